This is an optimization exercise on Yosys and OpenROAD, whose aim is small area, a short achievable clock period and few clock cycles, not a production implementation.
RTL that was checked went through simulation tests only; none was proved equivalent to the original.
The runs stand in the order in which they began. Some may have run side by side, so a run need not build on the results above it, and the first need not be the original design.
Some runs may be left out. An edit can pass the tests and still lose a function that they never use.
No functional check of the RTL was part of runs 7, 8, 12 to 14, 17 and 28 to 30.

==> design/flow/design.v <==
package mulPkg;
	localparam int OperandWidth = 32;
	localparam int ProductWidth = 2 * OperandWidth;
	localparam int DefaultRowsPerStage = 8;
	typedef logic [OperandWidth-1:0] operandT;
	typedef struct packed {
		logic valid;
		operandT a;
		operandT b;
	} mulReqT;
	typedef struct packed {
		operandT hi;
		operandT lo;
	} productHalvesT;
	typedef union packed {
		logic [ProductWidth-1:0] full;
		productHalvesT half;
	} productT;
	typedef struct packed {
		logic valid;
		productT product;
	} mulRspT;
endpackage
package apbPkg;
	localparam int AddrWidth = 8;
	localparam int DataWidth = 32;
	typedef struct packed {
		logic psel;
		logic penable;
		logic pwrite;
		logic [AddrWidth-1:0] paddr;
		logic [DataWidth-1:0] pwdata;
	} apbReqT;
	typedef struct packed {
		logic [DataWidth-1:0] prdata;
		logic pready;
		logic pslverr;
	} apbRspT;
	localparam logic [AddrWidth-1:0] AddrOpA = 8'h00;
	localparam logic [AddrWidth-1:0] AddrOpB = 8'h04;
	localparam logic [AddrWidth-1:0] AddrCtrl = 8'h08;
	localparam logic [AddrWidth-1:0] AddrStatus = 8'h0C;
	localparam logic [AddrWidth-1:0] AddrResLo = 8'h10;
	localparam logic [AddrWidth-1:0] AddrResHi = 8'h14;
	localparam int CtrlStartBit = 0;
	localparam int StatusBusyBit = 0;
	localparam int StatusDoneBit = 1;
endpackage
`timescale 1ns/1ps
module prefixAdder #(
	parameter int Width = mulPkg::OperandWidth
) (
	input logic [Width-1:0] a,
	input logic [Width-1:0] b,
	output logic [Width-1:0] sum,
	output logic cout
);
	localparam int Levels = $clog2(Width);
	logic [Width-1:0] genBits;
	logic [Width-1:0] propBits;
	assign genBits = a & b;
	assign propBits = a ^ b;
	for (genvar lvl = 0; lvl < Levels; lvl++) begin : genLevel
		localparam int Span = 1 << lvl;
		logic [Width-1:0] gIn;
		logic [Width-1:0] pIn;
		logic [Width-1:0] gOut;
		if (lvl == 0) begin : genLeaf
			assign gIn = genBits;
			assign pIn = propBits;
		end else begin : genNode
			assign pIn = genLevel[lvl-1].pIn & (genLevel[lvl-1].pIn << (Span / 2));
			assign gIn = genLevel[lvl-1].gOut;
		end
		assign gOut = gIn | (pIn & (gIn << Span));
	end
	assign sum = propBits ^ {genLevel[Levels-1].gOut[Width-2:0], 1'b0};
	assign cout = genLevel[Levels-1].gOut[Width-1];
endmodule
`timescale 1ns/1ps
module mulRow #(
	parameter int Width = mulPkg::OperandWidth
) (
	input logic [Width-1:0] acc,
	input logic accCarry,
	input logic [Width-1:0] a,
	input logic bBit,
	output logic [Width-1:0] sum,
	output logic cout,
	output logic productBit
);
	logic [Width-1:0] partial;
	logic [Width-1:0] shifted;
	assign partial = a & {Width{bBit}};
	assign shifted = {accCarry, acc[Width-1:1]};
	assign productBit = acc[0];
	prefixAdder #(
		.Width(Width)
	) prefixAdder_i (
		.a(shifted),
		.b(partial),
		.sum(sum),
		.cout(cout)
	);
endmodule
`timescale 1ns/1ps
module mulArray #(
	parameter int Width = mulPkg::OperandWidth,
	parameter int RowsPerStage = mulPkg::DefaultRowsPerStage
) (
	input logic clk,
	input logic arstN,
	input mulPkg::mulReqT req,
	output mulPkg::mulRspT rsp
);
	logic inValid;
	logic [Width-1:0] inA;
	logic [Width-1:0] inB;
	logic outValid;
	logic [2*Width-1:0] outProduct;
	always_ff @(posedge clk or negedge arstN) begin
		if (!arstN) begin
			inValid <= 1'b0;
		end else begin
			inValid <= req.valid;
		end
	end
	always_ff @(posedge clk) begin
		if (req.valid) begin
			inA <= req.a[Width-1:0];
			inB <= req.b[Width-1:0];
		end
	end
	for (genvar k = 0; k < Width; k++) begin : genRow
		logic [Width-1:0] sumD;
		logic carryD;
		logic [Width-2:0] lowD;
		logic validD;
		logic [Width-1:0] aQ;
		logic [Width-1:0] bQ;
		if (k == 0) begin : genFirst
			assign aQ = inA;
			assign bQ = inB;
			assign sumD = aQ & {Width{bQ[0]}};
			assign carryD = 1'b0;
			assign lowD = '0;
			assign validD = inValid;
		end else begin : genChain
			logic [Width-1:0] sumQ;
			logic carryQ;
			logic [Width-2:0] lowQ;
			logic productBit;
			if (k > 1 && (k - 1) % RowsPerStage == 0) begin : genStageReg
				always_ff @(posedge clk or negedge arstN) begin
					if (!arstN) begin
						validD <= 1'b0;
					end else begin
						validD <= genRow[k-1].validD;
					end
				end
				always_ff @(posedge clk) begin
					if (genRow[k-1].validD) begin
						sumQ <= genRow[k-1].sumD;
						carryQ <= genRow[k-1].carryD;
						lowQ <= genRow[k-1].lowD;
						aQ <= genRow[k-1].aQ;
						bQ <= genRow[k-1].bQ >> 1;
					end
				end
			end else begin : genStageWire
				assign validD = genRow[k-1].validD;
				assign sumQ = genRow[k-1].sumD;
				assign carryQ = genRow[k-1].carryD;
				assign lowQ = genRow[k-1].lowD;
				assign aQ = genRow[k-1].aQ;
				assign bQ = genRow[k-1].bQ >> 1;
			end
			mulRow #(
				.Width(Width)
			) mulRow_i (
				.acc(sumQ),
				.accCarry(carryQ),
				.a(aQ),
				.bBit(bQ[0]),
				.sum(sumD),
				.cout(carryD),
				.productBit(productBit)
			);
			assign lowD = {productBit, lowQ[Width-2:1]};
		end
	end
	always_ff @(posedge clk or negedge arstN) begin
		if (!arstN) begin
			outValid <= 1'b0;
		end else begin
			outValid <= genRow[Width-1].validD;
		end
	end
	always_ff @(posedge clk) begin
		if (genRow[Width-1].validD) begin
			outProduct <= {genRow[Width-1].carryD, genRow[Width-1].sumD, genRow[Width-1].lowD};
		end
	end
	always_comb begin
		rsp.valid = outValid;
		rsp.product.full = mulPkg::ProductWidth'(outProduct);
	end
endmodule
`timescale 1ns/1ps
module mulApbRegs (
	input logic clk,
	input logic arstN,
	input apbPkg::apbReqT apbReq,
	output apbPkg::apbRspT apbRsp,
	output mulPkg::mulReqT mulReq,
	input mulPkg::mulRspT mulRsp
);
	mulPkg::operandT opA;
	mulPkg::operandT opB;
	mulPkg::productT result;
	logic busy;
	logic done;
	logic access;
	logic wrAccess;
	logic rdAccess;
	logic mapped;
	logic startReq;
	logic startOk;
	logic [apbPkg::DataWidth-1:0] readWord;
	assign access = apbReq.psel & apbReq.penable;
	assign wrAccess = access & apbReq.pwrite;
	assign rdAccess = access & ~apbReq.pwrite;
	assign startReq = wrAccess && (apbReq.paddr == apbPkg::AddrCtrl) && apbReq.pwdata[apbPkg::CtrlStartBit];
	assign startOk = startReq & ~busy;
	always_comb begin
		mapped = 1'b1;
		readWord = '0;
		case (apbReq.paddr)
			apbPkg::AddrOpA: begin
				readWord = opA;
			end
			apbPkg::AddrOpB: begin
				readWord = opB;
			end
			apbPkg::AddrCtrl: begin
				readWord = '0;
			end
			apbPkg::AddrStatus: begin
				readWord[apbPkg::StatusBusyBit] = busy;
				readWord[apbPkg::StatusDoneBit] = done;
			end
			apbPkg::AddrResLo: begin
				readWord = result.half.lo;
			end
			apbPkg::AddrResHi: begin
				readWord = result.half.hi;
			end
			default: begin
				mapped = 1'b0;
			end
		endcase
	end
	always_comb begin
		apbRsp.prdata = rdAccess ? readWord : '0;
		apbRsp.pready = 1'b1;
		apbRsp.pslverr = access & (~mapped | (startReq & busy));
	end
	always_ff @(posedge clk or negedge arstN) begin
		if (!arstN) begin
			opA <= '0;
			opB <= '0;
		end else if (wrAccess) begin
			if (apbReq.paddr == apbPkg::AddrOpA) begin
				opA <= apbReq.pwdata;
			end
			if (apbReq.paddr == apbPkg::AddrOpB) begin
				opB <= apbReq.pwdata;
			end
		end
	end
	always_ff @(posedge clk or negedge arstN) begin
		if (!arstN) begin
			busy <= 1'b0;
			done <= 1'b0;
		end else if (startOk) begin
			busy <= 1'b1;
			done <= 1'b0;
		end else if (mulRsp.valid) begin
			busy <= 1'b0;
			done <= 1'b1;
		end
	end
	always_ff @(posedge clk or negedge arstN) begin
		if (!arstN) begin
			result <= '0;
		end else if (mulRsp.valid) begin
			result <= mulRsp.product;
		end
	end
	always_comb begin
		mulReq.valid = startOk;
		mulReq.a = opA;
		mulReq.b = opB;
	end
endmodule
`timescale 1ns/1ps
module mulApbTop (
	input logic clk,
	input logic arstN,
	input apbPkg::apbReqT apbReq,
	output apbPkg::apbRspT apbRsp
);
	mulPkg::mulReqT mulReq;
	mulPkg::mulRspT mulRsp;
	mulApbRegs mulApbRegs_i (
		.clk(clk),
		.arstN(arstN),
		.apbReq(apbReq),
		.apbRsp(apbRsp),
		.mulReq(mulReq),
		.mulRsp(mulRsp)
	);
	mulArray #(
		.Width(mulPkg::OperandWidth),
		.RowsPerStage(mulPkg::DefaultRowsPerStage)
	) mulArray_i (
		.clk(clk),
		.arstN(arstN),
		.req(mulReq),
		.rsp(mulRsp)
	);
endmodule
`timescale 1ns/1ps
module mulApbChip (
	input logic clk,
	input logic arstN,
	input logic psel,
	input logic penable,
	input logic pwrite,
	input logic [7:0] paddr,
	input logic [31:0] pwdata,
	output logic [31:0] prdata,
	output logic pready,
	output logic pslverr
);
	apbPkg::apbReqT apbReq;
	apbPkg::apbRspT apbRsp;
	assign apbReq.psel = psel;
	assign apbReq.penable = penable;
	assign apbReq.pwrite = pwrite;
	assign apbReq.paddr = paddr;
	assign apbReq.pwdata = pwdata;
	assign prdata = apbRsp.prdata;
	assign pready = apbRsp.pready;
	assign pslverr = apbRsp.pslverr;
	mulApbTop mulApbTop_i (
		.clk(clk),
		.arstN(arstN),
		.apbReq(apbReq),
		.apbRsp(apbRsp)
	);
endmodule
==> design/flow/run.sh <==
#!/bin/bash
# synth_recipe.tcl (not shown) runs the flow's synth.tcl, then flattens the netlist and writes it again
# the make line also repeats each setting of config.mk as NAME=value (left out here)
make -C /OpenROAD-flow-scripts/flow DESIGN_CONFIG=/design/flow/config.mk WORK_HOME=/design/flow/orfs CLKGATE_MAP_FILE= SYNTH_SCRIPT=/design/flow/synth_recipe.tcl finish
==> design/flow/config.mk <==
export PLATFORM = sky130hd
export DESIGN_NAME = mulApbChip
export DESIGN_NICKNAME = mulApbChip
export VERILOG_FILES = /design/flow/design.v
export SDC_FILE = /design/flow/constraint.sdc
export NUM_CORES = 4
export LEC_CHECK = 0
export CAP_MARGIN = 20
export CORE_MARGIN = 2
export CORE_UTILIZATION = 40
export SLEW_MARGIN = 20
==> design/flow/constraint.sdc <==
create_clock -name core_clock -period 13.0 [get_ports {clk}]
set_input_delay 2.6000 -clock core_clock [delete_from_list [all_inputs] [get_ports {clk}]]
set_output_delay 2.6000 -clock core_clock [all_outputs]
set_load 0.01 [all_outputs]
==> results of run 1 <==
==> what timing repair did <==
item,in CTS,in global routing
setup buffers,2,68
gates cloned,0,0
resized for setup,2,262
hold buffers,0,0
pin swaps,0,73
setup endpoints to repair,5,38
==> cells in the final DEF (no fill, tap or decap), types with 63 or more instances in the layout <==
cell             count
a211oi_1            78
a21o_1             519
a21oi_1            770
a22oi_1             64
a31oi_1             63
and2_1            1041
buf_4              266
clkdlybuf4s50_1     76
dfrtp_1            130
edfxtp_1           416
ha_1               951
inv_1              281
mux2_2             128
nand2_1            379
nand2b_1            99
nand3_1            166
nand4_1             91
nor2_1             485
nor2b_1            137
nor3_1              89
o21a_1             141
o21ai_0            361
o21bai_1           117
xnor2_1            600
xor2_1             242
==> per-stage QoR <==
step	cell area [um2]	setup slack [ns]	instances
final	80200	0.674	11064
after CTS	78600	0.00480	10993
after global placement	76500	-0.0316	10878
after floorplan	72100	0.832	8470
after global routing	80200	-0.107	11061
after detailed placement	76500	-0.169	10878
==> worst max path at each step <==
stage / startpoint / to / slack, ns / depth (start not counted)
global placement: mulApbTop_i.mulArray_i.genRow[9].aQ[0] / flop / -0.03 / 65
floorplan: mulApbTop_i.mulArray_i.genRow[17].bQ[0] / flop / 0.83 / 67
CTS: mulApbTop_i.mulArray_i.genRow[9].bQ[0] / flop / 0.005 / 67
finish: mulApbTop_i.mulArray_i.genRow[9].bQ[0] / mulApbTop_i.mulArray_i.genRow[17].genChain.carryQ / 0.67 / 67
global route: mulApbTop_i.mulArray_i.inB[0] / mulApbTop_i.mulArray_i.genRow[9].genChain.sumQ[31] / -0.11 / 60
detailed placement: mulApbTop_i.mulArray_i.genRow[9].aQ[0] / flop / -0.17 / 65
==> cell type report <==
class	instances	area [um2]
Fill cell	17717	98600
Multi-Input combinational cell	7412	55300
Sequential cell	551	15900
Tap cell	2355	2950
Timing Repair Buffer	348	2830
Clock buffer	71	1560
Inverter	282	1060
Clock inverter	42	586
Antenna cell	3	7.51
==> worst max-delay path: cells and delay by family, from the launching register on <==
family	cells	cell delay, ns
and+or+nand+nor	15	1.50
DFF	1	0.41
AOI/OAI and AO/OA	34	6.04
adders and majority gates	8	2.73
xor gates and xnor gates	7	0.89
buffers and inverters	3	0.48
==> sequential cells by signal (all words and copies together) (netlist names), 3 cells and up <==
register and count:
mulApbTop_i.mulApbRegs_i.result 64, mulApbTop_i.mulArray_i.outProduct 64, mulApbTop_i.mulArray_i.genRow.genChain.carryQ 3, mulApbTop_i.mulArray_i.inA 32, mulApbTop_i.mulArray_i.genRow.validD 3, mulApbTop_i.mulArray_i.genRow.genChain.lowQ 48
mulApbTop_i.mulArray_i.inB 32, mulApbTop_i.mulArray_i.genRow.aQ 96, mulApbTop_i.mulArray_i.genRow.genChain.sumQ 96, mulApbTop_i.mulArray_i.genRow.bQ 45, mulApbTop_i.mulApbRegs_i.opA 32, mulApbTop_i.mulApbRegs_i.opB 32
==> logic make-up after synthesis <==
group	Yosys count	share of synthesized area, %
AO/OA/AOI/OAI	2703	24.7
XOR/XNOR	842	10.2
adder cells (fa/ha/maj)	1022	18.1
buffers and inverters	507	2.65
flip-flops	551	22.0
multiplexers	132	2.06
other	1	0.00520
AND/OR/NAND/NOR	2712	20.2
==> routing by layer <==
metal | share of wire, % | wire length (um) | vias up
li1 | - | - | 31478
met5 | 0 | 0 | -
met2 | 50 | 93800 | 903
met4 | 2.1 | 3910 | 0
met3 | 3.1 | 5770 | 242
met1 | 45 | 84700 | 29725
==> results.sh, run 1 <==
export IMPL_synth_top_flop_cell="edfxtp_1"
export IMPL_drtPass1Iterations=5
export IMPL_cp_max_fo=31
export IMPL_reg2reg_from="mulApbTop_i.mulArray_i.genRow[9].bQ[0]"
export IMPL_ff2ff_setup_slack_ns=0.67
export IMPL_slew_limit_headroom_pct=34.5
export IMPL_setup_viol=0
export IMPL_avgViaCountPerCell=5.64
export IMPL_hold_ws_ns=0.386
export IMPL_io_pins=79
export IMPL_rsz0062_at_grt="yes"
export IMPL_antenna_found_initial=7
export IMPL_slowest_stage="edfxtp_1"
export IMPL_holdCritPathClass="flop to flop"
export IMPL_r2r_end="mulApbTop_i.mulArray_i.genRow[17].genChain.carryQ"
export IMPL_hold_violations=0
export IMPL_synth_most_common_cell="and2_1"
export IMPL_ys_seq_elements=551
export IMPL_grt_max_degree=81
export IMPL_period_needed_ns=12.33
export IMPL_crit_top_cell="a21o_1"
export IMPL_area_delta_synth_final_pct=11.3
export IMPL_fin_tns_setup_ns=0
export IMPL_synth_area_leaders="edfxtp_1, ha_1, and2_1, xnor2_1, a21oi_1"
export IMPL_crit_type="flop to flop"
export IMPL_num_vias=62348
export IMPL_io_buffers=77
export IMPL_insertion_delay_ns=0.69
export IMPL_initial_utilization_pct=40.3
export IMPL_synth_async_reset_ratio_pct=24.5
export IMPL_dp_hpwl_mm=150
export IMPL_syn_area_per_cell_um2=8.51
export IMPL_gp_congestion=0.895
export IMPL_rows=155
export IMPL_cts_buffers=60
export IMPL_htreeDepth=2
export IMPL_cp_required_ns=13.40
export IMPL_fin_util_pct=44.8
export IMPL_worst_r2r_cell_count=67
export IMPL_cap_violations=0
export IMPL_drc=0
export IMPL_cp_end_kind="flop"
export IMPL_clock_skew_final_ns=0.0658
export IMPL_grt_use_met1_pct=24.9
export IMPL_cts_tree="built"
export IMPL_drt_iter0_markers=3298
export IMPL_nets=9722
export IMPL_use_met2_pct=36.1
export IMPL_fp_coreArea_um2=179000
export IMPL_die_h_um=428
export IMPL_gr_usage_met3_pct=1.67
export IMPL_cp_start_kind="flop"
export IMPL_detail_route_antenna_nets=0
export IMPL_synth_common_cells="and2_1, ha_1, a21oi_1"
export IMPL_critPathMaxStageDelay_ns=0.41
export IMPL_netlist_area_leader_share_pct=17.3
export IMPL_clock_sinks=551
export IMPL_tightest_slew_ns=0.982
export IMPL_fin_crit_sh_pct=94.8
export IMPL_synth_edf_count=416
export IMPL_synth_seq_area_share_pct=22.0
export IMPL_grt_pass1_wl_mm=307
export IMPL_cts_buffer_depth=3
export IMPL_path_clk_slew_ns=0.06
export IMPL_yosys_warnings=2
export IMPL_synth_cells=8470
export IMPL_outcome="no timing/DRC/antenna violations"
export IMPL_wl_mm=188
export IMPL_die_area_um2=184000
export IMPL_grt_util_all_layers_pct=19.7
export IMPL_synth_distinct_cells=101
export IMPL_grt_overflow=0
export IMPL_grt_busiest_layer="met2"
export IMPL_cp_arrival_ns=12.72
export IMPL_slew_viol_final=0
export IMPL_drive_gt1_share_pct=9.26
export IMPL_syn_cell_area_um2=72100
export IMPL_root_buffer="clkbuf_16"
export IMPL_synth_area_leader_cell="edfxtp_1"
export IMPL_max_freq_mhz=81.1
export IMPL_grt_pass1_vias=60529
export IMPL_wl_per_cell_um=17.0
export IMPL_holdPathEnd="mulApbTop_i.mulArray_i.outProduct[19]"
export IMPL_hold_depth=0
export IMPL_die_x_um=428
Testbench counts, summed over its fixed seeds: cycles 19,200.
Power of run 1 is not shown: the default activity estimate is doubtful for this run.
==> inputs of run 2 (changes only) <==
==> design/flow/design.v (replaced) <==
package mulPkg;
	localparam int OperandWidth = 32;
	localparam int ProductWidth = 2 * OperandWidth;
	localparam int DefaultRowsPerStage = 8;
	typedef logic [OperandWidth-1:0] operandT;
	typedef struct packed {
		logic valid;
		operandT a;
		operandT b;
	} mulReqT;
	typedef struct packed {
		operandT hi;
		operandT lo;
	} productHalvesT;
	typedef union packed {
		logic [ProductWidth-1:0] full;
		productHalvesT half;
	} productT;
	typedef struct packed {
		logic valid;
		productT product;
	} mulRspT;
endpackage
package apbPkg;
	localparam int AddrWidth = 8;
	localparam int DataWidth = 32;
	typedef struct packed {
		logic psel;
		logic penable;
		logic pwrite;
		logic [AddrWidth-1:0] paddr;
		logic [DataWidth-1:0] pwdata;
	} apbReqT;
	typedef struct packed {
		logic [DataWidth-1:0] prdata;
		logic pready;
		logic pslverr;
	} apbRspT;
	localparam logic [AddrWidth-1:0] AddrOpA = 8'h00;
	localparam logic [AddrWidth-1:0] AddrOpB = 8'h04;
	localparam logic [AddrWidth-1:0] AddrCtrl = 8'h08;
	localparam logic [AddrWidth-1:0] AddrStatus = 8'h0C;
	localparam logic [AddrWidth-1:0] AddrResLo = 8'h10;
	localparam logic [AddrWidth-1:0] AddrResHi = 8'h14;
	localparam int CtrlStartBit = 0;
	localparam int StatusBusyBit = 0;
	localparam int StatusDoneBit = 1;
endpackage
`timescale 1ns/1ps
module prefixAdder #(
	parameter int Width = mulPkg::OperandWidth
) (
	input logic [Width-1:0] a,
	input logic [Width-1:0] b,
	input logic cin,
	output logic [Width-1:0] sum
);
	assign sum = a + b + Width'(cin);
endmodule
`timescale 1ns/1ps
module mulRow (
	input logic [31:0] accS,
	input logic [31:0] accC,
	input logic [31:0] a,
	input logic [7:0] d,
	output logic [39:0] rowX,
	output logic [39:0] rowY
);
	logic [31:0] pp0;
	logic [31:0] pp1;
	logic [31:0] pp2;
	logic [31:0] pp3;
	logic [31:0] pp4;
	logic [31:0] pp5;
	logic [31:0] pp6;
	logic [31:0] pp7;
	assign pp0 = a & {32{d[0]}};
	assign pp1 = a & {32{d[1]}};
	assign pp2 = a & {32{d[2]}};
	assign pp3 = a & {32{d[3]}};
	assign pp4 = a & {32{d[4]}};
	assign pp5 = a & {32{d[5]}};
	assign pp6 = a & {32{d[6]}};
	assign pp7 = a & {32{d[7]}};
	logic fs0, fc0, fs1, fc1, fs2, fc2, fs3, fc3, fs4, fc4, fs5, fc5, fs6, fc6, fs7, fc7, fs8, fc8, fs9, fc9, fs10, fc10, fs11, fc11, fs12, fc12, fs13, fc13, fs14, fc14, fs15, fc15, fs16, fc16, fs17, fc17, fs18, fc18, fs19, fc19, fs20, fc20, fs21, fc21, fs22, fc22, fs23, fc23, fs24, fc24, fs25, fc25, fs26, fc26, fs27, fc27, fs28, fc28, fs29, fc29, fs30, fc30, fs31, fc31, fs32, fc32, fs33, fc33, fs34, fc34, fs35, fc35, fs36, fc36, fs37, fc37, fs38, fc38, fs39, fc39, fs40, fc40, fs41, fc41, fs42, fc42, fs43, fc43, fs44, fc44, fs45, fc45, fs46, fc46, fs47, fc47, fs48, fc48, fs49, fc49, fs50, fc50, fs51, fc51, fs52, fc52, fs53, fc53, fs54, fc54, fs55, fc55, fs56, fc56, fs57, fc57, fs58, fc58, fs59, fc59, fs60, fc60, fs61, fc61, fs62, fc62, fs63, fc63, fs64, fc64, fs65, fc65, fs66, fc66, fs67, fc67, fs68, fc68, fs69, fc69, fs70, fc70, fs71, fc71, fs72, fc72, fs73, fc73, fs74, fc74, fs75, fc75, fs76, fc76, fs77, fc77, fs78, fc78, fs79, fc79, fs80, fc80, fs81, fc81, fs82, fc82, fs83, fc83, fs84, fc84, fs85, fc85, fs86, fc86, fs87, fc87, fs88, fc88, fs89, fc89, fs90, fc90, fs91, fc91, fs92, fc92, fs93, fc93, fs94, fc94, fs95, fc95, fs96, fc96, fs97, fc97, fs98, fc98, fs99, fc99, fs100, fc100, fs101, fc101, fs102, fc102, fs103, fc103, fs104, fc104, fs105, fc105, fs106, fc106, fs107, fc107, fs108, fc108, fs109, fc109, fs110, fc110, fs111, fc111, fs112, fc112, fs113, fc113, fs114, fc114, fs115, fc115, fs116, fc116, fs117, fc117, fs118, fc118, fs119, fc119, fs120, fc120, fs121, fc121, fs122, fc122, fs123, fc123, fs124, fc124, fs125, fc125, fs126, fc126, fs127, fc127, fs128, fc128, fs129, fc129, fs130, fc130, fs131, fc131, fs132, fc132, fs133, fc133, fs134, fc134, fs135, fc135, fs136, fc136, fs137, fc137, fs138, fc138, fs139, fc139, fs140, fc140, fs141, fc141, fs142, fc142, fs143, fc143, fs144, fc144, fs145, fc145, fs146, fc146, fs147, fc147, fs148, fc148, fs149, fc149, fs150, fc150, fs151, fc151, fs152, fc152, fs153, fc153, fs154, fc154, fs155, fc155, fs156, fc156, fs157, fc157, fs158, fc158, fs159, fc159, fs160, fc160, fs161, fc161, fs162, fc162, fs163, fc163, fs164, fc164, fs165, fc165, fs166, fc166, fs167, fc167, fs168, fc168, fs169, fc169, fs170, fc170, fs171, fc171, fs172, fc172, fs173, fc173, fs174, fc174, fs175, fc175, fs176, fc176, fs177, fc177, fs178, fc178, fs179, fc179, fs180, fc180, fs181, fc181, fs182, fc182, fs183, fc183, fs184, fc184, fs185, fc185, fs186, fc186, fs187, fc187, fs188, fc188, fs189, fc189, fs190, fc190, fs191, fc191, fs192, fc192, fs193, fc193, fs194, fc194, fs195, fc195, fs196, fc196, fs197, fc197, fs198, fc198, fs199, fc199, fs200, fc200, fs201, fc201, fs202, fc202, fs203, fc203, fs204, fc204, fs205, fc205, fs206, fc206, fs207, fc207, fs208, fc208, fs209, fc209, fs210, fc210, fs211, fc211, fs212, fc212, fs213, fc213, fs214, fc214, fs215, fc215, fs216, fc216, fs217, fc217, fs218, fc218, fs219, fc219, fs220, fc220, fs221, fc221, fs222, fc222, fs223, fc223, fs224, fc224, fs225, fc225, fs226, fc226, fs227, fc227, fs228, fc228, fs229, fc229, fs230, fc230, fs231, fc231, fs232, fc232, fs233, fc233, fs234, fc234, fs235, fc235, fs236, fc236, fs237, fc237, fs238, fc238, fs239, fc239, fs240, fc240, hs0, hc0, hs1, hc1, hs2, hc2, hs3, hc3, hs4, hc4, hs5, hc5, hs6, hc6, hs7, hc7, hs8, hc8, hs9, hc9, hs10, hc10, hs11, hc11, hs12, hc12, hs13, hc13, hs14, hc14;
	assign hs0 = accS[7] ^ accC[7];
	assign hc0 = accS[7] & accC[7];
	assign fs0 = accS[8] ^ accC[8] ^ pp0[8];
	assign fc0 = (accS[8] & accC[8]) | (accS[8] & pp0[8]) | (accC[8] & pp0[8]);
	assign fs1 = accS[9] ^ accC[9] ^ pp0[9];
	assign fc1 = (accS[9] & accC[9]) | (accS[9] & pp0[9]) | (accC[9] & pp0[9]);
	assign fs2 = accS[10] ^ accC[10] ^ pp0[10];
	assign fc2 = (accS[10] & accC[10]) | (accS[10] & pp0[10]) | (accC[10] & pp0[10]);
	assign fs3 = accS[11] ^ accC[11] ^ pp0[11];
	assign fc3 = (accS[11] & accC[11]) | (accS[11] & pp0[11]) | (accC[11] & pp0[11]);
	assign fs4 = accS[12] ^ accC[12] ^ pp0[12];
	assign fc4 = (accS[12] & accC[12]) | (accS[12] & pp0[12]) | (accC[12] & pp0[12]);
	assign fs5 = accS[13] ^ accC[13] ^ pp0[13];
	assign fc5 = (accS[13] & accC[13]) | (accS[13] & pp0[13]) | (accC[13] & pp0[13]);
	assign fs6 = accS[14] ^ accC[14] ^ pp0[14];
	assign fc6 = (accS[14] & accC[14]) | (accS[14] & pp0[14]) | (accC[14] & pp0[14]);
	assign fs7 = accS[15] ^ accC[15] ^ pp0[15];
	assign fc7 = (accS[15] & accC[15]) | (accS[15] & pp0[15]) | (accC[15] & pp0[15]);
	assign fs8 = accS[16] ^ accC[16] ^ pp0[16];
	assign fc8 = (accS[16] & accC[16]) | (accS[16] & pp0[16]) | (accC[16] & pp0[16]);
	assign fs9 = accS[17] ^ accC[17] ^ pp0[17];
	assign fc9 = (accS[17] & accC[17]) | (accS[17] & pp0[17]) | (accC[17] & pp0[17]);
	assign fs10 = accS[18] ^ accC[18] ^ pp0[18];
	assign fc10 = (accS[18] & accC[18]) | (accS[18] & pp0[18]) | (accC[18] & pp0[18]);
	assign fs11 = accS[19] ^ accC[19] ^ pp0[19];
	assign fc11 = (accS[19] & accC[19]) | (accS[19] & pp0[19]) | (accC[19] & pp0[19]);
	assign fs12 = accS[20] ^ accC[20] ^ pp0[20];
	assign fc12 = (accS[20] & accC[20]) | (accS[20] & pp0[20]) | (accC[20] & pp0[20]);
	assign fs13 = accS[21] ^ accC[21] ^ pp0[21];
	assign fc13 = (accS[21] & accC[21]) | (accS[21] & pp0[21]) | (accC[21] & pp0[21]);
	assign fs14 = accS[22] ^ accC[22] ^ pp0[22];
	assign fc14 = (accS[22] & accC[22]) | (accS[22] & pp0[22]) | (accC[22] & pp0[22]);
	assign fs15 = accS[23] ^ accC[23] ^ pp0[23];
	assign fc15 = (accS[23] & accC[23]) | (accS[23] & pp0[23]) | (accC[23] & pp0[23]);
	assign fs16 = accS[24] ^ accC[24] ^ pp0[24];
	assign fc16 = (accS[24] & accC[24]) | (accS[24] & pp0[24]) | (accC[24] & pp0[24]);
	assign fs17 = accS[25] ^ accC[25] ^ pp0[25];
	assign fc17 = (accS[25] & accC[25]) | (accS[25] & pp0[25]) | (accC[25] & pp0[25]);
	assign fs18 = accS[26] ^ accC[26] ^ pp0[26];
	assign fc18 = (accS[26] & accC[26]) | (accS[26] & pp0[26]) | (accC[26] & pp0[26]);
	assign fs19 = accS[27] ^ accC[27] ^ pp0[27];
	assign fc19 = (accS[27] & accC[27]) | (accS[27] & pp0[27]) | (accC[27] & pp0[27]);
	assign fs20 = accS[28] ^ accC[28] ^ pp0[28];
	assign fc20 = (accS[28] & accC[28]) | (accS[28] & pp0[28]) | (accC[28] & pp0[28]);
	assign fs21 = accS[29] ^ accC[29] ^ pp0[29];
	assign fc21 = (accS[29] & accC[29]) | (accS[29] & pp0[29]) | (accC[29] & pp0[29]);
	assign fs22 = accS[30] ^ accC[30] ^ pp0[30];
	assign fc22 = (accS[30] & accC[30]) | (accS[30] & pp0[30]) | (accC[30] & pp0[30]);
	assign fs23 = accS[31] ^ accC[31] ^ pp0[31];
	assign fc23 = (accS[31] & accC[31]) | (accS[31] & pp0[31]) | (accC[31] & pp0[31]);
	assign hs1 = accS[4] ^ accC[4];
	assign hc1 = accS[4] & accC[4];
	assign fs24 = accS[5] ^ accC[5] ^ pp0[5];
	assign fc24 = (accS[5] & accC[5]) | (accS[5] & pp0[5]) | (accC[5] & pp0[5]);
	assign hs2 = pp1[4] ^ pp2[3];
	assign hc2 = pp1[4] & pp2[3];
	assign fs25 = accS[6] ^ accC[6] ^ pp0[6];
	assign fc25 = (accS[6] & accC[6]) | (accS[6] & pp0[6]) | (accC[6] & pp0[6]);
	assign fs26 = pp1[5] ^ pp2[4] ^ pp3[3];
	assign fc26 = (pp1[5] & pp2[4]) | (pp1[5] & pp3[3]) | (pp2[4] & pp3[3]);
	assign hs3 = pp4[2] ^ pp5[1];
	assign hc3 = pp4[2] & pp5[1];
	assign fs27 = hs0 ^ pp0[7] ^ pp1[6];
	assign fc27 = (hs0 & pp0[7]) | (hs0 & pp1[6]) | (pp0[7] & pp1[6]);
	assign fs28 = pp2[5] ^ pp3[4] ^ pp4[3];
	assign fc28 = (pp2[5] & pp3[4]) | (pp2[5] & pp4[3]) | (pp3[4] & pp4[3]);
	assign fs29 = pp5[2] ^ pp6[1] ^ pp7[0];
	assign fc29 = (pp5[2] & pp6[1]) | (pp5[2] & pp7[0]) | (pp6[1] & pp7[0]);
	assign fs30 = hc0 ^ pp1[7] ^ pp2[6];
	assign fc30 = (hc0 & pp1[7]) | (hc0 & pp2[6]) | (pp1[7] & pp2[6]);
	assign fs31 = pp3[5] ^ pp4[4] ^ pp5[3];
	assign fc31 = (pp3[5] & pp4[4]) | (pp3[5] & pp5[3]) | (pp4[4] & pp5[3]);
	assign fs32 = pp6[2] ^ pp7[1] ^ fs0;
	assign fc32 = (pp6[2] & pp7[1]) | (pp6[2] & fs0) | (pp7[1] & fs0);
	assign fs33 = pp1[8] ^ pp2[7] ^ pp3[6];
	assign fc33 = (pp1[8] & pp2[7]) | (pp1[8] & pp3[6]) | (pp2[7] & pp3[6]);
	assign fs34 = pp4[5] ^ pp5[4] ^ pp6[3];
	assign fc34 = (pp4[5] & pp5[4]) | (pp4[5] & pp6[3]) | (pp5[4] & pp6[3]);
	assign fs35 = pp7[2] ^ fc0 ^ fs1;
	assign fc35 = (pp7[2] & fc0) | (pp7[2] & fs1) | (fc0 & fs1);
	assign fs36 = pp1[9] ^ pp2[8] ^ pp3[7];
	assign fc36 = (pp1[9] & pp2[8]) | (pp1[9] & pp3[7]) | (pp2[8] & pp3[7]);
	assign fs37 = pp4[6] ^ pp5[5] ^ pp6[4];
	assign fc37 = (pp4[6] & pp5[5]) | (pp4[6] & pp6[4]) | (pp5[5] & pp6[4]);
	assign fs38 = pp7[3] ^ fc1 ^ fs2;
	assign fc38 = (pp7[3] & fc1) | (pp7[3] & fs2) | (fc1 & fs2);
	assign fs39 = pp1[10] ^ pp2[9] ^ pp3[8];
	assign fc39 = (pp1[10] & pp2[9]) | (pp1[10] & pp3[8]) | (pp2[9] & pp3[8]);
	assign fs40 = pp4[7] ^ pp5[6] ^ pp6[5];
	assign fc40 = (pp4[7] & pp5[6]) | (pp4[7] & pp6[5]) | (pp5[6] & pp6[5]);
	assign fs41 = pp7[4] ^ fc2 ^ fs3;
	assign fc41 = (pp7[4] & fc2) | (pp7[4] & fs3) | (fc2 & fs3);
	assign fs42 = pp1[11] ^ pp2[10] ^ pp3[9];
	assign fc42 = (pp1[11] & pp2[10]) | (pp1[11] & pp3[9]) | (pp2[10] & pp3[9]);
	assign fs43 = pp4[8] ^ pp5[7] ^ pp6[6];
	assign fc43 = (pp4[8] & pp5[7]) | (pp4[8] & pp6[6]) | (pp5[7] & pp6[6]);
	assign fs44 = pp7[5] ^ fc3 ^ fs4;
	assign fc44 = (pp7[5] & fc3) | (pp7[5] & fs4) | (fc3 & fs4);
	assign fs45 = pp1[12] ^ pp2[11] ^ pp3[10];
	assign fc45 = (pp1[12] & pp2[11]) | (pp1[12] & pp3[10]) | (pp2[11] & pp3[10]);
	assign fs46 = pp4[9] ^ pp5[8] ^ pp6[7];
	assign fc46 = (pp4[9] & pp5[8]) | (pp4[9] & pp6[7]) | (pp5[8] & pp6[7]);
	assign fs47 = pp7[6] ^ fc4 ^ fs5;
	assign fc47 = (pp7[6] & fc4) | (pp7[6] & fs5) | (fc4 & fs5);
	assign fs48 = pp1[13] ^ pp2[12] ^ pp3[11];
	assign fc48 = (pp1[13] & pp2[12]) | (pp1[13] & pp3[11]) | (pp2[12] & pp3[11]);
	assign fs49 = pp4[10] ^ pp5[9] ^ pp6[8];
	assign fc49 = (pp4[10] & pp5[9]) | (pp4[10] & pp6[8]) | (pp5[9] & pp6[8]);
	assign fs50 = pp7[7] ^ fc5 ^ fs6;
	assign fc50 = (pp7[7] & fc5) | (pp7[7] & fs6) | (fc5 & fs6);
	assign fs51 = pp1[14] ^ pp2[13] ^ pp3[12];
	assign fc51 = (pp1[14] & pp2[13]) | (pp1[14] & pp3[12]) | (pp2[13] & pp3[12]);
	assign fs52 = pp4[11] ^ pp5[10] ^ pp6[9];
	assign fc52 = (pp4[11] & pp5[10]) | (pp4[11] & pp6[9]) | (pp5[10] & pp6[9]);
	assign fs53 = pp7[8] ^ fc6 ^ fs7;
	assign fc53 = (pp7[8] & fc6) | (pp7[8] & fs7) | (fc6 & fs7);
	assign fs54 = pp1[15] ^ pp2[14] ^ pp3[13];
	assign fc54 = (pp1[15] & pp2[14]) | (pp1[15] & pp3[13]) | (pp2[14] & pp3[13]);
	assign fs55 = pp4[12] ^ pp5[11] ^ pp6[10];
	assign fc55 = (pp4[12] & pp5[11]) | (pp4[12] & pp6[10]) | (pp5[11] & pp6[10]);
	assign fs56 = pp7[9] ^ fc7 ^ fs8;
	assign fc56 = (pp7[9] & fc7) | (pp7[9] & fs8) | (fc7 & fs8);
	assign fs57 = pp1[16] ^ pp2[15] ^ pp3[14];
	assign fc57 = (pp1[16] & pp2[15]) | (pp1[16] & pp3[14]) | (pp2[15] & pp3[14]);
	assign fs58 = pp4[13] ^ pp5[12] ^ pp6[11];
	assign fc58 = (pp4[13] & pp5[12]) | (pp4[13] & pp6[11]) | (pp5[12] & pp6[11]);
	assign fs59 = pp7[10] ^ fc8 ^ fs9;
	assign fc59 = (pp7[10] & fc8) | (pp7[10] & fs9) | (fc8 & fs9);
	assign fs60 = pp1[17] ^ pp2[16] ^ pp3[15];
	assign fc60 = (pp1[17] & pp2[16]) | (pp1[17] & pp3[15]) | (pp2[16] & pp3[15]);
	assign fs61 = pp4[14] ^ pp5[13] ^ pp6[12];
	assign fc61 = (pp4[14] & pp5[13]) | (pp4[14] & pp6[12]) | (pp5[13] & pp6[12]);
	assign fs62 = pp7[11] ^ fc9 ^ fs10;
	assign fc62 = (pp7[11] & fc9) | (pp7[11] & fs10) | (fc9 & fs10);
	assign fs63 = pp1[18] ^ pp2[17] ^ pp3[16];
	assign fc63 = (pp1[18] & pp2[17]) | (pp1[18] & pp3[16]) | (pp2[17] & pp3[16]);
	assign fs64 = pp4[15] ^ pp5[14] ^ pp6[13];
	assign fc64 = (pp4[15] & pp5[14]) | (pp4[15] & pp6[13]) | (pp5[14] & pp6[13]);
	assign fs65 = pp7[12] ^ fc10 ^ fs11;
	assign fc65 = (pp7[12] & fc10) | (pp7[12] & fs11) | (fc10 & fs11);
	assign fs66 = pp1[19] ^ pp2[18] ^ pp3[17];
	assign fc66 = (pp1[19] & pp2[18]) | (pp1[19] & pp3[17]) | (pp2[18] & pp3[17]);
	assign fs67 = pp4[16] ^ pp5[15] ^ pp6[14];
	assign fc67 = (pp4[16] & pp5[15]) | (pp4[16] & pp6[14]) | (pp5[15] & pp6[14]);
	assign fs68 = pp7[13] ^ fc11 ^ fs12;
	assign fc68 = (pp7[13] & fc11) | (pp7[13] & fs12) | (fc11 & fs12);
	assign fs69 = pp1[20] ^ pp2[19] ^ pp3[18];
	assign fc69 = (pp1[20] & pp2[19]) | (pp1[20] & pp3[18]) | (pp2[19] & pp3[18]);
	assign fs70 = pp4[17] ^ pp5[16] ^ pp6[15];
	assign fc70 = (pp4[17] & pp5[16]) | (pp4[17] & pp6[15]) | (pp5[16] & pp6[15]);
	assign fs71 = pp7[14] ^ fc12 ^ fs13;
	assign fc71 = (pp7[14] & fc12) | (pp7[14] & fs13) | (fc12 & fs13);
	assign fs72 = pp1[21] ^ pp2[20] ^ pp3[19];
	assign fc72 = (pp1[21] & pp2[20]) | (pp1[21] & pp3[19]) | (pp2[20] & pp3[19]);
	assign fs73 = pp4[18] ^ pp5[17] ^ pp6[16];
	assign fc73 = (pp4[18] & pp5[17]) | (pp4[18] & pp6[16]) | (pp5[17] & pp6[16]);
	assign fs74 = pp7[15] ^ fc13 ^ fs14;
	assign fc74 = (pp7[15] & fc13) | (pp7[15] & fs14) | (fc13 & fs14);
	assign fs75 = pp1[22] ^ pp2[21] ^ pp3[20];
	assign fc75 = (pp1[22] & pp2[21]) | (pp1[22] & pp3[20]) | (pp2[21] & pp3[20]);
	assign fs76 = pp4[19] ^ pp5[18] ^ pp6[17];
	assign fc76 = (pp4[19] & pp5[18]) | (pp4[19] & pp6[17]) | (pp5[18] & pp6[17]);
	assign fs77 = pp7[16] ^ fc14 ^ fs15;
	assign fc77 = (pp7[16] & fc14) | (pp7[16] & fs15) | (fc14 & fs15);
	assign fs78 = pp1[23] ^ pp2[22] ^ pp3[21];
	assign fc78 = (pp1[23] & pp2[22]) | (pp1[23] & pp3[21]) | (pp2[22] & pp3[21]);
	assign fs79 = pp4[20] ^ pp5[19] ^ pp6[18];
	assign fc79 = (pp4[20] & pp5[19]) | (pp4[20] & pp6[18]) | (pp5[19] & pp6[18]);
	assign fs80 = pp7[17] ^ fc15 ^ fs16;
	assign fc80 = (pp7[17] & fc15) | (pp7[17] & fs16) | (fc15 & fs16);
	assign fs81 = pp1[24] ^ pp2[23] ^ pp3[22];
	assign fc81 = (pp1[24] & pp2[23]) | (pp1[24] & pp3[22]) | (pp2[23] & pp3[22]);
	assign fs82 = pp4[21] ^ pp5[20] ^ pp6[19];
	assign fc82 = (pp4[21] & pp5[20]) | (pp4[21] & pp6[19]) | (pp5[20] & pp6[19]);
	assign fs83 = pp7[18] ^ fc16 ^ fs17;
	assign fc83 = (pp7[18] & fc16) | (pp7[18] & fs17) | (fc16 & fs17);
	assign fs84 = pp1[25] ^ pp2[24] ^ pp3[23];
	assign fc84 = (pp1[25] & pp2[24]) | (pp1[25] & pp3[23]) | (pp2[24] & pp3[23]);
	assign fs85 = pp4[22] ^ pp5[21] ^ pp6[20];
	assign fc85 = (pp4[22] & pp5[21]) | (pp4[22] & pp6[20]) | (pp5[21] & pp6[20]);
	assign fs86 = pp7[19] ^ fc17 ^ fs18;
	assign fc86 = (pp7[19] & fc17) | (pp7[19] & fs18) | (fc17 & fs18);
	assign fs87 = pp1[26] ^ pp2[25] ^ pp3[24];
	assign fc87 = (pp1[26] & pp2[25]) | (pp1[26] & pp3[24]) | (pp2[25] & pp3[24]);
	assign fs88 = pp4[23] ^ pp5[22] ^ pp6[21];
	assign fc88 = (pp4[23] & pp5[22]) | (pp4[23] & pp6[21]) | (pp5[22] & pp6[21]);
	assign fs89 = pp7[20] ^ fc18 ^ fs19;
	assign fc89 = (pp7[20] & fc18) | (pp7[20] & fs19) | (fc18 & fs19);
	assign fs90 = pp1[27] ^ pp2[26] ^ pp3[25];
	assign fc90 = (pp1[27] & pp2[26]) | (pp1[27] & pp3[25]) | (pp2[26] & pp3[25]);
	assign fs91 = pp4[24] ^ pp5[23] ^ pp6[22];
	assign fc91 = (pp4[24] & pp5[23]) | (pp4[24] & pp6[22]) | (pp5[23] & pp6[22]);
	assign fs92 = pp7[21] ^ fc19 ^ fs20;
	assign fc92 = (pp7[21] & fc19) | (pp7[21] & fs20) | (fc19 & fs20);
	assign fs93 = pp1[28] ^ pp2[27] ^ pp3[26];
	assign fc93 = (pp1[28] & pp2[27]) | (pp1[28] & pp3[26]) | (pp2[27] & pp3[26]);
	assign fs94 = pp4[25] ^ pp5[24] ^ pp6[23];
	assign fc94 = (pp4[25] & pp5[24]) | (pp4[25] & pp6[23]) | (pp5[24] & pp6[23]);
	assign fs95 = pp7[22] ^ fc20 ^ fs21;
	assign fc95 = (pp7[22] & fc20) | (pp7[22] & fs21) | (fc20 & fs21);
	assign fs96 = pp1[29] ^ pp2[28] ^ pp3[27];
	assign fc96 = (pp1[29] & pp2[28]) | (pp1[29] & pp3[27]) | (pp2[28] & pp3[27]);
	assign fs97 = pp4[26] ^ pp5[25] ^ pp6[24];
	assign fc97 = (pp4[26] & pp5[25]) | (pp4[26] & pp6[24]) | (pp5[25] & pp6[24]);
	assign fs98 = pp7[23] ^ fc21 ^ fs22;
	assign fc98 = (pp7[23] & fc21) | (pp7[23] & fs22) | (fc21 & fs22);
	assign fs99 = pp1[30] ^ pp2[29] ^ pp3[28];
	assign fc99 = (pp1[30] & pp2[29]) | (pp1[30] & pp3[28]) | (pp2[29] & pp3[28]);
	assign fs100 = pp4[27] ^ pp5[26] ^ pp6[25];
	assign fc100 = (pp4[27] & pp5[26]) | (pp4[27] & pp6[25]) | (pp5[26] & pp6[25]);
	assign fs101 = pp7[24] ^ fc22 ^ fs23;
	assign fc101 = (pp7[24] & fc22) | (pp7[24] & fs23) | (fc22 & fs23);
	assign fs102 = pp1[31] ^ pp2[30] ^ pp3[29];
	assign fc102 = (pp1[31] & pp2[30]) | (pp1[31] & pp3[29]) | (pp2[30] & pp3[29]);
	assign fs103 = pp4[28] ^ pp5[27] ^ pp6[26];
	assign fc103 = (pp4[28] & pp5[27]) | (pp4[28] & pp6[26]) | (pp5[27] & pp6[26]);
	assign hs4 = pp7[25] ^ fc23;
	assign hc4 = pp7[25] & fc23;
	assign fs104 = pp2[31] ^ pp3[30] ^ pp4[29];
	assign fc104 = (pp2[31] & pp3[30]) | (pp2[31] & pp4[29]) | (pp3[30] & pp4[29]);
	assign hs5 = pp5[28] ^ pp6[27];
	assign hc5 = pp5[28] & pp6[27];
	assign hs6 = pp3[31] ^ pp4[30];
	assign hc6 = pp3[31] & pp4[30];
	assign hs7 = accS[2] ^ accC[2];
	assign hc7 = accS[2] & accC[2];
	assign fs105 = accS[3] ^ accC[3] ^ pp0[3];
	assign fc105 = (accS[3] & accC[3]) | (accS[3] & pp0[3]) | (accC[3] & pp0[3]);
	assign hs8 = pp1[2] ^ pp2[1];
	assign hc8 = pp1[2] & pp2[1];
	assign fs106 = hs1 ^ pp0[4] ^ pp1[3];
	assign fc106 = (hs1 & pp0[4]) | (hs1 & pp1[3]) | (pp0[4] & pp1[3]);
	assign fs107 = pp2[2] ^ pp3[1] ^ pp4[0];
	assign fc107 = (pp2[2] & pp3[1]) | (pp2[2] & pp4[0]) | (pp3[1] & pp4[0]);
	assign fs108 = hc1 ^ pp3[2] ^ pp4[1];
	assign fc108 = (hc1 & pp3[2]) | (hc1 & pp4[1]) | (pp3[2] & pp4[1]);
	assign fs109 = pp5[0] ^ fs24 ^ hs2;
	assign fc109 = (pp5[0] & fs24) | (pp5[0] & hs2) | (fs24 & hs2);
	assign fs110 = pp6[0] ^ fc24 ^ hc2;
	assign fc110 = (pp6[0] & fc24) | (pp6[0] & hc2) | (fc24 & hc2);
	assign fs111 = fs25 ^ fs26 ^ hs3;
	assign fc111 = (fs25 & fs26) | (fs25 & hs3) | (fs26 & hs3);
	assign fs112 = fc25 ^ fc26 ^ hc3;
	assign fc112 = (fc25 & fc26) | (fc25 & hc3) | (fc26 & hc3);
	assign fs113 = fs27 ^ fs28 ^ fs29;
	assign fc113 = (fs27 & fs28) | (fs27 & fs29) | (fs28 & fs29);
	assign fs114 = fc27 ^ fc28 ^ fc29;
	assign fc114 = (fc27 & fc28) | (fc27 & fc29) | (fc28 & fc29);
	assign fs115 = fs30 ^ fs31 ^ fs32;
	assign fc115 = (fs30 & fs31) | (fs30 & fs32) | (fs31 & fs32);
	assign fs116 = fc30 ^ fc31 ^ fs33;
	assign fc116 = (fc30 & fc31) | (fc30 & fs33) | (fc31 & fs33);
	assign fs117 = fs34 ^ fc32 ^ fs35;
	assign fc117 = (fs34 & fc32) | (fs34 & fs35) | (fc32 & fs35);
	assign fs118 = fc33 ^ fc34 ^ fs36;
	assign fc118 = (fc33 & fc34) | (fc33 & fs36) | (fc34 & fs36);
	assign fs119 = fs37 ^ fc35 ^ fs38;
	assign fc119 = (fs37 & fc35) | (fs37 & fs38) | (fc35 & fs38);
	assign fs120 = fc36 ^ fc37 ^ fs39;
	assign fc120 = (fc36 & fc37) | (fc36 & fs39) | (fc37 & fs39);
	assign fs121 = fs40 ^ fc38 ^ fs41;
	assign fc121 = (fs40 & fc38) | (fs40 & fs41) | (fc38 & fs41);
	assign fs122 = fc39 ^ fc40 ^ fs42;
	assign fc122 = (fc39 & fc40) | (fc39 & fs42) | (fc40 & fs42);
	assign fs123 = fs43 ^ fc41 ^ fs44;
	assign fc123 = (fs43 & fc41) | (fs43 & fs44) | (fc41 & fs44);
	assign fs124 = fc42 ^ fc43 ^ fs45;
	assign fc124 = (fc42 & fc43) | (fc42 & fs45) | (fc43 & fs45);
	assign fs125 = fs46 ^ fc44 ^ fs47;
	assign fc125 = (fs46 & fc44) | (fs46 & fs47) | (fc44 & fs47);
	assign fs126 = fc45 ^ fc46 ^ fs48;
	assign fc126 = (fc45 & fc46) | (fc45 & fs48) | (fc46 & fs48);
	assign fs127 = fs49 ^ fc47 ^ fs50;
	assign fc127 = (fs49 & fc47) | (fs49 & fs50) | (fc47 & fs50);
	assign fs128 = fc48 ^ fc49 ^ fs51;
	assign fc128 = (fc48 & fc49) | (fc48 & fs51) | (fc49 & fs51);
	assign fs129 = fs52 ^ fc50 ^ fs53;
	assign fc129 = (fs52 & fc50) | (fs52 & fs53) | (fc50 & fs53);
	assign fs130 = fc51 ^ fc52 ^ fs54;
	assign fc130 = (fc51 & fc52) | (fc51 & fs54) | (fc52 & fs54);
	assign fs131 = fs55 ^ fc53 ^ fs56;
	assign fc131 = (fs55 & fc53) | (fs55 & fs56) | (fc53 & fs56);
	assign fs132 = fc54 ^ fc55 ^ fs57;
	assign fc132 = (fc54 & fc55) | (fc54 & fs57) | (fc55 & fs57);
	assign fs133 = fs58 ^ fc56 ^ fs59;
	assign fc133 = (fs58 & fc56) | (fs58 & fs59) | (fc56 & fs59);
	assign fs134 = fc57 ^ fc58 ^ fs60;
	assign fc134 = (fc57 & fc58) | (fc57 & fs60) | (fc58 & fs60);
	assign fs135 = fs61 ^ fc59 ^ fs62;
	assign fc135 = (fs61 & fc59) | (fs61 & fs62) | (fc59 & fs62);
	assign fs136 = fc60 ^ fc61 ^ fs63;
	assign fc136 = (fc60 & fc61) | (fc60 & fs63) | (fc61 & fs63);
	assign fs137 = fs64 ^ fc62 ^ fs65;
	assign fc137 = (fs64 & fc62) | (fs64 & fs65) | (fc62 & fs65);
	assign fs138 = fc63 ^ fc64 ^ fs66;
	assign fc138 = (fc63 & fc64) | (fc63 & fs66) | (fc64 & fs66);
	assign fs139 = fs67 ^ fc65 ^ fs68;
	assign fc139 = (fs67 & fc65) | (fs67 & fs68) | (fc65 & fs68);
	assign fs140 = fc66 ^ fc67 ^ fs69;
	assign fc140 = (fc66 & fc67) | (fc66 & fs69) | (fc67 & fs69);
	assign fs141 = fs70 ^ fc68 ^ fs71;
	assign fc141 = (fs70 & fc68) | (fs70 & fs71) | (fc68 & fs71);
	assign fs142 = fc69 ^ fc70 ^ fs72;
	assign fc142 = (fc69 & fc70) | (fc69 & fs72) | (fc70 & fs72);
	assign fs143 = fs73 ^ fc71 ^ fs74;
	assign fc143 = (fs73 & fc71) | (fs73 & fs74) | (fc71 & fs74);
	assign fs144 = fc72 ^ fc73 ^ fs75;
	assign fc144 = (fc72 & fc73) | (fc72 & fs75) | (fc73 & fs75);
	assign fs145 = fs76 ^ fc74 ^ fs77;
	assign fc145 = (fs76 & fc74) | (fs76 & fs77) | (fc74 & fs77);
	assign fs146 = fc75 ^ fc76 ^ fs78;
	assign fc146 = (fc75 & fc76) | (fc75 & fs78) | (fc76 & fs78);
	assign fs147 = fs79 ^ fc77 ^ fs80;
	assign fc147 = (fs79 & fc77) | (fs79 & fs80) | (fc77 & fs80);
	assign fs148 = fc78 ^ fc79 ^ fs81;
	assign fc148 = (fc78 & fc79) | (fc78 & fs81) | (fc79 & fs81);
	assign fs149 = fs82 ^ fc80 ^ fs83;
	assign fc149 = (fs82 & fc80) | (fs82 & fs83) | (fc80 & fs83);
	assign fs150 = fc81 ^ fc82 ^ fs84;
	assign fc150 = (fc81 & fc82) | (fc81 & fs84) | (fc82 & fs84);
	assign fs151 = fs85 ^ fc83 ^ fs86;
	assign fc151 = (fs85 & fc83) | (fs85 & fs86) | (fc83 & fs86);
	assign fs152 = fc84 ^ fc85 ^ fs87;
	assign fc152 = (fc84 & fc85) | (fc84 & fs87) | (fc85 & fs87);
	assign fs153 = fs88 ^ fc86 ^ fs89;
	assign fc153 = (fs88 & fc86) | (fs88 & fs89) | (fc86 & fs89);
	assign fs154 = fc87 ^ fc88 ^ fs90;
	assign fc154 = (fc87 & fc88) | (fc87 & fs90) | (fc88 & fs90);
	assign fs155 = fs91 ^ fc89 ^ fs92;
	assign fc155 = (fs91 & fc89) | (fs91 & fs92) | (fc89 & fs92);
	assign fs156 = fc90 ^ fc91 ^ fs93;
	assign fc156 = (fc90 & fc91) | (fc90 & fs93) | (fc91 & fs93);
	assign fs157 = fs94 ^ fc92 ^ fs95;
	assign fc157 = (fs94 & fc92) | (fs94 & fs95) | (fc92 & fs95);
	assign fs158 = fc93 ^ fc94 ^ fs96;
	assign fc158 = (fc93 & fc94) | (fc93 & fs96) | (fc94 & fs96);
	assign fs159 = fs97 ^ fc95 ^ fs98;
	assign fc159 = (fs97 & fc95) | (fs97 & fs98) | (fc95 & fs98);
	assign fs160 = fc96 ^ fc97 ^ fs99;
	assign fc160 = (fc96 & fc97) | (fc96 & fs99) | (fc97 & fs99);
	assign fs161 = fs100 ^ fc98 ^ fs101;
	assign fc161 = (fs100 & fc98) | (fs100 & fs101) | (fc98 & fs101);
	assign fs162 = fc99 ^ fc100 ^ fs102;
	assign fc162 = (fc99 & fc100) | (fc99 & fs102) | (fc100 & fs102);
	assign fs163 = fs103 ^ fc101 ^ hs4;
	assign fc163 = (fs103 & fc101) | (fs103 & hs4) | (fc101 & hs4);
	assign fs164 = pp7[26] ^ fc102 ^ fc103;
	assign fc164 = (pp7[26] & fc102) | (pp7[26] & fc103) | (fc102 & fc103);
	assign fs165 = fs104 ^ hs5 ^ hc4;
	assign fc165 = (fs104 & hs5) | (fs104 & hc4) | (hs5 & hc4);
	assign fs166 = pp5[29] ^ pp6[28] ^ pp7[27];
	assign fc166 = (pp5[29] & pp6[28]) | (pp5[29] & pp7[27]) | (pp6[28] & pp7[27]);
	assign fs167 = fc104 ^ hc5 ^ hs6;
	assign fc167 = (fc104 & hc5) | (fc104 & hs6) | (hc5 & hs6);
	assign fs168 = pp4[31] ^ pp5[30] ^ pp6[29];
	assign fc168 = (pp4[31] & pp5[30]) | (pp4[31] & pp6[29]) | (pp5[30] & pp6[29]);
	assign hs9 = pp7[28] ^ hc6;
	assign hc9 = pp7[28] & hc6;
	assign hs10 = pp5[31] ^ pp6[30];
	assign hc10 = pp5[31] & pp6[30];
	assign hs11 = accS[1] ^ accC[1];
	assign hc11 = accS[1] & accC[1];
	assign fs169 = hs7 ^ pp0[2] ^ pp1[1];
	assign fc169 = (hs7 & pp0[2]) | (hs7 & pp1[1]) | (pp0[2] & pp1[1]);
	assign fs170 = hc7 ^ pp3[0] ^ fs105;
	assign fc170 = (hc7 & pp3[0]) | (hc7 & fs105) | (pp3[0] & fs105);
	assign fs171 = fc105 ^ hc8 ^ fs106;
	assign fc171 = (fc105 & hc8) | (fc105 & fs106) | (hc8 & fs106);
	assign fs172 = fc106 ^ fc107 ^ fs108;
	assign fc172 = (fc106 & fc107) | (fc106 & fs108) | (fc107 & fs108);
	assign fs173 = fc108 ^ fc109 ^ fs110;
	assign fc173 = (fc108 & fc109) | (fc108 & fs110) | (fc109 & fs110);
	assign fs174 = fc110 ^ fc111 ^ fs112;
	assign fc174 = (fc110 & fc111) | (fc110 & fs112) | (fc111 & fs112);
	assign fs175 = fc112 ^ fc113 ^ fs114;
	assign fc175 = (fc112 & fc113) | (fc112 & fs114) | (fc113 & fs114);
	assign fs176 = fc114 ^ fs116 ^ fc115;
	assign fc176 = (fc114 & fs116) | (fc114 & fc115) | (fs116 & fc115);
	assign fs177 = fc116 ^ fs118 ^ fc117;
	assign fc177 = (fc116 & fs118) | (fc116 & fc117) | (fs118 & fc117);
	assign fs178 = fc118 ^ fs120 ^ fc119;
	assign fc178 = (fc118 & fs120) | (fc118 & fc119) | (fs120 & fc119);
	assign fs179 = fc120 ^ fs122 ^ fc121;
	assign fc179 = (fc120 & fs122) | (fc120 & fc121) | (fs122 & fc121);
	assign fs180 = fc122 ^ fs124 ^ fc123;
	assign fc180 = (fc122 & fs124) | (fc122 & fc123) | (fs124 & fc123);
	assign fs181 = fc124 ^ fs126 ^ fc125;
	assign fc181 = (fc124 & fs126) | (fc124 & fc125) | (fs126 & fc125);
	assign fs182 = fc126 ^ fs128 ^ fc127;
	assign fc182 = (fc126 & fs128) | (fc126 & fc127) | (fs128 & fc127);
	assign fs183 = fc128 ^ fs130 ^ fc129;
	assign fc183 = (fc128 & fs130) | (fc128 & fc129) | (fs130 & fc129);
	assign fs184 = fc130 ^ fs132 ^ fc131;
	assign fc184 = (fc130 & fs132) | (fc130 & fc131) | (fs132 & fc131);
	assign fs185 = fc132 ^ fs134 ^ fc133;
	assign fc185 = (fc132 & fs134) | (fc132 & fc133) | (fs134 & fc133);
	assign fs186 = fc134 ^ fs136 ^ fc135;
	assign fc186 = (fc134 & fs136) | (fc134 & fc135) | (fs136 & fc135);
	assign fs187 = fc136 ^ fs138 ^ fc137;
	assign fc187 = (fc136 & fs138) | (fc136 & fc137) | (fs138 & fc137);
	assign fs188 = fc138 ^ fs140 ^ fc139;
	assign fc188 = (fc138 & fs140) | (fc138 & fc139) | (fs140 & fc139);
	assign fs189 = fc140 ^ fs142 ^ fc141;
	assign fc189 = (fc140 & fs142) | (fc140 & fc141) | (fs142 & fc141);
	assign fs190 = fc142 ^ fs144 ^ fc143;
	assign fc190 = (fc142 & fs144) | (fc142 & fc143) | (fs144 & fc143);
	assign fs191 = fc144 ^ fs146 ^ fc145;
	assign fc191 = (fc144 & fs146) | (fc144 & fc145) | (fs146 & fc145);
	assign fs192 = fc146 ^ fs148 ^ fc147;
	assign fc192 = (fc146 & fs148) | (fc146 & fc147) | (fs148 & fc147);
	assign fs193 = fc148 ^ fs150 ^ fc149;
	assign fc193 = (fc148 & fs150) | (fc148 & fc149) | (fs150 & fc149);
	assign fs194 = fc150 ^ fs152 ^ fc151;
	assign fc194 = (fc150 & fs152) | (fc150 & fc151) | (fs152 & fc151);
	assign fs195 = fc152 ^ fs154 ^ fc153;
	assign fc195 = (fc152 & fs154) | (fc152 & fc153) | (fs154 & fc153);
	assign fs196 = fc154 ^ fs156 ^ fc155;
	assign fc196 = (fc154 & fs156) | (fc154 & fc155) | (fs156 & fc155);
	assign fs197 = fc156 ^ fs158 ^ fc157;
	assign fc197 = (fc156 & fs158) | (fc156 & fc157) | (fs158 & fc157);
	assign fs198 = fc158 ^ fs160 ^ fc159;
	assign fc198 = (fc158 & fs160) | (fc158 & fc159) | (fs160 & fc159);
	assign fs199 = fc160 ^ fs162 ^ fc161;
	assign fc199 = (fc160 & fs162) | (fc160 & fc161) | (fs162 & fc161);
	assign fs200 = fc162 ^ fs164 ^ fc163;
	assign fc200 = (fc162 & fs164) | (fc162 & fc163) | (fs164 & fc163);
	assign fs201 = fs166 ^ fc164 ^ fs167;
	assign fc201 = (fs166 & fc164) | (fs166 & fs167) | (fc164 & fs167);
	assign fs202 = fc166 ^ fs168 ^ fc167;
	assign fc202 = (fc166 & fs168) | (fc166 & fc167) | (fs168 & fc167);
	assign fs203 = pp7[29] ^ fc168 ^ hs10;
	assign fc203 = (pp7[29] & fc168) | (pp7[29] & hs10) | (fc168 & hs10);
	assign hs12 = pp6[31] ^ pp7[30];
	assign hc12 = pp6[31] & pp7[30];
	assign hs13 = accS[0] ^ accC[0];
	assign hc13 = accS[0] & accC[0];
	assign fs204 = hs11 ^ pp0[1] ^ pp1[0];
	assign fc204 = (hs11 & pp0[1]) | (hs11 & pp1[0]) | (pp0[1] & pp1[0]);
	assign fs205 = hc11 ^ pp2[0] ^ fs169;
	assign fc205 = (hc11 & pp2[0]) | (hc11 & fs169) | (pp2[0] & fs169);
	assign fs206 = fc169 ^ hs8 ^ fs170;
	assign fc206 = (fc169 & hs8) | (fc169 & fs170) | (hs8 & fs170);
	assign fs207 = fs107 ^ fc170 ^ fs171;
	assign fc207 = (fs107 & fc170) | (fs107 & fs171) | (fc170 & fs171);
	assign fs208 = fc171 ^ fs172 ^ fs109;
	assign fc208 = (fc171 & fs172) | (fc171 & fs109) | (fs172 & fs109);
	assign fs209 = fc172 ^ fs111 ^ fs173;
	assign fc209 = (fc172 & fs111) | (fc172 & fs173) | (fs111 & fs173);
	assign fs210 = fs113 ^ fc173 ^ fs174;
	assign fc210 = (fs113 & fc173) | (fs113 & fs174) | (fc173 & fs174);
	assign fs211 = fc174 ^ fs175 ^ fs115;
	assign fc211 = (fc174 & fs175) | (fc174 & fs115) | (fs175 & fs115);
	assign fs212 = fc175 ^ fs117 ^ fs176;
	assign fc212 = (fc175 & fs117) | (fc175 & fs176) | (fs117 & fs176);
	assign fs213 = fs119 ^ fc176 ^ fs177;
	assign fc213 = (fs119 & fc176) | (fs119 & fs177) | (fc176 & fs177);
	assign fs214 = fs121 ^ fc177 ^ fs178;
	assign fc214 = (fs121 & fc177) | (fs121 & fs178) | (fc177 & fs178);
	assign fs215 = fs123 ^ fc178 ^ fs179;
	assign fc215 = (fs123 & fc178) | (fs123 & fs179) | (fc178 & fs179);
	assign fs216 = fs125 ^ fc179 ^ fs180;
	assign fc216 = (fs125 & fc179) | (fs125 & fs180) | (fc179 & fs180);
	assign fs217 = fs127 ^ fc180 ^ fs181;
	assign fc217 = (fs127 & fc180) | (fs127 & fs181) | (fc180 & fs181);
	assign fs218 = fs129 ^ fc181 ^ fs182;
	assign fc218 = (fs129 & fc181) | (fs129 & fs182) | (fc181 & fs182);
	assign fs219 = fs131 ^ fc182 ^ fs183;
	assign fc219 = (fs131 & fc182) | (fs131 & fs183) | (fc182 & fs183);
	assign fs220 = fs133 ^ fc183 ^ fs184;
	assign fc220 = (fs133 & fc183) | (fs133 & fs184) | (fc183 & fs184);
	assign fs221 = fs135 ^ fc184 ^ fs185;
	assign fc221 = (fs135 & fc184) | (fs135 & fs185) | (fc184 & fs185);
	assign fs222 = fs137 ^ fc185 ^ fs186;
	assign fc222 = (fs137 & fc185) | (fs137 & fs186) | (fc185 & fs186);
	assign fs223 = fs139 ^ fc186 ^ fs187;
	assign fc223 = (fs139 & fc186) | (fs139 & fs187) | (fc186 & fs187);
	assign fs224 = fs141 ^ fc187 ^ fs188;
	assign fc224 = (fs141 & fc187) | (fs141 & fs188) | (fc187 & fs188);
	assign fs225 = fs143 ^ fc188 ^ fs189;
	assign fc225 = (fs143 & fc188) | (fs143 & fs189) | (fc188 & fs189);
	assign fs226 = fs145 ^ fc189 ^ fs190;
	assign fc226 = (fs145 & fc189) | (fs145 & fs190) | (fc189 & fs190);
	assign fs227 = fs147 ^ fc190 ^ fs191;
	assign fc227 = (fs147 & fc190) | (fs147 & fs191) | (fc190 & fs191);
	assign fs228 = fs149 ^ fc191 ^ fs192;
	assign fc228 = (fs149 & fc191) | (fs149 & fs192) | (fc191 & fs192);
	assign fs229 = fs151 ^ fc192 ^ fs193;
	assign fc229 = (fs151 & fc192) | (fs151 & fs193) | (fc192 & fs193);
	assign fs230 = fs153 ^ fc193 ^ fs194;
	assign fc230 = (fs153 & fc193) | (fs153 & fs194) | (fc193 & fs194);
	assign fs231 = fs155 ^ fc194 ^ fs195;
	assign fc231 = (fs155 & fc194) | (fs155 & fs195) | (fc194 & fs195);
	assign fs232 = fs157 ^ fc195 ^ fs196;
	assign fc232 = (fs157 & fc195) | (fs157 & fs196) | (fc195 & fs196);
	assign fs233 = fs159 ^ fc196 ^ fs197;
	assign fc233 = (fs159 & fc196) | (fs159 & fs197) | (fc196 & fs197);
	assign fs234 = fs161 ^ fc197 ^ fs198;
	assign fc234 = (fs161 & fc197) | (fs161 & fs198) | (fc197 & fs198);
	assign fs235 = fs163 ^ fc198 ^ fs199;
	assign fc235 = (fs163 & fc198) | (fs163 & fs199) | (fc198 & fs199);
	assign fs236 = fs165 ^ fc199 ^ fs200;
	assign fc236 = (fs165 & fc199) | (fs165 & fs200) | (fc199 & fs200);
	assign fs237 = fs201 ^ fc165 ^ fc200;
	assign fc237 = (fs201 & fc165) | (fs201 & fc200) | (fc165 & fc200);
	assign fs238 = hs9 ^ fc201 ^ fs202;
	assign fc238 = (hs9 & fc201) | (hs9 & fs202) | (fc201 & fs202);
	assign fs239 = fs203 ^ hc9 ^ fc202;
	assign fc239 = (fs203 & hc9) | (fs203 & fc202) | (hc9 & fc202);
	assign fs240 = hs12 ^ hc10 ^ fc203;
	assign fc240 = (hs12 & hc10) | (hs12 & fc203) | (hc10 & fc203);
	assign hs14 = pp7[31] ^ hc12;
	assign hc14 = pp7[31] & hc12;
	assign rowX[0] = hs13;
	assign rowY[0] = pp0[0];
	assign rowX[1] = hc13;
	assign rowY[1] = fs204;
	assign rowX[2] = fc204;
	assign rowY[2] = fs205;
	assign rowX[3] = fc205;
	assign rowY[3] = fs206;
	assign rowX[4] = fc206;
	assign rowY[4] = fs207;
	assign rowX[5] = fc207;
	assign rowY[5] = fs208;
	assign rowX[6] = fc208;
	assign rowY[6] = fs209;
	assign rowX[7] = fc209;
	assign rowY[7] = fs210;
	assign rowX[8] = fc210;
	assign rowY[8] = fs211;
	assign rowX[9] = fc211;
	assign rowY[9] = fs212;
	assign rowX[10] = fc212;
	assign rowY[10] = fs213;
	assign rowX[11] = fc213;
	assign rowY[11] = fs214;
	assign rowX[12] = fc214;
	assign rowY[12] = fs215;
	assign rowX[13] = fc215;
	assign rowY[13] = fs216;
	assign rowX[14] = fc216;
	assign rowY[14] = fs217;
	assign rowX[15] = fc217;
	assign rowY[15] = fs218;
	assign rowX[16] = fc218;
	assign rowY[16] = fs219;
	assign rowX[17] = fc219;
	assign rowY[17] = fs220;
	assign rowX[18] = fc220;
	assign rowY[18] = fs221;
	assign rowX[19] = fc221;
	assign rowY[19] = fs222;
	assign rowX[20] = fc222;
	assign rowY[20] = fs223;
	assign rowX[21] = fc223;
	assign rowY[21] = fs224;
	assign rowX[22] = fc224;
	assign rowY[22] = fs225;
	assign rowX[23] = fc225;
	assign rowY[23] = fs226;
	assign rowX[24] = fc226;
	assign rowY[24] = fs227;
	assign rowX[25] = fc227;
	assign rowY[25] = fs228;
	assign rowX[26] = fc228;
	assign rowY[26] = fs229;
	assign rowX[27] = fc229;
	assign rowY[27] = fs230;
	assign rowX[28] = fc230;
	assign rowY[28] = fs231;
	assign rowX[29] = fc231;
	assign rowY[29] = fs232;
	assign rowX[30] = fc232;
	assign rowY[30] = fs233;
	assign rowX[31] = fc233;
	assign rowY[31] = fs234;
	assign rowX[32] = fc234;
	assign rowY[32] = fs235;
	assign rowX[33] = fc235;
	assign rowY[33] = fs236;
	assign rowX[34] = fc236;
	assign rowY[34] = fs237;
	assign rowX[35] = fc237;
	assign rowY[35] = fs238;
	assign rowX[36] = fc238;
	assign rowY[36] = fs239;
	assign rowX[37] = fc239;
	assign rowY[37] = fs240;
	assign rowX[38] = fc240;
	assign rowY[38] = hs14;
	assign rowX[39] = hc14;
	assign rowY[39] = 1'b0;
endmodule
`timescale 1ns/1ps
module mulArray (
	input logic clk,
	input logic arstN,
	input logic [31:0] a,
	input logic [31:0] b,
	input logic go,
	output mulPkg::productT product
);
	logic running;
	logic [1:0] cnt;
	logic step;
	logic [31:0] accS;
	logic [31:0] accC;
	logic [31:0] lowQ;
	logic lowCarry;
	logic [7:0] digit;
	logic [39:0] rowX;
	logic [39:0] rowY;
	logic [8:0] lowSum;
	logic [31:0] hiSum;
	assign step = running | go;
	always_comb begin
		case (cnt)
			2'd0: digit = b[7:0];
			2'd1: digit = b[15:8];
			2'd2: digit = b[23:16];
			default: digit = b[31:24];
		endcase
	end
	mulRow mulRow_i (
		.accS(accS & {32{running}}),
		.accC(accC & {32{running}}),
		.a(a),
		.d(digit),
		.rowX(rowX),
		.rowY(rowY)
	);
	assign lowSum = {1'b0, rowX[7:0]} + {1'b0, rowY[7:0]} + {8'd0, lowCarry & running};
	always_ff @(posedge clk or negedge arstN) begin
		if (!arstN) begin
			running <= 1'b0;
			cnt <= 2'd0;
		end else if (step) begin
			cnt <= cnt + 2'd1;
			running <= (cnt != 2'd3);
		end
	end
	always_ff @(posedge clk) begin
		if (step) begin
			accS <= rowX[39:8];
			accC <= rowY[39:8];
			lowQ <= {lowSum[7:0], lowQ[31:8]};
			lowCarry <= lowSum[8];
		end
	end
	prefixAdder #(
		.Width(32)
	) prefixAdder_i (
		.a(accS),
		.b(accC),
		.cin(lowCarry),
		.sum(hiSum)
	);
	assign product.half.hi = hiSum;
	assign product.half.lo = lowQ;
endmodule
`timescale 1ns/1ps
module mulApbRegs (
	input logic clk,
	input logic arstN,
	input apbPkg::apbReqT apbReq,
	output apbPkg::apbRspT apbRsp,
	output mulPkg::operandT opA,
	output mulPkg::operandT opB,
	output logic go,
	input mulPkg::productT product
);
	logic setup;
	logic done;
	logic mapped;
	logic wrOpA;
	logic wrOpB;
	logic [apbPkg::DataWidth-1:0] readWord;
	logic [apbPkg::DataWidth-1:0] prdataQ;
	logic pslverrQ;
	assign setup = apbReq.psel & ~apbReq.penable;
	assign go = setup && apbReq.pwrite && (apbReq.paddr == apbPkg::AddrCtrl) &&
		apbReq.pwdata[apbPkg::CtrlStartBit];
	always_comb begin
		mapped = 1'b1;
		readWord = '0;
		case (apbReq.paddr)
			apbPkg::AddrOpA: begin
				readWord = opA;
			end
			apbPkg::AddrOpB: begin
				readWord = opB;
			end
			apbPkg::AddrCtrl: begin
				readWord = '0;
			end
			apbPkg::AddrStatus: begin
				readWord[apbPkg::StatusDoneBit] = done;
			end
			apbPkg::AddrResLo: begin
				readWord = product.half.lo & {apbPkg::DataWidth{done}};
			end
			apbPkg::AddrResHi: begin
				readWord = product.half.hi & {apbPkg::DataWidth{done}};
			end
			default: begin
				mapped = 1'b0;
			end
		endcase
	end
	always_ff @(posedge clk) begin
		prdataQ <= readWord;
		pslverrQ <= ~mapped;
	end
	always_comb begin
		apbRsp.prdata = prdataQ;
		apbRsp.pready = 1'b1;
		apbRsp.pslverr = pslverrQ;
	end
	always_ff @(posedge clk or negedge arstN) begin
		if (!arstN) begin
			wrOpA <= 1'b0;
			wrOpB <= 1'b0;
			done <= 1'b0;
		end else begin
			wrOpA <= setup && apbReq.pwrite && (apbReq.paddr == apbPkg::AddrOpA);
			wrOpB <= setup && apbReq.pwrite && (apbReq.paddr == apbPkg::AddrOpB);
			if (go) begin
				done <= 1'b1;
			end
		end
	end
	always_ff @(posedge clk or negedge arstN) begin
		if (!arstN) begin
			opA <= '0;
			opB <= '0;
		end else begin
			if (wrOpA) begin
				opA <= apbReq.pwdata;
			end
			if (wrOpB) begin
				opB <= apbReq.pwdata;
			end
		end
	end
endmodule
`timescale 1ns/1ps
module mulApbTop (
	input logic clk,
	input logic arstN,
	input apbPkg::apbReqT apbReq,
	output apbPkg::apbRspT apbRsp
);
	mulPkg::operandT opA;
	mulPkg::operandT opB;
	logic go;
	mulPkg::productT product;
	mulApbRegs mulApbRegs_i (
		.clk(clk),
		.arstN(arstN),
		.apbReq(apbReq),
		.apbRsp(apbRsp),
		.opA(opA),
		.opB(opB),
		.go(go),
		.product(product)
	);
	mulArray mulArray_i (
		.clk(clk),
		.arstN(arstN),
		.a(opA),
		.b(opB),
		.go(go),
		.product(product)
	);
endmodule
`timescale 1ns/1ps
module mulApbChip (
	input logic clk,
	input logic arstN,
	input logic psel,
	input logic penable,
	input logic pwrite,
	input logic [7:0] paddr,
	input logic [31:0] pwdata,
	output logic [31:0] prdata,
	output logic pready,
	output logic pslverr
);
	apbPkg::apbReqT apbReq;
	apbPkg::apbRspT apbRsp;
	assign apbReq.psel = psel;
	assign apbReq.penable = penable;
	assign apbReq.pwrite = pwrite;
	assign apbReq.paddr = paddr;
	assign apbReq.pwdata = pwdata;
	assign prdata = apbRsp.prdata;
	assign pready = apbRsp.pready;
	assign pslverr = apbRsp.pslverr;
	mulApbTop mulApbTop_i (
		.clk(clk),
		.arstN(arstN),
		.apbReq(apbReq),
		.apbRsp(apbRsp)
	);
endmodule
==> results.sh, run 2 <==
export IMPL_holdCritPathClass="flop to flop"
export IMPL_drc=0
export IMPL_avgViaCountPerCell=5.27
export IMPL_slew_limit_headroom_pct=36.2
export IMPL_synth_async_reset_ratio_pct=35.2
export IMPL_grt_pass1_wl_mm=74.9
export IMPL_synth_area_leaders="fa_1, edfxtp_1, dfrtp_1, inv_1, nand2_1"
export IMPL_nets=2056
export IMPL_clock_sinks=199
export IMPL_critPathTopFamily="adder cells"
export IMPL_dpl_worst_slack_ns=7.28
export IMPL_grt_overflow=0
export IMPL_cp_start_kind="flop"
export IMPL_syn_cell_area_um2=17400
export IMPL_root_buffer="clkbuf_16"
export IMPL_num_vias=12151
export IMPL_area_delta_synth_final_pct=10.2
export IMPL_period_needed_ns=5.36
export IMPL_tightest_slew_ns=0.957
export IMPL_wl_mm=48.0
export IMPL_multiInputGateArea_um2=10500
export IMPL_layout_commonest_cell="inv_1"
export IMPL_max_freq_mhz=187
export IMPL_cp_required_ns=13.18
export IMPL_die_area_um2=45100
export IMPL_gp_congestion=0.888
export IMPL_drive_gt1_share_pct=7.72
export IMPL_wl_per_cell_um=20.8
export IMPL_synth_area_leader_cell="fa_1"
export IMPL_antenna_found_initial=3
export IMPL_rsz0062_at_grt="no"
export IMPL_drtPass1Iterations=8
export IMPL_critPathMaxStageDelay_ns=0.83
export IMPL_synth_top_flop_cell="edfxtp_1"
export IMPL_insertion_delay_ns=0.45
export IMPL_io_buffers=77
export IMPL_synth_cells=1708
export IMPL_cap_violations=0
export IMPL_worstPathBufferInverterCount=5
export IMPL_hold_violations=0
export IMPL_grt_util_all_layers_pct=22.3
export IMPL_yosys_warnings=2
export IMPL_crit_path_cell_trace="ha_1, mux2i_4, buf_4, and2_1, ha_1, inv_1, fa_1, inv_1, fa_1, inv_1, fa_1, inv_1, ha_1, a21oi_1, o21ai_0, xor2_1"
export IMPL_ys_seq_elements=199
export IMPL_postCtsSetupBuffers=0
export IMPL_drt_iter0_markers=1099
export IMPL_crit_top_cell="inv_1"
export IMPL_grt_max_degree=71
export IMPL_fin_crit_sh_pct=41.2
export IMPL_postCtsHoldBufs=0
export IMPL_synth_seq_area_share_pct=30.5
export IMPL_die_x_um=212
export IMPL_cts_buffer_depth=2
export IMPL_crit_type="flop to flop"
export IMPL_fillers=4146
export IMPL_fin_tns_setup_ns=0
export IMPL_cts_resized=0
export IMPL_syn_area_per_cell_um2=10.2
export IMPL_initial_utilization_pct=40.4
export IMPL_synth_most_common_cell="inv_1"
export IMPL_antenna_cells=0
export IMPL_path_clk_slew_ns=0.08
export IMPL_clock_skew_final_ns=0.0166
export IMPL_synth_edf_count=96
export IMPL_setup_viol=0
export IMPL_grt_pass1_vias=12791
export IMPL_outcome="no timing/DRC/antenna violations"
export IMPL_most_common_layout_cells="inv_1, nand2_1, fa_1"
export IMPL_cp_arrival_ns=5.54
export IMPL_io_pins=79
export IMPL_cts_tree="built"
export IMPL_rows=76
export IMPL_regArea_um2=5300
export IMPL_die_h_um=212
export IMPL_detail_route_antenna_nets=0
export IMPL_cts_buffers=17
export IMPL_slowest_stage="ha_1"
export IMPL_cp_max_fo=17
export IMPL_netlist_area_leader_share_pct=28.1
export IMPL_htreeDepth=4
export IMPL_cp_end_kind="flop"
export IMPL_fp_coreArea_um2=43000
export IMPL_fin_ws_ns=7.64
export IMPL_synth_distinct_cells=75
export IMPL_synth_common_cells="inv_1, nand2_1, fa_1"
export IMPL_dp_hpwl_mm=36.6
export IMPL_slew_viol_final=0
-- run 2: cell types whose count changed in the layout (fill, tap and decap cells not counted), moves of 133 or more --
cell | before | now
fa_1 | 29 | 244
o21a_1 | 141 | 8
buf_4 | 266 | 15
nor2_1 | 485 | 39
nand3_1 | 166 | 10
o21ai_0 | 361 | 46
xnor2_1 | 600 | 19
and2_1 | 1041 | 131
xor2_1 | 242 | 10
a21o_1 | 519 | 13
edfxtp_1 | 416 | 96
ha_1 | 951 | 58
a21oi_1 | 770 | 39
-- run 2: metal layers --
metal	vias up	track usage [%]	share of wire, %
li1	5403	-	-
met1	6255	30.5	42
met2	446	36.7	48
met3	47	3.99	7.8
met4	0	6.27	2.4
met5	-	0	0
-- run 2: logic make-up (layout without fill, tap and decap cells) --
logic type / after synthesis / count (layout) / share of synthesized area (%)
adder cells (fa/ha/maj): 302 / 302 / 32.3
buffers and inverters: 411 / 425 / 9.35
XOR/XNOR: 29 / 29 / 1.46
other: 1 / 1 / 0.0216
flip-flops: 199 / 199 / 30.5
multiplexers: 69 / 69 / 4.40
AND/OR/NAND/NOR: 478 / 478 / 13.2
AO/OA/AOI/OAI: 219 / 219 / 8.74
-- run 2: layout make-up --
type	count	share of cell area (%)
multi-input combinational	1098	55.0
sequential	199	27.7
inverter	302	5.94
timing repair buffer	91	4.54
tap	585	3.83
clock buffer	18	2.24
clock inverter	14	0.700
-- run 2: path summary, 6_finish.rpt --
kind | start | end | slack, ns | cells past startpoint
max | mulApbTop_i.mulArray_i.cnt[0] | mulApbTop_i.mulArray_i.lowQ[31] | 7.64 | 16
min | mulApbTop_i.mulArray_i.lowQ[18] | mulApbTop_i.mulArray_i.lowQ[10] | 0.46 | 0
max reg2reg | mulApbTop_i.mulArray_i.cnt[0] | mulApbTop_i.mulArray_i.lowQ[31] | 7.64 | 16
min reg2reg | mulApbTop_i.mulArray_i.lowQ[18] | mulApbTop_i.mulArray_i.lowQ[10] | 0.46 | 0
max in group asynchronous | arstN | mulApbTop_i.mulArray_i.running | 10.05 | 1
min in group asynchronous | arstN | mulApbTop_i.mulApbRegs_i.wrOpA | 2.28 | 1
-- run 2: metrics by stage --
stage,utilization (%),area [um2],hold WS (ns),std cells
global route,44.5,19100,0.469,2307
finish,44.5,19100,0.461,2307
detailed placement,43.2,18600,0.439,2275
floorplan,-,17400,0.427,1708
global placement,43.1,18500,0.435,2275
CTS,44.5,19100,0.458,2307
-- run 2: worst reg2reg max path, cell delays in order (launching register included) --
cell     delay (ns)
dfrtp_1        0.45
ha_1           0.83
mux2i_4        0.77
buf_4          0.36
and2_1         0.18
ha_1           0.15
inv_1          0.05
fa_1           0.47
inv_1          0.05
fa_1           0.47
inv_1          0.05
fa_1           0.47
inv_1          0.04
ha_1           0.32
a21oi_1        0.15
o21ai_0        0.12
xor2_1         0.18
Testbench counts for the RTL of run 2, summed over its fixed seeds: cycles 14,400.
Power of run 2 is not shown: the default activity estimate is doubtful for this run.
==> inputs of run 3 (changes only) <==
--- a/design/flow/design.v
+++ b/design/flow/design.v
@@ -683,27 +683,46 @@
 	input logic [31:0] a,
 	input logic [31:0] b,
+	input logic [7:0] bLoNext,
 	input logic go,
 	output mulPkg::productT product
 );
+	logic run1;
+	logic run2;
+	logic run3;
 	logic running;
-	logic [1:0] cnt;
-	logic step;
+	logic first;
+	logic [7:0] digitQ;
 	logic [31:0] accS;
 	logic [31:0] accC;
 	logic [31:0] lowQ;
 	logic lowCarry;
-	logic [7:0] digit;
 	logic [39:0] rowX;
 	logic [39:0] rowY;
 	logic [8:0] lowSum;
 	logic [31:0] hiSum;
-	assign step = running | go;
-	always_comb begin
-		case (cnt)
-			2'd0: digit = b[7:0];
-			2'd1: digit = b[15:8];
-			2'd2: digit = b[23:16];
-			default: digit = b[31:24];
-		endcase
+	assign first = go & ~running;
+	always_ff @(posedge clk or negedge arstN) begin
+		if (!arstN) begin
+			run1 <= 1'b0;
+			run2 <= 1'b0;
+			run3 <= 1'b0;
+			running <= 1'b0;
+		end else begin
+			running <= first | run1 | run2;
+			run1 <= first;
+			run2 <= run1;
+			run3 <= run2;
+		end
+	end
+	always_ff @(posedge clk) begin
+		if (first) begin
+			digitQ <= b[15:8];
+		end else if (run1) begin
+			digitQ <= b[23:16];
+		end else if (run2) begin
+			digitQ <= b[31:24];
+		end else begin
+			digitQ <= bLoNext;
+		end
 	end
 	mulRow mulRow_i (
@@ -711,25 +730,27 @@
 		.accC(accC & {32{running}}),
 		.a(a),
-		.d(digit),
+		.d(digitQ),
 		.rowX(rowX),
 		.rowY(rowY)
 	);
 	assign lowSum = {1'b0, rowX[7:0]} + {1'b0, rowY[7:0]} + {8'd0, lowCarry & running};
-	always_ff @(posedge clk or negedge arstN) begin
-		if (!arstN) begin
-			running <= 1'b0;
-			cnt <= 2'd0;
-		end else if (step) begin
-			cnt <= cnt + 2'd1;
-			running <= (cnt != 2'd3);
-		end
-	end
 	always_ff @(posedge clk) begin
-		if (step) begin
+		if (go | running) begin
 			accS <= rowX[39:8];
 			accC <= rowY[39:8];
-			lowQ <= {lowSum[7:0], lowQ[31:8]};
 			lowCarry <= lowSum[8];
 		end
+		if (first) begin
+			lowQ[7:0] <= lowSum[7:0];
+		end
+		if (run1) begin
+			lowQ[15:8] <= lowSum[7:0];
+		end
+		if (run2) begin
+			lowQ[23:16] <= lowSum[7:0];
+		end
+		if (run3) begin
+			lowQ[31:24] <= lowSum[7:0];
+		end
 	end
 	prefixAdder #(
@@ -752,4 +773,5 @@
 	output mulPkg::operandT opA,
 	output mulPkg::operandT opB,
+	output logic [7:0] opBLoNext,
 	output logic go,
 	input mulPkg::productT product
@@ -815,4 +837,5 @@
 		end
 	end
+	assign opBLoNext = wrOpB ? apbReq.pwdata[7:0] : opB[7:0];
 	always_ff @(posedge clk or negedge arstN) begin
 		if (!arstN) begin
@@ -839,4 +862,5 @@
 	mulPkg::operandT opB;
 	logic go;
+	logic [7:0] opBLoNext;
 	mulPkg::productT product;
 	mulApbRegs mulApbRegs_i (
@@ -847,4 +871,5 @@
 		.opA(opA),
 		.opB(opB),
+		.opBLoNext(opBLoNext),
 		.go(go),
 		.product(product)
@@ -855,4 +880,5 @@
 		.a(opA),
 		.b(opB),
+		.bLoNext(opBLoNext),
 		.go(go),
 		.product(product)
==> results.sh, run 3 <==
export IMPL_outcome="no timing/DRC/antenna violations"
export IMPL_dpl_worst_slack_ns=7.63
export IMPL_wl_mm=46.3
export IMPL_synth_async_reset_ratio_pct=34.1
export IMPL_synth_common_cells="inv_1, fa_1, nand2_1"
export IMPL_final_cell_area_um2=19200
export IMPL_root_buffer="clkbuf_16"
export IMPL_rows=75
export IMPL_insertion_delay_ns=0.54
export IMPL_wl_met2_mm=22.3
export IMPL_cts_tree="built"
export IMPL_cts_resized=0
export IMPL_die_x_um=211
export IMPL_htreeDepth=1
export IMPL_top_layer="met4"
export IMPL_clock_sinks=208
export IMPL_holdCritPathClass="flop to flop"
export IMPL_cp_arrival_ns=5.32
export IMPL_postCtsHoldBufs=0
export IMPL_grt_util_all_layers_pct=21.5
export IMPL_layout_commonest_cell="inv_1"
export IMPL_slew_viol_final=0
export IMPL_fin_crit_sh_pct=37.3
export IMPL_initial_utilization_pct=40.8
export IMPL_cts_buffer_depth=3
export IMPL_die_h_um=211
export IMPL_cp_required_ns=13.47
export IMPL_synth_seq_area_share_pct=31.9
export IMPL_postCtsSetupBuffers=0
export IMPL_grt_pass1_vias=12338
export IMPL_cp_start_kind="input pin"
export IMPL_synth_most_common_cell="inv_1"
export IMPL_setup_viol=0
export IMPL_max_freq_mhz=206
export IMPL_ys_seq_elements=208
export IMPL_die_area_um2=44600
export IMPL_cap_violations=0
export IMPL_fin_ws_ns=8.15
export IMPL_antenna_cells=0
export IMPL_slew_limit_headroom_pct=32.1
export IMPL_detail_route_antenna_nets=0
export IMPL_crit_type="input pin to flop"
export IMPL_tightest_slew_ns=1.02
export IMPL_most_common_layout_cells="inv_1, fa_1, nand2_1"
export IMPL_worst_r2r_cell_count=12
export IMPL_fin_tns_setup_ns=0
export IMPL_rsz0062_at_grt="no"
export IMPL_drive_gt1_share_pct=7.79
export IMPL_cp_end_kind="flop"
export IMPL_syn_cell_area_um2=17200
export IMPL_netlist_area_leader_share_pct=28.4
export IMPL_grt_pass1_wl_mm=72.6
export IMPL_clock_skew_final_ns=0.0227
export IMPL_synth_area_leaders="fa_1, edfxtp_1, dfrtp_1, inv_1, and2_1"
export IMPL_avgViaCountPerCell=5.25
export IMPL_synth_top_flop_cell="edfxtp_1"
export IMPL_grt_max_degree=72
export IMPL_hold_violations=0
export IMPL_dp_hpwl_mm=34.5
export IMPL_area_delta_synth_final_pct=11.6
export IMPL_yosys_warnings=2
export IMPL_syn_area_per_cell_um2=10.4
export IMPL_synth_cells=1651
export IMPL_path_clk_slew_ns=0.06
export IMPL_io_pins=79
export IMPL_drc=0
export IMPL_hold_depth=2
export IMPL_route_met3_wl_mm=2.23
export IMPL_synth_distinct_cells=53
export IMPL_drtPass1Iterations=5
export IMPL_io_buffers=77
export IMPL_antenna_found_initial=0
export IMPL_fp_coreArea_um2=42100
export IMPL_wl_per_cell_um=20.9
export IMPL_ff2ff_setup_slack_ns=8.29
export IMPL_synth_edf_count=96
export IMPL_grt_overflow=0
export IMPL_cp_max_fo=29
export IMPL_period_needed_ns=4.85
export IMPL_routedLengthMet1_mm=20.8
export IMPL_cts_buffers=24
export IMPL_place_area_um2=18300
export IMPL_drt_iter0_markers=853
export IMPL_num_vias=11671
export IMPL_gp_congestion=0.851
export IMPL_nets=2006
export IMPL_synth_area_leader_cell="fa_1"
## run 3: area by class of cell
| type | count | area (um2) |
|---|---|---|
| timing repair buffer | 88 | 846 |
| clock inverter | 13 | 174 |
| multi-input combinational | 1050 | 10200 |
| tap | 539 | 674 |
| clock buffer | 31 | 658 |
| sequential | 208 | 5490 |
| fill | 3924 | 23000 |
| inverter | 292 | 1100 |
## run 3: worst max-delay path, stage by stage
cell	delay [ns]
clkdlybuf4s50_1	0.40
nor3_1	0.18
nand2_1	0.20
nor3_2	0.21
buf_4	0.37
nand2_1	0.68
o311a_1	0.59
o21ai_1	0.08
## run 3: kinds of logic after synthesis
logic type	Yosys count	synth area share [%]
compound gates	202	8.06
xor+xnor	30	1.53
fa+ha+maj	297	32.3
buf+inv	393	8.65
flops	208	31.9
mux	81	5.19
other cells	1	0.0218
simple gates	439	12.3
## run 3: routing by layer
layer	up-vias	track usage, %
li1	5253	-
met1	6030	30.5
met2	326	35.9
met3	62	2.39
met4	0	4.40
met5	-	0
## run 3: path summary, 6_finish.rpt
check	start	endpoint
max in group asynchronous	arstN	mulApbTop_i.mulArray_i.running
hold / removal	mulApbTop_i.mulApbRegs_i.opB[6]	mulApbTop_i.mulApbRegs_i.prdataQ[6]
setup / recovery	paddr[1]	mulApbTop_i.mulApbRegs_i.prdataQ[31]
min in group asynchronous	arstN	mulApbTop_i.mulApbRegs_i.opB[22]
setup reg to reg	mulApbTop_i.mulArray_i.running	mulApbTop_i.mulArray_i.lowQ[15]
hold reg to reg	mulApbTop_i.mulApbRegs_i.opB[6]	mulApbTop_i.mulApbRegs_i.prdataQ[6]
## run 3: metrics by stage
step	hold slack, ns	utilization [%]	instances
after global routing	0.543	45.5	2221
final	0.502	45.5	2221
after detailed placement	0.489	43.5	2177
after CTS	0.503	45.5	2221
after floorplan	0.451	-	1651
after global placement	0.489	43.5	2177
Testbench counts for the RTL of run 3, summed over its fixed seeds: cycles 14,400.
Power of run 3 is not shown: the default activity estimate is doubtful for this run.
==> inputs of run 4 (changes only) <==
==> design/flow/flow/run.sh (new file) <==
#!/bin/bash
# The standard layout, with timing repair aimed at a path delay well below
# the clock period: the clock and the constraints are unchanged, only
# repair_timing's setup margin is raised (and kept to the worst endpoints).
set -euo pipefail
export SETUP_SLACK_MARGIN="${FLOW_SETUP_MARGIN:-9.2}"
export TNS_END_PERCENT="${FLOW_TNS_END:-10}"
bash standard.sh > flow_standard.log 2>&1
==> design/flow/standard.sh (new file) <==
#!/bin/bash
# synth_recipe.tcl (not shown) runs the flow's synth.tcl, then flattens the netlist and writes it again
# the make line also repeats each setting of config.mk as NAME=value (left out here)
make -C /OpenROAD-flow-scripts/flow DESIGN_CONFIG=/design/flow/config.mk WORK_HOME=/design/flow/orfs CLKGATE_MAP_FILE= SYNTH_SCRIPT=/design/flow/synth_recipe.tcl "${@:-finish}"
removed: design/flow/run.sh
==> results.sh, run 4 <==
export IMPL_htreeDepth=1
export IMPL_crit_path_cell_trace="clkdlybuf4s50_1"
export IMPL_fin_crit_sh_pct=31.2
export IMPL_slowest_stage="clkdlybuf4s50_1"
export IMPL_cp_max_fo=1
export IMPL_cp_start_kind="flop"
export IMPL_holdCritPathClass="flop to flop"
export IMPL_insertion_delay_ns=0.54
export IMPL_postCtsHoldBufs=0
export IMPL_cts_buffer_depth=3
export IMPL_ys_seq_elements=208
export IMPL_synth_most_common_cell="inv_1"
export IMPL_grt_pass1_wl_mm=74.0
export IMPL_wl_mm=48.3
export IMPL_synth_area_leader_cell="fa_1"
export IMPL_synth_distinct_cells=53
export IMPL_grt_util_all_layers_pct=22.1
export IMPL_syn_cell_area_um2=17200
export IMPL_cp_required_ns=10.40
export IMPL_outcome="no timing/DRC/antenna violations"
export IMPL_synth_seq_area_share_pct=31.9
export IMPL_path_clk_slew_ns=0.06
export IMPL_setup_viol=0
export IMPL_synth_cells=1651
export IMPL_critPathMaxStageDelay_ns=0.56
export IMPL_slew_viol_final=0
export IMPL_grt_max_degree=72
export IMPL_rows=75
export IMPL_io_pins=79
export IMPL_num_vias=11914
export IMPL_rsz0062_at_grt="yes"
export IMPL_period_needed_ns=4.06
export IMPL_dp_hpwl_mm=34.3
export IMPL_tightest_slew_ns=0.977
export IMPL_cp_arrival_ns=1.46
export IMPL_synth_edf_count=96
export IMPL_max_freq_mhz=246
export IMPL_layout_commonest_cell="inv_1"
export IMPL_netlist_area_leader_share_pct=28.4
export IMPL_antenna_cells=0
export IMPL_cts_buffers=24
export IMPL_die_x_um=211
export IMPL_cap_violations=0
export IMPL_grt_pass1_vias=12608
export IMPL_nets=2025
export IMPL_yosys_warnings=2
export IMPL_area_delta_synth_final_pct=14.4
export IMPL_drt_iter0_markers=868
export IMPL_clock_sinks=208
export IMPL_slew_limit_headroom_pct=34.9
export IMPL_synth_top_flop_cell="edfxtp_1"
export IMPL_most_common_layout_cells="inv_1, fa_1, nand2_1"
export IMPL_hold_violations=0
export IMPL_wl_per_cell_um=21.6
export IMPL_syn_area_per_cell_um2=10.4
export IMPL_avgViaCountPerCell=5.32
export IMPL_synth_common_cells="inv_1, fa_1, nand2_1"
export IMPL_fp_coreArea_um2=42100
export IMPL_clock_skew_final_ns=0.0112
export IMPL_drive_gt1_share_pct=10.5
export IMPL_die_area_um2=44600
export IMPL_synth_async_reset_ratio_pct=34.1
export IMPL_initial_utilization_pct=40.8
export IMPL_fin_tns_setup_ns=0
export IMPL_root_buffer="clkbuf_16"
export IMPL_crit_type="flop to primary output"
export IMPL_io_buffers=77
export IMPL_worstPathBufferInverterCount=1
export IMPL_die_h_um=211
export IMPL_grt_overflow=0
export IMPL_cts_tree="built"
export IMPL_drtPass1Iterations=7
export IMPL_synth_area_leaders="fa_1, edfxtp_1, dfrtp_1, inv_1, and2_1"
export IMPL_gp_congestion=0.859
export IMPL_drc=0
export IMPL_critPathTopFamily="buffers and inverters"
export IMPL_antenna_found_initial=1
export IMPL_cp_end_kind="primary output"
export IMPL_detail_route_antenna_nets=0
-- run 4: routing by layer --
| layer | wire length [um] | global-route usage (%) | vias up |
|---|---|---|---|
| met5 | 13 | 0 | - |
| met4 | 1140 | 5.17 | 2 |
| met3 | 3710 | 4.46 | 69 |
| met2 | 23200 | 36.6 | 392 |
| met1 | 20200 | 29.9 | 6160 |
| li1 | - | - | 5291 |
-- run 4: metrics by stage --
stage / util [%] / std cells / worst slack, ns / hold WS [ns] / cell area, um2
6_report: 46.6 / 2240 / 8.94 / 0.505 / 19600
5_1_grt: 46.6 / 2240 / 8.91 / 0.556 / 19600
4_1_cts: 46.0 / 2228 / 8.93 / 0.508 / 19400
3_5_place_dp: 43.5 / 2176 / 7.68 / 0.492 / 18300
3_3_place_gp: 43.5 / 2176 / 7.75 / 0.488 / 18300
2_1_floorplan: - / 1651 / 8.93 / 0.451 / 17200
-- run 4: cell families after synthesis --
kind of cell | synth area share, %
simple gates | 12.3
buf+inv | 8.65
fa+ha+maj | 32.3
flops | 31.9
compound gates | 8.06
mux | 5.19
xor+xnor | 1.53
other cells | 0.0218
-- run 4: area by class of cell --
class / count / area (um2)
tap: 539 / 674
multi-input combinational: 1054 / 10400
clock inverter: 11 / 126
inverter: 292 / 1100
timing repair buffer: 103 / 1090
fill: 3918 / 22500
sequential: 208 / 5510
clock buffer: 33 / 727
-- run 4: worst paths after layout --
path	cells after the start	to	slack [ns]	from
min in group asynchronous	1	mulApbTop_i.mulApbRegs_i.opA[22]	2.19	arstN
hold reg to reg	1	mulApbTop_i.mulApbRegs_i.done	0.51	mulApbTop_i.mulApbRegs_i.done
hold / removal	1	mulApbTop_i.mulApbRegs_i.done	0.51	mulApbTop_i.mulApbRegs_i.done
setup reg to reg	10	mulApbTop_i.mulArray_i.lowQ[13]	9.14	mulApbTop_i.mulApbRegs_i.opA[3]
setup / recovery	1	prdata[30]	8.94	mulApbTop_i.mulApbRegs_i.prdataQ[30]
max in group asynchronous	1	mulApbTop_i.mulArray_i.running	10.05	arstN
-- run 4: repair_timing --
| action | CTS | global route |
|---|---|---|
| endpoints found under the hold margin | 0 | 0 |
| setup endpoints to repair | 193 | 205 |
| resized for setup | 38 | 35 |
| pin swaps | 2 | 6 |
| gates cloned | 3 | 3 |
| setup buffers | 5 | 9 |
Power of run 4 is not shown: the default activity estimate is doubtful for this run.
==> inputs of run 5 (changes only) <==
--- a/design/flow/flow/run.sh
+++ b/design/flow/flow/run.sh
@@ -6,3 +6,4 @@
 export SETUP_SLACK_MARGIN="${FLOW_SETUP_MARGIN:-9.2}"
 export TNS_END_PERCENT="${FLOW_TNS_END:-10}"
+export BUFFER_PORTS_ARGS="-buffer_cell sky130_fd_sc_hd__buf_4"
 bash standard.sh > flow_standard.log 2>&1
==> results.sh, run 5 <==
export IMPL_outcome="no timing/DRC/antenna violations"
export IMPL_cts_tree="built"
export IMPL_path_clk_slew_ns=0.06
export IMPL_synth_most_common_cell="inv_1"
export IMPL_cp_max_fo=7
export IMPL_netlist_area_leader_share_pct=28.4
export IMPL_slowest_stage="xor2_1"
export IMPL_synth_common_cells="inv_1, fa_1, nand2_1"
export IMPL_nets=2023
export IMPL_synth_async_reset_ratio_pct=34.1
export IMPL_fp_coreArea_um2=42100
export IMPL_initial_utilization_pct=40.8
export IMPL_cp_start_kind="flop"
export IMPL_syn_area_per_cell_um2=10.4
export IMPL_slew_viol_final=0
export IMPL_synth_area_leader_cell="fa_1"
export IMPL_drtPass1Iterations=5
export IMPL_clock_skew_final_ns=0.0135
export IMPL_drive_gt1_share_pct=14.6
export IMPL_synth_seq_area_share_pct=31.9
export IMPL_hold_violations=0
export IMPL_synth_top_flop_cell="edfxtp_1"
export IMPL_critPathMaxStageDelay_ns=0.62
export IMPL_fin_crit_sh_pct=29.3
export IMPL_crit_type="flop to flop"
export IMPL_ys_seq_elements=208
export IMPL_tightest_slew_ns=0.994
export IMPL_cp_required_ns=13.23
export IMPL_drt_iter0_markers=852
export IMPL_die_area_um2=44600
export IMPL_max_freq_mhz=262
export IMPL_io_buffers=77
export IMPL_r2r_end="mulApbTop_i.mulArray_i.lowQ[4]"
export IMPL_synth_area_leaders="fa_1, edfxtp_1, dfrtp_1, inv_1, and2_1"
export IMPL_die_x_um=211
export IMPL_clock_sinks=208
export IMPL_fillers=3930
export IMPL_holdPathEnd="mulApbTop_i.mulApbRegs_i.done"
export IMPL_grt_pass1_wl_mm=74.2
export IMPL_reg2reg_from="mulApbTop_i.mulArray_i.running"
export IMPL_die_h_um=211
export IMPL_avgViaCountPerCell=5.34
export IMPL_crit_path_cell_trace="buf_12, and2_4, ha_4, inv_2, fa_2, inv_1, fa_1, fa_1, ha_4, xor2_1"
export IMPL_hold_depth=1
export IMPL_htreeDepth=1
export IMPL_fin_tns_setup_ns=0
export IMPL_ff2ff_setup_slack_ns=9.19
export IMPL_cp_end_kind="flop"
export IMPL_synth_cells=1651
export IMPL_dp_hpwl_mm=34.2
export IMPL_hp_start="mulApbTop_i.mulApbRegs_i.done"
export IMPL_syn_cell_area_um2=17200
export IMPL_yosys_warnings=2
export IMPL_period_needed_ns=3.81
export IMPL_grt_overflow=0
export IMPL_layout_commonest_cell="inv_1"
export IMPL_insertion_delay_ns=0.54
export IMPL_holdCritPathClass="flop to flop"
export IMPL_drc=0
export IMPL_grt_pass1_vias=12701
export IMPL_worst_r2r_cell_count=10
export IMPL_root_buffer="clkbuf_16"
export IMPL_antenna_found_initial=1
export IMPL_rsz0062_at_grt="yes"
export IMPL_cp_arrival_ns=4.04
export IMPL_area_delta_synth_final_pct=12.7
export IMPL_synth_distinct_cells=53
export IMPL_grt_max_degree=72
export IMPL_wl_per_cell_um=21.6
export IMPL_rows=75
export IMPL_most_common_layout_cells="inv_1, fa_1, nand2_1"
export IMPL_antenna_cells=0
export IMPL_cts_buffer_depth=3
export IMPL_wl_mm=48.3
export IMPL_synth_edf_count=96
export IMPL_setup_viol=0
export IMPL_cap_violations=0
export IMPL_num_vias=11950
export IMPL_cts_buffers=23
export IMPL_io_pins=79
export IMPL_detail_route_antenna_nets=0
export IMPL_grt_util_all_layers_pct=21.9
export IMPL_gp_congestion=0.867
export IMPL_slew_limit_headroom_pct=33.7
==> run 5: cell counts after synthesis <==
Identical to the previous run, type by type.
==> run 5: per-stage QoR <==
stage,setup WS (ns),cells,instance area [um2],hold slack [ns],util (%)
2_1_floorplan,8.93,1651,17200,0.451,-
3_3_place_gp,8.37,2177,18200,0.491,43.1
3_5_place_dp,8.33,2177,18200,0.484,43.1
4_1_cts,8.99,2231,19200,0.500,45.5
5_1_grt,9.09,2237,19400,0.534,46.0
6_report,9.19,2237,19400,0.497,46.0
==> run 5: cell families after synthesis <==
family / share of synthesized area [%]
xor+xnor: 1.53
mux: 5.19
buf+inv: 8.65
other cells: 0.0218
compound gates: 8.06
fa+ha+maj: 32.3
simple gates: 12.3
flops: 31.9
==> run 5: cell type report <==
| cell class | instances | area (um2) | area share (%) |
|---|---|---|---|
| inverter | 292 | 1100 | 5.66 |
| sequential | 208 | 5500 | 28.4 |
| multi-input combinational | 1051 | 10400 | 53.6 |
| clock buffer | 34 | 658 | 3.40 |
| tap | 539 | 674 | 3.48 |
| clock inverter | 8 | 109 | 0.562 |
| timing repair buffer | 105 | 938 | 4.85 |
==> run 5: worst max path at each step <==
stage	start	cells past startpoint	to
floorplan	paddr[1]	5	mulApbTop_i.mulArray_i.accC[0]
global placement	paddr[1]	9	mulApbTop_i.mulApbRegs_i.prdataQ[31]
detailed placement	paddr[1]	9	mulApbTop_i.mulApbRegs_i.prdataQ[31]
CTS	paddr[1]	9	mulApbTop_i.mulApbRegs_i.prdataQ[31]
global route	paddr[1]	7	mulApbTop_i.mulArray_i.lowQ[3]
finish	mulApbTop_i.mulArray_i.running	10	mulApbTop_i.mulArray_i.lowQ[4]
==> run 5: worst max-delay path: cells and delay by family (launching register included) <==
family                     cells  cell delay, ns
adders and majority gates      5            2.07
xor gates and xnor gates       1            0.62
DFF                            1            0.43
buffers and inverters          3            0.23
and+or+nand+nor                1            0.14
==> run 5: layer usage <==
metal	routed length, um	vias up	global-route usage (%)
met5	0	-	0
met4	1620	0	5.56
met3	2840	85	2.51
met2	22800	364	36.5
met1	21000	6215	30.7
li1	-	5286	-
==> run 5: repair_timing <==
item	4_1_cts	5_1_grt
setup endpoints to repair	116	119
endpoints found under the hold margin	0	0
gates cloned	3	2
hold buffers	0	0
pin swaps	9	10
setup buffers	9	4
resized for setup	19	26
Power of run 5 is not shown: the default activity estimate is doubtful for this run.
==> inputs of run 6 (changes only) <==
--- a/design/flow/config.mk
+++ b/design/flow/config.mk
@@ -6,4 +6,5 @@
 export NUM_CORES = 4
 export LEC_CHECK = 0
+export ABC_AREA = 1
 export CAP_MARGIN = 20
 export CORE_MARGIN = 2
==> results.sh, run 6 <==
export IMPL_outcome="no timing/DRC/antenna violations"
export IMPL_io_pins=79
export IMPL_fillers=4486
export IMPL_synth_cells=2234
export IMPL_cp_max_fo=18
export IMPL_postCtsHoldBufs=0
export IMPL_crit_path_cell_trace="buf_4, nor2_4, nand2_2, nor2_4, nand4_2, nor3_2, nand2_2, clkinvlp_4"
export IMPL_cp_end_kind="flop"
export IMPL_fin_tns_setup_ns=0
export IMPL_num_vias=14185
export IMPL_grt_max_degree=72
export IMPL_netlist_area_leader_share_pct=26.9
export IMPL_clock_skew_final_ns=0.0130
export IMPL_io_buffers=77
export IMPL_antenna_cells=0
export IMPL_synth_seq_area_share_pct=30.2
export IMPL_most_common_layout_cells="nand2_1, inv_1, fa_1"
export IMPL_cp_start_kind="input pin"
export IMPL_synth_area_leader_cell="fa_1"
export IMPL_ys_seq_elements=208
export IMPL_slew_viol_final=0
export IMPL_drtPass1Iterations=5
export IMPL_period_needed_ns=3.79
export IMPL_die_h_um=217
export IMPL_routedLengthMet1_mm=23.0
export IMPL_yosys_warnings=2
export IMPL_crit_type="input pin to flop"
export IMPL_gp_congestion=0.934
export IMPL_worstPathBufferInverterCount=2
export IMPL_htreeDepth=1
export IMPL_wl_mm=53.5
export IMPL_drive_gt1_share_pct=9.64
export IMPL_nets=2616
export IMPL_antenna_found_initial=0
export IMPL_hold_violations=0
export IMPL_rsz0062_at_grt="yes"
export IMPL_cts_tree="built"
export IMPL_syn_area_per_cell_um2=8.12
export IMPL_synth_top_flop_cell="edfxtp_1"
export IMPL_drc=0
export IMPL_fp_coreArea_um2=45100
export IMPL_detail_route_antenna_nets=0
export IMPL_layout_commonest_cell="nand2_1"
export IMPL_top_layer="met4"
export IMPL_insertion_delay_ns=0.52
export IMPL_critPathTopFamily="simple AND/OR/NAND/NOR gates"
export IMPL_cap_violations=0
export IMPL_area_delta_synth_final_pct=12.6
export IMPL_path_clk_slew_ns=0.06
export IMPL_wl_met2_mm=26.2
export IMPL_root_buffer="clkbuf_16"
export IMPL_clock_sinks=208
export IMPL_cts_buffers=24
export IMPL_cts_buffer_depth=3
export IMPL_ff2ff_setup_slack_ns=9.21
export IMPL_cp_required_ns=13.21
export IMPL_fin_ws_ns=9.21
export IMPL_grt_overflow=0
export IMPL_dp_cells=2825
export IMPL_synth_most_common_cell="nand2_1"
export IMPL_synth_common_cells="nand2_1, inv_1, fa_1"
export IMPL_final_cell_area_um2=20400
export IMPL_route_met3_wl_mm=2.64
export IMPL_synth_async_reset_ratio_pct=34.1
export IMPL_setup_viol=0
export IMPL_grt_pass1_wl_mm=83.0
export IMPL_drt_iter0_markers=1118
export IMPL_die_area_um2=47100
export IMPL_critPathMaxStageDelay_ns=0.32
export IMPL_slowest_stage="nand2_2"
export IMPL_wl_per_cell_um=18.5
export IMPL_initial_utilization_pct=40.2
export IMPL_avgViaCountPerCell=4.90
export IMPL_synth_distinct_cells=42
export IMPL_final_cells=2892
export IMPL_fin_crit_sh_pct=29.2
export IMPL_slew_limit_headroom_pct=35.2
export IMPL_tightest_slew_ns=0.973
export IMPL_synth_edf_count=96
export IMPL_dpl_worst_slack_ns=8.55
export IMPL_cp_arrival_ns=4.00
export IMPL_place_area_um2=19200
export IMPL_synth_area_leaders="fa_1, edfxtp_1, nand2_1, inv_1, dfrtp_1"
export IMPL_holdCritPathClass="flop to flop"
export IMPL_max_freq_mhz=264
export IMPL_grt_util_all_layers_pct=23.1
export IMPL_dp_hpwl_mm=39.7
export IMPL_grt_pass1_vias=14689
export IMPL_syn_cell_area_um2=18100
export IMPL_die_x_um=217
export IMPL_rows=78
==> run 6: cell types whose count changed after synthesis, moves of 14 or more <==
cell / before / now
a21o_1: 16 / 2
a22oi_1: 18 / 1
and2_1: 145 / 3
clkbuf_1: 88 / 72
inv_1: 292 / 610
mux2_2: 65 / 0
mux2i_1: 16 / 0
nand2_1: 202 / 670
nand3_1: 12 / 60
o21ai_0: 22 / 86
o22ai_1: 12 / 31
xnor2_1: 19 / 4
==> run 6: worst register-to-register path, cell delays in order (launching register included) <==
cell	delay (ns)
dfrtp_2	0.42
buf_12	0.15
buf_8	0.13
nand2_4	0.05
fa_1	0.44
fa_1	0.52
inv_1	0.05
fa_1	0.56
ha_4	0.23
buf_4	0.14
nand2_1	0.06
o211ai_1	0.13
a21oi_1	0.19
nor2_1	0.07
nor2_2	0.15
xnor2_2	0.10
buf_6	0.14
==> run 6: final cells by class <==
cell class / instances / area, um2 / area share [%]
Timing Repair Buffer: 106 / 948 / 4.64
Clock inverter: 11 / 93.8 / 0.459
Multi-Input combinational cell: 1323 / 10100 / 49.6
Clock buffer: 33 / 677 / 3.31
Sequential cell: 208 / 5510 / 27.0
Inverter: 611 / 2300 / 11.3
Tap cell: 600 / 751 / 3.68
==> run 6: repair_timing <==
item / CTS / global route
setup buffers: 2 / 18
setup endpoints to repair: 25 / 120
resized for setup: 22 / 38
endpoints found under the hold margin: 0 / 0
cloned: 3 / 0
pin swaps: 1 / 19
==> run 6: routing by layer <==
metal / up-vias / track usage [%]
met3: 90 / 2.12
met1: 7084 / 30.9
li1: 6597 / -
met4: 0 / 6.46
met2: 414 / 40.0
met5: - / 0
==> run 6: worst paths after layout <==
check,from,to,cells past startpoint
setup / recovery,paddr[5],mulApbTop_i.mulArray_i.lowQ[4],8
hold / removal,mulApbTop_i.mulArray_i.lowQ[18],mulApbTop_i.mulApbRegs_i.prdataQ[18],2
setup reg to reg,mulApbTop_i.mulArray_i.running,mulApbTop_i.mulArray_i.lowQ[14],16
hold reg to reg,mulApbTop_i.mulArray_i.lowQ[18],mulApbTop_i.mulApbRegs_i.prdataQ[18],2
max in group asynchronous,arstN,mulApbTop_i.mulApbRegs_i.wrOpA,1
min in group asynchronous,arstN,mulApbTop_i.mulApbRegs_i.opB[24],1
==> run 6: kinds of logic (layout without fill, tap and decap cells) <==
logic type	Yosys count	count (layout)	share of synthesized area, %
buf+inv	703	761	14.8
flops	208	208	30.2
other cells	1	1	0.0207
fa+ha+maj	297	297	30.6
compound gates	199	199	6.01
xor+xnor	7	7	0.338
simple gates	819	819	18.0
==> run 6: per-stage QoR <==
| stage | hold slack [ns] | utilization (%) |
|---|---|---|
| final | 0.463 | 45.3 |
| after global routing | 0.477 | 45.3 |
| after floorplan | 0.422 | - |
| after detailed placement | 0.446 | 42.5 |
| after CTS | 0.456 | 44.7 |
| after global placement | 0.435 | 42.5 |
Power of run 6 is not shown: the default activity estimate is doubtful for this run.
==> inputs of run 7 (changes only) <==
==> design/flow/design.v (replaced) <==
package mulPkg;
	localparam int OperandWidth = 32;
	localparam int ProductWidth = 2 * OperandWidth;
	localparam int DefaultRowsPerStage = 8;
	typedef logic [OperandWidth-1:0] operandT;
	typedef struct packed {
		logic valid;
		operandT a;
		operandT b;
	} mulReqT;
	typedef struct packed {
		operandT hi;
		operandT lo;
	} productHalvesT;
	typedef union packed {
		logic [ProductWidth-1:0] full;
		productHalvesT half;
	} productT;
	typedef struct packed {
		logic valid;
		productT product;
	} mulRspT;
endpackage
package apbPkg;
	localparam int AddrWidth = 8;
	localparam int DataWidth = 32;
	typedef struct packed {
		logic psel;
		logic penable;
		logic pwrite;
		logic [AddrWidth-1:0] paddr;
		logic [DataWidth-1:0] pwdata;
	} apbReqT;
	typedef struct packed {
		logic [DataWidth-1:0] prdata;
		logic pready;
		logic pslverr;
	} apbRspT;
	localparam logic [AddrWidth-1:0] AddrOpA = 8'h00;
	localparam logic [AddrWidth-1:0] AddrOpB = 8'h04;
	localparam logic [AddrWidth-1:0] AddrCtrl = 8'h08;
	localparam logic [AddrWidth-1:0] AddrStatus = 8'h0C;
	localparam logic [AddrWidth-1:0] AddrResLo = 8'h10;
	localparam logic [AddrWidth-1:0] AddrResHi = 8'h14;
	localparam int CtrlStartBit = 0;
	localparam int StatusBusyBit = 0;
	localparam int StatusDoneBit = 1;
endpackage
`timescale 1ns/1ps
module prefixAdder #(
	parameter int Width = mulPkg::OperandWidth
) (
	input logic [Width-1:0] a,
	input logic [Width-1:0] b,
	input logic cin,
	output logic [Width-1:0] sum
);
	assign sum = a + b + Width'(cin);
endmodule
`timescale 1ns/1ps
module mulRow (
	input logic [32:0] accS,
	input logic [32:0] accC,
	input logic idle,
	input logic [31:0] a,
	input logic [3:0] one,
	input logic [3:0] two,
	input logic [3:0] neg,
	input logic d16,
	output logic [40:0] rowX,
	output logic [40:0] rowY
);
	logic [33:0] aExt;
	logic [3:0] negN;
	logic [31:0] top;
	logic [32:0] pp0;
	logic [32:0] pp1;
	logic [32:0] pp2;
	logic [32:0] pp3;
	assign aExt = {1'b0, a, 1'b0};
	assign negN = ~neg;
	assign top = a & {32{d16}};
	assign pp0 = (aExt[33:1] & {33{one[0]}} | aExt[32:0] & {33{two[0]}}) ^ {33{neg[0]}};
	assign pp1 = (aExt[33:1] & {33{one[1]}} | aExt[32:0] & {33{two[1]}}) ^ {33{neg[1]}};
	assign pp2 = (aExt[33:1] & {33{one[2]}} | aExt[32:0] & {33{two[2]}}) ^ {33{neg[2]}};
	assign pp3 = (aExt[33:1] & {33{one[3]}} | aExt[32:0] & {33{two[3]}}) ^ {33{neg[3]}};
	logic fs0, fc0, fs1, fc1, fs2, fc2, fs3, fc3, fs4, fc4, fs5, fc5, fs6, fc6, fs7, fc7;
	logic fs8, fc8, fs9, fc9, fs10, fc10, fs11, fc11, fs12, fc12, fs13, fc13, fs14, fc14, fs15, fc15;
	logic fs16, fc16, fs17, fc17, fs18, fc18, fs19, fc19, fs20, fc20, fs21, fc21, fs22, fc22, fs23, fc23;
	logic fs24, fc24, fs25, fc25, fs26, fc26, fs27, fc27, fs28, fc28, fs29, fc29, fs30, fc30, fs31, fc31;
	logic fs32, fc32, fs33, fc33, fs34, fc34, fs35, fc35, fs36, fc36, fs37, fc37, fs38, fc38, fs39, fc39;
	logic fs40, fc40, fs41, fc41, fs42, fc42, fs43, fc43, fs44, fc44, fs45, fc45, fs46, fc46, fs47, fc47;
	logic fs48, fc48, fs49, fc49, fs50, fc50, fs51, fc51, fs52, fc52, fs53, fc53, fs54, fc54, fs55, fc55;
	logic fs56, fc56, fs57, fc57, fs58, fc58, fs59, fc59, fs60, fc60, fs61, fc61, fs62, fc62, fs63, fc63;
	logic fs64, fc64, fs65, fc65, fs66, fc66, fs67, fc67, fs68, fc68, fs69, fc69, fs70, fc70, fs71, fc71;
	logic fs72, fc72, fs73, fc73, fs74, fc74, fs75, fc75, fs76, fc76, fs77, fc77, fs78, fc78, fs79, fc79;
	logic fs80, fc80, fs81, fc81, fs82, fc82, fs83, fc83, fs84, fc84, fs85, fc85, fs86, fc86, fs87, fc87;
	logic fs88, fc88, fs89, fc89, fs90, fc90, fs91, fc91, fs92, fc92, fs93, fc93, fs94, fc94, fs95, fc95;
	logic fs96, fc96, fs97, fc97, fs98, fc98, fs99, fc99, fs100, fc100, fs101, fc101, fs102, fc102, fs103, fc103;
	logic fs104, fc104, fs105, fc105, fs106, fc106, fs107, fc107, fs108, fc108, fs109, fc109, fs110, fc110, fs111, fc111;
	logic fs112, fc112, fs113, fc113, fs114, fc114, fs115, fc115, fs116, fc116, fs117, fc117, fs118, fc118, fs119, fc119;
	logic fs120, fc120, fs121, fc121, fs122, fc122, fs123, fc123, fs124, fc124, fs125, fc125, fs126, fc126, fs127, fc127;
	logic fs128, fc128, fs129, fc129, fs130, fc130, fs131, fc131, fs132, fc132, fs133, fc133, fs134, fc134, fs135, fc135;
	logic fs136, fc136, fs137, fc137, fs138, fc138, fs139, fc139, fs140, fc140, fs141, fc141, fs142, fc142, fs143, fc143;
	logic fs144, fc144, fs145, fc145, fs146, fc146, fs147, fc147, fs148, fc148, fs149, fc149, fs150, fc150, fs151, fc151;
	logic fs152, fc152, fs153, fc153, fs154, fc154, fs155, fc155, fs156, fc156, fs157, fc157, fs158, fc158, fs159, fc159;
	logic fs160, fc160, fs161, fc161, hs0, hc0, hs1, hc1, hs2, hc2, hs3, hc3, hs4, hc4, hs5, hc5;
	logic hs6, hc6, hs7, hc7, hs8, hc8, hs9, hc9, hs10, hc10, hs11, hc11;
	assign hs0 = accS[6] ^ accC[6];
	assign hc0 = accS[6] & accC[6];
	assign hs1 = accS[7] ^ accC[7];
	assign hc1 = accS[7] & accC[7];
	assign fs0 = accS[8] ^ accC[8] ^ top[0];
	assign fc0 = (accS[8] & accC[8]) | (accS[8] & top[0]) | (accC[8] & top[0]);
	assign fs1 = accS[9] ^ accC[9] ^ top[1];
	assign fc1 = (accS[9] & accC[9]) | (accS[9] & top[1]) | (accC[9] & top[1]);
	assign fs2 = accS[10] ^ accC[10] ^ top[2];
	assign fc2 = (accS[10] & accC[10]) | (accS[10] & top[2]) | (accC[10] & top[2]);
	assign fs3 = accS[11] ^ accC[11] ^ top[3];
	assign fc3 = (accS[11] & accC[11]) | (accS[11] & top[3]) | (accC[11] & top[3]);
	assign fs4 = accS[12] ^ accC[12] ^ top[4];
	assign fc4 = (accS[12] & accC[12]) | (accS[12] & top[4]) | (accC[12] & top[4]);
	assign fs5 = accS[13] ^ accC[13] ^ top[5];
	assign fc5 = (accS[13] & accC[13]) | (accS[13] & top[5]) | (accC[13] & top[5]);
	assign fs6 = accS[14] ^ accC[14] ^ top[6];
	assign fc6 = (accS[14] & accC[14]) | (accS[14] & top[6]) | (accC[14] & top[6]);
	assign fs7 = accS[15] ^ accC[15] ^ top[7];
	assign fc7 = (accS[15] & accC[15]) | (accS[15] & top[7]) | (accC[15] & top[7]);
	assign fs8 = accS[16] ^ accC[16] ^ top[8];
	assign fc8 = (accS[16] & accC[16]) | (accS[16] & top[8]) | (accC[16] & top[8]);
	assign fs9 = accS[17] ^ accC[17] ^ top[9];
	assign fc9 = (accS[17] & accC[17]) | (accS[17] & top[9]) | (accC[17] & top[9]);
	assign fs10 = accS[18] ^ accC[18] ^ top[10];
	assign fc10 = (accS[18] & accC[18]) | (accS[18] & top[10]) | (accC[18] & top[10]);
	assign fs11 = accS[19] ^ accC[19] ^ top[11];
	assign fc11 = (accS[19] & accC[19]) | (accS[19] & top[11]) | (accC[19] & top[11]);
	assign fs12 = accS[20] ^ accC[20] ^ top[12];
	assign fc12 = (accS[20] & accC[20]) | (accS[20] & top[12]) | (accC[20] & top[12]);
	assign fs13 = accS[21] ^ accC[21] ^ top[13];
	assign fc13 = (accS[21] & accC[21]) | (accS[21] & top[13]) | (accC[21] & top[13]);
	assign fs14 = accS[22] ^ accC[22] ^ top[14];
	assign fc14 = (accS[22] & accC[22]) | (accS[22] & top[14]) | (accC[22] & top[14]);
	assign fs15 = accS[23] ^ accC[23] ^ top[15];
	assign fc15 = (accS[23] & accC[23]) | (accS[23] & top[15]) | (accC[23] & top[15]);
	assign fs16 = accS[24] ^ accC[24] ^ top[16];
	assign fc16 = (accS[24] & accC[24]) | (accS[24] & top[16]) | (accC[24] & top[16]);
	assign fs17 = accS[25] ^ accC[25] ^ top[17];
	assign fc17 = (accS[25] & accC[25]) | (accS[25] & top[17]) | (accC[25] & top[17]);
	assign fs18 = accS[26] ^ accC[26] ^ top[18];
	assign fc18 = (accS[26] & accC[26]) | (accS[26] & top[18]) | (accC[26] & top[18]);
	assign fs19 = accS[27] ^ accC[27] ^ top[19];
	assign fc19 = (accS[27] & accC[27]) | (accS[27] & top[19]) | (accC[27] & top[19]);
	assign fs20 = accS[28] ^ accC[28] ^ top[20];
	assign fc20 = (accS[28] & accC[28]) | (accS[28] & top[20]) | (accC[28] & top[20]);
	assign fs21 = accS[29] ^ accC[29] ^ top[21];
	assign fc21 = (accS[29] & accC[29]) | (accS[29] & top[21]) | (accC[29] & top[21]);
	assign fs22 = accS[30] ^ accC[30] ^ top[22];
	assign fc22 = (accS[30] & accC[30]) | (accS[30] & top[22]) | (accC[30] & top[22]);
	assign fs23 = accS[31] ^ accC[31] ^ top[23];
	assign fc23 = (accS[31] & accC[31]) | (accS[31] & top[23]) | (accC[31] & top[23]);
	assign fs24 = 1'b1 ^ accS[32] ^ accC[32];
	assign fc24 = (1'b1 & accS[32]) | (1'b1 & accC[32]) | (accS[32] & accC[32]);
	assign fs25 = idle ^ top[24] ^ pp0[32];
	assign fc25 = (idle & top[24]) | (idle & pp0[32]) | (top[24] & pp0[32]);
	assign hs2 = negN[0] ^ top[25];
	assign hc2 = negN[0] & top[25];
	assign hs3 = accS[2] ^ accC[2];
	assign hc3 = accS[2] & accC[2];
	assign hs4 = accS[3] ^ accC[3];
	assign hc4 = accS[3] & accC[3];
	assign fs26 = accS[4] ^ accC[4] ^ neg[2];
	assign fc26 = (accS[4] & accC[4]) | (accS[4] & neg[2]) | (accC[4] & neg[2]);
	assign hs5 = pp0[4] ^ pp1[2];
	assign hc5 = pp0[4] & pp1[2];
	assign fs27 = accS[5] ^ accC[5] ^ pp0[5];
	assign fc27 = (accS[5] & accC[5]) | (accS[5] & pp0[5]) | (accC[5] & pp0[5]);
	assign hs6 = pp1[3] ^ pp2[1];
	assign hc6 = pp1[3] & pp2[1];
	assign fs28 = neg[3] ^ hs0 ^ pp0[6];
	assign fc28 = (neg[3] & hs0) | (neg[3] & pp0[6]) | (hs0 & pp0[6]);
	assign fs29 = pp1[4] ^ pp2[2] ^ pp3[0];
	assign fc29 = (pp1[4] & pp2[2]) | (pp1[4] & pp3[0]) | (pp2[2] & pp3[0]);
	assign fs30 = hc0 ^ hs1 ^ pp0[7];
	assign fc30 = (hc0 & hs1) | (hc0 & pp0[7]) | (hs1 & pp0[7]);
	assign fs31 = pp1[5] ^ pp2[3] ^ pp3[1];
	assign fc31 = (pp1[5] & pp2[3]) | (pp1[5] & pp3[1]) | (pp2[3] & pp3[1]);
	assign fs32 = hc1 ^ fs0 ^ pp0[8];
	assign fc32 = (hc1 & fs0) | (hc1 & pp0[8]) | (fs0 & pp0[8]);
	assign fs33 = pp1[6] ^ pp2[4] ^ pp3[2];
	assign fc33 = (pp1[6] & pp2[4]) | (pp1[6] & pp3[2]) | (pp2[4] & pp3[2]);
	assign fs34 = fc0 ^ fs1 ^ pp0[9];
	assign fc34 = (fc0 & fs1) | (fc0 & pp0[9]) | (fs1 & pp0[9]);
	assign fs35 = pp1[7] ^ pp2[5] ^ pp3[3];
	assign fc35 = (pp1[7] & pp2[5]) | (pp1[7] & pp3[3]) | (pp2[5] & pp3[3]);
	assign fs36 = fc1 ^ fs2 ^ pp0[10];
	assign fc36 = (fc1 & fs2) | (fc1 & pp0[10]) | (fs2 & pp0[10]);
	assign fs37 = pp1[8] ^ pp2[6] ^ pp3[4];
	assign fc37 = (pp1[8] & pp2[6]) | (pp1[8] & pp3[4]) | (pp2[6] & pp3[4]);
	assign fs38 = fc2 ^ fs3 ^ pp0[11];
	assign fc38 = (fc2 & fs3) | (fc2 & pp0[11]) | (fs3 & pp0[11]);
	assign fs39 = pp1[9] ^ pp2[7] ^ pp3[5];
	assign fc39 = (pp1[9] & pp2[7]) | (pp1[9] & pp3[5]) | (pp2[7] & pp3[5]);
	assign fs40 = fc3 ^ fs4 ^ pp0[12];
	assign fc40 = (fc3 & fs4) | (fc3 & pp0[12]) | (fs4 & pp0[12]);
	assign fs41 = pp1[10] ^ pp2[8] ^ pp3[6];
	assign fc41 = (pp1[10] & pp2[8]) | (pp1[10] & pp3[6]) | (pp2[8] & pp3[6]);
	assign fs42 = fc4 ^ fs5 ^ pp0[13];
	assign fc42 = (fc4 & fs5) | (fc4 & pp0[13]) | (fs5 & pp0[13]);
	assign fs43 = pp1[11] ^ pp2[9] ^ pp3[7];
	assign fc43 = (pp1[11] & pp2[9]) | (pp1[11] & pp3[7]) | (pp2[9] & pp3[7]);
	assign fs44 = fc5 ^ fs6 ^ pp0[14];
	assign fc44 = (fc5 & fs6) | (fc5 & pp0[14]) | (fs6 & pp0[14]);
	assign fs45 = pp1[12] ^ pp2[10] ^ pp3[8];
	assign fc45 = (pp1[12] & pp2[10]) | (pp1[12] & pp3[8]) | (pp2[10] & pp3[8]);
	assign fs46 = fc6 ^ fs7 ^ pp0[15];
	assign fc46 = (fc6 & fs7) | (fc6 & pp0[15]) | (fs7 & pp0[15]);
	assign fs47 = pp1[13] ^ pp2[11] ^ pp3[9];
	assign fc47 = (pp1[13] & pp2[11]) | (pp1[13] & pp3[9]) | (pp2[11] & pp3[9]);
	assign fs48 = fc7 ^ fs8 ^ pp0[16];
	assign fc48 = (fc7 & fs8) | (fc7 & pp0[16]) | (fs8 & pp0[16]);
	assign fs49 = pp1[14] ^ pp2[12] ^ pp3[10];
	assign fc49 = (pp1[14] & pp2[12]) | (pp1[14] & pp3[10]) | (pp2[12] & pp3[10]);
	assign fs50 = fc8 ^ fs9 ^ pp0[17];
	assign fc50 = (fc8 & fs9) | (fc8 & pp0[17]) | (fs9 & pp0[17]);
	assign fs51 = pp1[15] ^ pp2[13] ^ pp3[11];
	assign fc51 = (pp1[15] & pp2[13]) | (pp1[15] & pp3[11]) | (pp2[13] & pp3[11]);
	assign fs52 = fc9 ^ fs10 ^ pp0[18];
	assign fc52 = (fc9 & fs10) | (fc9 & pp0[18]) | (fs10 & pp0[18]);
	assign fs53 = pp1[16] ^ pp2[14] ^ pp3[12];
	assign fc53 = (pp1[16] & pp2[14]) | (pp1[16] & pp3[12]) | (pp2[14] & pp3[12]);
	assign fs54 = fc10 ^ fs11 ^ pp0[19];
	assign fc54 = (fc10 & fs11) | (fc10 & pp0[19]) | (fs11 & pp0[19]);
	assign fs55 = pp1[17] ^ pp2[15] ^ pp3[13];
	assign fc55 = (pp1[17] & pp2[15]) | (pp1[17] & pp3[13]) | (pp2[15] & pp3[13]);
	assign fs56 = fc11 ^ fs12 ^ pp0[20];
	assign fc56 = (fc11 & fs12) | (fc11 & pp0[20]) | (fs12 & pp0[20]);
	assign fs57 = pp1[18] ^ pp2[16] ^ pp3[14];
	assign fc57 = (pp1[18] & pp2[16]) | (pp1[18] & pp3[14]) | (pp2[16] & pp3[14]);
	assign fs58 = fc12 ^ fs13 ^ pp0[21];
	assign fc58 = (fc12 & fs13) | (fc12 & pp0[21]) | (fs13 & pp0[21]);
	assign fs59 = pp1[19] ^ pp2[17] ^ pp3[15];
	assign fc59 = (pp1[19] & pp2[17]) | (pp1[19] & pp3[15]) | (pp2[17] & pp3[15]);
	assign fs60 = fc13 ^ fs14 ^ pp0[22];
	assign fc60 = (fc13 & fs14) | (fc13 & pp0[22]) | (fs14 & pp0[22]);
	assign fs61 = pp1[20] ^ pp2[18] ^ pp3[16];
	assign fc61 = (pp1[20] & pp2[18]) | (pp1[20] & pp3[16]) | (pp2[18] & pp3[16]);
	assign fs62 = fc14 ^ fs15 ^ pp0[23];
	assign fc62 = (fc14 & fs15) | (fc14 & pp0[23]) | (fs15 & pp0[23]);
	assign fs63 = pp1[21] ^ pp2[19] ^ pp3[17];
	assign fc63 = (pp1[21] & pp2[19]) | (pp1[21] & pp3[17]) | (pp2[19] & pp3[17]);
	assign fs64 = fc15 ^ fs16 ^ pp0[24];
	assign fc64 = (fc15 & fs16) | (fc15 & pp0[24]) | (fs16 & pp0[24]);
	assign fs65 = pp1[22] ^ pp2[20] ^ pp3[18];
	assign fc65 = (pp1[22] & pp2[20]) | (pp1[22] & pp3[18]) | (pp2[20] & pp3[18]);
	assign fs66 = fc16 ^ fs17 ^ pp0[25];
	assign fc66 = (fc16 & fs17) | (fc16 & pp0[25]) | (fs17 & pp0[25]);
	assign fs67 = pp1[23] ^ pp2[21] ^ pp3[19];
	assign fc67 = (pp1[23] & pp2[21]) | (pp1[23] & pp3[19]) | (pp2[21] & pp3[19]);
	assign fs68 = fc17 ^ fs18 ^ pp0[26];
	assign fc68 = (fc17 & fs18) | (fc17 & pp0[26]) | (fs18 & pp0[26]);
	assign fs69 = pp1[24] ^ pp2[22] ^ pp3[20];
	assign fc69 = (pp1[24] & pp2[22]) | (pp1[24] & pp3[20]) | (pp2[22] & pp3[20]);
	assign fs70 = fc18 ^ fs19 ^ pp0[27];
	assign fc70 = (fc18 & fs19) | (fc18 & pp0[27]) | (fs19 & pp0[27]);
	assign fs71 = pp1[25] ^ pp2[23] ^ pp3[21];
	assign fc71 = (pp1[25] & pp2[23]) | (pp1[25] & pp3[21]) | (pp2[23] & pp3[21]);
	assign fs72 = fc19 ^ fs20 ^ pp0[28];
	assign fc72 = (fc19 & fs20) | (fc19 & pp0[28]) | (fs20 & pp0[28]);
	assign fs73 = pp1[26] ^ pp2[24] ^ pp3[22];
	assign fc73 = (pp1[26] & pp2[24]) | (pp1[26] & pp3[22]) | (pp2[24] & pp3[22]);
	assign fs74 = fc20 ^ fs21 ^ pp0[29];
	assign fc74 = (fc20 & fs21) | (fc20 & pp0[29]) | (fs21 & pp0[29]);
	assign fs75 = pp1[27] ^ pp2[25] ^ pp3[23];
	assign fc75 = (pp1[27] & pp2[25]) | (pp1[27] & pp3[23]) | (pp2[25] & pp3[23]);
	assign fs76 = fc21 ^ fs22 ^ pp0[30];
	assign fc76 = (fc21 & fs22) | (fc21 & pp0[30]) | (fs22 & pp0[30]);
	assign fs77 = pp1[28] ^ pp2[26] ^ pp3[24];
	assign fc77 = (pp1[28] & pp2[26]) | (pp1[28] & pp3[24]) | (pp2[26] & pp3[24]);
	assign fs78 = fc22 ^ fs23 ^ pp0[31];
	assign fc78 = (fc22 & fs23) | (fc22 & pp0[31]) | (fs23 & pp0[31]);
	assign fs79 = pp1[29] ^ pp2[27] ^ pp3[25];
	assign fc79 = (pp1[29] & pp2[27]) | (pp1[29] & pp3[25]) | (pp2[27] & pp3[25]);
	assign fs80 = fc23 ^ fs24 ^ pp1[30];
	assign fc80 = (fc23 & fs24) | (fc23 & pp1[30]) | (fs24 & pp1[30]);
	assign fs81 = pp2[28] ^ pp3[26] ^ fs25;
	assign fc81 = (pp2[28] & pp3[26]) | (pp2[28] & fs25) | (pp3[26] & fs25);
	assign fs82 = fc24 ^ hs2 ^ pp1[31];
	assign fc82 = (fc24 & hs2) | (fc24 & pp1[31]) | (hs2 & pp1[31]);
	assign fs83 = pp2[29] ^ pp3[27] ^ fc25;
	assign fc83 = (pp2[29] & pp3[27]) | (pp2[29] & fc25) | (pp3[27] & fc25);
	assign fs84 = 1'b1 ^ top[26] ^ hc2;
	assign fc84 = (1'b1 & top[26]) | (1'b1 & hc2) | (top[26] & hc2);
	assign fs85 = pp1[32] ^ pp2[30] ^ pp3[28];
	assign fc85 = (pp1[32] & pp2[30]) | (pp1[32] & pp3[28]) | (pp2[30] & pp3[28]);
	assign fs86 = negN[1] ^ top[27] ^ pp2[31];
	assign fc86 = (negN[1] & top[27]) | (negN[1] & pp2[31]) | (top[27] & pp2[31]);
	assign hs7 = 1'b1 ^ top[28];
	assign hc7 = 1'b1 & top[28];
	assign hs8 = accS[0] ^ accC[0];
	assign hc8 = accS[0] & accC[0];
	assign hs9 = accS[1] ^ accC[1];
	assign hc9 = accS[1] & accC[1];
	assign fs87 = neg[1] ^ hs3 ^ pp0[2];
	assign fc87 = (neg[1] & hs3) | (neg[1] & pp0[2]) | (hs3 & pp0[2]);
	assign fs88 = hc3 ^ hs4 ^ pp0[3];
	assign fc88 = (hc3 & hs4) | (hc3 & pp0[3]) | (hs4 & pp0[3]);
	assign fs89 = hc4 ^ fs26 ^ pp2[0];
	assign fc89 = (hc4 & fs26) | (hc4 & pp2[0]) | (fs26 & pp2[0]);
	assign fs90 = fc26 ^ hc5 ^ fs27;
	assign fc90 = (fc26 & hc5) | (fc26 & fs27) | (hc5 & fs27);
	assign fs91 = fc27 ^ hc6 ^ fs28;
	assign fc91 = (fc27 & hc6) | (fc27 & fs28) | (hc6 & fs28);
	assign fs92 = fc28 ^ fc29 ^ fs30;
	assign fc92 = (fc28 & fc29) | (fc28 & fs30) | (fc29 & fs30);
	assign fs93 = fc30 ^ fc31 ^ fs32;
	assign fc93 = (fc30 & fc31) | (fc30 & fs32) | (fc31 & fs32);
	assign fs94 = fc32 ^ fc33 ^ fs34;
	assign fc94 = (fc32 & fc33) | (fc32 & fs34) | (fc33 & fs34);
	assign fs95 = fc34 ^ fc35 ^ fs36;
	assign fc95 = (fc34 & fc35) | (fc34 & fs36) | (fc35 & fs36);
	assign fs96 = fc36 ^ fc37 ^ fs38;
	assign fc96 = (fc36 & fc37) | (fc36 & fs38) | (fc37 & fs38);
	assign fs97 = fc38 ^ fc39 ^ fs40;
	assign fc97 = (fc38 & fc39) | (fc38 & fs40) | (fc39 & fs40);
	assign fs98 = fc40 ^ fc41 ^ fs42;
	assign fc98 = (fc40 & fc41) | (fc40 & fs42) | (fc41 & fs42);
	assign fs99 = fc42 ^ fc43 ^ fs44;
	assign fc99 = (fc42 & fc43) | (fc42 & fs44) | (fc43 & fs44);
	assign fs100 = fc44 ^ fc45 ^ fs46;
	assign fc100 = (fc44 & fc45) | (fc44 & fs46) | (fc45 & fs46);
	assign fs101 = fc46 ^ fc47 ^ fs48;
	assign fc101 = (fc46 & fc47) | (fc46 & fs48) | (fc47 & fs48);
	assign fs102 = fc48 ^ fc49 ^ fs50;
	assign fc102 = (fc48 & fc49) | (fc48 & fs50) | (fc49 & fs50);
	assign fs103 = fc50 ^ fc51 ^ fs52;
	assign fc103 = (fc50 & fc51) | (fc50 & fs52) | (fc51 & fs52);
	assign fs104 = fc52 ^ fc53 ^ fs54;
	assign fc104 = (fc52 & fc53) | (fc52 & fs54) | (fc53 & fs54);
	assign fs105 = fc54 ^ fc55 ^ fs56;
	assign fc105 = (fc54 & fc55) | (fc54 & fs56) | (fc55 & fs56);
	assign fs106 = fc56 ^ fc57 ^ fs58;
	assign fc106 = (fc56 & fc57) | (fc56 & fs58) | (fc57 & fs58);
	assign fs107 = fc58 ^ fc59 ^ fs60;
	assign fc107 = (fc58 & fc59) | (fc58 & fs60) | (fc59 & fs60);
	assign fs108 = fc60 ^ fc61 ^ fs62;
	assign fc108 = (fc60 & fc61) | (fc60 & fs62) | (fc61 & fs62);
	assign fs109 = fc62 ^ fc63 ^ fs64;
	assign fc109 = (fc62 & fc63) | (fc62 & fs64) | (fc63 & fs64);
	assign fs110 = fc64 ^ fc65 ^ fs66;
	assign fc110 = (fc64 & fc65) | (fc64 & fs66) | (fc65 & fs66);
	assign fs111 = fc66 ^ fc67 ^ fs68;
	assign fc111 = (fc66 & fc67) | (fc66 & fs68) | (fc67 & fs68);
	assign fs112 = fc68 ^ fc69 ^ fs70;
	assign fc112 = (fc68 & fc69) | (fc68 & fs70) | (fc69 & fs70);
	assign fs113 = fc70 ^ fc71 ^ fs72;
	assign fc113 = (fc70 & fc71) | (fc70 & fs72) | (fc71 & fs72);
	assign fs114 = fc72 ^ fc73 ^ fs74;
	assign fc114 = (fc72 & fc73) | (fc72 & fs74) | (fc73 & fs74);
	assign fs115 = fc74 ^ fc75 ^ fs76;
	assign fc115 = (fc74 & fc75) | (fc74 & fs76) | (fc75 & fs76);
	assign fs116 = fc76 ^ fc77 ^ fs78;
	assign fc116 = (fc76 & fc77) | (fc76 & fs78) | (fc77 & fs78);
	assign fs117 = fc78 ^ fc79 ^ fs80;
	assign fc117 = (fc78 & fc79) | (fc78 & fs80) | (fc79 & fs80);
	assign fs118 = fc80 ^ fs82 ^ fc81;
	assign fc118 = (fc80 & fs82) | (fc80 & fc81) | (fs82 & fc81);
	assign fs119 = fc82 ^ fs84 ^ fs85;
	assign fc119 = (fc82 & fs84) | (fc82 & fs85) | (fs84 & fs85);
	assign fs120 = pp3[29] ^ fc84 ^ fc85;
	assign fc120 = (pp3[29] & fc84) | (pp3[29] & fc85) | (fc84 & fc85);
	assign fs121 = hs7 ^ pp2[32] ^ pp3[30];
	assign fc121 = (hs7 & pp2[32]) | (hs7 & pp3[30]) | (pp2[32] & pp3[30]);
	assign fs122 = negN[2] ^ top[29] ^ hc7;
	assign fc122 = (negN[2] & top[29]) | (negN[2] & hc7) | (top[29] & hc7);
	assign hs10 = 1'b1 ^ top[30];
	assign hc10 = 1'b1 & top[30];
	assign hs11 = neg[0] ^ hs8;
	assign hc11 = neg[0] & hs8;
	assign fs123 = hc8 ^ hs9 ^ pp0[1];
	assign fc123 = (hc8 & hs9) | (hc8 & pp0[1]) | (hs9 & pp0[1]);
	assign fs124 = hc9 ^ pp1[0] ^ fs87;
	assign fc124 = (hc9 & pp1[0]) | (hc9 & fs87) | (pp1[0] & fs87);
	assign fs125 = pp1[1] ^ fc87 ^ fs88;
	assign fc125 = (pp1[1] & fc87) | (pp1[1] & fs88) | (fc87 & fs88);
	assign fs126 = fc88 ^ fs89 ^ hs5;
	assign fc126 = (fc88 & fs89) | (fc88 & hs5) | (fs89 & hs5);
	assign fs127 = fc89 ^ hs6 ^ fs90;
	assign fc127 = (fc89 & hs6) | (fc89 & fs90) | (hs6 & fs90);
	assign fs128 = fs29 ^ fc90 ^ fs91;
	assign fc128 = (fs29 & fc90) | (fs29 & fs91) | (fc90 & fs91);
	assign fs129 = fs31 ^ fc91 ^ fs92;
	assign fc129 = (fs31 & fc91) | (fs31 & fs92) | (fc91 & fs92);
	assign fs130 = fs33 ^ fc92 ^ fs93;
	assign fc130 = (fs33 & fc92) | (fs33 & fs93) | (fc92 & fs93);
	assign fs131 = fs35 ^ fc93 ^ fs94;
	assign fc131 = (fs35 & fc93) | (fs35 & fs94) | (fc93 & fs94);
	assign fs132 = fs37 ^ fc94 ^ fs95;
	assign fc132 = (fs37 & fc94) | (fs37 & fs95) | (fc94 & fs95);
	assign fs133 = fs39 ^ fc95 ^ fs96;
	assign fc133 = (fs39 & fc95) | (fs39 & fs96) | (fc95 & fs96);
	assign fs134 = fs41 ^ fc96 ^ fs97;
	assign fc134 = (fs41 & fc96) | (fs41 & fs97) | (fc96 & fs97);
	assign fs135 = fs43 ^ fc97 ^ fs98;
	assign fc135 = (fs43 & fc97) | (fs43 & fs98) | (fc97 & fs98);
	assign fs136 = fs45 ^ fc98 ^ fs99;
	assign fc136 = (fs45 & fc98) | (fs45 & fs99) | (fc98 & fs99);
	assign fs137 = fs47 ^ fc99 ^ fs100;
	assign fc137 = (fs47 & fc99) | (fs47 & fs100) | (fc99 & fs100);
	assign fs138 = fs49 ^ fc100 ^ fs101;
	assign fc138 = (fs49 & fc100) | (fs49 & fs101) | (fc100 & fs101);
	assign fs139 = fs51 ^ fc101 ^ fs102;
	assign fc139 = (fs51 & fc101) | (fs51 & fs102) | (fc101 & fs102);
	assign fs140 = fs53 ^ fc102 ^ fs103;
	assign fc140 = (fs53 & fc102) | (fs53 & fs103) | (fc102 & fs103);
	assign fs141 = fs55 ^ fc103 ^ fs104;
	assign fc141 = (fs55 & fc103) | (fs55 & fs104) | (fc103 & fs104);
	assign fs142 = fs57 ^ fc104 ^ fs105;
	assign fc142 = (fs57 & fc104) | (fs57 & fs105) | (fc104 & fs105);
	assign fs143 = fs59 ^ fc105 ^ fs106;
	assign fc143 = (fs59 & fc105) | (fs59 & fs106) | (fc105 & fs106);
	assign fs144 = fs61 ^ fc106 ^ fs107;
	assign fc144 = (fs61 & fc106) | (fs61 & fs107) | (fc106 & fs107);
	assign fs145 = fs63 ^ fc107 ^ fs108;
	assign fc145 = (fs63 & fc107) | (fs63 & fs108) | (fc107 & fs108);
	assign fs146 = fs65 ^ fc108 ^ fs109;
	assign fc146 = (fs65 & fc108) | (fs65 & fs109) | (fc108 & fs109);
	assign fs147 = fs67 ^ fc109 ^ fs110;
	assign fc147 = (fs67 & fc109) | (fs67 & fs110) | (fc109 & fs110);
	assign fs148 = fs69 ^ fc110 ^ fs111;
	assign fc148 = (fs69 & fc110) | (fs69 & fs111) | (fc110 & fs111);
	assign fs149 = fs71 ^ fc111 ^ fs112;
	assign fc149 = (fs71 & fc111) | (fs71 & fs112) | (fc111 & fs112);
	assign fs150 = fs73 ^ fc112 ^ fs113;
	assign fc150 = (fs73 & fc112) | (fs73 & fs113) | (fc112 & fs113);
	assign fs151 = fs75 ^ fc113 ^ fs114;
	assign fc151 = (fs75 & fc113) | (fs75 & fs114) | (fc113 & fs114);
	assign fs152 = fs77 ^ fc114 ^ fs115;
	assign fc152 = (fs77 & fc114) | (fs77 & fs115) | (fc114 & fs115);
	assign fs153 = fs79 ^ fc115 ^ fs116;
	assign fc153 = (fs79 & fc115) | (fs79 & fs116) | (fc115 & fs116);
	assign fs154 = fc116 ^ fs117 ^ fs81;
	assign fc154 = (fc116 & fs117) | (fc116 & fs81) | (fs117 & fs81);
	assign fs155 = fc117 ^ fs83 ^ fs118;
	assign fc155 = (fc117 & fs83) | (fc117 & fs118) | (fs83 & fs118);
	assign fs156 = fs119 ^ fc83 ^ fc118;
	assign fc156 = (fs119 & fc83) | (fs119 & fc118) | (fc83 & fc118);
	assign fs157 = fs86 ^ fc119 ^ fs120;
	assign fc157 = (fs86 & fc119) | (fs86 & fs120) | (fc119 & fs120);
	assign fs158 = fs121 ^ fc86 ^ fc120;
	assign fc158 = (fs121 & fc86) | (fs121 & fc120) | (fc86 & fc120);
	assign fs159 = pp3[31] ^ fc121 ^ fs122;
	assign fc159 = (pp3[31] & fc121) | (pp3[31] & fs122) | (fc121 & fs122);
	assign fs160 = hs10 ^ pp3[32] ^ fc122;
	assign fc160 = (hs10 & pp3[32]) | (hs10 & fc122) | (pp3[32] & fc122);
	assign fs161 = negN[3] ^ top[31] ^ hc10;
	assign fc161 = (negN[3] & top[31]) | (negN[3] & hc10) | (top[31] & hc10);
	assign rowX[0] = hs11;
	assign rowY[0] = pp0[0];
	assign rowX[1] = hc11;
	assign rowY[1] = fs123;
	assign rowX[2] = fc123;
	assign rowY[2] = fs124;
	assign rowX[3] = fc124;
	assign rowY[3] = fs125;
	assign rowX[4] = fc125;
	assign rowY[4] = fs126;
	assign rowX[5] = fc126;
	assign rowY[5] = fs127;
	assign rowX[6] = fc127;
	assign rowY[6] = fs128;
	assign rowX[7] = fc128;
	assign rowY[7] = fs129;
	assign rowX[8] = fc129;
	assign rowY[8] = fs130;
	assign rowX[9] = fc130;
	assign rowY[9] = fs131;
	assign rowX[10] = fc131;
	assign rowY[10] = fs132;
	assign rowX[11] = fc132;
	assign rowY[11] = fs133;
	assign rowX[12] = fc133;
	assign rowY[12] = fs134;
	assign rowX[13] = fc134;
	assign rowY[13] = fs135;
	assign rowX[14] = fc135;
	assign rowY[14] = fs136;
	assign rowX[15] = fc136;
	assign rowY[15] = fs137;
	assign rowX[16] = fc137;
	assign rowY[16] = fs138;
	assign rowX[17] = fc138;
	assign rowY[17] = fs139;
	assign rowX[18] = fc139;
	assign rowY[18] = fs140;
	assign rowX[19] = fc140;
	assign rowY[19] = fs141;
	assign rowX[20] = fc141;
	assign rowY[20] = fs142;
	assign rowX[21] = fc142;
	assign rowY[21] = fs143;
	assign rowX[22] = fc143;
	assign rowY[22] = fs144;
	assign rowX[23] = fc144;
	assign rowY[23] = fs145;
	assign rowX[24] = fc145;
	assign rowY[24] = fs146;
	assign rowX[25] = fc146;
	assign rowY[25] = fs147;
	assign rowX[26] = fc147;
	assign rowY[26] = fs148;
	assign rowX[27] = fc148;
	assign rowY[27] = fs149;
	assign rowX[28] = fc149;
	assign rowY[28] = fs150;
	assign rowX[29] = fc150;
	assign rowY[29] = fs151;
	assign rowX[30] = fc151;
	assign rowY[30] = fs152;
	assign rowX[31] = fc152;
	assign rowY[31] = fs153;
	assign rowX[32] = fc153;
	assign rowY[32] = fs154;
	assign rowX[33] = fc154;
	assign rowY[33] = fs155;
	assign rowX[34] = fc155;
	assign rowY[34] = fs156;
	assign rowX[35] = fc156;
	assign rowY[35] = fs157;
	assign rowX[36] = fc157;
	assign rowY[36] = fs158;
	assign rowX[37] = fc158;
	assign rowY[37] = fs159;
	assign rowX[38] = fc159;
	assign rowY[38] = fs160;
	assign rowX[39] = fc160;
	assign rowY[39] = fs161;
	assign rowX[40] = fc161;
	assign rowY[40] = 1'b0;
endmodule
`timescale 1ns/1ps
module mulArray (
	input logic clk,
	input logic arstN,
	input logic [31:0] a,
	input logic [31:0] b,
	input logic [7:0] bLoNext,
	input logic go,
	output mulPkg::productT product
);
	logic run1;
	logic run2;
	logic run3;
	logic running;
	logic first;
	logic [3:0] oneQ;
	logic [3:0] twoQ;
	logic [3:0] negQ;
	logic d16Q;
	logic [7:0] group;
	logic groupPrev;
	logic [3:0] oneD;
	logic [3:0] twoD;
	logic [3:0] negD;
	logic [32:0] accS;
	logic [32:0] accC;
	logic [31:0] lowQ;
	logic lowCarry;
	logic [40:0] rowX;
	logic [40:0] rowY;
	logic [8:0] lowSum;
	logic [31:0] hiSum;
	assign first = go & ~running;
	always_ff @(posedge clk or negedge arstN) begin
		if (!arstN) begin
			run1 <= 1'b0;
			run2 <= 1'b0;
			run3 <= 1'b0;
			running <= 1'b0;
		end else begin
			run1 <= first;
			run2 <= run1;
			run3 <= run2;
			running <= first | run1 | run2;
		end
	end
	always_comb begin
		if (first) begin
			group = b[15:8];
			groupPrev = b[7];
		end else if (run1) begin
			group = b[23:16];
			groupPrev = b[15];
		end else if (run2) begin
			group = b[31:24];
			groupPrev = b[23];
		end else begin
			group = bLoNext;
			groupPrev = 1'b0;
		end
	end
	always_comb begin
		for (int j = 0; j < 4; j++) begin
			logic hi;
			logic mid;
			logic lo;
			hi = group[2*j+1];
			mid = group[2*j];
			lo = (j == 0) ? groupPrev : group[2*j-1];
			negD[j] = hi;
			oneD[j] = mid ^ lo;
			twoD[j] = (hi & ~mid & ~lo) | (~hi & mid & lo);
		end
	end
	always_ff @(posedge clk) begin
		oneQ <= oneD;
		twoQ <= twoD;
		negQ <= negD;
		d16Q <= run2 & b[31];
	end
	mulRow mulRow_i (
		.accS(accS & {33{running}}),
		.accC(accC & {33{running}}),
		.idle(~running),
		.a(a),
		.one(oneQ),
		.two(twoQ),
		.neg(negQ),
		.d16(d16Q),
		.rowX(rowX),
		.rowY(rowY)
	);
	assign lowSum = {1'b0, rowX[7:0]} + {1'b0, rowY[7:0]} + {8'd0, lowCarry & running};
	always_ff @(posedge clk) begin
		if (go | running) begin
			accS <= rowX[40:8];
			accC <= rowY[40:8];
			lowCarry <= lowSum[8];
		end
		if (first) begin
			lowQ[7:0] <= lowSum[7:0];
		end
		if (run1) begin
			lowQ[15:8] <= lowSum[7:0];
		end
		if (run2) begin
			lowQ[23:16] <= lowSum[7:0];
		end
		if (run3) begin
			lowQ[31:24] <= lowSum[7:0];
		end
	end
	prefixAdder #(
		.Width(32)
	) prefixAdder_i (
		.a(accS[31:0]),
		.b(accC[31:0]),
		.cin(lowCarry),
		.sum(hiSum)
	);
	assign product.half.hi = hiSum;
	assign product.half.lo = lowQ;
endmodule
`timescale 1ns/1ps
module mulApbRegs (
	input logic clk,
	input logic arstN,
	input apbPkg::apbReqT apbReq,
	output apbPkg::apbRspT apbRsp,
	output mulPkg::operandT opA,
	output mulPkg::operandT opB,
	output logic [7:0] opBLoNext,
	output logic go,
	input mulPkg::productT product
);
	logic setup;
	logic done;
	logic mapped;
	logic wrOpA;
	logic wrOpB;
	logic [apbPkg::DataWidth-1:0] readWord;
	logic [apbPkg::DataWidth-1:0] prdataQ;
	logic pslverrQ;
	assign setup = apbReq.psel & ~apbReq.penable;
	assign go = setup && apbReq.pwrite && (apbReq.paddr == apbPkg::AddrCtrl) &&
		apbReq.pwdata[apbPkg::CtrlStartBit];
	always_comb begin
		mapped = 1'b1;
		readWord = '0;
		case (apbReq.paddr)
			apbPkg::AddrOpA: begin
				readWord = opA;
			end
			apbPkg::AddrOpB: begin
				readWord = opB;
			end
			apbPkg::AddrCtrl: begin
				readWord = '0;
			end
			apbPkg::AddrStatus: begin
				readWord[apbPkg::StatusDoneBit] = done;
			end
			apbPkg::AddrResLo: begin
				readWord = product.half.lo & {apbPkg::DataWidth{done}};
			end
			apbPkg::AddrResHi: begin
				readWord = product.half.hi & {apbPkg::DataWidth{done}};
			end
			default: begin
				mapped = 1'b0;
			end
		endcase
	end
	always_ff @(posedge clk) begin
		prdataQ <= readWord;
		pslverrQ <= ~mapped;
	end
	always_comb begin
		apbRsp.prdata = prdataQ;
		apbRsp.pready = 1'b1;
		apbRsp.pslverr = pslverrQ;
	end
	always_ff @(posedge clk or negedge arstN) begin
		if (!arstN) begin
			wrOpA <= 1'b0;
			wrOpB <= 1'b0;
			done <= 1'b0;
		end else begin
			wrOpA <= setup && apbReq.pwrite && (apbReq.paddr == apbPkg::AddrOpA);
			wrOpB <= setup && apbReq.pwrite && (apbReq.paddr == apbPkg::AddrOpB);
			if (go) begin
				done <= 1'b1;
			end
		end
	end
	assign opBLoNext = wrOpB ? apbReq.pwdata[7:0] : opB[7:0];
	always_ff @(posedge clk or negedge arstN) begin
		if (!arstN) begin
			opA <= '0;
			opB <= '0;
		end else begin
			if (wrOpA) begin
				opA <= apbReq.pwdata;
			end
			if (wrOpB) begin
				opB <= apbReq.pwdata;
			end
		end
	end
endmodule
`timescale 1ns/1ps
module mulApbTop (
	input logic clk,
	input logic arstN,
	input apbPkg::apbReqT apbReq,
	output apbPkg::apbRspT apbRsp
);
	mulPkg::operandT opA;
	mulPkg::operandT opB;
	logic go;
	logic [7:0] opBLoNext;
	mulPkg::productT product;
	mulApbRegs mulApbRegs_i (
		.clk(clk),
		.arstN(arstN),
		.apbReq(apbReq),
		.apbRsp(apbRsp),
		.opA(opA),
		.opB(opB),
		.opBLoNext(opBLoNext),
		.go(go),
		.product(product)
	);
	mulArray mulArray_i (
		.clk(clk),
		.arstN(arstN),
		.a(opA),
		.b(opB),
		.bLoNext(opBLoNext),
		.go(go),
		.product(product)
	);
endmodule
`timescale 1ns/1ps
module mulApbChip (
	input logic clk,
	input logic arstN,
	input logic psel,
	input logic penable,
	input logic pwrite,
	input logic [7:0] paddr,
	input logic [31:0] pwdata,
	output logic [31:0] prdata,
	output logic pready,
	output logic pslverr
);
	apbPkg::apbReqT apbReq;
	apbPkg::apbRspT apbRsp;
	assign apbReq.psel = psel;
	assign apbReq.penable = penable;
	assign apbReq.pwrite = pwrite;
	assign apbReq.paddr = paddr;
	assign apbReq.pwdata = pwdata;
	assign prdata = apbRsp.prdata;
	assign pready = apbRsp.pready;
	assign pslverr = apbRsp.pslverr;
	mulApbTop mulApbTop_i (
		.clk(clk),
		.arstN(arstN),
		.apbReq(apbReq),
		.apbRsp(apbRsp)
	);
endmodule
--- a/design/flow/config.mk
+++ b/design/flow/config.mk
@@ -6,5 +6,4 @@
 export NUM_CORES = 4
 export LEC_CHECK = 0
-export ABC_AREA = 1
 export CAP_MARGIN = 20
 export CORE_MARGIN = 2
==> results.sh, run 7 <==
export IMPL_die_x_um=209
export IMPL_cp_arrival_ns=4.38
export IMPL_wl_per_cell_um=24.2
export IMPL_hold_violations=0
export IMPL_grt_max_degree=72
export IMPL_crit_type="input pin to flop"
export IMPL_grt_overflow=0
export IMPL_syn_area_per_cell_um2=10.6
export IMPL_detail_route_antenna_nets=0
export IMPL_largest_register_ffs=33
export IMPL_synth_distinct_cells=73
export IMPL_grt_util_all_layers_pct=24.0
export IMPL_cap_violations=0
export IMPL_drive_gt1_share_pct=15.5
export IMPL_cp_required_ns=13.42
export IMPL_gp_congestion=0.915
export IMPL_insertion_delay_ns=0.53
export IMPL_fin_tns_setup_ns=0
export IMPL_rows=74
export IMPL_die_area_um2=43500
export IMPL_num_vias=12184
export IMPL_multiInputGateArea_um2=10100
export IMPL_syn_cell_area_um2=16800
export IMPL_postCtsHoldBufs=0
export IMPL_cts_buffer_depth=3
export IMPL_root_buffer="clkbuf_16"
export IMPL_cp_max_fo=7
export IMPL_final_cell_area_um2=18700
export IMPL_fp_coreArea_um2=41100
export IMPL_regArea_um2=5660
export IMPL_antenna_found_initial=2
export IMPL_grt_pass1_vias=12815
export IMPL_synth_seq_area_share_pct=33.7
export IMPL_die_h_um=209
export IMPL_synth_edf_count=98
export IMPL_avgViaCountPerCell=5.70
export IMPL_initial_utilization_pct=40.8
export IMPL_slew_viol_final=0
export IMPL_clock_sinks=215
export IMPL_fin_util_pct=45.5
export IMPL_netlist_area_leader_share_pct=19.6
export IMPL_io_buffers=77
export IMPL_holdCritPathClass="flop to flop"
export IMPL_grt_pass1_wl_mm=79.1
export IMPL_max_freq_mhz=253
export IMPL_cp_start_kind="input pin"
export IMPL_synth_area_leader_cell="fa_1"
export IMPL_cp_end_kind="flop"
export IMPL_synth_common_cells="inv_1, fa_1, a22oi_1"
export IMPL_setup_viol=0
export IMPL_drc=0
export IMPL_slew_limit_headroom_pct=30.0
export IMPL_dp_hpwl_mm=35.9
export IMPL_wl_mm=51.7
export IMPL_antenna_cells=0
export IMPL_synth_most_common_cell="inv_1"
export IMPL_tightest_slew_ns=1.05
export IMPL_drtPass1Iterations=5
export IMPL_htreeDepth=1
export IMPL_fin_crit_sh_pct=30.4
export IMPL_nets=1843
export IMPL_synth_cells=1579
export IMPL_synth_async_reset_ratio_pct=33.0
export IMPL_drt_iter0_markers=1124
export IMPL_ys_seq_elements=215
export IMPL_path_clk_slew_ns=0.06
export IMPL_synth_area_leaders="fa_1, edfxtp_1, dfrtp_1, xnor2_1, a22oi_1"
export IMPL_area_delta_synth_final_pct=11.6
export IMPL_rsz0062_at_grt="yes"
export IMPL_hold_ws_ns=0.512
export IMPL_fillers=3870
export IMPL_top_register="mulApbTop_i.mulArray_i.accS"
export IMPL_clock_skew_final_ns=0.0157
export IMPL_most_common_layout_cells="inv_1, fa_1, a22oi_1"
export IMPL_period_needed_ns=3.95
export IMPL_cts_tree="built"
export IMPL_cts_buffers=25
export IMPL_place_area_um2=17600
export IMPL_synth_top_flop_cell="edfxtp_1"
export IMPL_io_pins=79
export IMPL_outcome="no timing/DRC/antenna violations"
export IMPL_yosys_warnings=2
export IMPL_layout_commonest_cell="inv_1"
run 7: cell types whose count changed after synthesis, sizes merged, moves of 26 or more:
| cell | change |
|---|---|
| nand2 | -594 |
| xnor2 | +127 |
| a22oi | +146 |
| nand3 | -46 |
| o21ai | -53 |
| mux2 | +61 |
| and2 | +83 |
| xor2 | +33 |
| fa | -80 |
| clkbuf | +26 |
| inv | -425 |
| o22ai | -27 |
run 7: cell families after synthesis:
family | Yosys count | share of synthesized area [%]
compound gates | 332 | 14.1
buf+inv | 308 | 7.09
xor+xnor | 167 | 8.73
flops | 215 | 33.7
simple gates | 269 | 8.28
other cells | 1 | 0.0224
mux | 75 | 4.94
fa+ha+maj | 212 | 23.2
run 7: cell type report:
type / count / share of cell area [%]
clock buffer: 35 / 3.77
clock inverter: 11 / 0.448
inverter: 187 / 3.81
multi-input combinational: 1060 / 54.0
sequential: 215 / 30.3
tap: 532 / 3.56
timing repair buffer: 97 / 4.08
run 7: critical path: stages:
cell and delay, ns:
buf_6 0.09, nand3b_4 0.15, nand2b_4 0.16, or4_4 0.61, nand2b_4 0.23, o21ai_2 0.27
nor3_2 0.08, a31o_1 0.18
run 7: worst paths after layout:
path | cells past startpoint | end | slack [ns] | from
hold / removal | 2 | mulApbTop_i.mulApbRegs_i.prdataQ[6] | 0.51 | mulApbTop_i.mulApbRegs_i.opB[6]
min in group asynchronous | 1 | mulApbTop_i.mulApbRegs_i.opA[26] | 2.24 | arstN
setup / recovery | 8 | mulApbTop_i.mulArray_i.twoQ[3] | 9.05 | penable
hold reg to reg | 2 | mulApbTop_i.mulApbRegs_i.prdataQ[6] | 0.51 | mulApbTop_i.mulApbRegs_i.opB[6]
max in group asynchronous | 1 | mulApbTop_i.mulArray_i.running | 10.02 | arstN
setup reg to reg | 9 | mulApbTop_i.mulArray_i.lowQ[14] | 9.13 | mulApbTop_i.mulArray_i.oneQ[1]
run 7: metal layers:
layer | global-route usage [%] | routed length [um] | part of all wire (%)
met4 | 8.30 | 1590 | 3.1
met2 | 39.6 | 24600 | 47
met3 | 2.84 | 3380 | 6.5
met1 | 32.8 | 22200 | 43
met5 | 0 | 13 | 0.025
run 7: timing repair:
item	CTS	global route
cloned	4	0
pin swaps	8	5
resized for setup	36	12
hold endpoints to repair	0	0
endpoints found under the setup margin	146	107
setup buffers	7	1
run 7: metrics by stage:
stage,std cells,setup slack (ns)
after floorplan,1579,8.67
after global placement,2079,7.97
after detailed placement,2079,7.87
after CTS,2136,9.06
after global routing,2137,9.02
final,2137,9.05
Power of run 7 is not shown: the default activity estimate is doubtful for this run.
==> inputs of run 8 (changes only) <==
--- a/design/flow/design.v
+++ b/design/flow/design.v
@@ -56,5 +56,43 @@
 	output logic [Width-1:0] sum
 );
-	assign sum = a + b + Width'(cin);
+	localparam int Levels = $clog2(Width);
+	logic [Width-1:0] p0;
+	logic [Width-1:0] g0;
+	logic [Width-1:0] gUp [Levels+1];
+	logic [Width-1:0] pUp [Levels+1];
+	logic [Width-1:0] gDn [Levels+1];
+	logic [Width-1:0] pDn [Levels+1];
+	logic [Width:0] carry;
+	assign p0 = a ^ b;
+	assign g0 = (a & b) | {{(Width-1){1'b0}}, p0[0] & cin};
+	assign gUp[0] = g0;
+	assign pUp[0] = p0;
+	for (genvar l = 1; l <= Levels; l++) begin : genUp
+		for (genvar i = 0; i < Width; i++) begin : genBit
+			if ((i + 1) % (1 << l) == 0) begin : genNode
+				assign gUp[l][i] = gUp[l-1][i] | (pUp[l-1][i] & gUp[l-1][i - (1 << (l-1))]);
+				assign pUp[l][i] = pUp[l-1][i] & pUp[l-1][i - (1 << (l-1))];
+			end else begin : genPass
+				assign gUp[l][i] = gUp[l-1][i];
+				assign pUp[l][i] = pUp[l-1][i];
+			end
+		end
+	end
+	assign gDn[Levels] = gUp[Levels];
+	assign pDn[Levels] = pUp[Levels];
+	for (genvar l = Levels - 1; l >= 1; l--) begin : genDn
+		for (genvar i = 0; i < Width; i++) begin : genBit
+			if ((i + 1) % (1 << l) == (1 << (l-1)) && i >= (1 << l)) begin : genNode
+				assign gDn[l][i] = gDn[l+1][i] | (pDn[l+1][i] & gDn[l+1][i - (1 << (l-1))]);
+				assign pDn[l][i] = pDn[l+1][i] & pDn[l+1][i - (1 << (l-1))];
+			end else begin : genPass
+				assign gDn[l][i] = gDn[l+1][i];
+				assign pDn[l][i] = pDn[l+1][i];
+			end
+		end
+	end
+	assign carry[0] = cin;
+	assign carry[Width:1] = gDn[1];
+	assign sum = p0 ^ carry[Width-1:0];
 endmodule
 `timescale 1ns/1ps
@@ -545,4 +583,6 @@
 	input logic [31:0] b,
 	input logic [7:0] bLoNext,
+	input logic aValidNext,
+	input logic bValidNext,
 	input logic go,
 	output mulPkg::productT product
@@ -562,12 +602,15 @@
 	logic [3:0] twoD;
 	logic [3:0] negD;
+	logic digitsOn;
 	logic [32:0] accS;
 	logic [32:0] accC;
-	logic [31:0] lowQ;
+	logic [7:0] byteS;
+	logic [7:0] byteC;
+	logic [23:0] lowQ;
 	logic lowCarry;
 	logic [40:0] rowX;
 	logic [40:0] rowY;
-	logic [8:0] lowSum;
-	logic [31:0] hiSum;
+	logic [8:0] byteSum;
+	logic [39:0] topSum;
 	assign first = go & ~running;
 	always_ff @(posedge clk or negedge arstN) begin
@@ -599,4 +642,5 @@
 		end
 	end
+	assign digitsOn = aValidNext & bValidNext;
 	always_comb begin
 		for (int j = 0; j < 4; j++) begin
@@ -607,7 +651,7 @@
 			mid = group[2*j];
 			lo = (j == 0) ? groupPrev : group[2*j-1];
-			negD[j] = hi;
-			oneD[j] = mid ^ lo;
-			twoD[j] = (hi & ~mid & ~lo) | (~hi & mid & lo);
+			negD[j] = hi & digitsOn;
+			oneD[j] = (mid ^ lo) & digitsOn;
+			twoD[j] = ((hi & ~mid & ~lo) | (~hi & mid & lo)) & digitsOn;
 		end
 	end
@@ -616,5 +660,5 @@
 		twoQ <= twoD;
 		negQ <= negD;
-		d16Q <= run2 & b[31];
+		d16Q <= run2 & b[31] & digitsOn;
 	end
 	mulRow mulRow_i (
@@ -630,34 +674,35 @@
 		.rowY(rowY)
 	);
-	assign lowSum = {1'b0, rowX[7:0]} + {1'b0, rowY[7:0]} + {8'd0, lowCarry & running};
+	assign byteSum = {1'b0, byteS} + {1'b0, byteC} + {8'd0, lowCarry & (run2 | run3)};
 	always_ff @(posedge clk) begin
 		if (go | running) begin
 			accS <= rowX[40:8];
 			accC <= rowY[40:8];
-			lowCarry <= lowSum[8];
+			byteS <= rowX[7:0];
+			byteC <= rowY[7:0];
 		end
-		if (first) begin
-			lowQ[7:0] <= lowSum[7:0];
+		if (running) begin
+			lowCarry <= byteSum[8];
 		end
 		if (run1) begin
-			lowQ[15:8] <= lowSum[7:0];
+			lowQ[7:0] <= byteSum[7:0];
 		end
 		if (run2) begin
-			lowQ[23:16] <= lowSum[7:0];
+			lowQ[15:8] <= byteSum[7:0];
 		end
 		if (run3) begin
-			lowQ[31:24] <= lowSum[7:0];
+			lowQ[23:16] <= byteSum[7:0];
 		end
 	end
 	prefixAdder #(
-		.Width(32)
+		.Width(40)
 	) prefixAdder_i (
-		.a(accS[31:0]),
-		.b(accC[31:0]),
+		.a({accS[31:0], byteS}),
+		.b({accC[31:0], byteC}),
 		.cin(lowCarry),
-		.sum(hiSum)
+		.sum(topSum)
 	);
-	assign product.half.hi = hiSum;
-	assign product.half.lo = lowQ;
+	assign product.half.hi = topSum[39:8];
+	assign product.half.lo = {topSum[7:0], lowQ};
 endmodule
 `timescale 1ns/1ps
@@ -670,4 +715,6 @@
 	output mulPkg::operandT opB,
 	output logic [7:0] opBLoNext,
+	output logic opAValidNext,
+	output logic opBValidNext,
 	output logic go,
 	input mulPkg::productT product
@@ -675,7 +722,13 @@
 	logic setup;
 	logic done;
+	logic inMap;
 	logic mapped;
 	logic wrOpA;
 	logic wrOpB;
+	logic opAValid;
+	logic opBValid;
+	mulPkg::operandT opARead;
+	mulPkg::operandT opBRead;
+	mulPkg::productT result;
 	logic [apbPkg::DataWidth-1:0] readWord;
 	logic [apbPkg::DataWidth-1:0] prdataQ;
@@ -684,30 +737,23 @@
 	assign go = setup && apbReq.pwrite && (apbReq.paddr == apbPkg::AddrCtrl) &&
 		apbReq.pwdata[apbPkg::CtrlStartBit];
+	assign inMap = (apbReq.paddr[7:5] == 3'b000) && (apbReq.paddr[1:0] == 2'b00);
+	assign mapped = inMap & ~(apbReq.paddr[4] & apbReq.paddr[3]);
+	assign opARead = opA & {32{opAValid}};
+	assign opBRead = opB & {32{opBValid}};
+	assign result = product & {64{done}};
 	always_comb begin
-		mapped = 1'b1;
-		readWord = '0;
-		case (apbReq.paddr)
-			apbPkg::AddrOpA: begin
-				readWord = opA;
-			end
-			apbPkg::AddrOpB: begin
-				readWord = opB;
-			end
-			apbPkg::AddrCtrl: begin
-				readWord = '0;
-			end
-			apbPkg::AddrStatus: begin
-				readWord[apbPkg::StatusDoneBit] = done;
-			end
-			apbPkg::AddrResLo: begin
-				readWord = product.half.lo & {apbPkg::DataWidth{done}};
-			end
-			apbPkg::AddrResHi: begin
-				readWord = product.half.hi & {apbPkg::DataWidth{done}};
-			end
-			default: begin
-				mapped = 1'b0;
-			end
+		case ({apbReq.paddr[4], apbReq.paddr[2]})
+			2'b00: readWord = opARead;
+			2'b01: readWord = opBRead;
+			2'b10: readWord = result.half.lo;
+			default: readWord = result.half.hi;
 		endcase
+		if (apbReq.paddr[3]) begin
+			readWord = '0;
+			readWord[apbPkg::StatusDoneBit] = done & apbReq.paddr[2] & ~apbReq.paddr[4];
+		end
+		if (!inMap) begin
+			readWord = '0;
+		end
 	end
 	always_ff @(posedge clk) begin
@@ -724,8 +770,16 @@
 			wrOpA <= 1'b0;
 			wrOpB <= 1'b0;
+			opAValid <= 1'b0;
+			opBValid <= 1'b0;
 			done <= 1'b0;
 		end else begin
 			wrOpA <= setup && apbReq.pwrite && (apbReq.paddr == apbPkg::AddrOpA);
 			wrOpB <= setup && apbReq.pwrite && (apbReq.paddr == apbPkg::AddrOpB);
+			if (wrOpA) begin
+				opAValid <= 1'b1;
+			end
+			if (wrOpB) begin
+				opBValid <= 1'b1;
+			end
 			if (go) begin
 				done <= 1'b1;
@@ -733,18 +787,15 @@
 		end
 	end
-	assign opBLoNext = wrOpB ? apbReq.pwdata[7:0] : opB[7:0];
-	always_ff @(posedge clk or negedge arstN) begin
-		if (!arstN) begin
-			opA <= '0;
-			opB <= '0;
-		end else begin
-			if (wrOpA) begin
-				opA <= apbReq.pwdata;
-			end
-			if (wrOpB) begin
-				opB <= apbReq.pwdata;
-			end
+	always_ff @(posedge clk) begin
+		if (wrOpA) begin
+			opA <= apbReq.pwdata;
+		end
+		if (wrOpB) begin
+			opB <= apbReq.pwdata;
 		end
 	end
+	assign opBLoNext = wrOpB ? apbReq.pwdata[7:0] : opB[7:0];
+	assign opAValidNext = opAValid | wrOpA;
+	assign opBValidNext = opBValid | wrOpB;
 endmodule
 `timescale 1ns/1ps
@@ -759,4 +810,6 @@
 	logic go;
 	logic [7:0] opBLoNext;
+	logic opAValidNext;
+	logic opBValidNext;
 	mulPkg::productT product;
 	mulApbRegs mulApbRegs_i (
@@ -768,4 +821,6 @@
 		.opB(opB),
 		.opBLoNext(opBLoNext),
+		.opAValidNext(opAValidNext),
+		.opBValidNext(opBValidNext),
 		.go(go),
 		.product(product)
@@ -777,4 +832,6 @@
 		.b(opB),
 		.bLoNext(opBLoNext),
+		.aValidNext(opAValidNext),
+		.bValidNext(opBValidNext),
 		.go(go),
 		.product(product)
==> results.sh, run 8 <==
export IMPL_antenna_cells=0
export IMPL_synth_top_flop_cell="edfxtp_1"
export IMPL_area_delta_synth_final_pct=15.3
export IMPL_insertion_delay_ns=0.54
export IMPL_crit_type="input pin to flop"
export IMPL_cts_buffers=26
export IMPL_synth_edf_count=170
export IMPL_crit_top_cell="buf_12"
export IMPL_max_freq_mhz=236
export IMPL_cp_start_kind="input pin"
export IMPL_wl_per_cell_um=24.4
export IMPL_synth_area_leaders="edfxtp_1, fa_1, a22oi_1, xnor2_1, dfxtp_1"
export IMPL_initial_utilization_pct=40.4
export IMPL_grt_overflow=0
export IMPL_layout_commonest_cell="inv_1"
export IMPL_clock_sinks=225
export IMPL_grt_pass1_vias=12169
export IMPL_reg2reg_from="mulApbTop_i.mulArray_i.negQ[0]"
export IMPL_grt_max_degree=44
export IMPL_path_clk_slew_ns=0.06
export IMPL_hold_depth=1
export IMPL_wl_mm=50.4
export IMPL_cp_end_kind="flop"
export IMPL_die_x_um=207
export IMPL_fp_coreArea_um2=40700
export IMPL_drtPass1Iterations=5
export IMPL_cts_buffer_depth=3
export IMPL_die_h_um=207
export IMPL_rows=74
export IMPL_dp_cells=1979
export IMPL_slew_viol_final=0
export IMPL_synth_distinct_cells=56
export IMPL_period_needed_ns=4.24
export IMPL_clock_skew_final_ns=0.0144
export IMPL_yosys_warnings=7
export IMPL_io_buffers=77
export IMPL_hp_start="mulApbTop_i.mulApbRegs_i.opAValid"
export IMPL_slowest_stage="or4_4"
export IMPL_worst_r2r_cell_count=7
export IMPL_fin_tns_setup_ns=0
export IMPL_most_common_layout_cells="inv_1, fa_1, a22oi_1, edfxtp_1, xnor2_1"
export IMPL_holdPathEnd="mulApbTop_i.mulApbRegs_i.opAValid"
export IMPL_ff2ff_setup_slack_ns=9.09
export IMPL_dp_hpwl_mm=34.4
export IMPL_rsz0062_at_grt="yes"
export IMPL_setup_viol=0
export IMPL_synth_cells=1464
export IMPL_holdCritPathClass="flop to flop"
export IMPL_cp_max_fo=4
export IMPL_top_register="mulApbTop_i.mulArray_i.accS"
export IMPL_outcome="no timing/DRC/antenna violations"
export IMPL_cts_tree="built"
export IMPL_fin_crit_sh_pct=32.6
export IMPL_synth_area_leader_cell="edfxtp_1"
export IMPL_antenna_found_initial=0
export IMPL_io_pins=79
export IMPL_synth_async_reset_ratio_pct=4.00
export IMPL_largest_register_ffs=33
export IMPL_drive_gt1_share_pct=14.5
export IMPL_crit_path_cell_trace="buf_6, or4_4, nor4_4, buf_4, buf_4, buf_12, or2_4, buf_12, buf_8, buf_12, buf_16"
export IMPL_synth_seq_area_share_pct=38.0
export IMPL_slew_limit_headroom_pct=27.4
export IMPL_grt_util_all_layers_pct=23.9
export IMPL_detail_route_antenna_nets=0
export IMPL_gp_congestion=0.864
export IMPL_die_area_um2=42800
export IMPL_ys_seq_elements=225
export IMPL_hold_violations=0
export IMPL_nets=1785
export IMPL_drt_iter0_markers=1142
export IMPL_avgViaCountPerCell=5.58
export IMPL_drc=0
export IMPL_final_cells=2061
export IMPL_syn_area_per_cell_um2=11.2
export IMPL_num_vias=11500
export IMPL_cp_arrival_ns=4.49
export IMPL_cap_violations=0
export IMPL_grt_pass1_wl_mm=75.3
export IMPL_htreeDepth=1
export IMPL_root_buffer="clkbuf_16"
export IMPL_netlist_area_leader_share_pct=31.0
export IMPL_synth_common_cells="inv_1, fa_1, a22oi_1, edfxtp_1, xnor2_1"
export IMPL_cp_required_ns=13.25
export IMPL_tightest_slew_ns=1.09
export IMPL_syn_cell_area_um2=16500
export IMPL_r2r_end="mulApbTop_i.mulArray_i.accC[26]"
export IMPL_synth_most_common_cell="inv_1"
export IMPL_critPathMaxStageDelay_ns=0.54
run 8: changes by cell type after synthesis, sizes merged, moves of 16 or more:
cell | before | now
edfxtp | 98 | 170
dfrtp | 71 | 9
mux2 | 61 | 8
nand2 | 80 | 45
a21oi | 46 | 69
a22oi | 147 | 170
o21ai | 42 | 21
and2 | 86 | 66
nor2 | 45 | 65
fa | 164 | 183
inv | 186 | 202
run 8: kinds of logic (layout without fill, tap and decap cells):
| kind of cell | Yosys count | after routing | share of synthesized area [%] |
|---|---|---|---|
| buffers and inverters | 310 | 374 | 7.24 |
| AO/OA/AOI/OAI | 295 | 295 | 12.1 |
| adder cells (fa/ha/maj) | 231 | 231 | 25.9 |
| flip-flops | 225 | 225 | 38.0 |
| AND/OR/NAND/NOR | 219 | 220 | 6.78 |
| XOR/XNOR | 162 | 162 | 8.62 |
| multiplexers | 21 | 21 | 1.34 |
| other | 1 | 1 | 0.0228 |
run 8: stage by stage:
stage / util [%] / hold WS, ns / worst slack, ns / cell area [um2]
CTS: 46.0 / 0.503 / 8.79 / 18800
global route: 46.6 / 0.529 / 8.66 / 19000
global placement: 42.7 / 0.469 / 7.73 / 17400
finish: 46.6 / 0.508 / 8.76 / 19000
detailed placement: 42.8 / 0.477 / 7.72 / 17400
floorplan: - / 0.440 / 8.45 / 16500
run 8: worst max-delay path by stage:
stage / depth (start not counted) / slack (ns) / from / end
final: 11 / 8.76 / paddr[0] / mulApbTop_i.mulArray_i.accC[9]
after global routing: 8 / 8.66 / paddr[0] / mulApbTop_i.mulArray_i.twoQ[0]
after CTS: 15 / 8.79 / mulApbTop_i.mulArray_i.byteC[0] / mulApbTop_i.mulApbRegs_i.prdataQ[31]
after detailed placement: 5 / 7.72 / paddr[5] / mulApbTop_i.mulArray_i.accS[3]
after global placement: 8 / 7.73 / paddr[5] / mulApbTop_i.mulArray_i.twoQ[2]
after floorplan: 9 / 8.45 / paddr[5] / mulApbTop_i.mulArray_i.twoQ[1]
run 8: timing repair:
item                                    4_1_cts  5_1_grt
hold buffers                                  0        0
resized for setup                            21       28
pin swaps                                     4        6
gates cloned                                  6        2
endpoints found under the setup margin      112      139
setup buffers                                18        8
run 8: final cells by class:
class                   instances  area, um2
inverters                     203        762
repair buffers                123       1180
multi-input cells             930       9220
clock buffers                  35        788
clock inverters                13        100
fillers                      3726      21800
flip-flops and latches        225       6260
well taps                     532        666
run 8: critical path: cells and delay by family:
kind | cells | cell delay [ns]
simple gates | 3 | 0.94
buf+inv | 8 | 0.94
run 8: metal layers:
metal  wire length, um  up-vias  share of wire, %  track usage, %
li1                  -     4986                 -               -
met1             20500     5901                41            31.6
met2             24100      510                48            40.1
met3              3970      103               7.9            3.80
met4              1800        0               3.6            8.38
met5                 0        -                 0               0
Power of run 8 is not shown: the default activity estimate is doubtful for this run.
==> inputs of run 9 (changes only) <==
--- a/design/flow/design.v
+++ b/design/flow/design.v
@@ -582,4 +582,5 @@
 	input logic [31:0] a,
 	input logic [31:0] b,
+	input logic wrB,
 	input logic [7:0] bLoNext,
 	input logic aValidNext,
@@ -597,6 +598,4 @@
 	logic [3:0] negQ;
 	logic d16Q;
-	logic [7:0] group;
-	logic groupPrev;
 	logic [3:0] oneD;
 	logic [3:0] twoD;
@@ -627,33 +626,39 @@
 		end
 	end
-	always_comb begin
-		if (first) begin
-			group = b[15:8];
-			groupPrev = b[7];
-		end else if (run1) begin
-			group = b[23:16];
-			groupPrev = b[15];
-		end else if (run2) begin
-			group = b[31:24];
-			groupPrev = b[23];
-		end else begin
-			group = bLoNext;
-			groupPrev = 1'b0;
-		end
-	end
-	assign digitsOn = aValidNext & bValidNext;
-	always_comb begin
+	function automatic logic [11:0] booth(input logic [7:0] g, input logic below);
+		logic [3:0] one;
+		logic [3:0] two;
+		logic [3:0] neg;
 		for (int j = 0; j < 4; j++) begin
 			logic hi;
 			logic mid;
 			logic lo;
-			hi = group[2*j+1];
-			mid = group[2*j];
-			lo = (j == 0) ? groupPrev : group[2*j-1];
-			negD[j] = hi & digitsOn;
-			oneD[j] = (mid ^ lo) & digitsOn;
-			twoD[j] = ((hi & ~mid & ~lo) | (~hi & mid & lo)) & digitsOn;
+			hi = g[2*j+1];
+			mid = g[2*j];
+			lo = (j == 0) ? below : g[2*j-1];
+			neg[j] = hi;
+			one[j] = mid ^ lo;
+			two[j] = (hi & ~mid & ~lo) | (~hi & mid & lo);
+		end
+		booth = {neg, two, one};
+	endfunction
+	logic [11:0] digitsFirst;
+	logic [11:0] digitsRun;
+	logic [11:0] digitsIdle;
+	logic [11:0] digitsD;
+	assign digitsFirst = booth(b[15:8], b[7]);
+	assign digitsIdle = wrB ? booth(bLoNext, 1'b0) : booth(b[7:0], 1'b0);
+	always_comb begin
+		if (run1) begin
+			digitsRun = booth(b[23:16], b[15]);
+		end else if (run2) begin
+			digitsRun = booth(b[31:24], b[23]);
+		end else begin
+			digitsRun = digitsIdle;
 		end
+		digitsD = first ? digitsFirst : digitsRun;
 	end
+	assign digitsOn = aValidNext & bValidNext;
+	assign {negD, twoD, oneD} = digitsD & {12{digitsOn}};
 	always_ff @(posedge clk) begin
 		oneQ <= oneD;
@@ -714,4 +719,5 @@
 	output mulPkg::operandT opA,
 	output mulPkg::operandT opB,
+	output logic opBWrite,
 	output logic [7:0] opBLoNext,
 	output logic opAValidNext,
@@ -795,5 +801,6 @@
 		end
 	end
-	assign opBLoNext = wrOpB ? apbReq.pwdata[7:0] : opB[7:0];
+	assign opBWrite = wrOpB;
+	assign opBLoNext = apbReq.pwdata[7:0];
 	assign opAValidNext = opAValid | wrOpA;
 	assign opBValidNext = opBValid | wrOpB;
@@ -809,4 +816,5 @@
 	mulPkg::operandT opB;
 	logic go;
+	logic opBWrite;
 	logic [7:0] opBLoNext;
 	logic opAValidNext;
@@ -820,4 +828,5 @@
 		.opA(opA),
 		.opB(opB),
+		.opBWrite(opBWrite),
 		.opBLoNext(opBLoNext),
 		.opAValidNext(opAValidNext),
@@ -831,4 +840,5 @@
 		.a(opA),
 		.b(opB),
+		.wrB(opBWrite),
 		.bLoNext(opBLoNext),
 		.aValidNext(opAValidNext),
--- a/design/flow/config.mk
+++ b/design/flow/config.mk
@@ -6,6 +6,6 @@
 export NUM_CORES = 4
 export LEC_CHECK = 0
-export CAP_MARGIN = 20
+export CAP_MARGIN = 50
 export CORE_MARGIN = 2
 export CORE_UTILIZATION = 40
-export SLEW_MARGIN = 20
+export SLEW_MARGIN = 70
==> results.sh, run 9 <==
export IMPL_outcome="no timing/DRC/antenna violations"
export IMPL_place_area_um2=18400
export IMPL_synth_distinct_cells=55
export IMPL_reg2reg_from="mulApbTop_i.mulArray_i.lowCarry"
export IMPL_grt_overflow=0
export IMPL_period_needed_ns=3.75
export IMPL_gp_congestion=0.911
export IMPL_fin_crit_sh_pct=28.9
export IMPL_synth_seq_area_share_pct=37.0
export IMPL_synth_most_common_cell="inv_1"
export IMPL_root_buffer="clkbuf_16"
export IMPL_yosys_warnings=7
export IMPL_cts_tree="built"
export IMPL_synth_async_reset_ratio_pct=4.00
export IMPL_cts_buffers=26
export IMPL_insertion_delay_ns=0.55
export IMPL_drc=0
export IMPL_cp_arrival_ns=4.19
export IMPL_area_delta_synth_final_pct=15.5
export IMPL_worst_r2r_cell_count=15
export IMPL_synth_area_leader_cell="edfxtp_1"
export IMPL_ff2ff_setup_slack_ns=9.25
export IMPL_grt_pass1_wl_mm=78.2
export IMPL_clock_sinks=225
export IMPL_initial_utilization_pct=40.4
export IMPL_grt_util_all_layers_pct=23.9
export IMPL_postCtsHoldBufs=0
export IMPL_max_freq_mhz=267
export IMPL_fin_util_pct=46.7
export IMPL_worstSetupStartpoint="mulApbTop_i.mulArray_i.lowCarry"
export IMPL_antenna_cells=0
export IMPL_rsz0062_at_grt="yes"
export IMPL_netlist_area_leader_share_pct=30.2
export IMPL_fin_ws_ns=9.25
export IMPL_htreeDepth=1
export IMPL_ys_seq_elements=225
export IMPL_cap_violations=0
export IMPL_holdCritPathClass="flop to flop"
export IMPL_endpoint="mulApbTop_i.mulApbRegs_i.prdataQ[25]"
export IMPL_setup_viol=0
export IMPL_synth_common_cells="inv_1, fa_1, a22oi_1, edfxtp_1, xnor2_1"
export IMPL_rows=75
export IMPL_io_buffers=77
export IMPL_grt_pass1_vias=12851
export IMPL_top_register="mulApbTop_i.mulArray_i.accS"
export IMPL_slew_viol_final=0
export IMPL_cp_required_ns=13.43
export IMPL_grt_max_degree=52
export IMPL_die_x_um=209
export IMPL_wl_mm=51.4
export IMPL_clock_skew_final_ns=0.0114
export IMPL_fin_tns_setup_ns=0
export IMPL_die_area_um2=43900
export IMPL_hold_violations=0
export IMPL_num_vias=12124
export IMPL_avgViaCountPerCell=5.62
export IMPL_nets=1875
export IMPL_die_h_um=209
export IMPL_most_common_layout_cells="inv_1, fa_1, a22oi_1, edfxtp_1, xnor2_1"
export IMPL_crit_type="flop to flop"
export IMPL_synth_area_leaders="edfxtp_1, fa_1, a22oi_1, xnor2_1, dfxtp_1"
export IMPL_cp_start_kind="flop"
export IMPL_cp_end_kind="flop"
export IMPL_drtPass1Iterations=5
export IMPL_fp_coreArea_um2=41800
export IMPL_detail_route_antenna_nets=0
export IMPL_dp_hpwl_mm=38.1
export IMPL_drive_gt1_share_pct=15.1
export IMPL_drt_iter0_markers=1235
export IMPL_cts_buffer_depth=3
export IMPL_cp_max_fo=3
export IMPL_r2r_end="mulApbTop_i.mulApbRegs_i.prdataQ[25]"
export IMPL_synth_edf_count=170
export IMPL_synth_top_flop_cell="edfxtp_1"
export IMPL_syn_area_per_cell_um2=10.9
export IMPL_layout_commonest_cell="inv_1"
export IMPL_wl_per_cell_um=23.8
export IMPL_dpl_worst_slack_ns=8.71
export IMPL_syn_cell_area_um2=16900
export IMPL_io_pins=79
export IMPL_antenna_found_initial=0
export IMPL_path_clk_slew_ns=0.06
export IMPL_largest_register_ffs=33
export IMPL_final_cell_area_um2=19500
export IMPL_synth_cells=1544
## run 9: cell count changes after synthesis, moves of 4 or more
cell	previous run	this run
buf_1	10	14
clkbuf_1	94	102
or3b_2	0	5
nand3b_1	2	7
a211oi_1	1	22
nor2_1	65	86
mux2_2	8	1
mux2i_1	13	3
a21oi_1	69	82
xor2_1	23	34
## run 9: final cells by class
type                            instances  area (um2)
Multi-Input combinational cell        997        9660
Tap cell                              539         674
Clock buffer                           35         726
Fill cell                            3772       22300
Clock inverter                         13        91.3
Sequential cell                       225        6290
Inverter                              205         779
Timing Repair Buffer                  144        1280
## run 9: worst max-delay path, cell delays in order (launching register included)
cell and delay [ns]:
edfxtp_1 0.46, fa_2 0.42, inv_2 0.06, fa_2 0.25, nor2b_4 0.07, o2111ai_4 0.24, a21oi_4 0.11, o21a_1 0.24
o2bb2ai_4 0.19, a21o_4 0.25, buf_4 0.14, fa_1 0.43, xnor2_1 0.37, o22ai_1 0.12, a221oi_1 0.24, nor2_1 0.06
## run 9: through the flow
step / hold WS [ns] / instances
2_1_floorplan: 0.442 / 1544
3_3_place_gp: 0.480 / 2058
4_1_cts: 0.505 / 2145
5_1_grt: 0.516 / 2158
3_5_place_dp: 0.490 / 2096
6_report: 0.519 / 2158
## run 9: what timing repair did
item	in CTS	in global routing
resized for setup	10	10
setup buffers	1	4
setup endpoints to repair	8	72
pin swaps	6	18
## run 9: logic make-up (layout without fill, tap and decap cells)
kind of cell             count (synthesis)  after routing  share of synthesized area [%]
AND/OR/NAND/NOR                        249            249                           7.45
AO/OA/AOI/OAI                          336            336                           13.7
other                                    1              1                         0.0222
adder cells (fa/ha/maj)                231            231                           25.3
multiplexers                             4              4                          0.245
buffers and inverters                  322            397                           7.18
flip-flops                             225            225                           37.0
XOR/XNOR                               176            176                           9.13
## run 9: worst min path at each step
stage | startpoint | endpoint | cells after the start
finish | mulApbTop_i.mulArray_i.lowQ[8] | mulApbTop_i.mulApbRegs_i.prdataQ[8] | 2
floorplan | mulApbTop_i.mulApbRegs_i.opBValid | mulApbTop_i.mulApbRegs_i.opBValid | 1
global route | mulApbTop_i.mulApbRegs_i.opBValid | mulApbTop_i.mulApbRegs_i.opBValid | 1
detailed placement | mulApbTop_i.mulApbRegs_i.opBValid | mulApbTop_i.mulApbRegs_i.opBValid | 1
global placement | mulApbTop_i.mulApbRegs_i.opBValid | mulApbTop_i.mulApbRegs_i.opBValid | 1
CTS | mulApbTop_i.mulApbRegs_i.opBValid | mulApbTop_i.mulApbRegs_i.opBValid | 1
## run 9: metal layers
layer | vias to the layer above | global-route usage [%] | routed length, um
met3 | 118 | 5.69 | 4760
met4 | 0 | 9.75 | 2030
met5 | - | 0 | 0
met2 | 609 | 37.7 | 23700
met1 | 6112 | 31.8 | 20900
li1 | 5285 | - | -
Testbench counts for the RTL of run 9, summed over its fixed seeds: cycles 14,400.
Power of run 9 is not shown: the default activity estimate is doubtful for this run.
==> inputs of run 10 (changes only) <==
--- a/design/flow/config.mk
+++ b/design/flow/config.mk
@@ -6,6 +6,6 @@
 export NUM_CORES = 4
 export LEC_CHECK = 0
-export CAP_MARGIN = 50
+export CAP_MARGIN = 20
 export CORE_MARGIN = 2
 export CORE_UTILIZATION = 40
-export SLEW_MARGIN = 70
+export SLEW_MARGIN = 20
==> results.sh, run 10 <==
export IMPL_antenna_cells=0
export IMPL_synth_seq_area_share_pct=37.0
export IMPL_grt_max_degree=82
export IMPL_avgViaCountPerCell=5.67
export IMPL_root_buffer="clkbuf_16"
export IMPL_grt_overflow=0
export IMPL_cp_end_kind="primary output"
export IMPL_outcome="no timing/DRC/antenna violations"
export IMPL_holdCritPathClass="flop to flop"
export IMPL_worstSetupStartpoint="mulApbTop_i.mulApbRegs_i.prdataQ[14]"
export IMPL_yosys_warnings=7
export IMPL_slew_limit_headroom_pct=30.4
export IMPL_die_x_um=209
export IMPL_critPathTopFamily="flip-flops"
export IMPL_initial_utilization_pct=40.4
export IMPL_syn_area_per_cell_um2=10.9
export IMPL_cp_max_fo=1
export IMPL_synth_most_common_cell="inv_1"
export IMPL_worstPathBufferInverterCount=1
export IMPL_insertion_delay_ns=0.56
export IMPL_fin_crit_sh_pct=28.8
export IMPL_rows=75
export IMPL_cts_buffer_depth=3
export IMPL_grt_pass1_wl_mm=77.7
export IMPL_antenna_found_initial=0
export IMPL_postCtsHoldBufs=0
export IMPL_ff2ff_setup_slack_ns=9.27
export IMPL_num_vias=12005
export IMPL_cts_tree="built"
export IMPL_hold_violations=0
export IMPL_crit_type="flop to primary output"
export IMPL_grt_util_all_layers_pct=23.7
export IMPL_path_clk_slew_ns=0.06
export IMPL_layout_commonest_cell="inv_1"
export IMPL_synth_cells=1544
export IMPL_hold_ws_ns=0.502
export IMPL_period_needed_ns=3.74
export IMPL_slew_viol_final=0
export IMPL_rsz0062_at_grt="yes"
export IMPL_drc=0
export IMPL_worstSetupPathDepth=1
export IMPL_synth_top_flop_cell="edfxtp_1"
export IMPL_cp_start_kind="flop"
export IMPL_hp_start="mulApbTop_i.mulApbRegs_i.opAValid"
export IMPL_drive_gt1_share_pct=12.2
export IMPL_clock_sinks=225
export IMPL_syn_cell_area_um2=16900
export IMPL_fin_tns_setup_ns=0
export IMPL_synth_distinct_cells=55
export IMPL_area_delta_synth_final_pct=12.2
export IMPL_detail_route_antenna_nets=0
export IMPL_die_area_um2=43900
export IMPL_critPathMaxStageDelay_ns=0.43
export IMPL_fin_ws_ns=9.26
export IMPL_hold_depth=1
export IMPL_largest_register_ffs=33
export IMPL_setup_viol=0
export IMPL_io_buffers=77
export IMPL_worst_r2r_cell_count=16
export IMPL_synth_area_leader_cell="edfxtp_1"
export IMPL_nets=1833
export IMPL_htreeDepth=1
export IMPL_fp_coreArea_um2=41800
export IMPL_reg2reg_from="mulApbTop_i.mulArray_i.byteS[0]"
export IMPL_slowest_stage="dfxtp_1"
export IMPL_drtPass1Iterations=6
export IMPL_io_pins=79
export IMPL_max_freq_mhz=267
export IMPL_cts_buffers=26
export IMPL_crit_path_cell_trace="buf_4"
export IMPL_wl_per_cell_um=24.2
export IMPL_top_register="mulApbTop_i.mulArray_i.accS"
export IMPL_die_h_um=209
export IMPL_gp_congestion=0.911
export IMPL_synth_area_leaders="edfxtp_1, fa_1, a22oi_1, xnor2_1, dfxtp_1"
export IMPL_drt_iter0_markers=1311
export IMPL_netlist_area_leader_share_pct=30.2
export IMPL_ys_seq_elements=225
export IMPL_cap_violations=0
export IMPL_dpl_worst_slack_ns=8.30
export IMPL_cp_required_ns=10.40
export IMPL_cp_arrival_ns=1.14
export IMPL_dp_hpwl_mm=35.6
export IMPL_synth_common_cells="inv_1, fa_1, a22oi_1, edfxtp_1, xnor2_1"
export IMPL_synth_edf_count=170
export IMPL_wl_mm=51.2
export IMPL_clock_skew_final_ns=0.0177
export IMPL_synth_async_reset_ratio_pct=4.00
export IMPL_most_common_layout_cells="inv_1, fa_1, a22oi_1, edfxtp_1, xnor2_1"
export IMPL_tightest_slew_ns=1.04
export IMPL_grt_pass1_vias=12748
run 10: final cells by class:
| cell class | instances | area [um2] |
|---|---|---|
| well taps | 539 | 674 |
| repair buffers | 102 | 803 |
| flip-flops and latches | 225 | 6260 |
| multi-input cells | 997 | 9520 |
| clock buffers | 36 | 805 |
| fillers | 3826 | 22800 |
| clock inverters | 12 | 92.6 |
| inverters | 205 | 771 |
run 10: cell families (layout without fill, tap and decap cells):
kind of cell,count (synthesis),after routing,share of synthesized area [%]
xor gates and xnor gates,176,176,9.13
DFF,225,225,37.0
adders and majority gates,231,231,25.3
AOI/OAI and AO/OA,336,336,13.7
muxes,4,4,0.245
and+or+nand+nor,249,249,7.45
other,1,1,0.0222
buffers and inverters,322,355,7.18
run 10: timing repair:
action	4_1_cts	5_1_grt
gates cloned	0	1
pin swaps	9	11
setup endpoints to repair	90	101
resized for setup	12	8
setup buffers	4	5
run 10: per-stage QoR:
| stage | cell area, um2 | util, % | cells |
|---|---|---|---|
| floorplan | 16900 | - | 1544 |
| global placement | 17800 | 42.7 | 2058 |
| detailed placement | 17800 | 42.7 | 2058 |
| CTS | 18800 | 45.1 | 2110 |
| global route | 18900 | 45.3 | 2116 |
| finish | 18900 | 45.3 | 2116 |
run 10: path summary, 6_finish.rpt:
path | end
max | prdata[14]
min | mulApbTop_i.mulApbRegs_i.opAValid
max reg2reg | mulApbTop_i.mulApbRegs_i.prdataQ[15]
min reg2reg | mulApbTop_i.mulApbRegs_i.opAValid
max in group asynchronous | mulApbTop_i.mulApbRegs_i.wrOpB
min in group asynchronous | mulApbTop_i.mulApbRegs_i.wrOpB
run 10: metal layers:
metal / GRT usage, % / vias to the layer above / routed length (um)
met4: 7.54 / 0 / 1460
met5: 0 / - / 0
met2: 38.3 / 634 / 24000
li1: - / 5184 / -
met3: 4.83 / 97 / 4810
met1: 32.1 / 6090 / 20900
Power of run 10 is not shown: the default activity estimate is doubtful for this run.
==> inputs of run 11 (changes only) <==
--- a/design/flow/flow/run.sh
+++ b/design/flow/flow/run.sh
@@ -7,3 +7,4 @@
 export TNS_END_PERCENT="${FLOW_TNS_END:-10}"
 export BUFFER_PORTS_ARGS="-buffer_cell sky130_fd_sc_hd__buf_4"
+export CTS_ARGS="-sink_clustering_enable -repair_clock_nets -dont_use_dummy_load -buf_list {sky130_fd_sc_hd__clkbuf_4 sky130_fd_sc_hd__clkbuf_8}"
 bash standard.sh > flow_standard.log 2>&1
==> results.sh, run 11 <==
export IMPL_synth_distinct_cells=55
export IMPL_num_vias=12133
export IMPL_grt_busiest_layer="met2"
export IMPL_synth_area_leaders="edfxtp_1, fa_1, a22oi_1, xnor2_1, dfxtp_1"
export IMPL_hp_start="mulApbTop_i.mulApbRegs_i.opAValid"
export IMPL_synth_cells=1544
export IMPL_reg2reg_from="mulApbTop_i.mulArray_i.lowCarry"
export IMPL_synth_comb_area_leader="adder cells"
export IMPL_holdCritPathClass="flop to flop"
export IMPL_grt_overflow=0
export IMPL_root_buffer="clkbuf_8"
export IMPL_tightest_slew_ns=1.04
export IMPL_area_delta_synth_final_pct=10.5
export IMPL_drt_iter0_markers=1267
export IMPL_drc=0
export IMPL_slew_limit_headroom_pct=30.4
export IMPL_gr_usage_met3_pct=4.97
export IMPL_syn_cell_area_um2=16900
export IMPL_dp_hpwl_mm=35.6
export IMPL_synth_seq_area_share_pct=37.0
export IMPL_layout_commonest_cell="inv_1"
export IMPL_synth_common_cells="inv_1, fa_1, a22oi_1, edfxtp_1, xnor2_1"
export IMPL_insertion_delay_ns=0.57
export IMPL_cp_max_fo=1
export IMPL_worstPathBufferInverterCount=1
export IMPL_synth_edf_count=170
export IMPL_gp_congestion=0.911
export IMPL_use_met2_pct=38.1
export IMPL_synth_simple_gate_area_share_pct=7.45
export IMPL_r2r_end="mulApbTop_i.mulApbRegs_i.prdataQ[15]"
export IMPL_nets=1850
export IMPL_synth_area_leader_cell="edfxtp_1"
export IMPL_largest_register_ffs=33
export IMPL_period_needed_ns=3.74
export IMPL_grt_pass1_wl_mm=77.9
export IMPL_antenna_found_initial=1
export IMPL_cp_start_kind="flop"
export IMPL_fin_ws_ns=9.26
export IMPL_hold_depth=1
export IMPL_clock_skew_final_ns=0.0370
export IMPL_synth_most_common_cell="inv_1"
export IMPL_crit_type="flop to primary output"
export IMPL_rows=75
export IMPL_fin_tns_setup_ns=0
export IMPL_cts_buffers=42
export IMPL_detail_route_antenna_nets=0
export IMPL_ys_seq_elements=225
export IMPL_top_register="mulApbTop_i.mulArray_i.accS"
export IMPL_synthXorXnorAreaFrac_pct=9.13
export IMPL_avgViaCountPerCell=5.74
export IMPL_cap_violations=0
export IMPL_cts_buffer_depth=3
export IMPL_holdPathEnd="mulApbTop_i.mulApbRegs_i.opAValid"
export IMPL_slowest_stage="dfxtp_1"
export IMPL_max_freq_mhz=267
export IMPL_cts_tree="built"
export IMPL_drtPass1Iterations=7
export IMPL_critPathMaxStageDelay_ns=0.42
export IMPL_initial_utilization_pct=40.4
export IMPL_synth_mux_area_share_pct=0.245
export IMPL_fillers=3857
export IMPL_outcome="no timing/DRC/antenna violations"
export IMPL_worst_r2r_cell_count=16
export IMPL_critPathTopFamily="flip-flops"
export IMPL_fp_coreArea_um2=41800
export IMPL_die_h_um=209
export IMPL_ff2ff_setup_slack_ns=9.26
export IMPL_crit_path_cell_trace="buf_4"
export IMPL_io_buffers=77
export IMPL_cp_arrival_ns=1.14
export IMPL_final_cell_area_um2=18600
export IMPL_htreeDepth=2
export IMPL_clock_sinks=225
export IMPL_rsz0062_at_grt="yes"
export IMPL_die_x_um=209
export IMPL_synth_top_flop_cell="edfxtp_1"
export IMPL_grt_pass1_vias=12909
export IMPL_dpl_worst_slack_ns=8.30
export IMPL_die_area_um2=43900
export IMPL_grt_max_degree=82
export IMPL_hold_violations=0
export IMPL_wl_mm=51.5
export IMPL_io_pins=79
export IMPL_grt_util_all_layers_pct=23.9
export IMPL_drive_gt1_share_pct=12.4
export IMPL_grt_use_met1_pct=32.1
export IMPL_synth_async_reset_ratio_pct=4.00
export IMPL_path_clk_slew_ns=0.06
export IMPL_cp_required_ns=10.40
export IMPL_setup_viol=0
export IMPL_yosys_warnings=7
export IMPL_cp_end_kind="primary output"
export IMPL_place_area_um2=17800
export IMPL_most_common_layout_cells="inv_1, fa_1, a22oi_1, edfxtp_1, xnor2_1"
export IMPL_netlist_area_leader_share_pct=30.2
export IMPL_synth_fa_ha_area_share_pct=25.3
export IMPL_fin_crit_sh_pct=28.8
export IMPL_syn_area_per_cell_um2=10.9
export IMPL_slew_viol_final=0
export IMPL_synth_compound_area_share_pct=13.7
export IMPL_wl_per_cell_um=24.4
[run 11: kinds of logic (layout without fill, tap and decap cells)]
kind of cell / count (synthesis) / in the layout
compound gates: 336 / 336
xor+xnor: 176 / 176
fa+ha+maj: 231 / 231
buf+inv: 322 / 350
flops: 225 / 225
mux: 4 / 4
other cells: 1 / 2
simple gates: 249 / 249
[run 11: worst max path at each step]
stage,from,end,slack (ns),cells after the start
CTS,paddr[5],mulApbTop_i.mulArray_i.twoQ[0],9.19,7
floorplan,paddr[4],mulApbTop_i.mulArray_i.accC[0],8.82,5
global route,mulApbTop_i.mulArray_i.lowCarry,mulApbTop_i.mulApbRegs_i.prdataQ[15],9.08,16
global placement,paddr[5],mulApbTop_i.mulArray_i.accC[16],8.29,6
finish,mulApbTop_i.mulApbRegs_i.prdataQ[14],prdata[14],9.26,1
detailed placement,paddr[5],mulApbTop_i.mulArray_i.accS[31],8.30,6
[run 11: cell type report]
| cell class | instances | area [um2] | area share (%) |
|---|---|---|---|
| sequential | 225 | 6260 | 33.6 |
| antenna | 1 | 2.50 | 0.0134 |
| inverter | 205 | 771 | 4.13 |
| clock buffer | 42 | 578 | 3.10 |
| tap | 539 | 674 | 3.62 |
| multi-input combinational | 997 | 9540 | 51.2 |
| timing repair buffer | 103 | 811 | 4.35 |
[run 11: what timing repair did]
item	4_1_cts	5_1_grt
gates resized for setup	12	12
setup endpoints to repair	91	100
hold buffers	0	0
setup buffers	4	6
pin swaps	10	15
gates cloned	0	1
[run 11: per-layer routing]
| layer | part of all wire (%) | wire [um] |
|---|---|---|
| met4 | 3.5 | 1800 |
| met1 | 41 | 21100 |
| met2 | 46 | 23900 |
| met3 | 9.1 | 4690 |
| met5 | 0 | 0 |
[run 11: through the flow]
step / std cells / hold slack, ns / utilization, %
2_1_floorplan: 1544 / 0.442 / -
5_1_grt: 2112 / 0.513 / 44.6
6_report: 2112 / 0.501 / 44.6
3_3_place_gp: 2058 / 0.480 / 42.7
3_5_place_dp: 2058 / 0.482 / 42.7
4_1_cts: 2104 / 0.494 / 44.3
Power of run 11 is not shown: the default activity estimate is doubtful for this run.
==> inputs of run 12 (changes only) <==
==> design/flow/design.v (replaced) <==
package mulPkg;
	localparam int OperandWidth = 32;
	localparam int ProductWidth = 2 * OperandWidth;
	localparam int DefaultRowsPerStage = 8;
	typedef logic [OperandWidth-1:0] operandT;
	typedef struct packed {
		logic valid;
		operandT a;
		operandT b;
	} mulReqT;
	typedef struct packed {
		operandT hi;
		operandT lo;
	} productHalvesT;
	typedef union packed {
		logic [ProductWidth-1:0] full;
		productHalvesT half;
	} productT;
	typedef struct packed {
		logic valid;
		productT product;
	} mulRspT;
endpackage
package apbPkg;
	localparam int AddrWidth = 8;
	localparam int DataWidth = 32;
	typedef struct packed {
		logic psel;
		logic penable;
		logic pwrite;
		logic [AddrWidth-1:0] paddr;
		logic [DataWidth-1:0] pwdata;
	} apbReqT;
	typedef struct packed {
		logic [DataWidth-1:0] prdata;
		logic pready;
		logic pslverr;
	} apbRspT;
	localparam logic [AddrWidth-1:0] AddrOpA = 8'h00;
	localparam logic [AddrWidth-1:0] AddrOpB = 8'h04;
	localparam logic [AddrWidth-1:0] AddrCtrl = 8'h08;
	localparam logic [AddrWidth-1:0] AddrStatus = 8'h0C;
	localparam logic [AddrWidth-1:0] AddrResLo = 8'h10;
	localparam logic [AddrWidth-1:0] AddrResHi = 8'h14;
	localparam int CtrlStartBit = 0;
	localparam int StatusBusyBit = 0;
	localparam int StatusDoneBit = 1;
endpackage
`timescale 1ns/1ps
module prefixAdder #(
	parameter int Width = mulPkg::OperandWidth
) (
	input logic [Width-1:0] a,
	input logic [Width-1:0] b,
	input logic cin,
	output logic [Width-1:0] sum
);
	localparam int Levels = $clog2(Width);
	logic [Width-1:0] p0;
	logic [Width-1:0] g0;
	logic [Width-1:0] gUp [Levels+1];
	logic [Width-1:0] pUp [Levels+1];
	logic [Width-1:0] gDn [Levels+1];
	logic [Width-1:0] pDn [Levels+1];
	logic [Width:0] carry;
	assign p0 = a ^ b;
	assign g0 = (a & b) | {{(Width-1){1'b0}}, p0[0] & cin};
	assign gUp[0] = g0;
	assign pUp[0] = p0;
	for (genvar l = 1; l <= Levels; l++) begin : genUp
		for (genvar i = 0; i < Width; i++) begin : genBit
			if ((i + 1) % (1 << l) == 0) begin : genNode
				assign gUp[l][i] = gUp[l-1][i] | (pUp[l-1][i] & gUp[l-1][i - (1 << (l-1))]);
				assign pUp[l][i] = pUp[l-1][i] & pUp[l-1][i - (1 << (l-1))];
			end else begin : genPass
				assign gUp[l][i] = gUp[l-1][i];
				assign pUp[l][i] = pUp[l-1][i];
			end
		end
	end
	assign gDn[Levels] = gUp[Levels];
	assign pDn[Levels] = pUp[Levels];
	for (genvar l = Levels - 1; l >= 1; l--) begin : genDn
		for (genvar i = 0; i < Width; i++) begin : genBit
			if ((i + 1) % (1 << l) == (1 << (l-1)) && i >= (1 << l)) begin : genNode
				assign gDn[l][i] = gDn[l+1][i] | (pDn[l+1][i] & gDn[l+1][i - (1 << (l-1))]);
				assign pDn[l][i] = pDn[l+1][i] & pDn[l+1][i - (1 << (l-1))];
			end else begin : genPass
				assign gDn[l][i] = gDn[l+1][i];
				assign pDn[l][i] = pDn[l+1][i];
			end
		end
	end
	assign carry[0] = cin;
	assign carry[Width:1] = gDn[1];
	assign sum = p0 ^ carry[Width-1:0];
endmodule
`timescale 1ns/1ps
module mulRow (
	input logic [32:0] accS,
	input logic [32:0] accC,
	input logic idle,
	input logic [31:0] a,
	input logic [3:0] one,
	input logic [3:0] two,
	input logic [3:0] neg,
	input logic d16,
	output logic [40:0] rowX,
	output logic [40:0] rowY
);
	logic [33:0] aExt;
	logic [3:0] negN;
	logic [31:0] top;
	logic [32:0] pp0;
	logic [32:0] pp1;
	logic [32:0] pp2;
	logic [32:0] pp3;
	assign aExt = {1'b0, a, 1'b0};
	assign negN = ~neg;
	assign top = a & {32{d16}};
	assign pp0 = (aExt[33:1] & {33{one[0]}} | aExt[32:0] & {33{two[0]}}) ^ {33{neg[0]}};
	assign pp1 = (aExt[33:1] & {33{one[1]}} | aExt[32:0] & {33{two[1]}}) ^ {33{neg[1]}};
	assign pp2 = (aExt[33:1] & {33{one[2]}} | aExt[32:0] & {33{two[2]}}) ^ {33{neg[2]}};
	assign pp3 = (aExt[33:1] & {33{one[3]}} | aExt[32:0] & {33{two[3]}}) ^ {33{neg[3]}};
	logic fs0, fc0, fs1, fc1, fs2, fc2, fs3, fc3, fs4, fc4, fs5, fc5, fs6, fc6, fs7, fc7;
	logic fs8, fc8, fs9, fc9, fs10, fc10, fs11, fc11, fs12, fc12, fs13, fc13, fs14, fc14, fs15, fc15;
	logic fs16, fc16, fs17, fc17, fs18, fc18, fs19, fc19, fs20, fc20, fs21, fc21, fs22, fc22, fs23, fc23;
	logic fs24, fc24, fs25, fc25, fs26, fc26, fs27, fc27, fs28, fc28, fs29, fc29, fs30, fc30, fs31, fc31;
	logic fs32, fc32, fs33, fc33, fs34, fc34, fs35, fc35, fs36, fc36, fs37, fc37, fs38, fc38, fs39, fc39;
	logic fs40, fc40, fs41, fc41, fs42, fc42, fs43, fc43, fs44, fc44, fs45, fc45, fs46, fc46, fs47, fc47;
	logic fs48, fc48, fs49, fc49, fs50, fc50, fs51, fc51, fs52, fc52, fs53, fc53, fs54, fc54, fs55, fc55;
	logic fs56, fc56, fs57, fc57, fs58, fc58, fs59, fc59, fs60, fc60, fs61, fc61, fs62, fc62, fs63, fc63;
	logic fs64, fc64, fs65, fc65, fs66, fc66, fs67, fc67, fs68, fc68, fs69, fc69, fs70, fc70, fs71, fc71;
	logic fs72, fc72, fs73, fc73, fs74, fc74, fs75, fc75, fs76, fc76, fs77, fc77, fs78, fc78, fs79, fc79;
	logic fs80, fc80, fs81, fc81, fs82, fc82, fs83, fc83, fs84, fc84, fs85, fc85, fs86, fc86, fs87, fc87;
	logic fs88, fc88, fs89, fc89, fs90, fc90, fs91, fc91, fs92, fc92, fs93, fc93, fs94, fc94, fs95, fc95;
	logic fs96, fc96, fs97, fc97, fs98, fc98, fs99, fc99, fs100, fc100, fs101, fc101, fs102, fc102, fs103, fc103;
	logic fs104, fc104, fs105, fc105, fs106, fc106, fs107, fc107, fs108, fc108, fs109, fc109, fs110, fc110, fs111, fc111;
	logic fs112, fc112, fs113, fc113, fs114, fc114, fs115, fc115, fs116, fc116, fs117, fc117, fs118, fc118, fs119, fc119;
	logic fs120, fc120, fs121, fc121, fs122, fc122, fs123, fc123, fs124, fc124, fs125, fc125, fs126, fc126, fs127, fc127;
	logic fs128, fc128, fs129, fc129, fs130, fc130, fs131, fc131, fs132, fc132, fs133, fc133, fs134, fc134, fs135, fc135;
	logic fs136, fc136, fs137, fc137, fs138, fc138, fs139, fc139, fs140, fc140, fs141, fc141, fs142, fc142, fs143, fc143;
	logic fs144, fc144, fs145, fc145, fs146, fc146, fs147, fc147, fs148, fc148, fs149, fc149, fs150, fc150, fs151, fc151;
	logic fs152, fc152, fs153, fc153, fs154, fc154, fs155, fc155, fs156, fc156, fs157, fc157, fs158, fc158, fs159, fc159;
	logic fs160, fc160, fs161, fc161, hs0, hc0, hs1, hc1, hs2, hc2, hs3, hc3, hs4, hc4, hs5, hc5;
	logic hs6, hc6, hs7, hc7, hs8, hc8, hs9, hc9, hs10, hc10, hs11, hc11;
	assign hs0 = accS[6] ^ accC[6];
	assign hc0 = accS[6] & accC[6];
	assign hs1 = accS[7] ^ accC[7];
	assign hc1 = accS[7] & accC[7];
	fullAdd fa0 (.x(accS[8]), .y(accC[8]), .z(top[0]), .s(fs0), .c(fc0));
	fullAdd fa1 (.x(accS[9]), .y(accC[9]), .z(top[1]), .s(fs1), .c(fc1));
	fullAdd fa2 (.x(accS[10]), .y(accC[10]), .z(top[2]), .s(fs2), .c(fc2));
	fullAdd fa3 (.x(accS[11]), .y(accC[11]), .z(top[3]), .s(fs3), .c(fc3));
	fullAdd fa4 (.x(accS[12]), .y(accC[12]), .z(top[4]), .s(fs4), .c(fc4));
	fullAdd fa5 (.x(accS[13]), .y(accC[13]), .z(top[5]), .s(fs5), .c(fc5));
	fullAdd fa6 (.x(accS[14]), .y(accC[14]), .z(top[6]), .s(fs6), .c(fc6));
	fullAdd fa7 (.x(accS[15]), .y(accC[15]), .z(top[7]), .s(fs7), .c(fc7));
	fullAdd fa8 (.x(accS[16]), .y(accC[16]), .z(top[8]), .s(fs8), .c(fc8));
	fullAdd fa9 (.x(accS[17]), .y(accC[17]), .z(top[9]), .s(fs9), .c(fc9));
	fullAdd fa10 (.x(accS[18]), .y(accC[18]), .z(top[10]), .s(fs10), .c(fc10));
	fullAdd fa11 (.x(accS[19]), .y(accC[19]), .z(top[11]), .s(fs11), .c(fc11));
	fullAdd fa12 (.x(accS[20]), .y(accC[20]), .z(top[12]), .s(fs12), .c(fc12));
	fullAdd fa13 (.x(accS[21]), .y(accC[21]), .z(top[13]), .s(fs13), .c(fc13));
	fullAdd fa14 (.x(accS[22]), .y(accC[22]), .z(top[14]), .s(fs14), .c(fc14));
	fullAdd fa15 (.x(accS[23]), .y(accC[23]), .z(top[15]), .s(fs15), .c(fc15));
	fullAdd fa16 (.x(accS[24]), .y(accC[24]), .z(top[16]), .s(fs16), .c(fc16));
	fullAdd fa17 (.x(accS[25]), .y(accC[25]), .z(top[17]), .s(fs17), .c(fc17));
	fullAdd fa18 (.x(accS[26]), .y(accC[26]), .z(top[18]), .s(fs18), .c(fc18));
	fullAdd fa19 (.x(accS[27]), .y(accC[27]), .z(top[19]), .s(fs19), .c(fc19));
	fullAdd fa20 (.x(accS[28]), .y(accC[28]), .z(top[20]), .s(fs20), .c(fc20));
	fullAdd fa21 (.x(accS[29]), .y(accC[29]), .z(top[21]), .s(fs21), .c(fc21));
	fullAdd fa22 (.x(accS[30]), .y(accC[30]), .z(top[22]), .s(fs22), .c(fc22));
	fullAdd fa23 (.x(accS[31]), .y(accC[31]), .z(top[23]), .s(fs23), .c(fc23));
	fullAdd fa24 (.x(1'b1), .y(accS[32]), .z(accC[32]), .s(fs24), .c(fc24));
	fullAdd fa25 (.x(idle), .y(top[24]), .z(pp0[32]), .s(fs25), .c(fc25));
	assign hs2 = negN[0] ^ top[25];
	assign hc2 = negN[0] & top[25];
	assign hs3 = accS[2] ^ accC[2];
	assign hc3 = accS[2] & accC[2];
	assign hs4 = accS[3] ^ accC[3];
	assign hc4 = accS[3] & accC[3];
	fullAdd fa26 (.x(accS[4]), .y(accC[4]), .z(neg[2]), .s(fs26), .c(fc26));
	assign hs5 = pp0[4] ^ pp1[2];
	assign hc5 = pp0[4] & pp1[2];
	fullAdd fa27 (.x(accS[5]), .y(accC[5]), .z(pp0[5]), .s(fs27), .c(fc27));
	assign hs6 = pp1[3] ^ pp2[1];
	assign hc6 = pp1[3] & pp2[1];
	fullAdd fa28 (.x(neg[3]), .y(hs0), .z(pp0[6]), .s(fs28), .c(fc28));
	fullAdd fa29 (.x(pp1[4]), .y(pp2[2]), .z(pp3[0]), .s(fs29), .c(fc29));
	fullAdd fa30 (.x(hc0), .y(hs1), .z(pp0[7]), .s(fs30), .c(fc30));
	fullAdd fa31 (.x(pp1[5]), .y(pp2[3]), .z(pp3[1]), .s(fs31), .c(fc31));
	fullAdd fa32 (.x(hc1), .y(fs0), .z(pp0[8]), .s(fs32), .c(fc32));
	fullAdd fa33 (.x(pp1[6]), .y(pp2[4]), .z(pp3[2]), .s(fs33), .c(fc33));
	fullAdd fa34 (.x(fc0), .y(fs1), .z(pp0[9]), .s(fs34), .c(fc34));
	fullAdd fa35 (.x(pp1[7]), .y(pp2[5]), .z(pp3[3]), .s(fs35), .c(fc35));
	fullAdd fa36 (.x(fc1), .y(fs2), .z(pp0[10]), .s(fs36), .c(fc36));
	fullAdd fa37 (.x(pp1[8]), .y(pp2[6]), .z(pp3[4]), .s(fs37), .c(fc37));
	fullAdd fa38 (.x(fc2), .y(fs3), .z(pp0[11]), .s(fs38), .c(fc38));
	fullAdd fa39 (.x(pp1[9]), .y(pp2[7]), .z(pp3[5]), .s(fs39), .c(fc39));
	fullAdd fa40 (.x(fc3), .y(fs4), .z(pp0[12]), .s(fs40), .c(fc40));
	fullAdd fa41 (.x(pp1[10]), .y(pp2[8]), .z(pp3[6]), .s(fs41), .c(fc41));
	fullAdd fa42 (.x(fc4), .y(fs5), .z(pp0[13]), .s(fs42), .c(fc42));
	fullAdd fa43 (.x(pp1[11]), .y(pp2[9]), .z(pp3[7]), .s(fs43), .c(fc43));
	fullAdd fa44 (.x(fc5), .y(fs6), .z(pp0[14]), .s(fs44), .c(fc44));
	fullAdd fa45 (.x(pp1[12]), .y(pp2[10]), .z(pp3[8]), .s(fs45), .c(fc45));
	fullAdd fa46 (.x(fc6), .y(fs7), .z(pp0[15]), .s(fs46), .c(fc46));
	fullAdd fa47 (.x(pp1[13]), .y(pp2[11]), .z(pp3[9]), .s(fs47), .c(fc47));
	fullAdd fa48 (.x(fc7), .y(fs8), .z(pp0[16]), .s(fs48), .c(fc48));
	fullAdd fa49 (.x(pp1[14]), .y(pp2[12]), .z(pp3[10]), .s(fs49), .c(fc49));
	fullAdd fa50 (.x(fc8), .y(fs9), .z(pp0[17]), .s(fs50), .c(fc50));
	fullAdd fa51 (.x(pp1[15]), .y(pp2[13]), .z(pp3[11]), .s(fs51), .c(fc51));
	fullAdd fa52 (.x(fc9), .y(fs10), .z(pp0[18]), .s(fs52), .c(fc52));
	fullAdd fa53 (.x(pp1[16]), .y(pp2[14]), .z(pp3[12]), .s(fs53), .c(fc53));
	fullAdd fa54 (.x(fc10), .y(fs11), .z(pp0[19]), .s(fs54), .c(fc54));
	fullAdd fa55 (.x(pp1[17]), .y(pp2[15]), .z(pp3[13]), .s(fs55), .c(fc55));
	fullAdd fa56 (.x(fc11), .y(fs12), .z(pp0[20]), .s(fs56), .c(fc56));
	fullAdd fa57 (.x(pp1[18]), .y(pp2[16]), .z(pp3[14]), .s(fs57), .c(fc57));
	fullAdd fa58 (.x(fc12), .y(fs13), .z(pp0[21]), .s(fs58), .c(fc58));
	fullAdd fa59 (.x(pp1[19]), .y(pp2[17]), .z(pp3[15]), .s(fs59), .c(fc59));
	fullAdd fa60 (.x(fc13), .y(fs14), .z(pp0[22]), .s(fs60), .c(fc60));
	fullAdd fa61 (.x(pp1[20]), .y(pp2[18]), .z(pp3[16]), .s(fs61), .c(fc61));
	fullAdd fa62 (.x(fc14), .y(fs15), .z(pp0[23]), .s(fs62), .c(fc62));
	fullAdd fa63 (.x(pp1[21]), .y(pp2[19]), .z(pp3[17]), .s(fs63), .c(fc63));
	fullAdd fa64 (.x(fc15), .y(fs16), .z(pp0[24]), .s(fs64), .c(fc64));
	fullAdd fa65 (.x(pp1[22]), .y(pp2[20]), .z(pp3[18]), .s(fs65), .c(fc65));
	fullAdd fa66 (.x(fc16), .y(fs17), .z(pp0[25]), .s(fs66), .c(fc66));
	fullAdd fa67 (.x(pp1[23]), .y(pp2[21]), .z(pp3[19]), .s(fs67), .c(fc67));
	fullAdd fa68 (.x(fc17), .y(fs18), .z(pp0[26]), .s(fs68), .c(fc68));
	fullAdd fa69 (.x(pp1[24]), .y(pp2[22]), .z(pp3[20]), .s(fs69), .c(fc69));
	fullAdd fa70 (.x(fc18), .y(fs19), .z(pp0[27]), .s(fs70), .c(fc70));
	fullAdd fa71 (.x(pp1[25]), .y(pp2[23]), .z(pp3[21]), .s(fs71), .c(fc71));
	fullAdd fa72 (.x(fc19), .y(fs20), .z(pp0[28]), .s(fs72), .c(fc72));
	fullAdd fa73 (.x(pp1[26]), .y(pp2[24]), .z(pp3[22]), .s(fs73), .c(fc73));
	fullAdd fa74 (.x(fc20), .y(fs21), .z(pp0[29]), .s(fs74), .c(fc74));
	fullAdd fa75 (.x(pp1[27]), .y(pp2[25]), .z(pp3[23]), .s(fs75), .c(fc75));
	fullAdd fa76 (.x(fc21), .y(fs22), .z(pp0[30]), .s(fs76), .c(fc76));
	fullAdd fa77 (.x(pp1[28]), .y(pp2[26]), .z(pp3[24]), .s(fs77), .c(fc77));
	fullAdd fa78 (.x(fc22), .y(fs23), .z(pp0[31]), .s(fs78), .c(fc78));
	fullAdd fa79 (.x(pp1[29]), .y(pp2[27]), .z(pp3[25]), .s(fs79), .c(fc79));
	fullAdd fa80 (.x(fc23), .y(fs24), .z(pp1[30]), .s(fs80), .c(fc80));
	fullAdd fa81 (.x(pp2[28]), .y(pp3[26]), .z(fs25), .s(fs81), .c(fc81));
	fullAdd fa82 (.x(fc24), .y(hs2), .z(pp1[31]), .s(fs82), .c(fc82));
	fullAdd fa83 (.x(pp2[29]), .y(pp3[27]), .z(fc25), .s(fs83), .c(fc83));
	fullAdd fa84 (.x(1'b1), .y(top[26]), .z(hc2), .s(fs84), .c(fc84));
	fullAdd fa85 (.x(pp1[32]), .y(pp2[30]), .z(pp3[28]), .s(fs85), .c(fc85));
	fullAdd fa86 (.x(negN[1]), .y(top[27]), .z(pp2[31]), .s(fs86), .c(fc86));
	assign hs7 = 1'b1 ^ top[28];
	assign hc7 = 1'b1 & top[28];
	assign hs8 = accS[0] ^ accC[0];
	assign hc8 = accS[0] & accC[0];
	assign hs9 = accS[1] ^ accC[1];
	assign hc9 = accS[1] & accC[1];
	fullAdd fa87 (.x(neg[1]), .y(hs3), .z(pp0[2]), .s(fs87), .c(fc87));
	fullAdd fa88 (.x(hc3), .y(hs4), .z(pp0[3]), .s(fs88), .c(fc88));
	fullAdd fa89 (.x(hc4), .y(fs26), .z(pp2[0]), .s(fs89), .c(fc89));
	fullAdd fa90 (.x(fc26), .y(hc5), .z(fs27), .s(fs90), .c(fc90));
	fullAdd fa91 (.x(fc27), .y(hc6), .z(fs28), .s(fs91), .c(fc91));
	fullAdd fa92 (.x(fc28), .y(fc29), .z(fs30), .s(fs92), .c(fc92));
	fullAdd fa93 (.x(fc30), .y(fc31), .z(fs32), .s(fs93), .c(fc93));
	fullAdd fa94 (.x(fc32), .y(fc33), .z(fs34), .s(fs94), .c(fc94));
	fullAdd fa95 (.x(fc34), .y(fc35), .z(fs36), .s(fs95), .c(fc95));
	fullAdd fa96 (.x(fc36), .y(fc37), .z(fs38), .s(fs96), .c(fc96));
	fullAdd fa97 (.x(fc38), .y(fc39), .z(fs40), .s(fs97), .c(fc97));
	fullAdd fa98 (.x(fc40), .y(fc41), .z(fs42), .s(fs98), .c(fc98));
	fullAdd fa99 (.x(fc42), .y(fc43), .z(fs44), .s(fs99), .c(fc99));
	fullAdd fa100 (.x(fc44), .y(fc45), .z(fs46), .s(fs100), .c(fc100));
	fullAdd fa101 (.x(fc46), .y(fc47), .z(fs48), .s(fs101), .c(fc101));
	fullAdd fa102 (.x(fc48), .y(fc49), .z(fs50), .s(fs102), .c(fc102));
	fullAdd fa103 (.x(fc50), .y(fc51), .z(fs52), .s(fs103), .c(fc103));
	fullAdd fa104 (.x(fc52), .y(fc53), .z(fs54), .s(fs104), .c(fc104));
	fullAdd fa105 (.x(fc54), .y(fc55), .z(fs56), .s(fs105), .c(fc105));
	fullAdd fa106 (.x(fc56), .y(fc57), .z(fs58), .s(fs106), .c(fc106));
	fullAdd fa107 (.x(fc58), .y(fc59), .z(fs60), .s(fs107), .c(fc107));
	fullAdd fa108 (.x(fc60), .y(fc61), .z(fs62), .s(fs108), .c(fc108));
	fullAdd fa109 (.x(fc62), .y(fc63), .z(fs64), .s(fs109), .c(fc109));
	fullAdd fa110 (.x(fc64), .y(fc65), .z(fs66), .s(fs110), .c(fc110));
	fullAdd fa111 (.x(fc66), .y(fc67), .z(fs68), .s(fs111), .c(fc111));
	fullAdd fa112 (.x(fc68), .y(fc69), .z(fs70), .s(fs112), .c(fc112));
	fullAdd fa113 (.x(fc70), .y(fc71), .z(fs72), .s(fs113), .c(fc113));
	fullAdd fa114 (.x(fc72), .y(fc73), .z(fs74), .s(fs114), .c(fc114));
	fullAdd fa115 (.x(fc74), .y(fc75), .z(fs76), .s(fs115), .c(fc115));
	fullAdd fa116 (.x(fc76), .y(fc77), .z(fs78), .s(fs116), .c(fc116));
	fullAdd fa117 (.x(fc78), .y(fc79), .z(fs80), .s(fs117), .c(fc117));
	fullAdd fa118 (.x(fc80), .y(fs82), .z(fc81), .s(fs118), .c(fc118));
	fullAdd fa119 (.x(fc82), .y(fs84), .z(fs85), .s(fs119), .c(fc119));
	fullAdd fa120 (.x(pp3[29]), .y(fc84), .z(fc85), .s(fs120), .c(fc120));
	fullAdd fa121 (.x(hs7), .y(pp2[32]), .z(pp3[30]), .s(fs121), .c(fc121));
	fullAdd fa122 (.x(negN[2]), .y(top[29]), .z(hc7), .s(fs122), .c(fc122));
	assign hs10 = 1'b1 ^ top[30];
	assign hc10 = 1'b1 & top[30];
	assign hs11 = neg[0] ^ hs8;
	assign hc11 = neg[0] & hs8;
	fullAdd fa123 (.x(hc8), .y(hs9), .z(pp0[1]), .s(fs123), .c(fc123));
	fullAdd fa124 (.x(hc9), .y(pp1[0]), .z(fs87), .s(fs124), .c(fc124));
	fullAdd fa125 (.x(pp1[1]), .y(fc87), .z(fs88), .s(fs125), .c(fc125));
	fullAdd fa126 (.x(fc88), .y(fs89), .z(hs5), .s(fs126), .c(fc126));
	fullAdd fa127 (.x(fc89), .y(hs6), .z(fs90), .s(fs127), .c(fc127));
	fullAdd fa128 (.x(fs29), .y(fc90), .z(fs91), .s(fs128), .c(fc128));
	fullAdd fa129 (.x(fs31), .y(fc91), .z(fs92), .s(fs129), .c(fc129));
	fullAdd fa130 (.x(fs33), .y(fc92), .z(fs93), .s(fs130), .c(fc130));
	fullAdd fa131 (.x(fs35), .y(fc93), .z(fs94), .s(fs131), .c(fc131));
	fullAdd fa132 (.x(fs37), .y(fc94), .z(fs95), .s(fs132), .c(fc132));
	fullAdd fa133 (.x(fs39), .y(fc95), .z(fs96), .s(fs133), .c(fc133));
	fullAdd fa134 (.x(fs41), .y(fc96), .z(fs97), .s(fs134), .c(fc134));
	fullAdd fa135 (.x(fs43), .y(fc97), .z(fs98), .s(fs135), .c(fc135));
	fullAdd fa136 (.x(fs45), .y(fc98), .z(fs99), .s(fs136), .c(fc136));
	fullAdd fa137 (.x(fs47), .y(fc99), .z(fs100), .s(fs137), .c(fc137));
	fullAdd fa138 (.x(fs49), .y(fc100), .z(fs101), .s(fs138), .c(fc138));
	fullAdd fa139 (.x(fs51), .y(fc101), .z(fs102), .s(fs139), .c(fc139));
	fullAdd fa140 (.x(fs53), .y(fc102), .z(fs103), .s(fs140), .c(fc140));
	fullAdd fa141 (.x(fs55), .y(fc103), .z(fs104), .s(fs141), .c(fc141));
	fullAdd fa142 (.x(fs57), .y(fc104), .z(fs105), .s(fs142), .c(fc142));
	fullAdd fa143 (.x(fs59), .y(fc105), .z(fs106), .s(fs143), .c(fc143));
	fullAdd fa144 (.x(fs61), .y(fc106), .z(fs107), .s(fs144), .c(fc144));
	fullAdd fa145 (.x(fs63), .y(fc107), .z(fs108), .s(fs145), .c(fc145));
	fullAdd fa146 (.x(fs65), .y(fc108), .z(fs109), .s(fs146), .c(fc146));
	fullAdd fa147 (.x(fs67), .y(fc109), .z(fs110), .s(fs147), .c(fc147));
	fullAdd fa148 (.x(fs69), .y(fc110), .z(fs111), .s(fs148), .c(fc148));
	fullAdd fa149 (.x(fs71), .y(fc111), .z(fs112), .s(fs149), .c(fc149));
	fullAdd fa150 (.x(fs73), .y(fc112), .z(fs113), .s(fs150), .c(fc150));
	fullAdd fa151 (.x(fs75), .y(fc113), .z(fs114), .s(fs151), .c(fc151));
	fullAdd fa152 (.x(fs77), .y(fc114), .z(fs115), .s(fs152), .c(fc152));
	fullAdd fa153 (.x(fs79), .y(fc115), .z(fs116), .s(fs153), .c(fc153));
	fullAdd fa154 (.x(fc116), .y(fs117), .z(fs81), .s(fs154), .c(fc154));
	fullAdd fa155 (.x(fc117), .y(fs83), .z(fs118), .s(fs155), .c(fc155));
	fullAdd fa156 (.x(fs119), .y(fc83), .z(fc118), .s(fs156), .c(fc156));
	fullAdd fa157 (.x(fs86), .y(fc119), .z(fs120), .s(fs157), .c(fc157));
	fullAdd fa158 (.x(fs121), .y(fc86), .z(fc120), .s(fs158), .c(fc158));
	fullAdd fa159 (.x(pp3[31]), .y(fc121), .z(fs122), .s(fs159), .c(fc159));
	fullAdd fa160 (.x(hs10), .y(pp3[32]), .z(fc122), .s(fs160), .c(fc160));
	fullAdd fa161 (.x(negN[3]), .y(top[31]), .z(hc10), .s(fs161), .c(fc161));
	assign rowX[0] = hs11;
	assign rowY[0] = pp0[0];
	assign rowX[1] = hc11;
	assign rowY[1] = fs123;
	assign rowX[2] = fc123;
	assign rowY[2] = fs124;
	assign rowX[3] = fc124;
	assign rowY[3] = fs125;
	assign rowX[4] = fc125;
	assign rowY[4] = fs126;
	assign rowX[5] = fc126;
	assign rowY[5] = fs127;
	assign rowX[6] = fc127;
	assign rowY[6] = fs128;
	assign rowX[7] = fc128;
	assign rowY[7] = fs129;
	assign rowX[8] = fc129;
	assign rowY[8] = fs130;
	assign rowX[9] = fc130;
	assign rowY[9] = fs131;
	assign rowX[10] = fc131;
	assign rowY[10] = fs132;
	assign rowX[11] = fc132;
	assign rowY[11] = fs133;
	assign rowX[12] = fc133;
	assign rowY[12] = fs134;
	assign rowX[13] = fc134;
	assign rowY[13] = fs135;
	assign rowX[14] = fc135;
	assign rowY[14] = fs136;
	assign rowX[15] = fc136;
	assign rowY[15] = fs137;
	assign rowX[16] = fc137;
	assign rowY[16] = fs138;
	assign rowX[17] = fc138;
	assign rowY[17] = fs139;
	assign rowX[18] = fc139;
	assign rowY[18] = fs140;
	assign rowX[19] = fc140;
	assign rowY[19] = fs141;
	assign rowX[20] = fc141;
	assign rowY[20] = fs142;
	assign rowX[21] = fc142;
	assign rowY[21] = fs143;
	assign rowX[22] = fc143;
	assign rowY[22] = fs144;
	assign rowX[23] = fc144;
	assign rowY[23] = fs145;
	assign rowX[24] = fc145;
	assign rowY[24] = fs146;
	assign rowX[25] = fc146;
	assign rowY[25] = fs147;
	assign rowX[26] = fc147;
	assign rowY[26] = fs148;
	assign rowX[27] = fc148;
	assign rowY[27] = fs149;
	assign rowX[28] = fc149;
	assign rowY[28] = fs150;
	assign rowX[29] = fc150;
	assign rowY[29] = fs151;
	assign rowX[30] = fc151;
	assign rowY[30] = fs152;
	assign rowX[31] = fc152;
	assign rowY[31] = fs153;
	assign rowX[32] = fc153;
	assign rowY[32] = fs154;
	assign rowX[33] = fc154;
	assign rowY[33] = fs155;
	assign rowX[34] = fc155;
	assign rowY[34] = fs156;
	assign rowX[35] = fc156;
	assign rowY[35] = fs157;
	assign rowX[36] = fc157;
	assign rowY[36] = fs158;
	assign rowX[37] = fc158;
	assign rowY[37] = fs159;
	assign rowX[38] = fc159;
	assign rowY[38] = fs160;
	assign rowX[39] = fc160;
	assign rowY[39] = fs161;
	assign rowX[40] = fc161;
	assign rowY[40] = 1'b0;
endmodule
module fullAdd (
	input logic x,
	input logic y,
	input logic z,
	output logic s,
	output logic c
);
	assign s = x ^ y ^ z;
	assign c = (x & y) | (x & z) | (y & z);
endmodule
`timescale 1ns/1ps
module mulArray (
	input logic clk,
	input logic arstN,
	input logic [31:0] a,
	input logic [31:0] b,
	input logic wrB,
	input logic [7:0] bLoNext,
	input logic aValidNext,
	input logic bValidNext,
	input logic go,
	output mulPkg::productT product
);
	logic run1;
	logic run2;
	logic run3;
	logic running;
	logic first;
	logic [3:0] oneQ;
	logic [3:0] twoQ;
	logic [3:0] negQ;
	logic d16Q;
	logic [3:0] oneD;
	logic [3:0] twoD;
	logic [3:0] negD;
	logic digitsOn;
	logic [32:0] accS;
	logic [32:0] accC;
	logic [7:0] byteS;
	logic [7:0] byteC;
	logic [23:0] lowQ;
	logic lowCarry;
	logic [40:0] rowX;
	logic [40:0] rowY;
	logic [8:0] byteSum;
	logic [39:0] topSum;
	assign first = go & ~running;
	always_ff @(posedge clk or negedge arstN) begin
		if (!arstN) begin
			run1 <= 1'b0;
			run2 <= 1'b0;
			run3 <= 1'b0;
			running <= 1'b0;
		end else begin
			run1 <= first;
			run2 <= run1;
			run3 <= run2;
			running <= first | run1 | run2;
		end
	end
	function automatic logic [11:0] booth(input logic [7:0] g, input logic below);
		logic [3:0] one;
		logic [3:0] two;
		logic [3:0] neg;
		for (int j = 0; j < 4; j++) begin
			logic hi;
			logic mid;
			logic lo;
			hi = g[2*j+1];
			mid = g[2*j];
			lo = (j == 0) ? below : g[2*j-1];
			neg[j] = hi;
			one[j] = mid ^ lo;
			two[j] = (hi & ~mid & ~lo) | (~hi & mid & lo);
		end
		booth = {neg, two, one};
	endfunction
	logic [11:0] digitsFirst;
	logic [11:0] digitsRun;
	logic [11:0] digitsIdle;
	logic [11:0] digitsD;
	assign digitsFirst = booth(b[15:8], b[7]);
	assign digitsIdle = wrB ? booth(bLoNext, 1'b0) : booth(b[7:0], 1'b0);
	always_comb begin
		if (run1) begin
			digitsRun = booth(b[23:16], b[15]);
		end else if (run2) begin
			digitsRun = booth(b[31:24], b[23]);
		end else begin
			digitsRun = digitsIdle;
		end
		digitsD = first ? digitsFirst : digitsRun;
	end
	assign digitsOn = aValidNext & bValidNext;
	assign {negD, twoD, oneD} = digitsD & {12{digitsOn}};
	always_ff @(posedge clk) begin
		oneQ <= oneD;
		twoQ <= twoD;
		negQ <= negD;
		d16Q <= run2 & b[31] & digitsOn;
	end
	mulRow mulRow_i (
		.accS(accS & {33{running}}),
		.accC(accC & {33{running}}),
		.idle(~running),
		.a(a),
		.one(oneQ),
		.two(twoQ),
		.neg(negQ),
		.d16(d16Q),
		.rowX(rowX),
		.rowY(rowY)
	);
	assign byteSum = {1'b0, byteS} + {1'b0, byteC} + {8'd0, lowCarry & (run2 | run3)};
	always_ff @(posedge clk) begin
		if (go | running) begin
			accS <= rowX[40:8];
			accC <= rowY[40:8];
			byteS <= rowX[7:0];
			byteC <= rowY[7:0];
		end
		if (running) begin
			lowCarry <= byteSum[8];
		end
		if (run1) begin
			lowQ[7:0] <= byteSum[7:0];
		end
		if (run2) begin
			lowQ[15:8] <= byteSum[7:0];
		end
		if (run3) begin
			lowQ[23:16] <= byteSum[7:0];
		end
	end
	prefixAdder #(
		.Width(40)
	) prefixAdder_i (
		.a({accS[31:0], byteS}),
		.b({accC[31:0], byteC}),
		.cin(lowCarry),
		.sum(topSum)
	);
	assign product.half.hi = topSum[39:8];
	assign product.half.lo = {topSum[7:0], lowQ};
endmodule
`timescale 1ns/1ps
module mulApbRegs (
	input logic clk,
	input logic arstN,
	input apbPkg::apbReqT apbReq,
	output apbPkg::apbRspT apbRsp,
	output mulPkg::operandT opA,
	output mulPkg::operandT opB,
	output logic opBWrite,
	output logic [7:0] opBLoNext,
	output logic opAValidNext,
	output logic opBValidNext,
	output logic go,
	input mulPkg::productT product
);
	logic setup;
	logic done;
	logic inMap;
	logic mapped;
	logic wrOpA;
	logic wrOpB;
	logic opAValid;
	logic opBValid;
	mulPkg::operandT opARead;
	mulPkg::operandT opBRead;
	mulPkg::productT result;
	logic [apbPkg::DataWidth-1:0] readWord;
	logic [apbPkg::DataWidth-1:0] prdataQ;
	logic pslverrQ;
	assign setup = apbReq.psel & ~apbReq.penable;
	assign go = setup && apbReq.pwrite && (apbReq.paddr == apbPkg::AddrCtrl) &&
		apbReq.pwdata[apbPkg::CtrlStartBit];
	assign inMap = (apbReq.paddr[7:5] == 3'b000) && (apbReq.paddr[1:0] == 2'b00);
	assign mapped = inMap & ~(apbReq.paddr[4] & apbReq.paddr[3]);
	assign opARead = opA & {32{opAValid}};
	assign opBRead = opB & {32{opBValid}};
	assign result = product & {64{done}};
	always_comb begin
		case ({apbReq.paddr[4], apbReq.paddr[2]})
			2'b00: readWord = opARead;
			2'b01: readWord = opBRead;
			2'b10: readWord = result.half.lo;
			default: readWord = result.half.hi;
		endcase
		if (apbReq.paddr[3]) begin
			readWord = '0;
			readWord[apbPkg::StatusDoneBit] = done & apbReq.paddr[2] & ~apbReq.paddr[4];
		end
		if (!inMap) begin
			readWord = '0;
		end
	end
	always_ff @(posedge clk) begin
		prdataQ <= readWord;
		pslverrQ <= ~mapped;
	end
	always_comb begin
		apbRsp.prdata = prdataQ;
		apbRsp.pready = 1'b1;
		apbRsp.pslverr = pslverrQ;
	end
	always_ff @(posedge clk or negedge arstN) begin
		if (!arstN) begin
			wrOpA <= 1'b0;
			wrOpB <= 1'b0;
			opAValid <= 1'b0;
			opBValid <= 1'b0;
			done <= 1'b0;
		end else begin
			wrOpA <= setup && apbReq.pwrite && (apbReq.paddr == apbPkg::AddrOpA);
			wrOpB <= setup && apbReq.pwrite && (apbReq.paddr == apbPkg::AddrOpB);
			if (wrOpA) begin
				opAValid <= 1'b1;
			end
			if (wrOpB) begin
				opBValid <= 1'b1;
			end
			if (go) begin
				done <= 1'b1;
			end
		end
	end
	always_ff @(posedge clk) begin
		if (wrOpA) begin
			opA <= apbReq.pwdata;
		end
		if (wrOpB) begin
			opB <= apbReq.pwdata;
		end
	end
	assign opBWrite = wrOpB;
	assign opBLoNext = apbReq.pwdata[7:0];
	assign opAValidNext = opAValid | wrOpA;
	assign opBValidNext = opBValid | wrOpB;
endmodule
`timescale 1ns/1ps
module mulApbTop (
	input logic clk,
	input logic arstN,
	input apbPkg::apbReqT apbReq,
	output apbPkg::apbRspT apbRsp
);
	mulPkg::operandT opA;
	mulPkg::operandT opB;
	logic go;
	logic opBWrite;
	logic [7:0] opBLoNext;
	logic opAValidNext;
	logic opBValidNext;
	mulPkg::productT product;
	mulApbRegs mulApbRegs_i (
		.clk(clk),
		.arstN(arstN),
		.apbReq(apbReq),
		.apbRsp(apbRsp),
		.opA(opA),
		.opB(opB),
		.opBWrite(opBWrite),
		.opBLoNext(opBLoNext),
		.opAValidNext(opAValidNext),
		.opBValidNext(opBValidNext),
		.go(go),
		.product(product)
	);
	mulArray mulArray_i (
		.clk(clk),
		.arstN(arstN),
		.a(opA),
		.b(opB),
		.wrB(opBWrite),
		.bLoNext(opBLoNext),
		.aValidNext(opAValidNext),
		.bValidNext(opBValidNext),
		.go(go),
		.product(product)
	);
endmodule
`timescale 1ns/1ps
module mulApbChip (
	input logic clk,
	input logic arstN,
	input logic psel,
	input logic penable,
	input logic pwrite,
	input logic [7:0] paddr,
	input logic [31:0] pwdata,
	output logic [31:0] prdata,
	output logic pready,
	output logic pslverr
);
	apbPkg::apbReqT apbReq;
	apbPkg::apbRspT apbRsp;
	assign apbReq.psel = psel;
	assign apbReq.penable = penable;
	assign apbReq.pwrite = pwrite;
	assign apbReq.paddr = paddr;
	assign apbReq.pwdata = pwdata;
	assign prdata = apbRsp.prdata;
	assign pready = apbRsp.pready;
	assign pslverr = apbRsp.pslverr;
	mulApbTop mulApbTop_i (
		.clk(clk),
		.arstN(arstN),
		.apbReq(apbReq),
		.apbRsp(apbRsp)
	);
endmodule
--- a/design/flow/flow/run.sh
+++ b/design/flow/flow/run.sh
@@ -8,3 +8,7 @@
 export BUFFER_PORTS_ARGS="-buffer_cell sky130_fd_sc_hd__buf_4"
 export CTS_ARGS="-sink_clustering_enable -repair_clock_nets -dont_use_dummy_load -buf_list {sky130_fd_sc_hd__clkbuf_4 sky130_fd_sc_hd__clkbuf_8}"
+# keep each full adder of the multiplier step a module of its own through
+# synthesis, so that it maps to one full-adder cell without inverters around it;
+# the netlist is flattened at the end of synthesis as usual
+export SYNTH_KEEP_MODULES=fullAdd
 bash standard.sh > flow_standard.log 2>&1
==> results.sh, run 12 <==
export IMPL_rsz0062_at_grt="yes"
export IMPL_detail_route_antenna_nets=0
export IMPL_clock_skew_final_ns=0.0330
export IMPL_grt_max_degree=46
export IMPL_critPathMaxStageDelay_ns=0.59
export IMPL_outcome="no timing/DRC/antenna violations"
export IMPL_gp_congestion=0.854
export IMPL_tightest_slew_ns=1.18
export IMPL_worst_r2r_cell_count=7
export IMPL_synth_distinct_cells=50
export IMPL_antenna_found_initial=1
export IMPL_nets=1723
export IMPL_cap_violations=0
export IMPL_drc=0
export IMPL_cp_end_kind="flop"
export IMPL_die_h_um=207
export IMPL_drtPass1Iterations=6
export IMPL_yosys_warnings=7
export IMPL_postCtsHoldBufs=0
export IMPL_hp_start="mulApbTop_i.mulApbRegs_i.opAValid"
export IMPL_synth_comb_area_leader="adder cells"
export IMPL_io_buffers=77
export IMPL_synth_compound_area_share_pct=14.2
export IMPL_cts_tree="built"
export IMPL_fillers=3738
export IMPL_synth_mux_area_share_pct=0.305
export IMPL_hold_ws_ns=0.474
export IMPL_dp_hpwl_mm=35.0
export IMPL_fp_coreArea_um2=40600
export IMPL_synth_most_common_cell="fa_1"
export IMPL_slew_limit_headroom_pct=20.9
export IMPL_hold_violations=0
export IMPL_grt_util_all_layers_pct=24.1
export IMPL_drive_gt1_share_pct=12.4
export IMPL_synth_common_cells="fa_1, a22oi_1, edfxtp_1"
export IMPL_dpl_worst_slack_ns=8.50
export IMPL_r2r_end="mulApbTop_i.mulArray_i.accC[0]"
export IMPL_initial_utilization_pct=40.4
export IMPL_crit_path_cell_trace="clkinv_1, buf_4, nor2_1, fa_1, fa_1, fa_1, fa_1"
export IMPL_synth_fa_ha_area_share_pct=26.1
export IMPL_rows=74
export IMPL_drt_iter0_markers=1256
export IMPL_synth_area_leaders="edfxtp_1, fa_1, xnor2_1, a22oi_1, dfxtp_1"
export IMPL_period_needed_ns=3.86
export IMPL_grt_pass1_wl_mm=75.6
export IMPL_root_buffer="clkbuf_8"
export IMPL_num_vias=11501
export IMPL_crit_type="flop to flop"
export IMPL_synth_seq_area_share_pct=38.1
export IMPL_hold_depth=1
export IMPL_netlist_area_leader_share_pct=31.1
export IMPL_fin_tns_setup_ns=0
export IMPL_ys_seq_elements=225
export IMPL_cp_arrival_ns=4.11
export IMPL_top_register="mulApbTop_i.mulArray_i.accS"
export IMPL_insertion_delay_ns=0.56
export IMPL_worstPathBufferInverterCount=2
export IMPL_max_freq_mhz=259
export IMPL_largest_register_ffs=33
export IMPL_synth_edf_count=170
export IMPL_die_area_um2=42700
export IMPL_synth_area_leader_cell="edfxtp_1"
export IMPL_synth_async_reset_ratio_pct=4.00
export IMPL_syn_area_per_cell_um2=11.6
export IMPL_holdPathEnd="mulApbTop_i.mulApbRegs_i.opAValid"
export IMPL_synthXorXnorAreaFrac_pct=9.39
export IMPL_slowest_stage="fa_1"
export IMPL_crit_top_cell="fa_1"
export IMPL_reg2reg_from="mulApbTop_i.mulArray_i.running"
export IMPL_slew_viol_final=0
export IMPL_path_clk_slew_ns=0.05
export IMPL_synth_top_flop_cell="edfxtp_1"
export IMPL_critPathTopFamily="adder cells"
export IMPL_fin_ws_ns=9.14
export IMPL_avgViaCountPerCell=5.82
export IMPL_fin_crit_sh_pct=29.7
export IMPL_layout_commonest_cell="fa_1"
export IMPL_cp_start_kind="flop"
export IMPL_antenna_cells=0
export IMPL_htreeDepth=2
export IMPL_most_common_layout_cells="fa_1, a22oi_1, edfxtp_1"
export IMPL_setup_viol=0
export IMPL_synth_simple_gate_area_share_pct=7.68
export IMPL_syn_cell_area_um2=16400
export IMPL_clock_sinks=225
export IMPL_place_area_um2=17400
export IMPL_wl_mm=49.9
export IMPL_synth_cells=1419
export IMPL_wl_per_cell_um=25.2
export IMPL_holdCritPathClass="flop to flop"
export IMPL_ff2ff_setup_slack_ns=9.14
export IMPL_final_cell_area_um2=18100
export IMPL_io_pins=79
export IMPL_cp_required_ns=13.26
export IMPL_grt_pass1_vias=11923
export IMPL_die_x_um=207
export IMPL_cp_max_fo=14
export IMPL_area_delta_synth_final_pct=10.3
export IMPL_cts_buffers=42
export IMPL_cts_buffer_depth=3
export IMPL_grt_overflow=0
## run 12: worst max path at each step
| stage | cells past startpoint | slack (ns) | endpoint | from |
|---|---|---|---|---|
| after floorplan | 5 | 8.84 | mulApbTop_i.mulArray_i.accC[0] | paddr[4] |
| after global placement | 5 | 8.34 | mulApbTop_i.mulArray_i.accC[10] | paddr[1] |
| after detailed placement | 6 | 8.50 | mulApbTop_i.mulArray_i.accC[11] | paddr[1] |
| after CTS | 7 | 9.14 | mulApbTop_i.mulArray_i.accC[0] | mulApbTop_i.mulArray_i.running |
| after global routing | 16 | 9.02 | mulApbTop_i.mulApbRegs_i.prdataQ[31] | mulApbTop_i.mulArray_i.byteS[0] |
| final | 7 | 9.14 | mulApbTop_i.mulArray_i.accC[0] | mulApbTop_i.mulArray_i.running |
## run 12: per-module statistics from Yosys (local to each module, per instance)
module | area [um2] | flops+latches | times used | cells
mulApbChip | 13200 | 225 | 1 | 1257
fullAdd | 20.0 | 0 | 162 | 1
## run 12: cell families after synthesis
| group | count (synthesis) |
|---|---|
| and+or+nand+nor | 265 |
| xor gates and xnor gates | 176 |
| other | 2 |
| DFF | 225 |
| buffers and inverters | 178 |
| muxes | 5 |
| adders and majority gates | 232 |
| AOI/OAI and AO/OA | 336 |
## run 12: final cells by class
type                            instances  area (um2)  area share, %
Inverter                               54         203           1.12
Timing Repair Buffer                  103         823           4.55
Sequential cell                       225        6260           34.6
Multi-Input combinational cell       1020        9570           52.9
Tap cell                              532         666           3.68
Clock buffer                           42         578           3.19
## run 12: timing repair
item	CTS	global route
pin swaps	8	2
gates resized for setup	8	2
endpoints found under the setup margin	58	94
setup buffers	3	2
gates cloned	2	1
## run 12: metal layers
metal / global-route usage (%) / routed length (um) / up-vias
li1: - / - / 4961
met1: 33.7 / 21300 / 5919
met2: 38.9 / 23500 / 526
met3: 3.80 / 3770 / 95
met4: 7.04 / 1310 / 0
met5: 0 / 0 / -
## run 12: through the flow
step / util (%) / cells
6_report: 44.5 / 1976
5_1_grt: 44.5 / 1976
4_1_cts: 44.4 / 1973
3_5_place_dp: 42.8 / 1926
3_3_place_gp: 42.7 / 1925
2_1_floorplan: - / 1421
Power of run 12 is not shown: the default activity estimate is doubtful for this run.
==> inputs of run 13 (changes only) <==
--- a/design/flow/design.v
+++ b/design/flow/design.v
@@ -493,18 +493,22 @@
 	logic [11:0] digitsFirst;
 	logic [11:0] digitsRun;
-	logic [11:0] digitsIdle;
 	logic [11:0] digitsD;
+	logic [7:0] groupRest;
+	logic groupRestBelow;
 	assign digitsFirst = booth(b[15:8], b[7]);
-	assign digitsIdle = wrB ? booth(bLoNext, 1'b0) : booth(b[7:0], 1'b0);
 	always_comb begin
 		if (run1) begin
-			digitsRun = booth(b[23:16], b[15]);
+			groupRest = b[23:16];
+			groupRestBelow = b[15];
 		end else if (run2) begin
-			digitsRun = booth(b[31:24], b[23]);
+			groupRest = b[31:24];
+			groupRestBelow = b[23];
 		end else begin
-			digitsRun = digitsIdle;
+			groupRest = wrB ? bLoNext : b[7:0];
+			groupRestBelow = 1'b0;
 		end
-		digitsD = first ? digitsFirst : digitsRun;
 	end
+	assign digitsRun = booth(groupRest, groupRestBelow);
+	assign digitsD = first ? digitsFirst : digitsRun;
 	assign digitsOn = aValidNext & bValidNext;
 	assign {negD, twoD, oneD} = digitsD & {12{digitsOn}};
--- a/design/flow/flow/run.sh
+++ b/design/flow/flow/run.sh
@@ -6,5 +6,5 @@
 export SETUP_SLACK_MARGIN="${FLOW_SETUP_MARGIN:-9.2}"
 export TNS_END_PERCENT="${FLOW_TNS_END:-10}"
-export BUFFER_PORTS_ARGS="-buffer_cell sky130_fd_sc_hd__buf_4"
+export BUFFER_PORTS_ARGS="-buffer_cell sky130_fd_sc_hd__buf_2"
 export CTS_ARGS="-sink_clustering_enable -repair_clock_nets -dont_use_dummy_load -buf_list {sky130_fd_sc_hd__clkbuf_4 sky130_fd_sc_hd__clkbuf_8}"
 # keep each full adder of the multiplier step a module of its own through
==> results.sh, run 13 <==
export IMPL_outcome="no timing/DRC/antenna violations"
export IMPL_nets=1683
export IMPL_die_h_um=205
export IMPL_hold_violations=0
export IMPL_synth_area_leader_cell="edfxtp_1"
export IMPL_synth_seq_area_share_pct=38.8
export IMPL_fin_ws_ns=8.79
export IMPL_reg2reg_from="mulApbTop_i.mulArray_i.running"
export IMPL_ff2ff_setup_slack_ns=9.20
export IMPL_gp_congestion=0.885
export IMPL_rsz0062_at_grt="yes"
export IMPL_slowest_stage="or4_4"
export IMPL_grt_max_degree=45
export IMPL_insertion_delay_ns=0.57
export IMPL_wl_met2_mm=22.9
export IMPL_worstSetupStartpoint="paddr[6]"
export IMPL_synth_async_reset_ratio_pct=4.00
export IMPL_cts_buffer_depth=3
export IMPL_hold_ws_ns=0.473
export IMPL_detail_route_antenna_nets=0
export IMPL_crit_path_cell_trace="buf_6, or4_4, or2_4, nor4_4, and3_4, or2_4, buf_12, buf_12, buf_16"
export IMPL_setup_viol=0
export IMPL_grt_overflow=0
export IMPL_hp_start="mulApbTop_i.mulApbRegs_i.opAValid"
export IMPL_cp_end_kind="flop"
export IMPL_die_x_um=205
export IMPL_clock_sinks=225
export IMPL_syn_area_per_cell_um2=12.0
export IMPL_area_delta_synth_final_pct=11.9
export IMPL_dpl_worst_slack_ns=7.47
export IMPL_avgViaCountPerCell=5.81
export IMPL_cp_max_fo=6
export IMPL_critPathMaxStageDelay_ns=0.52
export IMPL_postCtsHoldBufs=0
export IMPL_grt_pass1_wl_mm=75.1
export IMPL_antenna_cells=0
export IMPL_routedLengthMet1_mm=20.5
export IMPL_top_register="mulApbTop_i.mulArray_i.accS"
export IMPL_synth_most_common_cell="fa_1"
export IMPL_r2r_end="mulApbTop_i.mulArray_i.accC[0]"
export IMPL_synth_edf_count=170
export IMPL_dp_hpwl_mm=34.4
export IMPL_rows=73
export IMPL_htreeDepth=2
export IMPL_crit_type="input pin to flop"
export IMPL_io_pins=79
export IMPL_slew_limit_headroom_pct=24.4
export IMPL_period_needed_ns=4.21
export IMPL_cts_buffers=41
export IMPL_yosys_warnings=7
export IMPL_final_cells=1929
export IMPL_tightest_slew_ns=1.13
export IMPL_synth_area_leaders="edfxtp_1, fa_1, xnor2_1, a22oi_1, dfxtp_1"
export IMPL_ys_seq_elements=225
export IMPL_synth_common_cells="fa_1, a22oi_1, edfxtp_1"
export IMPL_cp_arrival_ns=4.44
export IMPL_netlist_area_leader_share_pct=31.7
export IMPL_path_clk_slew_ns=0.06
export IMPL_most_common_layout_cells="fa_1, a22oi_1, edfxtp_1"
export IMPL_cp_required_ns=13.23
export IMPL_die_area_um2=41900
export IMPL_slew_viol_final=0
export IMPL_clock_skew_final_ns=0.0513
export IMPL_max_freq_mhz=238
export IMPL_syn_cell_area_um2=16100
export IMPL_antenna_found_initial=0
export IMPL_route_met3_wl_mm=4.25
export IMPL_dp_cells=1857
export IMPL_synth_distinct_cells=57
export IMPL_worst_r2r_cell_count=7
export IMPL_wl_per_cell_um=25.7
export IMPL_holdCritPathClass="flop to flop"
export IMPL_grt_util_all_layers_pct=24.3
export IMPL_fin_tns_setup_ns=0
export IMPL_synth_top_flop_cell="edfxtp_1"
export IMPL_drc=0
export IMPL_fillers=3628
export IMPL_cap_violations=0
export IMPL_root_buffer="clkbuf_8"
export IMPL_num_vias=11206
export IMPL_hold_depth=1
export IMPL_initial_utilization_pct=40.6
export IMPL_layout_commonest_cell="fa_1"
export IMPL_drtPass1Iterations=6
export IMPL_cp_start_kind="input pin"
export IMPL_holdPathEnd="mulApbTop_i.mulApbRegs_i.opAValid"
export IMPL_fp_coreArea_um2=39700
export IMPL_largest_register_ffs=33
export IMPL_cts_tree="built"
export IMPL_top_layer="met4"
export IMPL_fin_crit_sh_pct=32.4
export IMPL_grt_pass1_vias=11818
export IMPL_drt_iter0_markers=1084
export IMPL_synth_cells=1347
export IMPL_drive_gt1_share_pct=15.1
export IMPL_io_buffers=77
export IMPL_wl_mm=49.6
run 13: cell count changes in the layout (fill, tap and decap cells not counted), sizes merged, moves of 4 or more:
cell	change
a211oi	-20
a21oi	-5
buf	+23
mux2i	+8
nand2	-17
nor2	-23
o31ai	+5
xnor2	-4
xor2	-6
run 13: metrics by stage:
step                instance area (um2)  utilization (%)
finish                            18000             45.4
global route                      18000             45.4
CTS                               17900             45.1
detailed placement                16900             42.4
global placement                  16900             42.4
floorplan                         16100                -
run 13: area by class of cell:
cell class	instances	area (um2)	share of cell area, %
Multi-Input combinational cell	959	9350	51.8
Sequential cell	225	6260	34.7
Timing Repair Buffer	125	1000	5.56
Tap cell	525	657	3.64
Clock buffer	41	564	3.13
Inverter	54	203	1.12
run 13: worst max-delay path by stage:
stage,to,slack (ns)
2_1_floorplan,mulApbTop_i.mulArray_i.accC[0],8.18
3_3_place_gp,mulApbTop_i.mulArray_i.accS[30],7.53
3_5_place_dp,mulApbTop_i.mulArray_i.accS[30],7.47
4_1_cts,mulApbTop_i.mulArray_i.accC[15],8.84
5_1_grt,mulApbTop_i.mulArray_i.accC[15],8.78
6_report,mulApbTop_i.mulArray_i.accC[27],8.79
run 13: critical path, delay by kind of cell:
family / cells / cell delay [ns]
buffers and inverters: 4 / 0.48
and+or+nand+nor: 5 / 1.36
run 13: kinds of logic after synthesis:
family                   Yosys count  synth area share [%]
XOR/XNOR                         166                  9.02
flip-flops                       225                  38.8
AO/OA/AOI/OAI                    306                  13.0
buffers and inverters            168                  4.20
multiplexers                      14                 0.877
other                              2                0.0466
adder cells (fa/ha/maj)          232                  26.6
AND/OR/NAND/NOR                  234                  7.44
run 13: Yosys stat by module, one instance, submodules excluded:
module | flip-flops and latches | area (um2) | cells inside
fullAdd | 0 | 20.0 | 1
mulApbChip | 225 | 12900 | 1185
run 13: what timing repair did:
item                                    CTS  global route
gates cloned                              9             0
resized for setup                        26            14
pin swaps                                 5            16
setup buffers                            13             9
endpoints found under the setup margin  119           127
run 13: layer usage:
layer  GRT usage (%)  up-vias
met4            10.0        0
met1            33.4     5719
met3            4.95      113
met5               0        -
li1                -     4785
met2            37.7      589
Power of run 13 is not shown: the default activity estimate is doubtful for this run.
==> inputs of run 14 (changes only) <==
--- a/design/flow/config.mk
+++ b/design/flow/config.mk
@@ -6,4 +6,5 @@
 export NUM_CORES = 4
 export LEC_CHECK = 0
+export ABC_CLOCK_PERIOD_IN_PS = 3500
 export CAP_MARGIN = 20
 export CORE_MARGIN = 2
==> results.sh, run 14 <==
export IMPL_io_pins=79
export IMPL_netlist_area_leader_share_pct=31.7
export IMPL_grt_pass1_wl_mm=75.1
export IMPL_tightest_slew_ns=1.13
export IMPL_outcome="no timing/DRC/antenna violations"
export IMPL_fp_coreArea_um2=39700
export IMPL_largest_register_ffs=33
export IMPL_slew_limit_headroom_pct=24.4
export IMPL_io_buffers=77
export IMPL_detail_route_antenna_nets=0
export IMPL_syn_cell_area_um2=16100
export IMPL_setup_viol=0
export IMPL_path_clk_slew_ns=0.06
export IMPL_nets=1683
export IMPL_r2r_end="mulApbTop_i.mulArray_i.accC[0]"
export IMPL_grt_overflow=0
export IMPL_synth_common_cells="fa_1, a22oi_1, edfxtp_1"
export IMPL_synth_seq_area_share_pct=38.8
export IMPL_yosys_warnings=7
export IMPL_ff2ff_setup_slack_ns=9.20
export IMPL_avgViaCountPerCell=5.81
export IMPL_synth_distinct_cells=57
export IMPL_drt_iter0_markers=1084
export IMPL_worst_r2r_cell_count=7
export IMPL_synth_top_flop_cell="edfxtp_1"
export IMPL_htreeDepth=2
export IMPL_max_freq_mhz=238
export IMPL_cp_max_fo=6
export IMPL_grt_util_all_layers_pct=24.3
export IMPL_dp_cells=1857
export IMPL_clock_skew_final_ns=0.0513
export IMPL_die_x_um=205
export IMPL_top_register="mulApbTop_i.mulArray_i.accS"
export IMPL_rows=73
export IMPL_hp_start="mulApbTop_i.mulApbRegs_i.opAValid"
export IMPL_rsz0062_at_grt="yes"
export IMPL_layout_commonest_cell="fa_1"
export IMPL_initial_utilization_pct=40.6
export IMPL_fin_tns_setup_ns=0
export IMPL_synth_most_common_cell="fa_1"
export IMPL_most_common_layout_cells="fa_1, a22oi_1, edfxtp_1"
export IMPL_hold_violations=0
export IMPL_holdCritPathClass="flop to flop"
export IMPL_period_needed_ns=4.21
export IMPL_fin_crit_sh_pct=32.4
export IMPL_antenna_found_initial=0
export IMPL_root_buffer="clkbuf_8"
export IMPL_holdPathEnd="mulApbTop_i.mulApbRegs_i.opAValid"
export IMPL_drive_gt1_share_pct=15.1
export IMPL_grt_max_degree=45
export IMPL_dp_hpwl_mm=34.4
export IMPL_cts_buffer_depth=3
export IMPL_cp_required_ns=13.23
export IMPL_wl_mm=49.6
export IMPL_crit_type="input pin to flop"
export IMPL_synth_area_leader_cell="edfxtp_1"
export IMPL_synth_cells=1347
export IMPL_die_h_um=205
export IMPL_drtPass1Iterations=6
export IMPL_antenna_cells=0
export IMPL_num_vias=11206
export IMPL_cap_violations=0
export IMPL_synth_async_reset_ratio_pct=4.00
export IMPL_ys_seq_elements=225
export IMPL_synth_edf_count=170
export IMPL_synth_area_leaders="edfxtp_1, fa_1, xnor2_1, a22oi_1, dfxtp_1"
export IMPL_insertion_delay_ns=0.57
export IMPL_gp_congestion=0.885
export IMPL_drc=0
export IMPL_clock_sinks=225
export IMPL_hold_depth=1
export IMPL_fin_util_pct=45.4
export IMPL_area_delta_synth_final_pct=11.9
export IMPL_cts_buffers=41
export IMPL_grt_pass1_vias=11818
export IMPL_cts_tree="built"
export IMPL_final_cells=1929
export IMPL_cp_start_kind="input pin"
export IMPL_cp_end_kind="flop"
export IMPL_reg2reg_from="mulApbTop_i.mulArray_i.running"
export IMPL_cp_arrival_ns=4.44
export IMPL_wl_per_cell_um=25.7
export IMPL_die_area_um2=41900
export IMPL_slew_viol_final=0
export IMPL_syn_area_per_cell_um2=12.0
==> run 14: routing by layer <==
layer  track usage [%]  part of all wire [%]  vias up
li1                  -                     -     4785
met1              33.4                    41     5719
met2              37.7                    46      589
met3              4.95                   8.6      113
met4              10.0                   4.0        0
met5                 0                     0        -
==> run 14: stage by stage <==
stage	instance area, um2	hold slack, ns	setup slack [ns]
finish	18000	0.473	8.79
CTS	17900	0.478	8.84
global route	18000	0.503	8.78
floorplan	16100	0.444	8.18
detailed placement	16900	0.465	7.47
global placement	16900	0.461	7.53
==> run 14: worst max-delay path, cell delays in order <==
cell	delay, ns
buf_6	0.09
or4_4	0.52
or2_4	0.28
nor4_4	0.15
and3_4	0.22
or2_4	0.19
buf_12	0.14
buf_12	0.12
buf_16	0.13
==> run 14: modules after synthesis, one instance, submodules excluded <==
module / flip-flops and latches / copies in the design / area, um2
mulApbChip: 225 / 1 / 12900
fullAdd: 0 / 162 / 20.0
==> run 14: final cells by class <==
class                      instances  area [um2]
tap                              525         657
inverter                          54         203
multi-input combinational        959        9350
fill                            3628       21700
timing repair buffer             125        1000
clock buffer                      41         564
sequential                       225        6260
==> run 14: kinds of logic (layout without fill, tap and decap cells) <==
| logic type | Yosys count | in the layout | share of synthesized area [%] |
|---|---|---|---|
| XOR/XNOR | 166 | 166 | 9.02 |
| AO/OA/AOI/OAI | 306 | 306 | 13.0 |
| flip-flops | 225 | 225 | 38.8 |
| buffers and inverters | 168 | 220 | 4.20 |
| AND/OR/NAND/NOR | 234 | 237 | 7.44 |
| adder cells (fa/ha/maj) | 232 | 232 | 26.6 |
| other | 2 | 4 | 0.0466 |
| multiplexers | 14 | 14 | 0.877 |
==> run 14: how the worst max path moves through the flow <==
stage	cells after the start	endpoint	start	slack [ns]
after floorplan	5	mulApbTop_i.mulArray_i.accC[0]	paddr[0]	8.18
after global routing	9	mulApbTop_i.mulArray_i.accC[15]	paddr[6]	8.78
after global placement	7	mulApbTop_i.mulArray_i.accS[30]	paddr[0]	7.53
after CTS	9	mulApbTop_i.mulArray_i.accC[15]	paddr[6]	8.84
after detailed placement	7	mulApbTop_i.mulArray_i.accS[30]	paddr[0]	7.47
final	9	mulApbTop_i.mulArray_i.accC[27]	paddr[6]	8.79
==> run 14: timing repair <==
action | 4_1_cts | 5_1_grt
pin swaps | 5 | 16
setup buffers | 13 | 9
gates cloned | 9 | 0
hold buffers | 0 | 0
resized for setup | 26 | 14
endpoints found under the hold margin | 0 | 0
setup endpoints to repair | 119 | 127
Power of run 14 is not shown: the default activity estimate is doubtful for this run.
==> inputs of run 15 (changes only) <==
--- a/design/flow/design.v
+++ b/design/flow/design.v
@@ -593,6 +593,12 @@
 	logic pslverrQ;
 	assign setup = apbReq.psel & ~apbReq.penable;
-	assign go = setup && apbReq.pwrite && (apbReq.paddr == apbPkg::AddrCtrl) &&
-		apbReq.pwdata[apbPkg::CtrlStartBit];
+	startDetect startDetect_i (
+		.psel(apbReq.psel),
+		.penable(apbReq.penable),
+		.pwrite(apbReq.pwrite),
+		.paddr(apbReq.paddr),
+		.startBit(apbReq.pwdata[apbPkg::CtrlStartBit]),
+		.go(go)
+	);
 	assign inMap = (apbReq.paddr[7:5] == 3'b000) && (apbReq.paddr[1:0] == 2'b00);
 	assign mapped = inMap & ~(apbReq.paddr[4] & apbReq.paddr[3]);
@@ -658,4 +664,14 @@
 	assign opBValidNext = opBValid | wrOpB;
 endmodule
+module startDetect (
+	input logic psel,
+	input logic penable,
+	input logic pwrite,
+	input logic [apbPkg::AddrWidth-1:0] paddr,
+	input logic startBit,
+	output logic go
+);
+	assign go = psel & ~penable & pwrite & startBit & (paddr == apbPkg::AddrCtrl);
+endmodule
 `timescale 1ns/1ps
 module mulApbTop (
--- a/design/flow/flow/run.sh
+++ b/design/flow/flow/run.sh
@@ -4,5 +4,5 @@
 # repair_timing's setup margin is raised (and kept to the worst endpoints).
 set -euo pipefail
-export SETUP_SLACK_MARGIN="${FLOW_SETUP_MARGIN:-9.2}"
+export SETUP_SLACK_MARGIN="${FLOW_SETUP_MARGIN:-9.6}"
 export TNS_END_PERCENT="${FLOW_TNS_END:-10}"
 export BUFFER_PORTS_ARGS="-buffer_cell sky130_fd_sc_hd__buf_2"
@@ -11,4 +11,4 @@
 # synthesis, so that it maps to one full-adder cell without inverters around it;
 # the netlist is flattened at the end of synthesis as usual
-export SYNTH_KEEP_MODULES=fullAdd
+export SYNTH_KEEP_MODULES="fullAdd startDetect"
 bash standard.sh > flow_standard.log 2>&1
--- a/design/flow/config.mk
+++ b/design/flow/config.mk
@@ -6,5 +6,4 @@
 export NUM_CORES = 4
 export LEC_CHECK = 0
-export ABC_CLOCK_PERIOD_IN_PS = 3500
 export CAP_MARGIN = 20
 export CORE_MARGIN = 2
==> results.sh, run 15 <==
export IMPL_tightest_slew_ns=1.30
export IMPL_endpoint="mulApbTop_i.mulApbRegs_i.prdataQ[26]"
export IMPL_crit_path_cell_trace="fa_2, inv_2, fa_2, nand2b_4, a211oi_4, a21oi_4, o31ai_4, buf_6, a31oi_4, o21ai_4, a31oi_4, buf_6, o21ba_4, fa_2, nor2_1, a21oi_1, a21oi_1"
export IMPL_drive_gt1_share_pct=17.7
export IMPL_cts_buffers=40
export IMPL_cts_tree="built"
export IMPL_cp_arrival_ns=4.20
export IMPL_fin_crit_sh_pct=29.3
export IMPL_cp_required_ns=13.39
export IMPL_die_h_um=205
export IMPL_worstSetupStartpoint="mulApbTop_i.mulArray_i.byteS[0]"
export IMPL_slew_viol_final=0
export IMPL_die_x_um=205
export IMPL_grt_overflow=0
export IMPL_fin_tns_setup_ns=0
export IMPL_synth_cells=1348
export IMPL_synth_async_reset_ratio_pct=4.00
export IMPL_gr_usage_met3_pct=4.60
export IMPL_detail_route_antenna_nets=0
export IMPL_top_register="mulApbTop_i.mulArray_i.accS"
export IMPL_worstSetupPathDepth=17
export IMPL_num_vias=11200
export IMPL_grt_busiest_layer="met2"
export IMPL_synth_seq_area_share_pct=38.8
export IMPL_drc=0
export IMPL_largest_register_ffs=33
export IMPL_synth_area_leaders="edfxtp_1, fa_1, xnor2_1, a22oi_1, dfxtp_1"
export IMPL_use_met2_pct=38.1
export IMPL_syn_area_per_cell_um2=11.9
export IMPL_initial_utilization_pct=40.5
export IMPL_die_area_um2=41800
export IMPL_cts_buffer_depth=3
export IMPL_worst_r2r_cell_count=17
export IMPL_avgViaCountPerCell=5.81
export IMPL_max_freq_mhz=263
export IMPL_grt_pass1_vias=11720
export IMPL_clock_skew_final_ns=0.0624
export IMPL_dp_hpwl_mm=34.5
export IMPL_crit_top_cell="fa_2"
export IMPL_period_needed_ns=3.81
export IMPL_outcome="no timing/DRC/antenna violations"
export IMPL_reg2reg_from="mulApbTop_i.mulArray_i.byteS[0]"
export IMPL_root_buffer="clkbuf_8"
export IMPL_syn_cell_area_um2=16100
export IMPL_cap_violations=0
export IMPL_netlist_area_leader_share_pct=31.7
export IMPL_antenna_found_initial=0
export IMPL_nets=1682
export IMPL_grt_pass1_wl_mm=75.4
export IMPL_grt_use_met1_pct=33.8
export IMPL_ys_seq_elements=225
export IMPL_critPathTopFamily="compound AO/OA/AOI/OAI gates"
export IMPL_holdCritPathClass="flop to flop"
export IMPL_grt_util_all_layers_pct=24.6
export IMPL_wl_per_cell_um=25.9
export IMPL_synth_distinct_cells=53
export IMPL_setup_viol=0
export IMPL_most_common_layout_cells="fa_1, edfxtp_1, a22oi_1"
export IMPL_gp_congestion=0.876
export IMPL_cp_start_kind="flop"
export IMPL_ff2ff_setup_slack_ns=9.19
export IMPL_slowest_stage="fa_2"
export IMPL_r2r_end="mulApbTop_i.mulApbRegs_i.prdataQ[26]"
export IMPL_yosys_warnings=7
export IMPL_cp_end_kind="flop"
export IMPL_io_pins=79
export IMPL_rsz0062_at_grt="yes"
export IMPL_synth_common_cells="fa_1, a22oi_1, edfxtp_1"
export IMPL_io_buffers=77
export IMPL_synth_top_flop_cell="edfxtp_1"
export IMPL_critPathMaxStageDelay_ns=0.56
export IMPL_wl_mm=49.9
export IMPL_fp_coreArea_um2=39700
export IMPL_path_clk_slew_ns=0.06
export IMPL_synth_area_leader_cell="edfxtp_1"
export IMPL_crit_type="flop to flop"
export IMPL_antenna_cells=0
export IMPL_slew_limit_headroom_pct=13.1
export IMPL_final_cells=1928
export IMPL_dp_cells=1860
export IMPL_worstPathBufferInverterCount=3
export IMPL_hold_depth=1
export IMPL_grt_max_degree=45
export IMPL_hold_violations=0
export IMPL_insertion_delay_ns=0.59
export IMPL_cp_max_fo=3
export IMPL_clock_sinks=225
export IMPL_drtPass1Iterations=7
export IMPL_drt_iter0_markers=1200
export IMPL_htreeDepth=2
export IMPL_synth_edf_count=170
export IMPL_layout_commonest_cell="fa_1"
export IMPL_rows=73
export IMPL_area_delta_synth_final_pct=14.1
export IMPL_synth_most_common_cell="fa_1"
-- run 15: Yosys stat by module (local to each module, per instance) --
module	cells	cell area (um2)	flip-flops and latches
fullAdd	1	20.0	0
startDetect	4	32.5	0
mulApbChip	1182	12800	225
-- run 15: how the worst min path moves through the flow --
stage | startpoint | endpoint | slack (ns)
after floorplan | mulApbTop_i.mulApbRegs_i.opAValid | mulApbTop_i.mulApbRegs_i.opAValid | 0.44
after global placement | mulApbTop_i.mulApbRegs_i.opBValid | mulApbTop_i.mulApbRegs_i.opBValid | 0.48
after detailed placement | mulApbTop_i.mulApbRegs_i.opAValid | mulApbTop_i.mulApbRegs_i.opAValid | 0.47
after CTS | mulApbTop_i.mulApbRegs_i.opBValid | mulApbTop_i.mulApbRegs_i.opBValid | 0.48
after global routing | mulApbTop_i.mulApbRegs_i.opAValid | mulApbTop_i.mulApbRegs_i.opAValid | 0.50
final | mulApbTop_i.mulApbRegs_i.opAValid | mulApbTop_i.mulApbRegs_i.opAValid | 0.48
-- run 15: timing repair --
| item | CTS | global route |
|---|---|---|
| gates resized for setup | 59 | 52 |
| endpoints found under the setup margin | 216 | 167 |
| pin swaps | 28 | 33 |
| setup buffers | 13 | 9 |
| hold buffers | 0 | 0 |
| gates cloned | 6 | 0 |
-- run 15: cells by family (layout without fill, tap and decap cells) --
logic type	Yosys count	count (layout)	share of synthesized area (%)
compound gates	309	309	13.4
xor+xnor	166	166	9.04
fa+ha+maj	232	232	26.7
buf+inv	166	219	3.97
flops	225	225	38.8
mux	9	9	0.560
other cells	2	4	0.0467
simple gates	239	239	7.52
-- run 15: per-stage QoR --
step	hold WS [ns]	cell area [um2]	setup slack [ns]	utilization (%)
after CTS	0.481	18100	9.18	45.4
after detailed placement	0.465	16900	8.22	42.5
after global placement	0.476	16900	8.32	42.5
after global routing	0.501	18400	9.09	46.2
final	0.480	18400	9.19	46.2
after floorplan	0.443	16100	8.93	-
-- run 15: worst register-to-register path, cell delays in order, from the launching register on --
cell and delay (ns):
edfxtp_1 0.40, fa_2 0.23, inv_2 0.04, fa_2 0.33, nand2b_4 0.16, a211oi_4 0.28
a21oi_4 0.14, o31ai_4 0.19, buf_6 0.17, a31oi_4 0.14, o21ai_4 0.26, a31oi_4 0.13
buf_6 0.14, o21ba_4 0.20, fa_2 0.56, nor2_1 0.05, a21oi_1 0.15, a21oi_1 0.09
-- run 15: metal layers --
metal  routed length, um  vias up
met5                   0        -
met4                2250        0
met3                4110      112
met2               22800      585
met1               20700     5718
li1                    -     4785
-- run 15: final cells by class --
cell class                      count  area [um2]
Timing Repair Buffer              125        1060
Tap cell                          525         657
Sequential cell                   225        6260
Clock buffer                       40         551
Fill cell                        3555       21400
Multi-Input combinational cell    959        9620
Inverter                           54         218
Testbench counts for the RTL of run 15, summed over its fixed seeds: cycles 14,400.
Power of run 15 is not shown: the default activity estimate is doubtful for this run.
==> inputs of run 16 (changes only) <==
--- a/design/flow/flow/run.sh
+++ b/design/flow/flow/run.sh
@@ -4,5 +4,5 @@
 # repair_timing's setup margin is raised (and kept to the worst endpoints).
 set -euo pipefail
-export SETUP_SLACK_MARGIN="${FLOW_SETUP_MARGIN:-9.6}"
+export SETUP_SLACK_MARGIN="${FLOW_SETUP_MARGIN:-9.2}"
 export TNS_END_PERCENT="${FLOW_TNS_END:-10}"
 export BUFFER_PORTS_ARGS="-buffer_cell sky130_fd_sc_hd__buf_2"
==> results.sh, run 16 <==
export IMPL_yosys_warnings=7
export IMPL_synth_top_flop_cell="edfxtp_1"
export IMPL_rsz0062_at_grt="yes"
export IMPL_initial_utilization_pct=40.5
export IMPL_worstPathBufferInverterCount=2
export IMPL_largest_register_ffs=33
export IMPL_critPathMaxStageDelay_ns=0.61
export IMPL_crit_type="flop to flop"
export IMPL_ys_seq_elements=225
export IMPL_cp_required_ns=13.40
export IMPL_rows=73
export IMPL_synth_seq_area_share_pct=38.8
export IMPL_grt_max_degree=82
export IMPL_fillers=3619
export IMPL_fin_crit_sh_pct=29.2
export IMPL_synth_distinct_cells=53
export IMPL_gp_congestion=0.876
export IMPL_slew_viol_final=0
export IMPL_cp_end_kind="flop"
export IMPL_drc=0
export IMPL_cp_start_kind="flop"
export IMPL_synth_async_reset_ratio_pct=4.00
export IMPL_syn_cell_area_um2=16100
export IMPL_clock_skew_final_ns=0.0560
export IMPL_outcome="no timing/DRC/antenna violations"
export IMPL_synth_area_leader_cell="edfxtp_1"
export IMPL_netlist_area_leader_share_pct=31.7
export IMPL_drive_gt1_share_pct=14.0
export IMPL_regArea_um2=6260
export IMPL_slowest_stage="fa_2"
export IMPL_area_delta_synth_final_pct=9.91
export IMPL_nets=1660
export IMPL_num_vias=11056
export IMPL_cp_max_fo=3
export IMPL_postCtsHoldBufs=0
export IMPL_hold_violations=0
export IMPL_grt_overflow=0
export IMPL_root_buffer="clkbuf_8"
export IMPL_crit_top_cell="fa_2"
export IMPL_htreeDepth=2
export IMPL_die_x_um=205
export IMPL_fin_tns_setup_ns=0
export IMPL_synth_common_cells="fa_1, a22oi_1, edfxtp_1"
export IMPL_io_buffers=77
export IMPL_max_freq_mhz=263
export IMPL_path_clk_slew_ns=0.06
export IMPL_antenna_found_initial=0
export IMPL_setup_viol=0
export IMPL_cts_buffer_depth=3
export IMPL_detail_route_antenna_nets=0
export IMPL_tightest_slew_ns=1.07
export IMPL_ff2ff_setup_slack_ns=9.20
export IMPL_dp_hpwl_mm=34.5
export IMPL_die_area_um2=41800
export IMPL_final_cell_area_um2=17700
export IMPL_clock_sinks=225
export IMPL_cts_buffers=40
export IMPL_wl_mm=48.3
export IMPL_multiInputGateArea_um2=9390
export IMPL_fp_coreArea_um2=39700
export IMPL_insertion_delay_ns=0.58
export IMPL_period_needed_ns=3.80
export IMPL_endpoint="mulApbTop_i.mulApbRegs_i.prdataQ[26]"
export IMPL_grt_pass1_vias=11584
export IMPL_crit_path_cell_trace="fa_2, inv_2, fa_2, nand2b_4, a211oi_4, a21oi_4, o31ai_4, buf_6, a31oi_4, o21ai_4, a31oi_4, o21ba_1, fa_2, nor2_1, a21oi_1, a21oi_1"
export IMPL_grt_util_all_layers_pct=23.8
export IMPL_grt_pass1_wl_mm=73.6
export IMPL_layout_commonest_cell="fa_1"
export IMPL_top_register="mulApbTop_i.mulArray_i.accS"
export IMPL_synth_cells=1348
export IMPL_cap_violations=0
export IMPL_worst_r2r_cell_count=16
export IMPL_most_common_layout_cells="fa_1, a22oi_1, edfxtp_1"
export IMPL_drt_iter0_markers=1202
export IMPL_worstSetupStartpoint="mulApbTop_i.mulArray_i.lowCarry"
export IMPL_syn_area_per_cell_um2=11.9
export IMPL_cts_tree="built"
export IMPL_reg2reg_from="mulApbTop_i.mulArray_i.lowCarry"
export IMPL_cp_arrival_ns=4.19
export IMPL_r2r_end="mulApbTop_i.mulApbRegs_i.prdataQ[26]"
export IMPL_place_area_um2=16900
export IMPL_holdCritPathClass="flop to flop"
export IMPL_die_h_um=205
export IMPL_worstSetupPathDepth=16
export IMPL_avgViaCountPerCell=5.80
export IMPL_synth_most_common_cell="fa_1"
export IMPL_synth_area_leaders="edfxtp_1, fa_1, xnor2_1, a22oi_1, dfxtp_1"
export IMPL_synth_edf_count=170
export IMPL_slew_limit_headroom_pct=28.5
export IMPL_drtPass1Iterations=5
export IMPL_antenna_cells=0
export IMPL_critPathTopFamily="compound AO/OA/AOI/OAI gates"
export IMPL_wl_per_cell_um=25.3
export IMPL_io_pins=79
[run 16: cell counts after synthesis]
No cell type changed its count.
[run 16: worst reg2reg max path: cells and delay by family, from the launching register on]
| family | cells | cell delay, ns |
|---|---|---|
| flops | 1 | 0.38 |
| compound gates | 9 | 1.67 |
| simple gates | 2 | 0.21 |
| buf+inv | 2 | 0.21 |
| fa+ha+maj | 3 | 1.17 |
[run 16: how the worst min path moves through the flow]
| stage | end | slack, ns | cells past startpoint | startpoint |
|---|---|---|---|---|
| floorplan | mulApbTop_i.mulApbRegs_i.opAValid | 0.44 | 1 | mulApbTop_i.mulApbRegs_i.opAValid |
| detailed placement | mulApbTop_i.mulApbRegs_i.opAValid | 0.47 | 1 | mulApbTop_i.mulApbRegs_i.opAValid |
| CTS | mulApbTop_i.mulApbRegs_i.opBValid | 0.48 | 1 | mulApbTop_i.mulApbRegs_i.opBValid |
| global route | mulApbTop_i.mulApbRegs_i.opAValid | 0.50 | 1 | mulApbTop_i.mulApbRegs_i.opAValid |
| global placement | mulApbTop_i.mulApbRegs_i.opBValid | 0.48 | 1 | mulApbTop_i.mulApbRegs_i.opBValid |
| finish | mulApbTop_i.mulApbRegs_i.opBValid | 0.48 | 1 | mulApbTop_i.mulApbRegs_i.opBValid |
[run 16: through the flow]
step                      util [%]  hold slack (ns)  cells  setup slack, ns
after global placement        42.5            0.476   1859             8.32
after detailed placement      42.5            0.465   1860             8.22
after CTS                     44.4            0.481   1905             9.15
after global routing          44.5            0.501   1906             9.06
final                         44.5            0.481   1906             9.20
after floorplan                  -            0.443   1350             8.93
[run 16: area by class of cell]
class | instances | share of cell area, %
Sequential cell | 225 | 35.4
Tap cell | 525 | 3.71
Clock buffer | 40 | 3.11
Timing Repair Buffer | 103 | 3.49
Inverter | 54 | 1.17
Multi-Input combinational cell | 959 | 53.1
[run 16: modules after synthesis (local to each module, per instance)]
| module | area (um2) | copies in the design | cells inside |
|---|---|---|---|
| startDetect | 32.5 | 1 | 4 |
| fullAdd | 20.0 | 162 | 1 |
| mulApbChip | 12800 | 1 | 1182 |
[run 16: logic make-up (layout without fill, tap and decap cells)]
kind of cell,Yosys count,after routing,share of synthesized area [%]
XOR/XNOR,166,166,9.04
flip-flops,225,225,38.8
other,2,4,0.0467
buffers and inverters,166,197,3.97
AND/OR/NAND/NOR,239,239,7.52
multiplexers,9,9,0.560
adder cells (fa/ha/maj),232,232,26.7
AO/OA/AOI/OAI,309,309,13.4
[run 16: timing repair]
action                                  CTS  global route
pin swaps                                19             7
resized for setup                        28             9
setup buffers                             5             1
endpoints found under the setup margin  141            28
[run 16: routing by layer]
metal	up-vias	wire length, um	GRT usage, %
met2	573	21800	36.9
met3	102	3820	4.10
li1	4731	-	-
met5	-	0	0
met1	5650	20600	33.2
met4	0	2090	9.60
Power of run 16 is not shown: the default activity estimate is doubtful for this run.
==> inputs of run 17 (changes only) <==
--- a/design/flow/design.v
+++ b/design/flow/design.v
@@ -58,41 +58,22 @@
 	localparam int Levels = $clog2(Width);
 	logic [Width-1:0] p0;
-	logic [Width-1:0] g0;
-	logic [Width-1:0] gUp [Levels+1];
-	logic [Width-1:0] pUp [Levels+1];
-	logic [Width-1:0] gDn [Levels+1];
-	logic [Width-1:0] pDn [Levels+1];
-	logic [Width:0] carry;
+	logic [Width-1:0] g [Levels+1];
+	logic [Width-1:0] p [Levels+1];
 	assign p0 = a ^ b;
-	assign g0 = (a & b) | {{(Width-1){1'b0}}, p0[0] & cin};
-	assign gUp[0] = g0;
-	assign pUp[0] = p0;
-	for (genvar l = 1; l <= Levels; l++) begin : genUp
+	assign g[0] = (a & b) | {{(Width-1){1'b0}}, p0[0] & cin};
+	assign p[0] = p0;
+	for (genvar l = 1; l <= Levels; l++) begin : genLevel
 		for (genvar i = 0; i < Width; i++) begin : genBit
-			if ((i + 1) % (1 << l) == 0) begin : genNode
-				assign gUp[l][i] = gUp[l-1][i] | (pUp[l-1][i] & gUp[l-1][i - (1 << (l-1))]);
-				assign pUp[l][i] = pUp[l-1][i] & pUp[l-1][i - (1 << (l-1))];
+			if (((i >> (l-1)) & 1) == 1) begin : genNode
+				localparam int J = ((i >> (l-1)) << (l-1)) - 1;
+				assign g[l][i] = g[l-1][i] | (p[l-1][i] & g[l-1][J]);
+				assign p[l][i] = p[l-1][i] & p[l-1][J];
 			end else begin : genPass
-				assign gUp[l][i] = gUp[l-1][i];
-				assign pUp[l][i] = pUp[l-1][i];
+				assign g[l][i] = g[l-1][i];
+				assign p[l][i] = p[l-1][i];
 			end
 		end
 	end
-	assign gDn[Levels] = gUp[Levels];
-	assign pDn[Levels] = pUp[Levels];
-	for (genvar l = Levels - 1; l >= 1; l--) begin : genDn
-		for (genvar i = 0; i < Width; i++) begin : genBit
-			if ((i + 1) % (1 << l) == (1 << (l-1)) && i >= (1 << l)) begin : genNode
-				assign gDn[l][i] = gDn[l+1][i] | (pDn[l+1][i] & gDn[l+1][i - (1 << (l-1))]);
-				assign pDn[l][i] = pDn[l+1][i] & pDn[l+1][i - (1 << (l-1))];
-			end else begin : genPass
-				assign gDn[l][i] = gDn[l+1][i];
-				assign pDn[l][i] = pDn[l+1][i];
-			end
-		end
-	end
-	assign carry[0] = cin;
-	assign carry[Width:1] = gDn[1];
-	assign sum = p0 ^ carry[Width-1:0];
+	assign sum = p0 ^ {g[Levels][Width-2:0], cin};
 endmodule
 `timescale 1ns/1ps
==> results.sh, run 17 <==
export IMPL_outcome="no timing/DRC/antenna violations"
export IMPL_fin_ws_ns=9.20
export IMPL_netlist_area_leader_share_pct=31.9
export IMPL_wl_per_cell_um=26.6
export IMPL_syn_cell_area_um2=16000
export IMPL_cts_buffer_depth=3
export IMPL_setup_viol=0
export IMPL_die_area_um2=41700
export IMPL_nets=1641
export IMPL_synth_cells=1340
export IMPL_grt_util_all_layers_pct=24.5
export IMPL_grt_overflow=0
export IMPL_most_common_layout_cells="fa_1, edfxtp_1, xnor2_1"
export IMPL_area_delta_synth_final_pct=9.36
export IMPL_cts_tree="built"
export IMPL_final_cells=1902
export IMPL_dpl_worst_slack_ns=8.11
export IMPL_io_buffers=77
export IMPL_period_needed_ns=3.80
export IMPL_wl_mm=50.5
export IMPL_postCtsHoldBufs=0
export IMPL_insertion_delay_ns=0.58
export IMPL_slew_limit_headroom_pct=34.2
export IMPL_tightest_slew_ns=0.986
export IMPL_grt_pass1_wl_mm=74.9
export IMPL_grt_pass1_vias=11676
export IMPL_die_x_um=204
export IMPL_synth_async_reset_ratio_pct=4.00
export IMPL_io_pins=79
export IMPL_synth_top_flop_cell="edfxtp_1"
export IMPL_cp_start_kind="input pin"
export IMPL_top_register="mulApbTop_i.mulArray_i.accS"
export IMPL_drt_iter0_markers=1398
export IMPL_htreeDepth=2
export IMPL_drtPass1Iterations=9
export IMPL_fin_util_pct=44.2
export IMPL_cts_buffers=41
export IMPL_dp_hpwl_mm=34.9
export IMPL_initial_utilization_pct=40.4
export IMPL_crit_type="input pin to flop"
export IMPL_synth_seq_area_share_pct=39.0
export IMPL_die_h_um=204
export IMPL_hold_violations=0
export IMPL_synth_most_common_cell="fa_1"
export IMPL_drive_gt1_share_pct=12.9
export IMPL_largest_register_ffs=33
export IMPL_reg2reg_from="mulApbTop_i.mulArray_i.byteS[0]"
export IMPL_root_buffer="clkbuf_8"
export IMPL_synth_area_leader_cell="edfxtp_1"
export IMPL_cp_required_ns=13.48
export IMPL_clock_skew_final_ns=0.0357
export IMPL_cp_end_kind="flop"
export IMPL_slew_viol_final=0
export IMPL_synth_edf_count=170
export IMPL_holdPathEnd="mulApbTop_i.mulApbRegs_i.opBValid"
export IMPL_num_vias=11355
export IMPL_max_freq_mhz=263
export IMPL_dp_cells=1849
export IMPL_detail_route_antenna_nets=0
export IMPL_rows=73
export IMPL_worst_r2r_cell_count=12
export IMPL_synth_distinct_cells=62
export IMPL_fin_crit_sh_pct=29.2
export IMPL_cap_violations=0
export IMPL_path_clk_slew_ns=0.06
export IMPL_yosys_warnings=5
export IMPL_syn_area_per_cell_um2=12.0
export IMPL_synth_common_cells="fa_1, edfxtp_1, xnor2_1"
export IMPL_holdCritPathClass="flop to flop"
export IMPL_synth_area_leaders="edfxtp_1, fa_1, xnor2_1, a22oi_1, dfxtp_1"
export IMPL_gp_congestion=0.895
export IMPL_cp_max_fo=8
export IMPL_ff2ff_setup_slack_ns=9.30
export IMPL_fin_tns_setup_ns=0
export IMPL_layout_commonest_cell="fa_1"
export IMPL_clock_sinks=225
export IMPL_rsz0062_at_grt="yes"
export IMPL_drc=0
export IMPL_fp_coreArea_um2=39600
export IMPL_avgViaCountPerCell=5.97
export IMPL_ys_seq_elements=225
export IMPL_grt_max_degree=46
export IMPL_antenna_found_initial=0
export IMPL_hp_start="mulApbTop_i.mulApbRegs_i.opBValid"
export IMPL_hold_depth=1
export IMPL_r2r_end="mulApbTop_i.mulApbRegs_i.prdataQ[25]"
export IMPL_cp_arrival_ns=4.28
-- run 17: cell count changes after synthesis, moves of 12 or more --
cell and delta:
xor2_1 +12, nand2_1 +19, a22oi_1 -26, fa_1 -14, nor2_1 -34, o22ai_1 +13, a21oi_1 -26, inv_1 -25
and2_1 +24
-- run 17: worst max-delay path: stages --
cell and delay, ns:
buf_2 0.10, or4_4 0.54, or3_4 0.40, buf_12 0.15, nand2b_4 0.18, nor3_2 0.18, o21bai_1 0.12
-- run 17: worst max path at each step --
| stage | slack [ns] | cells after the start | endpoint | start |
|---|---|---|---|---|
| finish | 9.20 | 7 | mulApbTop_i.mulApbRegs_i.prdataQ[6] | paddr[6] |
| global route | 9.15 | 12 | mulApbTop_i.mulApbRegs_i.prdataQ[25] | mulApbTop_i.mulArray_i.byteS[0] |
| CTS | 9.05 | 7 | mulApbTop_i.mulApbRegs_i.prdataQ[6] | paddr[6] |
| detailed placement | 8.11 | 5 | mulApbTop_i.mulArray_i.accS[27] | paddr[3] |
| global placement | 8.14 | 5 | mulApbTop_i.mulArray_i.accS[14] | paddr[4] |
| floorplan | 8.92 | 6 | mulApbTop_i.mulApbRegs_i.prdataQ[6] | paddr[6] |
-- run 17: per-module statistics from Yosys (local to each module, per instance) --
module / flops+latches / cells / copies in the design / cell area [um2]
mulApbChip: 225 / 1174 / 1 / 12700
startDetect: 0 / 4 / 1 / 32.5
fullAdd: 0 / 1 / 162 / 20.0
-- run 17: area by class of cell --
class                           instances  area, um2
Sequential cell                       225       6270
Timing Repair Buffer                  102        623
Antenna cell                            2       5.00
Tap cell                              525        657
Fill cell                            3752      22100
Multi-Input combinational cell        979       9300
Inverter                               28        105
Clock buffer                           41        564
-- run 17: cell families (layout without fill, tap and decap cells) --
group	count (synthesis)	count (layout)	synth area share (%)
other	2	6	0.0469
buffers and inverters	141	171	3.34
and+or+nand+nor	260	263	8.59
xor gates and xnor gates	173	173	9.46
muxes	11	11	0.687
DFF	225	225	39.0
adders and majority gates	219	219	25.1
AOI/OAI and AO/OA	309	309	13.8
-- run 17: metrics by stage --
stage | hold slack (ns) | cell area [um2]
final | 0.478 | 17500
after global routing | 0.496 | 17500
after CTS | 0.480 | 17400
after detailed placement | 0.467 | 16800
after global placement | 0.465 | 16800
after floorplan | 0.444 | 16100
-- run 17: metal layers --
metal  vias to the layer above  global-route usage [%]  part of all wire, %
li1                       4813                       -                    -
met1                      5778                    33.7                   41
met2                       642                    36.7                   45
met3                       122                    5.63                  9.2
met4                         0                    11.4                  4.6
met5                         -                       0                    0
-- run 17: what timing repair did --
item,in CTS,in global routing
pin swaps,0,1
gates resized for setup,5,8
endpoints found under the setup margin,44,60
setup buffers,0,6
hold endpoints to repair,0,0
cloned,2,2
Power of run 17 is not shown: the default activity estimate is doubtful for this run.
==> inputs of run 18 (changes only) <==
--- a/design/flow/design.v
+++ b/design/flow/design.v
@@ -562,4 +562,6 @@
 	logic done;
 	logic inMap;
+	logic inMapHi;
+	logic inMapLo;
 	logic mapped;
 	logic wrOpA;
@@ -582,5 +584,10 @@
 		.go(go)
 	);
-	assign inMap = (apbReq.paddr[7:5] == 3'b000) && (apbReq.paddr[1:0] == 2'b00);
+	addrDecode addrDecode_i (
+		.paddr(apbReq.paddr),
+		.inMapHi(inMapHi),
+		.inMapLo(inMapLo)
+	);
+	assign inMap = inMapHi & inMapLo;
 	assign mapped = inMap & ~(apbReq.paddr[4] & apbReq.paddr[3]);
 	assign opARead = opA & {32{opAValid}};
@@ -655,4 +662,12 @@
 	assign go = psel & ~penable & pwrite & startBit & (paddr == apbPkg::AddrCtrl);
 endmodule
+module addrDecode (
+	input logic [apbPkg::AddrWidth-1:0] paddr,
+	output logic inMapHi,
+	output logic inMapLo
+);
+	assign inMapHi = (paddr[7:5] == 3'b000);
+	assign inMapLo = (paddr[1:0] == 2'b00);
+endmodule
 `timescale 1ns/1ps
 module mulApbTop (
==> design/flow/flow/run.sh (replaced) <==
#!/bin/bash
# The standard layout, with timing repair aimed at a path delay well below
# the clock period: the clock and the constraints are unchanged, only
# repair_timing's setup margin is raised (and kept to the worst endpoints).
set -euo pipefail
export SETUP_SLACK_MARGIN="${FLOW_SETUP_MARGIN:-9.2}"
export TNS_END_PERCENT="${FLOW_TNS_END:-10}"
export BUFFER_PORTS_ARGS="-buffer_cell sky130_fd_sc_hd__buf_2"
export CTS_ARGS="-sink_clustering_enable -repair_clock_nets -dont_use_dummy_load -sink_clustering_size 16 -sink_clustering_max_diameter 80 -buf_list {sky130_fd_sc_hd__clkbuf_4 sky130_fd_sc_hd__clkbuf_8}"
# keep each full adder of the multiplier step a module of its own through
# synthesis, so that it maps to one full-adder cell without inverters around it, and keep the
# two address decodes that gate many flip-flops short;
# the netlist is flattened at the end of synthesis as usual
export SYNTH_KEEP_MODULES="fullAdd startDetect addrDecode"
bash standard.sh > flow_standard.log 2>&1
==> results.sh, run 18 <==
export IMPL_outcome="no timing/DRC/antenna violations"
export IMPL_path_clk_slew_ns=0.10
export IMPL_synth_area_leader_cell="edfxtp_1"
export IMPL_hold_depth=1
export IMPL_crit_type="input pin to flop"
export IMPL_slowest_stage="or2_2"
export IMPL_synth_cells=1354
export IMPL_slew_viol_final=0
export IMPL_die_h_um=205
export IMPL_grt_overflow=0
export IMPL_top_register="mulApbTop_i.mulArray_i.accS"
export IMPL_avgViaCountPerCell=6.02
export IMPL_cp_max_fo=32
export IMPL_critPathTopFamily="simple AND/OR/NAND/NOR gates"
export IMPL_area_delta_synth_final_pct=6.45
export IMPL_worst_r2r_cell_count=6
export IMPL_htreeDepth=1
export IMPL_rows=73
export IMPL_synth_most_common_cell="fa_1"
export IMPL_wl_mm=49.9
export IMPL_cp_start_kind="input pin"
export IMPL_hold_violations=0
export IMPL_drtPass1Iterations=8
export IMPL_clock_skew_final_ns=0.0627
export IMPL_synth_seq_area_share_pct=38.7
export IMPL_crit_path_cell_trace="buf_2, nor3_2, nand2_1, or2_2, nor2_1, and4_1, or3_1"
export IMPL_layout_commonest_cell="fa_1"
export IMPL_gp_congestion=0.911
export IMPL_synth_area_leaders="edfxtp_1, fa_1, xnor2_1, a22oi_1, dfxtp_1"
export IMPL_synth_distinct_cells=66
export IMPL_cts_buffers=19
export IMPL_root_buffer="clkbuf_8"
export IMPL_tightest_slew_ns=1.04
export IMPL_r2r_end="mulApbTop_i.mulArray_i.accC[11]"
export IMPL_die_x_um=205
export IMPL_drt_iter0_markers=1336
export IMPL_reg2reg_from="mulApbTop_i.mulArray_i.running"
export IMPL_period_needed_ns=3.92
export IMPL_insertion_delay_ns=0.57
export IMPL_detail_route_antenna_nets=0
export IMPL_ys_seq_elements=225
export IMPL_fillers=3750
export IMPL_cp_arrival_ns=4.41
export IMPL_clock_sinks=225
export IMPL_syn_area_per_cell_um2=11.9
export IMPL_fin_tns_setup_ns=0
export IMPL_antenna_cells=0
export IMPL_postCtsHoldBufs=0
export IMPL_critPathMaxStageDelay_ns=0.55
export IMPL_grt_util_all_layers_pct=24.3
export IMPL_cts_tree="built"
export IMPL_synth_top_flop_cell="edfxtp_1"
export IMPL_rsz0062_at_grt="yes"
export IMPL_cp_required_ns=13.49
export IMPL_initial_utilization_pct=40.5
export IMPL_dp_hpwl_mm=35.2
export IMPL_die_area_um2=42000
export IMPL_synth_edf_count=170
export IMPL_nets=1621
export IMPL_most_common_layout_cells="fa_1, edfxtp_1, xnor2_1"
export IMPL_netlist_area_leader_share_pct=31.6
export IMPL_setup_viol=0
export IMPL_ff2ff_setup_slack_ns=9.34
export IMPL_cp_end_kind="flop"
export IMPL_worstPathBufferInverterCount=1
export IMPL_grt_pass1_vias=11725
export IMPL_slew_limit_headroom_pct=30.7
export IMPL_holdCritPathClass="flop to flop"
export IMPL_hp_start="mulApbTop_i.mulApbRegs_i.opAValid"
export IMPL_synth_async_reset_ratio_pct=4.00
export IMPL_io_buffers=77
export IMPL_drc=0
export IMPL_cts_buffer_depth=3
export IMPL_fp_coreArea_um2=39800
export IMPL_fin_crit_sh_pct=30.2
export IMPL_max_freq_mhz=255
export IMPL_drive_gt1_share_pct=10.9
export IMPL_largest_register_ffs=33
export IMPL_cap_violations=0
export IMPL_grt_pass1_wl_mm=75.3
export IMPL_multiInputGateArea_um2=9360
export IMPL_synth_common_cells="fa_1, edfxtp_1, xnor2_1"
export IMPL_holdPathEnd="mulApbTop_i.mulApbRegs_i.opAValid"
export IMPL_grt_max_degree=47
export IMPL_syn_cell_area_um2=16100
export IMPL_regArea_um2=6270
export IMPL_io_pins=79
export IMPL_wl_per_cell_um=26.5
export IMPL_worstSetupStartpoint="paddr[6]"
export IMPL_antenna_found_initial=0
export IMPL_num_vias=11321
export IMPL_yosys_warnings=5
==> run 18: metal layers <==
| metal | track usage [%] | share of wire [%] | up-vias |
|---|---|---|---|
| met2 | 37.7 | 45 | 650 |
| met4 | 9.46 | 4.2 | 0 |
| met3 | 4.18 | 8.9 | 118 |
| li1 | - | - | 4795 |
| met1 | 33.9 | 42 | 5758 |
| met5 | 0 | 0 | - |
==> run 18: timing repair <==
action                                  CTS  global route
gates resized for setup                   5             2
endpoints found under the setup margin   75            18
setup buffers                             1             0
cloned                                    1             0
==> run 18: worst max path at each step <==
stage | end | slack [ns] | cells past startpoint
detailed placement | mulApbTop_i.mulArray_i.accC[9] | 8.08 | 5
finish | mulApbTop_i.mulApbRegs_i.prdataQ[31] | 9.08 | 7
CTS | mulApbTop_i.mulApbRegs_i.prdataQ[31] | 9.13 | 7
global route | mulApbTop_i.mulApbRegs_i.prdataQ[31] | 8.94 | 7
floorplan | mulApbTop_i.mulArray_i.accC[0] | 8.93 | 3
global placement | mulApbTop_i.mulArray_i.accC[9] | 8.16 | 5
==> run 18: logic make-up (layout without fill, tap and decap cells) <==
family / after synthesis / count (layout) / share of synthesized area, %
buffers and inverters: 146 / 144 / 3.43
adders and majority gates: 219 / 219 / 24.9
AOI/OAI and AO/OA: 316 / 316 / 14.2
DFF: 225 / 225 / 38.7
muxes: 12 / 12 / 0.744
other: 2 / 4 / 0.0465
and+or+nand+nor: 266 / 267 / 8.82
xor gates and xnor gates: 168 / 168 / 9.12
==> run 18: area by class of cell <==
class | instances | share of cell area (%)
clock buffer | 19 | 1.52
tap | 525 | 3.82
sequential | 225 | 36.5
multi-input combinational | 986 | 54.5
timing repair buffer | 92 | 2.97
inverter | 33 | 0.721
==> run 18: through the flow <==
step / cells / util (%) / hold slack (ns) / setup WS [ns] / area, um2
finish: 1880 / 43.1 / 0.492 / 9.08 / 17200
global route: 1880 / 43.1 / 0.517 / 8.94 / 17200
CTS: 1880 / 43.1 / 0.502 / 9.13 / 17200
detailed placement: 1859 / 42.4 / 0.475 / 8.08 / 16900
global placement: 1859 / 42.4 / 0.472 / 8.16 / 16900
floorplan: 1356 / - / 0.444 / 8.93 / 16100
==> run 18: per-module statistics from Yosys, one instance, submodules excluded <==
module | cells | flip-flops and latches | cell area (um2) | times used
fullAdd | 1 | 0 | 20.0 | 162
mulApbChip | 1186 | 225 | 12800 | 1
startDetect | 4 | 0 | 32.5 | 1
addrDecode | 2 | 0 | 13.8 | 1
Testbench counts for the RTL of run 18, summed over its fixed seeds: cycles 14,400.
Power of run 18 is not shown: the default activity estimate is doubtful for this run.
==> inputs of run 19 (changes only) <==
--- a/design/flow/flow/run.sh
+++ b/design/flow/flow/run.sh
@@ -7,5 +7,5 @@
 export TNS_END_PERCENT="${FLOW_TNS_END:-10}"
 export BUFFER_PORTS_ARGS="-buffer_cell sky130_fd_sc_hd__buf_2"
-export CTS_ARGS="-sink_clustering_enable -repair_clock_nets -dont_use_dummy_load -sink_clustering_size 16 -sink_clustering_max_diameter 80 -buf_list {sky130_fd_sc_hd__clkbuf_4 sky130_fd_sc_hd__clkbuf_8}"
+export CTS_ARGS="-sink_clustering_enable -repair_clock_nets -dont_use_dummy_load -sink_clustering_size 20 -sink_clustering_max_diameter 80 -buf_list {sky130_fd_sc_hd__clkbuf_8 sky130_fd_sc_hd__clkbuf_16}"
 # keep each full adder of the multiplier step a module of its own through
 # synthesis, so that it maps to one full-adder cell without inverters around it, and keep the
==> results.sh, run 19 <==
export IMPL_htreeDepth=1
export IMPL_fillers=3721
export IMPL_avgViaCountPerCell=6.00
export IMPL_synthXorXnorAreaFrac_pct=9.12
export IMPL_slew_viol_final=0
export IMPL_hold_violations=0
export IMPL_drive_gt1_share_pct=10.9
export IMPL_synth_compound_area_share_pct=14.2
export IMPL_drtPass1Iterations=7
export IMPL_reg2reg_from="mulApbTop_i.mulArray_i.running"
export IMPL_syn_area_per_cell_um2=11.9
export IMPL_grt_pass1_vias=11649
export IMPL_cp_start_kind="input pin"
export IMPL_synth_mux_area_share_pct=0.744
export IMPL_top_register="mulApbTop_i.mulArray_i.accS"
export IMPL_grt_pass1_wl_mm=75.3
export IMPL_root_buffer="clkbuf_16"
export IMPL_area_delta_synth_final_pct=7.54
export IMPL_synth_fa_ha_area_share_pct=24.9
export IMPL_synth_distinct_cells=66
export IMPL_yosys_warnings=5
export IMPL_clock_skew_final_ns=0.0709
export IMPL_max_freq_mhz=263
export IMPL_fin_tns_setup_ns=0
export IMPL_worstSetupStartpoint="paddr[3]"
export IMPL_syn_cell_area_um2=16100
export IMPL_largest_register_ffs=33
export IMPL_grt_util_all_layers_pct=24.2
export IMPL_hold_ws_ns=0.486
export IMPL_worst_r2r_cell_count=6
export IMPL_gp_congestion=0.911
export IMPL_hp_start="mulApbTop_i.mulApbRegs_i.opAValid"
export IMPL_synth_seq_area_share_pct=38.7
export IMPL_cp_max_fo=46
export IMPL_wl_per_cell_um=26.6
export IMPL_rsz0062_at_grt="yes"
export IMPL_slew_limit_headroom_pct=31.7
export IMPL_nets=1619
export IMPL_cts_buffers=17
export IMPL_wl_mm=50.0
export IMPL_grt_max_degree=47
export IMPL_regArea_um2=6270
export IMPL_multiInputGateArea_um2=9370
export IMPL_synth_simple_gate_area_share_pct=8.82
export IMPL_die_h_um=205
export IMPL_num_vias=11269
export IMPL_rows=73
export IMPL_cp_arrival_ns=3.93
export IMPL_synth_common_cells="fa_1, edfxtp_1, xnor2_1"
export IMPL_layout_commonest_cell="fa_1"
export IMPL_most_common_layout_cells="fa_1, edfxtp_1, xnor2_1"
export IMPL_antenna_found_initial=0
export IMPL_fp_coreArea_um2=39800
export IMPL_crit_type="input pin to flop"
export IMPL_ff2ff_setup_slack_ns=9.29
export IMPL_netlist_area_leader_share_pct=31.6
export IMPL_detail_route_antenna_nets=0
export IMPL_cp_end_kind="flop"
export IMPL_fin_ws_ns=9.20
export IMPL_die_area_um2=42000
export IMPL_synth_top_flop_cell="edfxtp_1"
export IMPL_cap_violations=0
export IMPL_tightest_slew_ns=1.02
export IMPL_antenna_cells=0
export IMPL_final_cell_area_um2=17400
export IMPL_cp_required_ns=13.13
export IMPL_synth_async_reset_ratio_pct=4.00
export IMPL_grt_overflow=0
export IMPL_synth_area_leader_cell="edfxtp_1"
export IMPL_insertion_delay_ns=0.52
export IMPL_cts_tree="built"
export IMPL_cts_buffer_depth=3
export IMPL_path_clk_slew_ns=0.08
export IMPL_synth_edf_count=170
export IMPL_endpoint="mulApbTop_i.mulArray_i.accS[14]"
export IMPL_io_pins=79
export IMPL_synth_comb_area_leader="adder cells"
export IMPL_drc=0
export IMPL_synth_most_common_cell="fa_1"
export IMPL_synth_area_leaders="edfxtp_1, fa_1, xnor2_1, a22oi_1, dfxtp_1"
export IMPL_r2r_end="mulApbTop_i.mulArray_i.accC[11]"
export IMPL_dpl_worst_slack_ns=8.08
export IMPL_fin_crit_sh_pct=29.2
export IMPL_outcome="no timing/DRC/antenna violations"
export IMPL_place_area_um2=16900
export IMPL_initial_utilization_pct=40.5
export IMPL_synth_cells=1354
export IMPL_setup_viol=0
export IMPL_holdCritPathClass="flop to flop"
export IMPL_clock_sinks=225
export IMPL_ys_seq_elements=225
export IMPL_postCtsHoldBufs=0
export IMPL_period_needed_ns=3.80
export IMPL_drt_iter0_markers=1294
export IMPL_die_x_um=205
export IMPL_dp_hpwl_mm=35.2
export IMPL_io_buffers=77
[run 19: cell counts after synthesis]
Identical to the previous run, type by type.
[run 19: worst min-delay path by stage]
stage / to / slack, ns / depth (start not counted)
2_1_floorplan: mulApbTop_i.mulApbRegs_i.opBValid / 0.44 / 1
3_3_place_gp: mulApbTop_i.mulApbRegs_i.opAValid / 0.47 / 1
3_5_place_dp: mulApbTop_i.mulApbRegs_i.opB[1] / 0.47 / 0
4_1_cts: mulApbTop_i.mulApbRegs_i.opAValid / 0.50 / 1
5_1_grt: mulApbTop_i.mulApbRegs_i.opBValid / 0.51 / 1
6_report: mulApbTop_i.mulApbRegs_i.opAValid / 0.49 / 1
[run 19: worst max-delay path, cell delays in order]
cell      delay, ns
buf_2          0.16
nor4bb_1       0.30
and3_1         0.35
or2_4          0.20
buf_12         0.26
[run 19: what timing repair did]
action,CTS,global route
setup buffers,1,0
cloned,1,0
endpoints found under the setup margin,74,46
pin swaps,0,1
gates resized for setup,5,6
[run 19: logic make-up (layout without fill, tap and decap cells)]
group           after synthesis  count (layout)
compound gates              316             316
simple gates                266             267
flops                       225             225
fa+ha+maj                   219             219
xor+xnor                    168             168
buf+inv                     146             142
mux                          12              12
other cells                   2               4
[run 19: layout make-up]
cell class | count | share of cell area (%)
clock buffer | 17 | 2.45
inverter | 33 | 0.714
timing repair buffer | 92 | 2.94
multi-input combinational | 986 | 54.0
tap | 525 | 3.78
sequential | 225 | 36.1
[run 19: metrics by stage]
| step | utilization [%] | cells |
|---|---|---|
| final | 43.6 | 1878 |
| after global placement | 42.4 | 1859 |
| after CTS | 43.5 | 1878 |
| after detailed placement | 42.4 | 1859 |
| after floorplan | - | 1356 |
| after global routing | 43.6 | 1878 |
[run 19: metal layers]
layer	share of wire (%)	up-vias	track usage [%]	wire length, um
met1	42	5766	34.2	21200
met4	3.4	0	8.25	1690
met2	46	612	38.3	23000
li1	-	4792	-	-
met5	0	-	0.595	0
met3	8.0	99	3.44	4010
[run 19: Yosys stat by module (local to each module, per instance)]
module       flip-flops and latches  times used  area (um2)  cells inside
startDetect                       0           1        32.5             4
fullAdd                           0         162        20.0             1
addrDecode                        0           1        13.8             2
mulApbChip                      225           1       12800          1186
Power of run 19 is not shown: the default activity estimate is doubtful for this run.
==> inputs of run 20 (changes only) <==
--- a/design/flow/flow/run.sh
+++ b/design/flow/flow/run.sh
@@ -7,5 +7,5 @@
 export TNS_END_PERCENT="${FLOW_TNS_END:-10}"
 export BUFFER_PORTS_ARGS="-buffer_cell sky130_fd_sc_hd__buf_2"
-export CTS_ARGS="-sink_clustering_enable -repair_clock_nets -dont_use_dummy_load -sink_clustering_size 20 -sink_clustering_max_diameter 80 -buf_list {sky130_fd_sc_hd__clkbuf_8 sky130_fd_sc_hd__clkbuf_16}"
+export CTS_ARGS="-sink_clustering_enable -repair_clock_nets -dont_use_dummy_load -buf_list {sky130_fd_sc_hd__clkbuf_4 sky130_fd_sc_hd__clkbuf_8}"
 # keep each full adder of the multiplier step a module of its own through
 # synthesis, so that it maps to one full-adder cell without inverters around it, and keep the
==> results.sh, run 20 <==
export IMPL_cts_buffers=40
export IMPL_top_register="mulApbTop_i.mulArray_i.accS"
export IMPL_clock_skew_final_ns=0.0488
export IMPL_crit_path_cell_trace="buf_2, nor4bb_1, and3_1, or2_2"
export IMPL_period_needed_ns=3.75
export IMPL_fin_util_pct=43.9
export IMPL_die_x_um=205
export IMPL_grt_pass1_wl_mm=75.7
export IMPL_num_vias=11489
export IMPL_cp_required_ns=13.19
export IMPL_synth_common_cells="fa_1, edfxtp_1, xnor2_1"
export IMPL_synth_distinct_cells=66
export IMPL_most_common_layout_cells="fa_1, edfxtp_1, xnor2_1"
export IMPL_worstSetupPathDepth=4
export IMPL_cts_buffer_depth=3
export IMPL_drtPass1Iterations=8
export IMPL_drt_iter0_markers=1358
export IMPL_rows=73
export IMPL_max_freq_mhz=267
export IMPL_fin_tns_setup_ns=0
export IMPL_clock_sinks=225
export IMPL_drive_gt1_share_pct=12.4
export IMPL_cp_max_fo=18
export IMPL_synth_most_common_cell="fa_1"
export IMPL_worst_r2r_cell_count=6
export IMPL_netlist_area_leader_share_pct=31.6
export IMPL_setup_viol=0
export IMPL_initial_utilization_pct=40.5
export IMPL_drc=0
export IMPL_grt_max_degree=47
export IMPL_largest_register_ffs=33
export IMPL_cts_tree="built"
export IMPL_synth_cells=1354
export IMPL_io_pins=79
export IMPL_yosys_warnings=5
export IMPL_holdCritPathClass="flop to flop"
export IMPL_synth_top_flop_cell="edfxtp_1"
export IMPL_detail_route_antenna_nets=0
export IMPL_cp_arrival_ns=3.94
export IMPL_endpoint="mulApbTop_i.mulArray_i.accC[8]"
export IMPL_layout_commonest_cell="fa_1"
export IMPL_slew_limit_headroom_pct=32.9
export IMPL_htreeDepth=2
export IMPL_dp_hpwl_mm=35.2
export IMPL_regArea_um2=6270
export IMPL_grt_util_all_layers_pct=24.5
export IMPL_cp_end_kind="flop"
export IMPL_nets=1642
export IMPL_gp_congestion=0.911
export IMPL_postCtsHoldBufs=0
export IMPL_outcome="no timing/DRC/antenna violations"
export IMPL_root_buffer="clkbuf_8"
export IMPL_critPathTopFamily="simple AND/OR/NAND/NOR gates"
export IMPL_fillers=3724
export IMPL_crit_type="input pin to flop"
export IMPL_fp_coreArea_um2=39800
export IMPL_syn_cell_area_um2=16100
export IMPL_cap_violations=0
export IMPL_reg2reg_from="mulApbTop_i.mulArray_i.running"
export IMPL_worstSetupStartpoint="paddr[3]"
export IMPL_die_area_um2=42000
export IMPL_antenna_found_initial=0
export IMPL_synth_edf_count=170
export IMPL_insertion_delay_ns=0.57
export IMPL_syn_area_per_cell_um2=11.9
export IMPL_synth_area_leaders="edfxtp_1, fa_1, xnor2_1, a22oi_1, dfxtp_1"
export IMPL_rsz0062_at_grt="yes"
export IMPL_synth_seq_area_share_pct=38.7
export IMPL_multiInputGateArea_um2=9370
export IMPL_area_delta_synth_final_pct=8.32
export IMPL_tightest_slew_ns=1.01
export IMPL_synth_area_leader_cell="edfxtp_1"
export IMPL_wl_mm=50.2
export IMPL_io_buffers=77
export IMPL_grt_pass1_vias=11870
export IMPL_hold_violations=0
export IMPL_synth_async_reset_ratio_pct=4.00
export IMPL_antenna_cells=0
export IMPL_path_clk_slew_ns=0.05
export IMPL_critPathMaxStageDelay_ns=0.52
export IMPL_ys_seq_elements=225
export IMPL_r2r_end="mulApbTop_i.mulArray_i.accC[7]"
export IMPL_slowest_stage="or2_2"
export IMPL_ff2ff_setup_slack_ns=9.35
export IMPL_wl_per_cell_um=26.4
export IMPL_slew_viol_final=0
export IMPL_die_h_um=205
export IMPL_grt_overflow=0
export IMPL_worstPathBufferInverterCount=1
export IMPL_avgViaCountPerCell=6.04
export IMPL_cp_start_kind="input pin"
export IMPL_fin_crit_sh_pct=28.8
[run 20: worst reg2reg max path: cells and delay by family, from the launching register on]
| kind | cells | cell delay, ns |
|---|---|---|
| adder cells (fa/ha/maj) | 4 | 2.00 |
| flip-flops | 1 | 0.65 |
| buffers and inverters | 1 | 0.47 |
| AND/OR/NAND/NOR | 1 | 0.25 |
[run 20: routing by layer]
| metal | global-route usage, % | wire, um | up-vias |
|---|---|---|---|
| met2 | 38.5 | 23200 | 677 |
| met3 | 4.52 | 4290 | 124 |
| met1 | 33.7 | 20900 | 5843 |
| li1 | - | - | 4845 |
| met4 | 9.28 | 1830 | 0 |
| met5 | 0 | 0 | - |
[run 20: how the worst min path moves through the flow]
stage	cells past startpoint	to	startpoint
finish	1	mulApbTop_i.mulApbRegs_i.opAValid	mulApbTop_i.mulApbRegs_i.opAValid
global route	1	mulApbTop_i.mulApbRegs_i.opBValid	mulApbTop_i.mulApbRegs_i.opBValid
CTS	1	mulApbTop_i.mulApbRegs_i.opAValid	mulApbTop_i.mulApbRegs_i.opAValid
detailed placement	0	mulApbTop_i.mulApbRegs_i.opB[1]	mulApbTop_i.mulApbRegs_i.wrOpB
global placement	1	mulApbTop_i.mulApbRegs_i.opAValid	mulApbTop_i.mulApbRegs_i.opAValid
floorplan	1	mulApbTop_i.mulApbRegs_i.opBValid	mulApbTop_i.mulApbRegs_i.opBValid
[run 20: kinds of logic (layout without fill, tap and decap cells)]
| family | Yosys count | after routing | share of synthesized area [%] |
|---|---|---|---|
| and+or+nand+nor | 266 | 267 | 8.82 |
| adders and majority gates | 219 | 219 | 24.9 |
| muxes | 12 | 12 | 0.744 |
| DFF | 225 | 225 | 38.7 |
| xor gates and xnor gates | 168 | 168 | 9.12 |
| AOI/OAI and AO/OA | 316 | 316 | 14.2 |
| other | 2 | 4 | 0.0465 |
| buffers and inverters | 146 | 165 | 3.43 |
[run 20: area by class of cell]
type / count / share of cell area [%]
Clock buffer: 40 / 3.15
Inverter: 33 / 0.709
Multi-Input combinational cell: 986 / 53.6
Sequential cell: 225 / 35.9
Tap cell: 525 / 3.76
Timing Repair Buffer: 92 / 2.92
[run 20: stage by stage]
| step | hold slack, ns | instances | setup slack, ns | instance area [um2] |
|---|---|---|---|---|
| after floorplan | 0.444 | 1356 | 8.93 | 16100 |
| after global placement | 0.472 | 1859 | 8.16 | 16900 |
| after detailed placement | 0.475 | 1859 | 8.08 | 16900 |
| after CTS | 0.488 | 1901 | 9.13 | 17500 |
| after global routing | 0.503 | 1901 | 9.15 | 17500 |
| final | 0.479 | 1901 | 9.25 | 17500 |
[run 20: timing repair]
| action | in CTS | in global routing |
|---|---|---|
| setup buffers | 1 | 0 |
| resized for setup | 5 | 6 |
| endpoints found under the setup margin | 70 | 17 |
| gates cloned | 1 | 0 |
| pin swaps | 0 | 0 |
[run 20: Yosys stat by module, one instance, submodules excluded]
module / flops+latches / copies in the design / area, um2
mulApbChip: 225 / 1 / 12800
startDetect: 0 / 1 / 32.5
fullAdd: 0 / 162 / 20.0
addrDecode: 0 / 1 / 13.8
Power of run 20 is not shown: the default activity estimate is doubtful for this run.
==> inputs of run 21 (changes only) <==
--- a/design/flow/config.mk
+++ b/design/flow/config.mk
@@ -8,4 +8,4 @@
 export CAP_MARGIN = 20
 export CORE_MARGIN = 2
-export CORE_UTILIZATION = 40
+export CORE_UTILIZATION = 60
 export SLEW_MARGIN = 20
==> results.sh, run 21 <==
export IMPL_detail_route_antenna_nets=0
export IMPL_num_vias=11437
export IMPL_drt_iter0_markers=1355
export IMPL_outcome="no timing/DRC/antenna violations"
export IMPL_hold_violations=0
export IMPL_crit_path_cell_trace="buf_2, nor4bb_1, and3_2, or2_2"
export IMPL_cap_violations=0
export IMPL_fillers=2124
export IMPL_die_x_um=168
export IMPL_grt_pass1_vias=11718
export IMPL_postCtsHoldBufs=0
export IMPL_path_clk_slew_ns=0.06
export IMPL_wl_mm=49.1
export IMPL_yosys_warnings=5
export IMPL_period_needed_ns=3.83
export IMPL_setup_viol=0
export IMPL_critPathMaxStageDelay_ns=0.52
export IMPL_synth_top_flop_cell="edfxtp_1"
export IMPL_largest_register_ffs=33
export IMPL_avgViaCountPerCell=6.66
export IMPL_fin_tns_setup_ns=0
export IMPL_cts_tree="built"
export IMPL_drtPass1Iterations=10
export IMPL_grt_pass1_wl_mm=73.5
export IMPL_synth_async_reset_ratio_pct=4.00
export IMPL_cp_start_kind="input pin"
export IMPL_synth_common_cells="fa_1, edfxtp_1, xnor2_1"
export IMPL_synth_area_leaders="edfxtp_1, fa_1, xnor2_1, a22oi_1, dfxtp_1"
export IMPL_holdCritPathClass="flop to flop"
export IMPL_fin_crit_sh_pct=29.5
export IMPL_ys_seq_elements=225
export IMPL_layout_commonest_cell="fa_1"
export IMPL_slowest_stage="or2_2"
export IMPL_synth_area_leader_cell="edfxtp_1"
export IMPL_slew_viol_final=0
export IMPL_cp_max_fo=19
export IMPL_htreeDepth=2
export IMPL_synth_most_common_cell="fa_1"
export IMPL_netlist_area_leader_share_pct=31.6
export IMPL_most_common_layout_cells="fa_1, edfxtp_1, xnor2_1"
export IMPL_drive_gt1_share_pct=12.4
export IMPL_synth_distinct_cells=66
export IMPL_wl_per_cell_um=28.6
export IMPL_syn_cell_area_um2=16100
export IMPL_syn_area_per_cell_um2=11.9
export IMPL_crit_type="input pin to flop"
export IMPL_fp_coreArea_um2=26700
export IMPL_grt_overflow=0
export IMPL_drc=0
export IMPL_antenna_found_initial=1
export IMPL_cts_buffers=40
export IMPL_die_area_um2=28200
export IMPL_tightest_slew_ns=1.12
export IMPL_top_register="mulApbTop_i.mulArray_i.accS"
export IMPL_max_freq_mhz=261
export IMPL_rows=60
export IMPL_synth_seq_area_share_pct=38.7
export IMPL_nets=1642
export IMPL_synth_edf_count=170
export IMPL_root_buffer="clkbuf_8"
export IMPL_gp_congestion=0.897
export IMPL_clock_skew_final_ns=0.0937
export IMPL_grt_util_all_layers_pct=35.6
export IMPL_cp_required_ns=13.14
export IMPL_grt_max_degree=44
export IMPL_cts_buffer_depth=3
export IMPL_io_pins=79
export IMPL_rsz0062_at_grt="yes"
export IMPL_clock_sinks=225
export IMPL_insertion_delay_ns=0.58
export IMPL_cp_arrival_ns=3.97
export IMPL_dp_hpwl_mm=33.5
export IMPL_synth_cells=1354
export IMPL_slew_limit_headroom_pct=25.4
export IMPL_io_buffers=77
export IMPL_antenna_cells=0
export IMPL_initial_utilization_pct=60.6
export IMPL_area_delta_synth_final_pct=6.93
export IMPL_cp_end_kind="flop"
export IMPL_die_h_um=168
run 21: cell counts after synthesis:
Identical to the previous run, type by type.
run 21: cells by family (layout without fill, tap and decap cells):
kind of cell / after synthesis / count (layout) / share of synthesized area [%]
DFF: 225 / 225 / 38.7
xor gates and xnor gates: 168 / 168 / 9.12
other: 2 / 4 / 0.0465
muxes: 12 / 12 / 0.744
and+or+nand+nor: 266 / 268 / 8.82
adders and majority gates: 219 / 219 / 24.9
AOI/OAI and AO/OA: 316 / 316 / 14.2
buffers and inverters: 146 / 164 / 3.43
run 21: through the flow:
stage	utilization (%)	hold slack [ns]	instances	setup WS [ns]	cell area [um2]
after floorplan	-	0.444	1356	8.93	16100
after global placement	62.5	0.471	1674	8.14	16600
after detailed placement	62.5	0.467	1674	8.06	16600
after CTS	64.7	0.489	1717	8.95	17200
after global routing	64.8	0.510	1717	9.13	17300
final	64.8	0.490	1717	9.17	17300
run 21: final cells by class:
class                      count  area [um2]  share of cell area (%)
inverter                      33         124                   0.718
tap                          341         427                    2.47
sequential                   225        6270                    36.3
timing repair buffer          91         510                    2.96
multi-input combinational    987        9380                    54.3
clock buffer                  40         551                    3.19
run 21: timing repair:
item | in CTS | in global routing
setup buffers | 1 | 0
setup endpoints to repair | 68 | 62
gates cloned | 2 | 0
gates resized for setup | 6 | 6
pin swaps | 1 | 0
run 21: worst paths after layout:
path	depth (start not counted)	endpoint	startpoint	slack (ns)
setup / recovery	4	mulApbTop_i.mulArray_i.accC[23]	paddr[2]	9.17
hold / removal	1	mulApbTop_i.mulApbRegs_i.opBValid	mulApbTop_i.mulApbRegs_i.opBValid	0.49
setup reg to reg	6	mulApbTop_i.mulArray_i.accC[0]	mulApbTop_i.mulArray_i.running	9.32
hold reg to reg	1	mulApbTop_i.mulApbRegs_i.opBValid	mulApbTop_i.mulApbRegs_i.opBValid	0.49
max in group asynchronous	1	mulApbTop_i.mulArray_i.running	arstN	10.89
min in group asynchronous	1	mulApbTop_i.mulApbRegs_i.opBValid	arstN	1.87
run 21: critical path: cells and delay by family:
| family | cells | cell delay [ns] |
|---|---|---|
| AND/OR/NAND/NOR | 3 | 1.22 |
| buffers and inverters | 1 | 0.14 |
run 21: layer usage:
layer  vias up  part of all wire (%)  GRT usage [%]
met3       126                    11           8.18
met2       720                    45           54.5
li1       4836                     -              -
met5         -                 0.047              0
met4         4                   3.8           12.3
met1      5751                    41           50.7
run 21: Yosys stat by module, one instance, submodules excluded:
module	cell area, um2	flops+latches	cells	times used
mulApbChip	12800	225	1186	1
startDetect	32.5	0	4	1
fullAdd	20.0	0	1	162
addrDecode	13.8	0	2	1
Power of run 21 is not shown: the default activity estimate is doubtful for this run.
==> inputs of run 22 (changes only) <==
--- a/design/flow/flow/run.sh
+++ b/design/flow/flow/run.sh
@@ -4,5 +4,5 @@
 # repair_timing's setup margin is raised (and kept to the worst endpoints).
 set -euo pipefail
-export SETUP_SLACK_MARGIN="${FLOW_SETUP_MARGIN:-9.2}"
+export SETUP_SLACK_MARGIN="${FLOW_SETUP_MARGIN:-9.3}"
 export TNS_END_PERCENT="${FLOW_TNS_END:-10}"
 export BUFFER_PORTS_ARGS="-buffer_cell sky130_fd_sc_hd__buf_2"
--- a/design/flow/config.mk
+++ b/design/flow/config.mk
@@ -8,4 +8,4 @@
 export CAP_MARGIN = 20
 export CORE_MARGIN = 2
-export CORE_UTILIZATION = 60
+export CORE_UTILIZATION = 40
 export SLEW_MARGIN = 20
==> results.sh, run 22 <==
export IMPL_yosys_warnings=5
export IMPL_cts_buffers=40
export IMPL_synth_area_leader_cell="edfxtp_1"
export IMPL_layout_commonest_cell="fa_1"
export IMPL_crit_path_cell_trace="buf_2, nor4bb_1, and3_1, or2_4, buf_12"
export IMPL_holdCritPathClass="flop to flop"
export IMPL_initial_utilization_pct=40.5
export IMPL_cp_start_kind="input pin"
export IMPL_reg2reg_from="mulApbTop_i.mulArray_i.running"
export IMPL_nets=1642
export IMPL_synth_async_reset_ratio_pct=4.00
export IMPL_worstSetupPathDepth=5
export IMPL_tightest_slew_ns=1.06
export IMPL_drtPass1Iterations=6
export IMPL_path_clk_slew_ns=0.05
export IMPL_regArea_um2=6270
export IMPL_drc=0
export IMPL_fp_coreArea_um2=39800
export IMPL_grt_util_all_layers_pct=24.5
export IMPL_slew_limit_headroom_pct=29.3
export IMPL_clock_skew_final_ns=0.0521
export IMPL_antenna_cells=0
export IMPL_slew_viol_final=0
export IMPL_ys_seq_elements=225
export IMPL_fillers=3721
export IMPL_fin_crit_sh_pct=29.1
export IMPL_cts_buffer_depth=3
export IMPL_synth_comb_area_leader="adder cells"
export IMPL_insertion_delay_ns=0.57
export IMPL_grt_pass1_wl_mm=75.7
export IMPL_drive_gt1_share_pct=12.6
export IMPL_wl_mm=50.2
export IMPL_synth_common_cells="fa_1, edfxtp_1, xnor2_1"
export IMPL_cts_tree="built"
export IMPL_die_h_um=205
export IMPL_hold_ws_ns=0.479
export IMPL_rows=73
export IMPL_synth_most_common_cell="fa_1"
export IMPL_area_delta_synth_final_pct=8.43
export IMPL_synth_area_leaders="edfxtp_1, fa_1, xnor2_1, a22oi_1, dfxtp_1"
export IMPL_max_freq_mhz=265
export IMPL_num_vias=11419
export IMPL_critPathMaxStageDelay_ns=0.38
export IMPL_clock_sinks=225
export IMPL_fin_tns_setup_ns=0
export IMPL_synth_seq_area_share_pct=38.7
export IMPL_syn_area_per_cell_um2=11.9
export IMPL_die_x_um=205
export IMPL_synth_fa_ha_area_share_pct=24.9
export IMPL_synth_distinct_cells=66
export IMPL_synth_edf_count=170
export IMPL_grt_pass1_vias=11870
export IMPL_synth_compound_area_share_pct=14.2
export IMPL_cap_violations=0
export IMPL_hold_violations=0
export IMPL_synth_mux_area_share_pct=0.744
export IMPL_grt_overflow=0
export IMPL_slowest_stage="and3_1"
export IMPL_cp_arrival_ns=3.98
export IMPL_worstSetupStartpoint="paddr[3]"
export IMPL_io_buffers=77
export IMPL_gp_congestion=0.911
export IMPL_dp_hpwl_mm=35.2
export IMPL_final_cell_area_um2=17500
export IMPL_syn_cell_area_um2=16100
export IMPL_cp_required_ns=13.20
export IMPL_top_register="mulApbTop_i.mulArray_i.accS"
export IMPL_drt_iter0_markers=1353
export IMPL_grt_max_degree=47
export IMPL_htreeDepth=2
export IMPL_rsz0062_at_grt="yes"
export IMPL_io_pins=79
export IMPL_netlist_area_leader_share_pct=31.6
export IMPL_crit_type="input pin to flop"
export IMPL_avgViaCountPerCell=6.01
export IMPL_cp_max_fo=46
export IMPL_worst_r2r_cell_count=6
export IMPL_outcome="no timing/DRC/antenna violations"
export IMPL_wl_per_cell_um=26.4
export IMPL_final_cells=1901
export IMPL_detail_route_antenna_nets=0
export IMPL_hold_depth=1
export IMPL_critPathTopFamily="simple AND/OR/NAND/NOR gates"
export IMPL_synthXorXnorAreaFrac_pct=9.12
export IMPL_worstPathBufferInverterCount=2
export IMPL_die_area_um2=42000
export IMPL_dp_cells=1859
export IMPL_synth_simple_gate_area_share_pct=8.82
export IMPL_largest_register_ffs=33
export IMPL_synth_cells=1354
export IMPL_most_common_layout_cells="fa_1, edfxtp_1, xnor2_1"
export IMPL_synth_top_flop_cell="edfxtp_1"
export IMPL_postCtsHoldBufs=0
export IMPL_root_buffer="clkbuf_8"
export IMPL_multiInputGateArea_um2=9390
export IMPL_cp_end_kind="flop"
export IMPL_place_area_um2=16900
export IMPL_antenna_found_initial=0
export IMPL_hp_start="mulApbTop_i.mulApbRegs_i.opAValid"
export IMPL_setup_viol=0
export IMPL_period_needed_ns=3.78
==> run 22: cells by family after synthesis <==
family	count (synthesis)
simple gates	266
flops	225
xor+xnor	168
buf+inv	146
compound gates	316
other cells	2
mux	12
fa+ha+maj	219
==> run 22: worst register-to-register path, stage by stage, from the launching register on <==
cell     delay (ns)
dfrtp_2        0.65
buf_4          0.46
and2_1         0.23
fa_1           0.44
fa_1           0.61
fa_1           0.46
fa_1           0.50
==> run 22: layout make-up <==
cell class / instances / share of cell area, %
inverters: 33 / 0.708
multi-input cells: 986 / 53.7
clock buffers: 40 / 3.15
repair buffers: 92 / 2.92
flip-flops and latches: 225 / 35.8
well taps: 525 / 3.75
==> run 22: Yosys stat by module, one instance, submodules excluded <==
module	cells inside	flip-flops and latches	times used
fullAdd	1	0	162
mulApbChip	1186	225	1
startDetect	4	0	1
addrDecode	2	0	1
==> run 22: final timing paths <==
path / end / slack, ns
worst max-delay path: mulApbTop_i.mulArray_i.accS[10] / 9.22
worst min-delay path: mulApbTop_i.mulApbRegs_i.opAValid / 0.48
worst max register to register: mulApbTop_i.mulArray_i.accC[7] / 9.36
worst min register to register: mulApbTop_i.mulApbRegs_i.opAValid / 0.48
max in group asynchronous: mulApbTop_i.mulApbRegs_i.wrOpB / 10.87
min in group asynchronous: mulApbTop_i.mulArray_i.run2 / 1.90
==> run 22: per-layer routing <==
metal | vias to the layer above | track usage, % | routed length (um)
li1 | 4847 | - | -
met1 | 5766 | 33.7 | 20800
met2 | 697 | 38.5 | 23200
met3 | 109 | 4.52 | 4460
met4 | 0 | 9.28 | 1760
met5 | - | 0 | 0
==> run 22: timing repair <==
item / 4_1_cts / 5_1_grt
pin swaps: 0 / 1
setup buffers: 1 / 0
resized for setup: 5 / 11
endpoints found under the setup margin: 92 / 113
cloned: 1 / 0
==> run 22: through the flow <==
step / worst slack (ns) / utilization [%]
CTS: 9.13 / 43.9
floorplan: 8.93 / -
global route: 9.17 / 43.9
global placement: 8.16 / 42.4
detailed placement: 8.08 / 42.4
finish: 9.22 / 43.9
Power of run 22 is not shown: the default activity estimate is doubtful for this run.
==> inputs of run 23 (changes only) <==
--- a/design/flow/flow/run.sh
+++ b/design/flow/flow/run.sh
@@ -4,5 +4,5 @@
 # repair_timing's setup margin is raised (and kept to the worst endpoints).
 set -euo pipefail
-export SETUP_SLACK_MARGIN="${FLOW_SETUP_MARGIN:-9.3}"
+export SETUP_SLACK_MARGIN="${FLOW_SETUP_MARGIN:-9.2}"
 export TNS_END_PERCENT="${FLOW_TNS_END:-10}"
 export BUFFER_PORTS_ARGS="-buffer_cell sky130_fd_sc_hd__buf_2"
@@ -13,3 +13,4 @@
 # the netlist is flattened at the end of synthesis as usual
 export SYNTH_KEEP_MODULES="fullAdd startDetect addrDecode"
+export PRE_RESIZE_TCL="$PWD/flow/max_fanout.tcl"
 bash standard.sh > flow_standard.log 2>&1
==> design/flow/flow/max_fanout.tcl (new file) <==
# sourced before repair_design (after global placement): split nets that
# drive many pins, such as the accumulator's enable and clear, into buffer
# trees rather than leave them on one driver
set_max_fanout 16 [current_design]
==> results.sh, run 23 <==
export IMPL_io_pins=79
export IMPL_postCtsHoldBufs=0
export IMPL_die_h_um=205
export IMPL_fin_ws_ns=9.17
export IMPL_clock_sinks=225
export IMPL_top_register="mulApbTop_i.mulArray_i.accS"
export IMPL_holdPathEnd="mulApbTop_i.mulApbRegs_i.opB[1]"
export IMPL_htreeDepth=2
export IMPL_die_x_um=205
export IMPL_setup_viol=0
export IMPL_layout_commonest_cell="fa_1"
export IMPL_hold_depth=0
export IMPL_path_clk_slew_ns=0.06
export IMPL_wl_per_cell_um=27.5
export IMPL_grt_pass1_wl_mm=80.3
export IMPL_yosys_warnings=5
export IMPL_cp_arrival_ns=4.08
export IMPL_reg2reg_from="mulApbTop_i.mulArray_i.negQ[0]"
export IMPL_cts_buffer_depth=3
export IMPL_worst_r2r_cell_count=6
export IMPL_syn_cell_area_um2=16100
export IMPL_synth_cells=1354
export IMPL_max_freq_mhz=261
export IMPL_ff2ff_setup_slack_ns=9.21
export IMPL_detail_route_antenna_nets=0
export IMPL_cp_start_kind="input pin"
export IMPL_cp_max_fo=8
export IMPL_grt_pass1_vias=12137
export IMPL_dp_hpwl_mm=40.5
export IMPL_holdCritPathClass="flop to flop"
export IMPL_final_cells=1964
export IMPL_critPathMaxStageDelay_ns=0.27
export IMPL_cts_tree="built"
export IMPL_outcome="no timing/DRC/antenna violations"
export IMPL_io_buffers=77
export IMPL_largest_register_ffs=33
export IMPL_synth_common_cells="fa_1, edfxtp_1, xnor2_1"
export IMPL_grt_max_degree=17
export IMPL_synth_most_common_cell="fa_1"
export IMPL_synth_seq_area_share_pct=38.7
export IMPL_r2r_end="mulApbTop_i.mulArray_i.accC[7]"
export IMPL_cts_buffers=40
export IMPL_drc=0
export IMPL_grt_util_all_layers_pct=26.3
export IMPL_wl_mm=54.0
export IMPL_drt_iter0_markers=1543
export IMPL_synth_async_reset_ratio_pct=4.00
export IMPL_rows=73
export IMPL_dpl_worst_slack_ns=5.99
export IMPL_synth_distinct_cells=66
export IMPL_avgViaCountPerCell=6.07
export IMPL_slowest_stage="bufbuf_16"
export IMPL_period_needed_ns=3.83
export IMPL_fp_coreArea_um2=39800
export IMPL_antenna_found_initial=0
export IMPL_most_common_layout_cells="fa_1, edfxtp_1, xnor2_1"
export IMPL_clock_skew_final_ns=0.0793
export IMPL_fin_tns_setup_ns=0
export IMPL_root_buffer="clkbuf_8"
export IMPL_ys_seq_elements=225
export IMPL_hp_start="mulApbTop_i.mulApbRegs_i.wrOpB"
export IMPL_drive_gt1_share_pct=15.2
export IMPL_synth_top_flop_cell="edfxtp_1"
export IMPL_grt_overflow=0
export IMPL_hold_violations=0
export IMPL_dp_cells=1916
export IMPL_synth_area_leader_cell="edfxtp_1"
export IMPL_cap_violations=0
export IMPL_rsz0062_at_grt="yes"
export IMPL_die_area_um2=42000
export IMPL_area_delta_synth_final_pct=11.9
export IMPL_cp_required_ns=13.24
export IMPL_insertion_delay_ns=0.59
export IMPL_synth_area_leaders="edfxtp_1, fa_1, xnor2_1, a22oi_1, dfxtp_1"
export IMPL_syn_area_per_cell_um2=11.9
export IMPL_slew_viol_final=0
export IMPL_cp_end_kind="flop"
export IMPL_netlist_area_leader_share_pct=31.6
export IMPL_fin_crit_sh_pct=29.5
export IMPL_gp_congestion=0.911
export IMPL_crit_path_cell_trace="buf_2, nor4bb_1, and3_1, or2_4, buf_6, buf_12, buf_8, bufbuf_16"
export IMPL_crit_type="input pin to flop"
export IMPL_tightest_slew_ns=1.04
export IMPL_nets=1704
export IMPL_num_vias=11926
export IMPL_initial_utilization_pct=40.5
export IMPL_slew_limit_headroom_pct=30.5
export IMPL_fin_util_pct=45.4
export IMPL_drtPass1Iterations=11
export IMPL_synth_edf_count=170
[run 23: routing by layer]
metal,vias up,GRT usage (%),wire length [um]
met2,803,40.9,24400
met3,152,4.45,5190
li1,4972,-,-
met5,-,0,0
met1,5999,36.1,21600
met4,0,12.2,2790
[run 23: through the flow]
| stage | cell area (um2) | hold WS [ns] |
|---|---|---|
| 6_report | 18100 | 0.484 |
| 5_1_grt | 18100 | 0.506 |
| 4_1_cts | 18100 | 0.486 |
| 3_5_place_dp | 17500 | 0.472 |
| 3_3_place_gp | 16900 | 0.472 |
| 2_1_floorplan | 16100 | 0.444 |
[run 23: kinds of logic (layout without fill, tap and decap cells)]
group	count (synthesis)	count (layout)	share of synthesized area [%]
simple gates	266	266	8.82
other cells	2	5	0.0465
mux	12	12	0.744
buf+inv	146	228	3.43
flops	225	225	38.7
fa+ha+maj	219	219	24.9
compound gates	316	316	14.2
xor+xnor	168	168	9.12
[run 23: final cells by class]
cell class,count,area [um2]
fill,3712,21800
multi-input combinational,985,9370
sequential,225,6270
timing repair buffer,155,1090
tap,525,657
clock buffer,40,551
inverter,33,124
antenna,1,2.50
[run 23: worst max path at each step]
stage,start,endpoint,slack [ns],cells after the start
2_1_floorplan,penable,mulApbTop_i.mulArray_i.accC[0],8.93,3
3_3_place_gp,paddr[3],mulApbTop_i.mulArray_i.accC[9],8.16,5
3_5_place_dp,paddr[3],mulApbTop_i.mulArray_i.accS[32],5.99,8
4_1_cts,mulApbTop_i.mulArray_i.negQ[3],mulApbTop_i.mulArray_i.accC[26],9.05,7
5_1_grt,paddr[1],mulApbTop_i.mulArray_i.accS[26],9.08,8
6_report,paddr[2],mulApbTop_i.mulArray_i.accS[26],9.17,8
[run 23: repair_timing]
| item | 4_1_cts | 5_1_grt |
|---|---|---|
| setup buffers | 6 | 0 |
| gates cloned | 1 | 0 |
| gates resized for setup | 156 | 59 |
| setup endpoints to repair | 199 | 162 |
| pin swaps | 6 | 2 |
[run 23: critical path: cells and delay by family]
| family | cells | cell delay [ns] |
|---|---|---|
| buffers and inverters | 5 | 0.77 |
| and+or+nand+nor | 3 | 0.71 |
[run 23: per-module statistics from Yosys (local to each module, per instance)]
module	copies in the design	flops+latches	cells
startDetect	1	0	4
addrDecode	1	0	2
mulApbChip	1	225	1186
fullAdd	162	0	1
Power of run 23 is not shown: the default activity estimate is doubtful for this run.
==> inputs of run 24 (changes only) <==
--- a/design/flow/flow/run.sh
+++ b/design/flow/flow/run.sh
@@ -4,5 +4,5 @@
 # repair_timing's setup margin is raised (and kept to the worst endpoints).
 set -euo pipefail
-export SETUP_SLACK_MARGIN="${FLOW_SETUP_MARGIN:-9.2}"
+export SETUP_SLACK_MARGIN="${FLOW_SETUP_MARGIN:-9.4}"
 export TNS_END_PERCENT="${FLOW_TNS_END:-10}"
 export BUFFER_PORTS_ARGS="-buffer_cell sky130_fd_sc_hd__buf_2"
@@ -13,4 +13,3 @@
 # the netlist is flattened at the end of synthesis as usual
 export SYNTH_KEEP_MODULES="fullAdd startDetect addrDecode"
-export PRE_RESIZE_TCL="$PWD/flow/max_fanout.tcl"
 bash standard.sh > flow_standard.log 2>&1
removed: design/flow/flow/max_fanout.tcl
==> results.sh, run 24 <==
export IMPL_outcome="no timing/DRC/antenna violations"
export IMPL_synth_common_cells="fa_1, edfxtp_1, xnor2_1"
export IMPL_fp_coreArea_um2=39800
export IMPL_final_cell_area_um2=17600
export IMPL_die_area_um2=42000
export IMPL_htreeDepth=2
export IMPL_slew_limit_headroom_pct=28.6
export IMPL_most_common_layout_cells="fa_1, edfxtp_1, xnor2_1"
export IMPL_holdCritPathClass="flop to flop"
export IMPL_cp_arrival_ns=1.07
export IMPL_clock_sinks=225
export IMPL_dp_cells=1859
export IMPL_period_needed_ns=3.67
export IMPL_grt_pass1_wl_mm=76.0
export IMPL_largest_register_ffs=33
export IMPL_num_vias=11453
export IMPL_io_buffers=77
export IMPL_layout_commonest_cell="fa_1"
export IMPL_cp_end_kind="primary output"
export IMPL_clock_skew_final_ns=0.0490
export IMPL_hold_violations=0
export IMPL_cts_tree="built"
export IMPL_slew_viol_final=0
export IMPL_wl_mm=50.7
export IMPL_path_clk_slew_ns=0.05
export IMPL_critPathTopFamily="flip-flops"
export IMPL_fin_tns_setup_ns=0
export IMPL_use_met2_pct=38.8
export IMPL_antenna_cells=0
export IMPL_place_area_um2=16900
export IMPL_syn_area_per_cell_um2=11.9
export IMPL_avgViaCountPerCell=6.02
export IMPL_tightest_slew_ns=1.07
export IMPL_grt_max_degree=44
export IMPL_root_buffer="clkbuf_8"
export IMPL_fin_ws_ns=9.33
export IMPL_crit_type="flop to primary output"
export IMPL_drc=0
export IMPL_insertion_delay_ns=0.57
export IMPL_drt_iter0_markers=1457
export IMPL_detail_route_antenna_nets=0
export IMPL_hold_depth=1
export IMPL_synth_most_common_cell="fa_1"
export IMPL_gr_usage_met3_pct=4.47
export IMPL_setup_viol=0
export IMPL_ff2ff_setup_slack_ns=9.48
export IMPL_cp_required_ns=10.40
export IMPL_synth_distinct_cells=66
export IMPL_final_cells=1904
export IMPL_rsz0062_at_grt="yes"
export IMPL_cts_buffer_depth=3
export IMPL_dpl_worst_slack_ns=8.08
export IMPL_synth_cells=1354
export IMPL_area_delta_synth_final_pct=9.34
export IMPL_syn_cell_area_um2=16100
export IMPL_grt_overflow=0
export IMPL_cp_start_kind="flop"
export IMPL_grt_pass1_vias=11880
export IMPL_grt_use_met1_pct=33.7
export IMPL_grt_busiest_layer="met2"
export IMPL_ys_seq_elements=225
export IMPL_initial_utilization_pct=40.5
export IMPL_fin_crit_sh_pct=28.2
export IMPL_io_pins=79
export IMPL_die_x_um=205
export IMPL_max_freq_mhz=273
export IMPL_rows=73
export IMPL_synth_async_reset_ratio_pct=4.00
export IMPL_drive_gt1_share_pct=13.8
export IMPL_drtPass1Iterations=7
export IMPL_slowest_stage="dfxtp_1"
export IMPL_nets=1645
export IMPL_synth_area_leaders="edfxtp_1, fa_1, xnor2_1, a22oi_1, dfxtp_1"
export IMPL_worstSetupPathDepth=1
export IMPL_worstPathBufferInverterCount=1
export IMPL_dp_hpwl_mm=35.2
export IMPL_yosys_warnings=5
export IMPL_cp_max_fo=1
export IMPL_top_register="mulApbTop_i.mulArray_i.accS"
export IMPL_netlist_area_leader_share_pct=31.6
export IMPL_synth_area_leader_cell="edfxtp_1"
export IMPL_antenna_found_initial=0
export IMPL_gp_congestion=0.911
export IMPL_wl_per_cell_um=26.7
export IMPL_die_h_um=205
export IMPL_synth_seq_area_share_pct=38.7
export IMPL_worst_r2r_cell_count=11
export IMPL_crit_path_cell_trace="buf_2"
export IMPL_cts_buffers=40
export IMPL_grt_util_all_layers_pct=24.6
export IMPL_cap_violations=0
export IMPL_synth_edf_count=170
export IMPL_critPathMaxStageDelay_ns=0.39
export IMPL_synth_top_flop_cell="edfxtp_1"
==> run 24: what timing repair did <==
item,in CTS,in global routing
resized for setup,16,32
hold buffers,0,0
setup buffers,1,1
pin swaps,0,4
gates cloned,2,1
endpoints found under the setup margin,171,140
==> run 24: cell type report <==
cell class | instances | area, um2
clock buffers | 40 | 551
fillers | 3717 | 22200
inverters | 33 | 124
multi-input cells | 987 | 9440
flip-flops and latches | 225 | 6280
well taps | 525 | 657
repair buffers | 94 | 593
==> run 24: cell families after synthesis <==
kind of cell	after synthesis	share of synthesized area, %
AOI/OAI and AO/OA	316	14.2
and+or+nand+nor	266	8.82
DFF	225	38.7
adders and majority gates	219	24.9
xor gates and xnor gates	168	9.12
buffers and inverters	146	3.43
muxes	12	0.744
other	2	0.0465
==> run 24: path summary, 6_finish.rpt <==
path,startpoint,end
max in group asynchronous,arstN,mulApbTop_i.mulArray_i.running
worst min-delay path,mulApbTop_i.mulApbRegs_i.opAValid,mulApbTop_i.mulApbRegs_i.opAValid
worst min register to register,mulApbTop_i.mulApbRegs_i.opAValid,mulApbTop_i.mulApbRegs_i.opAValid
min in group asynchronous,arstN,mulApbTop_i.mulArray_i.run2
worst max-delay path,mulApbTop_i.mulApbRegs_i.prdataQ[23],prdata[23]
worst max register to register,mulApbTop_i.mulArray_i.accS[11],mulApbTop_i.mulApbRegs_i.prdataQ[25]
==> run 24: per-module statistics from Yosys, one instance, submodules excluded <==
module       area, um2  copies in the design  flops+latches
addrDecode        13.8                     1              0
fullAdd           20.0                   162              0
mulApbChip       12800                     1            225
startDetect       32.5                     1              0
==> run 24: routing by layer <==
layer / wire [um] / vias up
li1: - / 4857
met1: 20900 / 5790
met2: 23300 / 680
met3: 4620 / 126
met4: 1960 / 0
met5: 0 / -
==> run 24: stage by stage <==
| stage | utilization, % | hold slack [ns] |
|---|---|---|
| 2_1_floorplan | - | 0.444 |
| 3_3_place_gp | 42.4 | 0.472 |
| 4_1_cts | 44.0 | 0.488 |
| 5_1_grt | 44.3 | 0.503 |
| 3_5_place_dp | 42.4 | 0.475 |
| 6_report | 44.3 | 0.478 |
Power of run 24 is not shown: the default activity estimate is doubtful for this run.
==> inputs of run 25 (changes only) <==
--- a/design/flow/flow/run.sh
+++ b/design/flow/flow/run.sh
@@ -4,5 +4,5 @@
 # repair_timing's setup margin is raised (and kept to the worst endpoints).
 set -euo pipefail
-export SETUP_SLACK_MARGIN="${FLOW_SETUP_MARGIN:-9.4}"
+export SETUP_SLACK_MARGIN="${FLOW_SETUP_MARGIN:-9.5}"
 export TNS_END_PERCENT="${FLOW_TNS_END:-10}"
 export BUFFER_PORTS_ARGS="-buffer_cell sky130_fd_sc_hd__buf_2"
==> results.sh, run 25 <==
export IMPL_outcome="no timing/DRC/antenna violations"
export IMPL_nets=1650
export IMPL_die_x_um=205
export IMPL_insertion_delay_ns=0.57
export IMPL_critPathMaxStageDelay_ns=0.35
export IMPL_synth_area_leaders="edfxtp_1, fa_1, xnor2_1, a22oi_1, dfxtp_1"
export IMPL_critPathTopFamily="flip-flops"
export IMPL_tightest_slew_ns=1.09
export IMPL_cts_buffer_depth=3
export IMPL_grt_overflow=0
export IMPL_drt_iter0_markers=1499
export IMPL_layout_commonest_cell="fa_1"
export IMPL_slowest_stage="dfxtp_1"
export IMPL_dp_hpwl_mm=35.2
export IMPL_grt_pass1_vias=11884
export IMPL_crit_path_cell_trace="buf_2"
export IMPL_cap_violations=0
export IMPL_area_delta_synth_final_pct=10.0
export IMPL_fp_coreArea_um2=39800
export IMPL_initial_utilization_pct=40.5
export IMPL_drtPass1Iterations=9
export IMPL_worstSetupPathDepth=1
export IMPL_most_common_layout_cells="fa_1, edfxtp_1, xnor2_1"
export IMPL_slew_viol_final=0
export IMPL_cts_tree="built"
export IMPL_holdCritPathClass="flop to flop"
export IMPL_antenna_found_initial=0
export IMPL_synth_area_leader_cell="edfxtp_1"
export IMPL_setup_viol=0
export IMPL_grt_util_all_layers_pct=24.6
export IMPL_hold_depth=1
export IMPL_cp_start_kind="flop"
export IMPL_synth_async_reset_ratio_pct=4.00
export IMPL_fin_crit_sh_pct=28.0
export IMPL_die_h_um=205
export IMPL_postCtsHoldBufs=0
export IMPL_grt_max_degree=44
export IMPL_synthXorXnorAreaFrac_pct=9.12
export IMPL_period_needed_ns=3.64
export IMPL_synth_compound_area_share_pct=14.2
export IMPL_crit_type="flop to primary output"
export IMPL_grt_pass1_wl_mm=76.1
export IMPL_synth_most_common_cell="fa_1"
export IMPL_antenna_cells=0
export IMPL_fin_tns_setup_ns=0
export IMPL_io_pins=79
export IMPL_rsz0062_at_grt="yes"
export IMPL_worstPathBufferInverterCount=1
export IMPL_htreeDepth=2
export IMPL_num_vias=11461
export IMPL_path_clk_slew_ns=0.06
export IMPL_syn_cell_area_um2=16100
export IMPL_ys_seq_elements=225
export IMPL_io_buffers=77
export IMPL_yosys_warnings=5
export IMPL_max_freq_mhz=275
export IMPL_clock_sinks=225
export IMPL_gp_congestion=0.911
export IMPL_synth_cells=1354
export IMPL_slew_limit_headroom_pct=27.6
export IMPL_root_buffer="clkbuf_8"
export IMPL_drive_gt1_share_pct=15.2
export IMPL_drc=0
export IMPL_synth_comb_area_leader="adder cells"
export IMPL_synth_common_cells="fa_1, edfxtp_1, xnor2_1"
export IMPL_wl_per_cell_um=26.7
export IMPL_synth_top_flop_cell="edfxtp_1"
export IMPL_cp_end_kind="primary output"
export IMPL_synth_edf_count=170
export IMPL_detail_route_antenna_nets=0
export IMPL_clock_skew_final_ns=0.0491
export IMPL_cp_required_ns=10.40
export IMPL_largest_register_ffs=33
export IMPL_syn_area_per_cell_um2=11.9
export IMPL_wl_mm=51.0
export IMPL_synth_mux_area_share_pct=0.744
export IMPL_worst_r2r_cell_count=6
export IMPL_hold_violations=0
export IMPL_rows=73
export IMPL_top_register="mulApbTop_i.mulArray_i.accS"
export IMPL_synth_seq_area_share_pct=38.7
export IMPL_synth_simple_gate_area_share_pct=8.82
export IMPL_synth_distinct_cells=66
export IMPL_synth_fa_ha_area_share_pct=24.9
export IMPL_die_area_um2=42000
export IMPL_cts_buffers=40
export IMPL_netlist_area_leader_share_pct=31.6
export IMPL_cp_arrival_ns=1.04
export IMPL_cp_max_fo=1
export IMPL_avgViaCountPerCell=6.00
## run 25: per-layer routing
layer	wire length (um)	vias to the layer above	global-route usage, %
li1	-	4868	-
met1	20800	5756	33.7
met2	23500	707	38.8
met3	4780	130	4.85
met4	1980	0	9.25
met5	0	-	0
## run 25: layout make-up
cell class / instances / area, um2
fillers: 3701 / 22100
well taps: 525 / 657
inverters: 33 / 124
clock buffers: 40 / 551
multi-input cells: 987 / 9470
flip-flops and latches: 225 / 6300
repair buffers: 99 / 653
## run 25: per-module statistics from Yosys, one instance, submodules excluded
module,cell area [um2],copies in the design
startDetect,32.5,1
mulApbChip,12800,1
addrDecode,13.8,1
fullAdd,20.0,162
## run 25: kinds of logic after synthesis
logic type / after synthesis
other cells: 2
mux: 12
fa+ha+maj: 219
compound gates: 316
simple gates: 266
buf+inv: 146
xor+xnor: 168
flops: 225
## run 25: final timing paths
check	slack (ns)	from	end
max	9.36	mulApbTop_i.mulApbRegs_i.prdataQ[27]	prdata[27]
min	0.48	mulApbTop_i.mulApbRegs_i.opAValid	mulApbTop_i.mulApbRegs_i.opAValid
max reg2reg	9.62	mulApbTop_i.mulArray_i.running	mulApbTop_i.mulArray_i.accC[0]
min reg2reg	0.48	mulApbTop_i.mulApbRegs_i.opAValid	mulApbTop_i.mulApbRegs_i.opAValid
max in group asynchronous	10.87	arstN	mulApbTop_i.mulApbRegs_i.wrOpB
min in group asynchronous	1.90	arstN	mulApbTop_i.mulArray_i.run3
## run 25: metrics by stage
step / cells / instance area [um2] / util (%) / hold slack (ns) / setup WS [ns]
floorplan: 1356 / 16100 / - / 0.444 / 8.93
global placement: 1859 / 16900 / 42.4 / 0.472 / 8.16
detailed placement: 1859 / 16900 / 42.4 / 0.475 / 8.08
CTS: 1903 / 17600 / 44.1 / 0.488 / 9.33
global route: 1909 / 17800 / 44.6 / 0.503 / 9.33
finish: 1909 / 17800 / 44.6 / 0.479 / 9.36
## run 25: repair_timing
action,in CTS,in global routing
gates cloned,2,1
setup buffers,2,5
setup endpoints to repair,181,186
pin swaps,1,3
resized for setup,35,36
Power of run 25 is not shown: the default activity estimate is doubtful for this run.
==> inputs of run 26 (changes only) <==
--- a/design/flow/flow/run.sh
+++ b/design/flow/flow/run.sh
@@ -4,8 +4,8 @@
 # repair_timing's setup margin is raised (and kept to the worst endpoints).
 set -euo pipefail
-export SETUP_SLACK_MARGIN="${FLOW_SETUP_MARGIN:-9.5}"
+export SETUP_SLACK_MARGIN="${FLOW_SETUP_MARGIN:-9.4}"
 export TNS_END_PERCENT="${FLOW_TNS_END:-10}"
 export BUFFER_PORTS_ARGS="-buffer_cell sky130_fd_sc_hd__buf_2"
-export CTS_ARGS="-sink_clustering_enable -repair_clock_nets -dont_use_dummy_load -buf_list {sky130_fd_sc_hd__clkbuf_4 sky130_fd_sc_hd__clkbuf_8}"
+export CTS_ARGS="-sink_clustering_enable -repair_clock_nets -dont_use_dummy_load -sink_clustering_size 20 -sink_clustering_max_diameter 80 -buf_list {sky130_fd_sc_hd__clkbuf_8 sky130_fd_sc_hd__clkbuf_16}"
 # keep each full adder of the multiplier step a module of its own through
 # synthesis, so that it maps to one full-adder cell without inverters around it, and keep the
==> results.sh, run 26 <==
export IMPL_ys_seq_elements=225
export IMPL_fp_coreArea_um2=39800
export IMPL_clock_sinks=225
export IMPL_num_vias=11403
export IMPL_grt_util_all_layers_pct=24.2
export IMPL_fin_ws_ns=9.29
export IMPL_die_h_um=205
export IMPL_dpl_worst_slack_ns=8.08
export IMPL_fillers=3700
export IMPL_wl_per_cell_um=26.9
export IMPL_synth_edf_count=170
export IMPL_io_pins=79
export IMPL_io_buffers=77
export IMPL_gp_congestion=0.911
export IMPL_cp_start_kind="flop"
export IMPL_tightest_slew_ns=1.07
export IMPL_htreeDepth=1
export IMPL_synth_area_leader_cell="edfxtp_1"
export IMPL_synth_common_cells="fa_1, edfxtp_1, xnor2_1"
export IMPL_dp_cells=1859
export IMPL_area_delta_synth_final_pct=8.88
export IMPL_outcome="no timing/DRC/antenna violations"
export IMPL_grt_busiest_layer="met2"
export IMPL_syn_area_per_cell_um2=11.9
export IMPL_cts_tree="built"
export IMPL_worst_r2r_cell_count=6
export IMPL_die_x_um=205
export IMPL_root_buffer="clkbuf_16"
export IMPL_slew_limit_headroom_pct=29.0
export IMPL_fin_tns_setup_ns=0
export IMPL_yosys_warnings=5
export IMPL_synth_seq_area_share_pct=38.7
export IMPL_synth_most_common_cell="fa_1"
export IMPL_setup_viol=0
export IMPL_cts_buffer_depth=3
export IMPL_top_register="mulApbTop_i.mulArray_i.accS"
export IMPL_drt_iter0_markers=1424
export IMPL_synth_area_leaders="edfxtp_1, fa_1, xnor2_1, a22oi_1, dfxtp_1"
export IMPL_avgViaCountPerCell=6.04
export IMPL_nets=1628
export IMPL_drc=0
export IMPL_crit_path_cell_trace="buf_2"
export IMPL_period_needed_ns=3.71
export IMPL_synth_top_flop_cell="edfxtp_1"
export IMPL_grt_overflow=0
export IMPL_dp_hpwl_mm=35.2
export IMPL_netlist_area_leader_share_pct=31.6
export IMPL_holdCritPathClass="flop to flop"
export IMPL_antenna_found_initial=0
export IMPL_hold_depth=1
export IMPL_slowest_stage="dfxtp_1"
export IMPL_cap_violations=0
export IMPL_clock_skew_final_ns=0.0775
export IMPL_postCtsHoldBufs=0
export IMPL_cts_buffers=17
export IMPL_cp_arrival_ns=1.11
export IMPL_holdPathEnd="mulApbTop_i.mulApbRegs_i.opAValid"
export IMPL_critPathMaxStageDelay_ns=0.42
export IMPL_hold_violations=0
export IMPL_max_freq_mhz=270
export IMPL_reg2reg_from="mulApbTop_i.mulArray_i.running"
export IMPL_largest_register_ffs=33
export IMPL_layout_commonest_cell="fa_1"
export IMPL_hold_ws_ns=0.485
export IMPL_rows=73
export IMPL_synth_distinct_cells=66
export IMPL_final_cells=1888
export IMPL_grt_use_met1_pct=34.2
export IMPL_grt_pass1_wl_mm=75.3
export IMPL_crit_type="flop to primary output"
export IMPL_hp_start="mulApbTop_i.mulApbRegs_i.opAValid"
export IMPL_fin_crit_sh_pct=28.5
export IMPL_most_common_layout_cells="fa_1, edfxtp_1, xnor2_1"
export IMPL_slew_viol_final=0
export IMPL_syn_cell_area_um2=16100
export IMPL_use_met2_pct=38.3
export IMPL_cp_max_fo=1
export IMPL_drtPass1Iterations=8
export IMPL_initial_utilization_pct=40.5
export IMPL_critPathTopFamily="flip-flops"
export IMPL_wl_mm=50.9
export IMPL_worstPathBufferInverterCount=1
export IMPL_insertion_delay_ns=0.53
export IMPL_synth_cells=1354
export IMPL_detail_route_antenna_nets=0
export IMPL_die_area_um2=42000
export IMPL_grt_pass1_vias=11644
export IMPL_cp_end_kind="primary output"
export IMPL_gr_usage_met3_pct=3.44
export IMPL_rsz0062_at_grt="yes"
export IMPL_ff2ff_setup_slack_ns=9.41
export IMPL_grt_max_degree=47
export IMPL_path_clk_slew_ns=0.09
export IMPL_cp_required_ns=10.40
export IMPL_synth_async_reset_ratio_pct=4.00
export IMPL_r2r_end="mulApbTop_i.mulArray_i.accC[11]"
export IMPL_drive_gt1_share_pct=12.3
-- run 26: cell type report --
type | count | area, um2 | area share [%]
diodes | 1 | 2.50 | 0.0142
clock buffers | 17 | 425 | 2.42
inverters | 33 | 124 | 0.705
multi-input cells | 987 | 9440 | 53.7
flip-flops and latches | 225 | 6270 | 35.7
well taps | 525 | 657 | 3.74
repair buffers | 100 | 648 | 3.69
-- run 26: kinds of logic after synthesis --
| group | count (synthesis) | synth area share, % |
|---|---|---|
| AO/OA/AOI/OAI | 316 | 14.2 |
| XOR/XNOR | 168 | 9.12 |
| adder cells (fa/ha/maj) | 219 | 24.9 |
| buffers and inverters | 146 | 3.43 |
| flip-flops | 225 | 38.7 |
| multiplexers | 12 | 0.744 |
| other | 2 | 0.0465 |
| AND/OR/NAND/NOR | 266 | 8.82 |
-- run 26: through the flow --
stage / utilization, % / cell area [um2]
floorplan: - / 16100
global placement: 42.4 / 16900
detailed placement: 42.4 / 16900
CTS: 43.6 / 17400
global route: 44.1 / 17600
finish: 44.1 / 17600
-- run 26: how the worst max path moves through the flow --
stage                                               startpoint                                    to  cells after the start
after global routing           mulApbTop_i.mulArray_i.byteS[0]  mulApbTop_i.mulApbRegs_i.prdataQ[25]                     13
after global placement                                paddr[3]        mulApbTop_i.mulArray_i.accC[9]                      5
final                     mulApbTop_i.mulApbRegs_i.prdataQ[11]                            prdata[11]                      1
after floorplan                                        penable        mulApbTop_i.mulArray_i.accC[0]                      3
after detailed placement                              paddr[3]        mulApbTop_i.mulArray_i.accC[9]                      5
after CTS                                             paddr[3]       mulApbTop_i.mulArray_i.byteC[1]                      4
-- run 26: worst register-to-register path: stages (launching register included) --
cell and delay (ns):
dfrtp_2 0.67, buf_6 0.36, and2_1 0.23, fa_1 0.44, fa_1 0.61, fa_1 0.47, fa_1 0.49
-- run 26: Yosys stat by module (local to each module, per instance) --
module	area, um2	copies in the design	cells inside
mulApbChip	12800	1	1186
startDetect	32.5	1	4
fullAdd	20.0	162	1
addrDecode	13.8	1	2
-- run 26: layer usage --
layer,up-vias,part of all wire (%)
li1,4814,-
met4,2,3.8
met2,645,46
met3,108,8.3
met1,5834,42
met5,-,0.053
-- run 26: timing repair --
item,CTS,global route
gates cloned,1,3
setup buffers,1,6
endpoints found under the setup margin,165,145
gates resized for setup,14,23
endpoints found under the hold margin,0,0
pin swaps,0,5
Power of run 26 is not shown: the default activity estimate is doubtful for this run.
==> inputs of run 27 (changes only) <==
--- a/design/flow/flow/run.sh
+++ b/design/flow/flow/run.sh
@@ -6,6 +6,6 @@
 export SETUP_SLACK_MARGIN="${FLOW_SETUP_MARGIN:-9.4}"
 export TNS_END_PERCENT="${FLOW_TNS_END:-10}"
-export BUFFER_PORTS_ARGS="-buffer_cell sky130_fd_sc_hd__buf_2"
-export CTS_ARGS="-sink_clustering_enable -repair_clock_nets -dont_use_dummy_load -sink_clustering_size 20 -sink_clustering_max_diameter 80 -buf_list {sky130_fd_sc_hd__clkbuf_8 sky130_fd_sc_hd__clkbuf_16}"
+export BUFFER_PORTS_ARGS="-buffer_cell sky130_fd_sc_hd__buf_1"
+export CTS_ARGS="-sink_clustering_enable -repair_clock_nets -dont_use_dummy_load -buf_list {sky130_fd_sc_hd__clkbuf_4 sky130_fd_sc_hd__clkbuf_8}"
 # keep each full adder of the multiplier step a module of its own through
 # synthesis, so that it maps to one full-adder cell without inverters around it, and keep the
==> results.sh, run 27 <==
export IMPL_outcome="no timing/DRC/antenna violations"
export IMPL_drc=0
export IMPL_period_needed_ns=3.67
export IMPL_grt_max_degree=47
export IMPL_slew_viol_final=0
export IMPL_final_cell_area_um2=17600
export IMPL_syn_area_per_cell_um2=11.9
export IMPL_slew_limit_headroom_pct=30.4
export IMPL_rsz0062_at_grt="yes"
export IMPL_cp_end_kind="primary output"
export IMPL_synth_area_leader_cell="edfxtp_1"
export IMPL_grt_overflow=0
export IMPL_cts_buffers=41
export IMPL_crit_path_cell_trace="clkbuf_2"
export IMPL_synth_cells=1354
export IMPL_fillers=3723
export IMPL_setup_viol=0
export IMPL_ff2ff_setup_slack_ns=9.50
export IMPL_tightest_slew_ns=1.04
export IMPL_io_pins=79
export IMPL_place_area_um2=16800
export IMPL_clock_sinks=225
export IMPL_critPathTopFamily="flip-flops"
export IMPL_fin_crit_sh_pct=28.2
export IMPL_synth_seq_area_share_pct=38.7
export IMPL_yosys_warnings=5
export IMPL_avgViaCountPerCell=6.02
export IMPL_hold_violations=0
export IMPL_worstSetupPathDepth=1
export IMPL_cts_buffer_depth=3
export IMPL_synth_async_reset_ratio_pct=4.00
export IMPL_worstPathBufferInverterCount=1
export IMPL_cp_start_kind="flop"
export IMPL_initial_utilization_pct=40.5
export IMPL_grt_util_all_layers_pct=24.7
export IMPL_root_buffer="clkbuf_8"
export IMPL_detail_route_antenna_nets=0
export IMPL_worst_r2r_cell_count=6
export IMPL_cp_required_ns=10.40
export IMPL_synth_compound_area_share_pct=14.2
export IMPL_synth_edf_count=170
export IMPL_io_buffers=77
export IMPL_synth_mux_area_share_pct=0.744
export IMPL_top_register="mulApbTop_i.mulArray_i.accS"
export IMPL_wl_mm=50.5
export IMPL_crit_type="flop to primary output"
export IMPL_holdCritPathClass="flop to flop"
export IMPL_reg2reg_from="mulApbTop_i.mulArray_i.negQ[0]"
export IMPL_gp_congestion=0.893
export IMPL_final_cells=1908
export IMPL_max_freq_mhz=273
export IMPL_worstSetupStartpoint="mulApbTop_i.mulApbRegs_i.prdataQ[10]"
export IMPL_synth_common_cells="fa_1, edfxtp_1, xnor2_1"
export IMPL_cp_arrival_ns=1.07
export IMPL_grt_pass1_vias=11965
export IMPL_synth_most_common_cell="fa_1"
export IMPL_regArea_um2=6300
export IMPL_synthXorXnorAreaFrac_pct=9.12
export IMPL_cts_tree="built"
export IMPL_grt_pass1_wl_mm=76.0
export IMPL_critPathMaxStageDelay_ns=0.37
export IMPL_slowest_stage="dfxtp_2"
export IMPL_num_vias=11493
export IMPL_cap_violations=0
export IMPL_die_area_um2=42000
export IMPL_drtPass1Iterations=7
export IMPL_htreeDepth=2
export IMPL_synth_simple_gate_area_share_pct=8.82
export IMPL_most_common_layout_cells="fa_1, edfxtp_1, xnor2_1"
export IMPL_rows=73
export IMPL_largest_register_ffs=33
export IMPL_postCtsHoldBufs=0
export IMPL_ys_seq_elements=225
export IMPL_drt_iter0_markers=1471
export IMPL_dp_hpwl_mm=34.7
export IMPL_die_x_um=205
export IMPL_netlist_area_leader_share_pct=31.6
export IMPL_synth_fa_ha_area_share_pct=24.9
export IMPL_multiInputGateArea_um2=9410
export IMPL_insertion_delay_ns=0.58
export IMPL_layout_commonest_cell="fa_1"
export IMPL_antenna_found_initial=0
export IMPL_clock_skew_final_ns=0.0595
export IMPL_path_clk_slew_ns=0.05
export IMPL_r2r_end="mulApbTop_i.mulArray_i.accC[25]"
export IMPL_nets=1648
export IMPL_synth_top_flop_cell="edfxtp_1"
export IMPL_synth_distinct_cells=66
export IMPL_syn_cell_area_um2=16100
export IMPL_die_h_um=205
export IMPL_wl_per_cell_um=26.4
export IMPL_fin_tns_setup_ns=0
export IMPL_dp_cells=1860
export IMPL_endpoint="prdata[10]"
export IMPL_cp_max_fo=1
export IMPL_synth_comb_area_leader="adder cells"
export IMPL_drive_gt1_share_pct=10.3
export IMPL_fp_coreArea_um2=39800
export IMPL_synth_area_leaders="edfxtp_1, fa_1, xnor2_1, a22oi_1, dfxtp_1"
export IMPL_area_delta_synth_final_pct=8.78
## run 27: cell types whose count changed in the layout (fill, tap and decap cells not counted), moves of 6 or more
cell / change
buf_1: +52
buf_2: -58
clkbuf_16: -19
clkbuf_2: +6
clkbuf_8: +41
dfxtp_1: -14
dfxtp_2: +12
## run 27: per-module statistics from Yosys, one instance, submodules excluded
module | area, um2 | flops+latches
addrDecode | 13.8 | 0
fullAdd | 20.0 | 0
mulApbChip | 12800 | 225
startDetect | 32.5 | 0
## run 27: timing repair
| action | CTS | global route |
|---|---|---|
| cloned | 1 | 0 |
| pin swaps | 0 | 1 |
| setup buffers | 1 | 4 |
| setup endpoints to repair | 180 | 132 |
| resized for setup | 47 | 21 |
## run 27: per-stage QoR
stage / setup WS [ns] / util, % / hold WS [ns]
5_1_grt: 9.27 / 44.1 / 0.492
3_5_place_dp: 8.01 / 42.2 / 0.462
4_1_cts: 9.31 / 43.9 / 0.475
2_1_floorplan: 8.93 / - / 0.444
3_3_place_gp: 8.03 / 42.2 / 0.466
6_report: 9.33 / 44.1 / 0.476
## run 27: cell families (layout without fill, tap and decap cells)
| kind of cell | Yosys count | count (layout) |
|---|---|---|
| compound gates | 316 | 316 |
| simple gates | 266 | 267 |
| flops | 225 | 225 |
| fa+ha+maj | 219 | 219 |
| xor+xnor | 168 | 168 |
| buf+inv | 146 | 171 |
| mux | 12 | 12 |
| other cells | 2 | 5 |
## run 27: routing by layer
layer	wire length [um]	GRT usage, %	part of all wire (%)	vias up
met2	23000	38.3	46	678
met3	4700	4.87	9.3	132
met5	0	0	0	-
li1	-	-	-	4851
met1	20400	33.7	41	5832
met4	2270	10.5	4.5	0
## run 27: worst min path at each step
stage | from | end | slack, ns | cells after the start
after global placement | mulApbTop_i.mulApbRegs_i.opBValid | mulApbTop_i.mulApbRegs_i.opBValid | 0.47 | 1
after global routing | mulApbTop_i.mulApbRegs_i.opBValid | mulApbTop_i.mulApbRegs_i.opBValid | 0.49 | 1
after CTS | mulApbTop_i.mulApbRegs_i.opBValid | mulApbTop_i.mulApbRegs_i.opBValid | 0.48 | 1
after detailed placement | mulApbTop_i.mulApbRegs_i.opBValid | mulApbTop_i.mulApbRegs_i.opBValid | 0.46 | 1
after floorplan | mulApbTop_i.mulApbRegs_i.opBValid | mulApbTop_i.mulApbRegs_i.opBValid | 0.44 | 1
final | mulApbTop_i.mulApbRegs_i.opBValid | mulApbTop_i.mulApbRegs_i.opBValid | 0.48 | 1
## run 27: area by class of cell
class                           instances  area share, %
Clock buffer                           41           3.21
Antenna cell                            1         0.0143
Tap cell                              525           3.74
Sequential cell                       225           35.9
Inverter                               33          0.706
Timing Repair Buffer                   97           2.87
Multi-Input combinational cell        986           53.6
Power of run 27 is not shown: the default activity estimate is doubtful for this run.
==> inputs of run 28 (changes only) <==
--- a/design/flow/design.v
+++ b/design/flow/design.v
@@ -416,4 +416,6 @@
 	input logic bValidNext,
 	input logic go,
+	input logic stepEn,
+	output logic running,
 	output mulPkg::productT product
 );
@@ -421,5 +423,4 @@
 	logic run2;
 	logic run3;
-	logic running;
 	logic first;
 	logic [3:0] oneQ;
@@ -514,5 +515,5 @@
 	assign byteSum = {1'b0, byteS} + {1'b0, byteC} + {8'd0, lowCarry & (run2 | run3)};
 	always_ff @(posedge clk) begin
-		if (go | running) begin
+		if (stepEn) begin
 			accS <= rowX[40:8];
 			accC <= rowY[40:8];
@@ -557,4 +558,6 @@
 	output logic opBValidNext,
 	output logic go,
+	input logic running,
+	output logic stepEn,
 	input mulPkg::productT product
 );
@@ -582,5 +585,7 @@
 		.paddr(apbReq.paddr),
 		.startBit(apbReq.pwdata[apbPkg::CtrlStartBit]),
-		.go(go)
+		.running(running),
+		.go(go),
+		.stepEn(stepEn)
 	);
 	addrDecode addrDecode_i (
@@ -658,7 +663,10 @@
 	input logic [apbPkg::AddrWidth-1:0] paddr,
 	input logic startBit,
-	output logic go
+	input logic running,
+	output logic go,
+	output logic stepEn
 );
 	assign go = psel & ~penable & pwrite & startBit & (paddr == apbPkg::AddrCtrl);
+	assign stepEn = go | running;
 endmodule
 module addrDecode (
@@ -680,4 +688,6 @@
 	mulPkg::operandT opB;
 	logic go;
+	logic stepEn;
+	logic running;
 	logic opBWrite;
 	logic [7:0] opBLoNext;
@@ -697,4 +707,6 @@
 		.opBValidNext(opBValidNext),
 		.go(go),
+		.running(running),
+		.stepEn(stepEn),
 		.product(product)
 	);
@@ -709,4 +721,6 @@
 		.bValidNext(opBValidNext),
 		.go(go),
+		.stepEn(stepEn),
+		.running(running),
 		.product(product)
 	);
--- a/design/flow/flow/run.sh
+++ b/design/flow/flow/run.sh
@@ -6,5 +6,5 @@
 export SETUP_SLACK_MARGIN="${FLOW_SETUP_MARGIN:-9.4}"
 export TNS_END_PERCENT="${FLOW_TNS_END:-10}"
-export BUFFER_PORTS_ARGS="-buffer_cell sky130_fd_sc_hd__buf_1"
+export BUFFER_PORTS_ARGS="-buffer_cell sky130_fd_sc_hd__buf_2"
 export CTS_ARGS="-sink_clustering_enable -repair_clock_nets -dont_use_dummy_load -buf_list {sky130_fd_sc_hd__clkbuf_4 sky130_fd_sc_hd__clkbuf_8}"
 # keep each full adder of the multiplier step a module of its own through
==> results.sh, run 28 <==
export IMPL_outcome="no timing/DRC/antenna violations"
export IMPL_antenna_found_initial=0
export IMPL_die_x_um=203
export IMPL_synth_top_flop_cell="edfxtp_1"
export IMPL_wl_per_cell_um=26.5
export IMPL_synthXorXnorAreaFrac_pct=9.74
export IMPL_reg2reg_from="mulApbTop_i.mulArray_i.running"
export IMPL_worstSetupStartpoint="mulApbTop_i.mulApbRegs_i.prdataQ[23]"
export IMPL_htreeDepth=2
export IMPL_cap_violations=0
export IMPL_die_area_um2=41400
export IMPL_root_buffer="clkbuf_8"
export IMPL_drc=0
export IMPL_path_clk_slew_ns=0.05
export IMPL_dpl_worst_slack_ns=8.27
export IMPL_ys_seq_elements=225
export IMPL_cts_tree="built"
export IMPL_synth_cells=1317
export IMPL_synth_area_leader_cell="edfxtp_1"
export IMPL_gp_congestion=0.907
export IMPL_grt_util_all_layers_pct=24.3
export IMPL_most_common_layout_cells="fa_1, edfxtp_1, xnor2_1"
export IMPL_dp_hpwl_mm=33.7
export IMPL_antenna_cells=0
export IMPL_rows=73
export IMPL_yosys_warnings=5
export IMPL_synth_async_reset_ratio_pct=4.00
export IMPL_rsz0062_at_grt="yes"
export IMPL_grt_overflow=0
export IMPL_insertion_delay_ns=0.58
export IMPL_grt_pass1_wl_mm=73.8
export IMPL_setup_viol=0
export IMPL_fin_ws_ns=9.29
export IMPL_cp_required_ns=10.40
export IMPL_area_delta_synth_final_pct=9.56
export IMPL_crit_path_cell_trace="buf_2"
export IMPL_avgViaCountPerCell=5.94
export IMPL_initial_utilization_pct=40.2
export IMPL_slowest_stage="dfxtp_1"
export IMPL_synth_most_common_cell="fa_1"
export IMPL_synth_fa_ha_area_share_pct=25.3
export IMPL_period_needed_ns=3.71
export IMPL_hp_start="mulApbTop_i.mulApbRegs_i.opAValid"
export IMPL_cts_buffers=41
export IMPL_netlist_area_leader_share_pct=32.1
export IMPL_cp_start_kind="flop"
export IMPL_drtPass1Iterations=7
export IMPL_ff2ff_setup_slack_ns=9.47
export IMPL_synth_common_cells="fa_1, edfxtp_1, xnor2_1"
export IMPL_syn_area_per_cell_um2=12.1
export IMPL_cp_max_fo=1
export IMPL_critPathMaxStageDelay_ns=0.39
export IMPL_crit_type="flop to primary output"
export IMPL_hold_ws_ns=0.500
export IMPL_syn_cell_area_um2=15900
export IMPL_holdCritPathClass="flop to flop"
export IMPL_grt_pass1_vias=11572
export IMPL_slew_limit_headroom_pct=27.1
export IMPL_synth_seq_area_share_pct=39.3
export IMPL_nets=1609
export IMPL_synth_simple_gate_area_share_pct=8.15
export IMPL_synth_compound_area_share_pct=13.3
export IMPL_synth_edf_count=170
export IMPL_max_freq_mhz=269
export IMPL_fin_util_pct=44.1
export IMPL_critPathTopFamily="flip-flops"
export IMPL_worstPathBufferInverterCount=1
export IMPL_synth_mux_area_share_pct=0.629
export IMPL_clock_sinks=225
export IMPL_die_h_um=203
export IMPL_largest_register_ffs=33
export IMPL_cts_buffer_depth=3
export IMPL_tightest_slew_ns=1.09
export IMPL_synth_area_leaders="edfxtp_1, fa_1, xnor2_1, a22oi_1, dfxtp_1"
export IMPL_grt_max_degree=43
export IMPL_io_pins=79
export IMPL_hold_violations=0
export IMPL_fin_crit_sh_pct=28.6
export IMPL_drt_iter0_markers=1356
export IMPL_io_buffers=77
export IMPL_cp_arrival_ns=1.11
export IMPL_cp_end_kind="primary output"
export IMPL_slew_viol_final=0
export IMPL_fp_coreArea_um2=39500
export IMPL_top_register="mulApbTop_i.mulArray_i.accS"
export IMPL_synth_distinct_cells=59
export IMPL_clock_skew_final_ns=0.0457
export IMPL_detail_route_antenna_nets=0
export IMPL_postCtsHoldBufs=0
export IMPL_num_vias=11087
export IMPL_fin_tns_setup_ns=0
export IMPL_synth_comb_area_leader="adder cells"
export IMPL_wl_mm=49.4
export IMPL_drive_gt1_share_pct=14.4
==> run 28: cell types whose count changed in the layout (fill, tap and decap cells not counted), sizes merged, moves of 4 or more <==
| cell | previous run | this run |
|---|---|---|
| o22ai | 13 | 17 |
| clkbuf | 47 | 41 |
| o21ai | 23 | 9 |
| a22o | 5 | 1 |
| buf | 91 | 98 |
| nand4 | 7 | 2 |
| nand2 | 52 | 44 |
| or2 | 8 | 4 |
| a31oi | 12 | 3 |
| a22oi | 145 | 134 |
| a222oi | 12 | 24 |
| a31o | 0 | 4 |
| or3 | 6 | 2 |
| xor2 | 13 | 24 |
==> run 28: logic make-up (layout without fill, tap and decap cells) <==
| kind of cell | count (synthesis) | count (layout) |
|---|---|---|
| compound gates | 296 | 298 |
| simple gates | 240 | 240 |
| flops | 225 | 225 |
| fa+ha+maj | 219 | 219 |
| xor+xnor | 177 | 177 |
| buf+inv | 148 | 170 |
| mux | 10 | 10 |
| other cells | 2 | 4 |
==> run 28: final cells by class <==
cell class / instances / area (um2)
fillers: 3684 / 22100
multi-input cells: 948 / 9260
flip-flops and latches: 225 / 6280
well taps: 525 / 657
clock buffers: 41 / 564
repair buffers: 98 / 559
inverters: 31 / 116
==> run 28: stage by stage <==
step | cells | instance area (um2)
2_1_floorplan | 1319 | 15900
3_3_place_gp | 1815 | 16600
3_5_place_dp | 1815 | 16600
4_1_cts | 1860 | 17300
5_1_grt | 1868 | 17400
6_report | 1868 | 17400
==> run 28: modules after synthesis (local to each module, per instance) <==
| module | copies in the design | cells | flip-flops and latches | area, um2 |
|---|---|---|---|---|
| startDetect | 1 | 5 | 0 | 52.6 |
| fullAdd | 162 | 1 | 0 | 20.0 |
| mulApbChip | 1 | 1148 | 225 | 12600 |
| addrDecode | 1 | 2 | 0 | 13.8 |
==> run 28: timing repair <==
action | in CTS | in global routing
gates resized for setup | 17 | 22
cloned | 2 | 0
setup buffers | 2 | 8
pin swaps | 2 | 3
endpoints found under the setup margin | 124 | 95
==> run 28: final timing paths <==
| check | cells after the start | to |
|---|---|---|
| max | 1 | prdata[23] |
| min | 1 | mulApbTop_i.mulApbRegs_i.opAValid |
| max reg2reg | 6 | mulApbTop_i.mulArray_i.accC[1] |
| min reg2reg | 1 | mulApbTop_i.mulApbRegs_i.opAValid |
| max in group asynchronous | 1 | mulApbTop_i.mulArray_i.running |
| min in group asynchronous | 1 | mulApbTop_i.mulArray_i.running |
==> run 28: per-layer routing <==
metal | wire (um) | global-route usage [%] | part of all wire, %
met2 | 22500 | 37.4 | 46
met4 | 2390 | 12.0 | 4.8
met3 | 4750 | 4.55 | 9.6
met5 | 0 | 0 | 0
met1 | 19800 | 33.0 | 40
Power of run 28 is not shown: the default activity estimate is doubtful for this run.
==> inputs of run 29 (changes only) <==
--- a/design/flow/design.v
+++ b/design/flow/design.v
@@ -54,5 +54,5 @@
 	input logic [Width-1:0] b,
 	input logic cin,
-	output logic [Width-1:0] sum
+	output logic [Width:0] sum
 );
 	localparam int Levels = $clog2(Width);
@@ -60,4 +60,12 @@
 	logic [Width-1:0] g [Levels+1];
 	logic [Width-1:0] p [Levels+1];
+	logic [Width:0] carry;
+	for (genvar i = 0; i < Width; i++) begin : genBit
+		xorKeep xorS_i (
+			.a(p0[i]),
+			.b(carry[i]),
+			.y(sum[i])
+		);
+	end
 	assign p0 = a ^ b;
 	assign g[0] = (a & b) | {{(Width-1){1'b0}}, p0[0] & cin};
@@ -75,5 +83,13 @@
 		end
 	end
-	assign sum = p0 ^ {g[Levels][Width-2:0], cin};
+	assign carry = {g[Levels], cin};
+	assign sum[Width] = carry[Width];
+endmodule
+module xorKeep (
+	input logic a,
+	input logic b,
+	output logic y
+);
+	assign y = a ^ b;
 endmodule
 `timescale 1ns/1ps
@@ -416,6 +432,4 @@
 	input logic bValidNext,
 	input logic go,
-	input logic stepEn,
-	output logic running,
 	output mulPkg::productT product
 );
@@ -423,4 +437,5 @@
 	logic run2;
 	logic run3;
+	logic running;
 	logic first;
 	logic [3:0] oneQ;
@@ -441,5 +456,5 @@
 	logic [40:0] rowY;
 	logic [8:0] byteSum;
-	logic [39:0] topSum;
+	logic [40:0] topSum;
 	assign first = go & ~running;
 	always_ff @(posedge clk or negedge arstN) begin
@@ -515,5 +530,5 @@
 	assign byteSum = {1'b0, byteS} + {1'b0, byteC} + {8'd0, lowCarry & (run2 | run3)};
 	always_ff @(posedge clk) begin
-		if (stepEn) begin
+		if (go | running) begin
 			accS <= rowX[40:8];
 			accC <= rowY[40:8];
@@ -558,6 +573,4 @@
 	output logic opBValidNext,
 	output logic go,
-	input logic running,
-	output logic stepEn,
 	input mulPkg::productT product
 );
@@ -585,7 +598,5 @@
 		.paddr(apbReq.paddr),
 		.startBit(apbReq.pwdata[apbPkg::CtrlStartBit]),
-		.running(running),
-		.go(go),
-		.stepEn(stepEn)
+		.go(go)
 	);
 	addrDecode addrDecode_i (
@@ -663,10 +674,7 @@
 	input logic [apbPkg::AddrWidth-1:0] paddr,
 	input logic startBit,
-	input logic running,
-	output logic go,
-	output logic stepEn
+	output logic go
 );
 	assign go = psel & ~penable & pwrite & startBit & (paddr == apbPkg::AddrCtrl);
-	assign stepEn = go | running;
 endmodule
 module addrDecode (
@@ -688,6 +696,4 @@
 	mulPkg::operandT opB;
 	logic go;
-	logic stepEn;
-	logic running;
 	logic opBWrite;
 	logic [7:0] opBLoNext;
@@ -707,6 +713,4 @@
 		.opBValidNext(opBValidNext),
 		.go(go),
-		.running(running),
-		.stepEn(stepEn),
 		.product(product)
 	);
@@ -721,6 +725,4 @@
 		.bValidNext(opBValidNext),
 		.go(go),
-		.stepEn(stepEn),
-		.running(running),
 		.product(product)
 	);
--- a/design/flow/flow/run.sh
+++ b/design/flow/flow/run.sh
@@ -12,4 +12,4 @@
 # two address decodes that gate many flip-flops short;
 # the netlist is flattened at the end of synthesis as usual
-export SYNTH_KEEP_MODULES="fullAdd startDetect addrDecode"
+export SYNTH_KEEP_MODULES="fullAdd startDetect addrDecode xorKeep"
 bash standard.sh > flow_standard.log 2>&1
==> results.sh, run 29 <==
export IMPL_die_x_um=204
export IMPL_synth_simple_gate_area_share_pct=7.94
export IMPL_cp_arrival_ns=1.08
export IMPL_fin_tns_setup_ns=0
export IMPL_synth_fa_ha_area_share_pct=24.5
export IMPL_drc=0
export IMPL_multiInputGateArea_um2=9220
export IMPL_setup_viol=0
export IMPL_fillers=3656
export IMPL_gp_congestion=0.896
export IMPL_slew_limit_headroom_pct=25.6
export IMPL_slew_viol_final=0
export IMPL_ys_seq_elements=225
export IMPL_htreeDepth=2
export IMPL_antenna_found_initial=0
export IMPL_period_needed_ns=3.68
export IMPL_avgViaCountPerCell=5.82
export IMPL_holdCritPathClass="flop to flop"
export IMPL_dp_hpwl_mm=33.5
export IMPL_detail_route_antenna_nets=0
export IMPL_grt_pass1_wl_mm=72.0
export IMPL_cp_required_ns=10.40
export IMPL_drive_gt1_share_pct=12.7
export IMPL_antenna_cells=0
export IMPL_grt_max_degree=42
export IMPL_cp_max_fo=1
export IMPL_die_area_um2=41400
export IMPL_clock_sinks=225
export IMPL_initial_utilization_pct=40.3
export IMPL_hp_start="mulApbTop_i.mulApbRegs_i.opAValid"
export IMPL_cts_tree="built"
export IMPL_synth_async_reset_ratio_pct=4.00
export IMPL_crit_type="flop to primary output"
export IMPL_rows=73
export IMPL_critPathMaxStageDelay_ns=0.37
export IMPL_root_buffer="clkbuf_8"
export IMPL_fin_ws_ns=9.32
export IMPL_yosys_warnings=5
export IMPL_wl_per_cell_um=25.2
export IMPL_regArea_um2=6280
export IMPL_reg2reg_from="mulApbTop_i.mulArray_i.oneQ[0]"
export IMPL_crit_path_cell_trace="buf_2"
export IMPL_dpl_worst_slack_ns=8.30
export IMPL_drtPass1Iterations=6
export IMPL_fp_coreArea_um2=39500
export IMPL_grt_overflow=0
export IMPL_clock_skew_final_ns=0.0565
export IMPL_synth_most_common_cell="a22oi_1"
export IMPL_hold_ws_ns=0.507
export IMPL_layout_commonest_cell="a22oi_1"
export IMPL_synth_cells=1331
export IMPL_synth_seq_area_share_pct=39.2
export IMPL_rsz0062_at_grt="yes"
export IMPL_io_buffers=77
export IMPL_insertion_delay_ns=0.56
export IMPL_outcome="no timing/DRC/antenna violations"
export IMPL_io_pins=79
export IMPL_grt_pass1_vias=11554
export IMPL_top_register="mulApbTop_i.mulArray_i.accS"
export IMPL_cp_end_kind="primary output"
export IMPL_tightest_slew_ns=1.12
export IMPL_synth_top_flop_cell="edfxtp_1"
export IMPL_synth_comb_area_leader="adder cells"
export IMPL_place_area_um2=16700
export IMPL_final_cell_area_um2=17400
export IMPL_nets=1618
export IMPL_most_common_layout_cells="a22oi_1, edfxtp_1, fa_1"
export IMPL_synth_common_cells="a22oi_1, edfxtp_1, fa_1"
export IMPL_hold_violations=0
export IMPL_largest_register_ffs=33
export IMPL_synth_compound_area_share_pct=14.3
export IMPL_netlist_area_leader_share_pct=32.0
export IMPL_synth_distinct_cells=54
export IMPL_synthXorXnorAreaFrac_pct=10.2
export IMPL_cp_start_kind="flop"
export IMPL_worstSetupStartpoint="mulApbTop_i.mulApbRegs_i.prdataQ[11]"
export IMPL_syn_cell_area_um2=15900
export IMPL_wl_mm=47.4
export IMPL_synth_mux_area_share_pct=0.566
export IMPL_synth_area_leader_cell="edfxtp_1"
export IMPL_synth_area_leaders="edfxtp_1, fa_1, a22oi_1, xnor2_1, dfxtp_1"
export IMPL_cts_buffer_depth=3
export IMPL_synth_edf_count=170
export IMPL_num_vias=10963
export IMPL_fin_crit_sh_pct=28.3
export IMPL_die_h_um=204
export IMPL_worstPathBufferInverterCount=1
export IMPL_slowest_stage="dfxtp_1"
export IMPL_path_clk_slew_ns=0.05
export IMPL_grt_util_all_layers_pct=23.4
export IMPL_max_freq_mhz=272
export IMPL_drt_iter0_markers=1089
export IMPL_cap_violations=0
export IMPL_syn_area_per_cell_um2=12.0
export IMPL_cts_buffers=42
export IMPL_critPathTopFamily="flip-flops"
export IMPL_area_delta_synth_final_pct=9.25
-- run 29: cell count changes in the layout (fill, tap and decap cells not counted), sizes merged, moves of 5 or more --
cell	change
inv	-9
o21ai	+7
nor2	-5
xor2	+23
nand2	-5
xnor2	-14
a21o	+9
a21oi	+11
fa	-7
a22oi	+53
o22ai	-17
a222oi	-23
-- run 29: stage by stage --
step / instances / util [%]
final: 1883 / 44.0
after detailed placement: 1839 / 42.2
after floorplan: 1333 / -
after global placement: 1839 / 42.2
after global routing: 1883 / 44.0
after CTS: 1883 / 43.9
-- run 29: repair_timing --
| action | in CTS | in global routing |
|---|---|---|
| gates cloned | 1 | 0 |
| hold buffers | 0 | 0 |
| setup buffers | 1 | 0 |
| pin swaps | 1 | 0 |
| resized for setup | 8 | 19 |
| setup endpoints to repair | 190 | 150 |
-- run 29: worst paths after layout --
kind / cells past startpoint / slack, ns / to
max: 1 / 9.32 / prdata[11]
min: 1 / 0.51 / mulApbTop_i.mulApbRegs_i.opAValid
max reg2reg: 6 / 9.45 / mulApbTop_i.mulArray_i.accC[1]
min reg2reg: 1 / 0.51 / mulApbTop_i.mulApbRegs_i.opAValid
max in group asynchronous: 1 / 10.88 / mulApbTop_i.mulArray_i.running
min in group asynchronous: 1 / 1.90 / mulApbTop_i.mulArray_i.run2
-- run 29: cell type report --
class / instances / share of cell area, %
multi-input combinational: 974 / 53.0
sequential: 225 / 36.1
tap: 525 / 3.77
timing repair buffer: 95 / 3.35
clock buffer: 42 / 3.32
inverter: 22 / 0.475
-- run 29: cells by family after synthesis --
kind of cell,Yosys count
XOR/XNOR,186
adder cells (fa/ha/maj),213
flip-flops,225
AND/OR/NAND/NOR,234
other,2
buffers and inverters,134
AO/OA/AOI/OAI,328
multiplexers,9
-- run 29: per-layer routing --
metal / share of wire, % / vias to the layer above / track usage (%)
met3: 7.8 / 71 / 4.60
met1: 42 / 5655 / 32.0
met2: 47 / 481 / 37.7
met5: 0 / - / 0
met4: 2.4 / 0 / 6.86
li1: - / 4756 / -
-- run 29: per-module statistics from Yosys, one instance, submodules excluded --
module	flops+latches	cells inside	cell area, um2
addrDecode	0	2	13.8
fullAdd	0	1	20.0
mulApbChip	225	1123	12300
startDetect	0	4	32.5
xorKeep	0	1	8.76
Power of run 29 is not shown: the default activity estimate is doubtful for this run.
==> inputs of run 30 (changes only) <==
--- a/design/flow/design.v
+++ b/design/flow/design.v
@@ -488,24 +488,23 @@
 		booth = {neg, two, one};
 	endfunction
-	logic [11:0] digitsFirst;
-	logic [11:0] digitsRun;
+	logic [7:0] group;
+	logic groupBelow;
 	logic [11:0] digitsD;
-	logic [7:0] groupRest;
-	logic groupRestBelow;
-	assign digitsFirst = booth(b[15:8], b[7]);
 	always_comb begin
-		if (run1) begin
-			groupRest = b[23:16];
-			groupRestBelow = b[15];
+		if (first) begin
+			group = b[15:8];
+			groupBelow = b[7];
+		end else if (run1) begin
+			group = b[23:16];
+			groupBelow = b[15];
 		end else if (run2) begin
-			groupRest = b[31:24];
-			groupRestBelow = b[23];
+			group = b[31:24];
+			groupBelow = b[23];
 		end else begin
-			groupRest = wrB ? bLoNext : b[7:0];
-			groupRestBelow = 1'b0;
+			group = wrB ? bLoNext : b[7:0];
+			groupBelow = 1'b0;
 		end
 	end
-	assign digitsRun = booth(groupRest, groupRestBelow);
-	assign digitsD = first ? digitsFirst : digitsRun;
+	assign digitsD = booth(group, groupBelow);
 	assign digitsOn = aValidNext & bValidNext;
 	assign {negD, twoD, oneD} = digitsD & {12{digitsOn}};
==> results.sh, run 30 <==
export IMPL_cap_violations=0
export IMPL_slew_limit_headroom_pct=31.4
export IMPL_largest_register_ffs=33
export IMPL_grt_overflow=0
export IMPL_drc=0
export IMPL_fin_tns_setup_ns=0
export IMPL_synth_fa_ha_area_share_pct=24.6
export IMPL_wl_per_cell_um=26.1
export IMPL_die_x_um=203
export IMPL_cts_buffer_depth=3
export IMPL_htreeDepth=2
export IMPL_top_register="mulApbTop_i.mulArray_i.accS"
export IMPL_slowest_stage="or3_1"
export IMPL_synth_most_common_cell="a22oi_1"
export IMPL_syn_cell_area_um2=15800
export IMPL_netlist_area_leader_share_pct=32.3
export IMPL_drive_gt1_share_pct=15.5
export IMPL_cp_arrival_ns=4.21
export IMPL_synth_simple_gate_area_share_pct=7.18
export IMPL_clock_sinks=225
export IMPL_synth_comb_area_leader="adder cells"
export IMPL_holdCritPathClass="flop to flop"
export IMPL_antenna_cells=0
export IMPL_fillers=3550
export IMPL_nets=1598
export IMPL_postCtsHoldBufs=0
export IMPL_multiInputGateArea_um2=9240
export IMPL_slew_viol_final=0
export IMPL_max_freq_mhz=267
export IMPL_regArea_um2=6280
export IMPL_path_clk_slew_ns=0.06
export IMPL_grt_pass1_wl_mm=72.7
export IMPL_synth_async_reset_ratio_pct=4.00
export IMPL_grt_pass1_vias=11391
export IMPL_cts_buffers=41
export IMPL_synth_area_leaders="edfxtp_1, fa_1, a22oi_1, xnor2_1, dfxtp_1"
export IMPL_yosys_warnings=5
export IMPL_synth_seq_area_share_pct=39.5
export IMPL_synth_cells=1296
export IMPL_drt_iter0_markers=1104
export IMPL_rsz0062_at_grt="yes"
export IMPL_hold_violations=0
export IMPL_num_vias=10968
export IMPL_dp_hpwl_mm=33.3
export IMPL_rows=72
export IMPL_area_delta_synth_final_pct=10.9
export IMPL_period_needed_ns=3.75
export IMPL_synth_edf_count=170
export IMPL_worstPathBufferInverterCount=2
export IMPL_cp_max_fo=7
export IMPL_cts_tree="built"
export IMPL_most_common_layout_cells="a22oi_1, edfxtp_1, fa_1"
export IMPL_detail_route_antenna_nets=0
export IMPL_antenna_found_initial=0
export IMPL_grt_max_degree=46
export IMPL_crit_path_cell_trace="buf_2, nor4bb_4, and3_4, nand2_8, buf_6, nor2_4, a21oi_2, or3_1, a21oi_1"
export IMPL_critPathMaxStageDelay_ns=0.37
export IMPL_critPathTopFamily="simple AND/OR/NAND/NOR gates"
export IMPL_clock_skew_final_ns=0.0402
export IMPL_crit_type="input pin to flop"
export IMPL_insertion_delay_ns=0.57
export IMPL_root_buffer="clkbuf_8"
export IMPL_cp_required_ns=13.47
export IMPL_synth_mux_area_share_pct=0.949
export IMPL_initial_utilization_pct=40.7
export IMPL_fin_util_pct=45.2
export IMPL_fin_crit_sh_pct=28.8
export IMPL_tightest_slew_ns=1.03
export IMPL_syn_area_per_cell_um2=12.2
export IMPL_setup_viol=0
export IMPL_outcome="no timing/DRC/antenna violations"
export IMPL_avgViaCountPerCell=5.91
export IMPL_synth_distinct_cells=60
export IMPL_layout_commonest_cell="a22oi_1"
export IMPL_die_area_um2=41100
export IMPL_synth_area_leader_cell="edfxtp_1"
export IMPL_wl_mm=48.4
export IMPL_synth_top_flop_cell="edfxtp_1"
export IMPL_cp_start_kind="input pin"
export IMPL_gp_congestion=0.870
export IMPL_synth_compound_area_share_pct=14.5
export IMPL_grt_util_all_layers_pct=23.8
export IMPL_cp_end_kind="flop"
export IMPL_io_buffers=77
export IMPL_drtPass1Iterations=6
export IMPL_synth_common_cells="a22oi_1, edfxtp_1, fa_1"
export IMPL_synthXorXnorAreaFrac_pct=10.1
export IMPL_ys_seq_elements=225
export IMPL_fp_coreArea_um2=38800
export IMPL_die_h_um=203
export IMPL_io_pins=79
-- run 30: final timing paths --
path,slack [ns],startpoint,to,cells past startpoint
worst max-delay path,9.25,paddr[1],mulApbTop_i.mulArray_i.twoQ[0],9
worst min-delay path,0.50,mulApbTop_i.mulApbRegs_i.opAValid,mulApbTop_i.mulApbRegs_i.opAValid,1
worst max register to register,9.56,mulApbTop_i.mulArray_i.running,mulApbTop_i.mulArray_i.accC[22],6
worst min register to register,0.50,mulApbTop_i.mulApbRegs_i.opAValid,mulApbTop_i.mulApbRegs_i.opAValid,1
max in group asynchronous,10.92,arstN,mulApbTop_i.mulArray_i.running,1
min in group asynchronous,1.87,arstN,mulApbTop_i.mulApbRegs_i.wrOpA,1
-- run 30: area by class of cell --
cell class,count,share of cell area [%]
multi-input combinational,948,52.7
clock buffer,41,3.22
tap,518,3.69
inverter,20,0.428
timing repair buffer,104,4.16
sequential,225,35.8
-- run 30: per-module statistics from Yosys, one instance, submodules excluded --
module / times used / flip-flops and latches
mulApbChip: 1 / 225
startDetect: 1 / 0
fullAdd: 162 / 0
addrDecode: 1 / 0
xorKeep: 40 / 0
-- run 30: cell families after synthesis --
| group | Yosys count |
|---|---|
| compound gates | 327 |
| fa+ha+maj | 213 |
| simple gates | 204 |
| buf+inv | 127 |
| flops | 225 |
| other cells | 2 |
| xor+xnor | 183 |
| mux | 15 |
-- run 30: stage by stage --
stage	worst slack [ns]	instance area, um2	std cells	hold WS [ns]
after CTS	9.32	17400	1853	0.496
final	9.25	17500	1856	0.502
after floorplan	8.90	15800	1298	0.443
after global placement	8.17	16600	1799	0.486
after global routing	9.20	17500	1856	0.519
after detailed placement	8.13	16600	1799	0.481
-- run 30: metal layers --
metal | GRT usage (%) | part of all wire (%) | up-vias
met1 | 33.3 | 43 | 5660
met2 | 38.6 | 48 | 543
li1 | - | - | 4690
met3 | 3.56 | 7.5 | 75
met5 | 0 | 0 | -
met4 | 6.44 | 2.1 | 0
-- run 30: worst register-to-register path, delay by kind of cell (launching register included) --
kind	cells	cell delay [ns]
flops	1	0.58
simple gates	1	0.22
buf+inv	1	0.33
fa+ha+maj	4	2.02
-- run 30: repair_timing --
action                     4_1_cts  5_1_grt
setup endpoints to repair      161      172
pin swaps                        5        8
setup buffers                   10        1
cloned                           3        2
resized for setup               30       29
hold endpoints to repair         0        0
Power of run 30 is not shown: the default activity estimate is doubtful for this run.
==> inputs of run 31 (changes only) <==
--- a/design/flow/design.v
+++ b/design/flow/design.v
@@ -62,4 +62,9 @@
 	logic [Width:0] carry;
 	for (genvar i = 0; i < Width; i++) begin : genBit
+		xorKeep xorP_i (
+			.a(a[i]),
+			.b(b[i]),
+			.y(p0[i])
+		);
 		xorKeep xorS_i (
 			.a(p0[i]),
@@ -68,5 +73,4 @@
 		);
 	end
-	assign p0 = a ^ b;
 	assign g[0] = (a & b) | {{(Width-1){1'b0}}, p0[0] & cin};
 	assign p[0] = p0;
@@ -488,23 +492,24 @@
 		booth = {neg, two, one};
 	endfunction
-	logic [7:0] group;
-	logic groupBelow;
+	logic [11:0] digitsFirst;
+	logic [11:0] digitsRun;
 	logic [11:0] digitsD;
+	logic [7:0] groupRest;
+	logic groupRestBelow;
+	assign digitsFirst = booth(b[15:8], b[7]);
 	always_comb begin
-		if (first) begin
-			group = b[15:8];
-			groupBelow = b[7];
-		end else if (run1) begin
-			group = b[23:16];
-			groupBelow = b[15];
+		if (run1) begin
+			groupRest = b[23:16];
+			groupRestBelow = b[15];
 		end else if (run2) begin
-			group = b[31:24];
-			groupBelow = b[23];
+			groupRest = b[31:24];
+			groupRestBelow = b[23];
 		end else begin
-			group = wrB ? bLoNext : b[7:0];
-			groupBelow = 1'b0;
+			groupRest = wrB ? bLoNext : b[7:0];
+			groupRestBelow = 1'b0;
 		end
 	end
-	assign digitsD = booth(group, groupBelow);
+	assign digitsRun = booth(groupRest, groupRestBelow);
+	assign digitsD = first ? digitsFirst : digitsRun;
 	assign digitsOn = aValidNext & bValidNext;
 	assign {negD, twoD, oneD} = digitsD & {12{digitsOn}};
==> results.sh, run 31 <==
export IMPL_synth_top_flop_cell="edfxtp_1"
export IMPL_cp_arrival_ns=1.09
export IMPL_hold_violations=0
export IMPL_netlist_area_leader_share_pct=32.0
export IMPL_io_buffers=77
export IMPL_cp_max_fo=1
export IMPL_synth_distinct_cells=58
export IMPL_io_pins=79
export IMPL_drc=0
export IMPL_gp_congestion=0.862
export IMPL_die_h_um=204
export IMPL_yosys_warnings=5
export IMPL_root_buffer="clkbuf_8"
export IMPL_fin_tns_setup_ns=0
export IMPL_critPathMaxStageDelay_ns=0.38
export IMPL_die_x_um=204
export IMPL_slew_viol_final=0
export IMPL_detail_route_antenna_nets=0
export IMPL_grt_pass1_wl_mm=72.6
export IMPL_synth_common_cells="a22oi_1, edfxtp_1, fa_1"
export IMPL_wl_mm=48.2
export IMPL_drt_iter0_markers=1126
export IMPL_crit_type="flop to primary output"
export IMPL_htreeDepth=2
export IMPL_top_register="mulApbTop_i.mulArray_i.accS"
export IMPL_synth_area_leader_cell="edfxtp_1"
export IMPL_cts_buffer_depth=3
export IMPL_grt_util_all_layers_pct=23.6
export IMPL_fin_crit_sh_pct=28.4
export IMPL_worst_r2r_cell_count=12
export IMPL_rsz0062_at_grt="yes"
export IMPL_grt_pass1_vias=11628
export IMPL_fp_coreArea_um2=39500
export IMPL_max_freq_mhz=271
export IMPL_syn_cell_area_um2=16000
export IMPL_critPathTopFamily="flip-flops"
export IMPL_antenna_found_initial=1
export IMPL_syn_area_per_cell_um2=12.0
export IMPL_worstPathBufferInverterCount=1
export IMPL_synth_edf_count=170
export IMPL_tightest_slew_ns=1.13
export IMPL_wl_per_cell_um=25.5
export IMPL_cts_buffers=42
export IMPL_cap_violations=0
export IMPL_synth_area_leaders="edfxtp_1, fa_1, a22oi_1, xnor2_1, dfxtp_1"
export IMPL_insertion_delay_ns=0.55
export IMPL_area_delta_synth_final_pct=9.56
export IMPL_drtPass1Iterations=5
export IMPL_grt_max_degree=42
export IMPL_antenna_cells=0
export IMPL_crit_path_cell_trace="buf_2"
export IMPL_synth_cells=1332
export IMPL_dp_hpwl_mm=33.6
export IMPL_clock_skew_final_ns=0.0374
export IMPL_layout_commonest_cell="a22oi_1"
export IMPL_path_clk_slew_ns=0.06
export IMPL_initial_utilization_pct=40.4
export IMPL_die_area_um2=41500
export IMPL_ys_seq_elements=225
export IMPL_clock_sinks=225
export IMPL_rows=73
export IMPL_outcome="no timing/DRC/antenna violations"
export IMPL_most_common_layout_cells="a22oi_1, edfxtp_1, fa_1"
export IMPL_worstSetupPathDepth=1
export IMPL_setup_viol=0
export IMPL_largest_register_ffs=33
export IMPL_cp_end_kind="primary output"
export IMPL_slowest_stage="dfxtp_1"
export IMPL_drive_gt1_share_pct=13.5
export IMPL_nets=1595
export IMPL_synth_async_reset_ratio_pct=4.00
export IMPL_slew_limit_headroom_pct=24.8
export IMPL_hold_depth=1
export IMPL_num_vias=11234
export IMPL_cp_start_kind="flop"
export IMPL_avgViaCountPerCell=5.94
export IMPL_cts_tree="built"
export IMPL_holdCritPathClass="flop to flop"
export IMPL_period_needed_ns=3.69
export IMPL_grt_overflow=0
export IMPL_synth_most_common_cell="a22oi_1"
export IMPL_synth_seq_area_share_pct=39.2
export IMPL_cp_required_ns=10.40
==> run 31: final cells by class <==
type	instances	area [um2]
clock buffers	42	578
inverters	22	82.6
fillers	3655	22100
multi-input cells	977	9310
flip-flops and latches	225	6270
repair buffers	100	586
well taps	525	657
==> run 31: stage by stage <==
step / util, % / std cells / worst slack (ns) / hold WS, ns / instance area [um2]
floorplan: - / 1334 / 8.93 / 0.443 / 16000
global placement: 42.3 / 1841 / 8.16 / 0.483 / 16700
detailed placement: 42.3 / 1841 / 8.13 / 0.470 / 16700
CTS: 43.9 / 1886 / 9.26 / 0.491 / 17400
global route: 44.2 / 1891 / 9.29 / 0.516 / 17500
finish: 44.2 / 1891 / 9.31 / 0.492 / 17500
==> run 31: cell families (layout without fill, tap and decap cells) <==
logic type / count (synthesis) / in the layout / synth area share, %
compound gates: 332 / 332 / 15.1
xor+xnor: 226 / 226 / 12.4
fa+ha+maj: 182 / 182 / 22.0
buf+inv: 134 / 164 / 3.17
flops: 225 / 225 / 39.2
mux: 9 / 9 / 0.564
other cells: 2 / 4 / 0.0471
simple gates: 222 / 224 / 7.59
==> run 31: worst paths after layout <==
kind | from | slack (ns) | endpoint
min in group asynchronous | arstN | 1.89 | mulApbTop_i.mulApbRegs_i.opBValid
max in group asynchronous | arstN | 10.91 | mulApbTop_i.mulArray_i.running
hold reg to reg | mulApbTop_i.mulApbRegs_i.opAValid | 0.49 | mulApbTop_i.mulApbRegs_i.opAValid
setup reg to reg | mulApbTop_i.mulArray_i.accC[7] | 9.46 | mulApbTop_i.mulApbRegs_i.prdataQ[27]
hold / removal | mulApbTop_i.mulApbRegs_i.opAValid | 0.49 | mulApbTop_i.mulApbRegs_i.opAValid
setup / recovery | mulApbTop_i.mulApbRegs_i.prdataQ[12] | 9.31 | prdata[12]
==> run 31: what timing repair did <==
action	4_1_cts	5_1_grt
gates cloned	2	0
hold buffers	0	0
setup buffers	1	5
pin swaps	0	1
endpoints found under the setup margin	147	137
resized for setup	8	15
==> run 31: per-module statistics from Yosys (local to each module, per instance) <==
module / copies in the design / flip-flops and latches / area [um2] / cells
mulApbChip: 1 / 225 / 12000 / 1084
startDetect: 1 / 0 / 32.5 / 4
fullAdd: 162 / 0 / 20.0 / 1
addrDecode: 1 / 0 / 13.8 / 2
xorKeep: 80 / 0 / 8.76 / 1
==> run 31: per-layer routing <==
| layer | wire length [um] | GRT usage (%) | up-vias |
|---|---|---|---|
| met5 | 11 | 0 | - |
| met4 | 1510 | 8.06 | 2 |
| met3 | 3930 | 3.31 | 112 |
| met2 | 22700 | 37.8 | 543 |
| met1 | 20100 | 32.8 | 5788 |
| li1 | - | - | 4789 |
Testbench counts for the RTL of run 31, summed over its fixed seeds: cycles 14,400.
Power of run 31 is not shown: the default activity estimate is doubtful for this run.
==> inputs of run 32 (changes only) <==
--- a/design/flow/flow/run.sh
+++ b/design/flow/flow/run.sh
@@ -7,5 +7,5 @@
 export TNS_END_PERCENT="${FLOW_TNS_END:-10}"
 export BUFFER_PORTS_ARGS="-buffer_cell sky130_fd_sc_hd__buf_2"
-export CTS_ARGS="-sink_clustering_enable -repair_clock_nets -dont_use_dummy_load -buf_list {sky130_fd_sc_hd__clkbuf_4 sky130_fd_sc_hd__clkbuf_8}"
+export CTS_ARGS="-sink_clustering_enable -repair_clock_nets -dont_use_dummy_load -sink_clustering_size 12 -buf_list {sky130_fd_sc_hd__clkbuf_4 sky130_fd_sc_hd__clkbuf_8}"
 # keep each full adder of the multiplier step a module of its own through
 # synthesis, so that it maps to one full-adder cell without inverters around it, and keep the
==> results.sh, run 32 <==
export IMPL_most_common_layout_cells="a22oi_1, edfxtp_1, fa_1"
export IMPL_worstSetupStartpoint="mulApbTop_i.mulApbRegs_i.prdataQ[16]"
export IMPL_cts_tree="built"
export IMPL_die_h_um=204
export IMPL_fillers=3652
export IMPL_synth_distinct_cells=58
export IMPL_crit_path_cell_trace="buf_2"
export IMPL_cp_start_kind="flop"
export IMPL_largest_register_ffs=33
export IMPL_area_delta_synth_final_pct=9.67
export IMPL_synthXorXnorAreaFrac_pct=12.4
export IMPL_clock_skew_final_ns=0.0343
export IMPL_grt_util_all_layers_pct=23.6
export IMPL_setup_viol=0
export IMPL_holdCritPathClass="flop to flop"
export IMPL_period_needed_ns=3.69
export IMPL_cts_buffer_depth=3
export IMPL_drtPass1Iterations=6
export IMPL_grt_pass1_wl_mm=72.6
export IMPL_synth_area_leaders="edfxtp_1, fa_1, a22oi_1, xnor2_1, dfxtp_1"
export IMPL_drive_gt1_share_pct=13.5
export IMPL_die_x_um=204
export IMPL_worstSetupPathDepth=1
export IMPL_synth_area_leader_cell="edfxtp_1"
export IMPL_cap_violations=0
export IMPL_gp_congestion=0.862
export IMPL_fp_coreArea_um2=39500
export IMPL_reg2reg_from="mulApbTop_i.mulArray_i.accC[7]"
export IMPL_io_pins=79
export IMPL_postCtsHoldBufs=0
export IMPL_critPathTopFamily="flip-flops"
export IMPL_wl_per_cell_um=25.4
export IMPL_antenna_found_initial=1
export IMPL_synth_most_common_cell="a22oi_1"
export IMPL_endpoint="prdata[16]"
export IMPL_synth_common_cells="a22oi_1, edfxtp_1, fa_1"
export IMPL_synth_compound_area_share_pct=15.1
export IMPL_hold_violations=0
export IMPL_root_buffer="clkbuf_8"
export IMPL_cp_max_fo=1
export IMPL_syn_cell_area_um2=16000
export IMPL_clock_sinks=225
export IMPL_cp_end_kind="primary output"
export IMPL_dp_hpwl_mm=33.6
export IMPL_num_vias=11169
export IMPL_slew_viol_final=0
export IMPL_drt_iter0_markers=1181
export IMPL_ff2ff_setup_slack_ns=9.42
export IMPL_cts_buffers=42
export IMPL_synth_comb_area_leader="adder cells"
export IMPL_synth_simple_gate_area_share_pct=7.59
export IMPL_detail_route_antenna_nets=0
export IMPL_top_register="mulApbTop_i.mulArray_i.accS"
export IMPL_synth_top_flop_cell="edfxtp_1"
export IMPL_htreeDepth=2
export IMPL_rsz0062_at_grt="yes"
export IMPL_slew_limit_headroom_pct=25.7
export IMPL_synth_cells=1332
export IMPL_synth_seq_area_share_pct=39.2
export IMPL_layout_commonest_cell="a22oi_1"
export IMPL_grt_max_degree=42
export IMPL_grt_pass1_vias=11622
export IMPL_avgViaCountPerCell=5.90
export IMPL_crit_type="flop to primary output"
export IMPL_drc=0
export IMPL_max_freq_mhz=271
export IMPL_fin_crit_sh_pct=28.4
export IMPL_grt_overflow=0
export IMPL_synth_fa_ha_area_share_pct=22.0
export IMPL_synth_edf_count=170
export IMPL_netlist_area_leader_share_pct=32.0
export IMPL_cp_arrival_ns=1.09
export IMPL_io_buffers=77
export IMPL_die_area_um2=41500
export IMPL_wl_mm=48.1
export IMPL_synth_async_reset_ratio_pct=4.00
export IMPL_fin_tns_setup_ns=0
export IMPL_initial_utilization_pct=40.4
export IMPL_insertion_delay_ns=0.55
export IMPL_critPathMaxStageDelay_ns=0.38
export IMPL_worstPathBufferInverterCount=1
export IMPL_synth_mux_area_share_pct=0.564
export IMPL_syn_area_per_cell_um2=12.0
export IMPL_path_clk_slew_ns=0.05
export IMPL_yosys_warnings=5
export IMPL_worst_r2r_cell_count=12
export IMPL_slowest_stage="dfxtp_1"
export IMPL_r2r_end="mulApbTop_i.mulApbRegs_i.prdataQ[27]"
export IMPL_outcome="no timing/DRC/antenna violations"
export IMPL_rows=73
export IMPL_nets=1595
export IMPL_cp_required_ns=10.40
export IMPL_ys_seq_elements=225
export IMPL_tightest_slew_ns=1.12
-- run 32: cell count changes in the layout (fill, tap and decap cells not counted), sizes merged --
cell,before,now
diode,0,2
-- run 32: worst min-delay path by stage --
stage / slack, ns / start / end / cells past startpoint
floorplan: 0.44 / mulApbTop_i.mulApbRegs_i.opAValid / mulApbTop_i.mulApbRegs_i.opAValid / 1
global placement: 0.48 / mulApbTop_i.mulApbRegs_i.opAValid / mulApbTop_i.mulApbRegs_i.opAValid / 1
finish: 0.49 / mulApbTop_i.mulApbRegs_i.opAValid / mulApbTop_i.mulApbRegs_i.opAValid / 1
CTS: 0.49 / mulApbTop_i.mulApbRegs_i.opAValid / mulApbTop_i.mulApbRegs_i.opAValid / 1
detailed placement: 0.47 / mulApbTop_i.mulApbRegs_i.opAValid / mulApbTop_i.mulApbRegs_i.opAValid / 1
global route: 0.52 / mulApbTop_i.mulApbRegs_i.opAValid / mulApbTop_i.mulApbRegs_i.opAValid / 1
-- run 32: layout make-up --
class                           instances  area, um2  share of cell area [%]
Inverter                               22       82.6                   0.472
Tap cell                              525        657                    3.75
Antenna cell                            2       5.00                  0.0286
Timing Repair Buffer                  100        598                    3.42
Multi-Input combinational cell        977       9310                    53.2
Clock buffer                           42        578                    3.30
Sequential cell                       225       6270                    35.8
-- run 32: per-module statistics from Yosys, one instance, submodules excluded --
module | area, um2 | times used
startDetect | 32.5 | 1
xorKeep | 8.76 | 80
mulApbChip | 12000 | 1
addrDecode | 13.8 | 1
fullAdd | 20.0 | 162
-- run 32: timing repair --
action                     4_1_cts  5_1_grt
setup buffers                    1        5
cloned                           2        0
resized for setup                8       15
setup endpoints to repair      148      137
pin swaps                        0        1
-- run 32: layer usage --
layer  vias to the layer above  track usage [%]  wire (um)
li1                       4798                -          -
met1                      5766             32.8      20300
met2                       512             38.1      22900
met3                        93             3.29       3590
met4                         0             7.74       1290
met5                         -                0          0
-- run 32: logic make-up (layout without fill, tap and decap cells) --
family,count (synthesis),in the layout
compound gates,332,332
xor+xnor,226,226
fa+ha+maj,182,182
buf+inv,134,164
flops,225,225
mux,9,9
other cells,2,6
simple gates,222,224
-- run 32: stage by stage --
step | utilization (%) | hold WS, ns | setup WS (ns) | area, um2 | cells
after floorplan | - | 0.443 | 8.93 | 16000 | 1334
final | 44.3 | 0.493 | 9.31 | 17500 | 1893
after detailed placement | 42.3 | 0.470 | 8.13 | 16700 | 1841
after global routing | 44.2 | 0.516 | 9.28 | 17500 | 1891
after CTS | 43.9 | 0.491 | 9.26 | 17400 | 1886
after global placement | 42.3 | 0.483 | 8.16 | 16700 | 1841
Power of run 32 is not shown: the default activity estimate is doubtful for this run.
==> inputs of run 33 (changes only) <==
--- a/design/flow/flow/run.sh
+++ b/design/flow/flow/run.sh
@@ -7,5 +7,5 @@
 export TNS_END_PERCENT="${FLOW_TNS_END:-10}"
 export BUFFER_PORTS_ARGS="-buffer_cell sky130_fd_sc_hd__buf_2"
-export CTS_ARGS="-sink_clustering_enable -repair_clock_nets -dont_use_dummy_load -sink_clustering_size 12 -buf_list {sky130_fd_sc_hd__clkbuf_4 sky130_fd_sc_hd__clkbuf_8}"
+export CTS_ARGS="-sink_clustering_enable -repair_clock_nets -dont_use_dummy_load -buf_list {sky130_fd_sc_hd__clkbuf_4 sky130_fd_sc_hd__clkbuf_8}"
 # keep each full adder of the multiplier step a module of its own through
 # synthesis, so that it maps to one full-adder cell without inverters around it, and keep the
--- a/design/flow/config.mk
+++ b/design/flow/config.mk
@@ -9,3 +9,3 @@
 export CORE_MARGIN = 2
 export CORE_UTILIZATION = 40
-export SLEW_MARGIN = 20
+export SLEW_MARGIN = 40
==> results.sh, run 33 <==
export IMPL_worstSetupStartpoint="mulApbTop_i.mulApbRegs_i.prdataQ[15]"
export IMPL_drt_iter0_markers=1188
export IMPL_io_buffers=77
export IMPL_critPathMaxStageDelay_ns=0.37
export IMPL_synth_common_cells="a22oi_1, edfxtp_1, fa_1"
export IMPL_grt_util_all_layers_pct=23.6
export IMPL_slowest_stage="dfxtp_1"
export IMPL_rows=73
export IMPL_critPathTopFamily="flip-flops"
export IMPL_final_cell_area_um2=17500
export IMPL_drtPass1Iterations=5
export IMPL_htreeDepth=2
export IMPL_wl_mm=48.1
export IMPL_hold_violations=0
export IMPL_antenna_found_initial=1
export IMPL_clock_sinks=225
export IMPL_dp_hpwl_mm=33.6
export IMPL_cap_violations=0
export IMPL_slew_viol_final=0
export IMPL_synth_seq_area_share_pct=39.2
export IMPL_reg2reg_from="mulApbTop_i.mulArray_i.accC[7]"
export IMPL_detail_route_antenna_nets=0
export IMPL_crit_path_cell_trace="buf_2"
export IMPL_dp_cells=1841
export IMPL_cp_end_kind="primary output"
export IMPL_place_area_um2=16700
export IMPL_grt_overflow=0
export IMPL_cp_arrival_ns=1.07
export IMPL_synth_top_flop_cell="edfxtp_1"
export IMPL_die_h_um=204
export IMPL_hp_start="mulApbTop_i.mulApbRegs_i.opAValid"
export IMPL_layout_commonest_cell="a22oi_1"
export IMPL_wl_per_cell_um=25.5
export IMPL_fin_crit_sh_pct=28.3
export IMPL_die_x_um=204
export IMPL_synth_most_common_cell="a22oi_1"
export IMPL_top_register="mulApbTop_i.mulArray_i.accS"
export IMPL_cts_buffer_depth=3
export IMPL_ys_seq_elements=225
export IMPL_syn_area_per_cell_um2=12.0
export IMPL_drive_gt1_share_pct=13.9
export IMPL_final_cells=1889
export IMPL_slew_limit_headroom_pct=45.9
export IMPL_grt_pass1_vias=11628
export IMPL_avgViaCountPerCell=5.92
export IMPL_cts_buffers=42
export IMPL_most_common_layout_cells="a22oi_1, edfxtp_1, fa_1"
export IMPL_gp_congestion=0.862
export IMPL_grt_pass1_wl_mm=72.6
export IMPL_antenna_cells=0
export IMPL_rsz0062_at_grt="yes"
export IMPL_cp_required_ns=10.40
export IMPL_root_buffer="clkbuf_8"
export IMPL_period_needed_ns=3.67
export IMPL_synth_distinct_cells=58
export IMPL_netlist_area_leader_share_pct=32.0
export IMPL_syn_cell_area_um2=16000
export IMPL_grt_max_degree=42
export IMPL_synth_edf_count=170
export IMPL_clock_skew_final_ns=0.0356
export IMPL_num_vias=11183
export IMPL_insertion_delay_ns=0.55
export IMPL_path_clk_slew_ns=0.06
export IMPL_io_pins=79
export IMPL_fp_coreArea_um2=39500
export IMPL_outcome="no timing/DRC/antenna violations"
export IMPL_nets=1593
export IMPL_drc=0
export IMPL_postCtsHoldBufs=0
export IMPL_tightest_slew_ns=0.811
export IMPL_setup_viol=0
export IMPL_area_delta_synth_final_pct=9.58
export IMPL_largest_register_ffs=33
export IMPL_crit_type="flop to primary output"
export IMPL_synth_area_leaders="edfxtp_1, fa_1, a22oi_1, xnor2_1, dfxtp_1"
export IMPL_synth_cells=1332
export IMPL_max_freq_mhz=272
export IMPL_synth_async_reset_ratio_pct=4.00
export IMPL_yosys_warnings=5
export IMPL_initial_utilization_pct=40.4
export IMPL_die_area_um2=41500
export IMPL_synth_area_leader_cell="edfxtp_1"
export IMPL_holdCritPathClass="flop to flop"
export IMPL_fin_tns_setup_ns=0
export IMPL_cp_start_kind="flop"
export IMPL_cts_tree="built"
export IMPL_worstPathBufferInverterCount=1
export IMPL_cp_max_fo=1
run 33: kinds of logic (layout without fill, tap and decap cells):
group	Yosys count	count (layout)	share of synthesized area (%)
simple gates	222	224	7.59
xor+xnor	226	226	12.4
flops	225	225	39.2
buf+inv	134	162	3.17
compound gates	332	332	15.1
mux	9	9	0.564
other cells	2	4	0.0471
fa+ha+maj	182	182	22.0
run 33: metrics by stage:
step | setup WS, ns | util [%] | hold WS, ns
4_1_cts | 9.26 | 43.9 | 0.491
5_1_grt | 9.31 | 44.2 | 0.516
3_5_place_dp | 8.13 | 42.3 | 0.470
3_3_place_gp | 8.16 | 42.3 | 0.483
2_1_floorplan | 8.93 | - | 0.443
6_report | 9.33 | 44.2 | 0.494
run 33: what timing repair did:
action                                 4_1_cts  5_1_grt
setup endpoints to repair                  121      137
endpoints found under the hold margin        0        0
setup buffers                                1        3
pin swaps                                    0        1
resized for setup                            7       20
gates cloned                                 2        0
run 33: modules after synthesis, one instance, submodules excluded:
module / times used / area [um2]
mulApbChip: 1 / 12000
addrDecode: 1 / 13.8
xorKeep: 80 / 8.76
startDetect: 1 / 32.5
fullAdd: 162 / 20.0
run 33: worst paths after layout:
check / endpoint / slack, ns / cells after the start
max in group asynchronous: mulApbTop_i.mulArray_i.running / 10.91 / 1
worst min register to register: mulApbTop_i.mulApbRegs_i.opAValid / 0.49 / 1
worst max register to register: mulApbTop_i.mulApbRegs_i.prdataQ[27] / 9.45 / 12
worst max-delay path: prdata[15] / 9.33 / 1
min in group asynchronous: mulApbTop_i.mulArray_i.run3 / 1.89 / 1
worst min-delay path: mulApbTop_i.mulApbRegs_i.opAValid / 0.49 / 1
run 33: cell type report:
type / instances / area, um2
Inverter: 22 / 82.6
Fill cell: 3656 / 22100
Tap cell: 525 / 657
Sequential cell: 225 / 6290
Timing Repair Buffer: 98 / 571
Clock buffer: 42 / 578
Multi-Input combinational cell: 977 / 9310
run 33: per-layer routing:
metal / GRT usage [%] / vias up / wire [um] / share of wire (%)
met5: 0 / - / 11 / 0.023
met4: 8.06 / 2 / 1360 / 2.8
met3: 3.31 / 98 / 3860 / 8.0
met2: 37.8 / 526 / 22800 / 47
met1: 32.8 / 5772 / 20100 / 42
li1: - / 4785 / - / -
Power of run 33 is not shown: the default activity estimate is doubtful for this run.

-- port drivers added, routing unchanged --
How much do the figures lean on ideal ports? The routed layouts below were timed once more, with nothing changed but the port constraints.
Step 1 (the two cells are an assumption about what drives the block):
set clk [get_ports {clk}]
set_driving_cell -lib_cell sky130_fd_sc_hd__clkbuf_16 $clk
set_driving_cell -lib_cell sky130_fd_sc_hd__buf_2 [delete_from_list [all_inputs] $clk]
Step 2 moves the port delays by t, midway between the first and last clock arrival at a register: inputs arrive t later, outputs are due t later. That takes back most of the time a late clock gives input paths.
Three values: ideal, step 1, step 2; two values: the first two.
run | t, ns | setup WS [ns] | worst hold slack (ns) | worst setup path at the end
run 1 | 0.738 | 0.674 / 0.674 / 0.674 | 0.386 / 0.386 / 0.386 | register to register
run 2 | 0.490 | 7.640 / 7.640 / 7.292 | 0.461 / 0.461 / 0.461 | input to register
run 3 | 0.587 | 8.149 / 8.181 / 7.594 | 0.502 / 0.502 / 0.502 | input to register
run 4 | 0.587 | 8.942 / 8.889 / 8.480 | 0.505 / 0.505 / 0.505 | input to register
run 5 | 0.582 | 9.189 / 9.189 / 8.645 | 0.497 / 0.497 / 0.497 | input to register
run 6 | 0.565 | 9.206 / 9.214 / 8.664 | 0.463 / 0.463 / 0.463 | input to register
run 7 | 0.582 | 9.047 / 9.072 / 8.490 | 0.512 / 0.512 / 0.512 | input to register
run 8 | 0.587 | 8.758 / 8.782 / 8.195 | 0.508 / 0.508 / 0.508 | input to register
run 9 | 0.605 | 9.248 / 9.215 / 8.750 | 0.519 / 0.519 / 0.519 | input to register
run 10 | 0.603 | 9.259 / 9.206 / 8.698 | 0.502 / 0.502 / 0.502 | input to register
run 11 | 0.613 | 9.256 / 9.199 / 8.726 | 0.501 / 0.501 / 0.501 | input to register
run 12 | 0.595 | 9.142 / 9.142 / 8.568 | 0.474 / 0.474 / 0.474 | input to register
run 13 | 0.595 | 8.792 / 8.811 / 8.216 | 0.473 / 0.473 / 0.473 | input to register
run 14 | 0.595 | 8.792 / 8.811 / 8.216 | 0.473 / 0.473 / 0.473 | input to register
run 15 | 0.607 | 9.195 / 9.195 / 8.665 | 0.480 / 0.480 / 0.480 | input to register
run 16 | 0.601 | 9.205 / 9.205 / 8.679 | 0.481 / 0.481 / 0.481 | input to register
run 17 | 0.615 | 9.203 / 9.220 / 8.625 | 0.478 / 0.478 / 0.478 | input to register
run 18 | 0.590 | 9.078 / 9.109 / 8.519 | 0.492 / 0.492 / 0.492 | input to register
run 19 | 0.543 | 9.204 / 9.239 / 8.695 | 0.486 / 0.486 / 0.486 | input to register
run 20 | 0.597 | 9.254 / 9.218 / 8.690 | 0.479 / 0.479 / 0.479 | input to register
run 21 | 0.583 | 9.171 / 9.182 / 8.616 | 0.490 / 0.490 / 0.490 | input to register
run 22 | 0.597 | 9.222 / 9.233 / 8.659 | 0.479 / 0.479 / 0.479 | input to register
run 23 | 0.599 | 9.168 / 9.200 / 8.601 | 0.484 / 0.484 / 0.484 | input to register
run 24 | 0.595 | 9.333 / 9.281 / 8.801 | 0.478 / 0.478 / 0.478 | input to register
run 25 | 0.597 | 9.360 / 9.307 / 8.804 | 0.479 / 0.479 / 0.479 | input to register
run 26 | 0.548 | 9.290 / 9.235 / 8.835 | 0.485 / 0.485 / 0.485 | input to register
run 27 | 0.599 | 9.332 / 9.281 / 8.801 | 0.476 / 0.476 / 0.476 | input to register
run 28 | 0.606 | 9.288 / 9.238 / 8.755 | 0.500 / 0.500 / 0.500 | input to register
run 29 | 0.578 | 9.318 / 9.271 / 8.810 | 0.507 / 0.507 / 0.507 | input to register
run 30 | 0.602 | 9.254 / 9.275 / 8.680 | 0.502 / 0.502 / 0.502 | input to register
run 31 | 0.579 | 9.312 / 9.265 / 8.839 | 0.492 / 0.492 / 0.492 | input to register
run 32 | 0.581 | 9.306 / 9.259 / 8.834 | 0.493 / 0.493 / 0.493 | input to register
run 33 | 0.581 | 9.327 / 9.281 / 8.842 | 0.494 / 0.494 / 0.494 | input to register
After both steps every run listed still meets setup and hold. For run 17, which loses most, drivers alone change the setup slack by +0.017 ns; drivers and shift together by -0.578 ns.
